What follows belongs to an exercise in optimizing a design on an open flow for small area, a short achievable clock period and few clock cycles; a production flow would make more cautious choices. Where RTL was checked, it was by simulation tests only, not by an equivalence proof against the original. Runs are listed by start time; runs that overlapped did not see each other's results, and the first one shown may already differ from the original design. Some runs may be left out. An edit can pass the tests and still lose a function that they never use. No functional check of the RTL was part of runs 2, 3, 6, 10, 11, 23 to 25, 34 and 39 to 42. Power and IR drop assume default switching activity.

**design/flow/constraint.sdc**
```tcl
create_clock -name core_clock -period 9.5 [get_ports {clk}]
set_input_delay 1.9000 -clock core_clock [delete_from_list [all_inputs] [get_ports {clk}]]
set_output_delay 1.9000 -clock core_clock [all_outputs]
set_load 0.01 [all_outputs]
```
**design/flow/run.sh**
```bash
#!/bin/bash
# synth_recipe.tcl (not shown) runs the flow's synth.tcl, then flattens the netlist and writes it again
# the make line also repeats each setting of config.mk as NAME=value (left out here)
make -C /OpenROAD-flow-scripts/flow DESIGN_CONFIG=/design/flow/config.mk WORK_HOME=/design/flow/orfs CLKGATE_MAP_FILE= SYNTH_SCRIPT=/design/flow/synth_recipe.tcl finish
```
**design/flow/config.mk**
```make
export PLATFORM = sky130hd
export DESIGN_NAME = alu_arbiter
export DESIGN_NICKNAME = alu_arbiter
export VERILOG_FILES = /design/flow/design.v
export SDC_FILE = /design/flow/constraint.sdc
export NUM_CORES = 4
export LEC_CHECK = 0
export CAP_MARGIN = 20
export CORE_MARGIN = 2
export CORE_UTILIZATION = 40
export SLEW_MARGIN = 20
```
**design/flow/design.v**
```verilog
module alu_arbiter #(
  parameter int MUL_LAT = 3
) (
  input  logic        clk,
  input  logic        reset,
  input  logic        i_reqA_valid,
  input  logic        i_reqB_valid,
  output logic        o_reqA_ready,
  output logic        o_reqB_ready,
  input  logic [31:0] i_reqA_op1,
  input  logic [31:0] i_reqA_op2,
  input  logic [31:0] i_reqB_op1,
  input  logic [31:0] i_reqB_op2,
  input  logic [3:0]  i_reqA_sel,
  input  logic [3:0]  i_reqB_sel,
  output logic        o_rsp_valid,
  input  logic        i_rsp_ready,
  output logic        o_rsp_id,
  output logic [31:0] o_rsp_data,
  output logic        o_rsp_zflag,
  output logic        o_busy
);
  localparam logic [1:0] S_IDLE = 2'd0;
  localparam logic [1:0] S_EXEC = 2'd1;
  localparam logic [1:0] S_RESP = 2'd2;
  localparam logic [3:0] OP_AND = 4'b0000;
  localparam logic [3:0] OP_OR  = 4'b0001;
  localparam logic [3:0] OP_ADD = 4'b0010;
  localparam logic [3:0] OP_MUL = 4'b0011;
  localparam logic [3:0] OP_SUB = 4'b0110;
  localparam logic [3:0] OP_SLT = 4'b0111;
  localparam logic [3:0] MUL_CNT = 4'(MUL_LAT - 1);
  logic [1:0]  state;
  logic        last_b;       
  logic [31:0] op1_q;
  logic [31:0] op2_q;
  logic [3:0]  sel_q;
  logic        id_q;
  logic [3:0]  cnt;
  logic        grant_b;
  logic        in_idle;
  logic        accept;
  logic [3:0]  req_sel;
  logic [31:0] alu_res;
  always_comb begin
    grant_b = 1'b0;
    if (i_reqA_valid && i_reqB_valid) begin
      grant_b = ~last_b;
    end else begin
      grant_b = i_reqB_valid;
    end
  end
  assign in_idle      = (state == S_IDLE) && !reset;
  assign o_reqA_ready = in_idle && i_reqA_valid && !grant_b;
  assign o_reqB_ready = in_idle && i_reqB_valid && grant_b;
  assign accept       = o_reqA_ready || o_reqB_ready;
  assign req_sel      = grant_b ? i_reqB_sel : i_reqA_sel;
  assign o_busy       = (state != S_IDLE);
  always_comb begin
    alu_res = 32'h0;
    case (sel_q)
      OP_AND:  alu_res = op1_q & op2_q;
      OP_OR:   alu_res = op1_q | op2_q;
      OP_ADD:  alu_res = op1_q + op2_q;
      OP_SUB:  alu_res = op1_q - op2_q;
      OP_SLT:  alu_res = {31'b0, (op1_q < op2_q)};
      OP_MUL:  alu_res = op1_q * op2_q;
      default: alu_res = 32'h0;
    endcase
  end
  always_ff @(posedge clk or posedge reset) begin
    if (reset) begin
      state       <= S_IDLE;
      last_b      <= 1'b1;
      op1_q       <= 32'h0;
      op2_q       <= 32'h0;
      sel_q       <= 4'h0;
      id_q        <= 1'b0;
      cnt         <= 4'h0;
      o_rsp_valid <= 1'b0;
      o_rsp_id    <= 1'b0;
      o_rsp_data  <= 32'h0;
      o_rsp_zflag <= 1'b1;
    end else begin
      case (state)
        S_IDLE: begin
          if (accept) begin
            op1_q  <= grant_b ? i_reqB_op1 : i_reqA_op1;
            op2_q  <= grant_b ? i_reqB_op2 : i_reqA_op2;
            sel_q  <= req_sel;
            id_q   <= grant_b;
            last_b <= grant_b;
            cnt    <= (req_sel == OP_MUL) ? MUL_CNT : 4'h0;
            state  <= S_EXEC;
          end
        end
        S_EXEC: begin
          if (cnt == 4'h0) begin
            o_rsp_data  <= alu_res;
            o_rsp_zflag <= (alu_res == 32'h0);
            o_rsp_id    <= id_q;
            state       <= S_RESP;
          end else begin
            cnt <= cnt - 4'h1;
          end
        end
        S_RESP: begin
          if (!o_rsp_valid) begin
            o_rsp_valid <= 1'b1;
          end else if (i_rsp_ready) begin
            o_rsp_valid <= 1'b0;
            state       <= S_IDLE;
          end
        end
        default: state <= S_IDLE;
      endcase
    end
  end
endmodule
```
==> results of run 1 <==
[layer usage]
metal	track usage (%)	up-vias	part of all wire, %
li1	-	9657	-
met1	42.5	11156	39
met2	52.5	1174	46
met3	5.59	270	8.8
met4	18.0	0	6.5
met5	0	-	0
[sequential cells by signal, summed over array words and instances, names as in the netlist]
name and flops:
id_q 1, state 2, o_rsp_valid 1, o_rsp_data 32, sel_q 4, last_b 1, cnt 4, op2_q 32
op1_q 32, o_rsp_zflag 1, o_rsp_id 1
[path summary, 6_finish.rpt]
path                                                  from                         end  depth (start not counted)  slack, ns
worst max-delay path                 op1_q[15]$_DFFE_PP0P_     o_rsp_zflag$_DFFE_PP1P_                         26       0.49
worst min-delay path            o_rsp_data[19]$_DFFE_PP0P_  o_rsp_data[19]$_DFFE_PP0P_                          1       0.48
worst max register to register       op1_q[15]$_DFFE_PP0P_     o_rsp_zflag$_DFFE_PP1P_                         26       0.49
worst min register to register  o_rsp_data[19]$_DFFE_PP0P_  o_rsp_data[19]$_DFFE_PP0P_                          1       0.48
max in group asynchronous                            reset       op1_q[10]$_DFFE_PP0P_                          3       6.23
min in group asynchronous                            reset     o_rsp_valid$_DFFE_PP0N_                          2       1.97
[cell usage after synthesis (all sizes together), types with 8 or more instances]
library cell,number
buf,36
nor4,21
o21a,11
a211o,8
o21ai,78
nor2,450
a221oi,14
a211oi,25
mux2i,79
nand2,322
nor2b,18
fa,410
nand3,26
o221ai,10
ha,220
a2111oi,11
o31ai,15
dfrtp,109
xor2,21
nand4,12
a21o,19
mux2,18
o211ai,19
nand2b,17
nor3,29
or3,8
xnor2,77
inv,480
clkinv,12
clkbuf,118
a21oi,153
[critical path: stages, from the launching register on]
cell	delay, ns
sky130_fd_sc_hd__dfrtp_1	0.94
sky130_fd_sc_hd__clkinv_1	0.54
sky130_fd_sc_hd__nor2_1	0.27
sky130_fd_sc_hd__fa_1	0.44
sky130_fd_sc_hd__inv_1	0.09
sky130_fd_sc_hd__fa_1	0.43
sky130_fd_sc_hd__fa_1	0.50
sky130_fd_sc_hd__fa_1	0.55
sky130_fd_sc_hd__inv_1	0.05
sky130_fd_sc_hd__fa_1	0.50
sky130_fd_sc_hd__inv_1	0.06
sky130_fd_sc_hd__fa_1	0.53
sky130_fd_sc_hd__inv_1	0.05
sky130_fd_sc_hd__fa_1	0.38
sky130_fd_sc_hd__fa_1	0.48
sky130_fd_sc_hd__ha_1	0.38
sky130_fd_sc_hd__and3_1	0.25
sky130_fd_sc_hd__a221o_1	0.37
sky130_fd_sc_hd__nor4b_1	0.31
sky130_fd_sc_hd__a21oi_1	0.22
sky130_fd_sc_hd__a211oi_1	0.39
sky130_fd_sc_hd__mux2i_1	0.23
sky130_fd_sc_hd__nand2_1	0.12
sky130_fd_sc_hd__a211o_1	0.26
sky130_fd_sc_hd__nor3_1	0.19
sky130_fd_sc_hd__nand4_1	0.14
sky130_fd_sc_hd__o31ai_2	0.24
[final cells by class]
type	instances	area [um2]	area share, %
clock buffer	10	239	0.849
clock inverter	6	67.6	0.240
inverter	492	1850	6.57
multi-input combinational	2207	19800	70.2
sequential	111	2780	9.88
tap	837	1050	3.72
timing repair buffer	259	2390	8.49
[metrics by stage]
| stage | util (%) | setup WS [ns] | hold slack (ns) | cells | instance area [um2] |
|---|---|---|---|---|---|
| final | 45.6 | 0.489 | 0.481 | 3922 | 28100 |
| after detailed placement | 45.1 | 0.622 | 0.465 | 3906 | 27800 |
| after floorplan | - | 1.73 | 0.446 | 2964 | 25000 |
| after CTS | 45.6 | 0.577 | 0.486 | 3922 | 28100 |
| after global routing | 45.6 | 0.0796 | 0.504 | 3922 | 28100 |
| after global placement | 45.1 | 0.766 | 0.463 | 3906 | 27800 |
[cells by family (layout without fill, tap and decap cells)]
logic type | Yosys count | count (layout)
fa+ha+maj | 630 | 630
mux | 98 | 98
compound gates | 443 | 443
flops | 111 | 111
simple gates | 938 | 938
buf+inv | 646 | 767
xor+xnor | 98 | 98
==> flow_metrics.tcl, run 1 <==
set metrics [dict create \
    status "timing/DRC/antenna clean" \
    wire_per_inst_um 26.2 \
    syn-mean-instance-area_um2 8.42 \
    bufs_on_longest_clock_path 2 \
    worst_setup_ep_type "flop" \
    postCtsHoldBufs 0 \
    routed_wirelength_um 103000 \
    cts_root_buffer "sky130_fd_sc_hd__clkbuf_16" \
    finalNetCount 3851 \
    synth.top_cell.area_share_pct 32.9 \
    netlist.top_cell.by_area "sky130_fd_sc_hd__fa_1" \
    synth_mux_area_share_pct 4.07 \
    global_routing_usage_summed_across_all_routing_layers_pct 32.9 \
    postSynthCellCount 2964 \
    final_weighted_congestion_in_routability_driven_placement 0.988 \
    cts_tree "built" \
    floorplan.die_area_um2 64400 \
    post_drt_via_cell_ratio 5.67 \
    cts_resized 0 \
    critPathArrivalTime_ns 9.33 \
    globalRoute.totalOverflow 0 \
    ys_async_sr_fraction_pct 100 \
    core_area_um2 61700 \
    most_used_flip_flop_cell_after_synthesis "sky130_fd_sc_hd__dfrtp_1" \
    routed-via-count 22257 \
    count_of_state_elements_after_synthesis 111 \
    worst_pin_slew_ns 1.10 \
    drt_pre_antenna_iters 6 \
    syn-cell-area_um2 25000 \
    die_h_um 254 \
    required_ns 9.81 \
    largest_net_degree_at_the_start_of_global_routing 107 \
    number_of_enable_flip_flop_cells_after_synthesis 0 \
    totalNegativeSetupSlack_ns 0 \
    hold_path.class "flop to flop" \
    mostFrequentLayoutCells "sky130_fd_sc_hd__inv_1, sky130_fd_sc_hd__nor2_1, sky130_fd_sc_hd__fa_1" \
    post_synth_num_cell_types 89 \
    drive_gt1_share_pct 5.32 \
    clock-skew-final_ns 0.0209 \
    seq_area_frac_synth_pct 11.1 \
    synth_top_cells_by_area "sky130_fd_sc_hd__fa_1, sky130_fd_sc_hd__ha_1, sky130_fd_sc_hd__dfrtp_1" \
    synth_comb_area_leader "adder cells" \
    post_synth_and_or_nand_nor_area_fraction_pct 15.8 \
    worst_slew_margin_rel_pct 26.7 \
    portBuffers 178 \
    postRouteAntennaNets 0 \
    cts.clk_slew.worst_paths_ns 0.08 \
    worst_skew_pair.late_latency_ns 0.41 \
    cts_num_sinks 111 \
    synthesis.nets 3735 \
    critPathLaunchType "flop" \
    fillers 6208 \
    worstSetupPathType "flop to flop" \
    xor_and_xnor_fraction_of_the_mapped_netlist_area_pct 3.44 \
    insertedDiodeCount 0 \
    die_w_um 254 \
    layout_commonest_cell "sky130_fd_sc_hd__inv_1" \
    rsz0062_at_grt "no" \
    hold_viol_final 0 \
    worst-path-max-fanout 13 \
    htree_levels 3 \
    slew_viol_final 0 \
    first_global_vias 23474 \
    cts_setup_buffers 0 \
    post-route-period-util_pct 94.9 \
    place_hpwl_um 83400 \
    setup_violations 0 \
    drt_drc_violations_left 0 \
    synthesis_to_layout_area_growth_pct 12.8 \
    row_cnt 91 \
    numCtsBuffers 9 \
    fmax_ghz 0.111 \
    synth_compound_gate_area_share_pct 11.8 \
    max-cap-violations 0 \
    drt_first_iter_violations 2292 \
    post-route-min-period_ns 9.01 \
    start_util_pct 40.4 \
    synthesis.yosys.warnings 1 \
    floorplan.io_pins 179 \
    global_route_wire_length_before_repair_um 153000 \
    synth_adder_area_share_pct 43.9 \
    antenna_found_initial 3 \
]
Testbench counts, summed over its fixed seeds: cycles 10,736.
Power of run 1 is left out: the tool's default activity adds up to more than one toggle a clock period on the data nets, which glitch-free logic cannot reach.
## Run 2: large edit since run 1, in outline
design/flow/design.v: 119 -> 1047 lines; modules unchanged: 0
  alu_arbiter: edited, 119 -> 1047 lines, shown in part
==> module alu_arbiter, changes in run 2, first 51 of 1117 lines <==
@@ -21,99 +21,1027 @@
   output logic        o_busy
 );
-  localparam logic [1:0] S_IDLE = 2'd0;
-  localparam logic [1:0] S_EXEC = 2'd1;
-  localparam logic [1:0] S_RESP = 2'd2;
-  localparam logic [3:0] OP_AND = 4'b0000;
-  localparam logic [3:0] OP_OR  = 4'b0001;
-  localparam logic [3:0] OP_ADD = 4'b0010;
-  localparam logic [3:0] OP_MUL = 4'b0011;
-  localparam logic [3:0] OP_SUB = 4'b0110;
-  localparam logic [3:0] OP_SLT = 4'b0111;
-  localparam logic [3:0] MUL_CNT = 4'(MUL_LAT - 1);
-  logic [1:0]  state;
   logic        last_b;       
-  logic [31:0] op1_q;
-  logic [31:0] op2_q;
-  logic [3:0]  sel_q;
-  logic        id_q;
-  logic [3:0]  cnt;
-  logic        grant_b;
-  logic        in_idle;
-  logic        accept;
-  logic [3:0]  req_sel;
-  logic [31:0] alu_res;
-  always_comb begin
-    grant_b = 1'b0;
-    if (i_reqA_valid && i_reqB_valid) begin
-      grant_b = ~last_b;
-    end else begin
-      grant_b = i_reqB_valid;
+  logic        grant_b, stall, accept;
+  logic [31:0] in_a, in_b;
+  logic [3:0]  in_sel;
+  logic [31:0] a, b, ma, mb;
+  logic        is_mul, is_add, is_sub, is_and, is_or, is_slt;
+  logic [31:0] ax, ay;
+  logic        acin;
+  logic [15:0] bo, bt, bn;   
+  logic        v2, id2;      
+  assign grant_b      = i_reqB_valid & (~i_reqA_valid | ~last_b);
+  assign stall        = v2 & ~i_rsp_ready;
+  assign o_reqA_ready = ~reset & ~stall & i_reqA_valid & ~grant_b;
+  assign o_reqB_ready = ~reset & ~stall & grant_b;
+  assign accept       = o_reqA_ready | o_reqB_ready;
+  assign o_rsp_valid  = v2;
+  assign o_rsp_id     = id2;
+  assign in_a   = grant_b ? i_reqB_op1 : i_reqA_op1;
+  assign in_b   = grant_b ? i_reqB_op2 : i_reqA_op2;
+  assign in_sel = grant_b ? i_reqB_sel : i_reqA_sel;
+  logic v1, id1;
--- a/design/flow/config.mk
+++ b/design/flow/config.mk
@@ -6,6 +6,9 @@
 export NUM_CORES = 4
 export LEC_CHECK = 0
+export ABC_AREA = 1
+export ABC_CLOCK_PERIOD_IN_PS = 5000
 export CAP_MARGIN = 20
 export CORE_MARGIN = 2
 export CORE_UTILIZATION = 40
+export SETUP_SLACK_MARGIN = 4.5
 export SLEW_MARGIN = 20
==> flow_metrics.tcl, run 2 <==
set metrics [dict create \
    max-cap-violations 0 \
    required_ns 9.73 \
    slew_viol_final 0 \
    synthMostInstantiatedCell "sky130_fd_sc_hd__nand2_1" \
    worst_setup_ep_type "flop" \
    totalNegativeSetupSlack_ns 0 \
    row_cnt 84 \
    synth.top_cell.area_share_pct 19.1 \
    die_h_um 236 \
    most_used_flip_flop_cell_after_synthesis "sky130_fd_sc_hd__edfxtp_1" \
    mostFrequentLayoutCells "sky130_fd_sc_hd__inv_1, sky130_fd_sc_hd__nand2_1, sky130_fd_sc_hd__xor2_1" \
    cts_num_sinks 140 \
    portBuffers 178 \
    floorplan.io_pins 179 \
    hold_viol_final 0 \
    routed-via-count 20644 \
    core_area_um2 52900 \
    start_util_pct 40.7 \
    number_of_enable_flip_flop_cells_after_synthesis 137 \
    syn-cell-area_um2 21500 \
    status "timing/DRC/antenna clean" \
    layout_commonest_cell "sky130_fd_sc_hd__inv_1" \
    worst-path-max-fanout 12 \
    floorplan.die_area_um2 55600 \
    cts.clk_slew.worst_paths_ns 0.08 \
    drt_drc_violations_left 0 \
    finalNetCount 3413 \
    synthesis.nets 3213 \
    synth_top_cells_by_area "sky130_fd_sc_hd__edfxtp_1, sky130_fd_sc_hd__fa_1, sky130_fd_sc_hd__ha_1" \
    final_weighted_congestion_in_routability_driven_placement 0.980 \
    bufs_on_longest_clock_path 2 \
    synth.top_cells.by_count "sky130_fd_sc_hd__nand2_1, sky130_fd_sc_hd__inv_1, sky130_fd_sc_hd__xor2_1" \
    seq_area_frac_synth_pct 19.5 \
    postCtsHoldBufs 0 \
    die_w_um 236 \
    worst_skew_pair.late_latency_ns 0.47 \
    largest_net_degree_at_the_start_of_global_routing 78 \
    post-route-period-util_pct 57.1 \
    cts_root_buffer "sky130_fd_sc_hd__clkbuf_16" \
    critPathLaunchType "flop" \
    setup_violations 0 \
    fmax_ghz 0.184 \
    drt_pre_antenna_iters 8 \
    clock-skew-final_ns 0.0213 \
    rsz0062_at_grt "yes" \
    synthesis.yosys.warnings 1 \
    worstSetupPathType "flop to flop" \
    post_drt_via_cell_ratio 5.78 \
    drt_first_iter_violations 2334 \
    postRouteAntennaNets 0 \
    count_of_state_elements_after_synthesis 140 \
    syn-mean-instance-area_um2 8.05 \
    wire_per_inst_um 24.1 \
    netlist.top_cell.by_area "sky130_fd_sc_hd__edfxtp_1" \
    critPathArrivalTime_ns 5.65 \
    synthesis_to_layout_area_growth_pct 25.8 \
    first_global_vias 20434 \
    worst_slew_margin_rel_pct 28.3 \
    hold_path.class "flop to flop" \
    place_hpwl_um 60700 \
    global_route_wire_length_before_repair_um 128000 \
    global_routing_usage_summed_across_all_routing_layers_pct 30.5 \
    antenna_found_initial 1 \
    drive_gt1_share_pct 15.9 \
    ys_async_sr_fraction_pct 2.14 \
    numCtsBuffers 17 \
    post_synth_num_cell_types 52 \
    fillers 4997 \
    htree_levels 4 \
    postSynthCellCount 2670 \
    cts_tree "built" \
    worst_pin_slew_ns 1.08 \
    routed_wirelength_um 86100 \
    regs_by_ff_count "a1 (32), b1 (32)" \
    post-route-min-period_ns 5.42 \
    globalRoute.totalOverflow 0 \
]
[run 2: cell types whose count changed in the layout (fill, tap and decap cells not counted), sizes merged, moves of 46 or more]
cell / previous run / this run
o22ai: 1 / 239
edfxtp: 0 / 137
nand3: 26 / 72
o21ai: 78 / 134
mux2i: 79 / 4
nand2: 322 / 499
xor2: 21 / 251
a21oi: 153 / 90
dfrtp: 109 / 2
fa: 410 / 187
xnor2: 77 / 26
buf: 81 / 140
nor2: 450 / 110
[run 2: cell type report]
cell class	instances	area [um2]	area share (%)
sequential	140	4190	15.5
antenna	1	2.50	0.00925
timing repair inverter	3	20.0	0.0740
tap	688	861	3.18
inverter	469	1860	6.89
clock buffer	17	425	1.57
timing repair buffer	313	3030	11.2
multi-input combinational	1926	16500	60.9
clock inverter	15	194	0.717
[run 2: per-stage QoR]
stage	setup slack [ns]	cells	hold slack [ns]	area [um2]	utilization, %
floorplan	4.41	2670	0.400	21500	-
global placement	2.08	3413	0.410	23700	44.9
detailed placement	1.96	3414	0.416	23700	44.9
CTS	4.22	3547	0.438	26300	49.8
global route	3.91	3571	0.451	27000	51.2
finish	4.08	3572	0.435	27000	51.2
[run 2: cell families (layout without fill, tap and decap cells)]
group	Yosys count	after routing	synth area share, %
flops	140	140	19.5
buf+inv	614	817	11.1
compound gates	529	529	14.7
fa+ha+maj	402	402	29.9
simple gates	704	714	13.3
other cells	0	1	0
mux	4	4	0.186
xor+xnor	277	277	11.3
[run 2: what timing repair did]
item                                    CTS  global route
setup buffers                            84            24
pin swaps                                66            67
gates resized for setup                 308           141
endpoints found under the setup margin   76            43
cloned                                   17             0
[run 2: worst paths after layout]
path / slack [ns] / from / cells past startpoint / to
max: 4.08 / f_mul$_DFFE_PN_ / 26 / r31_0$_DFFE_PN_
min: 0.43 / id1$_DFFE_PN_ / 0 / id2$_DFFE_PN_
max reg2reg: 4.08 / f_mul$_DFFE_PN_ / 26 / r31_0$_DFFE_PN_
min reg2reg: 0.43 / id1$_DFFE_PN_ / 0 / id2$_DFFE_PN_
max in group asynchronous: 7.63 / reset / 2 / last_b$_DFFE_PP1P_
min in group asynchronous: 1.65 / reset / 2 / v1$_DFFE_PP0N_
[run 2: routing by layer]
| layer | global-route usage, % | part of all wire (%) |
|---|---|---|
| met2 | 47.8 | 45 |
| met3 | 6.82 | 10 |
| met5 | 0 | 0 |
| met4 | 12.7 | 4.6 |
| met1 | 40.5 | 40 |
[run 2: worst max-delay path, cell delays in order (launching register included)]
cell,delay [ns]
sky130_fd_sc_hd__edfxtp_1,0.42
sky130_fd_sc_hd__buf_6,0.18
sky130_fd_sc_hd__buf_4,0.15
sky130_fd_sc_hd__nand2_4,0.14
sky130_fd_sc_hd__clkinvlp_4,0.41
sky130_fd_sc_hd__xor2_1,0.33
sky130_fd_sc_hd__fa_2,0.40
sky130_fd_sc_hd__fa_1,0.52
sky130_fd_sc_hd__inv_1,0.06
sky130_fd_sc_hd__fa_1,0.49
sky130_fd_sc_hd__fa_2,0.35
sky130_fd_sc_hd__fa_1,0.47
sky130_fd_sc_hd__fa_2,0.35
sky130_fd_sc_hd__nand3_1,0.10
sky130_fd_sc_hd__nand2_2,0.09
sky130_fd_sc_hd__nand2_2,0.08
sky130_fd_sc_hd__inv_1,0.04
sky130_fd_sc_hd__nor2_1,0.07
sky130_fd_sc_hd__nand2_1,0.07
sky130_fd_sc_hd__nand2_1,0.07
sky130_fd_sc_hd__nand2_1,0.06
sky130_fd_sc_hd__nand2_1,0.07
sky130_fd_sc_hd__nand2_1,0.05
sky130_fd_sc_hd__nand2_1,0.07
sky130_fd_sc_hd__nand2_1,0.05
sky130_fd_sc_hd__nand2_1,0.05
sky130_fd_sc_hd__nor2_1,0.04
Power of run 2 is not shown: the default activity estimate is doubtful for this run.
==> run 3: changes to the inputs <==
--- a/design/flow/config.mk
+++ b/design/flow/config.mk
@@ -6,5 +6,4 @@
 export NUM_CORES = 4
 export LEC_CHECK = 0
-export ABC_AREA = 1
 export ABC_CLOCK_PERIOD_IN_PS = 5000
 export CAP_MARGIN = 20
==> flow_metrics.tcl, run 3 <==
set metrics [dict create \
    max-cap-violations 0 \
    synthesis_to_layout_area_growth_pct 19.9 \
    min_to "id2$_DFFE_PN_" \
    mostFrequentLayoutCells "sky130_fd_sc_hd__nand2_1, sky130_fd_sc_hd__inv_1, sky130_fd_sc_hd__o21ai_0" \
    status "timing/DRC/antenna clean" \
    reg2reg_setup_slack_ns 3.68 \
    layout_commonest_cell "sky130_fd_sc_hd__nand2_1" \
    number_of_cell_instances_on_the_worst_register_to_register_path 18 \
    ys_async_sr_fraction_pct 2.14 \
    synth.top_cells.by_count "sky130_fd_sc_hd__nand2_1, sky130_fd_sc_hd__inv_1, sky130_fd_sc_hd__o21ai_0" \
    hold_viol_final 0 \
    clock-skew-final_ns 0.0192 \
    bufs_on_longest_clock_path 2 \
    globalRoute.totalOverflow 0 \
    worst-path-max-fanout 30 \
    post_drt_via_cell_ratio 5.98 \
    post_synth_num_cell_types 68 \
    place_hpwl_um 69500 \
    critPathArrivalTime_ns 6.11 \
    syn-cell-area_um2 25300 \
    drt_drc_violations_left 0 \
    number_of_enable_flip_flop_cells_after_synthesis 137 \
    worst_skew_pair.late_latency_ns 0.48 \
    most_used_flip_flop_cell_after_synthesis "sky130_fd_sc_hd__edfxtp_1" \
    hold_path_depth 0 \
    routed-via-count 24986 \
    finalNetCount 3858 \
    crit_path_top_delay_cell "sky130_fd_sc_hd__fa_1" \
    routed_wirelength_um 101000 \
    regs_by_ff_count "a1 (32), b1 (32)" \
    postRouteAntennaNets 0 \
    portBuffers 178 \
    synthMostInstantiatedCell "sky130_fd_sc_hd__nand2_1" \
    worst_hold_startpoint "id1$_DFFE_PN_" \
    first_global_vias 23619 \
    start_util_pct 40.3 \
    worst_pin_slew_ns 1.13 \
    synth.top_cell.area_share_pct 16.3 \
    critical-path-top-cell-by-count "sky130_fd_sc_hd__fa_1" \
    crit_chain "buf_4 -> clkinvlp_4 -> nor2_2 -> a211oi_1 -> o22ai_1 -> nand2_1 -> fa_1 -> fa_1 -> fa_1 -> fa_1 -> fa_2 -> xnor2_2 -> xnor2_2 -> xnor2_1 -> xnor2_1 -> xor2_1 -> or3_1 -> a221oi_2" \
    finish.utilization_pct 48.3 \
    row_cnt 92 \
    syn-mean-instance-area_um2 7.82 \
    core_area_um2 62700 \
    rsz0062_at_grt "yes" \
    floorplan.io_pins 179 \
    count_of_state_elements_after_synthesis 140 \
    drt_pre_antenna_iters 6 \
    synthesis.nets 3777 \
    critical_path.reg2reg.startpoint "b1[21]$_DFFE_PN_" \
    fmax_ghz 0.172 \
    antenna_found_initial 1 \
    setup_violations 0 \
    seq_area_frac_synth_pct 16.6 \
    cts_tree "built" \
    die_h_um 255 \
    post-route-period-util_pct 61.3 \
    post-route-min-period_ns 5.82 \
    timing.critical_path.max_delay_family "adder cells" \
    wire_per_inst_um 24.1 \
    synth_top_cells_by_area "sky130_fd_sc_hd__edfxtp_1, sky130_fd_sc_hd__fa_1, sky130_fd_sc_hd__ha_1" \
    final_weighted_congestion_in_routability_driven_placement 0.983 \
    critPathLaunchType "flop" \
    drive_gt1_share_pct 13.3 \
    worst_slew_margin_rel_pct 24.8 \
    cp_num_buf_inv 2 \
    post-place-cells 4018 \
    totalNegativeSetupSlack_ns 0 \
    netlist.top_cell.by_area "sky130_fd_sc_hd__edfxtp_1" \
    die_w_um 255 \
    postSynthCellCount 3234 \
    global_routing_usage_summed_across_all_routing_layers_pct 30.0 \
    cpPeakStageDelay_ns 0.59 \
    htree_levels 4 \
    final-instance-count-excl-fill 4175 \
    numCtsBuffers 17 \
    slew_viol_final 0 \
    multi_input_area_um2 19400 \
    synthesis.yosys.warnings 1 \
    cts_root_buffer "sky130_fd_sc_hd__clkbuf_16" \
    r2r-end "r31_0$_DFFE_PN_" \
    fillers 6014 \
    layout.area.seq_um2 4190 \
    worst_setup_ep_type "flop" \
    hold_path.class "flop to flop" \
    floorplan.die_area_um2 65200 \
    required_ns 9.80 \
    worstSetupPathType "flop to flop" \
    cts.clk_slew.worst_paths_ns 0.07 \
    largest_net_degree_at_the_start_of_global_routing 79 \
    drt_first_iter_violations 3023 \
    cts_num_sinks 140 \
    global_route_wire_length_before_repair_um 149000 \
]
## run 3: changes by cell type in the layout (fill, tap and decap cells not counted), moves of 52 or more
cell,change
sky130_fd_sc_hd__o21ai_0,+150
sky130_fd_sc_hd__a22oi_1,+128
sky130_fd_sc_hd__nor2_1,+142
sky130_fd_sc_hd__nand3_1,-52
sky130_fd_sc_hd__a211oi_1,+65
sky130_fd_sc_hd__xnor2_1,+111
sky130_fd_sc_hd__inv_1,-92
sky130_fd_sc_hd__a221oi_1,+107
sky130_fd_sc_hd__xor2_1,-168
sky130_fd_sc_hd__o22ai_1,-177
## run 3: worst max-delay path by stage
stage                           startpoint         endpoint  slack [ns]  cells past startpoint
after floorplan            b1[3]$_DFFE_PN_  r31_0$_DFFE_PN_        3.86                     21
after global placement    b1[15]$_DFFE_PN_  r31_0$_DFFE_PN_        2.64                     18
after detailed placement  b1[15]$_DFFE_PN_  r31_0$_DFFE_PN_        2.52                     18
after CTS                 b1[12]$_DFFE_PN_  r31_0$_DFFE_PN_        3.72                     20
after global routing      b1[10]$_DFFE_PN_  r31_0$_DFFE_PN_        3.51                     19
final                     b1[21]$_DFFE_PN_  r31_0$_DFFE_PN_        3.68                     18
## run 3: logic make-up after synthesis
logic type	Yosys count	share of synthesized area, %
compound gates	928	24.3
simple gates	785	13.0
buf+inv	691	10.3
fa+ha+maj	436	26.8
xor+xnor	225	7.96
flops	140	16.6
mux	29	1.15
## run 3: stage by stage
stage	hold WS, ns	setup slack [ns]	area, um2
after floorplan	0.400	3.86	25400
after global placement	0.403	2.64	27500
after detailed placement	0.407	2.52	27500
after CTS	0.423	3.72	29700
after global routing	0.439	3.51	30300
final	0.422	3.68	30300
## run 3: area by class of cell
class,count,share of cell area [%]
diodes,1,0.00826
clock buffers,17,1.40
clock inverters,15,0.636
inverters,382,4.99
multi-input cells,2405,63.9
flip-flops and latches,140,13.8
well taps,846,3.49
repair buffers,367,11.7
repair inverters,2,0.0330
## run 3: repair_timing
action	4_1_cts	5_1_grt
gates cloned	10	0
setup endpoints to repair	58	54
hold buffers	0	0
pin swaps	45	43
setup buffers	82	32
resized for setup	258	136
## run 3: per-layer routing
layer / up-vias / routed length, um / GRT usage (%)
li1: 11229 / - / -
met1: 12033 / 40500 / 39.7
met2: 1478 / 46200 / 48.4
met3: 246 / 9080 / 4.63
met4: 0 / 4760 / 13.1
met5: - / 0 / 0
Power of run 3 is not shown: the default activity estimate is doubtful for this run.
## Run 4: large edit since run 3, in outline
design/flow/design.v: 1047 -> 986 lines; modules unchanged: 0
  alu_arbiter: edited, 1047 -> 986 lines, shown in part
==> module alu_arbiter, changes in run 4, first 49 of 675 lines <==
@@ -23,12 +23,16 @@
   logic        last_b;       
   logic        grant_b, stall, accept;
-  logic [31:0] in_a, in_b;
-  logic [3:0]  in_sel;
-  logic [31:0] a, b, ma, mb;
+  logic [31:0] a, b;
+  logic [3:0]  sel;
   logic        is_mul, is_add, is_sub, is_and, is_or, is_slt;
   logic [31:0] ax, ay;
-  logic        acin;
+  logic [15:0] d_one, d_two, d_neg;
+  logic        v1, id1;      
+  logic [31:0] ma;           
+  logic [31:0] ay1;          
+  logic        cin1;         
   logic [15:0] bo, bt, bn;   
   logic        v2, id2;      
+  logic        cin2;
   assign grant_b      = i_reqB_valid & (~i_reqA_valid | ~last_b);
   assign stall        = v2 & ~i_rsp_ready;
@@ -38,11 +42,29 @@
   assign o_rsp_valid  = v2;
   assign o_rsp_id     = id2;
-  assign in_a   = grant_b ? i_reqB_op1 : i_reqA_op1;
-  assign in_b   = grant_b ? i_reqB_op2 : i_reqA_op2;
-  assign in_sel = grant_b ? i_reqB_sel : i_reqA_sel;
-  logic v1, id1;
-  logic f_mul, f_add, f_sub, f_and, f_or, f_slt;
-  logic [31:0] a1, b1;
-  assign o_busy = v1 | v2;
+  assign o_busy       = v1 | v2;
+  assign a   = grant_b ? i_reqB_op1 : i_reqA_op1;
+  assign b   = grant_b ? i_reqB_op2 : i_reqA_op2;
+  assign sel = grant_b ? i_reqB_sel : i_reqA_sel;
+  assign is_and = (sel == 4'b0000);
+  assign is_or  = (sel == 4'b0001);
+  assign is_add = (sel == 4'b0010);
+  assign is_mul = (sel == 4'b0011);
+  assign is_sub = (sel == 4'b0110);
+  assign is_slt = (sel == 4'b0111);
+  assign ax = ({32{is_add | is_sub | is_mul}} & a) | ({32{is_and}} & (a & b)) |
+              ({32{is_or}} & (a | b)) | {31'b0, is_slt & (a < b)};
+  assign ay = ({32{is_add}} & b) | ({32{is_sub}} & ~b);
+  always_comb begin
+    for (int i = 0; i < 16; i++) begin
+      logic b1, b0, bm;
+      b1 = b[2*i+1];
+      b0 = b[2*i];
--- a/design/flow/config.mk
+++ b/design/flow/config.mk
@@ -6,4 +6,5 @@
 export NUM_CORES = 4
 export LEC_CHECK = 0
+export ABC_AREA = 1
 export ABC_CLOCK_PERIOD_IN_PS = 5000
 export CAP_MARGIN = 20
==> flow_metrics.tcl, run 4 <==
set metrics [dict create \
    post_synth_num_cell_types 52 \
    global_route_wire_length_before_repair_um 117000 \
    numCtsBuffers 17 \
    cts.clk_slew.worst_paths_ns 0.08 \
    syn-cell-area_um2 23100 \
    cts_root_buffer "sky130_fd_sc_hd__clkbuf_16" \
    drt_pre_antenna_iters 5 \
    antenna_found_initial 1 \
    min_to "id2$_DFFE_PN_" \
    post-route-period-util_pct 52.1 \
    routed-via-count 19588 \
    worstSetupPathType "flop to output pin" \
    insertedDiodeCount 0 \
    number_of_cell_instances_on_the_worst_register_to_register_path 12 \
    first_global_vias 19922 \
    synth_top_cells_by_area "sky130_fd_sc_hd__edfxtp_1, sky130_fd_sc_hd__fa_1, sky130_fd_sc_hd__xor2_1" \
    worst_setup_ep_type "output pin" \
    htree_levels 4 \
    bufs_on_longest_clock_path 2 \
    hold_path.class "flop to flop" \
    timing.critical_path.max_delay_family "buffers and inverters" \
    setup_violations 0 \
    die_h_um 244 \
    slew_viol_final 0 \
    global_routing_usage_summed_across_all_routing_layers_pct 25.8 \
    status "timing/DRC/antenna clean" \
    globalRoute.totalOverflow 0 \
    hold_path_depth 0 \
    required_ns 7.60 \
    drive_gt1_share_pct 9.40 \
    floorplan.die_area_um2 59600 \
    place_hpwl_um 57100 \
    rsz0062_at_grt "no" \
    fmax_ghz 0.202 \
    crit_chain "inv_1 -> ha_2 -> nand2_1 -> o21ai_0 -> a221oi_1 -> o2111ai_1 -> nor2_1 -> nand2_1 -> nor3_2 -> clkdlybuf4s50_1" \
    drt_first_iter_violations 1522 \
    start_util_pct 40.6 \
    final_weighted_congestion_in_routability_driven_placement 0.913 \
    worst_hold_startpoint "id1$_DFFE_PN_" \
    critPathLaunchType "flop" \
    portBuffers 178 \
    r2r-end "r30_1$_DFFE_PN_" \
    count_of_state_elements_after_synthesis 184 \
    postSynthCellCount 2685 \
    seq_area_frac_synth_pct 23.9 \
    crit_path_top_delay_cell "sky130_fd_sc_hd__clkdlybuf4s50_1" \
    critical-path-top-cell-by-count "sky130_fd_sc_hd__nand2_1" \
    mostFrequentLayoutCells "sky130_fd_sc_hd__inv_1, sky130_fd_sc_hd__nand2_1, sky130_fd_sc_hd__xor2_1" \
    reg2reg_setup_slack_ns 4.64 \
    ys_async_sr_fraction_pct 1.63 \
    postRouteAntennaNets 0 \
    worst_slew_margin_rel_pct 34.2 \
    critical_path.reg2reg.startpoint "bn[2]$_DFFE_PN_" \
    drt_drc_violations_left 0 \
    routed_wirelength_um 77400 \
    max-cap-violations 0 \
    synthesis_to_layout_area_growth_pct 15.3 \
    most_used_flip_flop_cell_after_synthesis "sky130_fd_sc_hd__edfxtp_1" \
    floorplan.io_pins 179 \
    post_drt_via_cell_ratio 5.49 \
    cp_num_buf_inv 2 \
    regs_by_ff_count "ay1 (32), ma (32)" \
    number_of_enable_flip_flop_cells_after_synthesis 181 \
    layout_commonest_cell "sky130_fd_sc_hd__inv_1" \
    worst_skew_pair.late_latency_ns 0.48 \
    synthesis.nets 3207 \
    totalNegativeSetupSlack_ns 0 \
    synth.top_cells.by_count "sky130_fd_sc_hd__inv_1, sky130_fd_sc_hd__nand2_1, sky130_fd_sc_hd__xor2_1" \
    cts_num_sinks 184 \
    synthMostInstantiatedCell "sky130_fd_sc_hd__inv_1" \
    row_cnt 87 \
    worst-path-max-fanout 6 \
    clock-skew-final_ns 0.0149 \
    cpPeakStageDelay_ns 0.58 \
    cts_tree "built" \
    worst_pin_slew_ns 0.986 \
    syn-mean-instance-area_um2 8.59 \
    netlist.top_cell.by_area "sky130_fd_sc_hd__edfxtp_1" \
    synth.top_cell.area_share_pct 23.6 \
    wire_per_inst_um 21.7 \
    hold_viol_final 0 \
    die_w_um 244 \
    post-route-min-period_ns 4.95 \
    synthesis.yosys.warnings 1 \
    critPathArrivalTime_ns 3.05 \
    finalNetCount 3319 \
    largest_net_degree_at_the_start_of_global_routing 77 \
    core_area_um2 56700 \
]
-- run 4: cell count changes after synthesis, sizes merged, moves of 130 or more --
cell / before / now
o21ai: 282 / 150
nor2: 267 / 137
o22ai: 34 / 247
inv: 373 / 508
xor2: 77 / 290
clkbuf: 268 / 70
-- run 4: timing repair --
action,in CTS,in global routing
gates cloned,4,3
endpoints found under the setup margin,26,28
pin swaps,4,4
setup buffers,8,3
hold buffers,0,0
gates resized for setup,34,51
-- run 4: how the worst max path moves through the flow --
stage,startpoint,to,slack (ns),cells past startpoint
global route,r8_0$_DFFE_PN_,o_rsp_data[15],4.44,11
finish,r27_1$_DFFE_PN_,o_rsp_zflag,4.55,10
CTS,i_reqA_valid,o_reqA_ready,4.42,6
detailed placement,i_rsp_ready,o_reqA_ready,3.36,6
global placement,i_rsp_ready,o_reqA_ready,3.43,6
floorplan,i_rsp_ready,o_reqA_ready,2.61,4
-- run 4: layout make-up --
| cell class | instances | area, um2 |
|---|---|---|
| fillers | 5454 | 30100 |
| well taps | 756 | 946 |
| multi-input cells | 1842 | 15200 |
| flip-flops and latches | 184 | 5510 |
| clock inverters | 14 | 205 |
| repair buffers | 224 | 2240 |
| repair inverters | 5 | 25.0 |
| clock buffers | 18 | 429 |
| inverters | 523 | 2000 |
-- run 4: through the flow --
step                      std cells  util (%)  hold WS, ns  setup WS (ns)  cell area [um2]
after global routing           3566      46.9        0.436           4.44            26600
after global placement         3514      44.8        0.409           3.43            25400
after CTS                      3559      46.4        0.426           4.42            26300
after floorplan                2685         -        0.400           2.61            23100
after detailed placement       3515      44.8        0.418           3.36            25400
final                          3566      46.9        0.428           4.55            26600
-- run 4: logic make-up after synthesis --
logic type | count (synthesis) | synth area share [%]
buf+inv | 659 | 11.3
simple gates | 645 | 12.2
compound gates | 508 | 13.8
fa+ha+maj | 381 | 27.1
xor+xnor | 308 | 11.7
flops | 184 | 23.9
-- run 4: routing by layer --
metal / global-route usage (%) / part of all wire, % / up-vias
li1: - / - / 8933
met1: 32.6 / 40 / 9406
met2: 42.7 / 47 / 1034
met3: 5.11 / 8.8 / 215
met4: 11.3 / 4.4 / 0
met5: 0 / 0 / -
Testbench counts for the RTL of run 4, summed over its fixed seeds: cycles 2,416.
Power of run 4 is not shown: the default activity estimate is doubtful for this run.
==> run 5: changes to the inputs <==
--- a/design/flow/config.mk
+++ b/design/flow/config.mk
@@ -7,8 +7,8 @@
 export LEC_CHECK = 0
 export ABC_AREA = 1
-export ABC_CLOCK_PERIOD_IN_PS = 5000
+export ABC_CLOCK_PERIOD_IN_PS = 4500
 export CAP_MARGIN = 20
 export CORE_MARGIN = 2
 export CORE_UTILIZATION = 40
-export SETUP_SLACK_MARGIN = 4.5
+export SETUP_SLACK_MARGIN = 5.0
 export SLEW_MARGIN = 20
==> flow_metrics.tcl, run 5 <==
set metrics [dict create \
    synth_top_cells_by_area "sky130_fd_sc_hd__edfxtp_1, sky130_fd_sc_hd__fa_1, sky130_fd_sc_hd__xor2_1" \
    global_routing_usage_summed_across_all_routing_layers_pct 26.7 \
    postCtsHoldBufs 0 \
    floorplan.io_pins 179 \
    count_of_state_elements_after_synthesis 184 \
    hold_path.class "flop to flop" \
    drt_pre_antenna_iters 6 \
    drive_gt1_share_pct 16.9 \
    syn-mean-instance-area_um2 8.59 \
    totalNegativeSetupSlack_ns 0 \
    regs_by_ff_count "ay1 (32), ma (32)" \
    status "timing/DRC/antenna clean" \
    crit_chain "buf_6 -> fa_2 -> nand3_2 -> nand2_2 -> a21boi_2 -> buf_4 -> o21ai_4 -> a21boi_2 -> buf_4 -> xor2_2 -> buf_2" \
    slew_viol_final 0 \
    die_h_um 244 \
    max-cap-violations 0 \
    critPathLaunchType "flop" \
    most_used_flip_flop_cell_after_synthesis "sky130_fd_sc_hd__edfxtp_1" \
    routed_wirelength_um 81600 \
    setup_violations 0 \
    fmax_ghz 0.218 \
    insertedDiodeCount 0 \
    hold_viol_final 0 \
    htree_levels 4 \
    timing.critical_path.max_delay_family "buffers and inverters" \
    final_weighted_congestion_in_routability_driven_placement 0.905 \
    cp_num_buf_inv 4 \
    drt_first_iter_violations 1987 \
    synthesis.yosys.warnings 1 \
    post-place-cells 3517 \
    post-route-period-util_pct 48.2 \
    post_drt_via_cell_ratio 5.51 \
    syn-cell-area_um2 23100 \
    drt_drc_violations_left 0 \
    synth.top_cell.area_share_pct 23.6 \
    worst_slew_margin_rel_pct 25.3 \
    final-instance-count-excl-fill 3685 \
    largest_net_degree_at_the_start_of_global_routing 79 \
    mostFrequentLayoutCells "sky130_fd_sc_hd__inv_1, sky130_fd_sc_hd__nand2_1, sky130_fd_sc_hd__xor2_1" \
    grt_use_met1_pct 33.7 \
    start_util_pct 40.6 \
    post-route-min-period_ns 4.58 \
    seq_area_frac_synth_pct 23.9 \
    wire_per_inst_um 22.1 \
    worst-path-max-fanout 3 \
    die_w_um 244 \
    floorplan.die_area_um2 59600 \
    cts_root_buffer "sky130_fd_sc_hd__clkbuf_16" \
    clock-skew-final_ns 0.0164 \
    postSynthCellCount 2685 \
    worst_pin_slew_ns 1.12 \
    fillers 5286 \
    ys_async_sr_fraction_pct 1.63 \
    rsz0062_at_grt "yes" \
    antenna_found_initial 3 \
    worst_setup_ep_type "output pin" \
    place_area_um2 25400 \
    multi_input_area_um2 15700 \
    cpPeakStageDelay_ns 0.49 \
    layout_commonest_cell "sky130_fd_sc_hd__inv_1" \
    grt_util_met3_pct 5.13 \
    portBuffers 178 \
    required_ns 7.60 \
    crit_path_top_delay_cell "sky130_fd_sc_hd__edfxtp_1" \
    global_route_wire_length_before_repair_um 120000 \
    synthMostInstantiatedCell "sky130_fd_sc_hd__inv_1" \
    core_area_um2 56700 \
    grt_use_met2_pct 44.1 \
    netlist.top_cell.by_area "sky130_fd_sc_hd__edfxtp_1" \
    post_synth_num_cell_types 52 \
    first_global_vias 20041 \
    worstSetupPathType "flop to output pin" \
    synthesis_to_layout_area_growth_pct 22.0 \
    numCtsBuffers 17 \
    post-route-cell-area_um2 28100 \
    place_hpwl_um 57500 \
    synthesis.nets 3207 \
    critPathArrivalTime_ns 2.68 \
    routed-via-count 20294 \
    top_usage_layer "met2" \
    finalNetCount 3439 \
    postRouteAntennaNets 0 \
    row_cnt 87 \
    cts_tree "built" \
    layout.area.seq_um2 5510 \
    number_of_enable_flip_flop_cells_after_synthesis 181 \
    finish.utilization_pct 49.6 \
    cts_num_sinks 184 \
    globalRoute.totalOverflow 0 \
    worst_skew_pair.late_latency_ns 0.48 \
    cts.clk_slew.worst_paths_ns 0.08 \
    synth.top_cells.by_count "sky130_fd_sc_hd__inv_1, sky130_fd_sc_hd__nand2_1, sky130_fd_sc_hd__xor2_1" \
    bufs_on_longest_clock_path 2 \
]
[run 5: cell types whose count changed in the layout (fill, tap and decap cells not counted), sizes merged]
cell and delta:
bufbuf +1, buf +129, clkdlybuf4s15 +8, bufinv +2
clkbuf +1, dlymetal6s2s -10, clkinvlp +14, clkdlybuf4s50 -23
nand2 +3, dlygate4sd2 +5, inv -11
[run 5: logic make-up (layout without fill, tap and decap cells)]
logic type               after synthesis  count (layout)  share of synthesized area, %
buffers and inverters                659             900                          11.3
AND/OR/NAND/NOR                      645             648                          12.2
AO/OA/AOI/OAI                        508             508                          13.8
adder cells (fa/ha/maj)              381             381                          27.1
XOR/XNOR                             308             308                          11.7
flip-flops                           184             184                          23.9
[run 5: layout make-up]
type / instances / share of cell area, %
Inverter: 523 / 7.61
Timing Repair Buffer: 336 / 11.3
Multi-Input combinational cell: 1845 / 55.7
Clock inverter: 14 / 0.729
Tap cell: 756 / 3.36
Sequential cell: 184 / 19.6
Timing Repair inverter: 10 / 0.249
Clock buffer: 17 / 1.51
[run 5: per-layer routing]
metal  share of wire [%]  wire (um)
met5                   0          0
met4                 5.0       4070
met3                 8.8       7190
met2                  47      38300
met1                  39      32100
[run 5: through the flow]
stage	worst slack (ns)	hold slack [ns]
after floorplan	2.61	0.400
after global placement	3.08	0.408
after detailed placement	3.07	0.406
after CTS	4.80	0.425
after global routing	4.85	0.433
final	4.92	0.428
[run 5: worst paths after layout]
kind	slack (ns)	depth (start not counted)	start	to
worst max-delay path	4.92	11	r0_0$_DFFE_PN_	o_rsp_data[17]
worst min-delay path	0.43	0	ay1[1]$_DFFE_PN_	r1_1$_DFFE_PN_
worst max register to register	5.10	9	bn[10]$_DFFE_PN_	r29_0$_DFFE_PN_
worst min register to register	0.43	0	ay1[1]$_DFFE_PN_	r1_1$_DFFE_PN_
max in group asynchronous	7.75	3	reset	last_b$_DFFE_PP1P_
min in group asynchronous	1.56	3	reset	v2$_DFFE_PP0N_
[run 5: what timing repair did]
action,4_1_cts,5_1_grt
setup buffers,56,64
resized for setup,237,110
endpoints found under the setup margin,165,39
cloned,14,3
pin swaps,27,45
Power of run 5 is not shown: the default activity estimate is doubtful for this run.
==> run 6: changes to the inputs <==
--- a/design/flow/design.v
+++ b/design/flow/design.v
@@ -26,13 +26,10 @@
   logic [3:0]  sel;
   logic        is_mul, is_add, is_sub, is_and, is_or, is_slt;
-  logic [31:0] ax, ay;
+  logic [31:0] ax;
   logic [15:0] d_one, d_two, d_neg;
   logic        v1, id1;      
   logic [31:0] ma;           
-  logic [31:0] ay1;          
-  logic        cin1;         
   logic [15:0] bo, bt, bn;   
   logic        v2, id2;      
-  logic        cin2;
   assign grant_b      = i_reqB_valid & (~i_reqA_valid | ~last_b);
   assign stall        = v2 & ~i_rsp_ready;
@@ -52,7 +49,11 @@
   assign is_sub = (sel == 4'b0110);
   assign is_slt = (sel == 4'b0111);
-  assign ax = ({32{is_add | is_sub | is_mul}} & a) | ({32{is_and}} & (a & b)) |
-              ({32{is_or}} & (a | b)) | {31'b0, is_slt & (a < b)};
-  assign ay = ({32{is_add}} & b) | ({32{is_sub}} & ~b);
+  logic        inv_b, cout;
+  logic [31:0] sum1;
+  assign inv_b = is_sub | is_slt;
+  assign {cout, sum1} = {1'b0, a} + {1'b0, b ^ {32{inv_b}}} + {32'b0, inv_b};
+  assign ax = ({32{is_mul}} & a) | ({32{is_add | is_sub}} & sum1) |
+              ({32{is_and}} & (a & b)) | ({32{is_or}} & (a | b)) |
+              {31'b0, is_slt & ~cout};
   always_comb begin
     for (int i = 0; i < 16; i++) begin
@@ -82,6 +83,4 @@
       id1  <= grant_b;
       ma   <= ax;
-      ay1  <= ay;
-      cin1 <= is_sub;
       bo   <= d_one;
       bt   <= d_two;
@@ -842,5 +841,4 @@
   logic r0_1;
   logic r1_0;
-  logic r1_1;
   logic r2_0;
   logic r2_1;
@@ -907,68 +905,66 @@
     if (!stall) begin
       id2  <= id1;
-      cin2 <= cin1;
-      r0_0 <= bn[0] | ay1[0];
+      r0_0 <= bn[0];
       r0_1 <= pp0_0;
       r1_0 <= pp0_1;
-      r1_1 <= ay1[1];
-      r2_0 <= pp1_0 | ay1[2];
+      r2_0 <= pp1_0;
       r2_1 <= ts393;
-      r3_0 <= tc394 | ay1[3];
+      r3_0 <= tc394;
       r3_1 <= ts395;
-      r4_0 <= tc396 | ay1[4];
+      r4_0 <= tc396;
       r4_1 <= ts397;
-      r5_0 <= tc398 | ay1[5];
+      r5_0 <= tc398;
       r5_1 <= ts399;
-      r6_0 <= tc400 | ay1[6];
+      r6_0 <= tc400;
       r6_1 <= ts401;
-      r7_0 <= tc402 | ay1[7];
+      r7_0 <= tc402;
       r7_1 <= ts403;
-      r8_0 <= tc404 | ay1[8];
+      r8_0 <= tc404;
       r8_1 <= ts405;
-      r9_0 <= tc406 | ay1[9];
+      r9_0 <= tc406;
       r9_1 <= ts407;
-      r10_0 <= tc408 | ay1[10];
+      r10_0 <= tc408;
       r10_1 <= ts409;
-      r11_0 <= tc410 | ay1[11];
+      r11_0 <= tc410;
       r11_1 <= ts411;
-      r12_0 <= tc412 | ay1[12];
+      r12_0 <= tc412;
       r12_1 <= ts413;
-      r13_0 <= tc414 | ay1[13];
+      r13_0 <= tc414;
       r13_1 <= ts415;
-      r14_0 <= tc416 | ay1[14];
+      r14_0 <= tc416;
       r14_1 <= ts417;
-      r15_0 <= tc418 | ay1[15];
+      r15_0 <= tc418;
       r15_1 <= ts419;
-      r16_0 <= tc420 | ay1[16];
+      r16_0 <= tc420;
       r16_1 <= ts421;
-      r17_0 <= tc422 | ay1[17];
+      r17_0 <= tc422;
       r17_1 <= ts423;
-      r18_0 <= tc424 | ay1[18];
+      r18_0 <= tc424;
       r18_1 <= ts425;
-      r19_0 <= tc426 | ay1[19];
+      r19_0 <= tc426;
       r19_1 <= ts427;
-      r20_0 <= tc428 | ay1[20];
+      r20_0 <= tc428;
       r20_1 <= ts429;
-      r21_0 <= tc430 | ay1[21];
+      r21_0 <= tc430;
       r21_1 <= ts431;
-      r22_0 <= tc432 | ay1[22];
+      r22_0 <= tc432;
       r22_1 <= ts433;
-      r23_0 <= tc434 | ay1[23];
+      r23_0 <= tc434;
       r23_1 <= ts435;
-      r24_0 <= tc436 | ay1[24];
+      r24_0 <= tc436;
       r24_1 <= ts437;
-      r25_0 <= tc438 | ay1[25];
+      r25_0 <= tc438;
       r25_1 <= ts439;
-      r26_0 <= tc440 | ay1[26];
+      r26_0 <= tc440;
       r26_1 <= ts441;
-      r27_0 <= tc442 | ay1[27];
+      r27_0 <= tc442;
       r27_1 <= ts443;
-      r28_0 <= tc444 | ay1[28];
+      r28_0 <= tc444;
       r28_1 <= ts445;
-      r29_0 <= tc446 | ay1[29];
+      r29_0 <= tc446;
       r29_1 <= ts447;
-      r30_0 <= tc448 | ay1[30];
+      r30_0 <= tc448;
       r30_1 <= ts449;
-      r31_0 <= tc392 | ay1[31];
+      r31_0 <= tc392;
       r31_1 <= tx478;
       r31_2 <= tc450;
@@ -979,8 +975,6 @@
   logic [31:0] fs, fc;
   assign fs = {ux480, r30_0, r29_0, r28_0, r27_0, r26_0, r25_0, r24_0, r23_0, r22_0, r21_0, r20_0, r19_0, r18_0, r17_0, r16_0, r15_0, r14_0, r13_0, r12_0, r11_0, r10_0, r9_0, r8_0, r7_0, r6_0, r5_0, r4_0, r3_0, r2_0, r1_0, r0_0};
-  assign fc = {1'b0, r30_1, r29_1, r28_1, r27_1, r26_1, r25_1, r24_1, r23_1, r22_1, r21_1, r20_1, r19_1, r18_1, r17_1, r16_1, r15_1, r14_1, r13_1, r12_1, r11_1, r10_1, r9_1, r8_1, r7_1, r6_1, r5_1, r4_1, r3_1, r2_1, r1_1, r0_1};
-  logic [32:0] sum;
-  assign sum         = {fs, 1'b1} + {fc, cin2};    
-  assign o_rsp_data  = sum[32:1];
-  assign o_rsp_zflag = ((fs ^ fc) == {fs[30:0] | fc[30:0], cin2});
+  assign fc = {1'b0, r30_1, r29_1, r28_1, r27_1, r26_1, r25_1, r24_1, r23_1, r22_1, r21_1, r20_1, r19_1, r18_1, r17_1, r16_1, r15_1, r14_1, r13_1, r12_1, r11_1, r10_1, r9_1, r8_1, r7_1, r6_1, r5_1, r4_1, r3_1, r2_1, 1'b0, r0_1};
+  assign o_rsp_data  = fs + fc;
+  assign o_rsp_zflag = ((fs ^ fc) == {fs[30:0] | fc[30:0], 1'b0});
 endmodule
==> flow_metrics.tcl, run 6 <==
set metrics [dict create \
    die_w_um 236 \
    rsz0062_at_grt "yes" \
    cts_tree "built" \
    portBuffers 178 \
    worst_pin_slew_ns 0.970 \
    synthesis_to_layout_area_growth_pct 29.7 \
    crit_path_top_delay_cell "sky130_fd_sc_hd__edfxtp_1" \
    largest_register_ff_count 32 \
    most_used_flip_flop_cell_after_synthesis "sky130_fd_sc_hd__edfxtp_1" \
    setup_violations 0 \
    worst_hold_startpoint "id1$_DFFE_PN_" \
    row_cnt 85 \
    post_drt_via_cell_ratio 5.53 \
    number_of_enable_flip_flop_cells_after_synthesis 146 \
    count_of_state_elements_after_synthesis 149 \
    largest_net_degree_at_the_start_of_global_routing 76 \
    drt_pre_antenna_iters 8 \
    crit_chain "inv_1 -> ha_4 -> buf_4 -> nand2_4 -> nor4_4 -> nand3_2 -> nand3_4 -> nand3_1 -> o211ai_1 -> xor2_1 -> buf_2" \
    totalNegativeSetupSlack_ns 0 \
    routed-via-count 20114 \
    htree_levels 4 \
    ys_async_sr_fraction_pct 2.01 \
    fmax_ghz 0.216 \
    synth.top_cells.by_count "sky130_fd_sc_hd__inv_1, sky130_fd_sc_hd__nand2_1, sky130_fd_sc_hd__xor2_1" \
    finalNetCount 3387 \
    cpPeakStageDelay_ns 0.40 \
    critical_path.reg2reg.startpoint "bn[1]$_DFFE_PN_" \
    synth.top_cell.area_share_pct 20.3 \
    floorplan.io_pins 179 \
    floorplan.die_area_um2 55800 \
    final-instance-count-excl-fill 3635 \
    hold_path.class "flop to flop" \
    numCtsBuffers 17 \
    start_util_pct 40.3 \
    synth_top_cells_by_area "sky130_fd_sc_hd__edfxtp_1, sky130_fd_sc_hd__fa_1, sky130_fd_sc_hd__xor2_1" \
    post_synth_num_cell_types 54 \
    hold_viol_final 0 \
    worst_skew_pair.late_latency_ns 0.46 \
    drive_gt1_share_pct 21.1 \
    wire_per_inst_um 22.0 \
    synthMostInstantiatedCell "sky130_fd_sc_hd__inv_1" \
    cp-startpoint "r8_1$_DFFE_PN_" \
    syn-cell-area_um2 21600 \
    place_hpwl_um 56400 \
    worst_slew_margin_rel_pct 35.3 \
    place_area_um2 24100 \
    final_weighted_congestion_in_routability_driven_placement 0.986 \
    syn-mean-instance-area_um2 8.16 \
    routed_wirelength_um 80100 \
    place_worst_setup_slack_ns 2.97 \
    global_routing_usage_summed_across_all_routing_layers_pct 28.1 \
    worst_setup_ep_type "output pin" \
    post-route-min-period_ns 4.63 \
    drt_drc_violations_left 0 \
    antenna_found_initial 0 \
    layout_commonest_cell "sky130_fd_sc_hd__inv_1" \
    core_area_um2 53600 \
    timing.critical_path.max_delay_family "simple AND/OR/NAND/NOR gates" \
    drt_first_iter_violations 1369 \
    insertedDiodeCount 0 \
    registers.top_by_ff_count "ma" \
    bufs_on_longest_clock_path 2 \
    worst-path-max-fanout 5 \
    synthesis.nets 3104 \
    fillers 5019 \
    seq_area_frac_synth_pct 20.7 \
    globalRoute.totalOverflow 0 \
    synthesis.yosys.warnings 1 \
    cp_num_buf_inv 3 \
    cts_root_buffer "sky130_fd_sc_hd__clkbuf_16" \
    status "timing/DRC/antenna clean" \
    post-place-cells 3431 \
    max-cap-violations 0 \
    cts.clk_slew.worst_paths_ns 0.07 \
    postSynthCellCount 2643 \
    post-route-cell-area_um2 28000 \
    worstSetupPathType "flop to output pin" \
    netlist.top_cell.by_area "sky130_fd_sc_hd__edfxtp_1" \
    cts_num_sinks 149 \
    global_route_wire_length_before_repair_um 120000 \
    post-route-period-util_pct 48.8 \
    mostFrequentLayoutCells "sky130_fd_sc_hd__inv_1, sky130_fd_sc_hd__xor2_1, sky130_fd_sc_hd__nand2_1" \
    slew_viol_final 0 \
    postRouteAntennaNets 0 \
    required_ns 7.60 \
    die_h_um 236 \
    critPathArrivalTime_ns 2.73 \
    clock-skew-final_ns 0.0139 \
    critPathLaunchType "flop" \
    worst_path_setup_slack_after_routing_ns 4.87 \
    first_global_vias 20351 \
]
## run 6: kinds of logic after synthesis
family / Yosys count / share of synthesized area, %
buf+inv: 625 / 11.2
simple gates: 614 / 12.1
compound gates: 571 / 15.7
xor+xnor: 364 / 14.8
fa+ha+maj: 320 / 25.4
flops: 149 / 20.7
## run 6: area by class of cell
class | instances | area, um2 | area share, %
repair inverters | 2 | 17.5 | 0.0626
repair buffers | 388 | 3690 | 13.2
inverters | 497 | 1940 | 6.92
multi-input cells | 1871 | 16400 | 58.6
well taps | 696 | 871 | 3.11
clock inverters | 15 | 191 | 0.684
clock buffers | 17 | 425 | 1.52
flip-flops and latches | 149 | 4460 | 15.9
## run 6: per-stage QoR
step | utilization [%] | hold slack, ns
after CTS | 49.6 | 0.423
after floorplan | - | 0.400
after global placement | 44.9 | 0.419
final | 52.2 | 0.422
after global routing | 52.2 | 0.426
after detailed placement | 44.9 | 0.406
## run 6: timing repair
item                       in CTS  in global routing
setup endpoints to repair     120                 55
setup buffers                  97                 64
hold buffers                    0                  0
pin swaps                      67                 93
cloned                          9                  2
resized for setup             329                242
## run 6: final timing paths
path,end,slack [ns],cells past startpoint
max in group asynchronous,last_b$_DFFE_PP1P_,7.80,4
min in group asynchronous,v2$_DFFE_PP0N_,1.52,4
min,id2$_DFFE_PN_,0.42,0
min reg2reg,id2$_DFFE_PN_,0.42,0
max reg2reg,r30_1$_DFFE_PN_,5.13,10
max,o_rsp_data[29],4.87,11
## run 6: per-layer routing
metal  up-vias  GRT usage (%)  share of wire (%)
met5         -              0                  0
met4         0           16.6                5.8
met3       236           3.86                6.6
met2       953           46.6                 47
met1      9716           35.0                 40
li1       9209              -                  -
Power of run 6 is not shown: the default activity estimate is doubtful for this run.
==> run 7: changes to the inputs <==
==> design/flow/design.v: back to that of run 4 <==
==> design/flow/flow/run.sh (new file) <==
#!/bin/bash
# Standard ORFS layout, except that the port buffers are buf_1 cells (which
# the resizer may upsize) instead of the default delay-buffer cell.
set -euo pipefail
bash standard.sh synth > log_synth.txt 2>&1
bash standard.sh BUFFER_PORTS_ARGS="-buffer_cell sky130_fd_sc_hd__buf_1" finish > log_layout.txt 2>&1
==> design/flow/standard.sh (new file) <==
#!/bin/bash
# synth_recipe.tcl (not shown) runs the flow's synth.tcl, then flattens the netlist and writes it again
# the make line also repeats each setting of config.mk as NAME=value (left out here)
make -C /OpenROAD-flow-scripts/flow DESIGN_CONFIG=/design/flow/config.mk WORK_HOME=/design/flow/orfs CLKGATE_MAP_FILE= SYNTH_SCRIPT=/design/flow/synth_recipe.tcl "${@:-finish}"
removed: design/flow/run.sh
==> flow_metrics.tcl, run 7 <==
set metrics [dict create \
    rsz0062_at_grt "yes" \
    worstSetupPathType "flop to flop" \
    drt_drc_violations_left 0 \
    numCtsBuffers 17 \
    count_of_state_elements_after_synthesis 184 \
    routed_wirelength_um 80900 \
    wire_per_inst_um 22.0 \
    mostFrequentLayoutCells "sky130_fd_sc_hd__inv_1, sky130_fd_sc_hd__nand2_1, sky130_fd_sc_hd__xor2_1" \
    status "timing/DRC/antenna clean" \
    bufs_on_longest_clock_path 2 \
    routed-via-count 20288 \
    post-route-min-period_ns 4.52 \
    post_synth_num_cell_types 52 \
    ys_async_sr_fraction_pct 1.63 \
    cts_tree "built" \
    die_h_um 244 \
    synth.top_cells.by_count "sky130_fd_sc_hd__inv_1, sky130_fd_sc_hd__nand2_1, sky130_fd_sc_hd__xor2_1" \
    hold_path_depth 0 \
    cts.clk_slew.worst_paths_ns 0.09 \
    drive_gt1_share_pct 16.1 \
    row_cnt 87 \
    synth_top_cells_by_area "sky130_fd_sc_hd__edfxtp_1, sky130_fd_sc_hd__fa_1, sky130_fd_sc_hd__xor2_1" \
    number_of_cell_instances_on_the_worst_register_to_register_path 15 \
    start_util_pct 40.6 \
    worst_skew_pair.late_latency_ns 0.49 \
    synth.top_cell.area_share_pct 23.6 \
    final_weighted_congestion_in_routability_driven_placement 0.981 \
    finish.utilization_pct 47.5 \
    floorplan.die_area_um2 59600 \
    floorplan.io_pins 179 \
    postSynthCellCount 2685 \
    seq_area_frac_synth_pct 23.9 \
    cts_root_buffer "sky130_fd_sc_hd__clkbuf_16" \
    drt_pre_antenna_iters 7 \
    synthMostInstantiatedCell "sky130_fd_sc_hd__inv_1" \
    drt_first_iter_violations 2366 \
    syn-cell-area_um2 23100 \
    postRouteAntennaNets 0 \
    regs_by_ff_count "ay1 (32), ma (32)" \
    final-instance-count-excl-fill 3671 \
    slew_viol_final 0 \
    insertedDiodeCount 0 \
    worst-path-max-fanout 5 \
    htree_levels 4 \
    global_route_wire_length_before_repair_um 121000 \
    hold_viol_final 0 \
    post-route-period-util_pct 47.6 \
    globalRoute.totalOverflow 0 \
    global_routing_usage_summed_across_all_routing_layers_pct 26.5 \
    critPathArrivalTime_ns 4.74 \
    synthesis.nets 3207 \
    largest_net_degree_at_the_start_of_global_routing 180 \
    worst_setup_ep_type "flop" \
    number_of_enable_flip_flop_cells_after_synthesis 181 \
    hold_path.class "flop to flop" \
    post_drt_via_cell_ratio 5.53 \
    clock-skew-final_ns 0.0212 \
    synthesis_to_layout_area_growth_pct 16.8 \
    post-place-cells 3509 \
    die_w_um 244 \
    place_hpwl_um 56300 \
    required_ns 9.72 \
    worst_slew_margin_rel_pct 33.7 \
    portBuffers 178 \
    fmax_ghz 0.221 \
    antenna_found_initial 1 \
    setup_violations 0 \
    netlist.top_cell.by_area "sky130_fd_sc_hd__edfxtp_1" \
    totalNegativeSetupSlack_ns 0 \
    max-cap-violations 0 \
    core_area_um2 56700 \
    critPathLaunchType "flop" \
    layout_commonest_cell "sky130_fd_sc_hd__inv_1" \
    synthesis.yosys.warnings 1 \
    first_global_vias 19959 \
    worst_pin_slew_ns 0.995 \
    cts_num_sinks 184 \
    finalNetCount 3424 \
    most_used_flip_flop_cell_after_synthesis "sky130_fd_sc_hd__edfxtp_1" \
    syn-mean-instance-area_um2 8.59 \
]
-- run 7: cell count changes in the layout (fill, tap and decap cells not counted), moves of 35 or more --
| cell | change |
|---|---|
| sky130_fd_sc_hd__a21oi_2 | -37 |
| sky130_fd_sc_hd__buf_1 | +158 |
| sky130_fd_sc_hd__buf_4 | -48 |
| sky130_fd_sc_hd__clkdlybuf4s50_1 | -138 |
| sky130_fd_sc_hd__edfxtp_1 | +35 |
| sky130_fd_sc_hd__ha_1 | +82 |
| sky130_fd_sc_hd__o21ai_0 | +37 |
-- run 7: metrics by stage --
stage	hold slack, ns	instance area [um2]	setup slack (ns)
after floorplan	0.400	23100	2.61
after global placement	0.411	24300	3.90
after detailed placement	0.406	24300	3.86
after CTS	0.428	26000	4.95
after global routing	0.438	26900	4.86
final	0.430	26900	4.98
-- run 7: critical path, stage by stage, from the launching register on --
cell	delay, ns
sky130_fd_sc_hd__edfxtp_1	0.47
sky130_fd_sc_hd__clkinvlp_4	0.30
sky130_fd_sc_hd__buf_4	0.23
sky130_fd_sc_hd__o22ai_1	0.20
sky130_fd_sc_hd__xor2_1	0.11
sky130_fd_sc_hd__ha_2	0.34
sky130_fd_sc_hd__inv_1	0.05
sky130_fd_sc_hd__fa_1	0.53
sky130_fd_sc_hd__inv_1	0.07
sky130_fd_sc_hd__fa_1	0.56
sky130_fd_sc_hd__fa_1	0.16
sky130_fd_sc_hd__inv_1	0.05
sky130_fd_sc_hd__fa_1	0.47
sky130_fd_sc_hd__inv_1	0.05
sky130_fd_sc_hd__fa_1	0.34
sky130_fd_sc_hd__or2_2	0.33
-- run 7: logic make-up (layout without fill, tap and decap cells) --
kind of cell	count (synthesis)	in the layout	share of synthesized area, %
flip-flops	184	184	23.9
buffers and inverters	659	889	11.3
XOR/XNOR	308	308	11.7
AO/OA/AOI/OAI	508	508	13.8
adder cells (fa/ha/maj)	381	381	27.1
AND/OR/NAND/NOR	645	645	12.2
-- run 7: path summary, 6_finish.rpt --
kind / slack (ns) / end / startpoint
setup / recovery: 4.98 / r29_0$_DFFE_PN_ / bo[3]$_DFFE_PN_
hold / removal: 0.43 / id2$_DFFE_PN_ / id1$_DFFE_PN_
setup reg to reg: 4.98 / r29_0$_DFFE_PN_ / bo[3]$_DFFE_PN_
hold reg to reg: 0.43 / id2$_DFFE_PN_ / id1$_DFFE_PN_
max in group asynchronous: 7.96 / last_b$_DFFE_PP1P_ / reset
min in group asynchronous: 1.31 / v2$_DFFE_PP0N_ / reset
-- run 7: area by class of cell --
type	count	area [um2]
Inverter	523	2150
Clock buffer	17	425
Timing Repair inverter	13	85.1
Sequential cell	184	5510
Timing Repair Buffer	321	2100
Clock inverter	15	200
Tap cell	756	946
Fill cell	5400	29800
Multi-Input combinational cell	1842	15500
-- run 7: metal layers --
| metal | GRT usage, % | vias up | part of all wire [%] |
|---|---|---|---|
| met5 | 0.408 | - | 0 |
| met3 | 6.68 | 270 | 10 |
| met2 | 42.0 | 1241 | 45 |
| li1 | - | 9142 | - |
| met4 | 12.2 | 0 | 5.5 |
| met1 | 34.0 | 9635 | 39 |
-- run 7: repair_timing --
item                       in CTS  in global routing
pin swaps                      19                 39
setup buffers                  51                 60
resized for setup             124                114
hold buffers                    0                  0
setup endpoints to repair     111                 36
cloned                         14                  5
Testbench counts for the RTL of run 7, summed over its fixed seeds: cycles 2,416.
Power of run 7 is not shown: the default activity estimate is doubtful for this run.
==> run 8: changes to the inputs <==
==> design/flow/flow/run.sh (replaced) <==
#!/bin/bash
# Standard ORFS layout with two changes:
#  - after the standard synthesis, fa_flip.py removes inverters around the
#    full-adder cells (a full adder is self-dual, so each one may be used in
#    inverted form); registers, ports and all other cells are unchanged;
#  - the port buffers are buf_1 cells (the resizer may upsize them) instead
#    of the default delay-buffer cell.
set -euo pipefail
R=orfs/results/${FLOW_PLATFORM}/alu_arbiter/base
bash standard.sh synth > log_synth.txt 2>&1
python3 flow/fa_flip.py $R/1_2_yosys.v $R/1_2_yosys.flip.v > log_faflip.txt 2>&1
mv $R/1_2_yosys.flip.v $R/1_2_yosys.v
rm -f $R/1_synth.odb $R/1_synth.sdc
bash standard.sh BUFFER_PORTS_ARGS="-buffer_cell sky130_fd_sc_hd__buf_1" finish > log_layout.txt 2>&1
==> design/flow/flow/fa_flip.py (new file) <==
#!/usr/bin/env python3
"""Remove inverters around full-adder cells in a Yosys gate netlist.

A full adder is self-dual: FA(~a, ~b, ~c) = (~sum, ~carry).  Yosys's adder
extraction leaves many inverters between full adders of opposite polarity.
This script chooses, for each full-adder cell, whether to use it in inverted
form, so that as few inverters as possible are needed, and rewrites the
netlist (same cells otherwise, same registers, same ports).

usage: fa_flip.py IN.v OUT.v
"""
import re
import sys
from collections import defaultdict

FA_RE = re.compile(r"sky130_fd_sc_hd__fa_\d+$")
INV_RE = re.compile(r"sky130_fd_sc_hd__(inv|clkinv)_\d+$")
OUT_PINS = {"X", "Y", "Q", "Q_N", "SUM", "COUT", "HI", "LO"}

src = open(sys.argv[1]).read()

# ---- parse module body: keep text of everything that is not a cell instance we touch
inst_re = re.compile(r"^  (sky130_fd_sc_hd__\w+) (\S+) \((.*?)\n  \);\n", re.S | re.M)
pin_re = re.compile(r"\.(\w+)\((.*?)\)(?:,|\s*$)", re.S | re.M)

cells = {}      # name -> [type, {pin: net}]
order = []
spans = {}
for m in inst_re.finditer(src):
    typ, name, body = m.group(1), m.group(2), m.group(3)
    pins = {}
    for pm in re.finditer(r"\.(\w+)\(([^()]*)\)", body):
        pins[pm.group(1)] = pm.group(2).strip()
    cells[name] = [typ, pins]
    order.append(name)
    spans[name] = (m.start(), m.end())

ports = set()
for m in re.finditer(r"^\s*(input|output)\s+(\[[^\]]*\]\s*)?(\S+);", src, re.M):
    ports.add(m.group(3))


def is_port_net(n):
    base = n.split("[")[0].strip()
    return base in ports or n in ports


driver = {}
loads = defaultdict(list)
for name, (typ, pins) in cells.items():
    for p, n in pins.items():
        if p in OUT_PINS:
            driver[n] = (name, p)
        else:
            loads[n].append((name, p))

# ---- signal model: each net = (root, parity)
inv_cells = {n for n, (t, _) in cells.items() if INV_RE.match(t)}


def root_of(net):
    par = 0
    seen = 0
    while net in driver and driver[net][0] in inv_cells and seen < 8:
        net = cells[driver[net][0]][1]["A"]
        par ^= 1
        seen += 1
    return net, par


# requirement list for every root: list of (cell, pin, parity) for non-inverter loads
req = defaultdict(list)
for name, (typ, pins) in cells.items():
    if name in inv_cells:
        continue
    for p, n in pins.items():
        if p in OUT_PINS:
            continue
        r, par = root_of(n)
        req[r].append([name, p, par])
# port outputs driven through inverters are requirements too (kept as is)
fixed_roots = set()
for n in list(driver):
    if is_port_net(n):
        r, par = root_of(n)
        fixed_roots.add(r)
for r in list(req):
    if is_port_net(r):
        fixed_roots.add(r)

fa_cells = [n for n, (t, _) in cells.items() if FA_RE.match(t)]
flip = {n: 0 for n in fa_cells}

# roots driven by each FA output
fa_out_root = {}
for f in fa_cells:
    pins = cells[f][1]
    fa_out_root[f] = [pins["SUM"], pins["COUT"]]
drv_fa = {}
for f in fa_cells:
    for n in fa_out_root[f]:
        drv_fa[n] = f

# pins of each root's loads that are FA inputs
fa_in_pins = defaultdict(list)   # fa -> list of (root, idx in req[root])
for r, L in req.items():
    for i, (c, p, par) in enumerate(L):
        if c in flip:
            fa_in_pins[c].append((r, i))


def eff_parity(r, i):
    c, p, par = req[r][i]
    e = par
    if c in flip and flip[c]:
        e ^= 1
    if r in drv_fa and flip[drv_fa[r]]:
        e ^= 1
    return e


def cost(r):
    return 1 if any(eff_parity(r, i) for i in range(len(req[r]))) else 0


def affected(f):
    rs = {r for r, _ in fa_in_pins[f]}
    rs.update(x for x in fa_out_root[f] if x in req)
    return rs


blocked = set()
for f in fa_cells:
    if any(x in fixed_roots for x in fa_out_root[f]):
        blocked.add(f)
    # outputs that also feed port nets through inverters
    for x in fa_out_root[f]:
        if x not in req:
            blocked.add(f)
    if any(r in fixed_roots for r, _ in fa_in_pins[f]):
        blocked.add(f)

before = sum(cost(r) for r in req)
for it in range(20):
    changed = 0
    for f in fa_cells:
        if f in blocked:
            continue
        rs = affected(f)
        c0 = sum(cost(r) for r in rs)
        flip[f] ^= 1
        c1 = sum(cost(r) for r in rs)
        if c1 < c0:
            changed += 1
        else:
            flip[f] ^= 1
    if not changed:
        break
after = sum(cost(r) for r in req)
print(f"fa_flip: {len(fa_cells)} full adders, {sum(flip.values())} inverted; "
      f"inverted roots {before} -> {after}", file=sys.stderr)

# ---- rebuild: every root touched by a flip gets its inverter rebuilt
touched = set()
for f in fa_cells:
    if flip[f]:
        touched |= affected(f)

new_cells = {}       # name -> (type, pins) to add
del_cells = set()
new_wires = []
k = [0]


def fresh(prefix):
    k[0] += 1
    return f"_faflip_{prefix}{k[0]}_"


for r in touched:
    # existing inverters hanging from r (directly)
    invs = [c for (c, p) in loads.get(r, []) if c in inv_cells]
    need1 = [i for i in range(len(req[r])) if eff_parity(r, i)]
    # all loads of r's inverter subtree are in req[r]; rebuild: loads w/ parity 0 -> r, parity 1 -> one inverter
    inv_net = None
    inv_type = "sky130_fd_sc_hd__inv_1"
    if invs:
        inv_type = cells[invs[0]][0]
    # remove every inverter in r's tree (depth <= 8), rebuild one
    stack = list(invs)
    while stack:
        c = stack.pop()
        if c in del_cells:
            continue
        del_cells.add(c)
        outn = cells[c][1]["Y"]
        stack.extend(x for (x, p) in loads.get(outn, []) if x in inv_cells)
    if need1:
        inv_net = fresh("n")
        new_wires.append(inv_net)
        new_cells[fresh("inv")] = (inv_type, {"A": r, "Y": inv_net})
    for i in range(len(req[r])):
        c, p, par = req[r][i]
        cells[c][1][p] = inv_net if eff_parity(r, i) else r

# sanity: deleted inverters must not drive ports or anything outside req
for c in del_cells:
    outn = cells[c][1]["Y"]
    assert not is_port_net(outn), outn

def esc(n):
    return n + " " if n.startswith("\\") else n


# ---- write
out = []
pos = 0
for name in order:
    s, e = spans[name]
    out.append(src[pos:s])
    pos = e
    if name in del_cells:
        continue
    typ, pins = cells[name]
    body = ",\n".join(f"    .{p}({esc(n)})" for p, n in pins.items())
    out.append(f"  {typ} {name} (\n{body}\n  );\n")
    if name == order[-1]:
        for nn, (t, pins2) in new_cells.items():
            body = ",\n".join(f"    .{p}({esc(n)})" for p, n in pins2.items())
            out.append(f"  {t} {nn} (\n{body}\n  );\n")
tail = src[pos:]
out.append(tail)
text = "".join(out)
# declare new wires after the module header's first wire declaration
idx = text.index("  wire ")
text = text[:idx] + "".join(f"  wire {w};\n" for w in new_wires) + text[idx:]
open(sys.argv[2], "w").write(text)
print(f"fa_flip: removed {len(del_cells)} inverters, added {len(new_cells)}", file=sys.stderr)
==> flow_metrics.tcl, run 8 <==
set metrics [dict create \
    drive_gt1_share_pct 15.8 \
    first_global_vias 19318 \
    synthesis.yosys.warnings 1 \
    finalNetCount 3303 \
    grt_use_met1_pct 33.4 \
    cts_root_buffer "sky130_fd_sc_hd__clkbuf_16" \
    finish.utilization_pct 46.5 \
    postSynthCellCount 2580 \
    start_util_pct 40.3 \
    wire_per_inst_um 22.3 \
    worstSetupPathType "flop to output pin" \
    worst-path-max-fanout 7 \
    cts_num_sinks 184 \
    post-route-period-util_pct 47.6 \
    crit_path_top_delay_cell "sky130_fd_sc_hd__edfxtp_1" \
    crit_chain "inv_2 -> ha_4 -> nand2_1 -> inv_1 -> nand4_1 -> o211ai_1 -> buf_4 -> buf_6 -> nand4_1 -> nand3_1 -> xor2_1 -> buf_2" \
    post_drt_via_cell_ratio 5.56 \
    floorplan.die_area_um2 58600 \
    cts.clk_slew.worst_paths_ns 0.07 \
    max-cap-violations 0 \
    routed-via-count 19720 \
    postCtsHoldBufs 0 \
    top_usage_layer "met2" \
    drt_first_iter_violations 1711 \
    syn-mean-instance-area_um2 8.78 \
    grt_util_met3_pct 5.03 \
    insertedDiodeCount 0 \
    row_cnt 87 \
    critical-path-top-cell-by-count "sky130_fd_sc_hd__nand4_1" \
    place_hpwl_um 57200 \
    cts_tree "built" \
    synthesis.nets 3102 \
    die_w_um 242 \
    globalRoute.totalOverflow 0 \
    mostFrequentLayoutCells "sky130_fd_sc_hd__inv_1, sky130_fd_sc_hd__nand2_1, sky130_fd_sc_hd__xor2_1" \
    clock-skew-final_ns 0.0127 \
    final_weighted_congestion_in_routability_driven_placement 0.951 \
    largest_net_degree_at_the_start_of_global_routing 180 \
    bufs_on_longest_clock_path 2 \
    hold_path.class "flop to flop" \
    regs_by_ff_count "ay1 (32), ma (32)" \
    htree_levels 4 \
    floorplan.io_pins 179 \
    critPathArrivalTime_ns 2.62 \
    post-route-min-period_ns 4.52 \
    worst_skew_pair.late_latency_ns 0.48 \
    grt_use_met2_pct 42.6 \
    setup_violations 0 \
    portBuffers 178 \
    worst_slew_margin_rel_pct 30.1 \
    hold_viol_final 0 \
    core_area_um2 56200 \
    number_of_cell_instances_on_the_worst_register_to_register_path 9 \
    drt_drc_violations_left 0 \
    worst_pin_slew_ns 1.05 \
    totalNegativeSetupSlack_ns 0 \
    synthesis_to_layout_area_growth_pct 15.4 \
    numCtsBuffers 17 \
    rsz0062_at_grt "yes" \
    syn-cell-area_um2 22700 \
    drt_pre_antenna_iters 9 \
    postRouteAntennaNets 0 \
    layout_commonest_cell "sky130_fd_sc_hd__inv_1" \
    routed_wirelength_um 79200 \
    cpPeakStageDelay_ns 0.44 \
    die_h_um 242 \
    required_ns 7.60 \
    status "timing/DRC/antenna clean" \
    antenna_found_initial 2 \
    global_routing_usage_summed_across_all_routing_layers_pct 26.0 \
    worst_setup_ep_type "output pin" \
    fmax_ghz 0.221 \
    global_route_wire_length_before_repair_um 116000 \
    hold_path_depth 0 \
    slew_viol_final 0 \
    critPathLaunchType "flop" \
]
## run 8: timing repair
| item | CTS | global route |
|---|---|---|
| pin swaps | 12 | 43 |
| setup buffers | 20 | 75 |
| resized for setup | 100 | 114 |
| setup endpoints to repair | 40 | 56 |
| cloned | 5 | 8 |
## run 8: routing by layer
| layer | share of wire, % | wire [um] | up-vias |
|---|---|---|---|
| li1 | - | - | 8905 |
| met5 | 0 | 0 | - |
| met4 | 4.3 | 3440 | 0 |
| met3 | 8.1 | 6390 | 211 |
| met1 | 41 | 32100 | 9526 |
| met2 | 47 | 37200 | 1078 |
## run 8: worst max-delay path: cells and delay by family (launching register included)
kind            cells  cell delay [ns]
fa+ha+maj           1             0.31
flops               1             0.44
compound gates      1             0.20
simple gates        4             0.38
buf+inv             5             0.62
xor+xnor            1             0.17
## run 8: final timing paths
check / end / startpoint / slack (ns)
worst max-delay path: o_rsp_data[27] / r4_1$_DFFE_PN_ / 4.98
worst min-delay path: r1_1$_DFFE_PN_ / ay1[1]$_DFFE_PN_ / 0.42
worst max register to register: r30_1$_DFFE_PN_ / bn[7]$_DFFE_PN_ / 5.05
worst min register to register: r1_1$_DFFE_PN_ / ay1[1]$_DFFE_PN_ / 0.42
max in group asynchronous: last_b$_DFFE_PP1P_ / reset / 7.98
min in group asynchronous: v1$_DFFE_PP0N_ / reset / 1.30
## run 8: through the flow
stage	instance area [um2]	hold slack, ns	std cells	worst slack (ns)
final	26100	0.421	3549	4.98
after global routing	26100	0.450	3549	4.88
after CTS	25100	0.422	3465	4.94
after detailed placement	23900	0.405	3409	4.48
after global placement	23900	0.401	3409	4.61
after floorplan	22700	0.400	2580	2.61
## run 8: cell type report
cell class | instances | area, um2
repair inverters | 10 | 57.6
repair buffers | 308 | 1850
clock inverters | 14 | 168
multi-input cells | 1842 | 15500
well taps | 756 | 946
inverters | 418 | 1700
fillers | 5422 | 30000
flip-flops and latches | 184 | 5510
clock buffers | 17 | 425
Power of run 8 is not shown: the default activity estimate is doubtful for this run.
==> run 9: changes to the inputs <==
==> design/flow/flow/run.sh (replaced) <==
#!/bin/bash
# Standard ORFS layout, except that the port buffers are buf_1 cells (which
# the resizer may upsize) instead of the default delay-buffer cell.
set -euo pipefail
bash standard.sh synth > log_synth.txt 2>&1
bash standard.sh SETUP_SLACK_MARGIN=5.3 BUFFER_PORTS_ARGS="-buffer_cell sky130_fd_sc_hd__buf_1" finish > log_layout.txt 2>&1
--- a/design/flow/config.mk
+++ b/design/flow/config.mk
@@ -7,5 +7,5 @@
 export LEC_CHECK = 0
 export ABC_AREA = 1
-export ABC_CLOCK_PERIOD_IN_PS = 4500
+export ABC_CLOCK_PERIOD_IN_PS = 4300
 export CAP_MARGIN = 20
 export CORE_MARGIN = 2
removed: design/flow/flow/fa_flip.py
==> flow_metrics.tcl, run 9 <==
set metrics [dict create \
    cts_root_buffer "sky130_fd_sc_hd__clkbuf_16" \
    global_route_wire_length_before_repair_um 123000 \
    regs_by_ff_count "ay1 (32), ma (32)" \
    place_hpwl_um 56700 \
    core_area_um2 56700 \
    floorplan.die_area_um2 59600 \
    post-route-min-period_ns 4.56 \
    numCtsBuffers 17 \
    postSynthCellCount 2685 \
    worst_pin_slew_ns 1.05 \
    cp_num_buf_inv 4 \
    global_routing_usage_summed_across_all_routing_layers_pct 27.3 \
    antenna_found_initial 4 \
    max-cap-violations 0 \
    die_w_um 244 \
    count_of_state_elements_after_synthesis 184 \
    clock-skew-final_ns 0.0187 \
    seq_area_frac_synth_pct 23.9 \
    worstSetupPathType "flop to output pin" \
    largest_net_degree_at_the_start_of_global_routing 182 \
    hold_path.class "flop to flop" \
    worst_slew_margin_rel_pct 29.8 \
    most_used_flip_flop_cell_after_synthesis "sky130_fd_sc_hd__edfxtp_1" \
    totalNegativeSetupSlack_ns 0 \
    status "timing/DRC/antenna clean" \
    r2r-end "r28_1$_DFFE_PN_" \
    cp-startpoint "r1_1$_DFFE_PN_" \
    syn-cell-area_um2 23100 \
    cts_tree "built" \
    required_ns 7.60 \
    cpPeakStageDelay_ns 0.47 \
    crit_chain "buf_4 -> buf_6 -> ha_2 -> a21oi_4 -> o21ai_4 -> buf_6 -> a21boi_4 -> o21ai_4 -> a21boi_2 -> o21ai_0 -> nand2_1 -> nand2_1 -> buf_1" \
    fin_hold_ws_ns 0.423 \
    first_global_vias 20743 \
    cts.clk_slew.worst_paths_ns 0.08 \
    layout_commonest_cell "sky130_fd_sc_hd__inv_1" \
    worstSetupEndpoint "o_rsp_data[20]" \
    floorplan.io_pins 179 \
    post_synth_num_cell_types 52 \
    row_cnt 87 \
    drt_drc_violations_left 0 \
    reg2reg_setup_slack_ns 5.18 \
    number_of_cell_instances_on_the_worst_register_to_register_path 15 \
    synth_top_cells_by_area "sky130_fd_sc_hd__edfxtp_1, sky130_fd_sc_hd__fa_1, sky130_fd_sc_hd__xor2_1" \
    worst_skew_pair.late_latency_ns 0.49 \
    worst-path-stages 13 \
    ys_async_sr_fraction_pct 1.63 \
    worst-path-max-fanout 3 \
    place_worst_setup_slack_ns 3.93 \
    fillers 5282 \
    fmax_ghz 0.219 \
    synthesis.yosys.warnings 1 \
    timing.critical_path.max_delay_family "compound AO/OA/AOI/OAI gates" \
    postCtsHoldBufs 0 \
    post_drt_via_cell_ratio 5.53 \
    worst_setup_ep_type "output pin" \
    portBuffers 178 \
    crit_path_top_delay_cell "sky130_fd_sc_hd__edfxtp_1" \
    syn-mean-instance-area_um2 8.59 \
    die_h_um 244 \
    drt_pre_antenna_iters 6 \
    final_weighted_congestion_in_routability_driven_placement 0.947 \
    hold_viol_final 0 \
    synthMostInstantiatedCell "sky130_fd_sc_hd__inv_1" \
    slew_viol_final 0 \
    synth.top_cells.by_count "sky130_fd_sc_hd__inv_1, sky130_fd_sc_hd__nand2_1, sky130_fd_sc_hd__xor2_1" \
    synth.top_cell.area_share_pct 23.6 \
    mostFrequentLayoutCells "sky130_fd_sc_hd__inv_1, sky130_fd_sc_hd__nand2_1, sky130_fd_sc_hd__xor2_1" \
    setup_violations 0 \
    critical_path.reg2reg.startpoint "bo[3]$_DFFE_PN_" \
    postRouteAntennaNets 0 \
    drive_gt1_share_pct 22.0 \
    routed_wirelength_um 82500 \
    critPathArrivalTime_ns 2.66 \
    insertedDiodeCount 0 \
    drt_first_iter_violations 2095 \
    globalRoute.totalOverflow 0 \
    wire_per_inst_um 22.1 \
    htree_levels 4 \
    synthesis.nets 3207 \
    start_util_pct 40.6 \
    finalNetCount 3482 \
    rsz0062_at_grt "yes" \
    post-route-period-util_pct 48.0 \
    worst_path_setup_slack_after_routing_ns 4.94 \
    synthesis_to_layout_area_growth_pct 21.8 \
    bufs_on_longest_clock_path 2 \
    routed-via-count 20629 \
    critPathLaunchType "flop" \
    number_of_enable_flip_flop_cells_after_synthesis 181 \
    netlist.top_cell.by_area "sky130_fd_sc_hd__edfxtp_1" \
    cts_num_sinks 184 \
]
## run 9: layout make-up
class	count	area, um2	share of cell area (%)
well taps	756	946	3.37
inverters	523	2180	7.77
repair inverters	12	95.1	0.339
repair buffers	377	2590	9.22
clock inverters	14	178	0.633
multi-input cells	1845	16200	57.5
clock buffers	17	425	1.51
flip-flops and latches	184	5510	19.6
## run 9: worst min-delay path by stage
stage,startpoint,end,slack [ns],depth (start not counted)
6_report,id1$_DFFE_PN_,id2$_DFFE_PN_,0.42,0
5_1_grt,id1$_DFFE_PN_,id2$_DFFE_PN_,0.43,0
4_1_cts,id1$_DFFE_PN_,id2$_DFFE_PN_,0.43,0
3_5_place_dp,id1$_DFFE_PN_,id2$_DFFE_PN_,0.41,0
3_3_place_gp,id1$_DFFE_PN_,id2$_DFFE_PN_,0.41,0
2_1_floorplan,cin1$_DFFE_PN_,cin2$_DFFE_PN_,0.40,0
## run 9: kinds of logic (layout without fill, tap and decap cells)
group | Yosys count | in the layout | share of synthesized area [%]
buf+inv | 659 | 943 | 11.3
fa+ha+maj | 381 | 381 | 27.1
flops | 184 | 184 | 23.9
xor+xnor | 308 | 308 | 11.7
simple gates | 645 | 648 | 12.2
compound gates | 508 | 508 | 13.8
## run 9: per-stage QoR
stage	util, %	instance area [um2]	instances
after floorplan	-	23100	2685
after global placement	42.8	24300	3509
after global routing	49.5	28100	3728
after CTS	47.9	27200	3681
final	49.5	28100	3728
after detailed placement	42.8	24300	3509
## run 9: repair_timing
| action | in CTS | in global routing |
|---|---|---|
| cloned | 16 | 4 |
| setup buffers | 125 | 43 |
| pin swaps | 75 | 86 |
| setup endpoints to repair | 160 | 58 |
| gates resized for setup | 297 | 134 |
## run 9: metal layers
layer / part of all wire [%] / global-route usage, % / up-vias
li1: - / - / 9248
met1: 39 / 33.7 / 9902
met2: 46 / 44.5 / 1174
met3: 9.6 / 6.39 / 303
met4: 5.8 / 13.8 / 2
met5: 0.0048 / 0 / -
Power of run 9 is not shown: the default activity estimate is doubtful for this run.
==> run 10: changes to the inputs <==
--- a/design/flow/design.v
+++ b/design/flow/design.v
@@ -22,5 +22,5 @@
 );
   logic        last_b;       
-  logic        grant_b, stall, accept;
+  logic        cap_b, cap_v, other_v, stall, acc_ok, accept;
   logic [31:0] a, b;
   logic [3:0]  sel;
@@ -35,15 +35,25 @@
   logic        v2, id2;      
   logic        cin2;
-  assign grant_b      = i_reqB_valid & (~i_reqA_valid | ~last_b);
+  assign other_v = id1 ? i_reqA_valid : i_reqB_valid;
+  always_comb begin
+    if (v1) begin
+      cap_v = other_v;
+      cap_b = ~id1;
+    end else begin
+      cap_v = i_reqA_valid | i_reqB_valid;
+      cap_b = i_reqB_valid & (~i_reqA_valid | ~last_b);
+    end
+  end
   assign stall        = v2 & ~i_rsp_ready;
-  assign o_reqA_ready = ~reset & ~stall & i_reqA_valid & ~grant_b;
-  assign o_reqB_ready = ~reset & ~stall & grant_b;
+  assign acc_ok       = v1 & ~stall & ~reset & ~(other_v & (last_b == id1));
+  assign o_reqA_ready = acc_ok & ~id1 & i_reqA_valid;
+  assign o_reqB_ready = acc_ok & id1 & i_reqB_valid;
   assign accept       = o_reqA_ready | o_reqB_ready;
   assign o_rsp_valid  = v2;
   assign o_rsp_id     = id2;
-  assign o_busy       = v1 | v2;
-  assign a   = grant_b ? i_reqB_op1 : i_reqA_op1;
-  assign b   = grant_b ? i_reqB_op2 : i_reqA_op2;
-  assign sel = grant_b ? i_reqB_sel : i_reqA_sel;
+  assign o_busy       = v2;
+  assign a   = cap_b ? i_reqB_op1 : i_reqA_op1;
+  assign b   = cap_b ? i_reqB_op2 : i_reqA_op2;
+  assign sel = cap_b ? i_reqB_sel : i_reqA_sel;
   assign is_and = (sel == 4'b0000);
   assign is_or  = (sel == 4'b0001);
@@ -72,20 +82,18 @@
       v1     <= 1'b0;
       v2     <= 1'b0;
-    end else if (!stall) begin
-      if (accept) last_b <= grant_b;
-      v1 <= accept;
-      v2 <= v1;
+    end else begin
+      v1 <= cap_v;
+      if (accept) last_b <= id1;
+      if (!stall) v2 <= accept;
     end
   end
   always_ff @(posedge clk) begin
-    if (!stall) begin
-      id1  <= grant_b;
-      ma   <= ax;
-      ay1  <= ay;
-      cin1 <= is_sub;
-      bo   <= d_one;
-      bt   <= d_two;
-      bn   <= d_neg;
-    end
+    id1  <= cap_b;
+    ma   <= ax;
+    ay1  <= ay;
+    cin1 <= is_sub;
+    bo   <= d_one;
+    bt   <= d_two;
+    bn   <= d_neg;
   end
   wire pp0_0 = (bo[0] & ma[0]) ^ bn[0];
==> design/flow/flow/run.sh (replaced) <==
#!/bin/bash
# Standard ORFS layout, except that the port buffers are buf_1 cells (which
# the resizer may upsize) instead of the default delay-buffer cell.
set -euo pipefail
bash standard.sh synth > log_synth.txt 2>&1
bash standard.sh BUFFER_PORTS_ARGS="-buffer_cell sky130_fd_sc_hd__buf_1" finish > log_layout.txt 2>&1
--- a/design/flow/config.mk
+++ b/design/flow/config.mk
@@ -7,5 +7,5 @@
 export LEC_CHECK = 0
 export ABC_AREA = 1
-export ABC_CLOCK_PERIOD_IN_PS = 4300
+export ABC_CLOCK_PERIOD_IN_PS = 4500
 export CAP_MARGIN = 20
 export CORE_MARGIN = 2
==> flow_metrics.tcl, run 10 <==
set metrics [dict create \
    globalRoute.totalOverflow 0 \
    critPathLaunchType "input port" \
    worst_path_setup_slack_after_routing_ns 4.87 \
    crit_path_top_delay_cell "sky130_fd_sc_hd__nor3_2" \
    place_hpwl_um 55700 \
    cts_tree "built" \
    place_worst_setup_slack_ns 3.73 \
    cp_num_buf_inv 6 \
    required_ns 7.60 \
    critPathArrivalTime_ns 2.73 \
    finalNetCount 3392 \
    r2r-end "r28_0$_DFFE_PN_" \
    floorplan.die_area_um2 57300 \
    number_of_enable_flip_flop_cells_after_synthesis 67 \
    syn-cell-area_um2 22200 \
    portBuffers 178 \
    first_global_vias 19857 \
    synth.top_cells.by_count "sky130_fd_sc_hd__inv_1, sky130_fd_sc_hd__nand2_1, sky130_fd_sc_hd__xor2_1" \
    mostFrequentLayoutCells "sky130_fd_sc_hd__inv_1, sky130_fd_sc_hd__xor2_1, sky130_fd_sc_hd__nand2_1" \
    drt_first_iter_violations 1817 \
    cts_root_buffer "sky130_fd_sc_hd__clkbuf_16" \
    syn-mean-instance-area_um2 8.17 \
    synth.top_cell.area_share_pct 17.8 \
    synthesis.yosys.warnings 1 \
    cts.clk_slew.worst_paths_ns 0.08 \
    numCtsBuffers 17 \
    most_used_flip_flop_cell_after_synthesis "sky130_fd_sc_hd__dfxtp_1" \
    routed-via-count 19587 \
    routed_wirelength_um 77000 \
    row_cnt 86 \
    post-route-min-period_ns 4.63 \
    start_util_pct 40.3 \
    post_drt_via_cell_ratio 5.39 \
    synth_top_cells_by_area "sky130_fd_sc_hd__fa_1, sky130_fd_sc_hd__xor2_1, sky130_fd_sc_hd__ha_1" \
    die_w_um 239 \
    rsz0062_at_grt "yes" \
    worst_slew_margin_rel_pct 33.2 \
    drt_pre_antenna_iters 8 \
    fin_hold_ws_ns 0.404 \
    ys_async_sr_fraction_pct 1.63 \
    reg2reg_setup_slack_ns 5.09 \
    postRouteAntennaNets 0 \
    fillers 5394 \
    setup_violations 0 \
    global_route_wire_length_before_repair_um 116000 \
    finish.utilization_pct 46.2 \
    worst_setup_ep_type "output pin" \
    largest_net_degree_at_the_start_of_global_routing 79 \
    bufs_on_longest_clock_path 2 \
    worst-path-stages 7 \
    worst-path-max-fanout 3 \
    post-route-period-util_pct 48.7 \
    synthesis.nets 3236 \
    synthesis_to_layout_area_growth_pct 14.7 \
    timing.critical_path.max_delay_family "buffers and inverters" \
    layout_commonest_cell "sky130_fd_sc_hd__inv_1" \
    global_routing_usage_summed_across_all_routing_layers_pct 26.7 \
    worstSetupEndpoint "o_reqB_ready" \
    postSynthCellCount 2714 \
    netlist.top_cell.by_area "sky130_fd_sc_hd__fa_1" \
    cp-startpoint "i_reqB_valid" \
    antenna_found_initial 2 \
    clock-skew-final_ns 0.0168 \
    die_h_um 239 \
    worst_pin_slew_ns 1.00 \
    synthMostInstantiatedCell "sky130_fd_sc_hd__inv_1" \
    slew_viol_final 0 \
    max-cap-violations 0 \
    hold_path.class "flop to flop" \
    count_of_state_elements_after_synthesis 184 \
    totalNegativeSetupSlack_ns 0 \
    wire_per_inst_um 21.2 \
    cpPeakStageDelay_ns 0.18 \
    drive_gt1_share_pct 14.3 \
    critical_path.reg2reg.startpoint "bo[8]$_DFF_P_" \
    floorplan.io_pins 179 \
    core_area_um2 55000 \
    drt_drc_violations_left 0 \
    crit_chain "buf_6 -> inv_2 -> buf_4 -> buf_4 -> buf_4 -> nor3_2 -> buf_2" \
    seq_area_frac_synth_pct 19.7 \
    regs_by_ff_count "ay1 (32), ma (32)" \
    htree_levels 4 \
    critical-path-top-cell-by-count "sky130_fd_sc_hd__buf_4" \
    fmax_ghz 0.216 \
    status "timing/DRC/antenna clean" \
    post_synth_num_cell_types 54 \
    hold_viol_final 0 \
    final_weighted_congestion_in_routability_driven_placement 0.952 \
    worstSetupPathType "input port to output pin" \
    worst_skew_pair.late_latency_ns 0.46 \
    number_of_cell_instances_on_the_worst_register_to_register_path 12 \
    cts_num_sinks 184 \
]
## run 10: cell types whose count changed after synthesis, sizes merged, moves of 3 or more
cell / previous run / this run
dfxtp: 0 / 114
edfxtp: 181 / 67
or2: 80 / 32
inv: 508 / 541
nand4: 21 / 47
nand2: 335 / 318
clkbuf: 70 / 82
xor2: 290 / 299
nand3: 35 / 41
o21bai: 0 / 6
o21ai: 150 / 155
o211ai: 6 / 2
o221ai: 31 / 34
xnor2: 18 / 21
## run 10: timing repair
| item | in CTS | in global routing |
|---|---|---|
| resized for setup | 92 | 132 |
| hold buffers | 0 | 0 |
| endpoints found under the setup margin | 137 | 128 |
| gates cloned | 4 | 4 |
| setup buffers | 24 | 38 |
| pin swaps | 14 | 35 |
## run 10: worst min-delay path by stage
stage,start,end,slack [ns],depth (start not counted)
finish,cin1$_DFF_P_,cin2$_DFFE_PN_,0.40,0
global placement,cin1$_DFF_P_,cin2$_DFFE_PN_,0.40,0
CTS,cin1$_DFF_P_,cin2$_DFFE_PN_,0.41,0
global route,cin1$_DFF_P_,cin2$_DFFE_PN_,0.42,0
floorplan,cin1$_DFF_P_,cin2$_DFFE_PN_,0.39,0
detailed placement,cin1$_DFF_P_,cin2$_DFFE_PN_,0.39,0
## run 10: cells by family after synthesis
family                     after synthesis  synth area share, %
adders and majority gates              381                 28.2
and+or+nand+nor                        608                 12.1
buffers and inverters                  705                 12.4
xor gates and xnor gates               320                 12.6
DFF                                    184                 19.7
AOI/OAI and AO/OA                      516                 15.0
## run 10: area by class of cell
cell class | count | area, um2 | area share, %
Inverter | 556 | 2180 | 8.58
Clock inverter | 14 | 149 | 0.586
Clock buffer | 18 | 439 | 1.73
Timing Repair inverter | 3 | 18.8 | 0.0738
Antenna cell | 1 | 2.50 | 0.00984
Tap cell | 748 | 936 | 3.68
Multi-Input combinational cell | 1827 | 15600 | 61.4
Timing Repair Buffer | 281 | 1690 | 6.64
Sequential cell | 184 | 4390 | 17.3
## run 10: worst register-to-register path, stage by stage, from the launching register on
cell	delay (ns)
sky130_fd_sc_hd__dfxtp_1	0.36
sky130_fd_sc_hd__inv_1	0.62
sky130_fd_sc_hd__o22ai_1	0.20
sky130_fd_sc_hd__xor2_1	0.19
sky130_fd_sc_hd__fa_1	0.44
sky130_fd_sc_hd__fa_1	0.55
sky130_fd_sc_hd__inv_1	0.05
sky130_fd_sc_hd__fa_1	0.48
sky130_fd_sc_hd__inv_1	0.06
sky130_fd_sc_hd__fa_1	0.50
sky130_fd_sc_hd__inv_1	0.05
sky130_fd_sc_hd__fa_1	0.34
sky130_fd_sc_hd__or2_2	0.34
## run 10: through the flow
stage,cells,cell area [um2]
after floorplan,2714,22200
after global placement,3529,23400
after detailed placement,3529,23400
after CTS,3589,24600
after global routing,3631,25400
final,3632,25400
## run 10: layer usage
layer | track usage, % | wire length, um | vias to the layer above
met5 | 0 | 11 | -
li1 | - | - | 9019
met1 | 34.4 | 31800 | 9306
met3 | 5.85 | 7040 | 212
met2 | 42.6 | 34400 | 1048
met4 | 12.8 | 3730 | 2
Power of run 10 is not shown: the default activity estimate is doubtful for this run.
==> run 11: changes to the inputs <==
==> design/flow/flow/run.sh (replaced) <==
#!/bin/bash
# Standard ORFS layout with two changes:
#  - after the standard synthesis, fa_flip.py removes inverters around the
#    full-adder cells (a full adder is self-dual, so each one may be used in
#    inverted form); registers, ports and all other cells are unchanged;
#  - the port buffers are buf_1 cells (the resizer may upsize them) instead
#    of the default delay-buffer cell.
set -euo pipefail
R=orfs/results/${FLOW_PLATFORM}/alu_arbiter/base
bash standard.sh synth > log_synth.txt 2>&1
python3 flow/fa_flip.py $R/1_2_yosys.v $R/1_2_yosys.flip.v > log_faflip.txt 2>&1
mv $R/1_2_yosys.flip.v $R/1_2_yosys.v
rm -f $R/1_synth.odb $R/1_synth.sdc
bash standard.sh BUFFER_PORTS_ARGS="-buffer_cell sky130_fd_sc_hd__buf_1" finish > log_layout.txt 2>&1
==> design/flow/flow/fa_flip.py: back to that of run 8 <==
==> flow_metrics.tcl, run 11 <==
set metrics [dict create \
    status "timing/DRC/antenna clean" \
    die_w_um 237 \
    postCtsHoldBufs 0 \
    largest_net_degree_at_the_start_of_global_routing 90 \
    critPathLaunchType "input port" \
    fillers 5246 \
    routed-via-count 19392 \
    globalRoute.totalOverflow 0 \
    finalNetCount 3279 \
    mostFrequentLayoutCells "sky130_fd_sc_hd__inv_1, sky130_fd_sc_hd__xor2_1, sky130_fd_sc_hd__nand2_1" \
    max-cap-violations 0 \
    global_routing_usage_summed_across_all_routing_layers_pct 26.5 \
    worst-path-max-fanout 2 \
    synthesis.nets 3131 \
    postRouteAntennaNets 0 \
    layout_commonest_cell "sky130_fd_sc_hd__inv_1" \
    fmax_ghz 0.214 \
    worst_skew_pair.late_latency_ns 0.47 \
    post_drt_via_cell_ratio 5.59 \
    row_cnt 85 \
    hold_viol_final 0 \
    place_hpwl_um 54200 \
    drt_first_iter_violations 1848 \
    worst_setup_ep_type "output pin" \
    syn-mean-instance-area_um2 8.35 \
    htree_levels 4 \
    cts_root_buffer "sky130_fd_sc_hd__clkbuf_16" \
    portBuffers 178 \
    syn-cell-area_um2 21800 \
    synthesis_to_layout_area_growth_pct 14.9 \
    cts_num_sinks 184 \
    die_h_um 237 \
    bufs_on_longest_clock_path 2 \
    floorplan.io_pins 179 \
    hold_path.class "flop to flop" \
    postSynthCellCount 2609 \
    totalNegativeSetupSlack_ns 0 \
    setup_violations 0 \
    cts_tree "built" \
    drt_drc_violations_left 0 \
    worst_slew_margin_rel_pct 22.0 \
    synthesis.yosys.warnings 1 \
    critPathArrivalTime_ns 2.77 \
    insertedDiodeCount 0 \
    cts.clk_slew.worst_paths_ns 0.08 \
    required_ns 7.60 \
    numCtsBuffers 17 \
    clock-skew-final_ns 0.0209 \
    drive_gt1_share_pct 15.2 \
    start_util_pct 40.5 \
    antenna_found_initial 3 \
    worstSetupPathType "input port to output pin" \
    final_weighted_congestion_in_routability_driven_placement 1.03 \
    drt_pre_antenna_iters 6 \
    routed_wirelength_um 75900 \
    rsz0062_at_grt "yes" \
    post-route-min-period_ns 4.67 \
    wire_per_inst_um 21.9 \
    core_area_um2 53800 \
    first_global_vias 19232 \
    global_route_wire_length_before_repair_um 114000 \
    regs_by_ff_count "ay1 (32), ma (32)" \
    slew_viol_final 0 \
    post-route-period-util_pct 49.1 \
    worst_pin_slew_ns 1.17 \
    floorplan.die_area_um2 56300 \
]
==> run 11: what timing repair did <==
item	in CTS	in global routing
setup buffers	29	28
resized for setup	109	142
pin swaps	16	48
endpoints found under the setup margin	137	81
gates cloned	5	4
==> run 11: critical path, stage by stage <==
cell                      delay (ns)
sky130_fd_sc_hd__buf_8          0.10
sky130_fd_sc_hd__nand2_4        0.06
sky130_fd_sc_hd__o21ai_2        0.05
sky130_fd_sc_hd__o21ai_2        0.07
sky130_fd_sc_hd__nand4_1        0.16
sky130_fd_sc_hd__buf_4          0.18
sky130_fd_sc_hd__nor2_4         0.12
sky130_fd_sc_hd__buf_6          0.11
==> run 11: path summary, 6_finish.rpt <==
kind,start,to,slack [ns],cells past startpoint
worst max-delay path,i_reqA_valid,o_reqA_ready,4.83,8
worst min-delay path,cin1$_DFF_P_,cin2$_DFFE_PN_,0.41,0
worst max register to register,ma[11]$_DFF_P_,r31_1$_DFFE_PN_,5.00,15
worst min register to register,cin1$_DFF_P_,cin2$_DFFE_PN_,0.41,0
max in group asynchronous,reset,last_b$_DFFE_PP1P_,7.99,2
min in group asynchronous,reset,v2$_DFFE_PP0N_,1.29,2
==> run 11: cell type report <==
| class | count | area (um2) | area share (%) |
|---|---|---|---|
| Multi-Input combinational cell | 1827 | 15800 | 63.1 |
| Sequential cell | 184 | 4390 | 17.5 |
| Inverter | 451 | 1790 | 7.15 |
| Timing Repair Buffer | 271 | 1580 | 6.30 |
| Tap cell | 696 | 871 | 3.48 |
| Clock buffer | 18 | 429 | 1.72 |
| Clock inverter | 14 | 156 | 0.625 |
| Timing Repair inverter | 5 | 28.8 | 0.115 |
==> run 11: per-layer routing <==
metal	vias to the layer above	wire length [um]	global-route usage [%]
li1	8791	-	-
met1	9270	31000	34.4
met2	1107	34300	42.7
met3	222	7520	6.38
met4	2	3080	10.0
met5	-	9	0
==> run 11: through the flow <==
step / std cells / area, um2 / hold slack (ns) / utilization [%] / worst slack (ns)
after floorplan: 2609 / 21800 / 0.386 / - / 4.27
after global placement: 3368 / 22900 / 0.394 / 42.6 / 3.76
after detailed placement: 3368 / 22900 / 0.397 / 42.6 / 3.68
after CTS: 3434 / 24200 / 0.414 / 45.1 / 4.83
after global routing: 3466 / 25000 / 0.417 / 46.5 / 4.77
final: 3466 / 25000 / 0.414 / 46.5 / 4.83
Power of run 11 is not shown: the default activity estimate is doubtful for this run.
==> run 12: changes to the inputs <==
--- a/design/flow/design.v
+++ b/design/flow/design.v
@@ -29,4 +29,5 @@
   logic [15:0] d_one, d_two, d_neg;
   logic        v1, id1;      
+  logic        pick;         
   logic [31:0] ma;           
   logic [31:0] ay1;          
@@ -36,13 +37,6 @@
   logic        cin2;
   assign other_v = id1 ? i_reqA_valid : i_reqB_valid;
-  always_comb begin
-    if (v1) begin
-      cap_v = other_v;
-      cap_b = ~id1;
-    end else begin
-      cap_v = i_reqA_valid | i_reqB_valid;
-      cap_b = i_reqB_valid & (~i_reqA_valid | ~last_b);
-    end
-  end
+  assign cap_b   = v1 ? ~id1 : pick;
+  assign cap_v   = cap_b ? i_reqB_valid : i_reqA_valid;
   assign stall        = v2 & ~i_rsp_ready;
   assign acc_ok       = v1 & ~stall & ~reset & ~(other_v & (last_b == id1));
@@ -80,8 +74,10 @@
     if (reset) begin
       last_b <= 1'b1;
+      pick   <= 1'b0;
       v1     <= 1'b0;
       v2     <= 1'b0;
     end else begin
       v1 <= cap_v;
+      pick <= v1 ? id1 : ~pick;
       if (accept) last_b <= id1;
       if (!stall) v2 <= accept;
==> flow_metrics.tcl, run 12 <==
set metrics [dict create \
    multi_input_area_um2 15900 \
    floorplan.io_pins 179 \
    worst_skew_pair.late_latency_ns 0.48 \
    postRouteAntennaNets 0 \
    post-route-period-util_pct 48.1 \
    routed_wirelength_um 77700 \
    hold_viol_final 0 \
    totalNegativeSetupSlack_ns 0 \
    clock-skew-final_ns 0.0210 \
    core_area_um2 53900 \
    post-route-min-period_ns 4.57 \
    insertedDiodeCount 0 \
    layout.area.seq_um2 4420 \
    fmax_ghz 0.219 \
    row_cnt 85 \
    critPathArrivalTime_ns 2.67 \
    cts_root_buffer "sky130_fd_sc_hd__clkbuf_16" \
    start_util_pct 40.5 \
    antenna_found_initial 2 \
    drt_pre_antenna_iters 6 \
    fillers 5227 \
    drt_first_iter_violations 2210 \
    syn-cell-area_um2 21800 \
    htree_levels 4 \
    largest_net_degree_at_the_start_of_global_routing 82 \
    die_w_um 238 \
    global_routing_usage_summed_across_all_routing_layers_pct 27.4 \
    die_h_um 238 \
    rsz0062_at_grt "yes" \
    first_global_vias 19331 \
    finalNetCount 3278 \
    worst_pin_slew_ns 1.14 \
    floorplan.die_area_um2 56500 \
    cts.clk_slew.worst_paths_ns 0.08 \
    routed-via-count 19260 \
    drive_gt1_share_pct 16.0 \
    cts_num_sinks 185 \
    mostFrequentLayoutCells "sky130_fd_sc_hd__inv_1, sky130_fd_sc_hd__nand2_1, sky130_fd_sc_hd__xor2_1" \
    worst-path-max-fanout 3 \
    wire_per_inst_um 22.4 \
    slew_viol_final 0 \
    regs_by_ff_count "ay1 (32), ma (32)" \
    status "timing/DRC/antenna clean" \
    final_weighted_congestion_in_routability_driven_placement 0.935 \
    critPathLaunchType "input port" \
    worst_setup_ep_type "output pin" \
    required_ns 7.60 \
    postSynthCellCount 2604 \
    bufs_on_longest_clock_path 2 \
    worst_path_setup_slack_after_routing_ns 4.93 \
    setup_violations 0 \
    worst_slew_margin_rel_pct 24.1 \
    place_worst_setup_slack_ns 4.48 \
    syn-mean-instance-area_um2 8.38 \
    synthesis.nets 3126 \
    synthesis_to_layout_area_growth_pct 13.9 \
    cts_tree "built" \
    place_hpwl_um 58300 \
    worstSetupPathType "input port to output pin" \
    numCtsBuffers 17 \
    post_drt_via_cell_ratio 5.56 \
    globalRoute.totalOverflow 0 \
    layout_commonest_cell "sky130_fd_sc_hd__inv_1" \
    hold_path.class "flop to flop" \
    global_route_wire_length_before_repair_um 116000 \
    postCtsHoldBufs 0 \
    max-cap-violations 0 \
    synthesis.yosys.warnings 1 \
    portBuffers 178 \
    drt_drc_violations_left 0 \
]
run 12: metal layers:
| metal | track usage (%) | vias up | routed length [um] |
|---|---|---|---|
| li1 | - | 8842 | - |
| met1 | 35.3 | 9185 | 31600 |
| met3 | 4.08 | 218 | 6310 |
| met5 | 0 | - | 0 |
| met2 | 45.4 | 1015 | 35800 |
| met4 | 12.8 | 0 | 4050 |
run 12: per-stage QoR:
stage          std cells  utilization, %  area, um2  hold slack [ns]
3_5_place_dp        3360            42.5      22900            0.413
4_1_cts             3436            44.9      24200            0.439
6_report            3464            46.1      24900            0.441
5_1_grt             3464            46.1      24900            0.459
3_3_place_gp        3360            42.5      22900            0.434
2_1_floorplan       2604               -      21800            0.386
run 12: final cells by class:
cell class              count  share of cell area (%)
clock inverters            13                   0.513
multi-input cells        1869                    63.8
clock buffers              18                    1.81
repair buffers            270                    5.99
flip-flops and latches    185                    17.8
inverters                 406                    6.48
well taps                 696                    3.50
repair inverters            7                   0.151
run 12: final timing paths:
check                               start            endpoint  slack [ns]  cells after the start
hold reg to reg            ay1[1]$_DFF_P_      r1_1$_DFFE_PN_        0.44                      0
setup reg to reg           ma[11]$_DFF_P_     r29_0$_DFFE_PN_        5.06                     10
hold / removal             ay1[1]$_DFF_P_      r1_1$_DFFE_PN_        0.44                      0
setup / recovery              i_rsp_ready        o_reqB_ready        4.93                      6
max in group asynchronous           reset  last_b$_DFFE_PP1P_        7.99                      2
min in group asynchronous           reset      v2$_DFFE_PP0N_        1.29                      2
run 12: critical path, stage by stage:
cell and delay [ns]:
sky130_fd_sc_hd__buf_1 0.08, sky130_fd_sc_hd__nor2_2 0.05, sky130_fd_sc_hd__nor3_1 0.12, sky130_fd_sc_hd__inv_1 0.11
sky130_fd_sc_hd__a2111oi_4 0.22, sky130_fd_sc_hd__buf_2 0.19
run 12: repair_timing:
| action | CTS | global route |
|---|---|---|
| gates resized for setup | 98 | 141 |
| gates cloned | 4 | 4 |
| endpoints found under the setup margin | 48 | 33 |
| setup buffers | 41 | 23 |
| pin swaps | 14 | 39 |
Testbench counts for the RTL of run 12, summed over its fixed seeds: cycles 2,416.
Power of run 12 is not shown: the default activity estimate is doubtful for this run.
==> run 13: changes to the inputs <==
==> design/flow/flow/run.sh (replaced) <==
#!/bin/bash
# Standard ORFS layout with two changes:
#  - after the standard synthesis, polarity.py removes inverters (it picks the
#    polarity of each full adder and XOR gate, both of which can absorb an
#    inversion, and splits half adders whose inputs are both inverted);
#    registers, ports and all other cells are unchanged;
#  - the port buffers are buf_1 cells (the resizer may upsize them) instead
#    of the default delay-buffer cell.
set -euo pipefail
R=orfs/results/${FLOW_PLATFORM}/alu_arbiter/base
bash standard.sh synth > log_synth.txt 2>&1
python3 flow/polarity.py $R/1_2_yosys.v $R/1_2_yosys.pol.v > log_polarity.txt 2>&1
mv $R/1_2_yosys.pol.v $R/1_2_yosys.v
rm -f $R/1_synth.odb $R/1_synth.sdc
bash standard.sh BUFFER_PORTS_ARGS="-buffer_cell sky130_fd_sc_hd__buf_1" finish > log_layout.txt 2>&1
==> design/flow/flow/polarity.py (new file) <==
#!/usr/bin/env python3
"""Remove inverters from a Yosys/ABC gate netlist of sky130hd cells without
touching its registers or ports.

  * A full adder is self-dual: FA(~a, ~b, ~c) = (~sum, ~carry), so each
    full-adder cell may be used in inverted form.
  * An XOR/XNOR gate absorbs an inversion of any input or of its output by
    swapping xor2 <-> xnor2 (same size).
  * A half adder whose two inputs both come through inverters computes
    (x ^ y, ~(x | y)): it becomes an xor2 and a nor2 of x and y.

The script picks the polarity of every full adder and XOR gate so that as few
signals as possible need an inverter, then rebuilds the inverters (one per
signal that needs its complement).  Registers, ports and all other cells stay
as they are.

usage: polarity.py IN.v OUT.v
"""
import random
import re
import sys
from collections import defaultdict

P = "sky130_fd_sc_hd__"
FA_RE = re.compile(P + r"fa_\d+$")
HA_RE = re.compile(P + r"ha_\d+$")
XOR_RE = re.compile(P + r"x(n?)or2_(\d+)$")
INV_RE = re.compile(P + r"(inv|clkinv)_\d+$")
OUT_PINS = {"X", "Y", "Q", "Q_N", "SUM", "COUT", "HI", "LO"}

src = open(sys.argv[1]).read()
inst_re = re.compile(r"^  (" + P + r"\w+) (\S+) \((.*?)\n  \);\n", re.S | re.M)

cells = {}
order = []
spans = {}
for m in inst_re.finditer(src):
    typ, name, body = m.group(1), m.group(2), m.group(3)
    pins = {}
    for pm in re.finditer(r"\.(\w+)\(([^()]*)\)", body):
        pins[pm.group(1)] = pm.group(2).strip()
    cells[name] = [typ, pins]
    order.append(name)
    spans[name] = (m.start(), m.end())

ports = set()
for m in re.finditer(r"^\s*(input|output)\s+(\[[^\]]*\]\s*)?(\S+);", src, re.M):
    ports.add(m.group(3))


def is_port_net(n):
    return n.split("[")[0].strip() in ports or n in ports


k = [0]


def fresh(prefix):
    k[0] += 1
    return f"_pol_{prefix}{k[0]}_"


new_wires = []
added = {}          # new cells: name -> [type, pins]


def maps():
    driver, loads = {}, defaultdict(list)
    for name, (typ, pins) in list(cells.items()) + list(added.items()):
        for p, n in pins.items():
            if p in OUT_PINS:
                driver[n] = name
            else:
                loads[n].append((name, p))
    return driver, loads


def allcells():
    return {**cells, **added}


# ---- half adders with both inputs inverted -> xor2 + nor2
driver, loads = maps()
n_ha = 0
for name in list(cells):
    typ, pins = cells[name]
    if not HA_RE.match(typ):
        continue
    da, db = driver.get(pins["A"]), driver.get(pins["B"])
    if not (da and db and INV_RE.match(allcells()[da][0]) and INV_RE.match(allcells()[db][0])):
        continue
    x = allcells()[da][1]["A"]
    y = allcells()[db][1]["A"]
    cells[name] = [P + "xor2_1", {"A": x, "B": y, "X": pins["SUM"]}]
    added[fresh("nor")] = [P + "nor2_1", {"A": x, "B": y, "Y": pins["COUT"]}]
    n_ha += 1

# ---- signal model
cellsall = allcells()
driver, loads = maps()
inv_cells = {n for n, (t, _) in cellsall.items() if INV_RE.match(t)}


def root_of(net):
    par = 0
    for _ in range(16):
        d = driver.get(net)
        if d is None or d not in inv_cells:
            break
        net = cellsall[d][1]["A"]
        par ^= 1
    return net, par


req = defaultdict(list)       # root -> [cell, pin, parity]
for name, (typ, pins) in cellsall.items():
    if name in inv_cells:
        continue
    for p, n in pins.items():
        if p in OUT_PINS:
            continue
        r, par = root_of(n)
        req[r].append([name, p, par])

# roots whose inverter tree drives a port (or that are ports) stay as they are
fixed = set()
for n in list(driver):
    if is_port_net(n):
        fixed.add(root_of(n)[0])
for r in req:
    if is_port_net(r):
        fixed.add(r)

kind = {}
for name, (typ, _) in cellsall.items():
    if FA_RE.match(typ):
        kind[name] = "fa"
    elif XOR_RE.match(typ):
        kind[name] = "x"
flip = {n: 0 for n in kind}

drv_var = {}                  # root -> cell whose flip inverts it
for n, kd in kind.items():
    pins = cellsall[n][1]
    for p in (("SUM", "COUT") if kd == "fa" else ("X", "Y")):
        if p in pins:
            drv_var[pins[p]] = n
in_roots = defaultdict(set)   # cell -> roots feeding it
for r, L in req.items():
    for c, p, par in L:
        if c in kind:
            in_roots[c].add(r)

blocked = set()
for n, kd in kind.items():
    outs = [r for r, c in drv_var.items() if c == n]
    if any(r in fixed or r not in req for r in outs):
        blocked.add(n)
    if kd == "fa" and any(r in fixed for r in in_roots[n]):
        blocked.add(n)


def need(r, c, par):
    """does this load want the complement of root r's current value?"""
    if kind.get(c) == "x":
        return 0
    e = par
    if kind.get(c) == "fa" and flip[c]:
        e ^= 1
    d = drv_var.get(r)
    if d is not None and flip[d]:
        e ^= 1
    return e


def cost(r):
    for c, p, par in req[r]:
        if need(r, c, par):
            return 1
    return 0


def affected(n):
    rs = {r for r, c in drv_var.items() if c == n and r in req}
    if kind[n] == "fa":
        rs |= in_roots[n]
    return rs


# out-roots per variable (for speed)
outs_of = defaultdict(list)
for r, c in drv_var.items():
    if r in req:
        outs_of[c].append(r)


def affected_fast(n):
    rs = set(outs_of[n])
    if kind[n] == "fa":
        rs |= in_roots[n]
    return rs


free = [n for n in kind if n not in blocked]
before = sum(cost(r) for r in req)


def try_flip(n):
    rs = affected_fast(n)
    c0 = sum(cost(r) for r in rs)
    flip[n] ^= 1
    c1 = sum(cost(r) for r in rs)
    return c1 - c0


for _ in range(30):
    ch = 0
    for n in free:
        d = try_flip(n)
        if d < 0:
            ch += 1
        else:
            flip[n] ^= 1
    if not ch:
        break

# simulated annealing from the greedy result
rng = random.Random(1)
cur = sum(cost(r) for r in req)
best, best_flip = cur, dict(flip)
T = 1.0
steps = 40000
for s in range(steps):
    T = 1.0 * (1 - s / steps) + 0.02
    n = rng.choice(free)
    d = try_flip(n)
    if d <= 0 or rng.random() < pow(2.718, -d / T):
        cur += d
        if cur < best:
            best, best_flip = cur, dict(flip)
    else:
        flip[n] ^= 1
flip.update(best_flip)
after = sum(cost(r) for r in req)
print(f"polarity: {n_ha} half adders split; {sum(flip[n] for n in kind if kind[n]=='fa')} "
      f"full adders and {sum(flip[n] for n in kind if kind[n]=='x')} xor gates inverted; "
      f"signals needing a complement {before} -> {after}", file=sys.stderr)

# ---- rebuild the inverters of every root with a changed or inverted load
del_cells = set()
xor_par = defaultdict(int)    # xor cell -> polarity change
for n in kind:
    if kind[n] == "x" and flip[n]:
        xor_par[n] ^= 1

rebuild = set()
for r, L in req.items():
    if r in fixed:
        continue
    d = drv_var.get(r)
    if (d is not None and flip[d]) or any(par or (c in kind and flip[c]) for c, p, par in L):
        rebuild.add(r)

for r in rebuild:
    invs = [c for (c, p) in loads.get(r, []) if c in inv_cells]
    inv_type = cellsall[invs[0]][0] if invs else P + "inv_1"
    stack = list(invs)
    while stack:
        c = stack.pop()
        if c in del_cells:
            continue
        del_cells.add(c)
        on = cellsall[c][1]["Y"]
        assert not is_port_net(on), on
        stack.extend(x for (x, p) in loads.get(on, []) if x in inv_cells)
    inv_net = None
    d = drv_var.get(r)
    rflip = 1 if (d is not None and flip[d]) else 0
    for ent in req[r]:
        c, p, par = ent
        if kind.get(c) == "x":
            # connect straight to the root; the gate absorbs the difference
            xor_par[c] ^= par ^ rflip
            cellsall[c][1][p] = r
            continue
        if need(r, c, par):
            if inv_net is None:
                inv_net = fresh("n")
                new_wires.append(inv_net)
                added[fresh("inv")] = [inv_type, {"A": r, "Y": inv_net}]
                cellsall = allcells()
            cellsall[c][1][p] = inv_net
        else:
            cellsall[c][1][p] = r

for c, v in xor_par.items():
    if v:
        typ = cellsall[c][0]
        m = XOR_RE.match(typ)
        newt = P + ("xor2_" if m.group(1) else "xnor2_") + m.group(2)
        pins = cellsall[c][1]
        if m.group(1):          # xnor2 (output Y) -> xor2 (output X)
            pins["X"] = pins.pop("Y")
        else:
            pins["Y"] = pins.pop("X")
        cellsall[c][0] = newt
        if c in cells:
            cells[c][0] = newt
        else:
            added[c][0] = newt


def esc(n):
    return n + " " if n.startswith("\\") else n


def emit(typ, name, pins):
    body = ",\n".join(f"    .{p}({esc(n)})" for p, n in pins.items())
    return f"  {typ} {name} (\n{body}\n  );\n"


out = []
pos = 0
for name in order:
    s, e = spans[name]
    out.append(src[pos:s])
    pos = e
    if name in del_cells:
        continue
    out.append(emit(cells[name][0], name, cells[name][1]))
    if name == order[-1]:
        for nn, (t, pins2) in added.items():
            if nn not in del_cells:
                out.append(emit(t, nn, pins2))
out.append(src[pos:])
text = "".join(out)
idx = text.index("  wire ")
text = text[:idx] + "".join(f"  wire {w};\n" for w in new_wires) + text[idx:]
open(sys.argv[2], "w").write(text)
n_inv_before = len(inv_cells)
n_inv_after = n_inv_before - len(del_cells & inv_cells) + sum(1 for nn in added if INV_RE.match(added[nn][0]) and nn not in del_cells)
print(f"polarity: inverters {n_inv_before} -> {n_inv_after}", file=sys.stderr)
removed: design/flow/flow/fa_flip.py
==> flow_metrics.tcl, run 13 <==
set metrics [dict create \
    status "timing/DRC/antenna clean" \
    postCtsHoldBufs 0 \
    numCtsBuffers 17 \
    clock-skew-final_ns 0.0160 \
    critPathLaunchType "input port" \
    mostFrequentLayoutCells "sky130_fd_sc_hd__nand2_1, sky130_fd_sc_hd__o22ai_1, sky130_fd_sc_hd__xor2_1" \
    net-switching-power_w 0.00495 \
    synthesis.yosys.warnings 1 \
    critPathArrivalTime_ns 2.69 \
    global_routing_usage_summed_across_all_routing_layers_pct 27.8 \
    gate_power_share_pct 73.1 \
    wire_per_inst_um 22.5 \
    global_route_wire_length_before_repair_um 113000 \
    die_w_um 234 \
    core_area_um2 52300 \
    slew_viol_final 0 \
    drive_gt1_share_pct 17.4 \
    drt_drc_violations_left 0 \
    insertedDiodeCount 0 \
    seqPwrFrac_pct 18.1 \
    syn-mean-instance-area_um2 8.50 \
    cts_tree "built" \
    ir_worst_vdd_mv 0.337 \
    rsz0062_at_grt "yes" \
    die_h_um 234 \
    finalNetCount 3142 \
    crit_path_top_delay_cell "sky130_fd_sc_hd__a2111oi_4" \
    cts_num_sinks 185 \
    postSynthCellCount 2479 \
    p_sw_share_pct 53.7 \
    cts.clk_slew.worst_paths_ns 0.08 \
    crit_chain "buf_1 -> nor2_2 -> nor3_2 -> inv_2 -> a2111oi_4 -> buf_2" \
    layout_commonest_cell "sky130_fd_sc_hd__nand2_1" \
    cellPowerDensity_nw_per_um2 374 \
    drt_pre_antenna_iters 6 \
    portBuffers 178 \
    start_util_pct 40.3 \
    first_global_vias 18988 \
    fin_hold_ws_ns 0.451 \
    place_area_um2 22200 \
    cpPeakStageDelay_ns 0.22 \
    p_int_w 0.00426 \
    postRouteAntennaNets 0 \
    synthesis_to_layout_area_growth_pct 16.6 \
    antenna_found_initial 1 \
    bufs_on_longest_clock_path 2 \
    final_weighted_congestion_in_routability_driven_placement 0.942 \
    synthesis.nets 2951 \
    worst_setup_ep_type "output pin" \
    post-route-min-period_ns 4.59 \
    post-route-cell-area_um2 24600 \
    drt_first_iter_violations 1675 \
    power.static_leakage_nw 11.8 \
    htree_levels 4 \
    worst-path-max-fanout 3 \
    number_of_cell_instances_on_the_worst_register_to_register_path 10 \
    largest_net_degree_at_the_start_of_global_routing 82 \
    cts_root_buffer "sky130_fd_sc_hd__clkbuf_16" \
    p_clk_share_pct 8.8 \
    place_hpwl_um 55800 \
    worst_slew_margin_rel_pct 25.4 \
    syn-cell-area_um2 21100 \
    required_ns 7.60 \
    worstSetupPathType "input port to output pin" \
    regs_by_ff_count "ay1 (32), ma (32)" \
    fmax_ghz 0.218 \
    worst_skew_pair.late_latency_ns 0.49 \
    post_drt_via_cell_ratio 5.66 \
    routed_wirelength_um 76000 \
    totalNegativeSetupSlack_ns 0 \
    setup_violations 0 \
    globalRoute.totalOverflow 0 \
    worst_pin_slew_ns 1.12 \
    row_cnt 84 \
    hold_viol_final 0 \
    max-cap-violations 0 \
    floorplan.die_area_um2 54600 \
    hold_path.class "flop to flop" \
    post-route-period-util_pct 48.3 \
    floorplan.io_pins 179 \
    routed-via-count 19081 \
    hold_path_depth 0 \
]
-- run 13: metrics by stage --
stage	utilization [%]	power [W]	setup WS, ns	instances
finish	47.0	0.00921	4.91	3371
global route	47.0	0.00998	4.78	3371
CTS	45.5	0.00891	4.93	3319
detailed placement	42.3	0.00775	4.66	3227
global placement	42.3	0.00755	4.65	3227
floorplan	-	0.00587	5.02	2479
-- run 13: final timing paths --
path,from,end,slack (ns)
setup / recovery,i_rsp_ready,o_reqB_ready,4.91
hold / removal,ay1[1]$_DFF_P_,r1_1$_DFFE_PN_,0.45
setup reg to reg,ma[17]$_DFF_P_,r30_0$_DFFE_PN_,5.12
hold reg to reg,ay1[1]$_DFF_P_,r1_1$_DFFE_PN_,0.45
max in group asynchronous,reset,last_b$_DFFE_PP1P_,7.99
min in group asynchronous,reset,v2$_DFFE_PP0N_,1.28
-- run 13: per-layer routing --
metal | vias to the layer above | GRT usage, % | part of all wire (%)
met4 | 2 | 12.9 | 4.7
li1 | 8663 | - | -
met3 | 201 | 5.13 | 7.7
met5 | - | 0.643 | 0.062
met1 | 9220 | 35.7 | 41
met2 | 995 | 45.3 | 46
-- run 13: what timing repair did --
item / CTS / global route
gates cloned: 5 / 3
resized for setup: 114 / 96
pin swaps: 26 / 35
setup endpoints to repair: 39 / 34
setup buffers: 55 / 48
-- run 13: critical path, delay by kind of cell --
| kind | cells | cell delay [ns] |
|---|---|---|
| buf+inv | 3 | 0.38 |
| simple gates | 2 | 0.19 |
| compound gates | 1 | 0.22 |
-- run 13: power groups by stage --
stage	Sequential [W]	Clock [W]	Combinational, W
3_5_place_dp	0.00159	0	0.00616
4_1_cts	0.00164	0.000817	0.00645
6_report	0.00167	0.000808	0.00673
5_1_grt	0.00169	0.000848	0.00745
3_3_place_gp	0.00158	0	0.00596
2_1_floorplan	0.00144	0	0.00443
-- run 13: layout make-up --
| cell class | instances | area (um2) |
|---|---|---|
| fillers | 5089 | 27800 |
| repair inverters | 7 | 35.0 |
| flip-flops and latches | 185 | 4410 |
| repair buffers | 309 | 1800 |
| multi-input cells | 1900 | 15800 |
| clock inverters | 13 | 194 |
| clock buffers | 19 | 464 |
| inverters | 250 | 1010 |
| well taps | 688 | 861 |
==> run 14: changes to the inputs <==
--- a/design/flow/config.mk
+++ b/design/flow/config.mk
@@ -10,5 +10,5 @@
 export CAP_MARGIN = 20
 export CORE_MARGIN = 2
-export CORE_UTILIZATION = 40
+export CORE_UTILIZATION = 55
 export SETUP_SLACK_MARGIN = 5.0
 export SLEW_MARGIN = 20
==> flow_metrics.tcl, run 14 <==
set metrics [dict create \
    largest_net_degree_at_the_start_of_global_routing 60 \
    postCtsHoldBufs 0 \
    floorplan.die_area_um2 39900 \
    slew_viol_final 0 \
    postSynthCellCount 2479 \
    worst_skew_pair.late_latency_ns 0.47 \
    antenna_found_initial 1 \
    final_weighted_congestion_in_routability_driven_placement 0.994 \
    regs_by_ff_count "ay1 (32), ma (32)" \
    cts_root_buffer "sky130_fd_sc_hd__clkbuf_16" \
    drive_gt1_share_pct 16.1 \
    drt_drc_violations_left 0 \
    worst_setup_ep_type "output pin" \
    hold_path_depth 0 \
    rsz0062_at_grt "yes" \
    postRouteAntennaNets 0 \
    synthesis_to_layout_area_growth_pct 14.5 \
    post-route-period-util_pct 48.8 \
    start_util_pct 56.0 \
    worst_slew_margin_rel_pct 26.8 \
    routed_wirelength_um 74700 \
    synthesis.nets 2951 \
    finalNetCount 3120 \
    critical_path.reg2reg.startpoint "ma[7]$_DFF_P_" \
    setup_violations 0 \
    critPathArrivalTime_ns 2.73 \
    die_h_um 200 \
    htree_levels 4 \
    numCtsBuffers 17 \
    global_route_wire_length_before_repair_um 111000 \
    worstSetupEndpoint "o_rsp_data[26]" \
    layout_commonest_cell "sky130_fd_sc_hd__nand2_1" \
    synthesis.yosys.warnings 1 \
    finish.utilization_pct 64.1 \
    cts_tree "built" \
    reg2reg_setup_slack_ns 4.97 \
    worst-path-max-fanout 4 \
    syn-cell-area_um2 21100 \
    floorplan.io_pins 179 \
    hold_viol_final 0 \
    syn-mean-instance-area_um2 8.50 \
    crit_path_top_delay_cell "sky130_fd_sc_hd__edfxtp_1" \
    worst_pin_slew_ns 1.10 \
    cpPeakStageDelay_ns 0.49 \
    fmax_ghz 0.216 \
    max-cap-violations 0 \
    mostFrequentLayoutCells "sky130_fd_sc_hd__nand2_1, sky130_fd_sc_hd__o22ai_1, sky130_fd_sc_hd__xor2_1" \
    wire_per_inst_um 23.6 \
    routed-via-count 19249 \
    critical-path-top-cell-by-count "sky130_fd_sc_hd__nand4_1" \
    first_global_vias 18766 \
    drt_pre_antenna_iters 7 \
    critPathLaunchType "flop" \
    drt_first_iter_violations 1778 \
    totalNegativeSetupSlack_ns 0 \
    die_w_um 200 \
    row_cnt 71 \
    globalRoute.totalOverflow 0 \
    status "timing/DRC/antenna clean" \
    worstSetupPathType "flop to output pin" \
    cp-startpoint "r7_1$_DFFE_PN_" \
    fillers 3269 \
    required_ns 7.60 \
    crit_chain "xor2_2 -> nand2_2 -> nor2_4 -> nand4_1 -> o211ai_1 -> buf_4 -> buf_6 -> nand4_1 -> nand3_1 -> xor2_1 -> buf_2" \
    clock-skew-final_ns 0.0233 \
    post_drt_via_cell_ratio 6.07 \
    r2r-end "r29_0$_DFFE_PN_" \
    hold_path.class "flop to flop" \
    core_area_um2 37700 \
    cts.clk_slew.worst_paths_ns 0.08 \
    cts_num_sinks 185 \
    number_of_cell_instances_on_the_worst_register_to_register_path 9 \
    place_hpwl_um 55100 \
    bufs_on_longest_clock_path 2 \
    portBuffers 178 \
    global_routing_usage_summed_across_all_routing_layers_pct 37.3 \
    post-route-min-period_ns 4.63 \
]
## run 14: cell count changes in the layout (fill, tap and decap cells not counted), moves of 4 or more
cell,before,now
sky130_fd_sc_hd__xnor2_2,7,3
sky130_fd_sc_hd__buf_2,14,8
sky130_fd_sc_hd__nor2_2,10,6
sky130_fd_sc_hd__dfxtp_1,106,110
sky130_fd_sc_hd__buf_4,115,95
## run 14: what timing repair did
| item | 4_1_cts | 5_1_grt |
|---|---|---|
| setup buffers | 41 | 39 |
| hold endpoints to repair | 0 | 0 |
| resized for setup | 99 | 97 |
| pin swaps | 16 | 29 |
| setup endpoints to repair | 38 | 33 |
| gates cloned | 4 | 6 |
## run 14: stage by stage
step	hold slack (ns)	area [um2]	std cells	worst slack, ns
3_3_place_gp	0.387	21900	3050	4.73
2_1_floorplan	0.386	21100	2479	5.02
5_1_grt	0.417	24100	3173	4.70
6_report	0.408	24100	3173	4.87
3_5_place_dp	0.389	21900	3050	4.66
4_1_cts	0.408	23400	3127	4.94
## run 14: final cells by class
type | instances | area, um2 | share of cell area, %
flip-flops and latches | 185 | 4400 | 18.2
inverters | 250 | 1010 | 4.20
well taps | 511 | 639 | 2.65
repair buffers | 285 | 1580 | 6.55
multi-input cells | 1901 | 15800 | 65.6
clock inverters | 15 | 194 | 0.803
clock buffers | 17 | 425 | 1.76
repair inverters | 8 | 42.5 | 0.176
diodes | 1 | 2.50 | 0.0104
## run 14: routing by layer
metal	wire, um	up-vias	GRT usage [%]
li1	-	8609	-
met1	29200	9351	47.2
met2	34000	1077	59.0
met3	7460	212	8.92
met4	4090	0	20.3
met5	0	-	2.59
## run 14: worst min-delay path by stage
stage | start | end | slack [ns]
after detailed placement | ay1[1]$_DFF_P_ | r1_1$_DFFE_PN_ | 0.39
after CTS | ay1[1]$_DFF_P_ | r1_1$_DFFE_PN_ | 0.41
final | ay1[1]$_DFF_P_ | r1_1$_DFFE_PN_ | 0.41
after global placement | ay1[1]$_DFF_P_ | r1_1$_DFFE_PN_ | 0.39
after floorplan | cin1$_DFF_P_ | cin2$_DFFE_PN_ | 0.39
after global routing | cin1$_DFF_P_ | cin2$_DFFE_PN_ | 0.42
## run 14: critical path: cells and delay by family (launching register included)
family	cells	cell delay, ns
simple gates	5	0.60
buf+inv	3	0.41
compound gates	1	0.31
flops	1	0.49
xor+xnor	2	0.47
Power of run 14 is not shown: the default activity estimate is doubtful for this run.
==> run 15: changes to the inputs <==
--- a/design/flow/config.mk
+++ b/design/flow/config.mk
@@ -10,5 +10,6 @@
 export CAP_MARGIN = 20
 export CORE_MARGIN = 2
-export CORE_UTILIZATION = 55
+export CORE_UTILIZATION = 40
+export CTS_BUF_LIST = sky130_fd_sc_hd__clkbuf_4 sky130_fd_sc_hd__clkbuf_8
 export SETUP_SLACK_MARGIN = 5.0
 export SLEW_MARGIN = 20
==> flow_metrics.tcl, run 15 <==
set metrics [dict create \
    cp-startpoint "i_rsp_ready" \
    global_routing_usage_summed_across_all_routing_layers_pct 27.9 \
    start_util_pct 40.3 \
    synthesis_to_layout_area_growth_pct 16.0 \
    number_of_cell_instances_on_the_worst_register_to_register_path 9 \
    cpPeakStageDelay_ns 0.20 \
    routed-via-count 19281 \
    cts_root_buffer "sky130_fd_sc_hd__clkbuf_8" \
    clock-skew-final_ns 0.0277 \
    hold_path_depth 0 \
    postRouteAntennaNets 0 \
    post-route-min-period_ns 4.64 \
    fmax_ghz 0.216 \
    cts_num_sinks 185 \
    drt_pre_antenna_iters 7 \
    worst-path-stages 6 \
    first_global_vias 19106 \
    floorplan.die_area_um2 54600 \
    drive_gt1_share_pct 18.1 \
    worstSetupPathType "input port to output pin" \
    layout_commonest_cell "sky130_fd_sc_hd__nand2_1" \
    numCtsBuffers 17 \
    post-route-period-util_pct 48.8 \
    critical_path.reg2reg.startpoint "bn[7]$_DFF_P_" \
    required_ns 7.60 \
    portBuffers 178 \
    mostFrequentLayoutCells "sky130_fd_sc_hd__nand2_1, sky130_fd_sc_hd__o22ai_1, sky130_fd_sc_hd__xor2_1" \
    synthesis.nets 2951 \
    cts.clk_slew.worst_paths_ns 0.10 \
    post_drt_via_cell_ratio 5.73 \
    antenna_found_initial 5 \
    worstSetupEndpoint "o_reqB_ready" \
    reg2reg_setup_slack_ns 5.10 \
    crit_path_top_delay_cell "sky130_fd_sc_hd__nor3_2" \
    postCtsHoldBufs 0 \
    finalNetCount 3138 \
    bufs_on_longest_clock_path 2 \
    r2r-end "r28_0$_DFFE_PN_" \
    postSynthCellCount 2479 \
    totalNegativeSetupSlack_ns 0 \
    timing.critical_path.max_delay_family "buffers and inverters" \
    global_route_wire_length_before_repair_um 114000 \
    row_cnt 84 \
    worst_slew_margin_rel_pct 27.0 \
    cts_tree "built" \
    largest_net_degree_at_the_start_of_global_routing 82 \
    max-cap-violations 0 \
    final_weighted_congestion_in_routability_driven_placement 0.934 \
    synthesis.yosys.warnings 1 \
    hold_viol_final 0 \
    worst-path-max-fanout 3 \
    regs_by_ff_count "ay1 (32), ma (32)" \
    floorplan.io_pins 179 \
    fin_hold_ws_ns 0.441 \
    globalRoute.totalOverflow 0 \
    htree_levels 4 \
    status "timing/DRC/antenna clean" \
    cp_num_buf_inv 3 \
    place_hpwl_um 55900 \
    rsz0062_at_grt "yes" \
    critPathLaunchType "input port" \
    routed_wirelength_um 76400 \
    worst_skew_pair.late_latency_ns 0.56 \
    place_area_um2 22100 \
    post-route-cell-area_um2 24500 \
    worst_pin_slew_ns 1.09 \
    setup_violations 0 \
    syn-cell-area_um2 21100 \
    drt_drc_violations_left 0 \
    core_area_um2 52300 \
    insertedDiodeCount 0 \
    drt_first_iter_violations 1761 \
    syn-mean-instance-area_um2 8.50 \
    wire_per_inst_um 22.7 \
    critPathArrivalTime_ns 2.74 \
    crit_chain "buf_1 -> nor2_2 -> nor3_2 -> inv_2 -> a2111oi_4 -> buf_2" \
    worst_setup_ep_type "output pin" \
    hold_path.class "flop to flop" \
    slew_viol_final 0 \
    die_w_um 234 \
    die_h_um 234 \
]
## run 15: worst register-to-register path, stage by stage, from the launching register on
cell and delay [ns]:
sky130_fd_sc_hd__dfxtp_1 0.31, sky130_fd_sc_hd__buf_4 0.23, sky130_fd_sc_hd__inv_1 0.74, sky130_fd_sc_hd__xnor2_1 0.24
sky130_fd_sc_hd__fa_1 0.46, sky130_fd_sc_hd__fa_1 0.56, sky130_fd_sc_hd__fa_1 0.43, sky130_fd_sc_hd__fa_1 0.48
sky130_fd_sc_hd__fa_1 0.36, sky130_fd_sc_hd__or2_2 0.33
## run 15: how the worst min path moves through the flow
stage	start	slack [ns]	endpoint
after floorplan	cin1$_DFF_P_	0.39	cin2$_DFFE_PN_
after global placement	id1$_DFF_P_	0.44	id2$_DFFE_PN_
after detailed placement	cin1$_DFF_P_	0.42	cin2$_DFFE_PN_
after CTS	cin1$_DFF_P_	0.44	cin2$_DFFE_PN_
after global routing	cin1$_DFF_P_	0.47	cin2$_DFFE_PN_
final	cin1$_DFF_P_	0.44	cin2$_DFFE_PN_
## run 15: cell type report
| cell class | instances | area (um2) |
|---|---|---|
| Fill cell | 5107 | 27900 |
| Multi-Input combinational cell | 1900 | 15900 |
| Sequential cell | 185 | 4410 |
| Timing Repair Buffer | 303 | 1780 |
| Inverter | 250 | 1020 |
| Tap cell | 688 | 861 |
| Clock buffer | 19 | 255 |
| Clock inverter | 13 | 161 |
| Timing Repair inverter | 9 | 47.5 |
## run 15: metal layers
metal  up-vias  GRT usage [%]  share of wire (%)
met1      9300           35.2                 39
met4         2           12.9                5.3
met3       241           5.44                9.3
met5         -              0              0.017
li1       8644              -                  -
met2      1094           45.8                 46
## run 15: what timing repair did
action,CTS,global route
endpoints found under the setup margin,37,39
cloned,6,4
setup buffers,62,36
pin swaps,35,40
gates resized for setup,134,102
## run 15: per-stage QoR
step / worst slack (ns) / util (%) / cells
4_1_cts: 4.88 / 45.4 / 3326
5_1_grt: 4.73 / 46.7 / 3367
3_3_place_gp: 4.59 / 42.3 / 3226
6_report: 4.86 / 46.7 / 3367
2_1_floorplan: 5.02 / - / 2479
3_5_place_dp: 4.55 / 42.3 / 3226
Power of run 15 is not shown: the default activity estimate is doubtful for this run.
==> run 16: changes to the inputs <==
==> design/flow/config.mk (replaced) <==
export PLATFORM = sky130hd
export DESIGN_NAME = alu_arbiter
export DESIGN_NICKNAME = alu_arbiter
export VERILOG_FILES = /design/flow/design.v
export SDC_FILE = /design/flow/constraint.sdc
export NUM_CORES = 4
export LEC_CHECK = 0
export ABC_AREA = 1
export ABC_CLOCK_PERIOD_IN_PS = 5000
export CAP_MARGIN = 20
export CORE_MARGIN = 2
export CORE_UTILIZATION = 40
export SETUP_SLACK_MARGIN = 4.8
export SLEW_MARGIN = 20
==> flow_metrics.tcl, run 16 <==
set metrics [dict create \
    status "timing/DRC/antenna clean" \
    cts_tree "built" \
    reg2reg_setup_slack_ns 4.88 \
    syn-cell-area_um2 21100 \
    wire_per_inst_um 22.3 \
    die_h_um 234 \
    syn-mean-instance-area_um2 8.50 \
    top_usage_layer "met2" \
    routed_wirelength_um 73900 \
    worst_setup_ep_type "output pin" \
    postRouteAntennaNets 0 \
    cts.clk_slew.worst_paths_ns 0.08 \
    post_drt_via_cell_ratio 5.71 \
    regs_by_ff_count "ay1 (32), ma (32)" \
    grt_use_met1_pct 34.6 \
    critical_path.reg2reg.startpoint "ma[12]$_DFF_P_" \
    finalNetCount 3089 \
    start_util_pct 40.3 \
    post-route-period-util_pct 48.7 \
    synthesis_to_layout_area_growth_pct 12.8 \
    mostFrequentLayoutCells "sky130_fd_sc_hd__nand2_1, sky130_fd_sc_hd__o22ai_1, sky130_fd_sc_hd__xor2_1" \
    core_area_um2 52300 \
    slew_viol_final 0 \
    cts_num_sinks 185 \
    crit_chain "xor2_2 -> nand2_1 -> nor2_2 -> nand4_1 -> o211ai_1 -> buf_4 -> nand4_1 -> nand3_1 -> xor2_1 -> buf_1" \
    rsz0062_at_grt "yes" \
    worst_pin_slew_ns 1.12 \
    critical-path-top-cell-by-count "sky130_fd_sc_hd__nand4_1" \
    synthesis.yosys.warnings 1 \
    critPathLaunchType "flop" \
    setup_violations 0 \
    critPathArrivalTime_ns 2.72 \
    htree_levels 4 \
    die_w_um 234 \
    final_weighted_congestion_in_routability_driven_placement 0.989 \
    drt_first_iter_violations 1583 \
    portBuffers 178 \
    grt_util_met3_pct 5.26 \
    floorplan.io_pins 179 \
    worst_slew_margin_rel_pct 25.5 \
    hold_path.class "flop to flop" \
    worst_skew_pair.late_latency_ns 0.49 \
    number_of_cell_instances_on_the_worst_register_to_register_path 9 \
    postSynthCellCount 2479 \
    grt_use_met2_pct 43.5 \
    min_to "cin2$_DFFE_PN_" \
    drt_drc_violations_left 0 \
    layout_commonest_cell "sky130_fd_sc_hd__nand2_1" \
    postCtsHoldBufs 0 \
    cts_root_buffer "sky130_fd_sc_hd__clkbuf_16" \
    antenna_found_initial 4 \
    fmax_ghz 0.216 \
    row_cnt 84 \
    hold_path_depth 0 \
    r2r-end "r28_0$_DFFE_PN_" \
    global_routing_usage_summed_across_all_routing_layers_pct 27.1 \
    routed-via-count 18972 \
    global_route_wire_length_before_repair_um 110000 \
    worst-path-max-fanout 4 \
    post-route-min-period_ns 4.62 \
    first_global_vias 18515 \
    hold_viol_final 0 \
    cp-startpoint "r7_0$_DFFE_PN_" \
    numCtsBuffers 17 \
    synthesis.nets 2951 \
    worstSetupPathType "flop to output pin" \
    worst_hold_startpoint "cin1$_DFF_P_" \
    max-cap-violations 0 \
    totalNegativeSetupSlack_ns 0 \
    bufs_on_longest_clock_path 2 \
    cpPeakStageDelay_ns 0.48 \
    globalRoute.totalOverflow 0 \
    largest_net_degree_at_the_start_of_global_routing 68 \
    clock-skew-final_ns 0.0144 \
    crit_path_top_delay_cell "sky130_fd_sc_hd__edfxtp_1" \
    floorplan.die_area_um2 54600 \
    drive_gt1_share_pct 12.9 \
    place_hpwl_um 54600 \
    required_ns 7.60 \
    drt_pre_antenna_iters 7 \
]
run 16: changes by cell type in the layout (fill, tap and decap cells not counted), moves of 7 or more:
cell and change:
sky130_fd_sc_hd__a21oi_1 +9, sky130_fd_sc_hd__a21oi_2 -8, sky130_fd_sc_hd__buf_1 +22, sky130_fd_sc_hd__buf_2 -21
sky130_fd_sc_hd__buf_4 -32, sky130_fd_sc_hd__buf_6 -9, sky130_fd_sc_hd__clkbuf_16 +16, sky130_fd_sc_hd__clkbuf_8 -17
sky130_fd_sc_hd__clkinvlp_4 -7, sky130_fd_sc_hd__inv_1 +12, sky130_fd_sc_hd__nand2_1 +10, sky130_fd_sc_hd__nand2_2 -7
sky130_fd_sc_hd__nor2_1 +8
run 16: worst max-delay path by stage:
stage | to | slack (ns) | cells after the start
3_3_place_gp | r30_0$_DFFE_PN_ | 4.62 | 10
6_report | o_rsp_data[27] | 4.88 | 10
4_1_cts | o_rsp_data[30] | 4.80 | 10
5_1_grt | o_rsp_data[20] | 4.70 | 9
3_5_place_dp | r30_0$_DFFE_PN_ | 4.58 | 10
2_1_floorplan | o_reqB_ready | 4.92 | 4
run 16: repair_timing:
item | 4_1_cts | 5_1_grt
resized for setup | 33 | 70
gates cloned | 2 | 3
pin swaps | 8 | 17
setup endpoints to repair | 32 | 24
setup buffers | 19 | 37
run 16: metrics by stage:
stage | hold slack (ns) | cell area, um2 | util (%) | worst slack, ns | std cells
final | 0.422 | 23800 | 45.4 | 4.88 | 3320
after global routing | 0.441 | 23800 | 45.4 | 4.70 | 3318
after CTS | 0.427 | 23100 | 44.1 | 4.80 | 3277
after detailed placement | 0.399 | 22100 | 42.3 | 4.58 | 3224
after global placement | 0.399 | 22100 | 42.3 | 4.62 | 3224
after floorplan | 0.386 | 21100 | - | 4.92 | 2479
run 16: final cells by class:
cell class / instances / area [um2]
Fill cell: 5139 / 28600
Multi-Input combinational cell: 1900 / 15600
Sequential cell: 185 / 4400
Timing Repair Buffer: 258 / 1310
Inverter: 250 / 993
Tap cell: 688 / 861
Clock buffer: 19 / 443
Clock inverter: 13 / 175
Timing Repair inverter: 5 / 25.0
Antenna cell: 2 / 5.00
run 16: routing by layer:
layer	wire, um	vias up
met4	3830	4
met5	103	-
met2	33800	1103
met1	29800	9082
li1	-	8544
met3	6370	239
run 16: critical path: cells and delay by family, from the launching register on:
kind / cells / cell delay [ns]
compound gates: 1 / 0.32
xor+xnor: 2 / 0.50
buf+inv: 2 / 0.36
flops: 1 / 0.48
simple gates: 5 / 0.59
Power of run 16 is not shown: the default activity estimate is doubtful for this run.
==> run 17: changes to the inputs <==
--- a/design/flow/config.mk
+++ b/design/flow/config.mk
@@ -7,8 +7,8 @@
 export LEC_CHECK = 0
 export ABC_AREA = 1
-export ABC_CLOCK_PERIOD_IN_PS = 5000
+export ABC_CLOCK_PERIOD_IN_PS = 4700
 export CAP_MARGIN = 20
 export CORE_MARGIN = 2
 export CORE_UTILIZATION = 40
-export SETUP_SLACK_MARGIN = 4.8
+export SETUP_SLACK_MARGIN = 4.6
 export SLEW_MARGIN = 20
==> flow_metrics.tcl, run 17 <==
set metrics [dict create \
    status "timing/DRC/antenna clean" \
    required_ns 7.60 \
    place_worst_setup_slack_ns 4.67 \
    antenna_found_initial 1 \
    post-route-cell-area_um2 23300 \
    cellPowerDensity_nw_per_um2 372 \
    drt_pre_antenna_iters 5 \
    globalRoute.totalOverflow 0 \
    post_drt_via_cell_ratio 5.72 \
    top_usage_layer "met2" \
    post-route-min-period_ns 4.81 \
    hold_path_depth 0 \
    grt_use_met1_pct 35.1 \
    slew_viol_final 0 \
    insertedDiodeCount 0 \
    htree_levels 4 \
    worst_pin_slew_ns 1.11 \
    worst_path_setup_slack_after_routing_ns 4.69 \
    place_hpwl_um 56000 \
    global_routing_usage_summed_across_all_routing_layers_pct 27.3 \
    place_area_um2 22100 \
    hold_viol_final 0 \
    crit_chain "xor2_1 -> nand2_1 -> nor3_1 -> nand4_1 -> nand3_1 -> xor2_1 -> buf_1" \
    timing.critical_path.max_delay_family "simple AND/OR/NAND/NOR gates" \
    syn-cell-area_um2 21100 \
    finalNetCount 3052 \
    clock-skew-final_ns 0.0197 \
    worst_slew_margin_rel_pct 25.7 \
    max-cap-violations 0 \
    bufs_on_longest_clock_path 2 \
    die_h_um 234 \
    die_w_um 234 \
    cts_tree "built" \
    layout_commonest_cell "sky130_fd_sc_hd__nand2_1" \
    rsz0062_at_grt "yes" \
    core_area_um2 52300 \
    synthesis_to_layout_area_growth_pct 10.3 \
    start_util_pct 40.3 \
    number_of_cell_instances_on_the_worst_register_to_register_path 9 \
    routed_wirelength_um 74000 \
    wire_per_inst_um 22.6 \
    postSynthCellCount 2479 \
    drive_gt1_share_pct 10.2 \
    cts_root_buffer "sky130_fd_sc_hd__clkbuf_16" \
    cts.clk_slew.worst_paths_ns 0.08 \
    final_weighted_congestion_in_routability_driven_placement 0.936 \
    worst-path-max-fanout 6 \
    power.static_leakage_nw 11.2 \
    worst_setup_ep_type "output pin" \
    worst-path-stages 7 \
    regs_by_ff_count "ay1 (32), ma (32)" \
    numCtsBuffers 17 \
    mostFrequentLayoutCells "sky130_fd_sc_hd__nand2_1, sky130_fd_sc_hd__o22ai_1, sky130_fd_sc_hd__xor2_1" \
    syn-mean-instance-area_um2 8.50 \
    fmax_ghz 0.208 \
    postRouteAntennaNets 0 \
    postCtsHoldBufs 0 \
    critPathArrivalTime_ns 2.91 \
    cts_num_sinks 185 \
    drt_first_iter_violations 1669 \
    grt_util_met3_pct 5.16 \
    portBuffers 178 \
    worstSetupPathType "flop to output pin" \
    critical-path-top-cell-by-count "sky130_fd_sc_hd__xor2_1" \
    cpPeakStageDelay_ns 0.62 \
    crit_path_top_delay_cell "sky130_fd_sc_hd__xor2_1" \
    routed-via-count 18760 \
    hold_path.class "flop to flop" \
    worst_skew_pair.late_latency_ns 0.48 \
    row_cnt 84 \
    totalNegativeSetupSlack_ns 0 \
    floorplan.io_pins 179 \
    largest_net_degree_at_the_start_of_global_routing 82 \
    global_route_wire_length_before_repair_um 112000 \
    first_global_vias 18517 \
    drt_drc_violations_left 0 \
    synthesis.nets 2951 \
    synthesis.yosys.warnings 1 \
    floorplan.die_area_um2 54600 \
    ir_worst_vdd_mv 0.220 \
    critPathLaunchType "flop" \
    setup_violations 0 \
    grt_use_met2_pct 44.4 \
    cp_num_buf_inv 1 \
    post-route-period-util_pct 50.6 \
]
run 17: what timing repair did:
item,CTS,global route
cloned,0,2
setup buffers,2,19
pin swaps,1,3
resized for setup,13,32
endpoints found under the setup margin,18,20
run 17: metrics by stage:
stage / total power (W) / cells / hold slack (ns) / util, %
6_report: 0.00864 / 3281 / 0.446 / 44.4
5_1_grt: 0.00944 / 3281 / 0.454 / 44.4
4_1_cts: 0.00848 / 3258 / 0.438 / 43.6
3_5_place_dp: 0.00770 / 3224 / 0.428 / 42.3
3_3_place_gp: 0.00753 / 3224 / 0.445 / 42.3
2_1_floorplan: 0.00587 / 2479 / 0.386 / -
run 17: path summary, 6_finish.rpt:
kind | from | to | slack (ns)
setup / recovery | r27_0$_DFFE_PN_ | o_rsp_data[28] | 4.69
hold reg to reg | cin1$_DFF_P_ | cin2$_DFFE_PN_ | 0.45
min in group asynchronous | reset | v1$_DFF_PP0_ | 1.30
hold / removal | cin1$_DFF_P_ | cin2$_DFFE_PN_ | 0.45
setup reg to reg | bt[4]$_DFF_P_ | r30_1$_DFFE_PN_ | 4.72
max in group asynchronous | reset | last_b$_DFFE_PP1P_ | 7.98
run 17: layout make-up:
type                            instances  area (um2)
Tap cell                              688         861
Inverter                              250         961
Multi-Input combinational cell       1900       15400
Sequential cell                       185        4400
Timing Repair Buffer                  224        1050
Clock inverter                         13         146
Timing Repair inverter                  2        10.0
Clock buffer                           19         454
Fill cell                            5189       29100
run 17: worst register-to-register path, delay by kind of cell, from the launching register on:
family	cells	cell delay, ns
AOI/OAI and AO/OA	1	0.24
DFF	1	0.32
adders and majority gates	6	3.03
xor gates and xnor gates	1	0.22
buffers and inverters	1	0.72
run 17: report_power, final:
part	internal [W]	switching [W]	leakage, nW
registers	0.00129	0.000313	1.74
clock network	0.000369	0.000378	0.291
logic	0.00224	0.00405	9.14
run 17: per-layer routing:
metal,wire length [um],vias up
met3,6250,218
li1,-,8486
met4,3710,0
met2,33900,1030
met1,30100,9026
met5,0,-
==> run 18: changes to the inputs <==
--- a/design/flow/config.mk
+++ b/design/flow/config.mk
@@ -11,4 +11,4 @@
 export CORE_MARGIN = 2
 export CORE_UTILIZATION = 40
-export SETUP_SLACK_MARGIN = 4.6
+export SETUP_SLACK_MARGIN = 4.8
 export SLEW_MARGIN = 20
==> flow_metrics.tcl, run 18 <==
set metrics [dict create \
    start_util_pct 40.3 \
    cts_tree "built" \
    die_h_um 234 \
    rsz0062_at_grt "yes" \
    totalNegativeSetupSlack_ns 0 \
    crit_path_top_delay_cell "sky130_fd_sc_hd__a2111oi_4" \
    cpPeakStageDelay_ns 0.23 \
    hold_viol_final 0 \
    row_cnt 84 \
    clock-skew-final_ns 0.0138 \
    global_route_wire_length_before_repair_um 113000 \
    worst_pin_slew_ns 1.13 \
    slew_viol_final 0 \
    cts.clk_slew.worst_paths_ns 0.07 \
    critPathLaunchType "input port" \
    worst_slew_margin_rel_pct 24.7 \
    core_area_um2 52300 \
    hold_path.class "flop to flop" \
    floorplan.io_pins 179 \
    drt_first_iter_violations 1617 \
    portBuffers 178 \
    routed_wirelength_um 75400 \
    required_ns 7.60 \
    worstSetupPathType "input port to output pin" \
    status "timing/DRC/antenna clean" \
    critPathArrivalTime_ns 2.72 \
    syn-cell-area_um2 21100 \
    bufs_on_longest_clock_path 2 \
    floorplan.die_area_um2 54600 \
    layout_commonest_cell "sky130_fd_sc_hd__nand2_1" \
    crit_chain "buf_1 -> nor2_1 -> nor3_1 -> inv_1 -> a2111oi_4 -> buf_2" \
    synthesis.yosys.warnings 1 \
    drive_gt1_share_pct 12.7 \
    post-route-period-util_pct 48.7 \
    drt_pre_antenna_iters 5 \
    worst_setup_ep_type "output pin" \
    global_routing_usage_summed_across_all_routing_layers_pct 27.7 \
    die_w_um 234 \
    postCtsHoldBufs 0 \
    cts_num_sinks 185 \
    postSynthCellCount 2479 \
    post-route-min-period_ns 4.62 \
    synthesis_to_layout_area_growth_pct 12.7 \
    insertedDiodeCount 0 \
    syn-mean-instance-area_um2 8.50 \
    globalRoute.totalOverflow 0 \
    first_global_vias 19026 \
    max-cap-violations 0 \
    fillers 5193 \
    antenna_found_initial 2 \
    regs_by_ff_count "ay1 (32), ma (32)" \
    htree_levels 4 \
    place_hpwl_um 56500 \
    mostFrequentLayoutCells "sky130_fd_sc_hd__nand2_1, sky130_fd_sc_hd__o22ai_1, sky130_fd_sc_hd__xor2_1" \
    setup_violations 0 \
    worst-path-max-fanout 3 \
    final_weighted_congestion_in_routability_driven_placement 0.920 \
    synthesis.nets 2951 \
    fmax_ghz 0.216 \
    post_drt_via_cell_ratio 5.67 \
    largest_net_degree_at_the_start_of_global_routing 82 \
    reg2reg_setup_slack_ns 4.90 \
    drt_drc_violations_left 0 \
    wire_per_inst_um 22.8 \
    routed-via-count 18765 \
    cts_root_buffer "sky130_fd_sc_hd__clkbuf_16" \
    numCtsBuffers 17 \
    worst_skew_pair.late_latency_ns 0.47 \
    postRouteAntennaNets 0 \
    finalNetCount 3080 \
]
[run 18: cell type report]
type	instances	area, um2	share of cell area, %
Clock buffer	19	464	1.95
Inverter	250	996	4.19
Tap cell	688	861	3.62
Sequential cell	185	4400	18.5
Clock inverter	13	150	0.632
Timing Repair inverter	4	20.0	0.0843
Timing Repair Buffer	250	1240	5.24
Multi-Input combinational cell	1900	15600	65.7
[run 18: critical path: cells and delay by family]
kind | cells | cell delay, ns
compound gates | 1 | 0.23
simple gates | 2 | 0.21
buf+inv | 3 | 0.39
[run 18: worst paths after layout]
check,start,to,cells past startpoint
worst max-delay path,i_rsp_ready,o_reqB_ready,6
worst max register to register,ma[13]$_DFF_P_,r29_0$_DFFE_PN_,9
max in group asynchronous,reset,last_b$_DFFE_PP1P_,2
min in group asynchronous,reset,v2$_DFFE_PP0N_,2
worst min-delay path,cin1$_DFF_P_,cin2$_DFFE_PN_,0
worst min register to register,cin1$_DFF_P_,cin2$_DFFE_PN_,0
[run 18: per-layer routing]
layer  wire length (um)  part of all wire (%)  vias to the layer above  global-route usage [%]
met5                  0                     0                        -                       0
met1              31000                    41                     9116                    35.1
li1                   -                     -                     8535                       -
met2              34700                    46                      913                    45.3
met3               5740                   7.6                      201                    5.21
met4               3930                   5.2                        0                    13.8
[run 18: through the flow]
step / setup WS (ns) / util, % / area (um2) / instances / hold slack (ns)
2_1_floorplan: 4.92 / - / 21100 / 2479 / 0.386
6_report: 4.88 / 45.4 / 23700 / 3309 / 0.435
4_1_cts: 4.77 / 44.3 / 23200 / 3282 / 0.437
3_5_place_dp: 4.57 / 42.3 / 22100 / 3226 / 0.422
3_3_place_gp: 4.67 / 42.3 / 22100 / 3226 / 0.433
5_1_grt: 4.78 / 45.4 / 23700 / 3309 / 0.444
[run 18: repair_timing]
action                     CTS  global route
cloned                       2             2
pin swaps                    7            10
resized for setup           39            68
setup endpoints to repair   33            26
setup buffers               22            24
Power of run 18 is not shown: the default activity estimate is doubtful for this run.
==> run 19: changes to the inputs <==
--- a/design/flow/config.mk
+++ b/design/flow/config.mk
@@ -11,4 +11,6 @@
 export CORE_MARGIN = 2
 export CORE_UTILIZATION = 40
+export GPL_ROUTABILITY_DRIVEN = 1
+export PLACE_DENSITY = 0.75
 export SETUP_SLACK_MARGIN = 4.8
 export SLEW_MARGIN = 20
==> flow_metrics.tcl, run 19 <==
set metrics [dict create \
    required_ns 7.60 \
    slew_viol_final 0 \
    drt_drc_violations_left 0 \
    post-route-cell-area_um2 23500 \
    portBuffers 178 \
    antenna_found_initial 4 \
    clock-skew-final_ns 0.0158 \
    status "timing/DRC/antenna clean" \
    routed-via-count 18771 \
    worstSetupPathType "flop to output pin" \
    synthesis.yosys.warnings 1 \
    synthesis.nets 2951 \
    totalNegativeSetupSlack_ns 0 \
    post-route-min-period_ns 4.70 \
    syn-cell-area_um2 21100 \
    mostFrequentLayoutCells "sky130_fd_sc_hd__nand2_1, sky130_fd_sc_hd__o22ai_1, sky130_fd_sc_hd__xor2_1" \
    hold_path.class "flop to flop" \
    regs_by_ff_count "ay1 (32), ma (32)" \
    synthesis_to_layout_area_growth_pct 11.5 \
    worst_slew_margin_rel_pct 26.6 \
    core_area_um2 52300 \
    global_route_wire_length_before_repair_um 104000 \
    worst_pin_slew_ns 1.10 \
    numCtsBuffers 17 \
    fmax_ghz 0.213 \
    worst_setup_ep_type "output pin" \
    global_routing_usage_summed_across_all_routing_layers_pct 25.1 \
    postSynthCellCount 2479 \
    cts_num_sinks 185 \
    syn-mean-instance-area_um2 8.50 \
    postRouteAntennaNets 0 \
    die_w_um 234 \
    cts_tree "built" \
    max-cap-violations 0 \
    largest_net_degree_at_the_start_of_global_routing 82 \
    worst-path-max-fanout 5 \
    die_h_um 234 \
    critPathLaunchType "flop" \
    cts.clk_slew.worst_paths_ns 0.08 \
    final_weighted_congestion_in_routability_driven_placement 0.977 \
    drive_gt1_share_pct 11.6 \
    final-instance-count-excl-fill 3301 \
    place_hpwl_um 51100 \
    postCtsHoldBufs 0 \
    post-route-period-util_pct 49.5 \
    wire_per_inst_um 20.7 \
    bufs_on_longest_clock_path 2 \
    place_area_um2 22100 \
    drt_pre_antenna_iters 5 \
    cts_root_buffer "sky130_fd_sc_hd__clkbuf_16" \
    floorplan.die_area_um2 54600 \
    globalRoute.totalOverflow 0 \
    finalNetCount 3070 \
    routed_wirelength_um 68400 \
    start_util_pct 40.3 \
    drt_first_iter_violations 2010 \
    setup_violations 0 \
    layout_commonest_cell "sky130_fd_sc_hd__nand2_1" \
    hold_viol_final 0 \
    rsz0062_at_grt "yes" \
    post-place-cells 3219 \
    worst_skew_pair.late_latency_ns 0.46 \
    critPathArrivalTime_ns 2.80 \
    first_global_vias 18487 \
    post_drt_via_cell_ratio 5.69 \
    row_cnt 84 \
    htree_levels 4 \
    floorplan.io_pins 179 \
]
-- run 19: area by class of cell --
type / count / area, um2
diodes: 2 / 5.00
clock buffers: 18 / 450
clock inverters: 14 / 199
repair buffers: 242 / 1150
inverters: 250 / 972
well taps: 688 / 861
multi-input cells: 1900 / 15500
fillers: 5097 / 28800
repair inverters: 2 / 10.0
flip-flops and latches: 185 / 4400
-- run 19: routing by layer --
metal / global-route usage (%) / routed length (um) / vias to the layer above
met4: 11.6 / 3370 / 2
li1: - / - / 8501
met5: 0 / 13 / -
met3: 6.59 / 7980 / 229
met2: 39.4 / 30300 / 1223
met1: 32.1 / 26800 / 8816
-- run 19: stage by stage --
stage | util, % | hold slack [ns] | worst slack [ns]
2_1_floorplan | - | 0.386 | 4.92
3_3_place_gp | 42.2 | 0.448 | 4.52
3_5_place_dp | 42.2 | 0.450 | 4.43
4_1_cts | 43.9 | 0.470 | 4.80
5_1_grt | 44.9 | 0.471 | 4.66
6_report | 44.9 | 0.466 | 4.80
-- run 19: final timing paths --
| path | start | endpoint | slack, ns | cells past startpoint |
|---|---|---|---|---|
| setup / recovery | r8_1$_DFFE_PN_ | o_rsp_data[17] | 4.80 | 9 |
| hold / removal | cin1$_DFF_P_ | cin2$_DFFE_PN_ | 0.47 | 0 |
| setup reg to reg | ma[9]$_DFF_P_ | r28_0$_DFFE_PN_ | 4.94 | 9 |
| hold reg to reg | cin1$_DFF_P_ | cin2$_DFFE_PN_ | 0.47 | 0 |
| max in group asynchronous | reset | last_b$_DFFE_PP1P_ | 7.95 | 2 |
| min in group asynchronous | reset | v2$_DFFE_PP0N_ | 1.32 | 2 |
-- run 19: worst max-delay path, cell delays in order (launching register included) --
cell and delay (ns):
sky130_fd_sc_hd__edfxtp_1 0.52, sky130_fd_sc_hd__xor2_4 0.26, sky130_fd_sc_hd__buf_4 0.16, sky130_fd_sc_hd__a21oi_1 0.25, sky130_fd_sc_hd__o21ai_0 0.21, sky130_fd_sc_hd__a21oi_1 0.21
sky130_fd_sc_hd__o21ai_2 0.12, sky130_fd_sc_hd__a21boi_1 0.25, sky130_fd_sc_hd__xor2_1 0.19, sky130_fd_sc_hd__buf_1 0.18
-- run 19: repair_timing --
item	4_1_cts	5_1_grt
setup buffers	7	39
setup endpoints to repair	31	32
resized for setup	28	47
gates cloned	2	0
pin swaps	2	10
Power of run 19 is not shown: the default activity estimate is doubtful for this run.
==> run 20: changes to the inputs <==
--- a/design/flow/config.mk
+++ b/design/flow/config.mk
@@ -11,6 +11,6 @@
 export CORE_MARGIN = 2
 export CORE_UTILIZATION = 40
-export GPL_ROUTABILITY_DRIVEN = 1
-export PLACE_DENSITY = 0.75
+export GPL_ROUTABILITY_DRIVEN = 0
+export PLACE_DENSITY = 0.6
 export SETUP_SLACK_MARGIN = 4.8
 export SLEW_MARGIN = 20
==> flow_metrics.tcl, run 20 <==
set metrics [dict create \
    status "timing/DRC/antenna clean" \
    setup_violations 0 \
    fmax_ghz 0.213 \
    required_ns 7.60 \
    globalRoute.totalOverflow 0 \
    cts_root_buffer "sky130_fd_sc_hd__clkbuf_16" \
    cts.clk_slew.worst_paths_ns 0.07 \
    postCtsHoldBufs 0 \
    critPathArrivalTime_ns 2.79 \
    crit_path_top_delay_cell "sky130_fd_sc_hd__a2111oi_4" \
    worst_setup_ep_type "output pin" \
    fillers 5214 \
    postSynthCellCount 2479 \
    mostFrequentLayoutCells "sky130_fd_sc_hd__nand2_1, sky130_fd_sc_hd__o22ai_1, sky130_fd_sc_hd__xor2_1" \
    drt_drc_violations_left 0 \
    fin_hold_ws_ns 0.428 \
    global_routing_usage_summed_across_all_routing_layers_pct 25.9 \
    post-route-period-util_pct 49.3 \
    start_util_pct 40.3 \
    totalNegativeSetupSlack_ns 0 \
    die_h_um 234 \
    routed-via-count 18726 \
    wire_per_inst_um 21.6 \
    regs_by_ff_count "ay1 (32), ma (32)" \
    clock-skew-final_ns 0.0214 \
    drt_pre_antenna_iters 6 \
    cts_num_sinks 185 \
    antenna_found_initial 5 \
    drive_gt1_share_pct 11.6 \
    worst_skew_pair.late_latency_ns 0.47 \
    slew_viol_final 0 \
    bufs_on_longest_clock_path 2 \
    layout.area.seq_um2 4400 \
    worst-path-max-fanout 3 \
    numCtsBuffers 17 \
    global_route_wire_length_before_repair_um 107000 \
    routed_wirelength_um 71000 \
    postRouteAntennaNets 0 \
    cts_tree "built" \
    floorplan.io_pins 179 \
    floorplan.die_area_um2 54600 \
    worst_pin_slew_ns 1.12 \
    row_cnt 84 \
    max-cap-violations 0 \
    largest_net_degree_at_the_start_of_global_routing 82 \
    cpPeakStageDelay_ns 0.31 \
    syn-cell-area_um2 21100 \
    insertedDiodeCount 0 \
    first_global_vias 18417 \
    rsz0062_at_grt "yes" \
    post-route-min-period_ns 4.69 \
    portBuffers 178 \
    synthesis.nets 2951 \
    worst_slew_margin_rel_pct 25.6 \
    multi_input_area_um2 15500 \
    crit_chain "buf_8 -> nor2_4 -> nor3_2 -> inv_2 -> a2111oi_4 -> buf_2" \
    critPathLaunchType "input port" \
    finalNetCount 3064 \
    synthesis.yosys.warnings 1 \
    core_area_um2 52300 \
    post_drt_via_cell_ratio 5.69 \
    synthesis_to_layout_area_growth_pct 11.3 \
    layout_commonest_cell "sky130_fd_sc_hd__nand2_1" \
    drt_first_iter_violations 1870 \
    worstSetupPathType "input port to output pin" \
    hold_viol_final 0 \
    hold_path.class "flop to flop" \
    die_w_um 234 \
    reg2reg_setup_slack_ns 4.94 \
    htree_levels 4 \
    place_hpwl_um 53400 \
    syn-mean-instance-area_um2 8.50 \
]
[run 20: cell count changes in the layout (fill, tap and decap cells not counted), sizes merged]
cell	previous run	this run
clkinvlp	9	13
bufinv	1	0
buf	240	235
diode	2	0
clkbuf	20	19
inv	238	235
[run 20: through the flow]
stage / cell area [um2] / setup WS [ns] / instances / utilization [%]
floorplan: 21100 / 4.92 / 2479 / -
CTS: 22900 / 4.79 / 3269 / 43.8
finish: 23500 / 4.81 / 3293 / 44.8
detailed placement: 22100 / 4.71 / 3223 / 42.3
global placement: 22100 / 4.69 / 3223 / 42.3
global route: 23500 / 4.72 / 3293 / 44.8
[run 20: worst max-delay path: cells and delay by family]
| kind | cells | cell delay [ns] |
|---|---|---|
| buf+inv | 3 | 0.35 |
| simple gates | 2 | 0.22 |
| compound gates | 1 | 0.31 |
[run 20: timing repair]
item	in CTS	in global routing
resized for setup	24	63
pin swaps	5	14
setup endpoints to repair	26	22
cloned	2	1
setup buffers	12	22
[run 20: worst paths after layout]
kind | cells past startpoint | start | end
max reg2reg | 9 | bt[4]$_DFF_P_ | r30_1$_DFFE_PN_
max in group asynchronous | 2 | reset | last_b$_DFFE_PP1P_
min | 0 | cin1$_DFF_P_ | cin2$_DFFE_PN_
min reg2reg | 0 | cin1$_DFF_P_ | cin2$_DFFE_PN_
min in group asynchronous | 2 | reset | v2$_DFFE_PP0N_
max | 6 | i_rsp_ready | o_reqB_ready
[run 20: metal layers]
metal | wire length, um | up-vias | GRT usage, % | share of wire, %
li1 | - | 8511 | - | -
met4 | 3380 | 4 | 12.4 | 4.8
met2 | 31900 | 1019 | 41.0 | 45
met1 | 29500 | 8973 | 33.8 | 42
met3 | 6260 | 219 | 5.18 | 8.8
met5 | 23 | - | 0 | 0.032
[run 20: layout make-up]
cell class | instances | area share (%)
Multi-Input combinational cell | 1900 | 66.3
Sequential cell | 185 | 18.7
Timing Repair Buffer | 235 | 4.77
Inverter | 250 | 4.13
Tap cell | 688 | 3.67
Clock buffer | 19 | 1.85
Clock inverter | 13 | 0.491
Timing Repair inverter | 3 | 0.0640
Power of run 20 is not shown: the default activity estimate is doubtful for this run.
==> run 21: changes to the inputs <==
--- a/design/flow/flow/polarity.py
+++ b/design/flow/flow/polarity.py
@@ -264,5 +264,4 @@
 for r in rebuild:
     invs = [c for (c, p) in loads.get(r, []) if c in inv_cells]
-    inv_type = cellsall[invs[0]][0] if invs else P + "inv_1"
     stack = list(invs)
     while stack:
@@ -274,7 +273,7 @@
         assert not is_port_net(on), on
         stack.extend(x for (x, p) in loads.get(on, []) if x in inv_cells)
-    inv_net = None
     d = drv_var.get(r)
     rflip = 1 if (d is not None and flip[d]) else 0
+    inv_loads = []
     for ent in req[r]:
         c, p, par = ent
@@ -285,12 +284,17 @@
             continue
         if need(r, c, par):
-            if inv_net is None:
-                inv_net = fresh("n")
-                new_wires.append(inv_net)
-                added[fresh("inv")] = [inv_type, {"A": r, "Y": inv_net}]
-                cellsall = allcells()
-            cellsall[c][1][p] = inv_net
+            inv_loads.append((c, p))
         else:
             cellsall[c][1][p] = r
+    # one inverter per group of at most 8 loads, sized by its load count
+    for g in range(0, len(inv_loads), 8):
+        grp = inv_loads[g:g + 8]
+        inv_net = fresh("n")
+        new_wires.append(inv_net)
+        size = 1 if len(grp) <= 2 else (2 if len(grp) <= 5 else 4)
+        added[fresh("inv")] = [P + f"inv_{size}", {"A": r, "Y": inv_net}]
+        for c, p in grp:
+            cellsall[c][1][p] = inv_net
+    cellsall = allcells()
 
 for c, v in xor_par.items():
--- a/design/flow/config.mk
+++ b/design/flow/config.mk
@@ -11,6 +11,4 @@
 export CORE_MARGIN = 2
 export CORE_UTILIZATION = 40
-export GPL_ROUTABILITY_DRIVEN = 0
-export PLACE_DENSITY = 0.6
 export SETUP_SLACK_MARGIN = 4.8
 export SLEW_MARGIN = 20
==> flow_metrics.tcl, run 21 <==
set metrics [dict create \
    status "timing/DRC/antenna clean" \
    bufs_on_longest_clock_path 2 \
    topRoutingLayerUsed "met4" \
    cts_tree "built" \
    place_worst_setup_slack_ns 4.58 \
    worst_skew_pair.late_latency_ns 0.49 \
    postCtsHoldBufs 0 \
    syn-mean-instance-area_um2 8.51 \
    postRouteAntennaNets 0 \
    critPathLaunchType "flop" \
    timing.critical_path.max_delay_family "simple AND/OR/NAND/NOR gates" \
    drive_gt1_share_pct 14.3 \
    layout_commonest_cell "sky130_fd_sc_hd__nand2_1" \
    synthesis_to_layout_area_growth_pct 12.1 \
    finish.utilization_pct 45.3 \
    min_to "cin2$_DFFE_PN_" \
    cts_num_sinks 185 \
    post-route-min-period_ns 4.60 \
    syn-cell-area_um2 21200 \
    insertedDiodeCount 0 \
    power.static_leakage_nw 11.4 \
    totalNegativeSetupSlack_ns 0 \
    floorplan.die_area_um2 54900 \
    postSynthCellCount 2493 \
    regs_by_ff_count "ay1 (32), ma (32)" \
    clock-skew-final_ns 0.0217 \
    drt_drc_violations_left 0 \
    hold_path.class "flop to flop" \
    portBuffers 178 \
    routed-via-count 18850 \
    largest_net_degree_at_the_start_of_global_routing 73 \
    mostFrequentLayoutCells "sky130_fd_sc_hd__nand2_1, sky130_fd_sc_hd__o22ai_1, sky130_fd_sc_hd__xor2_1" \
    floorplan.io_pins 179 \
    cp_num_buf_inv 2 \
    core_area_um2 52600 \
    r2r-end "r30_0$_DFFE_PN_" \
    worst_hold_startpoint "cin1$_DFF_P_" \
    global_routing_usage_summed_across_all_routing_layers_pct 27.8 \
    drt_first_iter_violations 1822 \
    fillers 5183 \
    layout.area.seq_um2 4400 \
    die_h_um 234 \
    worst_slew_margin_rel_pct 25.1 \
    worstSetupPathType "flop to output pin" \
    worst-path-max-fanout 4 \
    die_w_um 234 \
    critPathArrivalTime_ns 2.70 \
    fmax_ghz 0.217 \
    dr_wl_met3_um 6410 \
    finalNetCount 3087 \
    max-cap-violations 0 \
    final_weighted_congestion_in_routability_driven_placement 0.958 \
    critical_path.reg2reg.startpoint "bt[5]$_DFF_P_" \
    multi_input_area_um2 15600 \
    cts.clk_slew.worst_paths_ns 0.08 \
    reg2reg_setup_slack_ns 4.93 \
    required_ns 7.60 \
    numCtsBuffers 17 \
    cts_root_buffer "sky130_fd_sc_hd__clkbuf_16" \
    first_global_vias 19066 \
    crit_chain "xor2_4 -> buf_4 -> xnor2_1 -> a221oi_1 -> nand4_1 -> nor3_1 -> nand2_1 -> nor2_1 -> buf_1" \
    rsz0062_at_grt "yes" \
    drt_pre_antenna_iters 7 \
    globalRoute.totalOverflow 0 \
    synthesis.nets 2965 \
    detailroute.wirelength.met2_um 34900 \
    cpPeakStageDelay_ns 0.49 \
    post-route-period-util_pct 48.5 \
    antenna_found_initial 0 \
    drt-met1-wl_um 30200 \
    worst_pin_slew_ns 1.12 \
    number_of_cell_instances_on_the_worst_register_to_register_path 10 \
    global_route_wire_length_before_repair_um 113000 \
    start_util_pct 40.4 \
    setup_violations 0 \
    hold_path_depth 0 \
    place_hpwl_um 56300 \
    worst_path_setup_slack_after_routing_ns 4.90 \
    hold_viol_final 0 \
    slew_viol_final 0 \
    worst_setup_ep_type "output pin" \
    routed_wirelength_um 75600 \
    ir_worst_vdd_mv 0.245 \
    post_drt_via_cell_ratio 5.68 \
    cellPowerDensity_nw_per_um2 374 \
    htree_levels 4 \
    crit_path_top_delay_cell "sky130_fd_sc_hd__edfxtp_1" \
    wire_per_inst_um 22.8 \
    row_cnt 84 \
    synthesis.yosys.warnings 1 \
]
[run 21: worst max-delay path by stage]
stage	start	to	slack, ns	cells after the start
floorplan	i_rsp_ready	o_reqB_ready	4.89	4
global placement	bo[0]$_DFF_P_	r30_0$_DFFE_PN_	4.59	10
detailed placement	bo[0]$_DFF_P_	r30_0$_DFFE_PN_	4.58	10
CTS	r7_1$_DFFE_PN_	o_rsp_data[30]	4.78	13
global route	r18_0$_DFFE_PN_	o_rsp_data[26]	4.73	9
finish	r9_1$_DFFE_PN_	o_rsp_zflag	4.90	9
[run 21: stage by stage]
step	cells	instance area (um2)	hold slack [ns]	total power, W
finish	3316	23800	0.429	0.00889
global route	3316	23800	0.441	0.00969
CTS	3285	23300	0.433	0.00872
detailed placement	3231	22200	0.414	0.00779
global placement	3231	22200	0.396	0.00763
floorplan	2493	21200	0.386	0.00592
[run 21: final cells by class]
class / count / share of cell area [%]
clock buffer: 17 / 1.79
tap: 688 / 3.62
sequential: 185 / 18.5
timing repair inverter: 2 / 0.0421
timing repair buffer: 245 / 4.98
clock inverter: 15 / 0.878
inverter: 264 / 4.66
multi-input combinational: 1900 / 65.5
[run 21: repair_timing]
| item | CTS | global route |
|---|---|---|
| gates resized for setup | 39 | 51 |
| setup endpoints to repair | 33 | 24 |
| pin swaps | 8 | 11 |
| setup buffers | 21 | 30 |
| gates cloned | 1 | 1 |
[run 21: report_power, final]
group          switching (W)  internal [W]  total [W]
clock network       0.000398      0.000366   0.000763
registers           0.000379       0.00129    0.00167
logic                0.00412       0.00234    0.00646
[run 21: per-layer routing]
metal / vias up / track usage [%]
met5: - / 0
met4: 0 / 14.8
met3: 226 / 4.92
met2: 996 / 45.3
met1: 9068 / 35.1
li1: 8560 / -
[run 21: worst reg2reg max path, cell delays in order (launching register included)]
cell and delay [ns]:
sky130_fd_sc_hd__dfxtp_1 0.38, sky130_fd_sc_hd__clkinvlp_4 0.50, sky130_fd_sc_hd__o22ai_1 0.34, sky130_fd_sc_hd__xor2_1 0.18, sky130_fd_sc_hd__ha_1 0.27, sky130_fd_sc_hd__fa_1 0.51, sky130_fd_sc_hd__fa_1 0.52, sky130_fd_sc_hd__fa_1 0.46
sky130_fd_sc_hd__fa_1 0.50, sky130_fd_sc_hd__fa_1 0.36, sky130_fd_sc_hd__or2_2 0.30
==> run 22: changes to the inputs <==
--- a/design/flow/flow/polarity.py
+++ b/design/flow/flow/polarity.py
@@ -30,5 +30,5 @@
 
 src = open(sys.argv[1]).read()
-inst_re = re.compile(r"^  (" + P + r"\w+) (\S+) \((.*?)\n  \);\n", re.S | re.M)
+inst_re = re.compile(r"^  (" + P + r"\w+) (\S+)\s+\((.*?)\n  \);\n", re.S | re.M)
 
 cells = {}
@@ -262,5 +262,5 @@
         rebuild.add(r)
 
-for r in rebuild:
+for r in sorted(rebuild):
     invs = [c for (c, p) in loads.get(r, []) if c in inv_cells]
     stack = list(invs)
@@ -341,4 +341,19 @@
 idx = text.index("  wire ")
 text = text[:idx] + "".join(f"  wire {w};\n" for w in new_wires) + text[idx:]
+# safety: every loaded net must have exactly one driver, else keep the input
+drv_cnt = defaultdict(int)
+loaded = set()
+for t, nm, b in re.findall(r"(" + P + r"\w+)\s+(\S+)\s*\((.*?)\);", text, re.S):
+    for p, net in re.findall(r"\.(\w+)\(([^)]*)\)", b):
+        net = net.strip()
+        if p in OUT_PINS:
+            drv_cnt[net] += 1
+        else:
+            loaded.add(net)
+bad = [n for n in loaded if drv_cnt[n] != 1 and not is_port_net(n) and not n.startswith("1'b")]
+bad += [n for n, v in drv_cnt.items() if v > 1]
+if bad:
+    print(f"polarity: netlist check failed ({bad[:5]}); keeping the input netlist", file=sys.stderr)
+    text = src
 open(sys.argv[2], "w").write(text)
 n_inv_before = len(inv_cells)
==> flow_metrics.tcl, run 22 <==
set metrics [dict create \
    status "timing/DRC/antenna clean" \
    worst_setup_ep_type "output pin" \
    routed-via-count 18929 \
    cts.clk_slew.worst_paths_ns 0.08 \
    clock-skew-final_ns 0.0140 \
    synthesis_to_layout_area_growth_pct 11.7 \
    globalRoute.totalOverflow 0 \
    setup_violations 0 \
    critPathLaunchType "input port" \
    layout_commonest_cell "sky130_fd_sc_hd__nand2_1" \
    die_w_um 235 \
    crit_path_top_delay_cell "sky130_fd_sc_hd__a2111oi_4" \
    row_cnt 84 \
    postCtsHoldBufs 0 \
    drive_gt1_share_pct 14.2 \
    postSynthCellCount 2501 \
    cellPowerDensity_nw_per_um2 375 \
    global_route_wire_length_before_repair_um 114000 \
    net-switching-power_w 0.00486 \
    cts_tree "built" \
    worst_pin_slew_ns 1.14 \
    worst-path-max-fanout 3 \
    post-route-cell-area_um2 23800 \
    p_int_w 0.00406 \
    largest_net_degree_at_the_start_of_global_routing 82 \
    routed_wirelength_um 75900 \
    numCtsBuffers 17 \
    cpPeakStageDelay_ns 0.22 \
    worst-path-stages 6 \
    worstSetupPathType "input port to output pin" \
    totalNegativeSetupSlack_ns 0 \
    drt_first_iter_violations 1690 \
    postRouteAntennaNets 0 \
    place_area_um2 22300 \
    drt_pre_antenna_iters 8 \
    cp_num_buf_inv 3 \
    seqPwrFrac_pct 18.7 \
    regs_by_ff_count "ay1 (32), ma (32)" \
    synthesis.nets 2973 \
    timing.critical_path.max_delay_family "buffers and inverters" \
    required_ns 7.60 \
    finish.utilization_pct 45.2 \
    floorplan.io_pins 179 \
    p_clk_share_pct 8.8 \
    final_weighted_congestion_in_routability_driven_placement 0.973 \
    post-place-cells 3239 \
    first_global_vias 18842 \
    antenna_found_initial 1 \
    floorplan.die_area_um2 55000 \
    global_routing_usage_summed_across_all_routing_layers_pct 27.8 \
    post-route-period-util_pct 48.4 \
    worst_hold_startpoint "cin1$_DFF_P_" \
    portBuffers 178 \
    place_hpwl_um 56700 \
    gate_power_share_pct 72.5 \
    hold_path.class "flop to flop" \
    die_h_um 235 \
    core_area_um2 52600 \
    post-route-min-period_ns 4.60 \
    critPathArrivalTime_ns 2.70 \
    finalNetCount 3087 \
    final-instance-count-excl-fill 3316 \
    max-cap-violations 0 \
    number_of_cell_instances_on_the_worst_register_to_register_path 10 \
    synthesis.yosys.warnings 1 \
    slew_viol_final 0 \
    rsz0062_at_grt "yes" \
    start_util_pct 40.5 \
    cts_num_sinks 185 \
    hold_path_depth 0 \
    cp-startpoint "i_rsp_ready" \
    cts_root_buffer "sky130_fd_sc_hd__clkbuf_16" \
    p_sw_share_pct 54.5 \
    wire_per_inst_um 22.9 \
    drt_drc_violations_left 0 \
    fmax_ghz 0.217 \
    worst_slew_margin_rel_pct 23.9 \
    critical_path.reg2reg.startpoint "bo[1]$_DFF_P_" \
    syn-cell-area_um2 21300 \
    htree_levels 4 \
    worst_skew_pair.late_latency_ns 0.48 \
    insertedDiodeCount 0 \
    crit_chain "buf_1 -> nor2_4 -> nor3_2 -> inv_2 -> a2111oi_4 -> buf_2" \
    ir_worst_vdd_mv 0.266 \
    power.static_leakage_nw 11.3 \
    hold_viol_final 0 \
    fin_total_pwr_w 0.00892 \
    bufs_on_longest_clock_path 2 \
    syn-mean-instance-area_um2 8.50 \
    mostFrequentLayoutCells "sky130_fd_sc_hd__nand2_1, sky130_fd_sc_hd__o22ai_1, sky130_fd_sc_hd__xor2_1" \
    post_drt_via_cell_ratio 5.71 \
]
[run 22: power groups by stage]
stage | Sequential, W | Clock (W) | Combinational, W
after global placement | 0.00160 | 0 | 0.00603
after floorplan | 0.00146 | 0 | 0.00446
after detailed placement | 0.00161 | 0 | 0.00617
final | 0.00167 | 0.000786 | 0.00647
after CTS | 0.00163 | 0.000792 | 0.00628
after global routing | 0.00169 | 0.000820 | 0.00719
[run 22: worst reg2reg max path: stages, from the launching register on]
cell,delay [ns]
sky130_fd_sc_hd__dfxtp_1,0.50
sky130_fd_sc_hd__inv_4,0.21
sky130_fd_sc_hd__o22ai_1,0.25
sky130_fd_sc_hd__xnor2_1,0.17
sky130_fd_sc_hd__fa_1,0.47
sky130_fd_sc_hd__fa_1,0.53
sky130_fd_sc_hd__fa_1,0.52
sky130_fd_sc_hd__fa_1,0.47
sky130_fd_sc_hd__fa_1,0.52
sky130_fd_sc_hd__fa_1,0.36
sky130_fd_sc_hd__or2_2,0.30
[run 22: per-stage QoR]
step,hold WS [ns],worst slack [ns]
6_report,0.455,4.90
5_1_grt,0.450,4.75
4_1_cts,0.450,4.80
3_5_place_dp,0.431,4.56
3_3_place_gp,0.424,4.59
2_1_floorplan,0.386,4.94
[run 22: cell type report]
class                   count  area [um2]
repair buffers            237        1130
clock inverters            14         193
clock buffers              18         450
well taps                 688         861
inverters                 272        1140
repair inverters            1        5.00
multi-input cells        1901       15600
fillers                  5200       28800
flip-flops and latches    185        4400
[run 22: worst paths after layout]
| check | to | slack (ns) |
|---|---|---|
| min in group asynchronous | v1$_DFF_PP0_ | 1.29 |
| max in group asynchronous | last_b$_DFFE_PP1P_ | 7.99 |
| setup / recovery | o_reqB_ready | 4.90 |
| setup reg to reg | r30_0$_DFFE_PN_ | 4.94 |
| hold / removal | cin2$_DFFE_PN_ | 0.45 |
| hold reg to reg | cin2$_DFFE_PN_ | 0.45 |
[run 22: metal layers]
| layer | share of wire, % | up-vias | GRT usage (%) |
|---|---|---|---|
| met5 | 0.017 | - | 0 |
| met2 | 46 | 1065 | 45.4 |
| met4 | 4.8 | 2 | 13.0 |
| met1 | 40 | 9093 | 34.9 |
| li1 | - | 8566 | - |
| met3 | 9.4 | 203 | 6.12 |
[run 22: what timing repair did]
item | CTS | global route
gates resized for setup | 36 | 50
cloned | 1 | 1
setup endpoints to repair | 31 | 23
pin swaps | 6 | 11
setup buffers | 20 | 23
## Run 23: large edit since run 22, in outline
design/flow/design.v: 990 -> 1024 lines; modules unchanged: 0
  alu_arbiter: edited, 990 -> 1024 lines, shown in part
==> module alu_arbiter, changes in run 23, first 47 of 646 lines <==
@@ -22,5 +22,5 @@
 );
   logic        last_b;       
-  logic        cap_b, cap_v, other_v, stall, acc_ok, accept;
+  logic        cap_b, cap_v, stall, accept;
   logic [31:0] a, b;
   logic [3:0]  sel;
@@ -30,4 +30,5 @@
   logic        v1, id1;      
   logic        pick;         
+  logic        qa, qb;       
   logic [31:0] ma;           
   logic [31:0] ay1;          
@@ -36,11 +37,9 @@
   logic        v2, id2;      
   logic        cin2;
-  assign other_v = id1 ? i_reqA_valid : i_reqB_valid;
   assign cap_b   = v1 ? ~id1 : pick;
   assign cap_v   = cap_b ? i_reqB_valid : i_reqA_valid;
   assign stall        = v2 & ~i_rsp_ready;
-  assign acc_ok       = v1 & ~stall & ~reset & ~(other_v & (last_b == id1));
-  assign o_reqA_ready = acc_ok & ~id1 & i_reqA_valid;
-  assign o_reqB_ready = acc_ok & id1 & i_reqB_valid;
+  assign o_reqA_ready = qa & i_reqA_valid & ~reset & ~stall & (~i_reqB_valid | last_b);
+  assign o_reqB_ready = qb & i_reqB_valid & ~reset & ~stall & (~i_reqA_valid | ~last_b);
   assign accept       = o_reqA_ready | o_reqB_ready;
   assign o_rsp_valid  = v2;
@@ -76,7 +75,11 @@
       pick   <= 1'b0;
       v1     <= 1'b0;
+      qa     <= 1'b0;
+      qb     <= 1'b0;
       v2     <= 1'b0;
     end else begin
       v1 <= cap_v;
+      qa <= cap_v & ~cap_b;
+      qb <= cap_v & cap_b;
       pick <= v1 ? id1 : ~pick;
       if (accept) last_b <= id1;
@@ -125,4 +128,5 @@
   wire pp0_30 = ((bo[0] & ma[30]) | (bt[0] & ma[29])) ^ bn[0];
   wire pp0_31 = ((bo[0] & ma[31]) | (bt[0] & ma[30])) ^ bn[0];
+  wire nb0 = bn[0] | ay1[0];
   wire pp1_0 = (bo[1] & ma[0]) ^ bn[1];
   wire pp1_1 = ((bo[1] & ma[1]) | (bt[1] & ma[0])) ^ bn[1];
@@ -155,4 +159,5 @@
   wire pp1_28 = ((bo[1] & ma[28]) | (bt[1] & ma[27])) ^ bn[1];
==> flow_metrics.tcl, run 23 <==
set metrics [dict create \
    worstSetupPathType "flop to output pin" \
    reg2reg_setup_slack_ns 5.02 \
    worstSetupEndpoint "o_rsp_data[20]" \
    antenna_found_initial 0 \
    portBuffers 178 \
    die_h_um 234 \
    clock-skew-final_ns 0.0201 \
    critPathLaunchType "flop" \
    top_usage_layer "met2" \
    wire_per_inst_um 21.3 \
    syn-cell-area_um2 21200 \
    regs_by_ff_count "ay1 (32), ma (32)" \
    cts.clk_slew.worst_paths_ns 0.08 \
    number_of_cell_instances_on_the_worst_register_to_register_path 9 \
    start_util_pct 40.4 \
    drt_first_iter_violations 1624 \
    synthesis_to_layout_area_growth_pct 10.9 \
    cts_root_buffer "sky130_fd_sc_hd__clkbuf_16" \
    post-route-cell-area_um2 23500 \
    worst_setup_ep_type "output pin" \
    hold_viol_final 0 \
    routed_wirelength_um 70100 \
    layout_commonest_cell "sky130_fd_sc_hd__nand2_1" \
    place_area_um2 22300 \
    place_hpwl_um 51800 \
    cts_tree "built" \
    worst_skew_pair.late_latency_ns 0.45 \
    routed-via-count 18353 \
    critPathArrivalTime_ns 2.72 \
    fin_hold_ws_ns 0.419 \
    worst-path-max-fanout 3 \
    critical_path.reg2reg.startpoint "bt[0]$_DFF_P_" \
    hold_path.class "flop to flop" \
    htree_levels 4 \
    worst_slew_margin_rel_pct 25.7 \
    postSynthCellCount 2500 \
    max-cap-violations 0 \
    synthesis.nets 2972 \
    grt_use_met2_pct 42.5 \
    cts_num_sinks 187 \
    drive_gt1_share_pct 12.7 \
    crit_path_top_delay_cell "sky130_fd_sc_hd__edfxtp_1" \
    numCtsBuffers 17 \
    cpPeakStageDelay_ns 0.49 \
    largest_net_degree_at_the_start_of_global_routing 83 \
    first_global_vias 18247 \
    fmax_ghz 0.216 \
    required_ns 7.60 \
    row_cnt 84 \
    rsz0062_at_grt "yes" \
    drt_drc_violations_left 0 \
    post-route-min-period_ns 4.62 \
    crit_chain "buf_4 -> ha_1 -> a21oi_1 -> o21ai_0 -> a21oi_2 -> o21ai_4 -> a21boi_1 -> o211ai_1 -> nand2_1 -> buf_1" \
    final_weighted_congestion_in_routability_driven_placement 0.931 \
    post-route-period-util_pct 48.6 \
    floorplan.die_area_um2 54900 \
    finalNetCount 3072 \
    postRouteAntennaNets 0 \
    status "timing/DRC/antenna clean" \
    core_area_um2 52600 \
    mostFrequentLayoutCells "sky130_fd_sc_hd__nand2_1, sky130_fd_sc_hd__o22ai_1, sky130_fd_sc_hd__xor2_1" \
    r2r-end "r30_1$_DFFE_PN_" \
    grt_util_met3_pct 3.16 \
    global_routing_usage_summed_across_all_routing_layers_pct 25.5 \
    cp-startpoint "r10_0$_DFFE_PN_" \
    grt_use_met1_pct 32.9 \
    globalRoute.totalOverflow 0 \
    finish.utilization_pct 44.8 \
    worst_pin_slew_ns 1.11 \
    bufs_on_longest_clock_path 2 \
    setup_violations 0 \
    worst_hold_startpoint "ay1[1]$_DFF_P_" \
    insertedDiodeCount 0 \
    syn-mean-instance-area_um2 8.49 \
    synthesis.yosys.warnings 1 \
    global_route_wire_length_before_repair_um 106000 \
    hold_path_depth 0 \
    slew_viol_final 0 \
    drt_pre_antenna_iters 5 \
    post_drt_via_cell_ratio 5.56 \
    die_w_um 234 \
    totalNegativeSetupSlack_ns 0 \
    floorplan.io_pins 179 \
]
-- run 23: how the worst min path moves through the flow --
stage / to / slack [ns]
2_1_floorplan: cin2$_DFFE_PN_ / 0.39
3_3_place_gp: r1_0$_DFFE_PN_ / 0.39
3_5_place_dp: r1_0$_DFFE_PN_ / 0.40
4_1_cts: r1_0$_DFFE_PN_ / 0.42
5_1_grt: r1_0$_DFFE_PN_ / 0.44
6_report: r1_0$_DFFE_PN_ / 0.42
-- run 23: routing by layer --
metal | part of all wire [%] | up-vias
li1 | - | 8457
met1 | 41 | 8862
met2 | 47 | 866
met3 | 7.2 | 168
met4 | 5.0 | 0
met5 | 0 | -
-- run 23: repair_timing --
item,CTS,global route
hold buffers,0,0
setup buffers,5,19
gates resized for setup,23,44
pin swaps,3,13
setup endpoints to repair,24,20
cloned,2,0
-- run 23: cell type report --
type / instances / area, um2
Sequential cell: 187 / 4450
Multi-Input combinational cell: 1888 / 15500
Tap cell: 688 / 861
Inverter: 289 / 1170
Clock buffer: 18 / 429
Fill cell: 5193 / 29000
Timing Repair Buffer: 217 / 1000
Clock inverter: 14 / 176
-- run 23: per-stage QoR --
| stage | cells | worst slack [ns] |
|---|---|---|
| final | 3301 | 4.88 |
| after global routing | 3301 | 4.72 |
| after CTS | 3281 | 4.76 |
| after detailed placement | 3242 | 4.63 |
| after global placement | 3241 | 4.60 |
| after floorplan | 2500 | 4.92 |
-- run 23: worst max-delay path: cells and delay by family (launching register included) --
kind / cells / cell delay, ns
AND/OR/NAND/NOR: 1 / 0.08
AO/OA/AOI/OAI: 6 / 1.15
buffers and inverters: 2 / 0.35
flip-flops: 1 / 0.49
adder cells (fa/ha/maj): 1 / 0.21
Power of run 23 is not shown: the default activity estimate is doubtful for this run.
==> run 24: changes to the inputs <==
--- a/design/flow/design.v
+++ b/design/flow/design.v
@@ -877,46 +877,46 @@
   wire tx477 = tc336 ^ tc338;
   wire tx478 = tx476 ^ tx477;
-  logic r0_0;
-  logic r0_1;
-  logic r1_0;
-  logic r1_1;
-  logic r2_0;
-  logic r2_1;
-  logic r3_0;
-  logic r3_1;
-  logic r4_0;
-  logic r4_1;
-  logic r5_0;
-  logic r5_1;
-  logic r6_0;
-  logic r6_1;
-  logic r7_0;
-  logic r7_1;
-  logic r8_0;
-  logic r8_1;
-  logic r9_0;
-  logic r9_1;
-  logic r10_0;
-  logic r10_1;
-  logic r11_0;
-  logic r11_1;
-  logic r12_0;
-  logic r12_1;
-  logic r13_0;
-  logic r13_1;
-  logic r14_0;
-  logic r14_1;
-  logic r15_0;
-  logic r15_1;
-  logic r16_0;
-  logic r16_1;
-  logic r17_0;
-  logic r17_1;
-  logic r18_0;
-  logic r18_1;
-  logic r19_0;
-  logic r19_1;
-  logic r20_0;
-  logic r20_1;
+  logic rp0;
+  logic rg0;
+  logic rp1;
+  logic rg1;
+  logic rp2;
+  logic rg2;
+  logic rp3;
+  logic rg3;
+  logic rp4;
+  logic rg4;
+  logic rp5;
+  logic rg5;
+  logic rp6;
+  logic rg6;
+  logic rp7;
+  logic rg7;
+  logic rp8;
+  logic rg8;
+  logic rp9;
+  logic rg9;
+  logic rp10;
+  logic rg10;
+  logic rp11;
+  logic rg11;
+  logic rp12;
+  logic rg12;
+  logic rp13;
+  logic rg13;
+  logic rp14;
+  logic rg14;
+  logic rp15;
+  logic rg15;
+  logic rp16;
+  logic rg16;
+  logic rp17;
+  logic rg17;
+  logic rp18;
+  logic rg18;
+  logic rp19;
+  logic rg19;
+  logic rp20;
+  logic rg20;
   logic r21_0;
   logic r21_1;
@@ -946,46 +946,46 @@
       id2  <= id1;
       cin2 <= cin1;
-      r0_0 <= nb0;
-      r0_1 <= pp0_0;
-      r1_0 <= ay1[1];
-      r1_1 <= pp0_1;
-      r2_0 <= pp1_0;
-      r2_1 <= ts393;
-      r3_0 <= tc394;
-      r3_1 <= ts395;
-      r4_0 <= tc396;
-      r4_1 <= ts397;
-      r5_0 <= tc398;
-      r5_1 <= ts399;
-      r6_0 <= tc400;
-      r6_1 <= ts401;
-      r7_0 <= tc402;
-      r7_1 <= ts403;
-      r8_0 <= tc404;
-      r8_1 <= ts405;
-      r9_0 <= tc406;
-      r9_1 <= ts407;
-      r10_0 <= tc408;
-      r10_1 <= ts409;
-      r11_0 <= tc410;
-      r11_1 <= ts411;
-      r12_0 <= tc412;
-      r12_1 <= ts413;
-      r13_0 <= tc414;
-      r13_1 <= ts415;
-      r14_0 <= tc416;
-      r14_1 <= ts417;
-      r15_0 <= tc418;
-      r15_1 <= ts419;
-      r16_0 <= tc420;
-      r16_1 <= ts421;
-      r17_0 <= tc422;
-      r17_1 <= ts423;
-      r18_0 <= tc424;
-      r18_1 <= ts425;
-      r19_0 <= tc426;
-      r19_1 <= ts427;
-      r20_0 <= tc428;
-      r20_1 <= ts429;
+      rp0 <= nb0 ^ pp0_0;
+      rg0 <= nb0 & pp0_0;
+      rp1 <= ay1[1] ^ pp0_1;
+      rg1 <= ay1[1] & pp0_1;
+      rp2 <= pp1_0 ^ ts393;
+      rg2 <= pp1_0 & ts393;
+      rp3 <= tc394 ^ ts395;
+      rg3 <= tc394 & ts395;
+      rp4 <= tc396 ^ ts397;
+      rg4 <= tc396 & ts397;
+      rp5 <= tc398 ^ ts399;
+      rg5 <= tc398 & ts399;
+      rp6 <= tc400 ^ ts401;
+      rg6 <= tc400 & ts401;
+      rp7 <= tc402 ^ ts403;
+      rg7 <= tc402 & ts403;
+      rp8 <= tc404 ^ ts405;
+      rg8 <= tc404 & ts405;
+      rp9 <= tc406 ^ ts407;
+      rg9 <= tc406 & ts407;
+      rp10 <= tc408 ^ ts409;
+      rg10 <= tc408 & ts409;
+      rp11 <= tc410 ^ ts411;
+      rg11 <= tc410 & ts411;
+      rp12 <= tc412 ^ ts413;
+      rg12 <= tc412 & ts413;
+      rp13 <= tc414 ^ ts415;
+      rg13 <= tc414 & ts415;
+      rp14 <= tc416 ^ ts417;
+      rg14 <= tc416 & ts417;
+      rp15 <= tc418 ^ ts419;
+      rg15 <= tc418 & ts419;
+      rp16 <= tc420 ^ ts421;
+      rg16 <= tc420 & ts421;
+      rp17 <= tc422 ^ ts423;
+      rg17 <= tc422 & ts423;
+      rp18 <= tc424 ^ ts425;
+      rg18 <= tc424 & ts425;
+      rp19 <= tc426 ^ ts427;
+      rg19 <= tc426 & ts427;
+      rp20 <= tc428 ^ ts429;
+      rg20 <= tc428 & ts429;
       r21_0 <= tc430;
       r21_1 <= ts431;
@@ -1013,12 +1013,320 @@
     end
   end
-  wire ux479 = r31_0 ^ r31_1;
-  wire ux480 = r31_2 ^ ux479;
-  logic [31:0] fs, fc;
-  assign fs = {ux480, r30_0, r29_0, r28_0, r27_0, r26_0, r25_0, r24_0, r23_0, r22_0, r21_0, r20_0, r19_0, r18_0, r17_0, r16_0, r15_0, r14_0, r13_0, r12_0, r11_0, r10_0, r9_0, r8_0, r7_0, r6_0, r5_0, r4_0, r3_0, r2_0, r1_0, r0_0};
-  assign fc = {1'b0, r30_1, r29_1, r28_1, r27_1, r26_1, r25_1, r24_1, r23_1, r22_1, r21_1, r20_1, r19_1, r18_1, r17_1, r16_1, r15_1, r14_1, r13_1, r12_1, r11_1, r10_1, r9_1, r8_1, r7_1, r6_1, r5_1, r4_1, r3_1, r2_1, r1_1, r0_1};
-  logic [32:0] sum;
-  assign sum         = {fs, 1'b1} + {fc, cin2};    
-  assign o_rsp_data  = sum[32:1];
-  assign o_rsp_zflag = ((fs ^ fc) == {fs[30:0] | fc[30:0], cin2});
+  logic [31:0] p, g;    
+  assign p[0] = rp0;
+  assign g[0] = rg0;
+  assign p[1] = rp1;
+  assign g[1] = rg1;
+  assign p[2] = rp2;
+  assign g[2] = rg2;
+  assign p[3] = rp3;
+  assign g[3] = rg3;
+  assign p[4] = rp4;
+  assign g[4] = rg4;
+  assign p[5] = rp5;
+  assign g[5] = rg5;
+  assign p[6] = rp6;
+  assign g[6] = rg6;
+  assign p[7] = rp7;
+  assign g[7] = rg7;
+  assign p[8] = rp8;
+  assign g[8] = rg8;
+  assign p[9] = rp9;
+  assign g[9] = rg9;
+  assign p[10] = rp10;
+  assign g[10] = rg10;
+  assign p[11] = rp11;
+  assign g[11] = rg11;
+  assign p[12] = rp12;
+  assign g[12] = rg12;
+  assign p[13] = rp13;
+  assign g[13] = rg13;
+  assign p[14] = rp14;
+  assign g[14] = rg14;
+  assign p[15] = rp15;
+  assign g[15] = rg15;
+  assign p[16] = rp16;
+  assign g[16] = rg16;
+  assign p[17] = rp17;
+  assign g[17] = rg17;
+  assign p[18] = rp18;
+  assign g[18] = rg18;
+  assign p[19] = rp19;
+  assign g[19] = rg19;
+  assign p[20] = rp20;
+  assign g[20] = rg20;
+  assign p[21] = r21_0 ^ r21_1;
+  assign g[21] = r21_0 & r21_1;
+  assign p[22] = r22_0 ^ r22_1;
+  assign g[22] = r22_0 & r22_1;
+  assign p[23] = r23_0 ^ r23_1;
+  assign g[23] = r23_0 & r23_1;
+  assign p[24] = r24_0 ^ r24_1;
+  assign g[24] = r24_0 & r24_1;
+  assign p[25] = r25_0 ^ r25_1;
+  assign g[25] = r25_0 & r25_1;
+  assign p[26] = r26_0 ^ r26_1;
+  assign g[26] = r26_0 & r26_1;
+  assign p[27] = r27_0 ^ r27_1;
+  assign g[27] = r27_0 & r27_1;
+  assign p[28] = r28_0 ^ r28_1;
+  assign g[28] = r28_0 & r28_1;
+  assign p[29] = r29_0 ^ r29_1;
+  assign g[29] = r29_0 & r29_1;
+  assign p[30] = r30_0 ^ r30_1;
+  assign g[30] = r30_0 & r30_1;
+  assign p[31] = r31_0 ^ r31_1 ^ r31_2;
+  assign g[31] = 1'b0;
+  wire k0_0 = g[0] | (p[0] & cin2);
+  wire kg1_1 = g[1] | (p[1] & k0_0);
+  wire kg1_2 = g[2] | (p[2] & g[1]);
+  wire kp1_2 = p[2] & p[1];
+  wire kg1_3 = g[3] | (p[3] & g[2]);
+  wire kp1_3 = p[3] & p[2];
+  wire kg1_4 = g[4] | (p[4] & g[3]);
+  wire kp1_4 = p[4] & p[3];
+  wire kg1_5 = g[5] | (p[5] & g[4]);
+  wire kp1_5 = p[5] & p[4];
+  wire kg1_6 = g[6] | (p[6] & g[5]);
+  wire kp1_6 = p[6] & p[5];
+  wire kg1_7 = g[7] | (p[7] & g[6]);
+  wire kp1_7 = p[7] & p[6];
+  wire kg1_8 = g[8] | (p[8] & g[7]);
+  wire kp1_8 = p[8] & p[7];
+  wire kg1_9 = g[9] | (p[9] & g[8]);
+  wire kp1_9 = p[9] & p[8];
+  wire kg1_10 = g[10] | (p[10] & g[9]);
+  wire kp1_10 = p[10] & p[9];
+  wire kg1_11 = g[11] | (p[11] & g[10]);
+  wire kp1_11 = p[11] & p[10];
+  wire kg1_12 = g[12] | (p[12] & g[11]);
+  wire kp1_12 = p[12] & p[11];
+  wire kg1_13 = g[13] | (p[13] & g[12]);
+  wire kp1_13 = p[13] & p[12];
+  wire kg1_14 = g[14] | (p[14] & g[13]);
+  wire kp1_14 = p[14] & p[13];
+  wire kg1_15 = g[15] | (p[15] & g[14]);
+  wire kp1_15 = p[15] & p[14];
+  wire kg1_16 = g[16] | (p[16] & g[15]);
+  wire kp1_16 = p[16] & p[15];
+  wire kg1_17 = g[17] | (p[17] & g[16]);
+  wire kp1_17 = p[17] & p[16];
+  wire kg1_18 = g[18] | (p[18] & g[17]);
+  wire kp1_18 = p[18] & p[17];
+  wire kg1_19 = g[19] | (p[19] & g[18]);
+  wire kp1_19 = p[19] & p[18];
+  wire kg1_20 = g[20] | (p[20] & g[19]);
+  wire kp1_20 = p[20] & p[19];
+  wire kg1_21 = g[21] | (p[21] & g[20]);
+  wire kp1_21 = p[21] & p[20];
+  wire kg1_22 = g[22] | (p[22] & g[21]);
+  wire kp1_22 = p[22] & p[21];
+  wire kg1_23 = g[23] | (p[23] & g[22]);
+  wire kp1_23 = p[23] & p[22];
+  wire kg1_24 = g[24] | (p[24] & g[23]);
+  wire kp1_24 = p[24] & p[23];
+  wire kg1_25 = g[25] | (p[25] & g[24]);
+  wire kp1_25 = p[25] & p[24];
+  wire kg1_26 = g[26] | (p[26] & g[25]);
+  wire kp1_26 = p[26] & p[25];
+  wire kg1_27 = g[27] | (p[27] & g[26]);
+  wire kp1_27 = p[27] & p[26];
+  wire kg1_28 = g[28] | (p[28] & g[27]);
+  wire kp1_28 = p[28] & p[27];
+  wire kg1_29 = g[29] | (p[29] & g[28]);
+  wire kp1_29 = p[29] & p[28];
+  wire kg1_30 = g[30] | (p[30] & g[29]);
+  wire kp1_30 = p[30] & p[29];
+  wire kg2_2 = kg1_2 | (kp1_2 & k0_0);
+  wire kg2_3 = kg1_3 | (kp1_3 & kg1_1);
+  wire kg2_4 = kg1_4 | (kp1_4 & kg1_2);
+  wire kp2_4 = kp1_4 & kp1_2;
+  wire kg2_5 = kg1_5 | (kp1_5 & kg1_3);
+  wire kp2_5 = kp1_5 & kp1_3;
+  wire kg2_6 = kg1_6 | (kp1_6 & kg1_4);
+  wire kp2_6 = kp1_6 & kp1_4;
+  wire kg2_7 = kg1_7 | (kp1_7 & kg1_5);
+  wire kp2_7 = kp1_7 & kp1_5;
+  wire kg2_8 = kg1_8 | (kp1_8 & kg1_6);
+  wire kp2_8 = kp1_8 & kp1_6;
+  wire kg2_9 = kg1_9 | (kp1_9 & kg1_7);
+  wire kp2_9 = kp1_9 & kp1_7;
+  wire kg2_10 = kg1_10 | (kp1_10 & kg1_8);
+  wire kp2_10 = kp1_10 & kp1_8;
+  wire kg2_11 = kg1_11 | (kp1_11 & kg1_9);
+  wire kp2_11 = kp1_11 & kp1_9;
+  wire kg2_12 = kg1_12 | (kp1_12 & kg1_10);
+  wire kp2_12 = kp1_12 & kp1_10;
+  wire kg2_13 = kg1_13 | (kp1_13 & kg1_11);
+  wire kp2_13 = kp1_13 & kp1_11;
+  wire kg2_14 = kg1_14 | (kp1_14 & kg1_12);
+  wire kp2_14 = kp1_14 & kp1_12;
+  wire kg2_15 = kg1_15 | (kp1_15 & kg1_13);
+  wire kp2_15 = kp1_15 & kp1_13;
+  wire kg2_16 = kg1_16 | (kp1_16 & kg1_14);
+  wire kp2_16 = kp1_16 & kp1_14;
+  wire kg2_17 = kg1_17 | (kp1_17 & kg1_15);
+  wire kp2_17 = kp1_17 & kp1_15;
+  wire kg2_18 = kg1_18 | (kp1_18 & kg1_16);
+  wire kp2_18 = kp1_18 & kp1_16;
+  wire kg2_19 = kg1_19 | (kp1_19 & kg1_17);
+  wire kp2_19 = kp1_19 & kp1_17;
+  wire kg2_20 = kg1_20 | (kp1_20 & kg1_18);
+  wire kp2_20 = kp1_20 & kp1_18;
+  wire kg2_21 = kg1_21 | (kp1_21 & kg1_19);
+  wire kp2_21 = kp1_21 & kp1_19;
+  wire kg2_22 = kg1_22 | (kp1_22 & kg1_20);
+  wire kp2_22 = kp1_22 & kp1_20;
+  wire kg2_23 = kg1_23 | (kp1_23 & kg1_21);
+  wire kp2_23 = kp1_23 & kp1_21;
+  wire kg2_24 = kg1_24 | (kp1_24 & kg1_22);
+  wire kp2_24 = kp1_24 & kp1_22;
+  wire kg2_25 = kg1_25 | (kp1_25 & kg1_23);
+  wire kp2_25 = kp1_25 & kp1_23;
+  wire kg2_26 = kg1_26 | (kp1_26 & kg1_24);
+  wire kp2_26 = kp1_26 & kp1_24;
+  wire kg2_27 = kg1_27 | (kp1_27 & kg1_25);
+  wire kp2_27 = kp1_27 & kp1_25;
+  wire kg2_28 = kg1_28 | (kp1_28 & kg1_26);
+  wire kp2_28 = kp1_28 & kp1_26;
+  wire kg2_29 = kg1_29 | (kp1_29 & kg1_27);
+  wire kp2_29 = kp1_29 & kp1_27;
+  wire kg2_30 = kg1_30 | (kp1_30 & kg1_28);
+  wire kp2_30 = kp1_30 & kp1_28;
+  wire kg3_4 = kg2_4 | (kp2_4 & k0_0);
+  wire kg3_5 = kg2_5 | (kp2_5 & kg1_1);
+  wire kg3_6 = kg2_6 | (kp2_6 & kg2_2);
+  wire kg3_7 = kg2_7 | (kp2_7 & kg2_3);
+  wire kg3_8 = kg2_8 | (kp2_8 & kg2_4);
+  wire kp3_8 = kp2_8 & kp2_4;
+  wire kg3_9 = kg2_9 | (kp2_9 & kg2_5);
+  wire kp3_9 = kp2_9 & kp2_5;
+  wire kg3_10 = kg2_10 | (kp2_10 & kg2_6);
+  wire kp3_10 = kp2_10 & kp2_6;
+  wire kg3_11 = kg2_11 | (kp2_11 & kg2_7);
+  wire kp3_11 = kp2_11 & kp2_7;
+  wire kg3_12 = kg2_12 | (kp2_12 & kg2_8);
+  wire kp3_12 = kp2_12 & kp2_8;
+  wire kg3_13 = kg2_13 | (kp2_13 & kg2_9);
+  wire kp3_13 = kp2_13 & kp2_9;
+  wire kg3_14 = kg2_14 | (kp2_14 & kg2_10);
+  wire kp3_14 = kp2_14 & kp2_10;
+  wire kg3_15 = kg2_15 | (kp2_15 & kg2_11);
+  wire kp3_15 = kp2_15 & kp2_11;
+  wire kg3_16 = kg2_16 | (kp2_16 & kg2_12);
+  wire kp3_16 = kp2_16 & kp2_12;
+  wire kg3_17 = kg2_17 | (kp2_17 & kg2_13);
+  wire kp3_17 = kp2_17 & kp2_13;
+  wire kg3_18 = kg2_18 | (kp2_18 & kg2_14);
+  wire kp3_18 = kp2_18 & kp2_14;
+  wire kg3_19 = kg2_19 | (kp2_19 & kg2_15);
+  wire kp3_19 = kp2_19 & kp2_15;
+  wire kg3_20 = kg2_20 | (kp2_20 & kg2_16);
+  wire kp3_20 = kp2_20 & kp2_16;
+  wire kg3_21 = kg2_21 | (kp2_21 & kg2_17);
+  wire kp3_21 = kp2_21 & kp2_17;
+  wire kg3_22 = kg2_22 | (kp2_22 & kg2_18);
+  wire kp3_22 = kp2_22 & kp2_18;
+  wire kg3_23 = kg2_23 | (kp2_23 & kg2_19);
+  wire kp3_23 = kp2_23 & kp2_19;
+  wire kg3_24 = kg2_24 | (kp2_24 & kg2_20);
+  wire kp3_24 = kp2_24 & kp2_20;
+  wire kg3_25 = kg2_25 | (kp2_25 & kg2_21);
+  wire kp3_25 = kp2_25 & kp2_21;
+  wire kg3_26 = kg2_26 | (kp2_26 & kg2_22);
+  wire kp3_26 = kp2_26 & kp2_22;
+  wire kg3_27 = kg2_27 | (kp2_27 & kg2_23);
+  wire kp3_27 = kp2_27 & kp2_23;
+  wire kg3_28 = kg2_28 | (kp2_28 & kg2_24);
+  wire kp3_28 = kp2_28 & kp2_24;
+  wire kg3_29 = kg2_29 | (kp2_29 & kg2_25);
+  wire kp3_29 = kp2_29 & kp2_25;
+  wire kg3_30 = kg2_30 | (kp2_30 & kg2_26);
+  wire kp3_30 = kp2_30 & kp2_26;
+  wire kg4_8 = kg3_8 | (kp3_8 & k0_0);
+  wire kg4_9 = kg3_9 | (kp3_9 & kg1_1);
+  wire kg4_10 = kg3_10 | (kp3_10 & kg2_2);
+  wire kg4_11 = kg3_11 | (kp3_11 & kg2_3);
+  wire kg4_12 = kg3_12 | (kp3_12 & kg3_4);
+  wire kg4_13 = kg3_13 | (kp3_13 & kg3_5);
+  wire kg4_14 = kg3_14 | (kp3_14 & kg3_6);
+  wire kg4_15 = kg3_15 | (kp3_15 & kg3_7);
+  wire kg4_16 = kg3_16 | (kp3_16 & kg3_8);
+  wire kp4_16 = kp3_16 & kp3_8;
+  wire kg4_17 = kg3_17 | (kp3_17 & kg3_9);
+  wire kp4_17 = kp3_17 & kp3_9;
+  wire kg4_18 = kg3_18 | (kp3_18 & kg3_10);
+  wire kp4_18 = kp3_18 & kp3_10;
+  wire kg4_19 = kg3_19 | (kp3_19 & kg3_11);
+  wire kp4_19 = kp3_19 & kp3_11;
+  wire kg4_20 = kg3_20 | (kp3_20 & kg3_12);
+  wire kp4_20 = kp3_20 & kp3_12;
+  wire kg4_21 = kg3_21 | (kp3_21 & kg3_13);
+  wire kp4_21 = kp3_21 & kp3_13;
+  wire kg4_22 = kg3_22 | (kp3_22 & kg3_14);
+  wire kp4_22 = kp3_22 & kp3_14;
+  wire kg4_23 = kg3_23 | (kp3_23 & kg3_15);
+  wire kp4_23 = kp3_23 & kp3_15;
+  wire kg4_24 = kg3_24 | (kp3_24 & kg3_16);
+  wire kp4_24 = kp3_24 & kp3_16;
+  wire kg4_25 = kg3_25 | (kp3_25 & kg3_17);
+  wire kp4_25 = kp3_25 & kp3_17;
+  wire kg4_26 = kg3_26 | (kp3_26 & kg3_18);
+  wire kp4_26 = kp3_26 & kp3_18;
+  wire kg4_27 = kg3_27 | (kp3_27 & kg3_19);
+  wire kp4_27 = kp3_27 & kp3_19;
+  wire kg4_28 = kg3_28 | (kp3_28 & kg3_20);
+  wire kp4_28 = kp3_28 & kp3_20;
+  wire kg4_29 = kg3_29 | (kp3_29 & kg3_21);
+  wire kp4_29 = kp3_29 & kp3_21;
+  wire kg4_30 = kg3_30 | (kp3_30 & kg3_22);
+  wire kp4_30 = kp3_30 & kp3_22;
+  wire kg5_16 = kg4_16 | (kp4_16 & k0_0);
+  wire kg5_17 = kg4_17 | (kp4_17 & kg1_1);
+  wire kg5_18 = kg4_18 | (kp4_18 & kg2_2);
+  wire kg5_19 = kg4_19 | (kp4_19 & kg2_3);
+  wire kg5_20 = kg4_20 | (kp4_20 & kg3_4);
+  wire kg5_21 = kg4_21 | (kp4_21 & kg3_5);
+  wire kg5_22 = kg4_22 | (kp4_22 & kg3_6);
+  wire kg5_23 = kg4_23 | (kp4_23 & kg3_7);
+  wire kg5_24 = kg4_24 | (kp4_24 & kg4_8);
+  wire kg5_25 = kg4_25 | (kp4_25 & kg4_9);
+  wire kg5_26 = kg4_26 | (kp4_26 & kg4_10);
+  wire kg5_27 = kg4_27 | (kp4_27 & kg4_11);
+  wire kg5_28 = kg4_28 | (kp4_28 & kg4_12);
+  wire kg5_29 = kg4_29 | (kp4_29 & kg4_13);
+  wire kg5_30 = kg4_30 | (kp4_30 & kg4_14);
+  assign o_rsp_data[0] = p[0] ^ cin2;
+  assign o_rsp_data[1] = p[1] ^ k0_0;
+  assign o_rsp_data[2] = p[2] ^ kg1_1;
+  assign o_rsp_data[3] = p[3] ^ kg2_2;
+  assign o_rsp_data[4] = p[4] ^ kg2_3;
+  assign o_rsp_data[5] = p[5] ^ kg3_4;
+  assign o_rsp_data[6] = p[6] ^ kg3_5;
+  assign o_rsp_data[7] = p[7] ^ kg3_6;
+  assign o_rsp_data[8] = p[8] ^ kg3_7;
+  assign o_rsp_data[9] = p[9] ^ kg4_8;
+  assign o_rsp_data[10] = p[10] ^ kg4_9;
+  assign o_rsp_data[11] = p[11] ^ kg4_10;
+  assign o_rsp_data[12] = p[12] ^ kg4_11;
+  assign o_rsp_data[13] = p[13] ^ kg4_12;
+  assign o_rsp_data[14] = p[14] ^ kg4_13;
+  assign o_rsp_data[15] = p[15] ^ kg4_14;
+  assign o_rsp_data[16] = p[16] ^ kg4_15;
+  assign o_rsp_data[17] = p[17] ^ kg5_16;
+  assign o_rsp_data[18] = p[18] ^ kg5_17;
+  assign o_rsp_data[19] = p[19] ^ kg5_18;
+  assign o_rsp_data[20] = p[20] ^ kg5_19;
+  assign o_rsp_data[21] = p[21] ^ kg5_20;
+  assign o_rsp_data[22] = p[22] ^ kg5_21;
+  assign o_rsp_data[23] = p[23] ^ kg5_22;
+  assign o_rsp_data[24] = p[24] ^ kg5_23;
+  assign o_rsp_data[25] = p[25] ^ kg5_24;
+  assign o_rsp_data[26] = p[26] ^ kg5_25;
+  assign o_rsp_data[27] = p[27] ^ kg5_26;
+  assign o_rsp_data[28] = p[28] ^ kg5_27;
+  assign o_rsp_data[29] = p[29] ^ kg5_28;
+  assign o_rsp_data[30] = p[30] ^ kg5_29;
+  assign o_rsp_data[31] = p[31] ^ kg5_30;
+  assign o_rsp_zflag = (p == {p[30:0] | g[30:0], cin2});
 endmodule
==> flow_metrics.tcl, run 24 <==
set metrics [dict create \
    floorplan.die_area_um2 54600 \
    drt_drc_violations_left 0 \
    fillers 5229 \
    worst_skew_pair.late_latency_ns 0.48 \
    routed_wirelength_um 70600 \
    r2r-end "r30_1$_DFFE_PN_" \
    wire_per_inst_um 21.4 \
    drt_first_iter_violations 1463 \
    postRouteAntennaNets 0 \
    mostFrequentLayoutCells "sky130_fd_sc_hd__nand2_1, sky130_fd_sc_hd__o22ai_1, sky130_fd_sc_hd__inv_1" \
    start_util_pct 40.3 \
    critPathLaunchType "input port" \
    setup_violations 0 \
    die_w_um 234 \
    critical-path-top-cell-by-count "sky130_fd_sc_hd__buf_1" \
    routed-via-count 17991 \
    hold_viol_final 0 \
    crit_path_top_delay_cell "sky130_fd_sc_hd__a21oi_1" \
    synthesis.nets 2976 \
    finalNetCount 3065 \
    totalNegativeSetupSlack_ns 0 \
    regs_by_ff_count "ay1 (32), ma (32)" \
    clock-skew-final_ns 0.0177 \
    critPathArrivalTime_ns 2.71 \
    cp-startpoint "i_rsp_ready" \
    synthesis.yosys.warnings 1 \
    critical_path.reg2reg.startpoint "bn[1]$_DFF_P_" \
    worst_setup_ep_type "output pin" \
    cts_root_buffer "sky130_fd_sc_hd__clkbuf_16" \
    worst_pin_slew_ns 1.01 \
    worst-path-stages 6 \
    required_ns 7.60 \
    worst_slew_margin_rel_pct 32.9 \
    number_of_cell_instances_on_the_worst_register_to_register_path 8 \
    fmax_ghz 0.217 \
    post_drt_via_cell_ratio 5.44 \
    cp_num_buf_inv 3 \
    htree_levels 4 \
    layout_commonest_cell "sky130_fd_sc_hd__nand2_1" \
    syn-mean-instance-area_um2 8.38 \
    status "timing/DRC/antenna clean" \
    cts_num_sinks 187 \
    die_h_um 234 \
    syn-cell-area_um2 21100 \
    worstSetupEndpoint "o_reqB_ready" \
    cts_tree "built" \
    postCtsHoldBufs 0 \
    postSynthCellCount 2516 \
    drive_gt1_share_pct 11.2 \
    core_area_um2 52300 \
    global_route_wire_length_before_repair_um 108000 \
    cpPeakStageDelay_ns 0.19 \
    portBuffers 178 \
    max-cap-violations 0 \
    rsz0062_at_grt "no" \
    largest_net_degree_at_the_start_of_global_routing 80 \
    crit_chain "buf_1 -> clkinvlp_4 -> nand2_8 -> nand4_1 -> a21oi_1 -> buf_1" \
    hold_path.class "flop to flop" \
    post-route-period-util_pct 48.6 \
    synthesis_to_layout_area_growth_pct 9.22 \
    cts.clk_slew.worst_paths_ns 0.08 \
    globalRoute.totalOverflow 0 \
    reg2reg_setup_slack_ns 4.98 \
    place_hpwl_um 53200 \
    final_weighted_congestion_in_routability_driven_placement 0.925 \
    worst-path-max-fanout 3 \
    post-route-min-period_ns 4.61 \
    floorplan.io_pins 179 \
    antenna_found_initial 0 \
    worstSetupPathType "input port to output pin" \
    timing.critical_path.max_delay_family "buffers and inverters" \
    drt_pre_antenna_iters 5 \
    first_global_vias 18050 \
    slew_viol_final 0 \
    row_cnt 84 \
    numCtsBuffers 17 \
    global_routing_usage_summed_across_all_routing_layers_pct 26.4 \
    bufs_on_longest_clock_path 2 \
]
==> run 24: cell count changes in the layout (fill, tap and decap cells not counted), sizes merged, moves of 6 or more <==
cell	before	now
inv	294	322
ha	134	123
xor2	267	238
nor2	196	211
clkinv	7	1
xnor2	66	90
nand2	331	324
clkinvlp	1	7
==> run 24: how the worst min path moves through the flow <==
stage | start | end | slack (ns) | cells past startpoint
6_report | id1$_DFF_P_ | id2$_DFFE_PN_ | 0.47 | 0
3_3_place_gp | id1$_DFF_P_ | id2$_DFFE_PN_ | 0.45 | 0
2_1_floorplan | cin1$_DFF_P_ | cin2$_DFFE_PN_ | 0.39 | 0
5_1_grt | id1$_DFF_P_ | id2$_DFFE_PN_ | 0.50 | 0
3_5_place_dp | id1$_DFF_P_ | id2$_DFFE_PN_ | 0.46 | 0
4_1_cts | id1$_DFF_P_ | id2$_DFFE_PN_ | 0.47 | 0
==> run 24: timing repair <==
item	in CTS	in global routing
setup endpoints to repair	8	18
gates cloned	2	1
setup buffers	3	20
resized for setup	6	19
pin swaps	2	1
==> run 24: worst register-to-register path, cell delays in order, from the launching register on <==
cell and delay (ns):
sky130_fd_sc_hd__dfxtp_1 0.71, sky130_fd_sc_hd__inv_4 0.32, sky130_fd_sc_hd__xnor2_1 0.29, sky130_fd_sc_hd__fa_1 0.53
sky130_fd_sc_hd__fa_1 0.48, sky130_fd_sc_hd__fa_1 0.51, sky130_fd_sc_hd__fa_1 0.47, sky130_fd_sc_hd__fa_1 0.56
sky130_fd_sc_hd__fa_1 0.41
==> run 24: area by class of cell <==
cell class                      instances  area, um2  area share [%]
Clock inverter                         13        144           0.625
Antenna cell                            1       2.50          0.0109
Timing Repair inverter                  1       5.00          0.0217
Timing Repair Buffer                  216        977            4.24
Sequential cell                       187       4450            19.3
Tap cell                              688        861            3.74
Inverter                              317       1300            5.65
Clock buffer                           19        433            1.88
Multi-Input combinational cell       1865      14900            64.5
==> run 24: through the flow <==
| stage | setup slack, ns | cells | hold WS (ns) | util (%) | cell area, um2 |
|---|---|---|---|---|---|
| after floorplan | 4.92 | 2516 | 0.386 | - | 21100 |
| after global placement | 4.60 | 3247 | 0.447 | 42.2 | 22100 |
| after detailed placement | 4.61 | 3248 | 0.456 | 42.3 | 22100 |
| after CTS | 4.82 | 3285 | 0.474 | 43.5 | 22800 |
| after global routing | 4.79 | 3306 | 0.500 | 44.0 | 23000 |
| final | 4.89 | 3307 | 0.474 | 44.0 | 23000 |
==> run 24: per-layer routing <==
layer / vias to the layer above / wire length [um] / global-route usage, %
met5: - / 0 / 0
met4: 0 / 2790 / 10.9
met3: 124 / 4530 / 4.05
met2: 760 / 33000 / 43.4
met1: 8660 / 30300 / 34.5
li1: 8447 / - / -
Power of run 24 is not shown: the default activity estimate is doubtful for this run.
==> run 25: changes to the inputs <==
--- a/design/flow/config.mk
+++ b/design/flow/config.mk
@@ -11,4 +11,4 @@
 export CORE_MARGIN = 2
 export CORE_UTILIZATION = 40
-export SETUP_SLACK_MARGIN = 4.8
+export SETUP_SLACK_MARGIN = 5.0
 export SLEW_MARGIN = 20
==> flow_metrics.tcl, run 25 <==
set metrics [dict create \
    place_hpwl_um 52900 \
    floorplan.die_area_um2 54600 \
    post_drt_via_cell_ratio 5.48 \
    post-route-cell-area_um2 23600 \
    die_w_um 234 \
    post-route-period-util_pct 47.0 \
    hold_viol_final 0 \
    worst_slew_margin_rel_pct 37.7 \
    max-cap-violations 0 \
    cpPeakStageDelay_ns 0.64 \
    worst-path-max-fanout 10 \
    drt_first_iter_violations 1554 \
    syn-mean-instance-area_um2 8.38 \
    synthesis.yosys.warnings 1 \
    slew_viol_final 0 \
    portBuffers 178 \
    crit_path_top_delay_cell "sky130_fd_sc_hd__clkinvlp_2" \
    postSynthCellCount 2516 \
    worst_setup_ep_type "flop" \
    worst_skew_pair.late_latency_ns 0.48 \
    drt_drc_violations_left 0 \
    totalNegativeSetupSlack_ns 0 \
    worst_path_setup_slack_after_routing_ns 5.03 \
    layout.area.seq_um2 4450 \
    globalRoute.totalOverflow 0 \
    postRouteAntennaNets 0 \
    drive_gt1_share_pct 13.9 \
    place_area_um2 22100 \
    cts_num_sinks 187 \
    required_ns 9.73 \
    wire_per_inst_um 21.4 \
    clock-skew-final_ns 0.0150 \
    critical-path-top-cell-by-count "sky130_fd_sc_hd__fa_1" \
    synthesis.nets 2976 \
    cts_root_buffer "sky130_fd_sc_hd__clkbuf_16" \
    drt_pre_antenna_iters 5 \
    final_weighted_congestion_in_routability_driven_placement 0.938 \
    status "timing/DRC/antenna clean" \
    die_h_um 234 \
    finalNetCount 3086 \
    worstSetupPathType "flop to flop" \
    core_area_um2 52300 \
    routed_wirelength_um 71100 \
    post-route-min-period_ns 4.47 \
    critPathLaunchType "flop" \
    start_util_pct 40.3 \
    insertedDiodeCount 0 \
    first_global_vias 17995 \
    mostFrequentLayoutCells "sky130_fd_sc_hd__nand2_1, sky130_fd_sc_hd__o22ai_1, sky130_fd_sc_hd__inv_1" \
    place_worst_setup_slack_ns 4.61 \
    row_cnt 84 \
    global_route_wire_length_before_repair_um 107000 \
    numCtsBuffers 17 \
    synthesis_to_layout_area_growth_pct 11.8 \
    largest_net_degree_at_the_start_of_global_routing 80 \
    antenna_found_initial 0 \
    multi_input_area_um2 15100 \
    hold_path.class "flop to flop" \
    layout_commonest_cell "sky130_fd_sc_hd__nand2_1" \
    floorplan.io_pins 179 \
    worst_pin_slew_ns 0.934 \
    cts.clk_slew.worst_paths_ns 0.08 \
    regs_by_ff_count "ay1 (32), ma (32)" \
    setup_violations 0 \
    fmax_ghz 0.224 \
    fillers 5135 \
    global_routing_usage_summed_across_all_routing_layers_pct 26.1 \
    bufs_on_longest_clock_path 2 \
    cts_tree "built" \
    syn-cell-area_um2 21100 \
    htree_levels 4 \
    critPathArrivalTime_ns 4.69 \
    routed-via-count 18223 \
    crit_chain "clkinvlp_2 -> o22ai_1 -> xor2_1 -> fa_1 -> fa_1 -> fa_1 -> fa_1 -> fa_1" \
    rsz0062_at_grt "yes" \
]
[run 25: final cells by class]
class | count | share of cell area, %
Inverter | 317 | 5.60
Timing Repair Buffer | 234 | 4.89
Clock inverter | 14 | 0.849
Timing Repair inverter | 4 | 0.106
Tap cell | 688 | 3.65
Multi-Input combinational cell | 1865 | 64.2
Clock buffer | 18 | 1.86
Sequential cell | 187 | 18.9
[run 25: metrics by stage]
stage / instances / hold WS, ns / util (%)
final: 3327 / 0.477 / 45.0
after global routing: 3327 / 0.483 / 45.0
after CTS: 3295 / 0.474 / 44.1
after detailed placement: 3248 / 0.454 / 42.3
after global placement: 3247 / 0.449 / 42.2
after floorplan: 2516 / 0.386 / -
[run 25: metal layers]
| metal | up-vias | track usage, % | wire (um) |
|---|---|---|---|
| met1 | 8737 | 34.7 | 30400 |
| met3 | 135 | 3.52 | 4910 |
| li1 | 8492 | - | - |
| met2 | 859 | 42.6 | 32600 |
| met4 | 0 | 11.3 | 3170 |
| met5 | - | 0 | 0 |
[run 25: final timing paths]
path / cells after the start / from / slack, ns / endpoint
max reg2reg: 8 / bt[5]$_DFF_P_ / 5.03 / r25_1$_DFFE_PN_
min reg2reg: 0 / id1$_DFF_P_ / 0.48 / id2$_DFFE_PN_
max: 8 / bt[5]$_DFF_P_ / 5.03 / r25_1$_DFFE_PN_
min: 0 / id1$_DFF_P_ / 0.48 / id2$_DFFE_PN_
max in group asynchronous: 2 / reset / 8.00 / last_b$_DFFE_PP1P_
min in group asynchronous: 2 / reset / 1.27 / pick$_DFF_PP0_
[run 25: critical path, delay by kind of cell (launching register included)]
family,cells,cell delay [ns]
fa+ha+maj,5,2.43
buf+inv,1,0.64
xor+xnor,1,0.22
flops,1,0.56
compound gates,1,0.36
[run 25: timing repair]
| item | CTS | global route |
|---|---|---|
| endpoints found under the hold margin | 0 | 0 |
| hold buffers | 0 | 0 |
| gates cloned | 2 | 4 |
| gates resized for setup | 40 | 65 |
| setup buffers | 13 | 28 |
| endpoints found under the setup margin | 25 | 28 |
| pin swaps | 10 | 15 |
Power of run 25 is not shown: the default activity estimate is doubtful for this run.
==> run 26: changes to the inputs <==
--- a/design/flow/design.v
+++ b/design/flow/design.v
@@ -911,12 +911,12 @@
   logic rp16;
   logic rg16;
-  logic rp17;
-  logic rg17;
-  logic rp18;
-  logic rg18;
-  logic rp19;
-  logic rg19;
-  logic rp20;
-  logic rg20;
+  logic r17_0;
+  logic r17_1;
+  logic r18_0;
+  logic r18_1;
+  logic r19_0;
+  logic r19_1;
+  logic r20_0;
+  logic r20_1;
   logic r21_0;
   logic r21_1;
@@ -980,12 +980,12 @@
       rp16 <= tc420 ^ ts421;
       rg16 <= tc420 & ts421;
-      rp17 <= tc422 ^ ts423;
-      rg17 <= tc422 & ts423;
-      rp18 <= tc424 ^ ts425;
-      rg18 <= tc424 & ts425;
-      rp19 <= tc426 ^ ts427;
-      rg19 <= tc426 & ts427;
-      rp20 <= tc428 ^ ts429;
-      rg20 <= tc428 & ts429;
+      r17_0 <= tc422;
+      r17_1 <= ts423;
+      r18_0 <= tc424;
+      r18_1 <= ts425;
+      r19_0 <= tc426;
+      r19_1 <= ts427;
+      r20_0 <= tc428;
+      r20_1 <= ts429;
       r21_0 <= tc430;
       r21_1 <= ts431;
@@ -1048,12 +1048,12 @@
   assign p[16] = rp16;
   assign g[16] = rg16;
-  assign p[17] = rp17;
-  assign g[17] = rg17;
-  assign p[18] = rp18;
-  assign g[18] = rg18;
-  assign p[19] = rp19;
-  assign g[19] = rg19;
-  assign p[20] = rp20;
-  assign g[20] = rg20;
+  assign p[17] = r17_0 ^ r17_1;
+  assign g[17] = r17_0 & r17_1;
+  assign p[18] = r18_0 ^ r18_1;
+  assign g[18] = r18_0 & r18_1;
+  assign p[19] = r19_0 ^ r19_1;
+  assign g[19] = r19_0 & r19_1;
+  assign p[20] = r20_0 ^ r20_1;
+  assign g[20] = r20_0 & r20_1;
   assign p[21] = r21_0 ^ r21_1;
   assign g[21] = r21_0 & r21_1;
--- a/design/flow/config.mk
+++ b/design/flow/config.mk
@@ -11,4 +11,4 @@
 export CORE_MARGIN = 2
 export CORE_UTILIZATION = 40
-export SETUP_SLACK_MARGIN = 5.0
+export SETUP_SLACK_MARGIN = 4.8
 export SLEW_MARGIN = 20
==> flow_metrics.tcl, run 26 <==
set metrics [dict create \
    status "timing/DRC/antenna clean" \
    synthesis_to_layout_area_growth_pct 8.95 \
    global_route_wire_length_before_repair_um 105000 \
    worst_slew_margin_rel_pct 29.3 \
    finalNetCount 3068 \
    fillers 5057 \
    core_area_um2 51600 \
    insertedDiodeCount 0 \
    critPathLaunchType "input port" \
    rsz0062_at_grt "yes" \
    cts_root_buffer "sky130_fd_sc_hd__clkbuf_16" \
    max-cap-violations 0 \
    worst_pin_slew_ns 1.06 \
    syn-cell-area_um2 21000 \
    wire_per_inst_um 20.7 \
    portBuffers 178 \
    fmax_ghz 0.218 \
    synthesis.nets 2990 \
    htree_levels 4 \
    multi_input_area_um2 14800 \
    cts_num_sinks 187 \
    layout_commonest_cell "sky130_fd_sc_hd__nand2_1" \
    floorplan.io_pins 179 \
    row_cnt 83 \
    place_hpwl_um 50700 \
    cts.clk_slew.worst_paths_ns 0.07 \
    mostFrequentLayoutCells "sky130_fd_sc_hd__nand2_1, sky130_fd_sc_hd__o22ai_1, sky130_fd_sc_hd__xor2_1" \
    clock-skew-final_ns 0.0158 \
    drt_first_iter_violations 1435 \
    numCtsBuffers 17 \
    first_global_vias 18168 \
    postSynthCellCount 2526 \
    largest_net_degree_at_the_start_of_global_routing 80 \
    floorplan.die_area_um2 54400 \
    worst-path-max-fanout 3 \
    routed-via-count 18086 \
    final_weighted_congestion_in_routability_driven_placement 0.944 \
    required_ns 7.60 \
    die_h_um 233 \
    globalRoute.totalOverflow 0 \
    post-route-min-period_ns 4.58 \
    post-route-period-util_pct 48.2 \
    worstSetupPathType "input port to output pin" \
    drt_pre_antenna_iters 5 \
    fin_hold_ws_ns 0.439 \
    cts_tree "built" \
    die_w_um 233 \
    global_routing_usage_summed_across_all_routing_layers_pct 25.4 \
    worst_setup_ep_type "output pin" \
    hold_path.class "flop to flop" \
    worst_skew_pair.late_latency_ns 0.46 \
    critPathArrivalTime_ns 2.68 \
    post_drt_via_cell_ratio 5.49 \
    layout.area.seq_um2 4450 \
    drt_drc_violations_left 0 \
    drive_gt1_share_pct 10.4 \
    antenna_found_initial 0 \
    regs_by_ff_count "ay1 (32), ma (32)" \
    hold_viol_final 0 \
    postRouteAntennaNets 0 \
    synthesis.yosys.warnings 1 \
    routed_wirelength_um 68300 \
    syn-mean-instance-area_um2 8.32 \
    totalNegativeSetupSlack_ns 0 \
    setup_violations 0 \
    start_util_pct 40.7 \
    bufs_on_longest_clock_path 2 \
    slew_viol_final 0 \
]
## run 26: cell types whose count changed in the layout (fill, tap and decap cells not counted), moves of 9 or more
| cell | delta |
|---|---|
| sky130_fd_sc_hd__xor2_1 | +12 |
| sky130_fd_sc_hd__a21oi_1 | +9 |
| sky130_fd_sc_hd__xnor2_1 | -18 |
| sky130_fd_sc_hd__o221ai_2 | -30 |
| sky130_fd_sc_hd__o221ai_1 | +31 |
| sky130_fd_sc_hd__buf_4 | -28 |
| sky130_fd_sc_hd__inv_2 | +25 |
| sky130_fd_sc_hd__nand2_1 | +28 |
| sky130_fd_sc_hd__or2_1 | +18 |
| sky130_fd_sc_hd__or2_2 | -15 |
## run 26: final timing paths
check,startpoint,end,slack [ns],cells past startpoint
max,i_rsp_ready,o_reqB_ready,4.92,6
min reg2reg,id1$_DFF_P_,id2$_DFFE_PN_,0.44,0
max in group asynchronous,reset,last_b$_DFFE_PP1P_,7.90,2
min,id1$_DFF_P_,id2$_DFFE_PN_,0.44,0
min in group asynchronous,reset,v2$_DFFE_PP0N_,1.33,2
max reg2reg,bn[0]$_DFF_P_,r30_1$_DFFE_PN_,5.03,9
## run 26: through the flow
step,instances,worst slack [ns],util [%],instance area (um2)
finish,3297,4.92,44.3,22900
global route,3297,4.77,44.3,22900
CTS,3294,4.80,44.1,22800
detailed placement,3254,4.63,42.6,22000
global placement,3254,4.63,42.6,22000
floorplan,2526,4.92,-,21000
## run 26: worst max-delay path: stages
cell and delay (ns):
sky130_fd_sc_hd__buf_1 0.12, sky130_fd_sc_hd__clkinvlp_4 0.15, sky130_fd_sc_hd__nand2_8 0.09, sky130_fd_sc_hd__nand4_1 0.08, sky130_fd_sc_hd__a21oi_1 0.16, sky130_fd_sc_hd__buf_1 0.17
## run 26: layer usage
layer | share of wire (%) | GRT usage [%]
met3 | 7.7 | 4.53
met2 | 45 | 41.4
met4 | 3.8 | 10.3
met1 | 43 | 33.2
met5 | 0 | 0
## run 26: repair_timing
action                                 in CTS  in global routing
resized for setup                          22                 16
hold buffers                                0                  0
gates cloned                                2                  0
setup endpoints to repair                  14                 15
setup buffers                               6                  3
pin swaps                                   7                  5
endpoints found under the hold margin       0                  0
## run 26: area by class of cell
| class | instances | share of cell area, % |
|---|---|---|
| clock buffer | 21 | 2.15 |
| clock inverter | 11 | 0.596 |
| inverter | 327 | 5.75 |
| multi-input combinational | 1870 | 64.6 |
| sequential | 187 | 19.4 |
| tap | 680 | 3.72 |
| timing repair buffer | 201 | 3.71 |
Testbench counts for the RTL of run 26, summed over its fixed seeds: cycles 2,416.
Power of run 26 is not shown: the default activity estimate is doubtful for this run.
==> run 27: changes to the inputs <==
--- a/design/flow/config.mk
+++ b/design/flow/config.mk
@@ -11,4 +11,5 @@
 export CORE_MARGIN = 2
 export CORE_UTILIZATION = 40
+export CTS_BUF_LIST = sky130_fd_sc_hd__clkbuf_4 sky130_fd_sc_hd__clkbuf_8
 export SETUP_SLACK_MARGIN = 4.8
 export SLEW_MARGIN = 20
==> flow_metrics.tcl, run 27 <==
set metrics [dict create \
    layout_commonest_cell "sky130_fd_sc_hd__nand2_1" \
    number_of_cell_instances_on_the_worst_register_to_register_path 9 \
    portBuffers 178 \
    htree_levels 4 \
    bufs_on_longest_clock_path 2 \
    postRouteAntennaNets 0 \
    place_hpwl_um 50700 \
    cts.clk_slew.worst_paths_ns 0.10 \
    drt_drc_violations_left 0 \
    post-route-min-period_ns 4.61 \
    mostFrequentLayoutCells "sky130_fd_sc_hd__nand2_1, sky130_fd_sc_hd__o22ai_1, sky130_fd_sc_hd__xor2_1" \
    fmax_ghz 0.217 \
    totalNegativeSetupSlack_ns 0 \
    syn-mean-instance-area_um2 8.32 \
    worst_setup_ep_type "output pin" \
    post_drt_via_cell_ratio 5.50 \
    worst_slew_margin_rel_pct 28.0 \
    drive_gt1_share_pct 11.1 \
    clock-skew-final_ns 0.0265 \
    die_h_um 233 \
    synthesis.nets 2990 \
    globalRoute.totalOverflow 0 \
    synthesis_to_layout_area_growth_pct 8.92 \
    numCtsBuffers 17 \
    cts_num_sinks 187 \
    routed-via-count 18204 \
    cts_tree "built" \
    regs_by_ff_count "ay1 (32), ma (32)" \
    cts_root_buffer "sky130_fd_sc_hd__clkbuf_8" \
    hold_path_depth 0 \
    required_ns 7.60 \
    hold_viol_final 0 \
    wire_per_inst_um 20.6 \
    synthesis.yosys.warnings 1 \
    worst-path-max-fanout 5 \
    first_global_vias 18198 \
    slew_viol_final 0 \
    row_cnt 83 \
    finalNetCount 3080 \
    status "timing/DRC/antenna clean" \
    largest_net_degree_at_the_start_of_global_routing 80 \
    floorplan.die_area_um2 54400 \
    routed_wirelength_um 68000 \
    rsz0062_at_grt "yes" \
    worst_path_setup_slack_after_routing_ns 4.89 \
    hold_path.class "flop to flop" \
    final_weighted_congestion_in_routability_driven_placement 0.944 \
    place_worst_setup_slack_ns 4.63 \
    drt_first_iter_violations 1499 \
    floorplan.io_pins 179 \
    critPathLaunchType "flop" \
    setup_violations 0 \
    die_w_um 233 \
    worstSetupPathType "flop to output pin" \
    antenna_found_initial 1 \
    worst_skew_pair.late_latency_ns 0.52 \
    syn-cell-area_um2 21000 \
    global_routing_usage_summed_across_all_routing_layers_pct 25.4 \
    worst_pin_slew_ns 1.08 \
    core_area_um2 51600 \
    global_route_wire_length_before_repair_um 105000 \
    max-cap-violations 0 \
    postSynthCellCount 2526 \
    reg2reg_setup_slack_ns 5.02 \
    start_util_pct 40.7 \
    drt_pre_antenna_iters 6 \
    post-route-period-util_pct 48.5 \
    critPathArrivalTime_ns 2.71 \
    insertedDiodeCount 0 \
]
==> run 27: layer usage <==
layer | vias to the layer above | global-route usage [%] | part of all wire (%)
li1 | 8455 | - | -
met1 | 8725 | 33.3 | 43
met2 | 871 | 41.1 | 45
met3 | 153 | 4.52 | 7.8
met4 | 0 | 11.1 | 4.4
met5 | - | 0 | 0
==> run 27: per-stage QoR <==
step                      util, %  hold slack [ns]  std cells  cell area, um2
after floorplan                 -            0.386       2526           21000
after global placement       42.6            0.417       3254           22000
after detailed placement     42.6            0.422       3254           22000
after CTS                    43.9            0.448       3294           22600
after global routing         44.3            0.472       3309           22900
final                        44.3            0.449       3309           22900
==> run 27: path summary, 6_finish.rpt <==
check                                     endpoint       startpoint
worst max-delay path                o_rsp_data[22]  r20_1$_DFFE_PN_
worst min-delay path                 id2$_DFFE_PN_      id1$_DFF_P_
worst max register to register     r30_1$_DFFE_PN_    bn[0]$_DFF_P_
worst min register to register       id2$_DFFE_PN_      id1$_DFF_P_
max in group asynchronous       last_b$_DFFE_PP1P_            reset
min in group asynchronous           v2$_DFFE_PP0N_            reset
==> run 27: critical path, stage by stage (launching register included) <==
cell and delay (ns):
sky130_fd_sc_hd__edfxtp_1 0.46, sky130_fd_sc_hd__xor2_2 0.29, sky130_fd_sc_hd__nand2_2 0.14, sky130_fd_sc_hd__nor4_4 0.36
sky130_fd_sc_hd__nand2_1 0.15, sky130_fd_sc_hd__o211ai_4 0.32, sky130_fd_sc_hd__buf_4 0.17, sky130_fd_sc_hd__xor2_1 0.13
sky130_fd_sc_hd__buf_1 0.17
==> run 27: what timing repair did <==
item	4_1_cts	5_1_grt
gates cloned	2	0
hold buffers	0	0
resized for setup	28	21
setup buffers	6	15
pin swaps	7	15
hold endpoints to repair	0	0
endpoints found under the setup margin	19	17
==> run 27: area by class of cell <==
cell class / instances / area, um2
Inverter: 327 / 1320
Clock inverter: 13 / 196
Clock buffer: 19 / 255
Sequential cell: 187 / 4450
Timing Repair Buffer: 213 / 936
Fill cell: 5064 / 28700
Multi-Input combinational cell: 1870 / 14900
Tap cell: 680 / 851
Power of run 27 is not shown: the default activity estimate is doubtful for this run.
==> run 28: changes to the inputs <==
--- a/design/flow/design.v
+++ b/design/flow/design.v
@@ -32,4 +32,9 @@
   logic        qa, qb;       
   logic [31:0] ma;           
+  logic [31:0] ma_n;         
+  logic [15:0] bo_n, bt_n;   
+  assign ma = ~ma_n;
+  assign bo = ~bo_n;
+  assign bt = ~bt_n;
   logic [31:0] ay1;          
   logic        cin1;         
@@ -89,9 +94,9 @@
   always_ff @(posedge clk) begin
     id1  <= cap_b;
-    ma   <= ax;
+    ma_n <= ~ax;
     ay1  <= ay;
     cin1 <= is_sub;
-    bo   <= d_one;
-    bt   <= d_two;
+    bo_n <= ~d_one;
+    bt_n <= ~d_two;
     bn   <= d_neg;
   end
--- a/design/flow/config.mk
+++ b/design/flow/config.mk
@@ -11,5 +11,4 @@
 export CORE_MARGIN = 2
 export CORE_UTILIZATION = 40
-export CTS_BUF_LIST = sky130_fd_sc_hd__clkbuf_4 sky130_fd_sc_hd__clkbuf_8
 export SETUP_SLACK_MARGIN = 4.8
 export SLEW_MARGIN = 20
==> flow_metrics.tcl, run 28 <==
set metrics [dict create \
    bufs_on_longest_clock_path 2 \
    drive_gt1_share_pct 8.85 \
    die_w_um 233 \
    die_h_um 233 \
    mostFrequentLayoutCells "sky130_fd_sc_hd__nand2_1, sky130_fd_sc_hd__o22ai_1, sky130_fd_sc_hd__xor2_1" \
    cts.clk_slew.worst_paths_ns 0.07 \
    post-route-cell-area_um2 22700 \
    critPathArrivalTime_ns 2.71 \
    finalNetCount 3018 \
    syn-cell-area_um2 20900 \
    globalRoute.totalOverflow 0 \
    regs_by_ff_count "ay1 (32), ma_n (32)" \
    routed_wirelength_um 64800 \
    worst_hold_startpoint "id1$_DFF_P_" \
    detailroute.wirelength.met2_um 29900 \
    wire_per_inst_um 20.0 \
    drt_pre_antenna_iters 5 \
    slew_viol_final 0 \
    drt_first_iter_violations 1501 \
    floorplan.die_area_um2 54200 \
    largest_net_degree_at_the_start_of_global_routing 81 \
    worst-path-max-fanout 3 \
    worst_setup_ep_type "output pin" \
    crit_chain "buf_1 -> clkinvlp_4 -> nand2_8 -> nand4_1 -> a21oi_1 -> buf_1" \
    clock-skew-final_ns 0.0122 \
    rsz0062_at_grt "yes" \
    totalNegativeSetupSlack_ns 0 \
    topRoutingLayerUsed "met4" \
    final_weighted_congestion_in_routability_driven_placement 0.908 \
    final-instance-count-excl-fill 3246 \
    post-route-min-period_ns 4.61 \
    synthesis.nets 2964 \
    syn-mean-instance-area_um2 8.38 \
    setup_violations 0 \
    place_area_um2 21900 \
    post_drt_via_cell_ratio 5.50 \
    postSynthCellCount 2499 \
    numCtsBuffers 17 \
    core_area_um2 51500 \
    cp-startpoint "i_rsp_ready" \
    crit_path_top_delay_cell "sky130_fd_sc_hd__a21oi_1" \
    drt-met1-wl_um 28300 \
    synthesis_to_layout_area_growth_pct 8.44 \
    place_hpwl_um 47300 \
    start_util_pct 40.7 \
    fmax_ghz 0.217 \
    first_global_vias 17643 \
    global_routing_usage_summed_across_all_routing_layers_pct 24.2 \
    hold_path.class "flop to flop" \
    worstSetupPathType "input port to output pin" \
    drt_drc_violations_left 0 \
    cts_root_buffer "sky130_fd_sc_hd__clkbuf_16" \
    cpPeakStageDelay_ns 0.17 \
    cts_num_sinks 187 \
    critical-path-top-cell-by-count "sky130_fd_sc_hd__buf_1" \
    insertedDiodeCount 0 \
    max-cap-violations 0 \
    portBuffers 178 \
    synthesis.yosys.warnings 1 \
    dr_wl_met3_um 4740 \
    required_ns 7.60 \
    htree_levels 4 \
    post-place-cells 3208 \
    worst_skew_pair.late_latency_ns 0.46 \
    post-route-period-util_pct 48.5 \
    antenna_found_initial 0 \
    cts_tree "built" \
    row_cnt 83 \
    worst_slew_margin_rel_pct 31.9 \
    critical_path.reg2reg.startpoint "ma_n[12]$_DFF_P_" \
    floorplan.io_pins 179 \
    critPathLaunchType "input port" \
    worst_pin_slew_ns 1.02 \
    layout_commonest_cell "sky130_fd_sc_hd__nand2_1" \
    routed-via-count 17869 \
    global_route_wire_length_before_repair_um 101000 \
    status "timing/DRC/antenna clean" \
    hold_viol_final 0 \
    postRouteAntennaNets 0 \
    fin_hold_ws_ns 0.469 \
]
## run 28: final timing paths
| kind | endpoint | slack, ns | depth (start not counted) |
|---|---|---|---|
| setup / recovery | o_reqB_ready | 4.89 | 6 |
| max in group asynchronous | last_b$_DFFE_PP1P_ | 7.89 | 2 |
| min in group asynchronous | pick$_DFF_PP0_ | 1.33 | 2 |
| hold / removal | id2$_DFFE_PN_ | 0.47 | 0 |
| hold reg to reg | id2$_DFFE_PN_ | 0.47 | 0 |
| setup reg to reg | r30_1$_DFFE_PN_ | 5.04 | 8 |
## run 28: metal layers
metal  vias up  global-route usage [%]
li1       8366                       -
met1      8580                    32.3
met2       802                    39.6
met3       121                    4.02
met4         0                    8.38
met5         -                       0
## run 28: worst max-delay path: cells and delay by family
family	cells	cell delay [ns]
AOI/OAI and AO/OA	1	0.17
and+or+nand+nor	2	0.18
buffers and inverters	3	0.46
## run 28: through the flow
stage | util (%) | setup WS (ns)
2_1_floorplan | - | 4.92
6_report | 44.1 | 4.89
3_3_place_gp | 42.6 | 4.59
5_1_grt | 44.1 | 4.77
3_5_place_dp | 42.6 | 4.63
4_1_cts | 43.8 | 4.82
## run 28: what timing repair did
action | CTS | global route
hold endpoints to repair | 0 | 0
setup buffers | 2 | 2
setup endpoints to repair | 7 | 13
pin swaps | 1 | 2
cloned | 2 | 0
hold buffers | 0 | 0
gates resized for setup | 9 | 18
## run 28: layout make-up
| cell class | count | area (um2) |
|---|---|---|
| fillers | 5146 | 28800 |
| clock inverters | 12 | 98.8 |
| repair buffers | 216 | 955 |
| well taps | 680 | 851 |
| clock buffers | 20 | 468 |
| inverters | 237 | 901 |
| flip-flops and latches | 187 | 4450 |
| multi-input cells | 1894 | 15000 |
Testbench counts for the RTL of run 28, summed over its fixed seeds: cycles 2,416.
Power of run 28 is not shown: the default activity estimate is doubtful for this run.
==> run 29: changes to the inputs <==
--- a/design/flow/flow/polarity.py
+++ b/design/flow/flow/polarity.py
@@ -298,4 +298,20 @@
     cellsall = allcells()
 
+# inverters left without loads (e.g. after half-adder splits) are removed
+while True:
+    used = set()
+    for nm, (t, pins) in allcells().items():
+        if nm in del_cells:
+            continue
+        for p, n in pins.items():
+            if p not in OUT_PINS:
+                used.add(n)
+    dead = [nm for nm, (t, pins) in allcells().items()
+            if nm not in del_cells and INV_RE.match(t)
+            and pins["Y"] not in used and not is_port_net(pins["Y"])]
+    if not dead:
+        break
+    del_cells.update(dead)
+
 for c, v in xor_par.items():
     if v:
==> flow_metrics.tcl, run 29 <==
set metrics [dict create \
    drt_first_iter_violations 1625 \
    rsz0062_at_grt "yes" \
    cts_num_sinks 187 \
    syn-mean-instance-area_um2 8.38 \
    max-cap-violations 0 \
    critPathLaunchType "input port" \
    slew_viol_final 0 \
    critPathArrivalTime_ns 2.71 \
    reg2reg_setup_slack_ns 5.05 \
    fin_hold_ws_ns 0.470 \
    cpPeakStageDelay_ns 0.18 \
    insertedDiodeCount 0 \
    final_weighted_congestion_in_routability_driven_placement 0.908 \
    floorplan.io_pins 179 \
    drt-met1-wl_um 28200 \
    critical-path-top-cell-by-count "sky130_fd_sc_hd__buf_1" \
    drt_drc_violations_left 0 \
    hold_path.class "flop to flop" \
    place_hpwl_um 47300 \
    worst_skew_pair.late_latency_ns 0.46 \
    status "timing/DRC/antenna clean" \
    globalRoute.totalOverflow 0 \
    start_util_pct 40.7 \
    crit_path_top_delay_cell "sky130_fd_sc_hd__a21oi_1" \
    bufs_on_longest_clock_path 2 \
    clock-skew-final_ns 0.0127 \
    postRouteAntennaNets 0 \
    mostFrequentLayoutCells "sky130_fd_sc_hd__nand2_1, sky130_fd_sc_hd__o22ai_1, sky130_fd_sc_hd__xor2_1" \
    die_w_um 233 \
    number_of_cell_instances_on_the_worst_register_to_register_path 8 \
    routed_wirelength_um 64800 \
    post-route-period-util_pct 48.6 \
    cts_root_buffer "sky130_fd_sc_hd__clkbuf_16" \
    first_global_vias 17643 \
    global_routing_usage_summed_across_all_routing_layers_pct 24.2 \
    required_ns 7.60 \
    post-route-min-period_ns 4.61 \
    worst_hold_startpoint "id1$_DFF_P_" \
    cts.clk_slew.worst_paths_ns 0.07 \
    cp-startpoint "i_rsp_ready" \
    dr_wl_met3_um 4820 \
    worst_slew_margin_rel_pct 32.2 \
    critical_path.reg2reg.startpoint "ma_n[12]$_DFF_P_" \
    worstSetupPathType "input port to output pin" \
    synthesis_to_layout_area_growth_pct 8.44 \
    syn-cell-area_um2 20900 \
    detailroute.wirelength.met2_um 29900 \
    die_h_um 233 \
    topRoutingLayerUsed "met4" \
    regs_by_ff_count "ay1 (32), ma_n (32)" \
    cts_tree "built" \
    worst_setup_ep_type "output pin" \
    crit_chain "buf_1 -> clkinvlp_4 -> nand2_8 -> nand4_1 -> a21oi_1 -> buf_1" \
    worst-path-max-fanout 3 \
    drive_gt1_share_pct 8.85 \
    drt_pre_antenna_iters 5 \
    worst_pin_slew_ns 1.02 \
    postSynthCellCount 2499 \
    layout_commonest_cell "sky130_fd_sc_hd__nand2_1" \
    post_drt_via_cell_ratio 5.50 \
    finalNetCount 3018 \
    synthesis.yosys.warnings 1 \
    htree_levels 4 \
    setup_violations 0 \
    antenna_found_initial 0 \
    hold_viol_final 0 \
    wire_per_inst_um 20.0 \
    portBuffers 178 \
    floorplan.die_area_um2 54200 \
    row_cnt 83 \
    largest_net_degree_at_the_start_of_global_routing 81 \
    routed-via-count 17848 \
    global_route_wire_length_before_repair_um 101000 \
    fmax_ghz 0.217 \
    totalNegativeSetupSlack_ns 0 \
    hold_path_depth 0 \
    postCtsHoldBufs 0 \
    core_area_um2 51500 \
    synthesis.nets 2964 \
    numCtsBuffers 17 \
]
## run 29: cell counts in the layout (fill, tap and decap cells not counted)
No cell type changed its count.
## run 29: metrics by stage
| step | setup slack, ns | instance area, um2 | utilization [%] | cells |
|---|---|---|---|---|
| 6_report | 4.89 | 22700 | 44.1 | 3246 |
| 5_1_grt | 4.77 | 22700 | 44.1 | 3246 |
| 4_1_cts | 4.82 | 22600 | 43.8 | 3244 |
| 2_1_floorplan | 4.92 | 21000 | - | 2499 |
| 3_3_place_gp | 4.59 | 21900 | 42.6 | 3208 |
| 3_5_place_dp | 4.63 | 21900 | 42.6 | 3208 |
## run 29: critical path: cells and delay by family
family | cells | cell delay [ns]
simple gates | 2 | 0.18
compound gates | 1 | 0.18
buf+inv | 3 | 0.46
## run 29: final cells by class
type / instances / area (um2)
inverter: 237 / 901
tap: 680 / 851
clock buffer: 20 / 468
fill: 5146 / 28800
timing repair buffer: 216 / 955
multi-input combinational: 1894 / 15000
sequential: 187 / 4450
clock inverter: 12 / 98.8
## run 29: timing repair
action	CTS	global route
gates resized for setup	9	18
setup endpoints to repair	7	13
gates cloned	2	0
setup buffers	2	2
pin swaps	1	2
## run 29: path summary, 6_finish.rpt
kind / to
worst max-delay path: o_reqB_ready
worst min-delay path: id2$_DFFE_PN_
worst max register to register: r30_1$_DFFE_PN_
worst min register to register: id2$_DFFE_PN_
max in group asynchronous: last_b$_DFFE_PP1P_
min in group asynchronous: pick$_DFF_PP0_
## run 29: routing by layer
layer / vias to the layer above / global-route usage [%]
met1: 8532 / 32.3
li1: 8362 / -
met5: - / 0
met2: 835 / 39.6
met4: 0 / 8.38
met3: 119 / 4.02
Power of run 29 is not shown: the default activity estimate is doubtful for this run.
==> run 30: changes to the inputs <==
--- a/design/flow/design.v
+++ b/design/flow/design.v
@@ -31,4 +31,5 @@
   logic        pick;         
   logic        qa, qb;       
+  logic        nv2, nlast_b;  
   logic [31:0] ma;           
   logic [31:0] ma_n;         
@@ -45,6 +46,6 @@
   assign cap_v   = cap_b ? i_reqB_valid : i_reqA_valid;
   assign stall        = v2 & ~i_rsp_ready;
-  assign o_reqA_ready = qa & i_reqA_valid & ~reset & ~stall & (~i_reqB_valid | last_b);
-  assign o_reqB_ready = qb & i_reqB_valid & ~reset & ~stall & (~i_reqA_valid | ~last_b);
+  assign o_reqA_ready = qa & i_reqA_valid & ~reset & (i_rsp_ready | nv2) & (~i_reqB_valid | ~nlast_b);
+  assign o_reqB_ready = qb & i_reqB_valid & ~reset & (i_rsp_ready | nv2) & (~i_reqA_valid | nlast_b);
   assign accept       = o_reqA_ready | o_reqB_ready;
   assign o_rsp_valid  = v2;
@@ -82,4 +83,6 @@
       qa     <= 1'b0;
       qb     <= 1'b0;
+      nv2    <= 1'b1;
+      nlast_b <= 1'b0;
       v2     <= 1'b0;
     end else begin
@@ -87,4 +90,6 @@
       qa <= cap_v & ~cap_b;
       qb <= cap_v & cap_b;
+      if (accept) nlast_b <= ~id1;
+      if (!stall) nv2 <= ~accept;
       pick <= v1 ? id1 : ~pick;
       if (accept) last_b <= id1;
==> flow_metrics.tcl, run 30 <==
set metrics [dict create \
    finalNetCount 3054 \
    worst_skew_pair.late_latency_ns 0.48 \
    layout.area.seq_um2 4480 \
    syn-mean-instance-area_um2 8.39 \
    postRouteAntennaNets 0 \
    rsz0062_at_grt "yes" \
    synthesis.nets 2981 \
    worstSetupPathType "flop to output pin" \
    post_drt_via_cell_ratio 5.51 \
    cts.clk_slew.worst_paths_ns 0.08 \
    core_area_um2 52300 \
    critical_path.reg2reg.startpoint "bn[0]$_DFF_P_" \
    place_hpwl_um 49500 \
    max-cap-violations 0 \
    post-place-cells 3248 \
    global_routing_usage_summed_across_all_routing_layers_pct 24.6 \
    final_weighted_congestion_in_routability_driven_placement 0.925 \
    worst_setup_ep_type "output pin" \
    hold_path.class "flop to flop" \
    critPathArrivalTime_ns 2.66 \
    numCtsBuffers 17 \
    drt_pre_antenna_iters 6 \
    slew_viol_final 0 \
    cts_tree "built" \
    syn-cell-area_um2 21100 \
    place_area_um2 22200 \
    floorplan.die_area_um2 54700 \
    postSynthCellCount 2516 \
    topRoutingLayerUsed "met4" \
    detailroute.wirelength.met2_um 30900 \
    routed-via-count 18144 \
    bufs_on_longest_clock_path 2 \
    critPathLaunchType "flop" \
    cts_num_sinks 188 \
    fillers 5147 \
    dr_wl_met3_um 5060 \
    hold_viol_final 0 \
    regs_by_ff_count "ay1 (32), ma_n (32)" \
    row_cnt 84 \
    global_route_wire_length_before_repair_um 103000 \
    drt-met1-wl_um 28800 \
    wire_per_inst_um 20.3 \
    multi_input_area_um2 15100 \
    hold_path_depth 0 \
    postCtsHoldBufs 0 \
    floorplan.io_pins 179 \
    first_global_vias 17776 \
    portBuffers 178 \
    layout_commonest_cell "sky130_fd_sc_hd__nand2_1" \
    r2r-end "r30_1$_DFFE_PN_" \
    die_w_um 234 \
    drt_drc_violations_left 0 \
    die_h_um 234 \
    mostFrequentLayoutCells "sky130_fd_sc_hd__nand2_1, sky130_fd_sc_hd__o22ai_1, sky130_fd_sc_hd__xor2_1" \
    drive_gt1_share_pct 10.6 \
    worst_pin_slew_ns 1.11 \
    totalNegativeSetupSlack_ns 0 \
    required_ns 7.60 \
    status "timing/DRC/antenna clean" \
    worst_slew_margin_rel_pct 25.6 \
    drt_first_iter_violations 1610 \
    min_to "id2$_DFFE_PN_" \
    setup_violations 0 \
    fmax_ghz 0.219 \
    worst_hold_startpoint "id1$_DFF_P_" \
    start_util_pct 40.4 \
    cts_root_buffer "sky130_fd_sc_hd__clkbuf_16" \
    globalRoute.totalOverflow 0 \
    antenna_found_initial 0 \
    worst-path-max-fanout 7 \
    post-route-cell-area_um2 23100 \
    post-route-period-util_pct 48.0 \
    synthesis_to_layout_area_growth_pct 9.18 \
    htree_levels 4 \
    largest_net_degree_at_the_start_of_global_routing 81 \
    clock-skew-final_ns 0.0193 \
    final-instance-count-excl-fill 3291 \
    number_of_cell_instances_on_the_worst_register_to_register_path 9 \
    synthesis.yosys.warnings 1 \
    post-route-min-period_ns 4.56 \
    reg2reg_setup_slack_ns 4.95 \
    fin_hold_ws_ns 0.486 \
    routed_wirelength_um 66700 \
]
[run 30: stage by stage]
step | setup slack [ns] | util (%)
6_report | 4.94 | 44.1
5_1_grt | 4.78 | 44.1
4_1_cts | 4.80 | 43.7
3_5_place_dp | 4.83 | 42.4
3_3_place_gp | 4.90 | 42.4
2_1_floorplan | 5.15 | -
[run 30: worst max-delay path by stage]
| stage | from | to | slack (ns) | depth (start not counted) |
|---|---|---|---|---|
| after CTS | r28_0$_DFFE_PN_ | o_rsp_zflag | 4.80 | 8 |
| after global placement | bt_n[3]$_DFF_P_ | r30_1$_DFFE_PN_ | 4.90 | 8 |
| after detailed placement | bt_n[3]$_DFF_P_ | r30_1$_DFFE_PN_ | 4.83 | 8 |
| final | r19_0$_DFFE_PN_ | o_rsp_data[24] | 4.94 | 8 |
| after floorplan | i_rsp_ready | o_reqB_ready | 5.15 | 4 |
| after global routing | r28_0$_DFFE_PN_ | o_rsp_zflag | 4.78 | 8 |
[run 30: timing repair]
item | in CTS | in global routing
setup endpoints to repair | 6 | 15
setup buffers | 0 | 10
pin swaps | 1 | 3
gates resized for setup | 11 | 26
[run 30: cell type report]
class	instances	area share, %
multi-input cells	1897	65.5
flip-flops and latches	188	19.4
repair buffers	227	4.51
inverters	258	4.25
well taps	688	3.73
clock buffers	19	1.97
clock inverters	13	0.635
diodes	1	0.0109
[run 30: layer usage]
layer / vias to the layer above / global-route usage, %
li1: 8459 / -
met1: 8660 / 32.7
met2: 895 / 40.9
met3: 130 / 3.88
met4: 0 / 8.15
met5: - / 0
[run 30: worst max-delay path: stages, from the launching register on]
cell,delay (ns)
sky130_fd_sc_hd__edfxtp_1,0.46
sky130_fd_sc_hd__xor2_2,0.26
sky130_fd_sc_hd__a21oi_1,0.26
sky130_fd_sc_hd__nand2_1,0.10
sky130_fd_sc_hd__a21oi_1,0.31
sky130_fd_sc_hd__nand3_1,0.25
sky130_fd_sc_hd__a21oi_1,0.21
sky130_fd_sc_hd__xor2_1,0.18
sky130_fd_sc_hd__buf_1,0.16
Testbench counts for the RTL of run 30, summed over its fixed seeds: cycles 2,416.
Power of run 30 is not shown: the default activity estimate is doubtful for this run.
==> run 31: changes to the inputs <==
--- a/design/flow/config.mk
+++ b/design/flow/config.mk
@@ -7,8 +7,8 @@
 export LEC_CHECK = 0
 export ABC_AREA = 1
-export ABC_CLOCK_PERIOD_IN_PS = 4700
+export ABC_CLOCK_PERIOD_IN_PS = 4500
 export CAP_MARGIN = 20
 export CORE_MARGIN = 2
 export CORE_UTILIZATION = 40
-export SETUP_SLACK_MARGIN = 4.8
+export SETUP_SLACK_MARGIN = 5.0
 export SLEW_MARGIN = 20
==> flow_metrics.tcl, run 31 <==
set metrics [dict create \
    status "timing/DRC/antenna clean" \
    place_worst_setup_slack_ns 4.83 \
    slew_viol_final 0 \
    antenna_found_initial 0 \
    core_area_um2 52300 \
    grt_use_met2_pct 41.0 \
    worst-path-max-fanout 7 \
    setup_violations 0 \
    worst_path_setup_slack_after_routing_ns 5.07 \
    finalNetCount 3069 \
    post_drt_via_cell_ratio 5.50 \
    worst_skew_pair.late_latency_ns 0.47 \
    numCtsBuffers 17 \
    synthesis.yosys.warnings 1 \
    cpPeakStageDelay_ns 0.50 \
    post-route-min-period_ns 4.43 \
    syn-mean-instance-area_um2 8.39 \
    die_h_um 234 \
    postSynthCellCount 2516 \
    worst_slew_margin_rel_pct 21.6 \
    routed_wirelength_um 67100 \
    critical-path-top-cell-by-count "sky130_fd_sc_hd__a21oi_1" \
    htree_levels 4 \
    die_w_um 234 \
    layout_commonest_cell "sky130_fd_sc_hd__nand2_1" \
    postRouteAntennaNets 0 \
    top_usage_layer "met2" \
    largest_net_degree_at_the_start_of_global_routing 81 \
    wire_per_inst_um 20.3 \
    critPathLaunchType "flop" \
    globalRoute.totalOverflow 0 \
    cts.clk_slew.worst_paths_ns 0.08 \
    first_global_vias 17833 \
    timing.critical_path.max_delay_family "compound AO/OA/AOI/OAI gates" \
    max-cap-violations 0 \
    crit_path_top_delay_cell "sky130_fd_sc_hd__edfxtp_1" \
    hold_path.class "flop to flop" \
    synthesis_to_layout_area_growth_pct 11.1 \
    syn-cell-area_um2 21100 \
    row_cnt 84 \
    cts_num_sinks 188 \
    insertedDiodeCount 0 \
    worstSetupPathType "flop to output pin" \
    floorplan.io_pins 179 \
    floorplan.die_area_um2 54700 \
    power.static_leakage_nw 11.5 \
    final_weighted_congestion_in_routability_driven_placement 0.925 \
    fmax_ghz 0.226 \
    cts_root_buffer "sky130_fd_sc_hd__clkbuf_16" \
    global_route_wire_length_before_repair_um 103000 \
    cellPowerDensity_nw_per_um2 372 \
    regs_by_ff_count "ay1 (32), ma_n (32)" \
    crit_chain "xor2_4 -> a21o_1 -> a21oi_1 -> o21a_1 -> inv_1 -> a21oi_1 -> o21ai_2 -> xor2_1 -> buf_1" \
    drt_first_iter_violations 1680 \
    cp_num_buf_inv 2 \
    rsz0062_at_grt "yes" \
    totalNegativeSetupSlack_ns 0 \
    required_ns 7.60 \
    worst_pin_slew_ns 1.18 \
    bufs_on_longest_clock_path 2 \
    drt_drc_violations_left 0 \
    critPathArrivalTime_ns 2.53 \
    drive_gt1_share_pct 12.7 \
    mostFrequentLayoutCells "sky130_fd_sc_hd__nand2_1, sky130_fd_sc_hd__o22ai_1, sky130_fd_sc_hd__xor2_1" \
    start_util_pct 40.4 \
    post-route-period-util_pct 46.6 \
    synthesis.nets 2981 \
    grt_use_met1_pct 32.5 \
    fillers 5123 \
    cts_tree "built" \
    routed-via-count 18173 \
    global_routing_usage_summed_across_all_routing_layers_pct 24.6 \
    drt_pre_antenna_iters 5 \
    place_hpwl_um 49500 \
    grt_util_met3_pct 4.22 \
    hold_viol_final 0 \
    worst_setup_ep_type "output pin" \
    ir_worst_vdd_mv 0.254 \
    clock-skew-final_ns 0.0189 \
    portBuffers 178 \
]
-- run 31: power by group --
part	switching [W]	internal, W
registers	0.000387	0.00132
logic	0.00389	0.00241
clock network	0.000365	0.000368
total	0.00464	0.00409
-- run 31: per-layer routing --
layer / share of wire [%] / wire length, um
met1: 43 / 29100
met2: 47 / 31200
met3: 7.2 / 4850
met4: 2.9 / 1930
met5: 0 / 0
-- run 31: worst paths after layout --
path	startpoint	to	slack, ns	cells past startpoint
min	id1$_DFF_P_	id2$_DFFE_PN_	0.49	0
min in group asynchronous	reset	v2$_DFFE_PP0N_	1.34	2
max	r20_0$_DFFE_PN_	o_rsp_data[23]	5.07	9
max reg2reg	bn[0]$_DFF_P_	r30_1$_DFFE_PN_	5.16	9
max in group asynchronous	reset	nv2$_DFFE_PP1N_	7.89	2
min reg2reg	id1$_DFF_P_	id2$_DFFE_PN_	0.49	0
-- run 31: timing repair --
item                                    in CTS  in global routing
resized for setup                           38                 69
pin swaps                                    6                 16
setup buffers                                9                 16
hold buffers                                 0                  0
endpoints found under the setup margin      19                 21
endpoints found under the hold margin        0                  0
-- run 31: per-stage QoR --
step,std cells,instance area [um2],utilization [%],hold WS (ns),total power (W)
after floorplan,2516,21100,-,0.386,0.00600
after global placement,3248,22200,42.4,0.473,0.00756
after detailed placement,3248,22200,42.4,0.466,0.00775
after CTS,3289,23000,44.0,0.485,0.00857
after global routing,3305,23500,44.9,0.517,0.00954
final,3305,23500,44.9,0.487,0.00874
-- run 31: layout make-up --
class	instances	area (um2)	share of cell area [%]
tap	688	861	3.67
sequential	188	4480	19.1
clock buffer	19	454	1.93
multi-input combinational	1897	15400	65.4
clock inverter	13	146	0.624
inverter	258	981	4.18
timing repair buffer	242	1190	5.07
==> run 32: changes to the inputs <==
--- a/design/flow/flow/run.sh
+++ b/design/flow/flow/run.sh
@@ -13,3 +13,3 @@
 mv $R/1_2_yosys.pol.v $R/1_2_yosys.v
 rm -f $R/1_synth.odb $R/1_synth.sdc
-bash standard.sh BUFFER_PORTS_ARGS="-buffer_cell sky130_fd_sc_hd__buf_1" finish > log_layout.txt 2>&1
+bash standard.sh SETUP_SLACK_MARGIN=5.2 BUFFER_PORTS_ARGS="-buffer_cell sky130_fd_sc_hd__buf_1" finish > log_layout.txt 2>&1
--- a/design/flow/config.mk
+++ b/design/flow/config.mk
@@ -7,5 +7,5 @@
 export LEC_CHECK = 0
 export ABC_AREA = 1
-export ABC_CLOCK_PERIOD_IN_PS = 4500
+export ABC_CLOCK_PERIOD_IN_PS = 4700
 export CAP_MARGIN = 20
 export CORE_MARGIN = 2
==> flow_metrics.tcl, run 32 <==
set metrics [dict create \
    layout_commonest_cell "sky130_fd_sc_hd__nand2_1" \
    die_h_um 234 \
    syn-cell-area_um2 21100 \
    worst_path_setup_slack_after_routing_ns 5.05 \
    hold_path_depth 0 \
    drt_drc_violations_left 0 \
    synthesis_to_layout_area_growth_pct 15.4 \
    crit_path_top_delay_cell "sky130_fd_sc_hd__buf_2" \
    worst_pin_slew_ns 1.14 \
    synthesis.yosys.warnings 1 \
    worst-path-max-fanout 2 \
    place_hpwl_um 50700 \
    fillers 5074 \
    rsz0062_at_grt "yes" \
    regs_by_ff_count "ay1 (32), ma_n (32)" \
    numCtsBuffers 17 \
    syn-mean-instance-area_um2 8.39 \
    hold_viol_final 0 \
    insertedDiodeCount 0 \
    clock-skew-final_ns 0.0127 \
    htree_levels 4 \
    routed-via-count 18355 \
    drive_gt1_share_pct 17.5 \
    antenna_found_initial 0 \
    cts_tree "built" \
    worst_slew_margin_rel_pct 24.1 \
    core_area_um2 52300 \
    critPathArrivalTime_ns 2.55 \
    totalNegativeSetupSlack_ns 0 \
    first_global_vias 17848 \
    status "timing/DRC/antenna clean" \
    worst_setup_ep_type "output pin" \
    required_ns 7.60 \
    start_util_pct 40.4 \
    global_routing_usage_summed_across_all_routing_layers_pct 24.7 \
    slew_viol_final 0 \
    mostFrequentLayoutCells "sky130_fd_sc_hd__nand2_1, sky130_fd_sc_hd__o22ai_1, sky130_fd_sc_hd__xor2_1" \
    place_worst_setup_slack_ns 4.84 \
    postRouteAntennaNets 0 \
    bufs_on_longest_clock_path 2 \
    drt_pre_antenna_iters 6 \
    worstSetupPathType "input port to output pin" \
    portBuffers 178 \
    wire_per_inst_um 20.3 \
    postSynthCellCount 2516 \
    worst_skew_pair.late_latency_ns 0.46 \
    finalNetCount 3136 \
    dr_wl_met3_um 4270 \
    die_w_um 234 \
    globalRoute.totalOverflow 0 \
    largest_net_degree_at_the_start_of_global_routing 81 \
    fmax_ghz 0.225 \
    post_drt_via_cell_ratio 5.44 \
    hold_path.class "flop to flop" \
    drt-met1-wl_um 29800 \
    detailroute.wirelength.met2_um 32200 \
    cts.clk_slew.worst_paths_ns 0.08 \
    post-route-period-util_pct 46.8 \
    power.static_leakage_nw 12.0 \
    global_route_wire_length_before_repair_um 103000 \
    cts_root_buffer "sky130_fd_sc_hd__clkbuf_16" \
    synthesis.nets 2981 \
    final_weighted_congestion_in_routability_driven_placement 0.919 \
    floorplan.io_pins 179 \
    setup_violations 0 \
    place_area_um2 22200 \
    post-route-min-period_ns 4.45 \
    number_of_cell_instances_on_the_worst_register_to_register_path 18 \
    topRoutingLayerUsed "met4" \
    drt_first_iter_violations 1595 \
    cts_num_sinks 188 \
    crit_chain "buf_1 -> inv_2 -> a21oi_2 -> inv_1 -> nor3_2 -> buf_2" \
    floorplan.die_area_um2 54700 \
    row_cnt 84 \
    cellPowerDensity_nw_per_um2 370 \
    post-route-cell-area_um2 24400 \
    ir_worst_vdd_mv 0.231 \
    fin_hold_ws_ns 0.452 \
    max-cap-violations 0 \
    critPathLaunchType "input port" \
    routed_wirelength_um 68500 \
    cpPeakStageDelay_ns 0.17 \
]
## run 32: changes by cell type in the layout (fill, tap and decap cells not counted), sizes merged
cell	before	now
clkbuf	22	26
clkinvlp	2	3
clkinv	6	7
inv	263	262
buf	239	301
## run 32: power by group
group	total, W	switching, W	leakage [nW]	internal (W)
sequential	0.00174	0.000414	1.78	0.00132
clock	0.000721	0.000363	0.289	0.000359
combinational	0.00656	0.00396	9.95	0.00259
total	0.00902	0.00474	12.0	0.00427
## run 32: final timing paths
kind / endpoint / slack [ns] / from
max: o_reqB_ready / 5.05 / i_rsp_ready
min: cin2$_DFFE_PN_ / 0.45 / cin1$_DFF_P_
max reg2reg: r31_1$_DFFE_PN_ / 5.29 / bn[9]$_DFF_P_
min reg2reg: cin2$_DFFE_PN_ / 0.45 / cin1$_DFF_P_
max in group asynchronous: nv2$_DFFE_PP1N_ / 7.89 / reset
min in group asynchronous: nlast_b$_DFFE_PP0N_ / 1.35 / reset
## run 32: layout make-up
cell class | count | area (um2) | area share [%]
clock inverter | 14 | 153 | 0.626
inverter | 258 | 983 | 4.03
clock buffer | 18 | 439 | 1.80
multi-input combinational | 1897 | 15600 | 63.9
sequential | 188 | 4520 | 18.5
timing repair buffer | 309 | 1850 | 7.61
tap | 688 | 861 | 3.53
## run 32: layer usage
layer	global-route usage, %	vias up
li1	-	8626
met1	33.1	8872
met2	40.9	739
met3	3.77	118
met4	8.15	0
met5	0	-
## run 32: critical path: cells and delay by family
family | cells | cell delay [ns]
buf+inv | 4 | 0.35
simple gates | 1 | 0.15
compound gates | 1 | 0.14
## run 32: through the flow
step,total power (W),instances,utilization [%]
detailed placement,0.00777,3245,42.4
finish,0.00902,3372,46.6
CTS,0.00873,3312,45.0
floorplan,0.00600,2516,-
global placement,0.00758,3245,42.4
global route,0.00985,3372,46.6
## run 32: timing repair
item,4_1_cts,5_1_grt
pin swaps,17,39
hold buffers,0,0
gates cloned,0,4
resized for setup,108,101
setup buffers,35,56
setup endpoints to repair,39,31
==> run 33: changes to the inputs <==
--- a/design/flow/flow/run.sh
+++ b/design/flow/flow/run.sh
@@ -13,3 +13,3 @@
 mv $R/1_2_yosys.pol.v $R/1_2_yosys.v
 rm -f $R/1_synth.odb $R/1_synth.sdc
-bash standard.sh SETUP_SLACK_MARGIN=5.2 BUFFER_PORTS_ARGS="-buffer_cell sky130_fd_sc_hd__buf_1" finish > log_layout.txt 2>&1
+bash standard.sh BUFFER_PORTS_ARGS="-buffer_cell sky130_fd_sc_hd__buf_1" finish > log_layout.txt 2>&1
==> flow_metrics.tcl, run 33 <==
set metrics [dict create \
    status "timing/DRC/antenna clean" \
    place_area_um2 22200 \
    cts_root_buffer "sky130_fd_sc_hd__clkbuf_16" \
    p_sw_share_pct 53.1 \
    required_ns 7.60 \
    p_int_w 0.00409 \
    mostFrequentLayoutCells "sky130_fd_sc_hd__nand2_1, sky130_fd_sc_hd__o22ai_1, sky130_fd_sc_hd__xor2_1" \
    worst-path-max-fanout 7 \
    core_area_um2 52300 \
    fillers 5123 \
    routed_wirelength_um 67100 \
    synthesis.yosys.warnings 1 \
    cpPeakStageDelay_ns 0.50 \
    seqPwrFrac_pct 19.5 \
    first_global_vias 17833 \
    synthesis.nets 2981 \
    rsz0062_at_grt "yes" \
    bufs_on_longest_clock_path 2 \
    fin_total_pwr_w 0.00874 \
    drt_drc_violations_left 0 \
    crit_path_top_delay_cell "sky130_fd_sc_hd__edfxtp_1" \
    max-cap-violations 0 \
    p_clk_share_pct 8.4 \
    post_drt_via_cell_ratio 5.50 \
    final_weighted_congestion_in_routability_driven_placement 0.925 \
    ir_worst_vdd_mv 0.254 \
    global_route_wire_length_before_repair_um 103000 \
    timing.critical_path.max_delay_family "compound AO/OA/AOI/OAI gates" \
    gate_power_share_pct 72.1 \
    cellPowerDensity_nw_per_um2 372 \
    floorplan.io_pins 179 \
    antenna_found_initial 0 \
    finalNetCount 3069 \
    synthesis_to_layout_area_growth_pct 11.1 \
    reg2reg_setup_slack_ns 5.16 \
    crit_chain "xor2_4 -> a21o_1 -> a21oi_1 -> o21a_1 -> inv_1 -> a21oi_1 -> o21ai_2 -> xor2_1 -> buf_1" \
    critPathArrivalTime_ns 2.53 \
    cts.clk_slew.worst_paths_ns 0.08 \
    net-switching-power_w 0.00464 \
    critical-path-top-cell-by-count "sky130_fd_sc_hd__a21oi_1" \
    syn-mean-instance-area_um2 8.39 \
    drt_first_iter_violations 1680 \
    floorplan.die_area_um2 54700 \
    cts_tree "built" \
    slew_viol_final 0 \
    worstSetupEndpoint "o_rsp_data[23]" \
    number_of_cell_instances_on_the_worst_register_to_register_path 9 \
    portBuffers 178 \
    critPathLaunchType "flop" \
    globalRoute.totalOverflow 0 \
    postSynthCellCount 2516 \
    layout_commonest_cell "sky130_fd_sc_hd__nand2_1" \
    wire_per_inst_um 20.3 \
    die_w_um 234 \
    hold_path.class "flop to flop" \
    r2r-end "r30_1$_DFFE_PN_" \
    numCtsBuffers 17 \
    drt_pre_antenna_iters 5 \
    regs_by_ff_count "ay1 (32), ma_n (32)" \
    routed-via-count 18173 \
    syn-cell-area_um2 21100 \
    htree_levels 4 \
    worstSetupPathType "flop to output pin" \
    die_h_um 234 \
    cp_num_buf_inv 2 \
    power.static_leakage_nw 11.5 \
    critical_path.reg2reg.startpoint "bn[0]$_DFF_P_" \
    start_util_pct 40.4 \
    fmax_ghz 0.226 \
    hold_viol_final 0 \
    insertedDiodeCount 0 \
    clock-skew-final_ns 0.0189 \
    worst_setup_ep_type "output pin" \
    drive_gt1_share_pct 12.7 \
    largest_net_degree_at_the_start_of_global_routing 81 \
    totalNegativeSetupSlack_ns 0 \
    setup_violations 0 \
    postRouteAntennaNets 0 \
    post-route-period-util_pct 46.6 \
    finish.utilization_pct 44.9 \
    post-route-min-period_ns 4.43 \
    place_hpwl_um 49500 \
    cp-startpoint "r20_0$_DFFE_PN_" \
    row_cnt 84 \
    worst-path-stages 9 \
    cts_num_sinks 188 \
    worst_pin_slew_ns 1.18 \
    worst_skew_pair.late_latency_ns 0.47 \
    worst_slew_margin_rel_pct 21.6 \
    post-route-cell-area_um2 23500 \
    global_routing_usage_summed_across_all_routing_layers_pct 24.6 \
]
## run 33: changes by cell type in the layout (fill, tap and decap cells not counted), sizes merged
cell	before	now
buf	301	239
clkbuf	26	22
clkinv	7	6
clkinvlp	3	2
inv	262	263
## run 33: area by class of cell
type / count / area (um2) / area share (%)
repair buffers: 242 / 1190 / 5.07
flip-flops and latches: 188 / 4480 / 19.1
multi-input cells: 1897 / 15400 / 65.4
inverters: 258 / 981 / 4.18
clock inverters: 13 / 146 / 0.624
clock buffers: 19 / 454 / 1.93
well taps: 688 / 861 / 3.67
## run 33: what timing repair did
| action | 4_1_cts | 5_1_grt |
|---|---|---|
| gates resized for setup | 38 | 69 |
| pin swaps | 6 | 16 |
| gates cloned | 0 | 0 |
| endpoints found under the setup margin | 19 | 21 |
| setup buffers | 9 | 16 |
| hold buffers | 0 | 0 |
## run 33: worst min-delay path by stage
stage | depth (start not counted) | end | slack, ns | startpoint
3_5_place_dp | 0 | id2$_DFFE_PN_ | 0.47 | id1$_DFF_P_
3_3_place_gp | 0 | cin2$_DFFE_PN_ | 0.47 | cin1$_DFF_P_
2_1_floorplan | 0 | cin2$_DFFE_PN_ | 0.39 | cin1$_DFF_P_
5_1_grt | 0 | cin2$_DFFE_PN_ | 0.52 | cin1$_DFF_P_
4_1_cts | 0 | id2$_DFFE_PN_ | 0.49 | id1$_DFF_P_
6_report | 0 | id2$_DFFE_PN_ | 0.49 | id1$_DFF_P_
## run 33: per-layer routing
metal  part of all wire, %  GRT usage (%)  vias to the layer above
met5                     0              0                        -
met4                   2.9           8.07                        0
met3                   7.2           4.22                      120
met2                    47           41.0                      832
met1                    43           32.5                     8739
li1                      -              -                     8482
## run 33: worst register-to-register path: cells and delay by family (launching register included)
family                   cells  cell delay, ns
flip-flops                   1            0.35
adder cells (fa/ha/maj)      6            2.89
XOR/XNOR                     1            0.34
buffers and inverters        2            0.49
## run 33: metrics by stage
stage	hold WS [ns]	setup WS, ns	instances
floorplan	0.386	5.15	2516
global placement	0.473	4.90	3248
detailed placement	0.466	4.83	3248
CTS	0.485	4.99	3289
global route	0.517	4.97	3305
finish	0.487	5.07	3305
## run 33: power by group through the flow
| stage | Sequential (W) | Combinational [W] | Clock, W |
|---|---|---|---|
| after floorplan | 0.00146 | 0.00454 | 0 |
| after global placement | 0.00166 | 0.00590 | 0 |
| after detailed placement | 0.00167 | 0.00608 | 0 |
| after CTS | 0.00166 | 0.00616 | 0.000745 |
| after global routing | 0.00174 | 0.00703 | 0.000776 |
| final | 0.00171 | 0.00630 | 0.000732 |
==> run 34: changes to the inputs <==
--- a/design/flow/design.v
+++ b/design/flow/design.v
@@ -26,5 +26,5 @@
   logic [3:0]  sel;
   logic        is_mul, is_add, is_sub, is_and, is_or, is_slt;
-  logic [31:0] ax, ay;
+  logic [31:0] ax;
   logic [15:0] d_one, d_two, d_neg;
   logic        v1, id1;      
@@ -38,9 +38,6 @@
   assign bo = ~bo_n;
   assign bt = ~bt_n;
-  logic [31:0] ay1;          
-  logic        cin1;         
   logic [15:0] bo, bt, bn;   
   logic        v2, id2;      
-  logic        cin2;
   assign cap_b   = v1 ? ~id1 : pick;
   assign cap_v   = cap_b ? i_reqB_valid : i_reqA_valid;
@@ -61,7 +58,11 @@
   assign is_sub = (sel == 4'b0110);
   assign is_slt = (sel == 4'b0111);
-  assign ax = ({32{is_add | is_sub | is_mul}} & a) | ({32{is_and}} & (a & b)) |
-              ({32{is_or}} & (a | b)) | {31'b0, is_slt & (a < b)};
-  assign ay = ({32{is_add}} & b) | ({32{is_sub}} & ~b);
+  logic        inv_b, cout;
+  logic [31:0] sum1;
+  assign inv_b = is_sub | is_slt;
+  assign {cout, sum1} = {1'b0, a} + {1'b0, b ^ {32{inv_b}}} + {32'b0, inv_b};
+  assign ax = ({32{is_mul}} & a) | ({32{is_add | is_sub}} & sum1) |
+              ({32{is_and}} & (a & b)) | ({32{is_or}} & (a | b)) |
+              {31'b0, is_slt & ~cout};
   always_comb begin
     for (int i = 0; i < 16; i++) begin
@@ -100,6 +101,4 @@
     id1  <= cap_b;
     ma_n <= ~ax;
-    ay1  <= ay;
-    cin1 <= is_sub;
     bo_n <= ~d_one;
     bt_n <= ~d_two;
@@ -138,5 +137,4 @@
   wire pp0_30 = ((bo[0] & ma[30]) | (bt[0] & ma[29])) ^ bn[0];
   wire pp0_31 = ((bo[0] & ma[31]) | (bt[0] & ma[30])) ^ bn[0];
-  wire nb0 = bn[0] | ay1[0];
   wire pp1_0 = (bo[1] & ma[0]) ^ bn[1];
   wire pp1_1 = ((bo[1] & ma[1]) | (bt[1] & ma[0])) ^ bn[1];
@@ -169,5 +167,4 @@
   wire pp1_28 = ((bo[1] & ma[28]) | (bt[1] & ma[27])) ^ bn[1];
   wire pp1_29 = ((bo[1] & ma[29]) | (bt[1] & ma[28])) ^ bn[1];
-  wire nb1 = bn[1] | ay1[2];
   wire pp2_0 = (bo[2] & ma[0]) ^ bn[2];
   wire pp2_1 = ((bo[2] & ma[1]) | (bt[2] & ma[0])) ^ bn[2];
@@ -198,5 +195,4 @@
   wire pp2_26 = ((bo[2] & ma[26]) | (bt[2] & ma[25])) ^ bn[2];
   wire pp2_27 = ((bo[2] & ma[27]) | (bt[2] & ma[26])) ^ bn[2];
-  wire nb2 = bn[2] | ay1[4];
   wire pp3_0 = (bo[3] & ma[0]) ^ bn[3];
   wire pp3_1 = ((bo[3] & ma[1]) | (bt[3] & ma[0])) ^ bn[3];
@@ -225,5 +221,4 @@
   wire pp3_24 = ((bo[3] & ma[24]) | (bt[3] & ma[23])) ^ bn[3];
   wire pp3_25 = ((bo[3] & ma[25]) | (bt[3] & ma[24])) ^ bn[3];
-  wire nb3 = bn[3] | ay1[6];
   wire pp4_0 = (bo[4] & ma[0]) ^ bn[4];
   wire pp4_1 = ((bo[4] & ma[1]) | (bt[4] & ma[0])) ^ bn[4];
@@ -250,5 +245,4 @@
   wire pp4_22 = ((bo[4] & ma[22]) | (bt[4] & ma[21])) ^ bn[4];
   wire pp4_23 = ((bo[4] & ma[23]) | (bt[4] & ma[22])) ^ bn[4];
-  wire nb4 = bn[4] | ay1[8];
   wire pp5_0 = (bo[5] & ma[0]) ^ bn[5];
   wire pp5_1 = ((bo[5] & ma[1]) | (bt[5] & ma[0])) ^ bn[5];
@@ -273,5 +267,4 @@
   wire pp5_20 = ((bo[5] & ma[20]) | (bt[5] & ma[19])) ^ bn[5];
   wire pp5_21 = ((bo[5] & ma[21]) | (bt[5] & ma[20])) ^ bn[5];
-  wire nb5 = bn[5] | ay1[10];
   wire pp6_0 = (bo[6] & ma[0]) ^ bn[6];
   wire pp6_1 = ((bo[6] & ma[1]) | (bt[6] & ma[0])) ^ bn[6];
@@ -294,5 +287,4 @@
   wire pp6_18 = ((bo[6] & ma[18]) | (bt[6] & ma[17])) ^ bn[6];
   wire pp6_19 = ((bo[6] & ma[19]) | (bt[6] & ma[18])) ^ bn[6];
-  wire nb6 = bn[6] | ay1[12];
   wire pp7_0 = (bo[7] & ma[0]) ^ bn[7];
   wire pp7_1 = ((bo[7] & ma[1]) | (bt[7] & ma[0])) ^ bn[7];
@@ -313,5 +305,4 @@
   wire pp7_16 = ((bo[7] & ma[16]) | (bt[7] & ma[15])) ^ bn[7];
   wire pp7_17 = ((bo[7] & ma[17]) | (bt[7] & ma[16])) ^ bn[7];
-  wire nb7 = bn[7] | ay1[14];
   wire pp8_0 = (bo[8] & ma[0]) ^ bn[8];
   wire pp8_1 = ((bo[8] & ma[1]) | (bt[8] & ma[0])) ^ bn[8];
@@ -330,5 +321,4 @@
   wire pp8_14 = ((bo[8] & ma[14]) | (bt[8] & ma[13])) ^ bn[8];
   wire pp8_15 = ((bo[8] & ma[15]) | (bt[8] & ma[14])) ^ bn[8];
-  wire nb8 = bn[8] | ay1[16];
   wire pp9_0 = (bo[9] & ma[0]) ^ bn[9];
   wire pp9_1 = ((bo[9] & ma[1]) | (bt[9] & ma[0])) ^ bn[9];
@@ -345,5 +335,4 @@
   wire pp9_12 = ((bo[9] & ma[12]) | (bt[9] & ma[11])) ^ bn[9];
   wire pp9_13 = ((bo[9] & ma[13]) | (bt[9] & ma[12])) ^ bn[9];
-  wire nb9 = bn[9] | ay1[18];
   wire pp10_0 = (bo[10] & ma[0]) ^ bn[10];
   wire pp10_1 = ((bo[10] & ma[1]) | (bt[10] & ma[0])) ^ bn[10];
@@ -358,5 +347,4 @@
   wire pp10_10 = ((bo[10] & ma[10]) | (bt[10] & ma[9])) ^ bn[10];
   wire pp10_11 = ((bo[10] & ma[11]) | (bt[10] & ma[10])) ^ bn[10];
-  wire nb10 = bn[10] | ay1[20];
   wire pp11_0 = (bo[11] & ma[0]) ^ bn[11];
   wire pp11_1 = ((bo[11] & ma[1]) | (bt[11] & ma[0])) ^ bn[11];
@@ -369,5 +357,4 @@
   wire pp11_8 = ((bo[11] & ma[8]) | (bt[11] & ma[7])) ^ bn[11];
   wire pp11_9 = ((bo[11] & ma[9]) | (bt[11] & ma[8])) ^ bn[11];
-  wire nb11 = bn[11] | ay1[22];
   wire pp12_0 = (bo[12] & ma[0]) ^ bn[12];
   wire pp12_1 = ((bo[12] & ma[1]) | (bt[12] & ma[0])) ^ bn[12];
@@ -378,5 +365,4 @@
   wire pp12_6 = ((bo[12] & ma[6]) | (bt[12] & ma[5])) ^ bn[12];
   wire pp12_7 = ((bo[12] & ma[7]) | (bt[12] & ma[6])) ^ bn[12];
-  wire nb12 = bn[12] | ay1[24];
   wire pp13_0 = (bo[13] & ma[0]) ^ bn[13];
   wire pp13_1 = ((bo[13] & ma[1]) | (bt[13] & ma[0])) ^ bn[13];
@@ -385,54 +371,36 @@
   wire pp13_4 = ((bo[13] & ma[4]) | (bt[13] & ma[3])) ^ bn[13];
   wire pp13_5 = ((bo[13] & ma[5]) | (bt[13] & ma[4])) ^ bn[13];
-  wire nb13 = bn[13] | ay1[26];
   wire pp14_0 = (bo[14] & ma[0]) ^ bn[14];
   wire pp14_1 = ((bo[14] & ma[1]) | (bt[14] & ma[0])) ^ bn[14];
   wire pp14_2 = ((bo[14] & ma[2]) | (bt[14] & ma[1])) ^ bn[14];
   wire pp14_3 = ((bo[14] & ma[3]) | (bt[14] & ma[2])) ^ bn[14];
-  wire nb14 = bn[14] | ay1[28];
   wire pp15_0 = (bo[15] & ma[0]) ^ bn[15];
   wire pp15_1 = ((bo[15] & ma[1]) | (bt[15] & ma[0])) ^ bn[15];
-  wire nb15 = bn[15] | ay1[30];
-  wire pa3 = pp1_1 | ay1[3];
-  wire pa5 = pp1_3 | ay1[5];
-  wire pa7 = pp1_5 | ay1[7];
-  wire pa9 = pp1_7 | ay1[9];
-  wire pa11 = pp1_9 | ay1[11];
-  wire pa13 = pp1_11 | ay1[13];
-  wire pa15 = pp1_13 | ay1[15];
-  wire pa17 = pp1_15 | ay1[17];
-  wire pa19 = pp1_17 | ay1[19];
-  wire pa21 = pp1_19 | ay1[21];
-  wire pa23 = pp1_21 | ay1[23];
-  wire pa25 = pp1_23 | ay1[25];
-  wire pa27 = pp1_25 | ay1[27];
-  wire pa29 = pp1_27 | ay1[29];
-  wire pa31 = pp1_29 | ay1[31];
-  wire ts1 = nb12 ^ pp0_24;
-  wire tc2 = nb12 & pp0_24;
-  wire ts3 = pp0_25 ^ pp2_21;
-  wire tc4 = pp0_25 & pp2_21;
-  wire ts5 = nb13 ^ pp0_26 ^ pp1_24;
-  wire tc6 = (nb13 & pp0_26) | (nb13 & pp1_24) | (pp0_26 & pp1_24);
+  wire ts1 = bn[12] ^ pp0_24;
+  wire tc2 = bn[12] & pp0_24;
+  wire ts3 = pp0_25 ^ pp1_23;
+  wire tc4 = pp0_25 & pp1_23;
+  wire ts5 = bn[13] ^ pp0_26 ^ pp1_24;
+  wire tc6 = (bn[13] & pp0_26) | (bn[13] & pp1_24) | (pp0_26 & pp1_24);
   wire ts7 = pp2_22 ^ pp3_20;
   wire tc8 = pp2_22 & pp3_20;
-  wire ts9 = pp0_27 ^ pp2_23 ^ pp3_21;
-  wire tc10 = (pp0_27 & pp2_23) | (pp0_27 & pp3_21) | (pp2_23 & pp3_21);
-  wire ts11 = pp4_19 ^ pp5_17;
-  wire tc12 = pp4_19 & pp5_17;
-  wire ts13 = nb14 ^ pp0_28 ^ pp1_26;
-  wire tc14 = (nb14 & pp0_28) | (nb14 & pp1_26) | (pp0_28 & pp1_26);
+  wire ts9 = pp0_27 ^ pp1_25 ^ pp2_23;
+  wire tc10 = (pp0_27 & pp1_25) | (pp0_27 & pp2_23) | (pp1_25 & pp2_23);
+  wire ts11 = pp3_21 ^ pp4_19;
+  wire tc12 = pp3_21 & pp4_19;
+  wire ts13 = bn[14] ^ pp0_28 ^ pp1_26;
+  wire tc14 = (bn[14] & pp0_28) | (bn[14] & pp1_26) | (pp0_28 & pp1_26);
   wire ts15 = pp2_24 ^ pp3_22 ^ pp4_20;
   wire tc16 = (pp2_24 & pp3_22) | (pp2_24 & pp4_20) | (pp3_22 & pp4_20);
   wire ts17 = pp5_18 ^ pp6_16;
   wire tc18 = pp5_18 & pp6_16;
-  wire ts19 = pp0_29 ^ pp2_25 ^ pp3_23;
-  wire tc20 = (pp0_29 & pp2_25) | (pp0_29 & pp3_23) | (pp2_25 & pp3_23);
-  wire ts21 = pp4_21 ^ pp5_19 ^ pp6_17;
-  wire tc22 = (pp4_21 & pp5_19) | (pp4_21 & pp6_17) | (pp5_19 & pp6_17);
-  wire ts23 = pp7_15 ^ pp8_13;
-  wire tc24 = pp7_15 & pp8_13;
-  wire ts25 = nb15 ^ pp0_30 ^ pp1_28;
-  wire tc26 = (nb15 & pp0_30) | (nb15 & pp1_28) | (pp0_30 & pp1_28);
+  wire ts19 = pp0_29 ^ pp1_27 ^ pp2_25;
+  wire tc20 = (pp0_29 & pp1_27) | (pp0_29 & pp2_25) | (pp1_27 & pp2_25);
+  wire ts21 = pp3_23 ^ pp4_21 ^ pp5_19;
+  wire tc22 = (pp3_23 & pp4_21) | (pp3_23 & pp5_19) | (pp4_21 & pp5_19);
+  wire ts23 = pp6_17 ^ pp7_15;
+  wire tc24 = pp6_17 & pp7_15;
+  wire ts25 = bn[15] ^ pp0_30 ^ pp1_28;
+  wire tc26 = (bn[15] & pp0_30) | (bn[15] & pp1_28) | (pp0_30 & pp1_28);
   wire ts27 = pp2_26 ^ pp3_24 ^ pp4_22;
   wire tc28 = (pp2_26 & pp3_24) | (pp2_26 & pp4_22) | (pp3_24 & pp4_22);
@@ -441,30 +409,30 @@
   wire ts31 = pp8_14 ^ pp9_12;
   wire tc32 = pp8_14 & pp9_12;
-  wire ts33 = nb8 ^ pp0_16;
-  wire tc34 = nb8 & pp0_16;
-  wire ts35 = pp0_17 ^ pp2_13;
-  wire tc36 = pp0_17 & pp2_13;
-  wire ts37 = nb9 ^ pp0_18 ^ pp1_16;
-  wire tc38 = (nb9 & pp0_18) | (nb9 & pp1_16) | (pp0_18 & pp1_16);
+  wire ts33 = bn[8] ^ pp0_16;
+  wire tc34 = bn[8] & pp0_16;
+  wire ts35 = pp0_17 ^ pp1_15;
+  wire tc36 = pp0_17 & pp1_15;
+  wire ts37 = bn[9] ^ pp0_18 ^ pp1_16;
+  wire tc38 = (bn[9] & pp0_18) | (bn[9] & pp1_16) | (pp0_18 & pp1_16);
   wire ts39 = pp2_14 ^ pp3_12;
   wire tc40 = pp2_14 & pp3_12;
-  wire ts41 = pp0_19 ^ pp2_15 ^ pp3_13;
-  wire tc42 = (pp0_19 & pp2_15) | (pp0_19 & pp3_13) | (pp2_15 & pp3_13);
-  wire ts43 = pp4_11 ^ pp5_9;
-  wire tc44 = pp4_11 & pp5_9;
-  wire ts45 = nb10 ^ pp0_20 ^ pp1_18;
-  wire tc46 = (nb10 & pp0_20) | (nb10 & pp1_18) | (pp0_20 & pp1_18);
+  wire ts41 = pp0_19 ^ pp1_17 ^ pp2_15;
+  wire tc42 = (pp0_19 & pp1_17) | (pp0_19 & pp2_15) | (pp1_17 & pp2_15);
+  wire ts43 = pp3_13 ^ pp4_11;
+  wire tc44 = pp3_13 & pp4_11;
+  wire ts45 = bn[10] ^ pp0_20 ^ pp1_18;
+  wire tc46 = (bn[10] & pp0_20) | (bn[10] & pp1_18) | (pp0_20 & pp1_18);
   wire ts47 = pp2_16 ^ pp3_14 ^ pp4_12;
   wire tc48 = (pp2_16 & pp3_14) | (pp2_16 & pp4_12) | (pp3_14 & pp4_12);
   wire ts49 = pp5_10 ^ pp6_8;
   wire tc50 = pp5_10 & pp6_8;
-  wire ts51 = pp0_21 ^ pp2_17 ^ pp3_15;
-  wire tc52 = (pp0_21 & pp2_17) | (pp0_21 & pp3_15) | (pp2_17 & pp3_15);
-  wire ts53 = pp4_13 ^ pp5_11 ^ pp6_9;
-  wire tc54 = (pp4_13 & pp5_11) | (pp4_13 & pp6_9) | (pp5_11 & pp6_9);
-  wire ts55 = pp7_7 ^ pp8_5;
-  wire tc56 = pp7_7 & pp8_5;
-  wire ts57 = nb11 ^ pp0_22 ^ pp1_20;
-  wire tc58 = (nb11 & pp0_22) | (nb11 & pp1_20) | (pp0_22 & pp1_20);
+  wire ts51 = pp0_21 ^ pp1_19 ^ pp2_17;
+  wire tc52 = (pp0_21 & pp1_19) | (pp0_21 & pp2_17) | (pp1_19 & pp2_17);
+  wire ts53 = pp3_15 ^ pp4_13 ^ pp5_11;
+  wire tc54 = (pp3_15 & pp4_13) | (pp3_15 & pp5_11) | (pp4_13 & pp5_11);
+  wire ts55 = pp6_9 ^ pp7_7;
+  wire tc56 = pp6_9 & pp7_7;
+  wire ts57 = bn[11] ^ pp0_22 ^ pp1_20;
+  wire tc58 = (bn[11] & pp0_22) | (bn[11] & pp1_20) | (pp0_22 & pp1_20);
   wire ts59 = pp2_18 ^ pp3_16 ^ pp4_14;
   wire tc60 = (pp2_18 & pp3_16) | (pp2_18 & pp4_14) | (pp3_16 & pp4_14);
@@ -473,12 +441,12 @@
   wire ts63 = pp8_6 ^ pp9_4;
   wire tc64 = pp8_6 & pp9_4;
-  wire ts65 = pp0_23 ^ pp2_19 ^ pp3_17;
-  wire tc66 = (pp0_23 & pp2_19) | (pp0_23 & pp3_17) | (pp2_19 & pp3_17);
-  wire ts67 = pp4_15 ^ pp5_13 ^ pp6_11;
-  wire tc68 = (pp4_15 & pp5_13) | (pp4_15 & pp6_11) | (pp5_13 & pp6_11);
-  wire ts69 = pp7_9 ^ pp8_7 ^ pp9_5;
-  wire tc70 = (pp7_9 & pp8_7) | (pp7_9 & pp9_5) | (pp8_7 & pp9_5);
-  wire ts71 = pp10_3 ^ pp11_1;
-  wire tc72 = pp10_3 & pp11_1;
+  wire ts65 = pp0_23 ^ pp1_21 ^ pp2_19;
+  wire tc66 = (pp0_23 & pp1_21) | (pp0_23 & pp2_19) | (pp1_21 & pp2_19);
+  wire ts67 = pp3_17 ^ pp4_15 ^ pp5_13;
+  wire tc68 = (pp3_17 & pp4_15) | (pp3_17 & pp5_13) | (pp4_15 & pp5_13);
+  wire ts69 = pp6_11 ^ pp7_9 ^ pp8_7;
+  wire tc70 = (pp6_11 & pp7_9) | (pp6_11 & pp8_7) | (pp7_9 & pp8_7);
+  wire ts71 = pp9_5 ^ pp10_3;
+  wire tc72 = pp9_5 & pp10_3;
   wire ts73 = pp1_22 ^ pp2_20 ^ pp3_18;
   wire tc74 = (pp1_22 & pp2_20) | (pp1_22 & pp3_18) | (pp2_20 & pp3_18);
@@ -489,12 +457,12 @@
   wire ts79 = pp10_4 ^ pp11_2 ^ pp12_0;
   wire tc80 = (pp10_4 & pp11_2) | (pp10_4 & pp12_0) | (pp11_2 & pp12_0);
-  wire ts81 = pp3_19 ^ pp4_17 ^ pp5_15;
-  wire tc82 = (pp3_19 & pp4_17) | (pp3_19 & pp5_15) | (pp4_17 & pp5_15);
-  wire ts83 = pp6_13 ^ pp7_11 ^ pp8_9;
-  wire tc84 = (pp6_13 & pp7_11) | (pp6_13 & pp8_9) | (pp7_11 & pp8_9);
-  wire ts85 = pp9_7 ^ pp10_5 ^ pp11_3;
-  wire tc86 = (pp9_7 & pp10_5) | (pp9_7 & pp11_3) | (pp10_5 & pp11_3);
-  wire ts87 = pp12_1 ^ pa25 ^ tc2;
-  wire tc88 = (pp12_1 & pa25) | (pp12_1 & tc2) | (pa25 & tc2);
+  wire ts81 = pp2_21 ^ pp3_19 ^ pp4_17;
+  wire tc82 = (pp2_21 & pp3_19) | (pp2_21 & pp4_17) | (pp3_19 & pp4_17);
+  wire ts83 = pp5_15 ^ pp6_13 ^ pp7_11;
+  wire tc84 = (pp5_15 & pp6_13) | (pp5_15 & pp7_11) | (pp6_13 & pp7_11);
+  wire ts85 = pp8_9 ^ pp9_7 ^ pp10_5;
+  wire tc86 = (pp8_9 & pp9_7) | (pp8_9 & pp10_5) | (pp9_7 & pp10_5);
+  wire ts87 = pp11_3 ^ pp12_1 ^ tc2;
+  wire tc88 = (pp11_3 & pp12_1) | (pp11_3 & tc2) | (pp12_1 & tc2);
   wire ts89 = pp4_18 ^ pp5_16 ^ pp6_14;
   wire tc90 = (pp4_18 & pp5_16) | (pp4_18 & pp6_14) | (pp5_16 & pp6_14);
@@ -505,10 +473,10 @@
   wire ts95 = pp13_0 ^ tc4 ^ ts7;
   wire tc96 = (pp13_0 & tc4) | (pp13_0 & ts7) | (tc4 & ts7);
-  wire ts97 = pp6_15 ^ pp7_13 ^ pp8_11;
-  wire tc98 = (pp6_15 & pp7_13) | (pp6_15 & pp8_11) | (pp7_13 & pp8_11);
-  wire ts99 = pp9_9 ^ pp10_7 ^ pp11_5;
-  wire tc100 = (pp9_9 & pp10_7) | (pp9_9 & pp11_5) | (pp10_7 & pp11_5);
-  wire ts101 = pp12_3 ^ pp13_1 ^ pa27;
-  wire tc102 = (pp12_3 & pp13_1) | (pp12_3 & pa27) | (pp13_1 & pa27);
+  wire ts97 = pp5_17 ^ pp6_15 ^ pp7_13;
+  wire tc98 = (pp5_17 & pp6_15) | (pp5_17 & pp7_13) | (pp6_15 & pp7_13);
+  wire ts99 = pp8_11 ^ pp9_9 ^ pp10_7;
+  wire tc100 = (pp8_11 & pp9_9) | (pp8_11 & pp10_7) | (pp9_9 & pp10_7);
+  wire ts101 = pp11_5 ^ pp12_3 ^ pp13_1;
+  wire tc102 = (pp11_5 & pp12_3) | (pp11_5 & pp13_1) | (pp12_3 & pp13_1);
   wire ts103 = tc8 ^ ts11 ^ tc6;
   wire tc104 = (tc8 & ts11) | (tc8 & tc6) | (ts11 & tc6);
@@ -521,10 +489,10 @@
   wire ts111 = ts17 ^ tc10 ^ ts13;
   wire tc112 = (ts17 & tc10) | (ts17 & ts13) | (tc10 & ts13);
-  wire ts113 = pp9_11 ^ pp10_9 ^ pp11_7;
-  wire tc114 = (pp9_11 & pp10_9) | (pp9_11 & pp11_7) | (pp10_9 & pp11_7);
-  wire ts115 = pp12_5 ^ pp13_3 ^ pp14_1;
-  wire tc116 = (pp12_5 & pp13_3) | (pp12_5 & pp14_1) | (pp13_3 & pp14_1);
-  wire ts117 = pa29 ^ tc18 ^ ts23;
-  wire tc118 = (pa29 & tc18) | (pa29 & ts23) | (tc18 & ts23);
+  wire ts113 = pp8_13 ^ pp9_11 ^ pp10_9;
+  wire tc114 = (pp8_13 & pp9_11) | (pp8_13 & pp10_9) | (pp9_11 & pp10_9);
+  wire ts115 = pp11_7 ^ pp12_5 ^ pp13_3;
+  wire tc116 = (pp11_7 & pp12_5) | (pp11_7 & pp13_3) | (pp12_5 & pp13_3);
+  wire ts117 = pp14_1 ^ tc18 ^ ts23;
+  wire tc118 = (pp14_1 & tc18) | (pp14_1 & ts23) | (tc18 & ts23);
   wire ts119 = tc14 ^ tc16 ^ ts19;
   wire tc120 = (tc14 & tc16) | (tc14 & ts19) | (tc16 & ts19);
@@ -537,28 +505,28 @@
   wire ts127 = tc22 ^ ts25 ^ ts27;
   wire tc128 = (tc22 & ts25) | (tc22 & ts27) | (ts25 & ts27);
-  wire ts129 = nb5 ^ pp0_10;
-  wire tc130 = nb5 & pp0_10;
-  wire ts131 = pp0_11 ^ pp2_7;
-  wire tc132 = pp0_11 & pp2_7;
-  wire ts133 = nb6 ^ pp0_12 ^ pp1_10;
-  wire tc134 = (nb6 & pp0_12) | (nb6 & pp1_10) | (pp0_12 & pp1_10);
+  wire ts129 = bn[5] ^ pp0_10;
+  wire tc130 = bn[5] & pp0_10;
+  wire ts131 = pp0_11 ^ pp1_9;
+  wire tc132 = pp0_11 & pp1_9;
+  wire ts133 = bn[6] ^ pp0_12 ^ pp1_10;
+  wire tc134 = (bn[6] & pp0_12) | (bn[6] & pp1_10) | (pp0_12 & pp1_10);
   wire ts135 = pp2_8 ^ pp3_6;
   wire tc136 = pp2_8 & pp3_6;
-  wire ts137 = pp0_13 ^ pp2_9 ^ pp3_7;
-  wire tc138 = (pp0_13 & pp2_9) | (pp0_13 & pp3_7) | (pp2_9 & pp3_7);
-  wire ts139 = pp4_5 ^ pp5_3;
-  wire tc140 = pp4_5 & pp5_3;
-  wire ts141 = nb7 ^ pp0_14 ^ pp1_12;
-  wire tc142 = (nb7 & pp0_14) | (nb7 & pp1_12) | (pp0_14 & pp1_12);
+  wire ts137 = pp0_13 ^ pp1_11 ^ pp2_9;
+  wire tc138 = (pp0_13 & pp1_11) | (pp0_13 & pp2_9) | (pp1_11 & pp2_9);
+  wire ts139 = pp3_7 ^ pp4_5;
+  wire tc140 = pp3_7 & pp4_5;
+  wire ts141 = bn[7] ^ pp0_14 ^ pp1_12;
+  wire tc142 = (bn[7] & pp0_14) | (bn[7] & pp1_12) | (pp0_14 & pp1_12);
   wire ts143 = pp2_10 ^ pp3_8 ^ pp4_6;
   wire tc144 = (pp2_10 & pp3_8) | (pp2_10 & pp4_6) | (pp3_8 & pp4_6);
   wire ts145 = pp5_4 ^ pp6_2;
   wire tc146 = pp5_4 & pp6_2;
-  wire ts147 = pp0_15 ^ pp2_11 ^ pp3_9;
-  wire tc148 = (pp0_15 & pp2_11) | (pp0_15 & pp3_9) | (pp2_11 & pp3_9);
-  wire ts149 = pp4_7 ^ pp5_5 ^ pp6_3;
-  wire tc150 = (pp4_7 & pp5_5) | (pp4_7 & pp6_3) | (pp5_5 & pp6_3);
-  wire ts151 = pp7_1 ^ pa15;
-  wire tc152 = pp7_1 & pa15;
+  wire ts147 = pp0_15 ^ pp1_13 ^ pp2_11;
+  wire tc148 = (pp0_15 & pp1_13) | (pp0_15 & pp2_11) | (pp1_13 & pp2_11);
+  wire ts149 = pp3_9 ^ pp4_7 ^ pp5_5;
+  wire tc150 = (pp3_9 & pp4_7) | (pp3_9 & pp5_5) | (pp4_7 & pp5_5);
+  wire ts151 = pp6_3 ^ pp7_1;
+  wire tc152 = pp6_3 & pp7_1;
   wire ts153 = pp1_14 ^ pp2_12 ^ pp3_10;
   wire tc154 = (pp1_14 & pp2_12) | (pp1_14 & pp3_10) | (pp2_12 & pp3_10);
@@ -567,10 +535,10 @@
   wire ts157 = pp7_2 ^ pp8_0 ^ ts33;
   wire tc158 = (pp7_2 & pp8_0) | (pp7_2 & ts33) | (pp8_0 & ts33);
-  wire ts159 = pp3_11 ^ pp4_9 ^ pp5_7;
-  wire tc160 = (pp3_11 & pp4_9) | (pp3_11 & pp5_7) | (pp4_9 & pp5_7);
-  wire ts161 = pp6_5 ^ pp7_3 ^ pp8_1;
-  wire tc162 = (pp6_5 & pp7_3) | (pp6_5 & pp8_1) | (pp7_3 & pp8_1);
-  wire ts163 = pa17 ^ tc34 ^ ts35;
-  wire tc164 = (pa17 & tc34) | (pa17 & ts35) | (tc34 & ts35);
+  wire ts159 = pp2_13 ^ pp3_11 ^ pp4_9;
+  wire tc160 = (pp2_13 & pp3_11) | (pp2_13 & pp4_9) | (pp3_11 & pp4_9);
+  wire ts161 = pp5_7 ^ pp6_5 ^ pp7_3;
+  wire tc162 = (pp5_7 & pp6_5) | (pp5_7 & pp7_3) | (pp6_5 & pp7_3);
+  wire ts163 = pp8_1 ^ tc34 ^ ts35;
+  wire tc164 = (pp8_1 & tc34) | (pp8_1 & ts35) | (tc34 & ts35);
   wire ts165 = pp4_10 ^ pp5_8 ^ pp6_6;
   wire tc166 = (pp4_10 & pp5_8) | (pp4_10 & pp6_6) | (pp5_8 & pp6_6);
@@ -579,8 +547,8 @@
   wire ts169 = tc36 ^ ts39 ^ ts37;
   wire tc170 = (tc36 & ts39) | (tc36 & ts37) | (ts39 & ts37);
-  wire ts171 = pp6_7 ^ pp7_5 ^ pp8_3;
-  wire tc172 = (pp6_7 & pp7_5) | (pp6_7 & pp8_3) | (pp7_5 & pp8_3);
-  wire ts173 = pp9_1 ^ pa19 ^ tc40;
-  wire tc174 = (pp9_1 & pa19) | (pp9_1 & tc40) | (pa19 & tc40);
+  wire ts171 = pp5_9 ^ pp6_7 ^ pp7_5;
+  wire tc172 = (pp5_9 & pp6_7) | (pp5_9 & pp7_5) | (pp6_7 & pp7_5);
+  wire ts173 = pp8_3 ^ pp9_1 ^ tc40;
+  wire tc174 = (pp8_3 & pp9_1) | (pp8_3 & tc40) | (pp9_1 & tc40);
   wire ts175 = ts43 ^ tc38 ^ ts41;
   wire tc176 = (ts43 & tc38) | (ts43 & ts41) | (tc38 & ts41);
@@ -591,6 +559,6 @@
   wire ts181 = tc42 ^ ts45 ^ ts47;
   wire tc182 = (tc42 & ts45) | (tc42 & ts47) | (ts45 & ts47);
-  wire ts183 = pp9_3 ^ pp10_1 ^ pa21;
-  wire tc184 = (pp9_3 & pp10_1) | (pp9_3 & pa21) | (pp10_1 & pa21);
+  wire ts183 = pp8_5 ^ pp9_3 ^ pp10_1;
+  wire tc184 = (pp8_5 & pp9_3) | (pp8_5 & pp10_1) | (pp9_3 & pp10_1);
   wire ts185 = tc50 ^ ts55 ^ tc46;
   wire tc186 = (tc50 & ts55) | (tc50 & tc46) | (ts55 & tc46);
@@ -603,6 +571,6 @@
   wire ts193 = ts57 ^ ts59 ^ ts61;
   wire tc194 = (ts57 & ts59) | (ts57 & ts61) | (ts59 & ts61);
-  wire ts195 = pa23 ^ tc64 ^ ts71;
-  wire tc196 = (pa23 & tc64) | (pa23 & ts71) | (tc64 & ts71);
+  wire ts195 = pp11_1 ^ tc64 ^ ts71;
+  wire tc196 = (pp11_1 & tc64) | (pp11_1 & ts71) | (tc64 & ts71);
   wire ts197 = tc58 ^ tc60 ^ tc62;
   wire tc198 = (tc58 & tc60) | (tc58 & tc62) | (tc60 & tc62);
@@ -635,6 +603,6 @@
   wire ts225 = ts15 ^ tc98 ^ tc100;
   wire tc226 = (ts15 & tc98) | (ts15 & tc100) | (tc98 & tc100);
-  wire ts227 = ts105 ^ ts107 ^ tc102;
-  wire tc228 = (ts105 & ts107) | (ts105 & tc102) | (ts107 & tc102);
+  wire ts227 = tc102 ^ ts105 ^ ts107;
+  wire tc228 = (tc102 & ts105) | (tc102 & ts107) | (ts105 & ts107);
   wire ts229 = ts109 ^ tc104 ^ ts111;
   wire tc230 = (ts109 & tc104) | (ts109 & ts111) | (tc104 & ts111);
@@ -651,30 +619,30 @@
   wire ts241 = tc120 ^ ts125 ^ ts127;
   wire tc242 = (tc120 & ts125) | (tc120 & ts127) | (ts125 & ts127);
-  wire ts243 = nb3 ^ pp0_6;
-  wire tc244 = nb3 & pp0_6;
-  wire ts245 = pp0_7 ^ pp2_3;
-  wire tc246 = pp0_7 & pp2_3;
-  wire ts247 = nb4 ^ pp0_8 ^ pp1_6;
-  wire tc248 = (nb4 & pp0_8) | (nb4 & pp1_6) | (pp0_8 & pp1_6);
+  wire ts243 = bn[3] ^ pp0_6;
+  wire tc244 = bn[3] & pp0_6;
+  wire ts245 = pp0_7 ^ pp1_5;
+  wire tc246 = pp0_7 & pp1_5;
+  wire ts247 = bn[4] ^ pp0_8 ^ pp1_6;
+  wire tc248 = (bn[4] & pp0_8) | (bn[4] & pp1_6) | (pp0_8 & pp1_6);
   wire ts249 = pp2_4 ^ pp3_2;
   wire tc250 = pp2_4 & pp3_2;
-  wire ts251 = pp0_9 ^ pp2_5 ^ pp3_3;
-  wire tc252 = (pp0_9 & pp2_5) | (pp0_9 & pp3_3) | (pp2_5 & pp3_3);
-  wire ts253 = pp4_1 ^ pa9;
-  wire tc254 = pp4_1 & pa9;
+  wire ts251 = pp0_9 ^ pp1_7 ^ pp2_5;
+  wire tc252 = (pp0_9 & pp1_7) | (pp0_9 & pp2_5) | (pp1_7 & pp2_5);
+  wire ts253 = pp3_3 ^ pp4_1;
+  wire tc254 = pp3_3 & pp4_1;
   wire ts255 = pp1_8 ^ pp2_6 ^ pp3_4;
   wire tc256 = (pp1_8 & pp2_6) | (pp1_8 & pp3_4) | (pp2_6 & pp3_4);
   wire ts257 = pp4_2 ^ pp5_0 ^ ts129;
   wire tc258 = (pp4_2 & pp5_0) | (pp4_2 & ts129) | (pp5_0 & ts129);
-  wire ts259 = pp3_5 ^ pp4_3 ^ pp5_1;
-  wire tc260 = (pp3_5 & pp4_3) | (pp3_5 & pp5_1) | (pp4_3 & pp5_1);
-  wire ts261 = pa11 ^ tc130 ^ ts131;
-  wire tc262 = (pa11 & tc130) | (pa11 & ts131) | (tc130 & ts131);
+  wire ts259 = pp2_7 ^ pp3_5 ^ pp4_3;
+  wire tc260 = (pp2_7 & pp3_5) | (pp2_7 & pp4_3) | (pp3_5 & pp4_3);
+  wire ts261 = pp5_1 ^ tc130 ^ ts131;
+  wire tc262 = (pp5_1 & tc130) | (pp5_1 & ts131) | (tc130 & ts131);
   wire ts263 = pp4_4 ^ pp5_2 ^ pp6_0;
   wire tc264 = (pp4_4 & pp5_2) | (pp4_4 & pp6_0) | (pp5_2 & pp6_0);
   wire ts265 = tc132 ^ ts135 ^ ts133;
   wire tc266 = (tc132 & ts135) | (tc132 & ts133) | (ts135 & ts133);
-  wire ts267 = pp6_1 ^ pa13 ^ tc136;
-  wire tc268 = (pp6_1 & pa13) | (pp6_1 & tc136) | (pa13 & tc136);
+  wire ts267 = pp5_3 ^ pp6_1 ^ tc136;
+  wire tc268 = (pp5_3 & pp6_1) | (pp5_3 & tc136) | (pp6_1 & tc136);
   wire ts269 = ts139 ^ tc134 ^ ts137;
   wire tc270 = (ts139 & tc134) | (ts139 & ts137) | (tc134 & ts137);
@@ -739,6 +707,6 @@
   wire ts329 = ts227 ^ tc224 ^ ts229;
   wire tc330 = (ts227 & tc224) | (ts227 & ts229) | (tc224 & ts229);
-  wire ts331 = tc226 ^ ts231 ^ tc228;
-  wire tc332 = (tc226 & ts231) | (tc226 & tc228) | (ts231 & tc228);
+  wire ts331 = tc226 ^ tc228 ^ ts231;
+  wire tc332 = (tc226 & tc228) | (tc226 & ts231) | (tc228 & ts231);
   wire ts333 = ts233 ^ tc230 ^ ts235;
   wire tc334 = (ts233 & tc230) | (ts233 & ts235) | (tc230 & ts235);
@@ -747,12 +715,12 @@
   wire ts337 = ts239 ^ tc236 ^ ts241;
   wire tc338 = (ts239 & tc236) | (ts239 & ts241) | (tc236 & ts241);
-  wire ts339 = nb2 ^ pp0_4;
-  wire tc340 = nb2 & pp0_4;
-  wire ts341 = pp0_5 ^ pp2_1;
-  wire tc342 = pp0_5 & pp2_1;
+  wire ts339 = bn[2] ^ pp0_4;
+  wire tc340 = bn[2] & pp0_4;
+  wire ts341 = pp0_5 ^ pp1_3;
+  wire tc342 = pp0_5 & pp1_3;
   wire ts343 = pp1_4 ^ pp2_2 ^ pp3_0;
   wire tc344 = (pp1_4 & pp2_2) | (pp1_4 & pp3_0) | (pp2_2 & pp3_0);
-  wire ts345 = pp3_1 ^ pa7 ^ tc244;
-  wire tc346 = (pp3_1 & pa7) | (pp3_1 & tc244) | (pa7 & tc244);
+  wire ts345 = pp2_3 ^ pp3_1 ^ tc244;
+  wire tc346 = (pp2_3 & pp3_1) | (pp2_3 & tc244) | (pp3_1 & tc244);
   wire ts347 = pp4_0 ^ tc246 ^ ts249;
   wire tc348 = (pp4_0 & tc246) | (pp4_0 & ts249) | (tc246 & ts249);
@@ -801,12 +769,12 @@
   wire ts391 = tc332 ^ ts335 ^ tc334;
   wire tc392 = (tc332 & ts335) | (tc332 & tc334) | (ts335 & tc334);
-  wire ts393 = nb1 ^ pp0_2;
-  wire tc394 = nb1 & pp0_2;
-  wire ts395 = pp0_3 ^ pa3;
-  wire tc396 = pp0_3 & pa3;
+  wire ts393 = bn[1] ^ pp0_2;
+  wire tc394 = bn[1] & pp0_2;
+  wire ts395 = pp0_3 ^ pp1_1;
+  wire tc396 = pp0_3 & pp1_1;
   wire ts397 = pp1_2 ^ pp2_0 ^ ts339;
   wire tc398 = (pp1_2 & pp2_0) | (pp1_2 & ts339) | (pp2_0 & ts339);
-  wire ts399 = pa5 ^ tc340 ^ ts341;
-  wire tc400 = (pa5 & tc340) | (pa5 & ts341) | (tc340 & ts341);
+  wire ts399 = pp2_1 ^ tc340 ^ ts341;
+  wire tc400 = (pp2_1 & tc340) | (pp2_1 & ts341) | (tc340 & ts341);
   wire ts401 = ts243 ^ tc342 ^ ts343;
   wire tc402 = (ts243 & tc342) | (ts243 & ts343) | (tc342 & ts343);
@@ -859,17 +827,17 @@
   wire ts449 = ts337 ^ tc390 ^ ts391;
   wire tc450 = (ts337 & tc390) | (ts337 & ts391) | (tc390 & ts391);
-  wire tx451 = pp0_31 ^ pp2_27;
-  wire tx452 = pp3_25 ^ pp4_23;
-  wire tx453 = pp5_21 ^ pp6_19;
-  wire tx454 = pp7_17 ^ pp8_15;
-  wire tx455 = pp9_13 ^ pp10_11;
-  wire tx456 = pp11_9 ^ pp12_7;
-  wire tx457 = pp13_5 ^ pp14_3;
-  wire tx458 = pp15_1 ^ pa31;
+  wire tx451 = pp0_31 ^ pp1_29;
+  wire tx452 = pp2_27 ^ pp3_25;
+  wire tx453 = pp4_23 ^ pp5_21;
+  wire tx454 = pp6_19 ^ pp7_17;
+  wire tx455 = pp8_15 ^ pp9_13;
+  wire tx456 = pp10_11 ^ pp11_9;
+  wire tx457 = pp12_7 ^ pp13_5;
+  wire tx458 = pp14_3 ^ pp15_1;
   wire tx459 = tx451 ^ tx452;
   wire tx460 = tx453 ^ tx454;
   wire tx461 = tx455 ^ tx456;
-  wire tx462 = tx457 ^ tc32;
-  wire tx463 = tx458 ^ tc26;
+  wire tx462 = tx457 ^ tx458;
+  wire tx463 = tc32 ^ tc26;
   wire tx464 = tc28 ^ tc30;
   wire tx465 = tc122 ^ tc124;
@@ -889,6 +857,5 @@
   logic rp0;
   logic rg0;
-  logic rp1;
-  logic rg1;
+  logic r1_0;
   logic rp2;
   logic rg2;
@@ -955,9 +922,7 @@
     if (!stall) begin
       id2  <= id1;
-      cin2 <= cin1;
-      rp0 <= nb0 ^ pp0_0;
-      rg0 <= nb0 & pp0_0;
-      rp1 <= ay1[1] ^ pp0_1;
-      rg1 <= ay1[1] & pp0_1;
+      rp0 <= bn[0] ^ pp0_0;
+      rg0 <= bn[0] & pp0_0;
+      r1_0 <= pp0_1;
       rp2 <= pp1_0 ^ ts393;
       rg2 <= pp1_0 & ts393;
@@ -1026,6 +991,6 @@
   assign p[0] = rp0;
   assign g[0] = rg0;
-  assign p[1] = rp1;
-  assign g[1] = rg1;
+  assign p[1] = r1_0;
+  assign g[1] = 1'b0;
   assign p[2] = rp2;
   assign g[2] = rg2;
@@ -1088,5 +1053,5 @@
   assign p[31] = r31_0 ^ r31_1 ^ r31_2;
   assign g[31] = 1'b0;
-  wire k0_0 = g[0] | (p[0] & cin2);
+  wire k0_0 = g[0];
   wire kg1_1 = g[1] | (p[1] & k0_0);
   wire kg1_2 = g[2] | (p[2] & g[1]);
@@ -1307,5 +1272,5 @@
   wire kg5_29 = kg4_29 | (kp4_29 & kg4_13);
   wire kg5_30 = kg4_30 | (kp4_30 & kg4_14);
-  assign o_rsp_data[0] = p[0] ^ cin2;
+  assign o_rsp_data[0] = p[0] ^ 1'b0;
   assign o_rsp_data[1] = p[1] ^ k0_0;
   assign o_rsp_data[2] = p[2] ^ kg1_1;
@@ -1339,4 +1304,4 @@
   assign o_rsp_data[30] = p[30] ^ kg5_29;
   assign o_rsp_data[31] = p[31] ^ kg5_30;
-  assign o_rsp_zflag = (p == {p[30:0] | g[30:0], cin2});
+  assign o_rsp_zflag = (p == {p[30:0] | g[30:0], 1'b0});
 endmodule
==> flow_metrics.tcl, run 34 <==
set metrics [dict create \
    status "timing/DRC/antenna clean" \
    cts_num_sinks 153 \
    critical-path-top-cell-by-count "sky130_fd_sc_hd__a21oi_2" \
    largest_net_degree_at_the_start_of_global_routing 71 \
    postSynthCellCount 2375 \
    global_route_wire_length_before_repair_um 104000 \
    required_ns 7.60 \
    setup_violations 0 \
    postCtsHoldBufs 0 \
    routed-via-count 18075 \
    post-route-min-period_ns 4.58 \
    global_routing_usage_summed_across_all_routing_layers_pct 26.4 \
    start_util_pct 40.5 \
    row_cnt 81 \
    final_weighted_congestion_in_routability_driven_placement 0.932 \
    cts_tree "built" \
    cp_num_buf_inv 2 \
    syn-mean-instance-area_um2 8.36 \
    finalNetCount 2916 \
    drt_first_iter_violations 1504 \
    worst-path-max-fanout 5 \
    synthesis_to_layout_area_growth_pct 12.8 \
    max-cap-violations 0 \
    drive_gt1_share_pct 12.6 \
    numCtsBuffers 17 \
    die_h_um 227 \
    worst_setup_ep_type "output pin" \
    portBuffers 178 \
    rsz0062_at_grt "yes" \
    drt_pre_antenna_iters 5 \
    critPathLaunchType "flop" \
    worstSetupPathType "flop to output pin" \
    routed_wirelength_um 67500 \
    worst_skew_pair.late_latency_ns 0.46 \
    mostFrequentLayoutCells "sky130_fd_sc_hd__xor2_1, sky130_fd_sc_hd__nand2_1, sky130_fd_sc_hd__o22ai_1" \
    slew_viol_final 0 \
    wire_per_inst_um 21.3 \
    cpPeakStageDelay_ns 0.47 \
    largest_register_ff_count 32 \
    synthesis.nets 2797 \
    worst_slew_margin_rel_pct 25.9 \
    hold_path.class "flop to flop" \
    syn-cell-area_um2 19800 \
    antenna_found_initial 0 \
    cts_root_buffer "sky130_fd_sc_hd__clkbuf_16" \
    layout_commonest_cell "sky130_fd_sc_hd__xor2_1" \
    place_area_um2 21000 \
    place_hpwl_um 48100 \
    totalNegativeSetupSlack_ns 0 \
    post-route-cell-area_um2 22400 \
    drt_drc_violations_left 0 \
    post_drt_via_cell_ratio 5.70 \
    critPathArrivalTime_ns 2.68 \
    cts.clk_slew.worst_paths_ns 0.07 \
    first_global_vias 18153 \
    floorplan.die_area_um2 51400 \
    postRouteAntennaNets 0 \
    crit_path_top_delay_cell "sky130_fd_sc_hd__edfxtp_1" \
    insertedDiodeCount 0 \
    clock-skew-final_ns 0.0125 \
    crit_chain "xor2_2 -> buf_6 -> a21oi_4 -> o21ai_0 -> a21oi_2 -> nand3_2 -> nand2_1 -> o211ai_1 -> a21oi_2 -> xor2_1 -> buf_2" \
    timing.critical_path.max_delay_family "compound AO/OA/AOI/OAI gates" \
    htree_levels 4 \
    die_w_um 227 \
    bufs_on_longest_clock_path 2 \
    synthesis.yosys.warnings 1 \
    post-route-period-util_pct 48.2 \
    fmax_ghz 0.218 \
    worst_pin_slew_ns 1.11 \
    registers.top_by_ff_count "ma_n" \
    hold_viol_final 0 \
    floorplan.io_pins 179 \
    globalRoute.totalOverflow 0 \
    core_area_um2 49000 \
    fillers 4794 \
]
## run 34: cell types whose count changed in the layout (fill, tap and decap cells not counted), sizes merged, moves of 7 or more
cell	delta
inv	-92
a21oi	+17
nand2	-61
a31oi	+10
a221oi	-7
nor2	-30
nor3	+11
o21ai	+9
or2	-10
buf	+17
xnor2	-20
dfxtp	-33
xor2	+106
ha	-44
## run 34: cell type report
| cell class | instances | area [um2] | share of cell area [%] |
|---|---|---|---|
| inverter | 164 | 629 | 2.81 |
| multi-input combinational | 1895 | 15200 | 67.8 |
| timing repair buffer | 263 | 1390 | 6.21 |
| clock inverter | 12 | 113 | 0.503 |
| tap | 664 | 831 | 3.71 |
| clock buffer | 20 | 489 | 2.19 |
| sequential | 153 | 3760 | 16.8 |
## run 34: worst register-to-register path: cells and delay by family (launching register included)
| kind | cells | cell delay [ns] |
|---|---|---|
| flops | 1 | 0.86 |
| fa+ha+maj | 6 | 2.88 |
| xor+xnor | 1 | 0.18 |
| compound gates | 1 | 0.21 |
## run 34: path summary, 6_finish.rpt
kind,start,to,slack (ns),depth (start not counted)
setup / recovery,r18_0$_DFFE_PN_,o_rsp_data[29],4.92,11
hold / removal,nv2$_DFFE_PP1N_,nv2$_DFFE_PP1N_,0.49,2
setup reg to reg,ma_n[16]$_DFF_P_,r29_1$_DFFE_PN_,5.10,8
hold reg to reg,nv2$_DFFE_PP1N_,nv2$_DFFE_PP1N_,0.49,2
max in group asynchronous,reset,nv2$_DFFE_PP1N_,7.85,2
min in group asynchronous,reset,qb$_DFF_PP0_,1.37,2
## run 34: through the flow
| stage | util [%] | hold WS [ns] | instances | setup slack, ns |
|---|---|---|---|---|
| after global placement | 42.9 | 0.475 | 3094 | 4.37 |
| after floorplan | - | 0.447 | 2375 | 4.97 |
| after global routing | 45.7 | 0.535 | 3171 | 4.85 |
| final | 45.7 | 0.492 | 3171 | 4.92 |
| after CTS | 44.8 | 0.497 | 3146 | 4.89 |
| after detailed placement | 42.9 | 0.488 | 3094 | 4.32 |
## run 34: per-layer routing
layer	track usage [%]	vias up	routed length [um]
li1	-	8308	-
met1	34.3	8716	28600
met2	44.1	889	31700
met3	4.77	162	5180
met4	9.55	0	2040
met5	0	-	0
## run 34: timing repair
item	4_1_cts	5_1_grt
endpoints found under the setup margin	26	36
pin swaps	15	27
resized for setup	41	70
setup buffers	19	25
endpoints found under the hold margin	0	0
gates cloned	1	0
Power of run 34 is not shown: the default activity estimate is doubtful for this run.
==> run 35: changes to the inputs <==
--- a/design/flow/design.v
+++ b/design/flow/design.v
@@ -21,5 +21,4 @@
   output logic        o_busy
 );
-  logic        last_b;       
   logic        cap_b, cap_v, stall, accept;
   logic [31:0] a, b;
@@ -31,5 +30,6 @@
   logic        pick;         
   logic        qa, qb;       
-  logic        nv2, nlast_b;  
+  logic        nv2;          
+  logic        nlast_b;      
   logic [31:0] ma;           
   logic [31:0] ma_n;         
@@ -79,5 +79,4 @@
   always_ff @(posedge clk or posedge reset) begin
     if (reset) begin
-      last_b <= 1'b1;
       pick   <= 1'b0;
       v1     <= 1'b0;
@@ -94,5 +93,4 @@
       if (!stall) nv2 <= ~accept;
       pick <= v1 ? id1 : ~pick;
-      if (accept) last_b <= id1;
       if (!stall) v2 <= accept;
     end
==> flow_metrics.tcl, run 35 <==
set metrics [dict create \
    critPathArrivalTime_ns 2.67 \
    globalRoute.totalOverflow 0 \
    syn-mean-instance-area_um2 8.31 \
    post-route-min-period_ns 4.57 \
    portBuffers 178 \
    die_w_um 226 \
    hold_path.class "flop to flop" \
    crit_path_top_delay_cell "sky130_fd_sc_hd__edfxtp_1" \
    required_ns 7.60 \
    synthesis.yosys.warnings 1 \
    place_area_um2 20900 \
    finalNetCount 2927 \
    cts.clk_slew.worst_paths_ns 0.07 \
    drt_drc_violations_left 0 \
    largest_net_degree_at_the_start_of_global_routing 67 \
    antenna_found_initial 0 \
    worst_skew_pair.late_latency_ns 0.46 \
    fmax_ghz 0.219 \
    global_routing_usage_summed_across_all_routing_layers_pct 26.1 \
    registers.top_by_ff_count "ma_n" \
    crit_chain "ha_2 -> a21oi_1 -> o21ai_1 -> a21oi_2 -> nand3_2 -> nand2_1 -> o211ai_1 -> nand2_1 -> inv_2 -> a21oi_2 -> xnor2_1 -> buf_2" \
    post-route-period-util_pct 48.1 \
    max-cap-violations 0 \
    htree_levels 4 \
    postSynthCellCount 2375 \
    final_weighted_congestion_in_routability_driven_placement 0.925 \
    worst_slew_margin_rel_pct 22.5 \
    cpPeakStageDelay_ns 0.51 \
    setup_violations 0 \
    global_route_wire_length_before_repair_um 102000 \
    worst-path-max-fanout 3 \
    place_hpwl_um 48100 \
    floorplan.die_area_um2 51100 \
    status "timing/DRC/antenna clean" \
    final-instance-count-excl-fill 3182 \
    worst_pin_slew_ns 1.16 \
    mostFrequentLayoutCells "sky130_fd_sc_hd__xor2_1, sky130_fd_sc_hd__nand2_1, sky130_fd_sc_hd__o22ai_1" \
    synthesis.nets 2797 \
    insertedDiodeCount 0 \
    critPathLaunchType "flop" \
    wire_per_inst_um 21.0 \
    largest_register_ff_count 32 \
    postCtsHoldBufs 0 \
    rsz0062_at_grt "yes" \
    bufs_on_longest_clock_path 2 \
    slew_viol_final 0 \
    post-route-cell-area_um2 22400 \
    first_global_vias 18054 \
    die_h_um 226 \
    start_util_pct 40.4 \
    post-place-cells 3102 \
    core_area_um2 48800 \
    drive_gt1_share_pct 12.3 \
    synthesis_to_layout_area_growth_pct 13.5 \
    hold_viol_final 0 \
    syn-cell-area_um2 19700 \
    postRouteAntennaNets 0 \
    row_cnt 81 \
    post_drt_via_cell_ratio 5.68 \
    layout_commonest_cell "sky130_fd_sc_hd__xor2_1" \
    routed_wirelength_um 66700 \
    cts_root_buffer "sky130_fd_sc_hd__clkbuf_16" \
    cts_num_sinks 153 \
    cts_tree "built" \
    clock-skew-final_ns 0.0128 \
    drt_first_iter_violations 1476 \
    worst_setup_ep_type "output pin" \
    drt_pre_antenna_iters 6 \
    routed-via-count 18079 \
    totalNegativeSetupSlack_ns 0 \
    worstSetupPathType "flop to output pin" \
    numCtsBuffers 17 \
    floorplan.io_pins 179 \
]
[run 35: cell count changes in the layout (fill, tap and decap cells not counted), sizes merged, moves of 3 or more]
cell / delta
xor2: -23
o22ai: -3
buf: +14
a21oi: -4
o21ai: -6
or2: -4
xnor2: +15
o211ai: -4
clkbuf: -6
nand2: +26
inv: +12
and3: -3
nor2: -13
nand3b: +3
[run 35: metrics by stage]
step	hold WS [ns]	util, %	setup slack (ns)
floorplan	0.447	-	5.04
global placement	0.482	42.8	4.33
detailed placement	0.485	42.8	4.25
CTS	0.497	44.7	4.89
global route	0.539	45.8	4.83
finish	0.499	45.8	4.93
[run 35: final timing paths]
path,startpoint,to,slack [ns],depth (start not counted)
worst min-delay path,nv2$_DFFE_PP1N_,nv2$_DFFE_PP1N_,0.50,2
worst max register to register,bn[2]$_DFF_P_,r30_1$_DFFE_PN_,5.11,9
min in group asynchronous,reset,v2$_DFFE_PP0N_,1.40,2
worst max-delay path,r17_0$_DFFE_PN_,o_rsp_data[31],4.93,12
max in group asynchronous,reset,nv2$_DFFE_PP1N_,7.83,2
worst min register to register,nv2$_DFFE_PP1N_,nv2$_DFFE_PP1N_,0.50,2
[run 35: repair_timing]
| item | in CTS | in global routing |
|---|---|---|
| gates cloned | 1 | 0 |
| gates resized for setup | 32 | 81 |
| endpoints found under the setup margin | 27 | 33 |
| pin swaps | 7 | 29 |
| setup buffers | 14 | 33 |
[run 35: worst max-delay path, delay by kind of cell (launching register included)]
family / cells / cell delay (ns)
AOI/OAI and AO/OA: 5 / 0.72
buffers and inverters: 2 / 0.21
xor gates and xnor gates: 1 / 0.12
adders and majority gates: 1 / 0.26
and+or+nand+nor: 3 / 0.37
DFF: 1 / 0.51
[run 35: cell type report]
type                    count  area (um2)
clock inverters            13         146
multi-input cells        1885       15100
clock buffers              19         454
repair buffers            272        1460
well taps                 664         831
fillers                  4819       26500
flip-flops and latches    153        3760
inverters                 176         674
[run 35: metal layers]
metal	share of wire (%)	track usage, %
met2	47	43.9
met1	42	34.2
met4	2.9	9.63
met3	7.2	3.85
met5	0	0
Testbench counts for the RTL of run 35, summed over its fixed seeds: cycles 2,416.
Power of run 35 is not shown: the default activity estimate is doubtful for this run.
==> run 36: changes to the inputs <==
--- a/design/flow/config.mk
+++ b/design/flow/config.mk
@@ -11,4 +11,4 @@
 export CORE_MARGIN = 2
 export CORE_UTILIZATION = 40
-export SETUP_SLACK_MARGIN = 5.0
+export SETUP_SLACK_MARGIN = 4.8
 export SLEW_MARGIN = 20
==> flow_metrics.tcl, run 36 <==
set metrics [dict create \
    status "timing/DRC/antenna clean" \
    mostFrequentLayoutCells "sky130_fd_sc_hd__xor2_1, sky130_fd_sc_hd__nand2_1, sky130_fd_sc_hd__o22ai_1" \
    critical_path.reg2reg.startpoint "bn[0]$_DFF_P_" \
    hold_path.class "flop to flop" \
    routed_wirelength_um 65600 \
    worst_skew_pair.late_latency_ns 0.46 \
    largest_register_ff_count 32 \
    global_routing_usage_summed_across_all_routing_layers_pct 25.9 \
    worst_setup_ep_type "output pin" \
    worstSetupPathType "flop to output pin" \
    post-route-min-period_ns 4.62 \
    synthesis_to_layout_area_growth_pct 11.0 \
    bufs_on_longest_clock_path 2 \
    place_worst_setup_slack_ns 4.35 \
    worst_hold_startpoint "nv2$_DFFE_PP1N_" \
    floorplan.io_pins 179 \
    postCtsHoldBufs 0 \
    place_hpwl_um 47800 \
    worst_pin_slew_ns 1.13 \
    wire_per_inst_um 20.8 \
    drt_first_iter_violations 1555 \
    final_weighted_congestion_in_routability_driven_placement 0.917 \
    fin_hold_ws_ns 0.491 \
    max-cap-violations 0 \
    multi_input_area_um2 14900 \
    post-route-period-util_pct 48.6 \
    worst-path-max-fanout 2 \
    largest_net_degree_at_the_start_of_global_routing 72 \
    critPathArrivalTime_ns 2.72 \
    first_global_vias 17903 \
    layout_commonest_cell "sky130_fd_sc_hd__xor2_1" \
    postSynthCellCount 2375 \
    cts_num_sinks 153 \
    globalRoute.totalOverflow 0 \
    worst_path_setup_slack_after_routing_ns 4.88 \
    drt_pre_antenna_iters 6 \
    post_drt_via_cell_ratio 5.65 \
    htree_levels 4 \
    hold_viol_final 0 \
    required_ns 7.60 \
    synthesis.yosys.warnings 1 \
    cts_tree "built" \
    cp-startpoint "r17_1$_DFFE_PN_" \
    antenna_found_initial 0 \
    numCtsBuffers 17 \
    rsz0062_at_grt "yes" \
    critPathLaunchType "flop" \
    clock-skew-final_ns 0.0176 \
    row_cnt 81 \
    slew_viol_final 0 \
    cts_root_buffer "sky130_fd_sc_hd__clkbuf_16" \
    die_w_um 226 \
    number_of_cell_instances_on_the_worst_register_to_register_path 8 \
    worstSetupEndpoint "o_rsp_data[31]" \
    start_util_pct 40.4 \
    insertedDiodeCount 0 \
    worst_slew_margin_rel_pct 24.7 \
    r2r-end "r29_1$_DFFE_PN_" \
    routed-via-count 17792 \
    layout.area.seq_um2 3750 \
    cts.clk_slew.worst_paths_ns 0.07 \
    core_area_um2 48800 \
    finalNetCount 2893 \
    syn-cell-area_um2 19700 \
    drive_gt1_share_pct 9.62 \
    totalNegativeSetupSlack_ns 0 \
    global_route_wire_length_before_repair_um 102000 \
    syn-mean-instance-area_um2 8.31 \
    synthesis.nets 2797 \
    die_h_um 226 \
    fmax_ghz 0.217 \
    drt_drc_violations_left 0 \
    portBuffers 178 \
    floorplan.die_area_um2 51100 \
    postRouteAntennaNets 0 \
    setup_violations 0 \
    registers.top_by_ff_count "ma_n" \
    reg2reg_setup_slack_ns 5.01 \
    fillers 4843 \
]
==> run 36: worst min path at each step <==
stage                            endpoint  slack [ns]  depth (start not counted)
after floorplan             id2$_DFFE_PN_        0.45                          0
after global placement    nv2$_DFFE_PP1N_        0.48                          2
after detailed placement  nv2$_DFFE_PP1N_        0.49                          2
after CTS                 nv2$_DFFE_PP1N_        0.50                          2
after global routing      nv2$_DFFE_PP1N_        0.53                          2
final                     nv2$_DFFE_PP1N_        0.49                          2
==> run 36: area by class of cell <==
class / count / share of cell area (%)
inverter: 176 / 3.08
clock buffer: 18 / 2.01
sequential: 153 / 17.2
tap: 664 / 3.80
timing repair buffer: 239 / 5.21
multi-input combinational: 1884 / 67.8
clock inverter: 14 / 0.909
==> run 36: critical path, stage by stage, from the launching register on <==
cell and delay (ns):
sky130_fd_sc_hd__edfxtp_1 0.49, sky130_fd_sc_hd__buf_6 0.17, sky130_fd_sc_hd__ha_2 0.17, sky130_fd_sc_hd__a21oi_2 0.17
sky130_fd_sc_hd__o21ai_1 0.09, sky130_fd_sc_hd__a21oi_1 0.16, sky130_fd_sc_hd__nand3_2 0.15, sky130_fd_sc_hd__nand2_1 0.10
sky130_fd_sc_hd__o211ai_1 0.16, sky130_fd_sc_hd__nand2_1 0.13, sky130_fd_sc_hd__inv_2 0.06, sky130_fd_sc_hd__a21oi_2 0.14
sky130_fd_sc_hd__xnor2_1 0.13, sky130_fd_sc_hd__buf_2 0.15
==> run 36: timing repair <==
item,CTS,global route
setup buffers,5,9
setup endpoints to repair,9,18
hold endpoints to repair,0,0
gates resized for setup,11,32
pin swaps,2,7
==> run 36: layer usage <==
metal | wire (um) | up-vias | track usage, %
met3 | 4640 | 107 | 4.19
met1 | 28500 | 8629 | 34.3
met2 | 30700 | 840 | 42.8
met4 | 1820 | 0 | 9.04
met5 | 0 | - | 0
li1 | - | 8216 | -
==> run 36: metrics by stage <==
| step | instances | util (%) | area, um2 |
|---|---|---|---|
| global route | 3148 | 44.8 | 21900 |
| floorplan | 2375 | - | 19700 |
| CTS | 3139 | 44.4 | 21700 |
| finish | 3148 | 44.8 | 21900 |
| detailed placement | 3102 | 42.8 | 20900 |
| global placement | 3102 | 42.8 | 20900 |
Power of run 36 is not shown: the default activity estimate is doubtful for this run.
==> run 37: changes to the inputs <==
--- a/design/flow/config.mk
+++ b/design/flow/config.mk
@@ -11,4 +11,4 @@
 export CORE_MARGIN = 2
 export CORE_UTILIZATION = 40
-export SETUP_SLACK_MARGIN = 4.8
+export SETUP_SLACK_MARGIN = 4.9
 export SLEW_MARGIN = 20
==> flow_metrics.tcl, run 37 <==
set metrics [dict create \
    htree_levels 4 \
    registers.top_by_ff_count "ma_n" \
    postCtsHoldBufs 0 \
    floorplan.io_pins 179 \
    core_area_um2 48800 \
    place_worst_setup_slack_ns 4.39 \
    fin_hold_ws_ns 0.486 \
    globalRoute.totalOverflow 0 \
    finalNetCount 2895 \
    die_h_um 226 \
    routed_wirelength_um 65300 \
    worst_hold_startpoint "nv2$_DFFE_PP1N_" \
    cts_tree "built" \
    rsz0062_at_grt "yes" \
    portBuffers 178 \
    cts.clk_slew.worst_paths_ns 0.07 \
    max-cap-violations 0 \
    cts_root_buffer "sky130_fd_sc_hd__clkbuf_16" \
    hold_path.class "flop to flop" \
    postSynthCellCount 2375 \
    final_weighted_congestion_in_routability_driven_placement 0.942 \
    start_util_pct 40.4 \
    min_to "nv2$_DFFE_PP1N_" \
    antenna_found_initial 0 \
    synthesis.nets 2797 \
    worst_pin_slew_ns 1.12 \
    numCtsBuffers 17 \
    fmax_ghz 0.217 \
    critical_path.reg2reg.startpoint "bn[0]$_DFF_P_" \
    reg2reg_setup_slack_ns 5.01 \
    place_area_um2 20900 \
    hold_path_depth 2 \
    die_w_um 226 \
    required_ns 7.60 \
    totalNegativeSetupSlack_ns 0 \
    global_route_wire_length_before_repair_um 101000 \
    worst-path-max-fanout 5 \
    wire_per_inst_um 20.7 \
    mostFrequentLayoutCells "sky130_fd_sc_hd__xor2_1, sky130_fd_sc_hd__nand2_1, sky130_fd_sc_hd__o22ai_1" \
    largest_register_ff_count 32 \
    drt_pre_antenna_iters 5 \
    largest_net_degree_at_the_start_of_global_routing 73 \
    post_drt_via_cell_ratio 5.68 \
    drt_first_iter_violations 1715 \
    insertedDiodeCount 0 \
    r2r-end "r29_1$_DFFE_PN_" \
    bufs_on_longest_clock_path 2 \
    synthesis.yosys.warnings 1 \
    first_global_vias 18044 \
    drive_gt1_share_pct 10.0 \
    post-route-cell-area_um2 22000 \
    place_hpwl_um 47500 \
    floorplan.die_area_um2 51100 \
    row_cnt 81 \
    critPathArrivalTime_ns 2.70 \
    cts_num_sinks 153 \
    slew_viol_final 0 \
    worst_setup_ep_type "output pin" \
    worst_skew_pair.late_latency_ns 0.45 \
    status "timing/DRC/antenna clean" \
    setup_violations 0 \
    syn-mean-instance-area_um2 8.31 \
    clock-skew-final_ns 0.0132 \
    number_of_cell_instances_on_the_worst_register_to_register_path 8 \
    critPathLaunchType "flop" \
    drt_drc_violations_left 0 \
    routed-via-count 17896 \
    post-route-period-util_pct 48.4 \
    worstSetupPathType "flop to output pin" \
    hold_viol_final 0 \
    global_routing_usage_summed_across_all_routing_layers_pct 25.8 \
    post-route-min-period_ns 4.60 \
    worst_slew_margin_rel_pct 25.2 \
    synthesis_to_layout_area_growth_pct 11.4 \
    syn-cell-area_um2 19700 \
    layout_commonest_cell "sky130_fd_sc_hd__xor2_1" \
    worst_path_setup_slack_after_routing_ns 4.90 \
    postRouteAntennaNets 0 \
]
run 37: worst max-delay path: stages (launching register included):
cell and delay (ns):
sky130_fd_sc_hd__edfxtp_1 0.45, sky130_fd_sc_hd__xnor2_2 0.34, sky130_fd_sc_hd__inv_2 0.10, sky130_fd_sc_hd__a2111o_1 0.47, sky130_fd_sc_hd__nor4_4 0.38, sky130_fd_sc_hd__nand3_1 0.14
sky130_fd_sc_hd__nor3_2 0.19, sky130_fd_sc_hd__buf_1 0.18
run 37: routing by layer:
metal	vias to the layer above	part of all wire [%]	track usage (%)
li1	8222	-	-
met1	8642	43	33.8
met2	883	46	42.2
met3	149	7.2	4.24
met4	0	3.6	11.0
met5	-	0	0
run 37: final cells by class:
class | instances | area (um2)
Fill cell | 4884 | 26900
Multi-Input combinational cell | 1884 | 14900
Sequential cell | 153 | 3750
Timing Repair Buffer | 241 | 1170
Tap cell | 664 | 831
Inverter | 176 | 674
Clock buffer | 19 | 464
Clock inverter | 13 | 169
run 37: what timing repair did:
action,4_1_cts,5_1_grt
setup buffers,7,9
pin swaps,3,11
hold endpoints to repair,0,0
gates resized for setup,17,46
endpoints found under the setup margin,15,19
run 37: worst max-delay path by stage:
stage / startpoint / endpoint / slack (ns) / cells past startpoint
after global placement: i_reqB_sel[3] / ma_n[26]$_DFF_P_ / 4.48 / 17
after floorplan: bn[1]$_DFF_P_ / r28_1$_DFFE_PN_ / 4.93 / 9
after detailed placement: i_reqB_sel[1] / ma_n[26]$_DFF_P_ / 4.39 / 16
after CTS: r29_0$_DFFE_PN_ / o_rsp_zflag / 4.73 / 7
final: r29_0$_DFFE_PN_ / o_rsp_zflag / 4.90 / 7
after global routing: r26_0$_DFFE_PN_ / o_rsp_zflag / 4.78 / 8
run 37: per-stage QoR:
| stage | util [%] | instances |
|---|---|---|
| floorplan | - | 2375 |
| global placement | 42.8 | 3102 |
| detailed placement | 42.8 | 3102 |
| CTS | 44.5 | 3141 |
| global route | 45.0 | 3150 |
| finish | 45.0 | 3150 |
Power of run 37 is not shown: the default activity estimate is doubtful for this run.
==> run 38: changes to the inputs <==
--- a/design/flow/config.mk
+++ b/design/flow/config.mk
@@ -11,4 +11,5 @@
 export CORE_MARGIN = 2
 export CORE_UTILIZATION = 40
-export SETUP_SLACK_MARGIN = 4.9
+export CTS_BUF_LIST = sky130_fd_sc_hd__clkbuf_8
+export SETUP_SLACK_MARGIN = 4.8
 export SLEW_MARGIN = 20
==> flow_metrics.tcl, run 38 <==
set metrics [dict create \
    bufs_on_longest_clock_path 2 \
    cts_tree "built" \
    required_ns 7.60 \
    reg2reg_setup_slack_ns 5.00 \
    finalNetCount 2899 \
    worst_hold_startpoint "nv2$_DFFE_PP1N_" \
    drive_gt1_share_pct 10.2 \
    setup_violations 0 \
    post-route-min-period_ns 4.66 \
    slew_viol_final 0 \
    post-route-period-util_pct 49.1 \
    clock-skew-final_ns 0.0263 \
    routed-via-count 17761 \
    numCtsBuffers 17 \
    postCtsHoldBufs 0 \
    largest_net_degree_at_the_start_of_global_routing 72 \
    hold_path.class "flop to flop" \
    core_area_um2 48800 \
    min_to "nv2$_DFFE_PP1N_" \
    hold_path_depth 2 \
    global_routing_usage_summed_across_all_routing_layers_pct 26.0 \
    critPathArrivalTime_ns 2.76 \
    fmax_ghz 0.214 \
    hold_viol_final 0 \
    number_of_cell_instances_on_the_worst_register_to_register_path 8 \
    registers.top_by_ff_count "ma_n" \
    rsz0062_at_grt "yes" \
    drt_first_iter_violations 1577 \
    cts_num_sinks 153 \
    largest_register_ff_count 32 \
    htree_levels 4 \
    critPathLaunchType "flop" \
    postRouteAntennaNets 0 \
    first_global_vias 17950 \
    floorplan.io_pins 179 \
    die_w_um 226 \
    cts.clk_slew.worst_paths_ns 0.11 \
    cts_root_buffer "sky130_fd_sc_hd__clkbuf_8" \
    worst_skew_pair.late_latency_ns 0.52 \
    synthesis.yosys.warnings 1 \
    die_h_um 226 \
    post_drt_via_cell_ratio 5.63 \
    mostFrequentLayoutCells "sky130_fd_sc_hd__xor2_1, sky130_fd_sc_hd__nand2_1, sky130_fd_sc_hd__o22ai_1" \
    wire_per_inst_um 20.9 \
    portBuffers 178 \
    row_cnt 81 \
    postSynthCellCount 2375 \
    totalNegativeSetupSlack_ns 0 \
    antenna_found_initial 1 \
    syn-cell-area_um2 19700 \
    worst_pin_slew_ns 1.15 \
    floorplan.die_area_um2 51100 \
    synthesis_to_layout_area_growth_pct 10.6 \
    critical_path.reg2reg.startpoint "bn[0]$_DFF_P_" \
    status "timing/DRC/antenna clean" \
    fin_hold_ws_ns 0.496 \
    syn-mean-instance-area_um2 8.31 \
    worst-path-max-fanout 4 \
    layout_commonest_cell "sky130_fd_sc_hd__xor2_1" \
    max-cap-violations 0 \
    worst_setup_ep_type "output pin" \
    start_util_pct 40.4 \
    worst_slew_margin_rel_pct 22.9 \
    synthesis.nets 2797 \
    global_route_wire_length_before_repair_um 102000 \
    final_weighted_congestion_in_routability_driven_placement 0.917 \
    globalRoute.totalOverflow 0 \
    r2r-end "r29_1$_DFFE_PN_" \
    drt_pre_antenna_iters 6 \
    drt_drc_violations_left 0 \
    place_hpwl_um 47800 \
    routed_wirelength_um 65800 \
    worstSetupPathType "flop to output pin" \
]
==> run 38: cell count changes in the layout (fill, tap and decap cells not counted), moves of 2 or more <==
cell | before | now
sky130_fd_sc_hd__o21ai_1 | 31 | 29
sky130_fd_sc_hd__buf_4 | 59 | 65
sky130_fd_sc_hd__xor2_2 | 7 | 11
sky130_fd_sc_hd__xor2_1 | 322 | 319
sky130_fd_sc_hd__clkbuf_8 | 1 | 18
sky130_fd_sc_hd__nor2_1 | 150 | 152
sky130_fd_sc_hd__clkbuf_16 | 18 | 0
==> run 38: cell type report <==
cell class,count,area [um2]
Clock inverter,14,199
Tap cell,664,831
Inverter,176,674
Fill cell,4881,27000
Clock buffer,18,248
Sequential cell,153,3750
Timing Repair Buffer,245,1180
Antenna cell,1,2.50
Multi-Input combinational cell,1884,14900
==> run 38: critical path, cell delays in order (launching register included) <==
cell and delay (ns):
sky130_fd_sc_hd__edfxtp_1 0.48, sky130_fd_sc_hd__xor2_2 0.35, sky130_fd_sc_hd__nand2_2 0.14, sky130_fd_sc_hd__nor4_2 0.31
sky130_fd_sc_hd__nand3_1 0.14, sky130_fd_sc_hd__nand3_2 0.16, sky130_fd_sc_hd__nand2_1 0.07, sky130_fd_sc_hd__o211ai_1 0.16
sky130_fd_sc_hd__a21oi_1 0.12, sky130_fd_sc_hd__xor2_1 0.14, sky130_fd_sc_hd__buf_1 0.17
==> run 38: routing by layer <==
metal | part of all wire (%) | wire length (um) | track usage, %
met5 | 0 | 0 | 0
met4 | 2.7 | 1780 | 8.60
met3 | 7.1 | 4670 | 4.53
met2 | 47 | 31000 | 43.3
met1 | 43 | 28400 | 34.2
==> run 38: timing repair <==
| action | CTS | global route |
|---|---|---|
| setup endpoints to repair | 11 | 18 |
| setup buffers | 8 | 12 |
| pin swaps | 4 | 8 |
| gates resized for setup | 14 | 40 |
==> run 38: worst max-delay path by stage <==
stage | endpoint | slack, ns | from | depth (start not counted)
2_1_floorplan | r29_1$_DFFE_PN_ | 4.83 | bn[1]$_DFF_P_ | 9
3_3_place_gp | ma_n[26]$_DFF_P_ | 4.50 | i_reqB_sel[2] | 16
3_5_place_dp | ma_n[26]$_DFF_P_ | 4.35 | i_reqB_sel[1] | 16
4_1_cts | o_rsp_zflag | 4.72 | r26_0$_DFFE_PN_ | 8
5_1_grt | o_rsp_data[31] | 4.63 | r18_0$_DFFE_PN_ | 14
6_report | o_rsp_data[29] | 4.84 | r18_0$_DFFE_PN_ | 10
==> run 38: stage by stage <==
| stage | setup WS [ns] | utilization (%) | instances | cell area (um2) |
|---|---|---|---|---|
| floorplan | 4.83 | - | 2375 | 19700 |
| global placement | 4.50 | 42.8 | 3102 | 20900 |
| detailed placement | 4.35 | 42.8 | 3102 | 20900 |
| CTS | 4.72 | 44.1 | 3142 | 21500 |
| global route | 4.63 | 44.6 | 3155 | 21800 |
| finish | 4.84 | 44.6 | 3155 | 21800 |
Power of run 38 is not shown: the default activity estimate is doubtful for this run.
--- run 39: outline of the changes from run 38 ---
design/flow/design.v: 1305 -> 1250 lines; modules unchanged: 0
  alu_arbiter: edited, 1305 -> 1250 lines, shown in part
==> module alu_arbiter, changes in run 39, first 48 of 1228 lines <==
@@ -26,5 +26,5 @@
   logic        is_mul, is_add, is_sub, is_and, is_or, is_slt;
   logic [31:0] ax;
-  logic [15:0] d_one, d_two, d_neg;
+  logic [11:0] d_one, d_two, d_neg;
   logic        v1, id1;      
   logic        pick;         
@@ -33,10 +33,11 @@
   logic        nlast_b;      
   logic [31:0] ma;           
+  logic [11:0] bo, bt, bn;   
+  logic [7:0]  bb, tt, t1;   
   logic [31:0] ma_n;         
-  logic [15:0] bo_n, bt_n;   
+  logic [11:0] bo_n, bt_n;   
   assign ma = ~ma_n;
   assign bo = ~bo_n;
   assign bt = ~bt_n;
-  logic [15:0] bo, bt, bn;   
   logic        v2, id2;      
   assign cap_b   = v1 ? ~id1 : pick;
@@ -65,6 +66,8 @@
               ({32{is_and}} & (a & b)) | ({32{is_or}} & (a | b)) |
               {31'b0, is_slt & ~cout};
+  assign bb = b[31:24] + {7'b0, b[23]};
+  assign tt = bb * a[7:0];
   always_comb begin
-    for (int i = 0; i < 16; i++) begin
+    for (int i = 0; i < 12; i++) begin
       logic b1, b0, bm;
       b1 = b[2*i+1];
@@ -102,4 +105,5 @@
     bt_n <= ~d_two;
     bn   <= d_neg;
+    t1   <= tt & {8{is_mul}};
   end
   wire pp0_0 = (bo[0] & ma[0]) ^ bn[0];
@@ -355,502 +359,443 @@
   wire pp11_8 = ((bo[11] & ma[8]) | (bt[11] & ma[7])) ^ bn[11];
   wire pp11_9 = ((bo[11] & ma[9]) | (bt[11] & ma[8])) ^ bn[11];
-  wire pp12_0 = (bo[12] & ma[0]) ^ bn[12];
-  wire pp12_1 = ((bo[12] & ma[1]) | (bt[12] & ma[0])) ^ bn[12];
-  wire pp12_2 = ((bo[12] & ma[2]) | (bt[12] & ma[1])) ^ bn[12];
-  wire pp12_3 = ((bo[12] & ma[3]) | (bt[12] & ma[2])) ^ bn[12];
-  wire pp12_4 = ((bo[12] & ma[4]) | (bt[12] & ma[3])) ^ bn[12];
-  wire pp12_5 = ((bo[12] & ma[5]) | (bt[12] & ma[4])) ^ bn[12];
-  wire pp12_6 = ((bo[12] & ma[6]) | (bt[12] & ma[5])) ^ bn[12];
-  wire pp12_7 = ((bo[12] & ma[7]) | (bt[12] & ma[6])) ^ bn[12];
--- a/design/flow/config.mk
+++ b/design/flow/config.mk
@@ -11,5 +11,4 @@
 export CORE_MARGIN = 2
 export CORE_UTILIZATION = 40
-export CTS_BUF_LIST = sky130_fd_sc_hd__clkbuf_8
-export SETUP_SLACK_MARGIN = 4.8
+export SETUP_SLACK_MARGIN = 4.9
 export SLEW_MARGIN = 20
==> flow_metrics.tcl, run 39 <==
set metrics [dict create \
    status "timing/DRC/antenna clean" \
    globalRoute.totalOverflow 0 \
    drive_gt1_share_pct 13.5 \
    final_weighted_congestion_in_routability_driven_placement 0.919 \
    antenna_found_initial 0 \
    required_ns 9.87 \
    worstSetupPathType "input port to flop" \
    rsz0062_at_grt "yes" \
    wire_per_inst_um 20.7 \
    postSynthCellCount 2522 \
    global_route_wire_length_before_repair_um 107000 \
    postCtsHoldBufs 0 \
    post_drt_via_cell_ratio 5.58 \
    critPathArrivalTime_ns 5.90 \
    place_hpwl_um 50800 \
    post-route-period-util_pct 58.1 \
    r2r-end "t1[7]$_DFF_P_" \
    numCtsBuffers 17 \
    place_area_um2 21600 \
    layout_commonest_cell "sky130_fd_sc_hd__nand2_1" \
    start_util_pct 40.5 \
    floorplan.io_pins 179 \
    slew_viol_final 0 \
    drt_drc_violations_left 0 \
    hold_viol_final 0 \
    syn-mean-instance-area_um2 8.08 \
    synthesis.yosys.warnings 1 \
    grt_use_met1_pct 32.4 \
    min_to "nv2$_DFFE_PP1N_" \
    fmax_ghz 0.181 \
    first_global_vias 18783 \
    worst_skew_pair.late_latency_ns 0.48 \
    htree_levels 4 \
    critical_path.reg2reg.startpoint "v1$_DFF_PP0_" \
    grt_use_met2_pct 44.6 \
    insertedDiodeCount 0 \
    cts.clk_slew.worst_paths_ns 0.07 \
    largest_register_ff_count 32 \
    cts_root_buffer "sky130_fd_sc_hd__clkbuf_16" \
    synthesis.nets 2943 \
    registers.top_by_ff_count "ma_n" \
    clock-skew-final_ns 0.0172 \
    largest_net_degree_at_the_start_of_global_routing 79 \
    setup_violations 0 \
    post-place-cells 3248 \
    finish.utilization_pct 45.7 \
    postRouteAntennaNets 0 \
    worst_hold_startpoint "nv2$_DFFE_PP1N_" \
    hold_path_depth 2 \
    syn-cell-area_um2 20400 \
    floorplan.die_area_um2 52800 \
    die_h_um 230 \
    row_cnt 82 \
    worst_slew_margin_rel_pct 21.8 \
    bufs_on_longest_clock_path 2 \
    synthesis_to_layout_area_growth_pct 12.8 \
    hold_path.class "flop to flop" \
    top_usage_layer "met2" \
    critPathLaunchType "input port" \
    routed_wirelength_um 69000 \
    worst_pin_slew_ns 1.17 \
    drt_first_iter_violations 1520 \
    max-cap-violations 0 \
    routed-via-count 18628 \
    worst-path-max-fanout 4 \
    fillers 4999 \
    core_area_um2 50300 \
    number_of_cell_instances_on_the_worst_register_to_register_path 29 \
    final-instance-count-excl-fill 3340 \
    cts_num_sinks 149 \
    reg2reg_setup_slack_ns 4.20 \
    portBuffers 178 \
    global_routing_usage_summed_across_all_routing_layers_pct 26.2 \
    totalNegativeSetupSlack_ns 0 \
    die_w_um 230 \
    grt_util_met3_pct 3.79 \
    worst_setup_ep_type "flop" \
    post-route-cell-area_um2 23000 \
    finalNetCount 3076 \
    mostFrequentLayoutCells "sky130_fd_sc_hd__nand2_1, sky130_fd_sc_hd__o22ai_1, sky130_fd_sc_hd__inv_1" \
    post-route-min-period_ns 5.52 \
    cts_tree "built" \
    drt_pre_antenna_iters 6 \
]
run 39: cell type report:
cell class,instances,area (um2),share of cell area (%)
Inverter,276,1050,4.59
Clock buffer,18,439,1.91
Tap cell,672,841,3.66
Clock inverter,14,161,0.702
Sequential cell,149,3690,16.1
Multi-Input combinational cell,1936,15400,66.8
Timing Repair Buffer,275,1440,6.24
run 39: how the worst max path moves through the flow:
stage                   startpoint            end  slack [ns]  cells after the start
finish              i_reqB_op2[23]  t1[7]$_DFF_P_        3.98                     26
detailed placement  i_reqB_op2[23]  t1[7]$_DFF_P_        3.37                     26
global route        i_reqB_op2[23]  t1[7]$_DFF_P_        3.77                     27
floorplan           i_reqB_op2[23]  t1[7]$_DFF_P_        3.72                     25
global placement    i_reqB_op2[23]  t1[7]$_DFF_P_        3.37                     26
CTS                 i_reqB_op2[23]  t1[7]$_DFF_P_        4.04                     26
run 39: layer usage:
metal	vias up	part of all wire [%]
li1	8643	-
met1	8831	40
met2	929	48
met3	225	7.1
met4	0	5.1
met5	-	0
run 39: worst max-delay path: stages:
cell,delay [ns]
sky130_fd_sc_hd__buf_1,0.07
sky130_fd_sc_hd__or2_4,0.24
sky130_fd_sc_hd__o21ai_4,0.08
sky130_fd_sc_hd__inv_2,0.07
sky130_fd_sc_hd__ha_4,0.18
sky130_fd_sc_hd__ha_4,0.18
sky130_fd_sc_hd__inv_2,0.05
sky130_fd_sc_hd__nand2_2,0.06
sky130_fd_sc_hd__nand2_4,0.09
sky130_fd_sc_hd__buf_4,0.11
sky130_fd_sc_hd__nor2_1,0.05
sky130_fd_sc_hd__fa_1,0.60
sky130_fd_sc_hd__ha_4,0.22
sky130_fd_sc_hd__fa_1,0.46
sky130_fd_sc_hd__fa_1,0.52
sky130_fd_sc_hd__ha_4,0.30
sky130_fd_sc_hd__o21ai_1,0.06
sky130_fd_sc_hd__and2_4,0.15
sky130_fd_sc_hd__inv_2,0.04
sky130_fd_sc_hd__nand4_1,0.06
sky130_fd_sc_hd__nand2_1,0.10
sky130_fd_sc_hd__inv_1,0.04
sky130_fd_sc_hd__nand3_1,0.05
sky130_fd_sc_hd__nand2_1,0.07
sky130_fd_sc_hd__nor2_1,0.11
sky130_fd_sc_hd__nor2_2,0.05
run 39: stage by stage:
stage          hold slack (ns)  setup slack, ns
3_5_place_dp             0.484             3.37
2_1_floorplan            0.464             3.72
6_report                 0.492             3.98
4_1_cts                  0.496             4.04
3_3_place_gp             0.476             3.37
5_1_grt                  0.510             3.77
run 39: timing repair:
action	4_1_cts	5_1_grt
hold endpoints to repair	0	0
setup endpoints to repair	28	32
resized for setup	47	58
pin swaps	25	27
setup buffers	28	31
gates cloned	0	0
Power of run 39 is not shown: the default activity estimate is doubtful for this run.
==> run 40: changes to the inputs <==
--- a/design/flow/config.mk
+++ b/design/flow/config.mk
@@ -11,4 +11,4 @@
 export CORE_MARGIN = 2
 export CORE_UTILIZATION = 40
-export SETUP_SLACK_MARGIN = 4.9
+export SETUP_SLACK_MARGIN = 5.0
 export SLEW_MARGIN = 20
==> flow_metrics.tcl, run 40 <==
set metrics [dict create \
    bufs_on_longest_clock_path 2 \
    worst-path-max-fanout 5 \
    place_hpwl_um 51600 \
    detailroute.wirelength.met2_um 34000 \
    max-cap-violations 0 \
    fillers 4987 \
    finalNetCount 3095 \
    worst_path_setup_slack_after_routing_ns 3.98 \
    dr_wl_met3_um 4990 \
    post-route-min-period_ns 5.52 \
    final_weighted_congestion_in_routability_driven_placement 0.923 \
    setup_violations 0 \
    hold_viol_final 0 \
    critical_path.reg2reg.startpoint "v1$_DFF_PP0_" \
    rsz0062_at_grt "yes" \
    reg2reg_setup_slack_ns 4.40 \
    synthesis_to_layout_area_growth_pct 13.6 \
    cts.clk_slew.worst_paths_ns 0.07 \
    hold_path_depth 2 \
    insertedDiodeCount 0 \
    wire_per_inst_um 20.7 \
    portBuffers 178 \
    syn-cell-area_um2 20400 \
    critPathArrivalTime_ns 5.93 \
    required_ns 9.90 \
    status "timing/DRC/antenna clean" \
    fmax_ghz 0.181 \
    die_w_um 230 \
    global_routing_usage_summed_across_all_routing_layers_pct 26.2 \
    row_cnt 82 \
    numCtsBuffers 17 \
    r2r-end "t1[7]$_DFF_P_" \
    routed_wirelength_um 69500 \
    routed-via-count 18745 \
    topRoutingLayerUsed "met4" \
    largest_net_degree_at_the_start_of_global_routing 79 \
    worst_skew_pair.late_latency_ns 0.48 \
    slew_viol_final 0 \
    critPathLaunchType "input port" \
    global_route_wire_length_before_repair_um 107000 \
    drt-met1-wl_um 27800 \
    place_worst_setup_slack_ns 3.31 \
    min_to "nv2$_DFFE_PP1N_" \
    drt_pre_antenna_iters 5 \
    floorplan.die_area_um2 52800 \
    die_h_um 230 \
    worst_slew_margin_rel_pct 23.5 \
    syn-mean-instance-area_um2 8.08 \
    core_area_um2 50300 \
    cts_root_buffer "sky130_fd_sc_hd__clkbuf_16" \
    drt_drc_violations_left 0 \
    globalRoute.totalOverflow 0 \
    floorplan.io_pins 179 \
    mostFrequentLayoutCells "sky130_fd_sc_hd__nand2_1, sky130_fd_sc_hd__o22ai_1, sky130_fd_sc_hd__inv_1" \
    totalNegativeSetupSlack_ns 0 \
    worst_hold_startpoint "nv2$_DFFE_PP1N_" \
    cts_tree "built" \
    postCtsHoldBufs 0 \
    postSynthCellCount 2522 \
    largest_register_ff_count 32 \
    cp-startpoint "i_reqB_op2[23]" \
    post-route-period-util_pct 58.1 \
    cts_num_sinks 149 \
    registers.top_by_ff_count "ma_n" \
    drt_first_iter_violations 1528 \
    postRouteAntennaNets 0 \
    drive_gt1_share_pct 14.6 \
    number_of_cell_instances_on_the_worst_register_to_register_path 29 \
    antenna_found_initial 0 \
    synthesis.nets 2943 \
    worstSetupPathType "input port to flop" \
    worst_pin_slew_ns 1.15 \
    start_util_pct 40.5 \
    post_drt_via_cell_ratio 5.58 \
    synthesis.yosys.warnings 1 \
    clock-skew-final_ns 0.0198 \
    first_global_vias 19021 \
    htree_levels 4 \
    hold_path.class "flop to flop" \
    layout_commonest_cell "sky130_fd_sc_hd__nand2_1" \
    worst_setup_ep_type "flop" \
]
-- run 40: worst max-delay path by stage --
stage | end | slack (ns) | cells past startpoint
final | t1[7]$_DFF_P_ | 3.98 | 27
after floorplan | t1[7]$_DFF_P_ | 3.72 | 25
after global placement | t1[7]$_DFF_P_ | 3.37 | 26
after CTS | t1[7]$_DFF_P_ | 3.99 | 27
after global routing | t1[7]$_DFF_P_ | 3.70 | 27
after detailed placement | t1[7]$_DFF_P_ | 3.31 | 27
-- run 40: stage by stage --
step / utilization [%] / instance area, um2 / cells / hold WS (ns)
floorplan: - / 20500 / 2522 / 0.464
CTS: 44.9 / 22600 / 3310 / 0.500
detailed placement: 43.0 / 21600 / 3253 / 0.489
global route: 46.1 / 23200 / 3358 / 0.516
global placement: 43.0 / 21600 / 3253 / 0.475
finish: 46.1 / 23200 / 3358 / 0.496
-- run 40: timing repair --
| item | in CTS | in global routing |
|---|---|---|
| gates resized for setup | 45 | 71 |
| setup buffers | 26 | 48 |
| pin swaps | 27 | 39 |
| endpoints found under the setup margin | 43 | 41 |
-- run 40: critical path, stage by stage --
cell                      delay, ns
sky130_fd_sc_hd__buf_1         0.07
sky130_fd_sc_hd__or2_4         0.23
sky130_fd_sc_hd__o21ai_4       0.08
sky130_fd_sc_hd__inv_2         0.08
sky130_fd_sc_hd__ha_4          0.18
sky130_fd_sc_hd__ha_4          0.19
sky130_fd_sc_hd__nand2_4       0.07
sky130_fd_sc_hd__nand2_4       0.05
sky130_fd_sc_hd__inv_2         0.06
sky130_fd_sc_hd__nand2_2       0.05
sky130_fd_sc_hd__fa_2          0.35
sky130_fd_sc_hd__fa_1          0.49
sky130_fd_sc_hd__inv_1         0.05
sky130_fd_sc_hd__fa_1          0.46
sky130_fd_sc_hd__fa_1          0.53
sky130_fd_sc_hd__ha_4          0.30
sky130_fd_sc_hd__o21ai_2       0.05
sky130_fd_sc_hd__and2_4        0.15
sky130_fd_sc_hd__inv_2         0.04
sky130_fd_sc_hd__nand4_1       0.06
sky130_fd_sc_hd__nand2_1       0.10
sky130_fd_sc_hd__inv_1         0.04
sky130_fd_sc_hd__nand3_1       0.06
sky130_fd_sc_hd__nand2_1       0.07
sky130_fd_sc_hd__nand2_1       0.07
sky130_fd_sc_hd__nand2_1       0.05
sky130_fd_sc_hd__nor2_2        0.12
-- run 40: cell type report --
| class | instances | area [um2] | area share [%] |
|---|---|---|---|
| multi-input cells | 1936 | 15400 | 66.4 |
| flip-flops and latches | 149 | 3690 | 16.0 |
| repair buffers | 294 | 1580 | 6.82 |
| inverters | 276 | 1060 | 4.59 |
| well taps | 672 | 841 | 3.63 |
| clock buffers | 21 | 504 | 2.18 |
| clock inverters | 10 | 103 | 0.443 |
-- run 40: per-layer routing --
layer	up-vias	track usage [%]
li1	8669	-
met1	8989	31.8
met2	909	45.8
met3	178	3.99
met4	0	11.5
met5	-	0
Power of run 40 is not shown: the default activity estimate is doubtful for this run.
--- run 41: outline of the changes from run 40 ---
design/flow/design.v: 1250 -> 1341 lines; modules unchanged: 0
  alu_arbiter: edited, 1250 -> 1341 lines, shown in part
==> module alu_arbiter, changes in run 41, first 50 of 1165 lines <==
@@ -26,5 +26,5 @@
   logic        is_mul, is_add, is_sub, is_and, is_or, is_slt;
   logic [31:0] ax;
-  logic [11:0] d_one, d_two, d_neg;
+  logic [15:0] d_one, d_two, d_neg;
   logic        v1, id1;      
   logic        pick;         
@@ -33,8 +33,25 @@
   logic        nlast_b;      
   logic [31:0] ma;           
-  logic [11:0] bo, bt, bn;   
-  logic [7:0]  bb, tt, t1;   
+  logic [10:0] bo, bt, bn;   
+  logic        tr0_0;
+  logic        tr0_1;
+  logic        tr1_0;
+  logic        tr2_0;
+  logic        tr2_1;
+  logic        tr3_0;
+  logic        tr3_1;
+  logic        tr4_0;
+  logic        tr4_1;
+  logic        tr5_0;
+  logic        tr5_1;
+  logic        tr6_0;
+  logic        tr6_1;
+  logic        tr7_0;
+  logic        tr7_1;
+  logic        tr8_0;
+  logic        tr8_1;
+  logic        tr9_0;
   logic [31:0] ma_n;         
-  logic [11:0] bo_n, bt_n;   
+  logic [10:0] bo_n, bt_n;   
   assign ma = ~ma_n;
   assign bo = ~bo_n;
@@ -66,8 +83,76 @@
               ({32{is_and}} & (a & b)) | ({32{is_or}} & (a | b)) |
               {31'b0, is_slt & ~cout};
-  assign bb = b[31:24] + {7'b0, b[23]};
-  assign tt = bb * a[7:0];
+  wire tq11_0 = (d_one[11] & a[0]) ^ d_neg[11];
+  wire tq11_1 = ((d_one[11] & a[1]) | (d_two[11] & a[0])) ^ d_neg[11];
+  wire tq11_2 = ((d_one[11] & a[2]) | (d_two[11] & a[1])) ^ d_neg[11];
+  wire tq11_3 = ((d_one[11] & a[3]) | (d_two[11] & a[2])) ^ d_neg[11];
+  wire tq11_4 = ((d_one[11] & a[4]) | (d_two[11] & a[3])) ^ d_neg[11];
+  wire tq11_5 = ((d_one[11] & a[5]) | (d_two[11] & a[4])) ^ d_neg[11];
+  wire tq11_6 = ((d_one[11] & a[6]) | (d_two[11] & a[5])) ^ d_neg[11];
+  wire tq11_7 = ((d_one[11] & a[7]) | (d_two[11] & a[6])) ^ d_neg[11];
+  wire tq11_8 = ((d_one[11] & a[8]) | (d_two[11] & a[7])) ^ d_neg[11];
==> flow_metrics.tcl, run 41 <==
set metrics [dict create \
    wire_per_inst_um 21.3 \
    clock-skew-final_ns 0.0147 \
    worst-path-stages 24 \
    drt_pre_antenna_iters 5 \
    antenna_found_initial 0 \
    crit_path_top_delay_cell "sky130_fd_sc_hd__fa_1" \
    portBuffers 178 \
    number_of_cell_instances_on_the_worst_register_to_register_path 10 \
    drive_gt1_share_pct 12.6 \
    largest_register_ff_count 32 \
    place_hpwl_um 52800 \
    postSynthCellCount 2497 \
    timing.critical_path.max_delay_family "adder cells" \
    finalNetCount 3032 \
    floorplan.io_pins 179 \
    slew_viol_final 0 \
    cts.clk_slew.worst_paths_ns 0.07 \
    fmax_ghz 0.224 \
    reg2reg_setup_slack_ns 5.10 \
    postRouteAntennaNets 0 \
    cts_num_sinks 156 \
    required_ns 9.85 \
    mostFrequentLayoutCells "sky130_fd_sc_hd__nand2_1, sky130_fd_sc_hd__xor2_1, sky130_fd_sc_hd__o22ai_1" \
    critPathArrivalTime_ns 4.83 \
    crit_chain "buf_1 -> nand3_2 -> nand2_4 -> inv_4 -> nand2_8 -> nor2_4 -> buf_12 -> buf_4 -> nand2_1 -> o22ai_2 -> xor2_1 -> ha_1 -> fa_1 -> fa_2 -> nand3_1 -> nand2_2 -> inv_1 -> nand2_1 -> nand2_1 -> nand2_1 -> nand2_1 -> nand2_1 -> nand2_1 -> inv_1" \
    worst_skew_pair.late_latency_ns 0.46 \
    worstSetupPathType "input port to flop" \
    synthesis.yosys.warnings 1 \
    core_area_um2 50000 \
    numCtsBuffers 17 \
    start_util_pct 40.4 \
    cts_root_buffer "sky130_fd_sc_hd__clkbuf_16" \
    drt_first_iter_violations 1670 \
    syn-mean-instance-area_um2 8.08 \
    post-route-min-period_ns 4.47 \
    insertedDiodeCount 0 \
    critical-path-top-cell-by-count "sky130_fd_sc_hd__nand2_1" \
    cpPeakStageDelay_ns 0.49 \
    final_weighted_congestion_in_routability_driven_placement 0.933 \
    synthesis_to_layout_area_growth_pct 13.2 \
    cp_num_buf_inv 6 \
    row_cnt 82 \
    routed_wirelength_um 70600 \
    worstSetupEndpoint "tr9_0$_DFF_P_" \
    hold_path.class "flop to flop" \
    layout_commonest_cell "sky130_fd_sc_hd__nand2_1" \
    status "timing/DRC/antenna clean" \
    floorplan.die_area_um2 52300 \
    r2r-end "rp27$_DFFE_PN_" \
    routed-via-count 18511 \
    cts_tree "built" \
    bufs_on_longest_clock_path 2 \
    largest_net_degree_at_the_start_of_global_routing 67 \
    registers.top_by_ff_count "ma_n" \
    post_drt_via_cell_ratio 5.60 \
    totalNegativeSetupSlack_ns 0 \
    htree_levels 4 \
    synthesis.nets 2905 \
    rsz0062_at_grt "yes" \
    critical_path.reg2reg.startpoint "bn[3]$_DFF_P_" \
    die_h_um 229 \
    syn-cell-area_um2 20200 \
    worst_setup_ep_type "flop" \
    global_route_wire_length_before_repair_um 109000 \
    hold_viol_final 0 \
    drt_drc_violations_left 0 \
    post-route-period-util_pct 47.1 \
    global_routing_usage_summed_across_all_routing_layers_pct 26.8 \
    die_w_um 229 \
    first_global_vias 18839 \
    worst_slew_margin_rel_pct 30.0 \
    critPathLaunchType "input port" \
    max-cap-violations 0 \
    cp-startpoint "i_reqA_sel[2]" \
    worst_pin_slew_ns 1.05 \
    worst-path-max-fanout 7 \
    setup_violations 0 \
    globalRoute.totalOverflow 0 \
]
## run 41: through the flow
step | instances | area, um2 | worst slack, ns | hold slack (ns) | utilization [%]
6_report | 3308 | 22800 | 5.03 | 0.494 | 45.7
2_1_floorplan | 2497 | 20200 | 4.90 | 0.447 | -
3_5_place_dp | 3221 | 21300 | 3.48 | 0.486 | 42.7
5_1_grt | 3308 | 22800 | 4.85 | 0.515 | 45.7
3_3_place_gp | 3221 | 21300 | 3.55 | 0.476 | 42.7
4_1_cts | 3271 | 22200 | 4.92 | 0.497 | 44.5
## run 41: how the worst min path moves through the flow
stage,cells after the start,slack (ns),end,from
6_report,0,0.49,id2$_DFFE_PN_,id1$_DFF_P_
5_1_grt,2,0.52,nv2$_DFFE_PP1N_,nv2$_DFFE_PP1N_
4_1_cts,2,0.50,nv2$_DFFE_PP1N_,nv2$_DFFE_PP1N_
3_5_place_dp,0,0.49,id2$_DFFE_PN_,id1$_DFF_P_
3_3_place_gp,2,0.48,nv2$_DFFE_PP1N_,nv2$_DFFE_PP1N_
2_1_floorplan,0,0.45,id2$_DFFE_PN_,id1$_DFF_P_
## run 41: area by class of cell
cell class                 instances  area, um2
clock buffer                      18        429
clock inverter                    13        131
fill                            4988      27100
inverter                         258       1010
multi-input combinational       1920      15200
sequential                       156       3830
tap                              672        841
timing repair buffer             271       1410
## run 41: what timing repair did
action	4_1_cts	5_1_grt
setup buffers	16	36
gates resized for setup	45	101
setup endpoints to repair	59	38
hold buffers	0	0
cloned	3	1
pin swaps	7	31
## run 41: layer usage
layer	vias up	wire (um)	track usage [%]
li1	8587	-	-
met1	8833	28000	32.5
met2	886	34100	45.8
met3	205	4960	4.35
met4	0	3510	14.1
met5	-	0	0
Power of run 41 is not shown: the default activity estimate is doubtful for this run.
==> run 42: changes to the inputs <==
--- a/design/flow/config.mk
+++ b/design/flow/config.mk
@@ -11,4 +11,4 @@
 export CORE_MARGIN = 2
 export CORE_UTILIZATION = 40
-export SETUP_SLACK_MARGIN = 5.0
+export SETUP_SLACK_MARGIN = 4.9
 export SLEW_MARGIN = 20
==> flow_metrics.tcl, run 42 <==
set metrics [dict create \
    layout.area.seq_um2 3820 \
    first_global_vias 18786 \
    multi_input_area_um2 15000 \
    finish.utilization_pct 45.1 \
    largest_register_ff_count 32 \
    registers.top_by_ff_count "ma_n" \
    routed_wirelength_um 70200 \
    slew_viol_final 0 \
    drive_gt1_share_pct 10.6 \
    worst_pin_slew_ns 1.06 \
    drt_drc_violations_left 0 \
    cts_tree "built" \
    worst-path-max-fanout 17 \
    totalNegativeSetupSlack_ns 0 \
    global_routing_usage_summed_across_all_routing_layers_pct 26.7 \
    mostFrequentLayoutCells "sky130_fd_sc_hd__nand2_1, sky130_fd_sc_hd__xor2_1, sky130_fd_sc_hd__o22ai_1" \
    die_h_um 229 \
    layout_commonest_cell "sky130_fd_sc_hd__nand2_1" \
    hold_viol_final 0 \
    drt_first_iter_violations 1692 \
    critPathArrivalTime_ns 4.87 \
    crit_path_top_delay_cell "sky130_fd_sc_hd__fa_1" \
    fmax_ghz 0.221 \
    postRouteAntennaNets 0 \
    max-cap-violations 0 \
    antenna_found_initial 0 \
    critical-path-top-cell-by-count "sky130_fd_sc_hd__nand2_1" \
    postCtsHoldBufs 0 \
    synthesis.nets 2905 \
    critPathLaunchType "input port" \
    htree_levels 4 \
    routed-via-count 18495 \
    status "timing/DRC/antenna clean" \
    hold_path.class "flop to flop" \
    postSynthCellCount 2497 \
    crit_chain "buf_1 -> nand3_1 -> nand2_4 -> nand2_4 -> nor2_4 -> buf_12 -> inv_6 -> nor2_4 -> nand2_1 -> nand2_1 -> o21ai_0 -> ha_1 -> fa_1 -> fa_2 -> nand3_1 -> nand2_1 -> o21ai_1 -> nand3_1 -> nand2_1 -> nand2_1 -> nand2_1 -> inv_1" \
    cpPeakStageDelay_ns 0.46 \
    clock-skew-final_ns 0.0148 \
    insertedDiodeCount 0 \
    worst_setup_ep_type "flop" \
    required_ns 9.86 \
    cts_root_buffer "sky130_fd_sc_hd__clkbuf_16" \
    bufs_on_longest_clock_path 2 \
    final-instance-count-excl-fill 3299 \
    setup_violations 0 \
    start_util_pct 40.4 \
    post-place-cells 3221 \
    reg2reg_setup_slack_ns 5.02 \
    core_area_um2 50000 \
    floorplan.die_area_um2 52300 \
    drt_pre_antenna_iters 6 \
    floorplan.io_pins 179 \
    rsz0062_at_grt "yes" \
    synthesis.yosys.warnings 1 \
    die_w_um 229 \
    global_route_wire_length_before_repair_um 108000 \
    fillers 5017 \
    post_drt_via_cell_ratio 5.61 \
    worst_skew_pair.late_latency_ns 0.46 \
    post-route-period-util_pct 47.5 \
    cts.clk_slew.worst_paths_ns 0.07 \
    worstSetupPathType "input port to flop" \
    synthesis_to_layout_area_growth_pct 11.6 \
    globalRoute.totalOverflow 0 \
    finalNetCount 3023 \
    largest_net_degree_at_the_start_of_global_routing 67 \
    place_hpwl_um 52800 \
    numCtsBuffers 17 \
    post-route-min-period_ns 4.52 \
    wire_per_inst_um 21.3 \
    worst_slew_margin_rel_pct 29.2 \
    row_cnt 82 \
    final_weighted_congestion_in_routability_driven_placement 0.933 \
    portBuffers 178 \
    syn-cell-area_um2 20200 \
    cts_num_sinks 156 \
    syn-mean-instance-area_um2 8.08 \
]
==> run 42: critical path: cells and delay by family <==
kind	cells	cell delay [ns]
fa+ha+maj	3	1.13
compound gates	2	0.19
buf+inv	4	0.34
simple gates	13	1.29
==> run 42: layout make-up <==
cell class                 instances  area share, %
sequential                       156           17.0
clock buffer                      18           1.91
timing repair buffer             263           5.94
tap                              672           3.73
multi-input combinational       1919           66.4
inverter                         258           4.43
clock inverter                    13          0.583
==> run 42: path summary, 6_finish.rpt <==
check / from / to / cells past startpoint
min: id1$_DFF_P_ / id2$_DFFE_PN_ / 0
max in group asynchronous: reset / nv2$_DFFE_PP1N_ / 2
min reg2reg: id1$_DFF_P_ / id2$_DFFE_PN_ / 0
min in group asynchronous: reset / qa$_DFF_PP0_ / 2
max reg2reg: ma_n[9]$_DFF_P_ / rp30$_DFFE_PN_ / 9
max: i_reqA_sel[1] / tr9_0$_DFF_P_ / 22
==> run 42: stage by stage <==
stage | instance area (um2) | setup slack, ns | hold slack, ns
after global placement | 21300 | 3.55 | 0.476
after floorplan | 20200 | 4.90 | 0.447
after detailed placement | 21300 | 3.48 | 0.486
after global routing | 22500 | 4.77 | 0.515
final | 22500 | 4.98 | 0.494
after CTS | 22000 | 4.77 | 0.497
==> run 42: layer usage <==
metal | part of all wire (%) | track usage [%] | wire [um]
met3 | 7.7 | 4.55 | 5400
met1 | 39 | 32.2 | 27500
met4 | 5.0 | 14.1 | 3520
met5 | 0 | 0 | 0
met2 | 48 | 45.6 | 33800
==> run 42: what timing repair did <==
| item | CTS | global route |
|---|---|---|
| gates resized for setup | 15 | 60 |
| setup buffers | 6 | 38 |
| cloned | 2 | 1 |
| pin swaps | 4 | 12 |
| endpoints found under the setup margin | 44 | 39 |
Power of run 42 is not shown: the default activity estimate is doubtful for this run.
## Run 43: large edit since run 42, in outline
design/flow/design.v: 1341 -> 1305 lines; modules unchanged: 0
  alu_arbiter: edited, 1341 -> 1305 lines, shown in part
==> module alu_arbiter as of run 43, first 51 of 1305 lines <==
module alu_arbiter #(
  parameter int MUL_LAT = 3
) (
  input  logic        clk,
  input  logic        reset,
  input  logic        i_reqA_valid,
  input  logic        i_reqB_valid,
  output logic        o_reqA_ready,
  output logic        o_reqB_ready,
  input  logic [31:0] i_reqA_op1,
  input  logic [31:0] i_reqA_op2,
  input  logic [31:0] i_reqB_op1,
  input  logic [31:0] i_reqB_op2,
  input  logic [3:0]  i_reqA_sel,
  input  logic [3:0]  i_reqB_sel,
  output logic        o_rsp_valid,
  input  logic        i_rsp_ready,
  output logic        o_rsp_id,
  output logic [31:0] o_rsp_data,
  output logic        o_rsp_zflag,
  output logic        o_busy
);
  logic        cap_b, cap_v, stall, accept;
  logic [31:0] a, b;
  logic [3:0]  sel;
  logic        is_mul, is_add, is_sub, is_and, is_or, is_slt;
  logic [31:0] ax;
  logic [15:0] d_one, d_two, d_neg;
  logic        v1, id1;      
  logic        pick;         
  logic        qa, qb;       
  logic        nv2;          
  logic        nlast_b;      
  logic [31:0] ma;           
  logic [15:0] bo, bt, bn;   
  logic [31:0] ma_n;         
  logic [15:0] bo_n, bt_n;   
  assign ma = ~ma_n;
  assign bo = ~bo_n;
  assign bt = ~bt_n;
  logic        v2, id2;      
  assign cap_b   = v1 ? ~id1 : pick;
  assign cap_v   = cap_b ? i_reqB_valid : i_reqA_valid;
  assign stall        = v2 & ~i_rsp_ready;
  assign o_reqA_ready = qa & i_reqA_valid & ~reset & (i_rsp_ready | nv2) & (~i_reqB_valid | ~nlast_b);
  assign o_reqB_ready = qb & i_reqB_valid & ~reset & (i_rsp_ready | nv2) & (~i_reqA_valid | nlast_b);
  assign accept       = o_reqA_ready | o_reqB_ready;
  assign o_rsp_valid  = v2;
  assign o_rsp_id     = id2;
  assign o_busy       = v2;
  assign a   = cap_b ? i_reqB_op1 : i_reqA_op1;
==> flow_metrics.tcl, run 43 <==
set metrics [dict create \
    status "timing/DRC/antenna clean" \
    drt_pre_antenna_iters 5 \
    hold_path_depth 2 \
    routed-via-count 17896 \
    post-route-cell-area_um2 22000 \
    global_route_wire_length_before_repair_um 101000 \
    worstSetupPathType "flop to output pin" \
    floorplan.die_area_um2 51100 \
    bufs_on_longest_clock_path 2 \
    worst_skew_pair.late_latency_ns 0.45 \
    reg2reg_setup_slack_ns 5.01 \
    critical_path.reg2reg.startpoint "bn[0]$_DFF_P_" \
    worst-path-max-fanout 5 \
    worst_pin_slew_ns 1.12 \
    globalRoute.totalOverflow 0 \
    cts.clk_slew.worst_paths_ns 0.07 \
    layout_commonest_cell "sky130_fd_sc_hd__xor2_1" \
    largest_net_degree_at_the_start_of_global_routing 73 \
    place_worst_setup_slack_ns 4.39 \
    row_cnt 81 \
    cts_tree "built" \
    worst_setup_ep_type "output pin" \
    cts_num_sinks 153 \
    critPathArrivalTime_ns 2.70 \
    die_w_um 226 \
    required_ns 7.60 \
    slew_viol_final 0 \
    antenna_found_initial 0 \
    crit_path_top_delay_cell "sky130_fd_sc_hd__a2111o_1" \
    post_drt_via_cell_ratio 5.68 \
    global_routing_usage_summed_across_all_routing_layers_pct 25.8 \
    fin_hold_ws_ns 0.486 \
    first_global_vias 18044 \
    wire_per_inst_um 20.7 \
    hold_viol_final 0 \
    place_area_um2 20900 \
    post-route-period-util_pct 48.4 \
    min_to "nv2$_DFFE_PP1N_" \
    worst_hold_startpoint "nv2$_DFFE_PP1N_" \
    setup_violations 0 \
    syn-mean-instance-area_um2 8.31 \
    postRouteAntennaNets 0 \
    r2r-end "r29_1$_DFFE_PN_" \
    critPathLaunchType "flop" \
    floorplan.io_pins 179 \
    largest_register_ff_count 32 \
    numCtsBuffers 17 \
    drive_gt1_share_pct 10.0 \
    core_area_um2 48800 \
    totalNegativeSetupSlack_ns 0 \
    finalNetCount 2895 \
    post-route-min-period_ns 4.60 \
    syn-cell-area_um2 19700 \
    routed_wirelength_um 65300 \
    synthesis_to_layout_area_growth_pct 11.4 \
    fmax_ghz 0.217 \
    insertedDiodeCount 0 \
    worst_slew_margin_rel_pct 25.2 \
    multi_input_area_um2 14900 \
    cpPeakStageDelay_ns 0.47 \
    htree_levels 4 \
    clock-skew-final_ns 0.0132 \
    synthesis.nets 2797 \
    registers.top_by_ff_count "ma_n" \
    fillers 4884 \
    synthesis.yosys.warnings 1 \
    rsz0062_at_grt "yes" \
    postSynthCellCount 2375 \
    final_weighted_congestion_in_routability_driven_placement 0.942 \
    crit_chain "xnor2_2 -> inv_2 -> a2111o_1 -> nor4_4 -> nand3_1 -> nor3_2 -> buf_1" \
    max-cap-violations 0 \
    place_hpwl_um 47500 \
    worst_path_setup_slack_after_routing_ns 4.90 \
    hold_path.class "flop to flop" \
    die_h_um 226 \
    drt_drc_violations_left 0 \
    start_util_pct 40.4 \
    drt_first_iter_violations 1715 \
    number_of_cell_instances_on_the_worst_register_to_register_path 8 \
    portBuffers 178 \
    layout.area.seq_um2 3750 \
    mostFrequentLayoutCells "sky130_fd_sc_hd__xor2_1, sky130_fd_sc_hd__nand2_1, sky130_fd_sc_hd__o22ai_1" \
    cts_root_buffer "sky130_fd_sc_hd__clkbuf_16" \
]
-- run 43: layout make-up --
| cell class | instances | area share, % |
|---|---|---|
| Clock buffer | 19 | 2.11 |
| Tap cell | 664 | 3.78 |
| Timing Repair Buffer | 241 | 5.33 |
| Sequential cell | 153 | 17.1 |
| Multi-Input combinational cell | 1884 | 67.9 |
| Inverter | 176 | 3.07 |
| Clock inverter | 13 | 0.769 |
-- run 43: worst max-delay path: cells and delay by family, from the launching register on --
family	cells	cell delay (ns)
flip-flops	1	0.45
AO/OA/AOI/OAI	1	0.47
AND/OR/NAND/NOR	3	0.71
buffers and inverters	2	0.28
XOR/XNOR	1	0.34
-- run 43: worst max path at each step --
| stage | from | cells past startpoint | endpoint |
|---|---|---|---|
| after global routing | r26_0$_DFFE_PN_ | 8 | o_rsp_zflag |
| after detailed placement | i_reqB_sel[1] | 16 | ma_n[26]$_DFF_P_ |
| after global placement | i_reqB_sel[3] | 17 | ma_n[26]$_DFF_P_ |
| after CTS | r29_0$_DFFE_PN_ | 7 | o_rsp_zflag |
| after floorplan | bn[1]$_DFF_P_ | 9 | r28_1$_DFFE_PN_ |
| final | r29_0$_DFFE_PN_ | 7 | o_rsp_zflag |
-- run 43: layer usage --
metal	part of all wire (%)	track usage (%)	up-vias	wire [um]
met1	43	33.8	8642	28200
li1	-	-	8222	-
met4	3.6	11.0	0	2370
met5	0	0	-	0
met3	7.2	4.24	149	4730
met2	46	42.2	883	30100
-- run 43: metrics by stage --
| step | util (%) | std cells |
|---|---|---|
| 2_1_floorplan | - | 2375 |
| 3_3_place_gp | 42.8 | 3102 |
| 3_5_place_dp | 42.8 | 3102 |
| 4_1_cts | 44.5 | 3141 |
| 5_1_grt | 45.0 | 3150 |
| 6_report | 45.0 | 3150 |
-- run 43: repair_timing --
action | in CTS | in global routing
hold buffers | 0 | 0
cloned | 0 | 0
pin swaps | 3 | 11
setup buffers | 7 | 9
endpoints found under the setup margin | 15 | 19
gates resized for setup | 17 | 46
Testbench counts for the RTL of run 43, summed over its fixed seeds: cycles 2,416.
Power of run 43 is not shown: the default activity estimate is doubtful for this run.

==> afterwards: timing with drivers on the ports <==
In the flow no input, the clock included, has a driving cell. The finished layouts below were timed again as built, in two steps. Step 1, drivers: a clkbuf_16 drives clk and a buf_2 each remaining input, both assumed. Step 2 also shifts input and output timing later by t, the mid clock arrival at the registers, as if the neighbouring blocks saw the same clock. Slacks: no drivers / after step 1 / after step 2; pairs: no drivers / after step 1.
| run | t, ns | setup WS [ns] | worst hold slack (ns) | worst setup path after step 2 | latest minus earliest clock arrival (ns) |
|---|---|---|---|---|---|
| run 1 | 0.456 | 0.489 / 0.489 / 0.489 | 0.481 / 0.481 / 0.481 | register to register | 0.022 / 0.022 |
| run 2 | 0.512 | 4.076 / 4.076 / 4.076 | 0.435 / 0.435 / 0.435 | register to register | 0.021 / 0.021 |
| run 3 | 0.528 | 3.681 / 3.662 / 3.681 | 0.422 / 0.422 / 0.422 | register to register | 0.019 / 0.019 |
| run 4 | 0.538 | 4.548 / 4.490 / 4.548 | 0.428 / 0.428 / 0.428 | input to output | 0.020 / 0.020 |
| run 5 | 0.532 | 4.920 / 4.863 / 4.746 | 0.428 / 0.428 / 0.428 | input to register | 0.016 / 0.016 |
| run 6 | 0.517 | 4.868 / 4.808 / 4.417 | 0.422 / 0.422 / 0.422 | input to register | 0.014 / 0.014 |
| run 7 | 0.544 | 4.981 / 4.944 / 4.900 | 0.430 / 0.430 / 0.430 | input to register | 0.021 / 0.022 |
| run 8 | 0.532 | 4.983 / 4.926 / 4.733 | 0.421 / 0.421 / 0.421 | input to register | 0.014 / 0.013 |
| run 9 | 0.539 | 4.942 / 4.879 / 4.937 | 0.423 / 0.423 / 0.423 | input to register | 0.019 / 0.018 |
| run 10 | 0.514 | 4.872 / 4.831 / 4.690 | 0.404 / 0.404 / 0.404 | input to register | 0.018 / 0.017 |
| run 11 | 0.518 | 4.832 / 4.790 / 4.752 | 0.414 / 0.414 / 0.414 | input to register | 0.021 / 0.021 |
| run 12 | 0.526 | 4.932 / 4.907 / 4.886 | 0.441 / 0.441 / 0.441 | input to register | 0.021 / 0.021 |
| run 13 | 0.544 | 4.909 / 4.874 / 4.879 | 0.451 / 0.451 / 0.451 | input to output | 0.017 / 0.017 |
| run 14 | 0.519 | 4.868 / 4.808 / 4.879 | 0.408 / 0.408 / 0.408 | input to register | 0.024 / 0.024 |
| run 15 | 0.602 | 4.864 / 4.840 / 4.729 | 0.441 / 0.441 / 0.441 | input to register | 0.029 / 0.028 |
| run 16 | 0.541 | 4.877 / 4.820 / 4.871 | 0.422 / 0.422 / 0.422 | input to output | 0.016 / 0.016 |
| run 17 | 0.526 | 4.693 / 4.635 / 4.683 | 0.446 / 0.446 / 0.446 | input to register | 0.020 / 0.019 |
| run 18 | 0.522 | 4.878 / 4.853 / 4.793 | 0.435 / 0.435 / 0.435 | input to register | 0.016 / 0.015 |
| run 19 | 0.516 | 4.796 / 4.737 / 4.873 | 0.466 / 0.466 / 0.466 | input to output | 0.017 / 0.017 |
| run 20 | 0.522 | 4.814 / 4.762 / 4.762 | 0.428 / 0.428 / 0.428 | input to output | 0.021 / 0.021 |
| run 21 | 0.541 | 4.897 / 4.840 / 4.904 | 0.429 / 0.429 / 0.429 | input to output | 0.022 / 0.022 |
| run 22 | 0.533 | 4.901 / 4.873 / 4.877 | 0.455 / 0.455 / 0.455 | input to output | 0.015 / 0.014 |
| run 23 | 0.502 | 4.878 / 4.821 / 4.893 | 0.419 / 0.419 / 0.419 | input to output | 0.020 / 0.020 |
| run 24 | 0.527 | 4.886 / 4.863 / 4.863 | 0.474 / 0.474 / 0.474 | input to output | 0.018 / 0.018 |
| run 25 | 0.536 | 5.031 / 5.011 / 5.011 | 0.477 / 0.477 / 0.477 | input to output | 0.015 / 0.015 |
| run 26 | 0.508 | 4.918 / 4.878 / 4.892 | 0.439 / 0.439 / 0.439 | input to output | 0.016 / 0.016 |
| run 27 | 0.567 | 4.889 / 4.835 / 4.893 | 0.449 / 0.449 / 0.449 | input to output | 0.027 / 0.027 |
| run 28 | 0.514 | 4.889 / 4.866 / 4.866 | 0.469 / 0.469 / 0.469 | input to output | 0.012 / 0.013 |
| run 29 | 0.516 | 4.886 / 4.862 / 4.862 | 0.470 / 0.470 / 0.470 | input to output | 0.013 / 0.013 |
| run 30 | 0.526 | 4.940 / 4.880 / 4.921 | 0.486 / 0.486 / 0.486 | input to output | 0.020 / 0.019 |
| run 31 | 0.522 | 5.070 / 5.013 / 5.036 | 0.487 / 0.487 / 0.487 | input to output | 0.019 / 0.019 |
| run 32 | 0.512 | 5.051 / 5.029 / 4.709 | 0.452 / 0.452 / 0.452 | input to register | 0.012 / 0.013 |
| run 33 | 0.522 | 5.070 / 5.013 / 5.036 | 0.487 / 0.487 / 0.487 | input to output | 0.019 / 0.019 |
| run 34 | 0.512 | 4.921 / 4.865 / 4.711 | 0.492 / 0.492 / 0.492 | input to register | 0.018 / 0.018 |
| run 35 | 0.512 | 4.932 / 4.876 / 4.734 | 0.499 / 0.499 / 0.499 | input to register | 0.013 / 0.013 |
| run 36 | 0.510 | 4.883 / 4.822 / 4.557 | 0.491 / 0.491 / 0.491 | input to register | 0.018 / 0.018 |
| run 37 | 0.502 | 4.901 / 4.846 / 4.663 | 0.486 / 0.486 / 0.486 | input to register | 0.014 / 0.014 |
| run 38 | 0.566 | 4.835 / 4.780 / 4.575 | 0.496 / 0.496 / 0.496 | input to register | 0.027 / 0.026 |
| run 39 | 0.524 | 3.977 / 4.012 / 3.489 | 0.492 / 0.492 / 0.492 | input to register | 0.018 / 0.017 |
| run 40 | 0.523 | 3.976 / 4.005 / 3.482 | 0.496 / 0.496 / 0.496 | input to register | 0.020 / 0.020 |
| run 41 | 0.506 | 5.027 / 5.057 / 4.551 | 0.494 / 0.494 / 0.494 | input to register | 0.015 / 0.015 |
| run 42 | 0.506 | 4.984 / 4.983 / 4.505 | 0.494 / 0.494 / 0.494 | input to register | 0.015 / 0.015 |
| run 43 | 0.502 | 4.901 / 4.846 / 4.663 | 0.486 / 0.486 / 0.486 | input to register | 0.014 / 0.014 |
After both steps setup and hold are still met in every run listed. For run 40, which loses most, drivers alone change the setup slack by +0.029 ns; drivers and shift together by -0.494 ns.
